This is an optimization exercise on Yosys and OpenROAD, whose aim is small area, not a production implementation. At most, simulation tests tie the RTL to the original design; equivalence was not proved. Runs are listed by start time; runs that overlapped did not see each other's results, and the first one shown may already differ from the original design. Some runs may be left out. An edit can pass the tests and still lose a function that they never use. For runs 2, 3, 7, 10, 13 and 17, only the layout was checked, not whether the RTL still works.

`config.mk`:
```
export PLATFORM = sky130hd
export DESIGN_NAME = dot_product_top
export DESIGN_NICKNAME = dot_product_top
export VERILOG_FILES = /design/flow/design.v
export SDC_FILE = /design/flow/constraint.sdc
export NUM_CORES = 4
export LEC_CHECK = 0
export CAP_MARGIN = 20
export CORE_MARGIN = 2
export CORE_UTILIZATION = 40
export SLEW_MARGIN = 20
```
`constraint.sdc`:
```
create_clock -name core_clock -period 6.0 [get_ports {clk}]
set_input_delay 1.2000 -clock core_clock [delete_from_list [all_inputs] [get_ports {clk}]]
set_output_delay 1.2000 -clock core_clock [all_outputs]
set_load 0.01 [all_outputs]
```
`design.v`:
```
package dot_pkg;
    localparam int group_nb    = 4;    
    localparam int num_width   = 16;   
    localparam int fract_width = 8;    
    localparam int mac_latency = 2;    
    localparam int add_latency = 5;    
    localparam int group_width   = group_nb * num_width;
    localparam int product_width = 2 * num_width;
    typedef logic signed [num_width-1:0] num_t;
    typedef logic [group_width-1:0] group_t;
    typedef logic signed [product_width-1:0] product_t;
    typedef struct packed {
        logic   valid;    
        logic   last;     
        group_t data;     
        group_t weight;   
    } beat_t;
    typedef struct packed {
        logic valid;
        logic last;
    } tag_t;
    typedef enum logic {
        acc_idle,
        acc_run
    } acc_state_t;
endpackage
module group_mac (
    input  logic            clk,
    input  logic            reset,
    input  dot_pkg::beat_t  up_beat,
    output dot_pkg::group_t mac_data,
    output dot_pkg::tag_t   mac_tag
);
    dot_pkg::tag_t    tag_r;      
    dot_pkg::group_t  data_r;     
    dot_pkg::group_t  weight_r;   
    dot_pkg::num_t     data_lane   [dot_pkg::group_nb];
    dot_pkg::num_t     weight_lane [dot_pkg::group_nb];
    dot_pkg::product_t product     [dot_pkg::group_nb];
    dot_pkg::group_t   scaled;       
    always_ff @(posedge clk) begin
        if (reset) begin
            tag_r <= '0;
        end else begin
            tag_r.valid <= up_beat.valid;
            tag_r.last  <= up_beat.last;
        end
    end
    always_ff @(posedge clk) begin
        data_r   <= up_beat.data;
        weight_r <= up_beat.weight;
    end
    always_comb begin
        for (int i = 0; i < dot_pkg::group_nb; i++) begin
            data_lane[i]   = data_r[i*dot_pkg::num_width +: dot_pkg::num_width];
            weight_lane[i] = weight_r[i*dot_pkg::num_width +: dot_pkg::num_width];
        end
    end
    always_comb begin
        for (int i = 0; i < dot_pkg::group_nb; i++) begin
            product[i] = dot_pkg::product_t'(data_lane[i]) *
                         dot_pkg::product_t'(weight_lane[i]);
        end
    end
    always_comb begin
        for (int i = 0; i < dot_pkg::group_nb; i++) begin
            scaled[i*dot_pkg::num_width +: dot_pkg::num_width] =
                product[i][dot_pkg::fract_width +: dot_pkg::num_width];
        end
    end
    always_ff @(posedge clk) begin
        mac_data <= scaled;
    end
    always_ff @(posedge clk) begin
        if (reset) begin
            mac_tag <= '0;
        end else begin
            mac_tag <= tag_r;   
        end
    end
endmodule
module group_add (
    input  logic            clk,
    input  dot_pkg::group_t up_data,
    output dot_pkg::num_t   dn_data
);
    function automatic dot_pkg::num_t lane(input dot_pkg::group_t g, input int idx);
        lane = g[idx*dot_pkg::num_width +: dot_pkg::num_width];
    endfunction
    function automatic dot_pkg::num_t add_wrap(input dot_pkg::num_t a, input dot_pkg::num_t b);
        add_wrap = a + b;
    endfunction
    dot_pkg::group_t up_data_r;         
    dot_pkg::num_t   pair_sum  [2];     
    dot_pkg::num_t   pair_hold [2];     
    dot_pkg::num_t   total;             
    always_ff @(posedge clk) begin
        up_data_r <= up_data;
    end
    always_ff @(posedge clk) begin
        pair_sum[0] <= add_wrap(lane(up_data_r, 0), lane(up_data_r, 1));
        pair_sum[1] <= add_wrap(lane(up_data_r, 2), lane(up_data_r, 3));
    end
    always_ff @(posedge clk) begin
        pair_hold[0] <= pair_sum[0];
        pair_hold[1] <= pair_sum[1];
    end
    always_ff @(posedge clk) begin
        total   <= add_wrap(pair_hold[0], pair_hold[1]);
        dn_data <= total;   
    end
endmodule
module dot_accumulate (
    input  logic          clk,
    input  logic          reset,
    input  dot_pkg::tag_t mac_tag,
    input  dot_pkg::num_t sum,
    output logic          dn_valid,
    output dot_pkg::num_t dn_data
);
    logic [dot_pkg::add_latency-1:0] valid_pipe;   
    logic [dot_pkg::add_latency-1:0] last_pipe;
    dot_pkg::tag_t tag_al;                            
    always_ff @(posedge clk) begin
        if (reset) begin
            valid_pipe <= '0;
            last_pipe  <= '0;
        end else begin
            valid_pipe <= {valid_pipe[dot_pkg::add_latency-2:0], mac_tag.valid};
            last_pipe  <= {last_pipe[dot_pkg::add_latency-2:0], mac_tag.last};
        end
    end
    assign tag_al.valid = valid_pipe[dot_pkg::add_latency-1];
    assign tag_al.last  = last_pipe[dot_pkg::add_latency-1];
    dot_pkg::acc_state_t state;
    dot_pkg::acc_state_t state_next;
    dot_pkg::num_t       total;        
    dot_pkg::num_t       total_next;
    always_comb begin
        if (state == dot_pkg::acc_idle) begin
            total_next = sum;
        end else begin
            total_next = total + sum;   
        end
    end
    always_comb begin
        state_next = state;
        if (tag_al.valid) begin
            if (tag_al.last) begin
                state_next = dot_pkg::acc_idle;
            end else begin
                state_next = dot_pkg::acc_run;
            end
        end
    end
    always_ff @(posedge clk) begin
        if (reset) begin
            state    <= dot_pkg::acc_idle;
            dn_valid <= 1'b0;
        end else begin
            state    <= state_next;
            dn_valid <= tag_al.valid && tag_al.last;   
        end
    end
    always_ff @(posedge clk) begin
        if (tag_al.valid) begin
            total <= total_next;
        end
        if (tag_al.valid && tag_al.last) begin
            dn_data <= total_next;
        end
    end
endmodule
module dot_product_unit (
    input  logic           clk,
    input  logic           reset,
    input  dot_pkg::beat_t up_beat,
    output logic           dn_valid,
    output dot_pkg::num_t  dn_data
);
    dot_pkg::group_t mac_data;   
    dot_pkg::tag_t   mac_tag;    
    dot_pkg::num_t   beat_sum;   
    group_mac group_mac_i (
        .clk      (clk),
        .reset    (reset),
        .up_beat  (up_beat),
        .mac_data (mac_data),
        .mac_tag  (mac_tag)
    );
    group_add group_add_i (
        .clk     (clk),
        .up_data (mac_data),
        .dn_data (beat_sum)
    );
    dot_accumulate dot_accumulate_i (
        .clk      (clk),
        .reset    (reset),
        .mac_tag  (mac_tag),
        .sum      (beat_sum),
        .dn_valid (dn_valid),
        .dn_data  (dn_data)
    );
endmodule
module dot_product_top (
    input  logic        clk,
    input  logic        reset,
    input  logic        up_valid,
    input  logic        up_last,
    input  logic [63:0] up_data,
    input  logic [63:0] up_weight,
    output logic        dn_valid,
    output logic [15:0] dn_data
);
    dot_pkg::beat_t up_beat;
    assign up_beat.valid  = up_valid;
    assign up_beat.last   = up_last;
    assign up_beat.data   = up_data;
    assign up_beat.weight = up_weight;
    dot_product_unit dot_product_unit_i (
        .clk      (clk),
        .reset    (reset),
        .up_beat  (up_beat),
        .dn_valid (dn_valid),
        .dn_data  (dn_data)
    );
endmodule
```
`run.sh`:
```
#!/bin/bash
# synth_recipe.tcl (not shown) runs the flow's synth.tcl, then flattens the netlist and writes it again
# the make line also repeats each setting of config.mk as NAME=value (left out here)
make -C /OpenROAD-flow-scripts/flow DESIGN_CONFIG=/design/flow/config.mk WORK_HOME=/design/flow/orfs CLKGATE_MAP_FILE= SYNTH_SCRIPT=/design/flow/synth_recipe.tcl finish
```
==> flow_metrics.py, run 1 <==
metrics = {
    "outcome": {
        "status": "timing/DRC/antenna clean",
    },
    "drt": {
        "vias_per_cell": 4.58,
        "drc": 0,
        "wirelength_um": 86700,
        "wire_per_inst_um": 15.1,
        "vias": 26400,
        "first_pass_iters": 7,
        "drt_iter0_drc": 1085,
        "ant_nets": 0,
    },
    "clocking": {
        "numCtsBuffers": 49,
        "cts_tree": "built",
        "cts_num_sinks": 400,
        "cts_setup_buffers": 0,
        "clkSlewWorstSetupHoldPaths_ns": 0.06,
        "cts_max_level": 2,
        "cts_buffer_depth": 3,
        "ctsRootBufferMaster": "clkbuf_16",
        "hold_buffers": 0,
        "insertion_delay_ns": 0.64,
    },
    "timing": {
        "clock_skew_ns": 0.0365,
        "min_period_over_period_pct": 94.9,
        "clock.fmax_ghz": 0.176,
        "period_needed_ns": 5.70,
        "tightestPinTransition_ns": 0.844,
        "finalMaxSlewViolations": 0,
        "finalHoldViolCount": 0,
        "setup_viol": 0,
        "rsz0062_at_grt": "no",
        "tns_ns": 0,
        "max_slew_margin_pct": 43.6,
    },
    "global_routing": {
        "grt_pass1_wl_um": 146000,
        "grt_usage_pct": 17.7,
        "grt_pass1_vias": 28300,
        "grt_max_degree": 19,
        "antenna_found_initial": 0,
        "grt_overflow_total": 0,
    },
    "setup_path": {
        "critPathMaxFanout": 10,
        "end_kind": "register",
        "critPathLaunchType": "register",
        "required_ns": 6.52,
        "arrival_ns": 6.21,
        "crit_type": "register to register",
    },
    "final_layout": {
        "nets": 5575,
        "syn2layout_area_growth_pct": 13.0,
        "layout_common_cells": "1,006 x inv_1, 748 x fa_1, 467 x nand2_1, 442 x and2_1, 340 x ha_1",
        "antenna_cells": 0,
        "layout-drive-gt1-share_pct": 6.17,
        "final_common_cell": "inv_1",
    },
    "placement": {
        "portBuffers": 148,
        "dp_hpwl_um": 71700,
        "gp_congestion": 0.845,
    },
    "synthesis": {
        "synth_flop_cell": "dfxtp_1",
        "synth_seq_cells": 400,
        "yosysWarnings": 8,
        "synth_edf_count": 32,
        "yosysTopAreaCell": "fa_1",
        "ys_top_cells_by_area": "fa_1 37%, dfxtp_1 18%, ha_1 10%",
        "seq_area_frac_synth_pct": 20.5,
        "ys_types": 58,
        "synth_top_area_share_pct": 36.8,
        "synthArstFlopShare_pct": 0,
        "syn-mean-instance-area_um2": 9.75,
        "syn_inst": 4175,
        "syn-cell-area_um2": 40700,
    },
    "floorplanning": {
        "num_io_pins": 149,
        "rows": 117,
        "dieArea_um2": 104000,
        "coreArea_um2": 101000,
        "start_util_pct": 40.2,
        "fp.dieH_um": 323,
        "die_w_um": 323,
    },
    "run": {
        "drv_cap": 0,
    },
    "worst_hold_path": {
        "min_path_type": "register to register",
    },
}
## repair_timing
item                                    4_1_cts  5_1_grt
gates resized for setup                       0       51
endpoints found under the setup margin        0       17
hold endpoints to repair                      0        0
## flip-flops by register name (all words and copies together), names as in the netlist, 2 cells and up
signal / count
dot_product_unit_i.group_mac_i.mac_tag: 2
dot_product_unit_i.group_add_i.pair_hold: 32
dot_product_unit_i.group_mac_i.mac_data: 64
dot_product_unit_i.group_mac_i.weight_r: 64
dot_product_unit_i.dot_accumulate_i.total: 16
dot_product_unit_i.group_mac_i.tag_r: 2
dot_product_unit_i.group_add_i.up_data_r: 64
dot_product_unit_i.group_add_i.total: 16
dot_product_unit_i.group_add_i.dn_data: 16
dot_product_unit_i.dot_accumulate_i.last_pipe: 5
dot_product_unit_i.dot_accumulate_i.valid_pipe: 5
dot_product_unit_i.group_mac_i.data_r: 64
dot_product_unit_i.dot_accumulate_i.dn_data: 16
dot_product_unit_i.group_add_i.pair_sum: 32
## critical path: stages (launching register included)
cell      delay, ns
dfxtp_2        0.38
buf_4          0.18
and2_1         0.17
fa_1           0.53
inv_1          0.05
fa_1           0.49
fa_1           0.55
inv_1          0.06
fa_1           0.44
fa_1           0.51
inv_1          0.05
fa_1           0.47
inv_1          0.04
ha_1           0.33
a21o_1         0.21
a21oi_2        0.16
nor2_1         0.07
a21oi_1        0.16
o311ai_2       0.14
or3_1          0.34
a31oi_1        0.17
xnor2_1        0.08
## per-stage QoR
step | cell area [um^2] | setup slack, ns | hold WS, ns | utilization [%] | cells
2_1_floorplan | 40700 | 0.293 | 0.310 | - | 4175
3_3_place_gp | 44200 | 0.158 | 0.310 | 43.7 | 5672
3_5_place_dp | 44200 | 0.0339 | 0.312 | 43.7 | 5672
4_1_cts | 45900 | 0.0502 | 0.301 | 45.3 | 5761
5_1_grt | 46000 | 0.00217 | 0.317 | 45.4 | 5761
6_report | 46000 | 0.305 | 0.309 | 45.4 | 5761
## worst paths after layout
check	slack [ns]	end	cells after the start	startpoint
min	0.31	dot_product_unit_i.group_add_i.up_data_r[16]$_DFF_P_	0	dot_product_unit_i.group_mac_i.mac_data[16]$_DFF_P_
max	0.30	dot_product_unit_i.group_mac_i.mac_data[63]$_DFF_P_	21	dot_product_unit_i.group_mac_i.weight_r[52]$_DFF_P_
max reg2reg	0.30	dot_product_unit_i.group_mac_i.mac_data[63]$_DFF_P_	21	dot_product_unit_i.group_mac_i.weight_r[52]$_DFF_P_
min reg2reg	0.31	dot_product_unit_i.group_add_i.up_data_r[16]$_DFF_P_	0	dot_product_unit_i.group_mac_i.mac_data[16]$_DFF_P_
## metal layers
layer | track usage (%) | share of wire (%) | vias to the layer above
met5 | 0 | 0 | -
met1 | 22.4 | 43 | 13200
met3 | 2.04 | 3.2 | 144
li1 | - | - | 12600
met4 | 5.76 | 3.1 | 0
met2 | 31.4 | 51 | 405
## layout make-up
cell class / instances / area, um^2
Fill cell: 9791 / 55300
Multi-Input combinational cell: 2639 / 28100
Sequential cell: 400 / 8390
Inverter: 1006 / 3780
Timing Repair Buffer: 259 / 2310
Tap cell: 1368 / 1710
Clock buffer: 62 / 1340
Clock inverter: 27 / 355
## synth_stat cells, drive strengths merged (20+ instances only)
library cell	count
and2	442
nor3	29
nand2b	23
xor2	34
edfxtp	32
a21oi	70
o21a	20
ha	340
nor2	93
a21o	23
xnor2	155
dfxtp	368
o21ai	38
inv	1006
clkbuf	129
nor2b	34
nand2	467
fa	748
## logic make-up after synthesis
kind of cell    after synthesis  share of synthesized area (%)
fa+ha+maj                  1088                           47.2
mux                          15                          0.412
simple gates               1144                           14.0
compound gates              203                           3.30
xor+xnor                    189                           4.07
flops                       400                           20.5
buf+inv                    1136                           10.5
Power of run 1 is not shown: the default activity estimate is doubtful for this run.
--- run 2: outline of the changes from run 1 ---
design.v: 227 -> 2560 lines; modules unchanged: 0
  dot_product_top: edited, 23 -> 2550 lines, shown in part
  dp_fa: new, 10 lines
  removed: group_mac, group_add, dot_accumulate, dot_product_unit
  code outside the modules changed too, not shown
==> module dot_product_top, changes in run 2, first 106 of 2554 lines <==
@@ -10,14 +10,2541 @@
 );
-    dot_pkg::beat_t up_beat;
-    assign up_beat.valid  = up_valid;
-    assign up_beat.last   = up_last;
-    assign up_beat.data   = up_data;
-    assign up_beat.weight = up_weight;
-    dot_product_unit dot_product_unit_i (
-        .clk      (clk),
-        .reset    (reset),
-        .up_beat  (up_beat),
-        .dn_valid (dn_valid),
-        .dn_data  (dn_data)
-    );
+    wire one0;
+    wire two1;
+    wire p2;
+    wire p3;
+    wire p4;
+    wire p5;
+    wire p6;
+    wire p7;
+    wire p8;
+    wire p9;
+    wire p10;
+    wire p11;
+    wire p12;
+    wire p13;
+    wire p14;
+    wire p15;
+    wire p16;
+    wire p17;
+    wire p18;
+    wire one19;
+    wire two20;
+    wire p21;
+    wire p22;
+    wire p23;
+    wire p24;
+    wire p25;
+    wire p26;
+    wire p27;
+    wire p28;
+    wire p29;
+    wire p30;
+    wire p31;
+    wire p32;
+    wire p33;
+    wire p34;
+    wire p35;
+    wire p36;
+    wire p37;
+    wire one38;
+    wire two39;
+    wire p40;
+    wire p41;
+    wire p42;
+    wire p43;
+    wire p44;
+    wire p45;
+    wire p46;
+    wire p47;
+    wire p48;
+    wire p49;
+    wire p50;
+    wire p51;
+    wire p52;
+    wire p53;
+    wire p54;
+    wire p55;
+    wire p56;
+    wire one57;
+    wire two58;
+    wire p59;
+    wire p60;
+    wire p61;
+    wire p62;
+    wire p63;
+    wire p64;
+    wire p65;
+    wire p66;
+    wire p67;
+    wire p68;
+    wire p69;
+    wire p70;
+    wire p71;
+    wire p72;
+    wire p73;
+    wire p74;
+    wire p75;
+    wire one76;
+    wire two77;
+    wire p78;
+    wire p79;
+    wire p80;
+    wire p81;
+    wire p82;
+    wire p83;
+    wire p84;
+    wire p85;
+    wire p86;
+    wire p87;
+    wire p88;
+    wire p89;
+    wire p90;
+    wire p91;
==> module dp_fa as of run 2 <==
module dp_fa (
    input  logic a,
    input  logic b,
    input  logic c,
    output logic s,
    output logic co
);
    assign s  = a ^ b ^ c;
    assign co = (a & b) | (a & c) | (b & c);
endmodule
--- a/config.mk
+++ b/config.mk
@@ -7,2 +7,3 @@
 export LEC_CHECK = 0
+export ABC_AREA = 1
 export CAP_MARGIN = 20
@@ -10,2 +11,5 @@
 export CORE_UTILIZATION = 40
+export GPL_TIMING_DRIVEN = 0
 export SLEW_MARGIN = 20
+export SYNTH_HIERARCHICAL = 1
+export SYNTH_MINIMUM_KEEP_SIZE = 0
==> run 2 against run 1 <==
  * The layout now fails its checks (negative setup slack)
  * Clock skew is 0.031 ns lower
  * Synthesized area is 49% lower
  * Flip-flop and latch count is 341 lower
  * Sequential share of layout area is 13 points lower
  * First-iteration DRC count is 75% higher
  * Global-route usage is 13 points higher
  * Worst hold slack better by 0.13 ns
  * Register-to-register slack worse by 1.0 ns
  * Critical path depth is 3 lower
==> flow_metrics.py, run 2 <==
metrics = {
    "outcome": {
        "status": "finished with violations",
        "so_faults": "negative setup slack",
    },
    "setup_path": {
        "critPathMaxFanout": 2,
        "arrival_ns": 6.78,
        "slowest_delay_ns": 0.50,
        "required_ns": 6.07,
        "cpMostUsedCell": "fa_2",
        "critPathLaunchType": "register",
        "crit_type": "register to register",
        "cpMaxStageDelayCell": "fa_1",
        "end_kind": "register",
        "path_cells": "fa_1 > fa_2 > fa_2 > fa_2 > fa_2 > fa_2 > fa_2 > fa_2 > fa_2 > fa_2 > fa_2 > fa_2 > fa_2 > fa_2 > fa_1 > ha_4 > a31oi_2 > xor2_1",
    },
    "drt": {
        "drc": 0,
        "drt_iter0_drc": 1897,
        "vias": 17800,
        "first_pass_iters": 7,
        "vias_per_cell": 5.72,
        "ant_nets": 0,
        "wirelength_um": 81100,
        "wire_per_inst_um": 26.0,
    },
    "clocking": {
        "hold_buffers": 0,
        "cts_max_level": 3,
        "cts_buffer_depth": 2,
        "clkSlewWorstSetupHoldPaths_ns": 0.05,
        "insertion_delay_ns": 0.32,
        "cts_tree": "built",
        "cts_num_sinks": 59,
        "numCtsBuffers": 9,
        "ctsRootBufferMaster": "clkbuf_16",
    },
    "timing": {
        "setup_viol": 5,
        "rsz0062_at_grt": "yes",
        "tns_ns": -2.03,
        "finalHoldViolCount": 0,
        "worst_slack_ns": -0.710,
        "period_needed_ns": 6.71,
        "max_slew_margin_pct": 44.2,
        "tightestPinTransition_ns": 0.829,
        "min_period_over_period_pct": 112,
        "finalMaxSlewViolations": 0,
        "clock_skew_ns": 0.00540,
        "clock.fmax_ghz": 0.149,
        "timing.hold.ws_ns": 0.437,
    },
    "global_routing": {
        "grt_overflow_total": 0,
        "grt_max_degree": 20,
        "grt_usage_pct": 30.2,
        "grt_pass1_wl_um": 118000,
        "grt_pass1_vias": 18300,
        "antenna_found_initial": 2,
    },
    "final_layout": {
        "syn2layout_area_growth_pct": 17.7,
        "layout-drive-gt1-share_pct": 15.4,
        "largest_reg_flops": 16,
        "fillers": 4945,
        "layout_common_cells": "426 x xor2_1, 389 x o22ai_1, 380 x fa_1, 226 x nand2_1, 156 x inv_1",
        "top_register": "total",
        "final_common_cell": "xor2_1",
        "nets": 3025,
    },
    "placement": {
        "pre_cts_ws_ns": -1.72,
        "gp_congestion": 0.968,
        "portBuffers": 145,
        "dp_hpwl_um": 70100,
    },
    "synthesis": {
        "synth_edf_count": 16,
        "synth_top_area_share_pct": 40.5,
        "synthArstFlopShare_pct": 0,
        "yosysWarnings": 7,
        "seq_area_frac_synth_pct": 6.50,
        "yosysMostFrequentCell": "xor2_1",
        "ys_top_cells_by_area": "fa_1 41%, xor2_1 19%, o22ai_1 12%",
        "syn_inst": 2260,
        "ys_types": 44,
        "synth_flop_cell": "dfxtp_1",
        "synth_seq_cells": 59,
        "syn-cell-area_um2": 20600,
        "syn-mean-instance-area_um2": 9.14,
        "ys_top_cells_by_count": "447 x xor2_1, 418 x fa_1, 407 x o22ai_1, 243 x nand2_1, 161 x inv_1",
        "yosysTopAreaCell": "fa_1",
    },
    "run": {
        "drv_cap": 0,
    },
    "worst_hold_path": {
        "min_path_type": "register to register",
    },
    "floorplanning": {
        "fp.dieH_um": 231,
        "dieArea_um2": 53400,
        "start_util_pct": 40.3,
        "rows": 83,
        "num_io_pins": 149,
        "die_w_um": 231,
        "coreArea_um2": 51200,
    },
}
-- run 2: cell types whose count changed in the layout (fill, tap and decap cells not counted), sizes merged, moves of 34 or more --
cell	delta
fa	-330
ha	-295
a21oi	-39
o22ai	+408
and2	-438
inv	-842
clkbuf	+56
xor2	+413
nor2b	-34
xnor2	-148
nand2	-205
dfxtp	-325
-- run 2: cells by family after synthesis --
logic type,Yosys count,synth area share (%)
XOR/XNOR,454,19.3
flip-flops,59,6.50
buffers and inverters,357,7.16
AND/OR/NAND/NOR,423,8.54
AO/OA/AOI/OAI,503,15.3
other,1,0.0182
adder cells (fa/ha/maj),463,43.3
-- run 2: metrics by stage --
step / instance area, um^2 / std cells / utilization (%)
floorplan: 20800 / 2262 / -
detailed placement: 23100 / 3087 / 45.0
global route: 24300 / 3114 / 47.5
finish: 24300 / 3115 / 47.5
global placement: 23100 / 3087 / 45.0
CTS: 23900 / 3113 / 46.8
-- run 2: worst paths after layout --
| kind | from | to | slack, ns | cells after the start |
|---|---|---|---|---|
| setup / recovery | r1_2$_DFF_P_ | total[15]$_DFFE_PP_ | -0.71 | 18 |
| hold / removal | l1$_DFF_P_ | dn_valid$_SDFF_PP0_ | 0.44 | 2 |
| setup reg to reg | r1_2$_DFF_P_ | total[15]$_DFFE_PP_ | -0.71 | 18 |
| hold reg to reg | l1$_DFF_P_ | dn_valid$_SDFF_PP0_ | 0.44 | 2 |
-- run 2: critical path: cells and delay by family (launching register included) --
kind	cells	cell delay, ns
compound gates	1	0.08
xor+xnor	1	0.15
flops	1	0.32
fa+ha+maj	16	5.92
-- run 2: Yosys stat by module, one instance, submodules excluded --
module,cells inside,flip-flops and latches,times used,cell area (um^2)
dp_fa,1,0,418,20.0
dot_product_top,1842,59,1,12300
-- run 2: timing repair --
item | CTS | global route
pin swaps | 24 | 18
setup endpoints to repair | 41 | 28
setup buffers | 12 | 1
gates cloned | 0 | 0
resized for setup | 211 | 151
-- run 2: metal layers --
metal | GRT usage [%] | wire length (um) | share of wire [%]
met4 | 10.5 | 3390 | 4.2
met3 | 3.35 | 5020 | 6.2
met1 | 40.3 | 33800 | 42
met2 | 51.0 | 38800 | 48
met5 | 0 | 0 | 0
-- run 2: cell type report --
| cell class | instances | area, um^2 | share of cell area (%) |
|---|---|---|---|
| clock inverter | 3 | 40.0 | 0.165 |
| clock buffer | 12 | 246 | 1.01 |
| sequential | 59 | 1340 | 5.52 |
| tap | 680 | 851 | 3.50 |
| multi-input combinational | 1846 | 18500 | 76.2 |
| buffer | 168 | 1050 | 4.33 |
| inverter | 188 | 726 | 2.99 |
| antenna | 1 | 2.50 | 0.0103 |
| timing repair buffer | 158 | 1520 | 6.25 |
Power of run 2 is not shown: the default activity estimate is doubtful for this run.
==> run 3: changes to the inputs <==
--- a/config.mk
+++ b/config.mk
@@ -11,3 +11,2 @@
 export CORE_UTILIZATION = 40
-export GPL_TIMING_DRIVEN = 0
 export SLEW_MARGIN = 20
==> run 3 against run 2 <==
  * The layout still fails its checks (negative setup slack)
  * Maximum frequency fell by 0.46%
  * Worst hold slack got worse by 0.0046 ns
  * Synthesized area did not move
  * Critical path depth rose by 2
  * Non-clock buffer count rose by 317
  * Synthesized cell count did not move
  * Register-to-register slack got worse by 0.03 ns
  * Design area rose by 13%
  * Cell count rose by 10%
  * Routed wire length rose by 4.7%
  * Clock skew rose by 0.0017 ns
  * Via count rose by 6.3%
  * Critical path type unchanged
  * Critical endpoint unchanged
  * Largest cell class unchanged
==> flow_metrics.py, run 3 <==
metrics = {
    "outcome": {
        "status": "finished with violations",
        "so_faults": "negative setup slack",
    },
    "placement": {
        "portBuffers": 148,
        "gp_congestion": 1.05,
        "dp_hpwl_um": 73200,
        "placed_area_um2": 25700,
    },
    "clocking": {
        "cts_num_sinks": 59,
        "ctsRootBufferMaster": "clkbuf_16",
        "cts_buffer_depth": 2,
        "clkSlewWorstSetupHoldPaths_ns": 0.05,
        "insertion_delay_ns": 0.33,
        "numCtsBuffers": 9,
        "cts_tree": "built",
        "cts_max_level": 3,
        "hold_buffers": 0,
    },
    "drt": {
        "drc": 0,
        "wire_per_inst_um": 24.7,
        "ant_nets": 0,
        "wirelength_um": 84900,
        "vias": 18900,
        "first_pass_iters": 5,
        "drt_iter0_drc": 1878,
        "vias_per_cell": 5.51,
    },
    "timing": {
        "tightestPinTransition_ns": 0.870,
        "min_period_over_period_pct": 112,
        "rsz0062_at_grt": "yes",
        "setup_viol": 4,
        "clock.fmax_ghz": 0.148,
        "clock_skew_ns": 0.00707,
        "tns_ns": -1.62,
        "finalMaxSlewViolations": 0,
        "finalHoldViolCount": 0,
        "max_slew_margin_pct": 41.9,
        "worst_slack_ns": -0.741,
        "period_needed_ns": 6.74,
    },
    "final_layout": {
        "layout_common_cells": "458 x buf_4, 421 x xor2_1, 356 x o22ai_1, 349 x fa_1, 206 x nand2_1",
        "largest_reg_flops": 16,
        "seqCellArea_um2": 1340,
        "layout-drive-gt1-share_pct": 30.3,
        "final_common_cell": "buf_4",
        "postLayoutCellArea_um2": 27400,
        "syn2layout_area_growth_pct": 32.7,
        "fillers": 4666,
        "top_register": "total",
        "nets": 3342,
        "multi_input_area_um2": 18900,
    },
    "floorplanning": {
        "fp.dieH_um": 231,
        "start_util_pct": 40.3,
        "coreArea_um2": 51200,
        "rows": 83,
        "dieArea_um2": 53400,
        "die_w_um": 231,
        "num_io_pins": 149,
    },
    "global_routing": {
        "grt_max_degree": 20,
        "grt_overflow_total": 0,
        "antenna_found_initial": 4,
        "grt_pass1_vias": 19700,
        "grt_pass1_wl_um": 125000,
        "grt_usage_pct": 31.9,
    },
    "worst_hold_path": {
        "min_path_type": "register to register",
    },
    "synthesis": {
        "yosysTopAreaCell": "fa_1",
        "syn-mean-instance-area_um2": 9.14,
        "synth_flop_cell": "dfxtp_1",
        "synth_edf_count": 16,
        "syn_inst": 2260,
        "yosysWarnings": 7,
        "synth_top_area_share_pct": 40.5,
        "ys_types": 44,
        "ys_top_cells_by_count": "447 x xor2_1, 418 x fa_1, 407 x o22ai_1, 243 x nand2_1, 161 x inv_1",
        "ys_top_cells_by_area": "fa_1 41%, xor2_1 19%, o22ai_1 12%",
        "seq_area_frac_synth_pct": 6.50,
        "yosysMostFrequentCell": "xor2_1",
        "synth_seq_cells": 59,
        "syn-cell-area_um2": 20600,
        "synthArstFlopShare_pct": 0,
    },
    "setup_path": {
        "end_kind": "register",
        "required_ns": 6.08,
        "critPathLaunchType": "register",
        "critPathMaxFanout": 2,
        "arrival_ns": 6.82,
        "crit_type": "register to register",
    },
    "run": {
        "drv_cap": 0,
    },
}
## run 3: cell counts after synthesis
No cell type changed its count.
## run 3: through the flow
| stage | std cells | worst slack, ns | util [%] | hold WS, ns |
|---|---|---|---|---|
| 2_1_floorplan | 2262 | -0.603 | - | 0.410 |
| 3_3_place_gp | 3376 | -0.983 | 50.2 | 0.423 |
| 3_5_place_dp | 3376 | -0.919 | 50.2 | 0.428 |
| 4_1_cts | 3425 | -0.769 | 52.8 | 0.436 |
| 5_1_grt | 3432 | -0.905 | 53.5 | 0.485 |
| 6_report | 3433 | -0.741 | 53.5 | 0.433 |
## run 3: area by class of cell
cell class	instances	share of cell area [%]
repair buffers	643	19.2
multi-input cells	1846	69.1
clock buffers	12	0.900
inverters	188	2.65
flip-flops and latches	59	4.90
clock inverters	4	0.0959
well taps	680	3.11
diodes	1	0.00914
## run 3: what timing repair did
| item | in CTS | in global routing |
|---|---|---|
| setup endpoints to repair | 14 | 10 |
| pin swaps | 107 | 49 |
| setup buffers | 36 | 8 |
| resized for setup | 327 | 96 |
## run 3: worst paths after layout
path,start,slack [ns],cells past startpoint,to
hold reg to reg,l1$_DFF_P_,0.43,2,dn_valid$_SDFF_PP0_
hold / removal,l1$_DFF_P_,0.43,2,dn_valid$_SDFF_PP0_
setup / recovery,total[0]$_DFFE_PP_,-0.74,20,total[15]$_DFFE_PP_
setup reg to reg,total[0]$_DFFE_PP_,-0.74,20,total[15]$_DFFE_PP_
## run 3: metal layers
metal	vias to the layer above	global-route usage [%]	share of wire, %
li1	8504	-	-
met1	9592	42.8	42
met2	718	53.5	48
met3	109	4.58	6.3
met4	0	9.03	3.6
met5	-	0	0
## run 3: modules after synthesis (local to each module, per instance)
module	times used	cells	flops+latches
dot_product_top	1	1842	59
dp_fa	418	1	0
## run 3: logic make-up after synthesis
| logic type | after synthesis | synth area share, % |
|---|---|---|
| AO/OA/AOI/OAI | 503 | 15.3 |
| XOR/XNOR | 454 | 19.3 |
| adder cells (fa/ha/maj) | 463 | 43.3 |
| buffers and inverters | 357 | 7.16 |
| flip-flops | 59 | 6.50 |
| other | 1 | 0.0182 |
| AND/OR/NAND/NOR | 423 | 8.54 |
## run 3: worst max-delay path, stage by stage, from the launching register on
cell and delay [ns]:
edfxtp_1 0.38, inv_1 0.08, nor2_2 0.04, fa_2 0.34, fa_2 0.37, fa_2 0.37
fa_2 0.35, fa_2 0.35, fa_2 0.35, fa_2 0.35, fa_2 0.35, fa_2 0.35
fa_2 0.35, fa_2 0.36, fa_2 0.36, fa_2 0.37, fa_2 0.35, fa_1 0.48
ha_4 0.31, a31oi_2 0.09, xor2_1 0.14
Power of run 3 is not shown: the default activity estimate is doubtful for this run.
## Run 4: large edit since run 3, in outline
design.v: 2560 -> 2585 lines; modules unchanged: 1
  dot_product_top: edited, 2550 -> 2568 lines, shown in part
  dp_xor: new, 7 lines
==> module dot_product_top, changes in run 4, first 66 of 1012 lines <==
@@ -1310,18 +1310,18 @@
     wire c1315;
-    wire s1316;
-    wire c1317;
-    wire s1318;
-    wire c1319;
-    wire s1320;
-    wire c1321;
-    wire s1322;
-    wire c1323;
-    wire s1324;
-    wire c1325;
-    wire s1326;
-    wire c1327;
-    wire s1328;
-    wire c1329;
-    wire s1330;
-    wire c1331;
+    wire x1316;
+    wire x1317;
+    wire x1318;
+    wire x1319;
+    wire x1320;
+    wire x1321;
+    wire x1322;
+    wire x1323;
+    wire x1324;
+    wire x1325;
+    wire x1326;
+    wire x1327;
+    wire x1328;
+    wire x1329;
+    wire x1330;
+    wire x1331;
     wire x1332;
@@ -1344,19 +1344,2 @@
     wire x1349;
-    wire x1350;
-    wire x1351;
-    wire x1352;
-    wire x1353;
-    wire x1354;
-    wire x1355;
-    wire x1356;
-    wire x1357;
-    wire x1358;
-    wire x1359;
-    wire x1360;
-    wire x1361;
-    wire x1362;
-    wire x1363;
-    wire x1364;
-    wire x1365;
-    wire x1366;
     assign one0 = up_weight[0];
@@ -1980,364 +1963,355 @@
     dp_fa u_s676 (.a(lsum559[9]), .b(lsum575[9]), .c(lsum591[9]), .s(s676), .co(c677));
-    dp_fa u_s678 (.a(lsum607[9]), .b(s674), .c(c639), .s(s678), .co(c679));
-    dp_fa u_s680 (.a(up_weight[11]), .b(up_weight[27]), .c(up_weight[43]), .s(s680), .co(c681));
-    dp_fa u_s682 (.a(up_weight[59]), .b(s680), .c(p12), .s(s682), .co(c683));
-    dp_fa u_s684 (.a(p148), .b(p165), .c(p182), .s(s684), .co(c685));
-    dp_fa u_s686 (.a(p199), .b(p216), .c(p232), .s(s686), .co(c687));
-    dp_fa u_s688 (.a(p284), .b(p29), .c(p301), .s(s688), .co(c689));
-    dp_fa u_s690 (.a(p318), .b(p335), .c(p352), .s(s690), .co(c691));
-    dp_fa u_s692 (.a(p368), .b(p420), .c(p437), .s(s692), .co(c693));
-    dp_fa u_s694 (.a(p454), .b(p46), .c(p471), .s(s694), .co(c695));
==> module dp_xor as of run 4 <==
module dp_xor (
    input  logic a,
    input  logic b,
    output logic y
);
    assign y = a ^ b;
endmodule
--- a/config.mk
+++ b/config.mk
@@ -11,2 +11,3 @@
 export CORE_UTILIZATION = 40
+export GPL_TIMING_DRIVEN = 0
 export SLEW_MARGIN = 20
==> run 4 against run 3 <==
  * The run now finishes clean
  * Non-clock buffer count is 322 lower
  * Register-to-register slack improved by 1.1 ns
  * Worst hold slack better by 0.0097 ns
  * Sequential share of layout area grew 1.3 points
  * Count of clock-buffer cells in the layout shrank 3
  * Cell count down 8.3%
  * Via count is 5.7% lower
  * Synthesized cell count rose by 1.2%
  * Flip-flop and latch count increased by 9
  * Clock skew about the same
  * Largest cell class unchanged
==> flow_metrics.py, run 4 <==
metrics = {
    "outcome": {
        "status": "timing/DRC/antenna clean",
    },
    "synthesis": {
        "yosysMostFrequentCell": "xor2_1",
        "ys_types": 36,
        "synthArstFlopShare_pct": 0,
        "syn_inst": 2286,
        "synth_seq_cells": 68,
        "ys_top_cells_by_area": "fa_1 38%, xor2_1 18%, o22ai_1 9.1%",
        "synth_top_area_share_pct": 38.4,
        "synth_edf_count": 16,
        "yosysTopAreaCell": "fa_1",
        "syn-mean-instance-area_um2": 9.54,
        "ys_top_cells_by_count": "453 x xor2_1, 418 x fa_1, 316 x o22ai_1, 280 x nand2_1, 199 x inv_1",
        "seq_area_frac_synth_pct": 6.98,
        "synth_flop_cell": "dfxtp_1",
        "yosysWarnings": 7,
        "syn-cell-area_um2": 21800,
    },
    "final_layout": {
        "layout-drive-gt1-share_pct": 13.5,
        "top_register": "total",
        "largest_reg_flops": 16,
        "final_common_cell": "xor2_1",
        "antenna_cells": 0,
        "syn2layout_area_growth_pct": 13.0,
        "final_cells": 3147,
        "nets": 3041,
        "layout_common_cells": "443 x xor2_1, 416 x fa_1, 313 x o22ai_1, 276 x nand2_1, 199 x inv_1",
        "postLayoutCellArea_um2": 24700,
        "fin_util_pct": 45.8,
    },
    "drt": {
        "wl_met2_um": 37700,
        "highest_layer": "met4",
        "drc": 0,
        "m1WireLength_um": 33100,
        "wirelength_um": 80600,
        "wl_met3_um": 5420,
        "first_pass_iters": 5,
        "vias_per_cell": 5.67,
        "wire_per_inst_um": 25.6,
        "ant_nets": 0,
        "drt_iter0_drc": 1689,
        "vias": 17900,
    },
    "clocking": {
        "hold_buffers": 0,
        "cts_buffer_depth": 2,
        "clkSlewWorstSetupHoldPaths_ns": 0.06,
        "cts_num_sinks": 68,
        "cts_tree": "built",
        "numCtsBuffers": 9,
        "ctsRootBufferMaster": "clkbuf_16",
        "cts_setup_buffers": 0,
        "cts_max_level": 3,
        "insertion_delay_ns": 0.33,
    },
    "setup_path": {
        "rr_startpoint": "first$_SDFFE_PP1P_",
        "critPathMaxFanout": 9,
        "reg2reg_depth": 19,
        "required_ns": 6.17,
        "crit_type": "primary input to register",
        "arrival_ns": 6.10,
        "critPathLaunchType": "primary input",
        "reg2reg_slack_ns": 0.40,
        "slowest_delay_ns": 0.55,
        "path_cells": "clkdlybuf4s50_1 > buf_2 > or2_1 > nand2_1 > o21ai_4 > o22ai_2 > xor2_1 > fa_1 > fa_1 > fa_1 > fa_1 > fa_1 > fa_1 > fa_1",
        "r2r_end": "total[13]$_DFFE_PP_",
        "end_kind": "register",
        "cpMaxStageDelayCell": "clkdlybuf4s50_1",
        "cpMostUsedCell": "fa_1",
    },
    "timing": {
        "clock_skew_ns": 0.00701,
        "rsz0062_at_grt": "no",
        "finalMaxSlewViolations": 0,
        "setup_viol": 0,
        "finalHoldViolCount": 0,
        "tns_ns": 0,
        "max_slew_margin_pct": 41.4,
        "min_period_over_period_pct": 98.8,
        "period_needed_ns": 5.93,
        "clock.fmax_ghz": 0.169,
        "tightestPinTransition_ns": 0.879,
    },
    "placement": {
        "portBuffers": 147,
        "gp_congestion": 1.04,
        "placed_area_um2": 24200,
        "dp_hpwl_um": 69000,
        "place_inst": 3131,
    },
    "floorplanning": {
        "num_io_pins": 149,
        "start_util_pct": 40.5,
        "rows": 85,
        "die_w_um": 238,
        "dieArea_um2": 56400,
        "coreArea_um2": 53800,
        "fp.dieH_um": 238,
    },
    "worst_hold_path": {
        "holdPathEnd": "dn_valid$_SDFF_PP0_",
        "hp-start": "l1$_DFF_P_",
        "min_path_cells": 2,
        "min_path_type": "register to register",
    },
    "global_routing": {
        "grt_overflow_total": 0,
        "grt_pass1_vias": 18500,
        "grt_pass1_wl_um": 118000,
        "antenna_found_initial": 1,
        "grt_max_degree": 20,
        "grt_usage_pct": 28.5,
    },
    "run": {
        "drv_cap": 0,
    },
}
==> run 4: cell types whose count changed after synthesis, sizes merged, moves of 5 or more <==
cell	change
inv	+28
clkinv	-10
nor2	-37
nand2	+37
or2	+26
a211oi	-11
clkbuf	-80
xnor2	-5
dfxtp	+9
xor2	+6
nand3	-20
buf	+85
o22ai	+11
nand3b	-5
==> run 4: Yosys stat by module, one instance, submodules excluded <==
module | cells inside | flip-flops and latches | area, um^2
dp_fa | 1 | 0 | 20.0
dot_product_top | 1683 | 68 | 12700
dp_xor | 5 | 0 | 18.8
==> run 4: kinds of logic (layout without fill, tap and decap cells) <==
kind of cell,Yosys count,count (layout),synth area share [%]
AOI/OAI and AO/OA,498,498,17.3
adders and majority gates,463,463,40.9
xor gates and xnor gates,455,455,18.3
and+or+nand+nor,421,421,7.96
buffers and inverters,380,543,8.51
DFF,68,68,6.98
other,1,3,0.0172
==> run 4: worst max-delay path by stage <==
stage          slack (ns)       endpoint  depth (start not counted)          start
6_report             0.07  r14_1$_DFF_P_                         14  up_weight[29]
3_3_place_gp        -0.48  r14_1$_DFF_P_                         13  up_weight[57]
5_1_grt             0.003   r9_2$_DFF_P_                         15  up_weight[11]
2_1_floorplan        0.76   r9_2$_DFF_P_                         14  up_weight[11]
3_5_place_dp        -0.55  r14_1$_DFF_P_                         13  up_weight[57]
4_1_cts             0.002   r3_1$_DFF_P_                         12     up_data[1]
==> run 4: stage by stage <==
step	setup WS (ns)	hold slack (ns)
3_3_place_gp	-0.477	0.427
4_1_cts	0.00226	0.452
6_report	0.0733	0.442
2_1_floorplan	0.758	0.410
5_1_grt	0.00292	0.483
3_5_place_dp	-0.552	0.442
==> run 4: cell type report <==
class / count / area, um^2
inverter: 206 / 776
multi-input combinational: 1840 / 18600
sequential: 68 / 1520
clock buffer: 9 / 225
buffer: 174 / 1120
timing repair buffer: 147 / 1480
tap: 696 / 871
fill: 5165 / 29200
clock inverter: 7 / 82.6
==> run 4: repair_timing <==
action | in CTS | in global routing
pin swaps | 0 | 2
setup endpoints to repair | 6 | 10
resized for setup | 15 | 53
==> run 4: critical path: cells and delay by family <==
kind	cells	cell delay (ns)
adders and majority gates	7	3.18
buffers and inverters	2	0.80
and+or+nand+nor	2	0.38
AOI/OAI and AO/OA	2	0.29
xor gates and xnor gates	1	0.24
==> run 4: routing by layer <==
layer	global-route usage, %	up-vias
li1	-	7862
met1	37.7	9067
met2	47.2	787
met3	3.40	137
met4	12.2	0
met5	0	-
Power of run 4 is not shown: the default activity estimate is doubtful for this run.
==> run 5: changes to the inputs <==
==> flow/run.sh (new file) <==
#!/bin/bash
# Standard layout, except that the port buffers use a small plain buffer.
set -euo pipefail
export BUFFER_PORTS_ARGS="-buffer_cell sky130_fd_sc_hd__buf_1"
bash standard.sh > standard.log 2>&1
==> standard.sh (new file) <==
#!/bin/bash
# synth_recipe.tcl (not shown) runs the flow's synth.tcl, then flattens the netlist and writes it again
# the make line also repeats each setting of config.mk as NAME=value (left out here)
make -C /OpenROAD-flow-scripts/flow DESIGN_CONFIG=/design/flow/config.mk WORK_HOME=/design/flow/orfs CLKGATE_MAP_FILE= SYNTH_SCRIPT=/design/flow/synth_recipe.tcl "${@:-finish}"
removed: run.sh
==> run 5 against run 4 <==
  * Worst hold slack got worse by 0.00085 ns
  * Die area did not move
  * Via count is 0.82% higher
  * First-iteration DRC count is 3.1% higher
  * Cell count is the same
  * Design area decreased by 4.5%
  * Sequential share of layout area rose by 0.29 points
  * Utilization is 2.1 points lower
  * Synthesized area unchanged
  * Routed wire length decreased by 1.2%
  * Maximum frequency increased by 0.93%
==> flow_metrics.py, run 5 <==
metrics = {
    "outcome": {
        "status": "timing/DRC/antenna clean",
    },
    "synthesis": {
        "ys_top_cells_by_area": "fa_1 38%, xor2_1 18%, o22ai_1 9.1%",
        "synth_seq_cells": 68,
        "ys_types": 36,
        "yosysMostFrequentCell": "xor2_1",
        "syn-mean-instance-area_um2": 9.54,
        "yosysTopAreaCell": "fa_1",
        "syn-cell-area_um2": 21800,
        "synth_edf_count": 16,
        "seq_area_frac_synth_pct": 6.98,
        "syn_inst": 2286,
        "yosysWarnings": 7,
        "synth_top_area_share_pct": 38.4,
        "synth_flop_cell": "dfxtp_1",
        "ys_top_cells_by_count": "453 x xor2_1, 418 x fa_1, 316 x o22ai_1, 280 x nand2_1, 199 x inv_1",
        "synthArstFlopShare_pct": 0,
    },
    "global_routing": {
        "grt_usage_pct": 28.1,
        "grt_pass1_wl_um": 117000,
        "grt_pass1_vias": 18200,
        "grt_max_degree": 20,
        "antenna_found_initial": 0,
        "grt_overflow_total": 0,
    },
    "floorplanning": {
        "coreArea_um2": 53800,
        "dieArea_um2": 56400,
        "start_util_pct": 40.5,
        "rows": 85,
        "die_w_um": 238,
        "num_io_pins": 149,
        "fp.dieH_um": 238,
    },
    "drt": {
        "wirelength_um": 79600,
        "drc": 0,
        "m1WireLength_um": 32300,
        "vias_per_cell": 5.72,
        "vias": 18000,
        "first_pass_iters": 6,
        "drt_iter0_drc": 1742,
        "wl_met3_um": 5880,
        "ant_nets": 0,
        "wl_met2_um": 37300,
        "wire_per_inst_um": 25.3,
        "highest_layer": "met4",
    },
    "clocking": {
        "cts_setup_buffers": 0,
        "cts_tree": "built",
        "numCtsBuffers": 9,
        "cts_buffer_depth": 2,
        "hold_buffers": 0,
        "cts_max_level": 3,
        "clkSlewWorstSetupHoldPaths_ns": 0.06,
        "insertion_delay_ns": 0.33,
        "ctsRootBufferMaster": "clkbuf_16",
        "cts_num_sinks": 68,
    },
    "final_layout": {
        "syn2layout_area_growth_pct": 7.96,
        "seqCellArea_um2": 1520,
        "top_register": "total",
        "largest_reg_flops": 16,
        "layout-drive-gt1-share_pct": 12.1,
        "layout_common_cells": "453 x xor2_1, 418 x fa_1, 316 x o22ai_1, 280 x nand2_1, 199 x inv_1",
        "multi_input_area_um2": 18400,
        "final_common_cell": "xor2_1",
        "nets": 3041,
        "fillers": 5302,
        "antenna_cells": 0,
    },
    "placement": {
        "gp_congestion": 1.03,
        "portBuffers": 147,
        "dp_hpwl_um": 68300,
    },
    "setup_path": {
        "cp_top_family": "adder cells",
        "end_kind": "register",
        "cp.buffers_inverters": 2,
        "cpMaxStageDelayCell": "fa_1",
        "required_ns": 6.17,
        "critPathLaunchType": "primary input",
        "path_cells": "buf_1 > buf_2 > or2_1 > nand2_1 > o22ai_1 > xor2_1 > fa_1 > fa_1 > fa_1 > fa_1 > fa_1 > fa_1 > fa_1",
        "cpMostUsedCell": "fa_1",
        "slowest_delay_ns": 0.51,
        "arrival_ns": 6.04,
        "crit_type": "primary input to register",
        "critPathMaxFanout": 10,
    },
    "timing": {
        "tns_ns": 0,
        "finalHoldViolCount": 0,
        "finalMaxSlewViolations": 0,
        "setup_viol": 0,
        "period_needed_ns": 5.87,
        "clock.fmax_ghz": 0.170,
        "min_period_over_period_pct": 97.9,
        "rsz0062_at_grt": "no",
        "max_slew_margin_pct": 39.6,
        "tightestPinTransition_ns": 0.907,
        "clock_skew_ns": 0.00559,
    },
    "run": {
        "drv_cap": 0,
    },
    "worst_hold_path": {
        "min_path_type": "register to register",
    },
}
## run 5: cell counts after synthesis
Identical to the previous run, type by type.
## run 5: final cells by class
type	instances	area share (%)
Inverter	206	3.29
Multi-Input combinational cell	1840	78.3
Clock inverter	7	0.340
Buffer	174	4.59
Sequential cell	68	6.46
Clock buffer	9	0.956
Tap cell	696	3.70
Timing Repair Buffer	147	2.35
## run 5: what timing repair did
action / 4_1_cts / 5_1_grt
gates resized for setup: 0 / 1
endpoints found under the hold margin: 0 / 0
endpoints found under the setup margin: 0 / 1
## run 5: worst register-to-register path, delay by kind of cell (launching register included)
kind	cells	cell delay (ns)
fa+ha+maj	10	3.95
buf+inv	1	0.31
flops	1	0.31
simple gates	8	0.81
## run 5: logic make-up after synthesis
family,synth area share (%)
AO/OA/AOI/OAI,17.3
XOR/XNOR,18.3
adder cells (fa/ha/maj),40.9
buffers and inverters,8.51
flip-flops,6.98
other,0.0172
AND/OR/NAND/NOR,7.96
## run 5: path summary, 6_finish.rpt
path                      start             endpoint  slack [ns]  depth (start not counted)
max               up_weight[61]        r14_1$_DFF_P_        0.13                         13
min                  l1$_DFF_P_  dn_valid$_SDFF_PP0_        0.44                          2
max reg2reg  first$_SDFFE_PP1P_  total[13]$_DFFE_PP_        0.42                         19
min reg2reg          l1$_DFF_P_  dn_valid$_SDFF_PP0_        0.44                          2
## run 5: stage by stage
step	util [%]	hold slack (ns)	instances	setup WS (ns)	area, um^2
6_report	43.8	0.442	3147	0.128	23500
3_3_place_gp	43.2	0.424	3131	-0.179	23200
2_1_floorplan	-	0.410	2288	0.758	21800
5_1_grt	43.8	0.486	3147	0.0116	23500
4_1_cts	43.8	0.447	3147	0.142	23500
3_5_place_dp	43.2	0.437	3131	-0.209	23200
## run 5: metal layers
metal	vias up	track usage, %
li1	7892	-
met1	9036	36.6
met2	905	47.1
met3	166	3.70
met4	0	11.8
met5	-	0
## run 5: per-module statistics from Yosys, one instance, submodules excluded
module           cells  copies in the design
dp_fa                1                   418
dp_xor               5                    37
dot_product_top   1683                     1
Power of run 5 is not shown: the default activity estimate is doubtful for this run.
==> run 6: changes to the inputs <==
==> flow/run.sh (replaced) <==
#!/bin/bash
# Standard layout, except that the port buffers use a small plain buffer.
set -euo pipefail
export BUFFER_PORTS_ARGS="-buffer_cell sky130_fd_sc_hd__buf_2"
bash standard.sh > standard.log 2>&1
==> run 6 against run 5 <==
  * Critical path depth decreased by 1
  * Maximum frequency is 0.13% higher
  * Critical path type unchanged
  * Flip-flop and latch count is the same
  * Synthesized cell count unchanged
  * Global-route usage up 0.57 points
  * Routed wire length increased by 1.2%
  * Still clean
  * Non-clock buffer count stayed put
==> flow_metrics.py, run 6 <==
metrics = {
    "drt": {
        "vias_per_cell": 5.72,
        "wire_per_inst_um": 25.6,
        "first_pass_iters": 5,
        "highest_layer": "met5",
        "wl_met2_um": 37600,
        "vias": 18000,
        "wl_met3_um": 6310,
        "drc": 0,
        "m1WireLength_um": 32300,
        "wirelength_um": 80600,
        "drt_iter0_drc": 1884,
        "ant_nets": 0,
    },
    "clocking": {
        "clkSlewWorstSetupHoldPaths_ns": 0.06,
        "cts_max_level": 3,
        "cts_tree": "built",
        "cts_setup_buffers": 0,
        "post_cts_resized": 0,
        "insertion_delay_ns": 0.33,
        "ctsRootBufferMaster": "clkbuf_16",
        "cts_num_sinks": 68,
        "numCtsBuffers": 9,
        "cts_buffer_depth": 2,
        "hold_buffers": 0,
    },
    "global_routing": {
        "grt_usage_pct": 28.7,
        "grt_max_degree": 20,
        "grt_overflow_total": 0,
        "antenna_found_initial": 2,
        "grt_pass1_vias": 18600,
        "grt_pass1_wl_um": 119000,
    },
    "synthesis": {
        "seq_area_frac_synth_pct": 6.98,
        "syn_inst": 2286,
        "yosysTopAreaCell": "fa_1",
        "syn-cell-area_um2": 21800,
        "synthArstFlopShare_pct": 0,
        "ys_top_cells_by_area": "fa_1 38%, xor2_1 18%, o22ai_1 9.1%",
        "synth_flop_cell": "dfxtp_1",
        "ys_types": 36,
        "syn-mean-instance-area_um2": 9.54,
        "yosysWarnings": 7,
        "synth_top_area_share_pct": 38.4,
        "synth_seq_cells": 68,
        "synth_edf_count": 16,
        "yosysMostFrequentCell": "xor2_1",
        "ys_top_cells_by_count": "453 x xor2_1, 418 x fa_1, 316 x o22ai_1, 280 x nand2_1, 199 x inv_1",
    },
    "placement": {
        "gp_congestion": 1.03,
        "portBuffers": 147,
        "dp_hpwl_um": 68700,
        "placed_area_um2": 23400,
    },
    "setup_path": {
        "end_kind": "register",
        "critPathLaunchType": "primary input",
        "critPathMaxFanout": 10,
        "required_ns": 6.20,
        "crit_type": "primary input to register",
        "arrival_ns": 6.06,
    },
    "timing": {
        "clock.fmax_ghz": 0.171,
        "tightestPinTransition_ns": 0.871,
        "clock_skew_ns": 0.00819,
        "finalMaxSlewViolations": 0,
        "rsz0062_at_grt": "no",
        "period_needed_ns": 5.86,
        "setup_viol": 0,
        "timing.hold.ws_ns": 0.432,
        "max_slew_margin_pct": 41.9,
        "finalHoldViolCount": 0,
        "min_period_over_period_pct": 97.7,
    },
    "final_layout": {
        "fin_util_pct": 44.1,
        "largest_reg_flops": 16,
        "syn2layout_area_growth_pct": 8.90,
        "layout_common_cells": "453 x xor2_1, 418 x fa_1, 316 x o22ai_1, 280 x nand2_1, 224 x buf_2",
        "layout-drive-gt1-share_pct": 18.1,
        "postLayoutCellArea_um2": 23800,
        "top_register": "total",
        "nets": 3041,
        "final_common_cell": "xor2_1",
    },
    "floorplanning": {
        "dieArea_um2": 56400,
        "num_io_pins": 149,
        "fp.dieH_um": 238,
        "die_w_um": 238,
        "rows": 85,
        "coreArea_um2": 53800,
        "start_util_pct": 40.5,
    },
    "outcome": {
        "status": "timing/DRC/antenna clean",
    },
    "worst_hold_path": {
        "min_path_type": "register to register",
    },
    "run": {
        "drv_cap": 0,
    },
}
==> run 6: cell counts after synthesis <==
No cell type changed its count.
==> run 6: per-module statistics from Yosys, one instance, submodules excluded <==
module / cells inside / flops+latches / area (um^2)
dp_fa: 1 / 0 / 20.0
dot_product_top: 1683 / 68 / 12700
dp_xor: 5 / 0 / 18.8
==> run 6: per-layer routing <==
metal | up-vias | GRT usage (%)
met2 | 874 | 47.7
met1 | 9086 | 37.5
met5 | - | 0
met3 | 164 | 3.52
met4 | 2 | 12.8
li1 | 7877 | -
==> run 6: worst paths after layout <==
check                     startpoint                   to  slack (ns)  cells after the start
setup / recovery          up_data[2]         r3_1$_DFF_P_        0.14                     12
hold / removal            l1$_DFF_P_  dn_valid$_SDFF_PP0_        0.43                      2
hold reg to reg           l1$_DFF_P_  dn_valid$_SDFF_PP0_        0.43                      2
setup reg to reg  first$_SDFFE_PP1P_  total[13]$_DFFE_PP_        0.41                     19
==> run 6: cell type report <==
type / count / area, um^2
clock inverters: 4 / 35.0
inverters: 206 / 776
repair buffers: 147 / 736
flip-flops and latches: 68 / 1520
well taps: 696 / 871
diodes: 1 / 2.50
fillers: 5261 / 30100
multi-input cells: 1840 / 18400
plain buffers: 174 / 1080
clock buffers: 12 / 289
==> run 6: kinds of logic after synthesis <==
kind of cell,Yosys count,synth area share [%]
compound gates,498,17.3
fa+ha+maj,463,40.9
flops,68,6.98
buf+inv,380,8.51
simple gates,421,7.96
xor+xnor,455,18.3
other cells,1,0.0172
==> run 6: worst max-delay path, cell delays in order <==
cell	delay, ns
buf_2	0.12
inv_1	0.25
buf_1	0.66
o22ai_1	0.21
xor2_1	0.21
fa_1	0.54
fa_1	0.58
fa_1	0.51
fa_1	0.42
fa_1	0.39
fa_1	0.55
fa_1	0.41
==> run 6: through the flow <==
| stage | worst slack (ns) | std cells | setup TNS [ns] |
|---|---|---|---|
| 2_1_floorplan | 0.758 | 2288 | 0 |
| 3_3_place_gp | -0.0945 | 3131 | -0.217 |
| 3_5_place_dp | -0.0794 | 3131 | -0.160 |
| 4_1_cts | 0.243 | 3147 | 0 |
| 5_1_grt | 0.0178 | 3147 | 0 |
| 6_report | 0.136 | 3148 | 0 |
Power of run 6 is not shown: the default activity estimate is doubtful for this run.
==> run 7: changes to the inputs <==
--- a/design.v
+++ b/design.v
@@ -1310,36 +1310,26 @@
     wire c1315;
-    wire x1316;
-    wire x1317;
-    wire x1318;
-    wire x1319;
-    wire x1320;
-    wire x1321;
-    wire x1322;
-    wire x1323;
-    wire x1324;
-    wire x1325;
-    wire x1326;
-    wire x1327;
-    wire x1328;
-    wire x1329;
-    wire x1330;
-    wire x1331;
-    wire x1332;
-    wire x1333;
-    wire x1334;
-    wire x1335;
-    wire x1336;
-    wire x1337;
-    wire x1338;
-    wire x1339;
-    wire x1340;
-    wire x1341;
-    wire x1342;
-    wire x1343;
-    wire x1344;
-    wire x1345;
-    wire x1346;
-    wire x1347;
-    wire x1348;
-    wire x1349;
+    wire s1316;
+    wire c1317;
+    wire s1318;
+    wire c1319;
+    wire s1320;
+    wire c1321;
+    wire s1322;
+    wire c1323;
+    wire s1324;
+    wire c1325;
+    wire s1326;
+    wire c1327;
+    wire s1328;
+    wire c1329;
+    wire s1330;
+    wire c1331;
+    wire s1332;
+    wire c1333;
+    wire s1334;
+    wire c1335;
+    wire s1336;
+    wire c1337;
+    wire s1338;
+    wire c1339;
     assign one0 = up_weight[0];
@@ -2006,312 +1996,290 @@
     dp_fa u_s762 (.a(s756), .b(s758), .c(c717), .s(s762), .co(c763));
-    dp_fa u_s764 (.a(c719), .b(s760), .c(s762), .s(s764), .co(c765));
-    dp_fa u_s766 (.a(up_weight[13]), .b(up_weight[29]), .c(up_weight[45]), .s(s766), .co(c767));
-    dp_fa u_s768 (.a(up_weight[61]), .b(s766), .c(p112), .s(s768), .co(c769));
-    dp_fa u_s770 (.a(p14), .b(p150), .c(p167), .s(s770), .co(c771));
-    dp_fa u_s772 (.a(p184), .b(p201), .c(p218), .s(s772), .co(c773));
-    dp_fa u_s774 (.a(p234), .b(p248), .c(p286), .s(s774), .co(c775));
-    dp_fa u_s776 (.a(p303), .b(p31), .c(p320), .s(s776), .co(c777));
-    dp_fa u_s778 (.a(p337), .b(p354), .c(p370), .s(s778), .co(c779));
-    dp_fa u_s780 (.a(p384), .b(p422), .c(p439), .s(s780), .co(c781));
-    dp_fa u_s782 (.a(p456), .b(p473), .c(p48), .s(s782), .co(c783));
-    dp_fa u_s784 (.a(p490), .b(p506), .c(p520), .s(s784), .co(c785));
-    dp_fa u_s786 (.a(p65), .b(p82), .c(p98), .s(s786), .co(c787));
-    dp_fa u_s788 (.a(c723), .b(c725), .c(c727), .s(s788), .co(c789));
-    dp_fa u_s790 (.a(c729), .b(c731), .c(c733), .s(s790), .co(c791));
-    dp_fa u_s792 (.a(c735), .b(c737), .c(s768), .s(s792), .co(c793));
-    dp_fa u_s794 (.a(s770), .b(s772), .c(s774), .s(s794), .co(c795));
-    dp_fa u_s796 (.a(s776), .b(s778), .c(s780), .s(s796), .co(c797));
-    dp_fa u_s798 (.a(s782), .b(s784), .c(s786), .s(s798), .co(c799));
-    dp_fa u_s800 (.a(c739), .b(c741), .c(c743), .s(s800), .co(c801));
-    dp_fa u_s802 (.a(c745), .b(c747), .c(s788), .s(s802), .co(c803));
-    dp_fa u_s804 (.a(s790), .b(s792), .c(s794), .s(s804), .co(c805));
-    dp_fa u_s806 (.a(s796), .b(s798), .c(c749), .s(s806), .co(c807));
-    dp_fa u_s808 (.a(c751), .b(c753), .c(s800), .s(s808), .co(c809));
-    dp_fa u_s810 (.a(c755), .b(s802), .c(s804), .s(s810), .co(c811));
-    dp_fa u_s812 (.a(c757), .b(s806), .c(c759), .s(s812), .co(c813));
-    dp_fa u_s814 (.a(s808), .b(s810), .c(c761), .s(s814), .co(c815));
-    dp_fa u_s816 (.a(c767), .b(p113), .c(p15), .s(s816), .co(c817));
-    dp_fa u_s818 (.a(p151), .b(p168), .c(p185), .s(s818), .co(c819));
-    dp_fa u_s820 (.a(p202), .b(p219), .c(p235), .s(s820), .co(c821));
-    dp_fa u_s822 (.a(p249), .b(p287), .c(p304), .s(s822), .co(c823));
-    dp_fa u_s824 (.a(p32), .b(p321), .c(p338), .s(s824), .co(c825));
-    dp_fa u_s826 (.a(p355), .b(p371), .c(p385), .s(s826), .co(c827));
-    dp_fa u_s828 (.a(p423), .b(p440), .c(p457), .s(s828), .co(c829));
-    dp_fa u_s830 (.a(p474), .b(p49), .c(p491), .s(s830), .co(c831));
-    dp_fa u_s832 (.a(p507), .b(p521), .c(p66), .s(s832), .co(c833));
-    dp_fa u_s834 (.a(p83), .b(p99), .c(c769), .s(s834), .co(c835));
-    dp_fa u_s836 (.a(c771), .b(c773), .c(c775), .s(s836), .co(c837));
-    dp_fa u_s838 (.a(c777), .b(c779), .c(c781), .s(s838), .co(c839));
-    dp_fa u_s840 (.a(c783), .b(c785), .c(c787), .s(s840), .co(c841));
-    dp_fa u_s842 (.a(s816), .b(s818), .c(s820), .s(s842), .co(c843));
-    dp_fa u_s844 (.a(s822), .b(s824), .c(s826), .s(s844), .co(c845));
-    dp_fa u_s846 (.a(s828), .b(s830), .c(s832), .s(s846), .co(c847));
-    dp_fa u_s848 (.a(c789), .b(c791), .c(c793), .s(s848), .co(c849));
-    dp_fa u_s850 (.a(c795), .b(c797), .c(c799), .s(s850), .co(c851));
-    dp_fa u_s852 (.a(s834), .b(s836), .c(s838), .s(s852), .co(c853));
-    dp_fa u_s854 (.a(s840), .b(s842), .c(s844), .s(s854), .co(c855));
-    dp_fa u_s856 (.a(s846), .b(c801), .c(c803), .s(s856), .co(c857));
-    dp_fa u_s858 (.a(c805), .b(s848), .c(s850), .s(s858), .co(c859));
-    dp_fa u_s860 (.a(s852), .b(s854), .c(c807), .s(s860), .co(c861));
-    dp_fa u_s862 (.a(c809), .b(s856), .c(c811), .s(s862), .co(c863));
-    dp_fa u_s864 (.a(s858), .b(s860), .c(c813), .s(s864), .co(c865));
-    dp_fa u_s866 (.a(up_weight[15]), .b(up_weight[31]), .c(up_weight[47]), .s(s866), .co(c867));
-    dp_fa u_s868 (.a(up_weight[63]), .b(s866), .c(p100), .s(s868), .co(c869));
-    dp_fa u_s870 (.a(p114), .b(p126), .c(p152), .s(s870), .co(c871));
-    dp_fa u_s872 (.a(p16), .b(p169), .c(p186), .s(s872), .co(c873));
-    dp_fa u_s874 (.a(p203), .b(p220), .c(p236), .s(s874), .co(c875));
-    dp_fa u_s876 (.a(p250), .b(p262), .c(p288), .s(s876), .co(c877));
-    dp_fa u_s878 (.a(p305), .b(p322), .c(p33), .s(s878), .co(c879));
-    dp_fa u_s880 (.a(p339), .b(p356), .c(p372), .s(s880), .co(c881));
-    dp_fa u_s882 (.a(p386), .b(p398), .c(p424), .s(s882), .co(c883));
-    dp_fa u_s884 (.a(p441), .b(p458), .c(p475), .s(s884), .co(c885));
-    dp_fa u_s886 (.a(p492), .b(p50), .c(p508), .s(s886), .co(c887));
-    dp_fa u_s888 (.a(p522), .b(p534), .c(p67), .s(s888), .co(c889));
-    dp_fa u_s890 (.a(p84), .b(c817), .c(c819), .s(s890), .co(c891));
-    dp_fa u_s892 (.a(c821), .b(c823), .c(c825), .s(s892), .co(c893));
-    dp_fa u_s894 (.a(c827), .b(c829), .c(c831), .s(s894), .co(c895));
-    dp_fa u_s896 (.a(c833), .b(s868), .c(s870), .s(s896), .co(c897));
-    dp_fa u_s898 (.a(s872), .b(s874), .c(s876), .s(s898), .co(c899));
-    dp_fa u_s900 (.a(s878), .b(s880), .c(s882), .s(s900), .co(c901));
-    dp_fa u_s902 (.a(s884), .b(s886), .c(s888), .s(s902), .co(c903));
-    dp_fa u_s904 (.a(c835), .b(c837), .c(c839), .s(s904), .co(c905));
-    dp_fa u_s906 (.a(c841), .b(c843), .c(c845), .s(s906), .co(c907));
-    dp_fa u_s908 (.a(c847), .b(s890), .c(s892), .s(s908), .co(c909));
-    dp_fa u_s910 (.a(s894), .b(s896), .c(s898), .s(s910), .co(c911));
-    dp_fa u_s912 (.a(s900), .b(s902), .c(c849), .s(s912), .co(c913));
-    dp_fa u_s914 (.a(c851), .b(c853), .c(s904), .s(s914), .co(c915));
-    dp_fa u_s916 (.a(c855), .b(s906), .c(s908), .s(s916), .co(c917));
-    dp_fa u_s918 (.a(s910), .b(c857), .c(c859), .s(s918), .co(c919));
-    dp_fa u_s920 (.a(s912), .b(s914), .c(s916), .s(s920), .co(c921));
-    dp_fa u_s922 (.a(c861), .b(c863), .c(s918), .s(s922), .co(c923));
-    dp_fa u_s924 (.a(c867), .b(p101), .c(p115), .s(s924), .co(c925));
-    dp_fa u_s926 (.a(p127), .b(p153), .c(p17), .s(s926), .co(c927));
-    dp_fa u_s928 (.a(p170), .b(p187), .c(p204), .s(s928), .co(c929));
-    dp_fa u_s930 (.a(p221), .b(p237), .c(p251), .s(s930), .co(c931));
-    dp_fa u_s932 (.a(p263), .b(p289), .c(p306), .s(s932), .co(c933));
-    dp_fa u_s934 (.a(p323), .b(p34), .c(p340), .s(s934), .co(c935));
-    dp_fa u_s936 (.a(p357), .b(p373), .c(p387), .s(s936), .co(c937));
-    dp_fa u_s938 (.a(p399), .b(p425), .c(p442), .s(s938), .co(c939));
-    dp_fa u_s940 (.a(p459), .b(p476), .c(p493), .s(s940), .co(c941));
-    dp_fa u_s942 (.a(p509), .b(p51), .c(p523), .s(s942), .co(c943));
-    dp_fa u_s944 (.a(p535), .b(p68), .c(p85), .s(s944), .co(c945));
-    dp_fa u_s946 (.a(c869), .b(c871), .c(c873), .s(s946), .co(c947));
-    dp_fa u_s948 (.a(c875), .b(c877), .c(c879), .s(s948), .co(c949));
-    dp_fa u_s950 (.a(c881), .b(c883), .c(c885), .s(s950), .co(c951));
-    dp_fa u_s952 (.a(c887), .b(c889), .c(s924), .s(s952), .co(c953));
-    dp_fa u_s954 (.a(s926), .b(s928), .c(s930), .s(s954), .co(c955));
-    dp_fa u_s956 (.a(s932), .b(s934), .c(s936), .s(s956), .co(c957));
-    dp_fa u_s958 (.a(s938), .b(s940), .c(s942), .s(s958), .co(c959));
-    dp_fa u_s960 (.a(s944), .b(c891), .c(c893), .s(s960), .co(c961));
-    dp_fa u_s962 (.a(c895), .b(c897), .c(c899), .s(s962), .co(c963));
-    dp_fa u_s964 (.a(c901), .b(c903), .c(s946), .s(s964), .co(c965));
-    dp_fa u_s966 (.a(s948), .b(s950), .c(s952), .s(s966), .co(c967));
-    dp_fa u_s968 (.a(s954), .b(s956), .c(s958), .s(s968), .co(c969));
-    dp_fa u_s970 (.a(c905), .b(c907), .c(c909), .s(s970), .co(c971));
-    dp_fa u_s972 (.a(s960), .b(c911), .c(s962), .s(s972), .co(c973));
-    dp_fa u_s974 (.a(s964), .b(s966), .c(s968), .s(s974), .co(c975));
-    dp_fa u_s976 (.a(c913), .b(c915), .c(c917), .s(s976), .co(c977));
-    dp_fa u_s978 (.a(s970), .b(s972), .c(s974), .s(s978), .co(c979));
-    dp_fa u_s980 (.a(c919), .b(c921), .c(s976), .s(s980), .co(c981));
-    dp_fa u_s982 (.a(p102), .b(p116), .c(p128), .s(s982), .co(c983));
-    dp_fa u_s984 (.a(p154), .b(p171), .c(p18), .s(s984), .co(c985));
-    dp_fa u_s986 (.a(p188), .b(p205), .c(p222), .s(s986), .co(c987));
-    dp_fa u_s988 (.a(p238), .b(p252), .c(p264), .s(s988), .co(c989));
-    dp_fa u_s990 (.a(p290), .b(p307), .c(p324), .s(s990), .co(c991));
-    dp_fa u_s992 (.a(p341), .b(p35), .c(p358), .s(s992), .co(c993));
-    dp_fa u_s994 (.a(p374), .b(p388), .c(p400), .s(s994), .co(c995));
-    dp_fa u_s996 (.a(p426), .b(p443), .c(p460), .s(s996), .co(c997));
-    dp_fa u_s998 (.a(p477), .b(p494), .c(p510), .s(s998), .co(c999));
-    dp_fa u_s1000 (.a(p52), .b(p524), .c(p536), .s(s1000), .co(c1001));
-    dp_fa u_s1002 (.a(p69), .b(p86), .c(c925), .s(s1002), .co(c1003));
-    dp_fa u_s1004 (.a(c927), .b(c929), .c(c931), .s(s1004), .co(c1005));
-    dp_fa u_s1006 (.a(c933), .b(c935), .c(c937), .s(s1006), .co(c1007));
-    dp_fa u_s1008 (.a(c939), .b(c941), .c(c943), .s(s1008), .co(c1009));
-    dp_fa u_s1010 (.a(c945), .b(s1000), .c(s982), .s(s1010), .co(c1011));
-    dp_fa u_s1012 (.a(s984), .b(s986), .c(s988), .s(s1012), .co(c1013));
-    dp_fa u_s1014 (.a(s990), .b(s992), .c(s994), .s(s1014), .co(c1015));
-    dp_fa u_s1016 (.a(s996), .b(s998), .c(c947), .s(s1016), .co(c1017));
-    dp_fa u_s1018 (.a(c949), .b(c951), .c(c953), .s(s1018), .co(c1019));
-    dp_fa u_s1020 (.a(c955), .b(c957), .c(c959), .s(s1020), .co(c1021));
-    dp_fa u_s1022 (.a(s1002), .b(s1004), .c(s1006), .s(s1022), .co(c1023));
-    dp_fa u_s1024 (.a(s1008), .b(s1010), .c(s1012), .s(s1024), .co(c1025));
-    dp_fa u_s1026 (.a(s1014), .b(c961), .c(c963), .s(s1026), .co(c1027));
-    dp_fa u_s1028 (.a(c965), .b(s1016), .c(c967), .s(s1028), .co(c1029));
-    dp_fa u_s1030 (.a(c969), .b(s1018), .c(s1020), .s(s1030), .co(c1031));
-    dp_fa u_s1032 (.a(s1022), .b(s1024), .c(c971), .s(s1032), .co(c1033));
-    dp_fa u_s1034 (.a(c973), .b(s1026), .c(c975), .s(s1034), .co(c1035));
-    dp_fa u_s1036 (.a(s1028), .b(s1030), .c(c977), .s(s1036), .co(c1037));
-    dp_fa u_s1038 (.a(s1032), .b(c979), .c(s1034), .s(s1038), .co(c1039));
-    dp_fa u_s1040 (.a(p103), .b(p117), .c(p129), .s(s1040), .co(c1041));
-    dp_fa u_s1042 (.a(p172), .b(p189), .c(p206), .s(s1042), .co(c1043));
-    dp_fa u_s1044 (.a(p223), .b(p239), .c(p253), .s(s1044), .co(c1045));
-    dp_fa u_s1046 (.a(p265), .b(p308), .c(p325), .s(s1046), .co(c1047));
-    dp_fa u_s1048 (.a(p342), .b(p359), .c(p36), .s(s1048), .co(c1049));
-    dp_fa u_s1050 (.a(p375), .b(p389), .c(p401), .s(s1050), .co(c1051));
-    dp_fa u_s1052 (.a(p444), .b(p461), .c(p478), .s(s1052), .co(c1053));
-    dp_fa u_s1054 (.a(p495), .b(p511), .c(p525), .s(s1054), .co(c1055));
-    dp_fa u_s1056 (.a(p53), .b(p537), .c(p70), .s(s1056), .co(c1057));
-    dp_fa u_s1058 (.a(p87), .b(c1001), .c(c983), .s(s1058), .co(c1059));
-    dp_fa u_s1060 (.a(c985), .b(c987), .c(c989), .s(s1060), .co(c1061));
-    dp_fa u_s1062 (.a(c991), .b(c993), .c(c995), .s(s1062), .co(c1063));
-    dp_fa u_s1064 (.a(c997), .b(c999), .c(s1040), .s(s1064), .co(c1065));
-    dp_fa u_s1066 (.a(s1042), .b(s1044), .c(s1046), .s(s1066), .co(c1067));
-    dp_fa u_s1068 (.a(s1048), .b(s1050), .c(s1052), .s(s1068), .co(c1069));
-    dp_fa u_s1070 (.a(s1054), .b(s1056), .c(c1003), .s(s1070), .co(c1071));
-    dp_fa u_s1072 (.a(c1005), .b(c1007), .c(c1009), .s(s1072), .co(c1073));
-    dp_fa u_s1074 (.a(c1011), .b(c1013), .c(c1015), .s(s1074), .co(c1075));
-    dp_fa u_s1076 (.a(s1058), .b(s1060), .c(s1062), .s(s1076), .co(c1077));
-    dp_fa u_s1078 (.a(s1064), .b(s1066), .c(s1068), .s(s1078), .co(c1079));
-    dp_fa u_s1080 (.a(c1017), .b(c1019), .c(c1021), .s(s1080), .co(c1081));
-    dp_fa u_s1082 (.a(c1023), .b(s1070), .c(s1072), .s(s1082), .co(c1083));
-    dp_fa u_s1084 (.a(c1025), .b(s1074), .c(s1076), .s(s1084), .co(c1085));
-    dp_fa u_s1086 (.a(s1078), .b(c1027), .c(c1029), .s(s1086), .co(c1087));
-    dp_fa u_s1088 (.a(c1031), .b(s1080), .c(s1082), .s(s1088), .co(c1089));
-    dp_fa u_s1090 (.a(s1084), .b(c1033), .c(c1035), .s(s1090), .co(c1091));
-    dp_fa u_s1092 (.a(s1086), .b(s1088), .c(c1037), .s(s1092), .co(c1093));
-    dp_fa u_s1094 (.a(1'b1), .b(p104), .c(p118), .s(s1094), .co(c1095));
-    dp_fa u_s1096 (.a(p130), .b(p173), .c(p190), .s(s1096), .co(c1097));
-    dp_fa u_s1098 (.a(p207), .b(p224), .c(p240), .s(s1098), .co(c1099));
-    dp_fa u_s1100 (.a(p254), .b(p266), .c(p309), .s(s1100), .co(c1101));
-    dp_fa u_s1102 (.a(p326), .b(p343), .c(p360), .s(s1102), .co(c1103));
-    dp_fa u_s1104 (.a(p37), .b(p376), .c(p390), .s(s1104), .co(c1105));
-    dp_fa u_s1106 (.a(p402), .b(p445), .c(p462), .s(s1106), .co(c1107));
-    dp_fa u_s1108 (.a(p479), .b(p496), .c(p512), .s(s1108), .co(c1109));
-    dp_fa u_s1110 (.a(p526), .b(p538), .c(p54), .s(s1110), .co(c1111));
-    dp_fa u_s1112 (.a(p71), .b(p88), .c(c1041), .s(s1112), .co(c1113));
-    dp_fa u_s1114 (.a(c1043), .b(c1045), .c(c1047), .s(s1114), .co(c1115));
-    dp_fa u_s1116 (.a(c1049), .b(c1051), .c(c1053), .s(s1116), .co(c1117));
-    dp_fa u_s1118 (.a(c1055), .b(c1057), .c(s1094), .s(s1118), .co(c1119));
-    dp_fa u_s1120 (.a(s1096), .b(s1098), .c(s1100), .s(s1120), .co(c1121));
-    dp_fa u_s1122 (.a(s1102), .b(s1104), .c(s1106), .s(s1122), .co(c1123));
-    dp_fa u_s1124 (.a(s1108), .b(s1110), .c(c1059), .s(s1124), .co(c1125));
-    dp_fa u_s1126 (.a(c1061), .b(c1063), .c(c1065), .s(s1126), .co(c1127));
-    dp_fa u_s1128 (.a(c1067), .b(c1069), .c(s1112), .s(s1128), .co(c1129));
-    dp_fa u_s1130 (.a(s1114), .b(s1116), .c(s1118), .s(s1130), .co(c1131));
-    dp_fa u_s1132 (.a(s1120), .b(s1122), .c(c1071), .s(s1132), .co(c1133));
-    dp_fa u_s1134 (.a(c1073), .b(c1075), .c(c1077), .s(s1134), .co(c1135));
-    dp_fa u_s1136 (.a(s1124), .b(c1079), .c(s1126), .s(s1136), .co(c1137));
-    dp_fa u_s1138 (.a(s1128), .b(s1130), .c(c1081), .s(s1138), .co(c1139));
-    dp_fa u_s1140 (.a(c1083), .b(s1132), .c(c1085), .s(s1140), .co(c1141));
-    dp_fa u_s1142 (.a(s1134), .b(s1136), .c(c1087), .s(s1142), .co(c1143));
-    dp_fa u_s1144 (.a(c1089), .b(s1138), .c(s1140), .s(s1144), .co(c1145));
-    dp_fa u_s1146 (.a(1'b1), .b(p105), .c(p119), .s(s1146), .co(c1147));
-    dp_fa u_s1148 (.a(p131), .b(p191), .c(p208), .s(s1148), .co(c1149));
-    dp_fa u_s1150 (.a(p225), .b(p241), .c(p255), .s(s1150), .co(c1151));
-    dp_fa u_s1152 (.a(p267), .b(p327), .c(p344), .s(s1152), .co(c1153));
-    dp_fa u_s1154 (.a(p361), .b(p377), .c(p391), .s(s1154), .co(c1155));
-    dp_fa u_s1156 (.a(p403), .b(p463), .c(p480), .s(s1156), .co(c1157));
-    dp_fa u_s1158 (.a(p497), .b(p513), .c(p527), .s(s1158), .co(c1159));
-    dp_fa u_s1160 (.a(p539), .b(p55), .c(p72), .s(s1160), .co(c1161));
-    dp_fa u_s1162 (.a(p89), .b(c1095), .c(c1097), .s(s1162), .co(c1163));
-    dp_fa u_s1164 (.a(c1099), .b(c1101), .c(c1103), .s(s1164), .co(c1165));
-    dp_fa u_s1166 (.a(c1105), .b(c1107), .c(c1109), .s(s1166), .co(c1167));
-    dp_fa u_s1168 (.a(c1111), .b(s1146), .c(s1148), .s(s1168), .co(c1169));
-    dp_fa u_s1170 (.a(s1150), .b(s1152), .c(s1154), .s(s1170), .co(c1171));
-    dp_fa u_s1172 (.a(s1156), .b(s1158), .c(s1160), .s(s1172), .co(c1173));
-    dp_fa u_s1174 (.a(c1113), .b(c1115), .c(c1117), .s(s1174), .co(c1175));
-    dp_fa u_s1176 (.a(c1119), .b(c1121), .c(c1123), .s(s1176), .co(c1177));
-    dp_fa u_s1178 (.a(s1162), .b(s1164), .c(s1166), .s(s1178), .co(c1179));
-    dp_fa u_s1180 (.a(s1168), .b(s1170), .c(s1172), .s(s1180), .co(c1181));
-    dp_fa u_s1182 (.a(c1125), .b(c1127), .c(c1129), .s(s1182), .co(c1183));
-    dp_fa u_s1184 (.a(s1174), .b(c1131), .c(s1176), .s(s1184), .co(c1185));
-    dp_fa u_s1186 (.a(s1178), .b(s1180), .c(c1133), .s(s1186), .co(c1187));
-    dp_fa u_s1188 (.a(c1135), .b(c1137), .c(s1182), .s(s1188), .co(c1189));
-    dp_fa u_s1190 (.a(s1184), .b(c1139), .c(s1186), .s(s1190), .co(c1191));
-    dp_fa u_s1192 (.a(c1141), .b(s1188), .c(c1143), .s(s1192), .co(c1193));
-    dp_fa u_s1194 (.a(p106), .b(p120), .c(p132), .s(s1194), .co(c1195));
-    dp_fa u_s1196 (.a(p192), .b(p209), .c(p226), .s(s1196), .co(c1197));
-    dp_fa u_s1198 (.a(p242), .b(p256), .c(p268), .s(s1198), .co(c1199));
-    dp_fa u_s1200 (.a(p328), .b(p345), .c(p362), .s(s1200), .co(c1201));
-    dp_fa u_s1202 (.a(p378), .b(p392), .c(p404), .s(s1202), .co(c1203));
-    dp_fa u_s1204 (.a(p464), .b(p481), .c(p498), .s(s1204), .co(c1205));
-    dp_fa u_s1206 (.a(p514), .b(p528), .c(p540), .s(s1206), .co(c1207));
-    dp_fa u_s1208 (.a(p56), .b(p73), .c(p90), .s(s1208), .co(c1209));
-    dp_fa u_s1210 (.a(c1147), .b(c1149), .c(c1151), .s(s1210), .co(c1211));
-    dp_fa u_s1212 (.a(c1153), .b(c1155), .c(c1157), .s(s1212), .co(c1213));
-    dp_fa u_s1214 (.a(c1159), .b(c1161), .c(s1194), .s(s1214), .co(c1215));
-    dp_fa u_s1216 (.a(s1196), .b(s1198), .c(s1200), .s(s1216), .co(c1217));
-    dp_fa u_s1218 (.a(s1202), .b(s1204), .c(s1206), .s(s1218), .co(c1219));
-    dp_fa u_s1220 (.a(s1208), .b(c1163), .c(c1165), .s(s1220), .co(c1221));
-    dp_fa u_s1222 (.a(c1167), .b(c1169), .c(c1171), .s(s1222), .co(c1223));
-    dp_fa u_s1224 (.a(c1173), .b(s1210), .c(s1212), .s(s1224), .co(c1225));
-    dp_fa u_s1226 (.a(s1214), .b(s1216), .c(s1218), .s(s1226), .co(c1227));
-    dp_fa u_s1228 (.a(c1175), .b(c1177), .c(c1179), .s(s1228), .co(c1229));
-    dp_fa u_s1230 (.a(s1220), .b(c1181), .c(s1222), .s(s1230), .co(c1231));
-    dp_fa u_s1232 (.a(s1224), .b(s1226), .c(c1183), .s(s1232), .co(c1233));
-    dp_fa u_s1234 (.a(c1185), .b(s1228), .c(s1230), .s(s1234), .co(c1235));
-    dp_fa u_s1236 (.a(c1187), .b(c1189), .c(s1232), .s(s1236), .co(c1237));
-    dp_fa u_s1238 (.a(1'b1), .b(p107), .c(p121), .s(s1238), .co(c1239));
-    dp_fa u_s1240 (.a(p133), .b(p210), .c(p227), .s(s1240), .co(c1241));
-    dp_fa u_s1242 (.a(p243), .b(p257), .c(p269), .s(s1242), .co(c1243));
-    dp_fa u_s1244 (.a(p346), .b(p363), .c(p379), .s(s1244), .co(c1245));
-    dp_fa u_s1246 (.a(p393), .b(p405), .c(p482), .s(s1246), .co(c1247));
-    dp_fa u_s1248 (.a(p499), .b(p515), .c(p529), .s(s1248), .co(c1249));
-    dp_fa u_s1250 (.a(p541), .b(p74), .c(p91), .s(s1250), .co(c1251));
-    dp_fa u_s1252 (.a(c1195), .b(c1197), .c(c1199), .s(s1252), .co(c1253));
-    dp_fa u_s1254 (.a(c1201), .b(c1203), .c(c1205), .s(s1254), .co(c1255));
-    dp_fa u_s1256 (.a(c1207), .b(c1209), .c(s1238), .s(s1256), .co(c1257));
-    dp_fa u_s1258 (.a(s1240), .b(s1242), .c(s1244), .s(s1258), .co(c1259));
-    dp_fa u_s1260 (.a(s1246), .b(s1248), .c(s1250), .s(s1260), .co(c1261));
-    dp_fa u_s1262 (.a(c1211), .b(c1213), .c(c1215), .s(s1262), .co(c1263));
-    dp_fa u_s1264 (.a(c1217), .b(c1219), .c(s1252), .s(s1264), .co(c1265));
-    dp_fa u_s1266 (.a(s1254), .b(s1256), .c(s1258), .s(s1266), .co(c1267));
-    dp_fa u_s1268 (.a(s1260), .b(c1221), .c(c1223), .s(s1268), .co(c1269));
-    dp_fa u_s1270 (.a(c1225), .b(c1227), .c(s1262), .s(s1270), .co(c1271));
-    dp_fa u_s1272 (.a(s1264), .b(s1266), .c(c1229), .s(s1272), .co(c1273));
-    dp_fa u_s1274 (.a(c1231), .b(s1268), .c(s1270), .s(s1274), .co(c1275));
-    dp_fa u_s1276 (.a(c1233), .b(s1272), .c(c1235), .s(s1276), .co(c1277));
-    dp_fa u_s1278 (.a(p108), .b(p122), .c(p134), .s(s1278), .co(c1279));
-    dp_fa u_s1280 (.a(p211), .b(p228), .c(p244), .s(s1280), .co(c1281));
-    dp_fa u_s1282 (.a(p258), .b(p270), .c(p347), .s(s1282), .co(c1283));
-    dp_fa u_s1284 (.a(p364), .b(p380), .c(p394), .s(s1284), .co(c1285));
-    dp_fa u_s1286 (.a(p406), .b(p483), .c(p500), .s(s1286), .co(c1287));
-    dp_fa u_s1288 (.a(p516), .b(p530), .c(p542), .s(s1288), .co(c1289));
-    dp_fa u_s1290 (.a(p75), .b(p92), .c(c1239), .s(s1290), .co(c1291));
-    dp_fa u_s1292 (.a(c1241), .b(c1243), .c(c1245), .s(s1292), .co(c1293));
+    dp_fa u_s764 (.a(up_weight[13]), .b(up_weight[29]), .c(up_weight[45]), .s(s764), .co(c765));
+    dp_fa u_s766 (.a(up_weight[61]), .b(s764), .c(p112), .s(s766), .co(c767));
+    dp_fa u_s768 (.a(p14), .b(p150), .c(p167), .s(s768), .co(c769));
+    dp_fa u_s770 (.a(p184), .b(p201), .c(p218), .s(s770), .co(c771));
+    dp_fa u_s772 (.a(p234), .b(p248), .c(p286), .s(s772), .co(c773));
+    dp_fa u_s774 (.a(p303), .b(p31), .c(p320), .s(s774), .co(c775));
+    dp_fa u_s776 (.a(p337), .b(p354), .c(p370), .s(s776), .co(c777));
+    dp_fa u_s778 (.a(p384), .b(p422), .c(p439), .s(s778), .co(c779));
+    dp_fa u_s780 (.a(p456), .b(p473), .c(p48), .s(s780), .co(c781));
+    dp_fa u_s782 (.a(p490), .b(p506), .c(p520), .s(s782), .co(c783));
+    dp_fa u_s784 (.a(p65), .b(p82), .c(p98), .s(s784), .co(c785));
+    dp_fa u_s786 (.a(c723), .b(c725), .c(c727), .s(s786), .co(c787));
+    dp_fa u_s788 (.a(c729), .b(c731), .c(c733), .s(s788), .co(c789));
+    dp_fa u_s790 (.a(c735), .b(c737), .c(s766), .s(s790), .co(c791));
+    dp_fa u_s792 (.a(s768), .b(s770), .c(s772), .s(s792), .co(c793));
+    dp_fa u_s794 (.a(s774), .b(s776), .c(s778), .s(s794), .co(c795));
+    dp_fa u_s796 (.a(s780), .b(s782), .c(s784), .s(s796), .co(c797));
+    dp_fa u_s798 (.a(c739), .b(c741), .c(c743), .s(s798), .co(c799));
+    dp_fa u_s800 (.a(c745), .b(c747), .c(s786), .s(s800), .co(c801));
+    dp_fa u_s802 (.a(s788), .b(s790), .c(s792), .s(s802), .co(c803));
+    dp_fa u_s804 (.a(s794), .b(s796), .c(c749), .s(s804), .co(c805));
+    dp_fa u_s806 (.a(c751), .b(c753), .c(s798), .s(s806), .co(c807));
+    dp_fa u_s808 (.a(c755), .b(s800), .c(s802), .s(s808), .co(c809));
+    dp_fa u_s810 (.a(c757), .b(s804), .c(c759), .s(s810), .co(c811));
+    dp_fa u_s812 (.a(s806), .b(s808), .c(c761), .s(s812), .co(c813));
+    dp_fa u_s814 (.a(c765), .b(p113), .c(p15), .s(s814), .co(c815));
+    dp_fa u_s816 (.a(p151), .b(p168), .c(p185), .s(s816), .co(c817));
+    dp_fa u_s818 (.a(p202), .b(p219), .c(p235), .s(s818), .co(c819));
+    dp_fa u_s820 (.a(p249), .b(p287), .c(p304), .s(s820), .co(c821));
+    dp_fa u_s822 (.a(p32), .b(p321), .c(p338), .s(s822), .co(c823));
+    dp_fa u_s824 (.a(p355), .b(p371), .c(p385), .s(s824), .co(c825));
+    dp_fa u_s826 (.a(p423), .b(p440), .c(p457), .s(s826), .co(c827));
+    dp_fa u_s828 (.a(p474), .b(p49), .c(p491), .s(s828), .co(c829));
+    dp_fa u_s830 (.a(p507), .b(p521), .c(p66), .s(s830), .co(c831));
+    dp_fa u_s832 (.a(p83), .b(p99), .c(c767), .s(s832), .co(c833));
+    dp_fa u_s834 (.a(c769), .b(c771), .c(c773), .s(s834), .co(c835));
+    dp_fa u_s836 (.a(c775), .b(c777), .c(c779), .s(s836), .co(c837));
+    dp_fa u_s838 (.a(c781), .b(c783), .c(c785), .s(s838), .co(c839));
+    dp_fa u_s840 (.a(s814), .b(s816), .c(s818), .s(s840), .co(c841));
+    dp_fa u_s842 (.a(s820), .b(s822), .c(s824), .s(s842), .co(c843));
+    dp_fa u_s844 (.a(s826), .b(s828), .c(s830), .s(s844), .co(c845));
+    dp_fa u_s846 (.a(c787), .b(c789), .c(c791), .s(s846), .co(c847));
+    dp_fa u_s848 (.a(c793), .b(c795), .c(c797), .s(s848), .co(c849));
+    dp_fa u_s850 (.a(s832), .b(s834), .c(s836), .s(s850), .co(c851));
+    dp_fa u_s852 (.a(s838), .b(s840), .c(s842), .s(s852), .co(c853));
+    dp_fa u_s854 (.a(s844), .b(c799), .c(c801), .s(s854), .co(c855));
+    dp_fa u_s856 (.a(c803), .b(s846), .c(s848), .s(s856), .co(c857));
+    dp_fa u_s858 (.a(s850), .b(s852), .c(c805), .s(s858), .co(c859));
+    dp_fa u_s860 (.a(c807), .b(s854), .c(c809), .s(s860), .co(c861));
+    dp_fa u_s862 (.a(s856), .b(s858), .c(c811), .s(s862), .co(c863));
+    dp_fa u_s864 (.a(up_weight[15]), .b(up_weight[31]), .c(up_weight[47]), .s(s864), .co(c865));
+    dp_fa u_s866 (.a(up_weight[63]), .b(s864), .c(p100), .s(s866), .co(c867));
+    dp_fa u_s868 (.a(p114), .b(p126), .c(p152), .s(s868), .co(c869));
+    dp_fa u_s870 (.a(p16), .b(p169), .c(p186), .s(s870), .co(c871));
+    dp_fa u_s872 (.a(p203), .b(p220), .c(p236), .s(s872), .co(c873));
+    dp_fa u_s874 (.a(p250), .b(p262), .c(p288), .s(s874), .co(c875));
+    dp_fa u_s876 (.a(p305), .b(p322), .c(p33), .s(s876), .co(c877));
+    dp_fa u_s878 (.a(p339), .b(p356), .c(p372), .s(s878), .co(c879));
+    dp_fa u_s880 (.a(p386), .b(p398), .c(p424), .s(s880), .co(c881));
+    dp_fa u_s882 (.a(p441), .b(p458), .c(p475), .s(s882), .co(c883));
+    dp_fa u_s884 (.a(p492), .b(p50), .c(p508), .s(s884), .co(c885));
+    dp_fa u_s886 (.a(p522), .b(p534), .c(p67), .s(s886), .co(c887));
+    dp_fa u_s888 (.a(p84), .b(c815), .c(c817), .s(s888), .co(c889));
+    dp_fa u_s890 (.a(c819), .b(c821), .c(c823), .s(s890), .co(c891));
+    dp_fa u_s892 (.a(c825), .b(c827), .c(c829), .s(s892), .co(c893));
+    dp_fa u_s894 (.a(c831), .b(s866), .c(s868), .s(s894), .co(c895));
+    dp_fa u_s896 (.a(s870), .b(s872), .c(s874), .s(s896), .co(c897));
+    dp_fa u_s898 (.a(s876), .b(s878), .c(s880), .s(s898), .co(c899));
+    dp_fa u_s900 (.a(s882), .b(s884), .c(s886), .s(s900), .co(c901));
+    dp_fa u_s902 (.a(c833), .b(c835), .c(c837), .s(s902), .co(c903));
+    dp_fa u_s904 (.a(c839), .b(c841), .c(c843), .s(s904), .co(c905));
+    dp_fa u_s906 (.a(c845), .b(s888), .c(s890), .s(s906), .co(c907));
+    dp_fa u_s908 (.a(s892), .b(s894), .c(s896), .s(s908), .co(c909));
+    dp_fa u_s910 (.a(s898), .b(s900), .c(c847), .s(s910), .co(c911));
+    dp_fa u_s912 (.a(c849), .b(c851), .c(s902), .s(s912), .co(c913));
+    dp_fa u_s914 (.a(c853), .b(s904), .c(s906), .s(s914), .co(c915));
+    dp_fa u_s916 (.a(s908), .b(c855), .c(c857), .s(s916), .co(c917));
+    dp_fa u_s918 (.a(s910), .b(s912), .c(s914), .s(s918), .co(c919));
+    dp_fa u_s920 (.a(c859), .b(c861), .c(s916), .s(s920), .co(c921));
+    dp_fa u_s922 (.a(c865), .b(p101), .c(p115), .s(s922), .co(c923));
+    dp_fa u_s924 (.a(p127), .b(p153), .c(p17), .s(s924), .co(c925));
+    dp_fa u_s926 (.a(p170), .b(p187), .c(p204), .s(s926), .co(c927));
+    dp_fa u_s928 (.a(p221), .b(p237), .c(p251), .s(s928), .co(c929));
+    dp_fa u_s930 (.a(p263), .b(p289), .c(p306), .s(s930), .co(c931));
+    dp_fa u_s932 (.a(p323), .b(p34), .c(p340), .s(s932), .co(c933));
+    dp_fa u_s934 (.a(p357), .b(p373), .c(p387), .s(s934), .co(c935));
+    dp_fa u_s936 (.a(p399), .b(p425), .c(p442), .s(s936), .co(c937));
+    dp_fa u_s938 (.a(p459), .b(p476), .c(p493), .s(s938), .co(c939));
+    dp_fa u_s940 (.a(p509), .b(p51), .c(p523), .s(s940), .co(c941));
+    dp_fa u_s942 (.a(p535), .b(p68), .c(p85), .s(s942), .co(c943));
+    dp_fa u_s944 (.a(c867), .b(c869), .c(c871), .s(s944), .co(c945));
+    dp_fa u_s946 (.a(c873), .b(c875), .c(c877), .s(s946), .co(c947));
+    dp_fa u_s948 (.a(c879), .b(c881), .c(c883), .s(s948), .co(c949));
+    dp_fa u_s950 (.a(c885), .b(c887), .c(s922), .s(s950), .co(c951));
+    dp_fa u_s952 (.a(s924), .b(s926), .c(s928), .s(s952), .co(c953));
+    dp_fa u_s954 (.a(s930), .b(s932), .c(s934), .s(s954), .co(c955));
+    dp_fa u_s956 (.a(s936), .b(s938), .c(s940), .s(s956), .co(c957));
+    dp_fa u_s958 (.a(s942), .b(c889), .c(c891), .s(s958), .co(c959));
+    dp_fa u_s960 (.a(c893), .b(c895), .c(c897), .s(s960), .co(c961));
+    dp_fa u_s962 (.a(c899), .b(c901), .c(s944), .s(s962), .co(c963));
+    dp_fa u_s964 (.a(s946), .b(s948), .c(s950), .s(s964), .co(c965));
+    dp_fa u_s966 (.a(s952), .b(s954), .c(s956), .s(s966), .co(c967));
+    dp_fa u_s968 (.a(c903), .b(c905), .c(c907), .s(s968), .co(c969));
+    dp_fa u_s970 (.a(s958), .b(c909), .c(s960), .s(s970), .co(c971));
+    dp_fa u_s972 (.a(s962), .b(s964), .c(s966), .s(s972), .co(c973));
+    dp_fa u_s974 (.a(c911), .b(c913), .c(c915), .s(s974), .co(c975));
+    dp_fa u_s976 (.a(s968), .b(s970), .c(s972), .s(s976), .co(c977));
+    dp_fa u_s978 (.a(c917), .b(c919), .c(s974), .s(s978), .co(c979));
+    dp_fa u_s980 (.a(p102), .b(p116), .c(p128), .s(s980), .co(c981));
+    dp_fa u_s982 (.a(p154), .b(p171), .c(p18), .s(s982), .co(c983));
+    dp_fa u_s984 (.a(p188), .b(p205), .c(p222), .s(s984), .co(c985));
+    dp_fa u_s986 (.a(p238), .b(p252), .c(p264), .s(s986), .co(c987));
+    dp_fa u_s988 (.a(p290), .b(p307), .c(p324), .s(s988), .co(c989));
+    dp_fa u_s990 (.a(p341), .b(p35), .c(p358), .s(s990), .co(c991));
+    dp_fa u_s992 (.a(p374), .b(p388), .c(p400), .s(s992), .co(c993));
+    dp_fa u_s994 (.a(p426), .b(p443), .c(p460), .s(s994), .co(c995));
+    dp_fa u_s996 (.a(p477), .b(p494), .c(p510), .s(s996), .co(c997));
+    dp_fa u_s998 (.a(p52), .b(p524), .c(p536), .s(s998), .co(c999));
+    dp_fa u_s1000 (.a(p69), .b(p86), .c(c923), .s(s1000), .co(c1001));
+    dp_fa u_s1002 (.a(c925), .b(c927), .c(c929), .s(s1002), .co(c1003));
+    dp_fa u_s1004 (.a(c931), .b(c933), .c(c935), .s(s1004), .co(c1005));
+    dp_fa u_s1006 (.a(c937), .b(c939), .c(c941), .s(s1006), .co(c1007));
+    dp_fa u_s1008 (.a(c943), .b(s980), .c(s982), .s(s1008), .co(c1009));
+    dp_fa u_s1010 (.a(s984), .b(s986), .c(s988), .s(s1010), .co(c1011));
+    dp_fa u_s1012 (.a(s990), .b(s992), .c(s994), .s(s1012), .co(c1013));
+    dp_fa u_s1014 (.a(s996), .b(s998), .c(c945), .s(s1014), .co(c1015));
+    dp_fa u_s1016 (.a(c947), .b(c949), .c(c951), .s(s1016), .co(c1017));
+    dp_fa u_s1018 (.a(c953), .b(c955), .c(c957), .s(s1018), .co(c1019));
+    dp_fa u_s1020 (.a(s1000), .b(s1002), .c(s1004), .s(s1020), .co(c1021));
+    dp_fa u_s1022 (.a(s1006), .b(s1008), .c(s1010), .s(s1022), .co(c1023));
+    dp_fa u_s1024 (.a(s1012), .b(c959), .c(c961), .s(s1024), .co(c1025));
+    dp_fa u_s1026 (.a(c963), .b(s1014), .c(c965), .s(s1026), .co(c1027));
+    dp_fa u_s1028 (.a(c967), .b(s1016), .c(s1018), .s(s1028), .co(c1029));
+    dp_fa u_s1030 (.a(s1020), .b(s1022), .c(c969), .s(s1030), .co(c1031));
+    dp_fa u_s1032 (.a(c971), .b(s1024), .c(c973), .s(s1032), .co(c1033));
+    dp_fa u_s1034 (.a(s1026), .b(s1028), .c(c975), .s(s1034), .co(c1035));
+    dp_fa u_s1036 (.a(s1030), .b(c977), .c(s1032), .s(s1036), .co(c1037));
+    dp_fa u_s1038 (.a(p103), .b(p117), .c(p129), .s(s1038), .co(c1039));
+    dp_fa u_s1040 (.a(p172), .b(p189), .c(p206), .s(s1040), .co(c1041));
+    dp_fa u_s1042 (.a(p223), .b(p239), .c(p253), .s(s1042), .co(c1043));
+    dp_fa u_s1044 (.a(p265), .b(p308), .c(p325), .s(s1044), .co(c1045));
+    dp_fa u_s1046 (.a(p342), .b(p359), .c(p36), .s(s1046), .co(c1047));
+    dp_fa u_s1048 (.a(p375), .b(p389), .c(p401), .s(s1048), .co(c1049));
+    dp_fa u_s1050 (.a(p444), .b(p461), .c(p478), .s(s1050), .co(c1051));
+    dp_fa u_s1052 (.a(p495), .b(p511), .c(p525), .s(s1052), .co(c1053));
+    dp_fa u_s1054 (.a(p53), .b(p537), .c(p70), .s(s1054), .co(c1055));
+    dp_fa u_s1056 (.a(p87), .b(c981), .c(c983), .s(s1056), .co(c1057));
+    dp_fa u_s1058 (.a(c985), .b(c987), .c(c989), .s(s1058), .co(c1059));
+    dp_fa u_s1060 (.a(c991), .b(c993), .c(c995), .s(s1060), .co(c1061));
+    dp_fa u_s1062 (.a(c997), .b(c999), .c(s1038), .s(s1062), .co(c1063));
+    dp_fa u_s1064 (.a(s1040), .b(s1042), .c(s1044), .s(s1064), .co(c1065));
+    dp_fa u_s1066 (.a(s1046), .b(s1048), .c(s1050), .s(s1066), .co(c1067));
+    dp_fa u_s1068 (.a(s1052), .b(s1054), .c(c1001), .s(s1068), .co(c1069));
+    dp_fa u_s1070 (.a(c1003), .b(c1005), .c(c1007), .s(s1070), .co(c1071));
+    dp_fa u_s1072 (.a(c1009), .b(c1011), .c(c1013), .s(s1072), .co(c1073));
+    dp_fa u_s1074 (.a(s1056), .b(s1058), .c(s1060), .s(s1074), .co(c1075));
+    dp_fa u_s1076 (.a(s1062), .b(s1064), .c(s1066), .s(s1076), .co(c1077));
+    dp_fa u_s1078 (.a(c1015), .b(c1017), .c(c1019), .s(s1078), .co(c1079));
+    dp_fa u_s1080 (.a(c1021), .b(s1068), .c(s1070), .s(s1080), .co(c1081));
+    dp_fa u_s1082 (.a(c1023), .b(s1072), .c(s1074), .s(s1082), .co(c1083));
+    dp_fa u_s1084 (.a(s1076), .b(c1025), .c(c1027), .s(s1084), .co(c1085));
+    dp_fa u_s1086 (.a(c1029), .b(s1078), .c(s1080), .s(s1086), .co(c1087));
+    dp_fa u_s1088 (.a(s1082), .b(c1031), .c(c1033), .s(s1088), .co(c1089));
+    dp_fa u_s1090 (.a(1'b1), .b(p104), .c(p118), .s(s1090), .co(c1091));
+    dp_fa u_s1092 (.a(p130), .b(p173), .c(p190), .s(s1092), .co(c1093));
+    dp_fa u_s1094 (.a(p207), .b(p224), .c(p240), .s(s1094), .co(c1095));
+    dp_fa u_s1096 (.a(p254), .b(p266), .c(p309), .s(s1096), .co(c1097));
+    dp_fa u_s1098 (.a(p326), .b(p343), .c(p360), .s(s1098), .co(c1099));
+    dp_fa u_s1100 (.a(p37), .b(p376), .c(p390), .s(s1100), .co(c1101));
+    dp_fa u_s1102 (.a(p402), .b(p445), .c(p462), .s(s1102), .co(c1103));
+    dp_fa u_s1104 (.a(p479), .b(p496), .c(p512), .s(s1104), .co(c1105));
+    dp_fa u_s1106 (.a(p526), .b(p538), .c(p54), .s(s1106), .co(c1107));
+    dp_fa u_s1108 (.a(p71), .b(p88), .c(c1039), .s(s1108), .co(c1109));
+    dp_fa u_s1110 (.a(c1041), .b(c1043), .c(c1045), .s(s1110), .co(c1111));
+    dp_fa u_s1112 (.a(c1047), .b(c1049), .c(c1051), .s(s1112), .co(c1113));
+    dp_fa u_s1114 (.a(c1053), .b(c1055), .c(s1090), .s(s1114), .co(c1115));
+    dp_fa u_s1116 (.a(s1092), .b(s1094), .c(s1096), .s(s1116), .co(c1117));
+    dp_fa u_s1118 (.a(s1098), .b(s1100), .c(s1102), .s(s1118), .co(c1119));
+    dp_fa u_s1120 (.a(s1104), .b(s1106), .c(c1057), .s(s1120), .co(c1121));
+    dp_fa u_s1122 (.a(c1059), .b(c1061), .c(c1063), .s(s1122), .co(c1123));
+    dp_fa u_s1124 (.a(c1065), .b(c1067), .c(s1108), .s(s1124), .co(c1125));
+    dp_fa u_s1126 (.a(s1110), .b(s1112), .c(s1114), .s(s1126), .co(c1127));
+    dp_fa u_s1128 (.a(s1116), .b(s1118), .c(c1069), .s(s1128), .co(c1129));
+    dp_fa u_s1130 (.a(c1071), .b(c1073), .c(c1075), .s(s1130), .co(c1131));
+    dp_fa u_s1132 (.a(s1120), .b(c1077), .c(s1122), .s(s1132), .co(c1133));
+    dp_fa u_s1134 (.a(s1124), .b(s1126), .c(c1079), .s(s1134), .co(c1135));
+    dp_fa u_s1136 (.a(c1081), .b(s1128), .c(c1083), .s(s1136), .co(c1137));
+    dp_fa u_s1138 (.a(s1130), .b(s1132), .c(c1085), .s(s1138), .co(c1139));
+    dp_fa u_s1140 (.a(c1087), .b(s1134), .c(s1136), .s(s1140), .co(c1141));
+    dp_fa u_s1142 (.a(1'b1), .b(p105), .c(p119), .s(s1142), .co(c1143));
+    dp_fa u_s1144 (.a(p131), .b(p191), .c(p208), .s(s1144), .co(c1145));
+    dp_fa u_s1146 (.a(p225), .b(p241), .c(p255), .s(s1146), .co(c1147));
+    dp_fa u_s1148 (.a(p267), .b(p327), .c(p344), .s(s1148), .co(c1149));
+    dp_fa u_s1150 (.a(p361), .b(p377), .c(p391), .s(s1150), .co(c1151));
+    dp_fa u_s1152 (.a(p403), .b(p463), .c(p480), .s(s1152), .co(c1153));
+    dp_fa u_s1154 (.a(p497), .b(p513), .c(p527), .s(s1154), .co(c1155));
+    dp_fa u_s1156 (.a(p539), .b(p55), .c(p72), .s(s1156), .co(c1157));
+    dp_fa u_s1158 (.a(p89), .b(c1091), .c(c1093), .s(s1158), .co(c1159));
+    dp_fa u_s1160 (.a(c1095), .b(c1097), .c(c1099), .s(s1160), .co(c1161));
+    dp_fa u_s1162 (.a(c1101), .b(c1103), .c(c1105), .s(s1162), .co(c1163));
+    dp_fa u_s1164 (.a(c1107), .b(s1142), .c(s1144), .s(s1164), .co(c1165));
+    dp_fa u_s1166 (.a(s1146), .b(s1148), .c(s1150), .s(s1166), .co(c1167));
+    dp_fa u_s1168 (.a(s1152), .b(s1154), .c(s1156), .s(s1168), .co(c1169));
+    dp_fa u_s1170 (.a(c1109), .b(c1111), .c(c1113), .s(s1170), .co(c1171));
+    dp_fa u_s1172 (.a(c1115), .b(c1117), .c(c1119), .s(s1172), .co(c1173));
+    dp_fa u_s1174 (.a(s1158), .b(s1160), .c(s1162), .s(s1174), .co(c1175));
+    dp_fa u_s1176 (.a(s1164), .b(s1166), .c(s1168), .s(s1176), .co(c1177));
+    dp_fa u_s1178 (.a(c1121), .b(c1123), .c(c1125), .s(s1178), .co(c1179));
+    dp_fa u_s1180 (.a(s1170), .b(c1127), .c(s1172), .s(s1180), .co(c1181));
+    dp_fa u_s1182 (.a(s1174), .b(s1176), .c(c1129), .s(s1182), .co(c1183));
+    dp_fa u_s1184 (.a(c1131), .b(c1133), .c(s1178), .s(s1184), .co(c1185));
+    dp_fa u_s1186 (.a(s1180), .b(c1135), .c(s1182), .s(s1186), .co(c1187));
+    dp_fa u_s1188 (.a(p106), .b(p120), .c(p132), .s(s1188), .co(c1189));
+    dp_fa u_s1190 (.a(p192), .b(p209), .c(p226), .s(s1190), .co(c1191));
+    dp_fa u_s1192 (.a(p242), .b(p256), .c(p268), .s(s1192), .co(c1193));
+    dp_fa u_s1194 (.a(p328), .b(p345), .c(p362), .s(s1194), .co(c1195));
+    dp_fa u_s1196 (.a(p378), .b(p392), .c(p404), .s(s1196), .co(c1197));
+    dp_fa u_s1198 (.a(p464), .b(p481), .c(p498), .s(s1198), .co(c1199));
+    dp_fa u_s1200 (.a(p514), .b(p528), .c(p540), .s(s1200), .co(c1201));
+    dp_fa u_s1202 (.a(p56), .b(p73), .c(p90), .s(s1202), .co(c1203));
+    dp_fa u_s1204 (.a(c1143), .b(c1145), .c(c1147), .s(s1204), .co(c1205));
+    dp_fa u_s1206 (.a(c1149), .b(c1151), .c(c1153), .s(s1206), .co(c1207));
+    dp_fa u_s1208 (.a(c1155), .b(c1157), .c(s1188), .s(s1208), .co(c1209));
+    dp_fa u_s1210 (.a(s1190), .b(s1192), .c(s1194), .s(s1210), .co(c1211));
+    dp_fa u_s1212 (.a(s1196), .b(s1198), .c(s1200), .s(s1212), .co(c1213));
+    dp_fa u_s1214 (.a(s1202), .b(c1159), .c(c1161), .s(s1214), .co(c1215));
+    dp_fa u_s1216 (.a(c1163), .b(c1165), .c(c1167), .s(s1216), .co(c1217));
+    dp_fa u_s1218 (.a(c1169), .b(s1204), .c(s1206), .s(s1218), .co(c1219));
+    dp_fa u_s1220 (.a(s1208), .b(s1210), .c(s1212), .s(s1220), .co(c1221));
+    dp_fa u_s1222 (.a(c1171), .b(c1173), .c(c1175), .s(s1222), .co(c1223));
+    dp_fa u_s1224 (.a(s1214), .b(c1177), .c(s1216), .s(s1224), .co(c1225));
+    dp_fa u_s1226 (.a(s1218), .b(s1220), .c(c1179), .s(s1226), .co(c1227));
+    dp_fa u_s1228 (.a(c1181), .b(s1222), .c(s1224), .s(s1228), .co(c1229));
+    dp_fa u_s1230 (.a(c1183), .b(c1185), .c(s1226), .s(s1230), .co(c1231));
+    dp_fa u_s1232 (.a(1'b1), .b(p107), .c(p121), .s(s1232), .co(c1233));
+    dp_fa u_s1234 (.a(p133), .b(p210), .c(p227), .s(s1234), .co(c1235));
+    dp_fa u_s1236 (.a(p243), .b(p257), .c(p269), .s(s1236), .co(c1237));
+    dp_fa u_s1238 (.a(p346), .b(p363), .c(p379), .s(s1238), .co(c1239));
+    dp_fa u_s1240 (.a(p393), .b(p405), .c(p482), .s(s1240), .co(c1241));
+    dp_fa u_s1242 (.a(p499), .b(p515), .c(p529), .s(s1242), .co(c1243));
+    dp_fa u_s1244 (.a(p541), .b(p74), .c(p91), .s(s1244), .co(c1245));
+    dp_fa u_s1246 (.a(c1189), .b(c1191), .c(c1193), .s(s1246), .co(c1247));
+    dp_fa u_s1248 (.a(c1195), .b(c1197), .c(c1199), .s(s1248), .co(c1249));
+    dp_fa u_s1250 (.a(c1201), .b(c1203), .c(s1232), .s(s1250), .co(c1251));
+    dp_fa u_s1252 (.a(s1234), .b(s1236), .c(s1238), .s(s1252), .co(c1253));
+    dp_fa u_s1254 (.a(s1240), .b(s1242), .c(s1244), .s(s1254), .co(c1255));
+    dp_fa u_s1256 (.a(c1205), .b(c1207), .c(c1209), .s(s1256), .co(c1257));
+    dp_fa u_s1258 (.a(c1211), .b(c1213), .c(s1246), .s(s1258), .co(c1259));
+    dp_fa u_s1260 (.a(s1248), .b(s1250), .c(s1252), .s(s1260), .co(c1261));
+    dp_fa u_s1262 (.a(s1254), .b(c1215), .c(c1217), .s(s1262), .co(c1263));
+    dp_fa u_s1264 (.a(c1219), .b(c1221), .c(s1256), .s(s1264), .co(c1265));
+    dp_fa u_s1266 (.a(s1258), .b(s1260), .c(c1223), .s(s1266), .co(c1267));
+    dp_fa u_s1268 (.a(c1225), .b(s1262), .c(s1264), .s(s1268), .co(c1269));
+    dp_fa u_s1270 (.a(c1227), .b(s1266), .c(c1229), .s(s1270), .co(c1271));
+    dp_fa u_s1272 (.a(p108), .b(p122), .c(p134), .s(s1272), .co(c1273));
+    dp_fa u_s1274 (.a(p211), .b(p228), .c(p244), .s(s1274), .co(c1275));
+    dp_fa u_s1276 (.a(p258), .b(p270), .c(p347), .s(s1276), .co(c1277));
+    dp_fa u_s1278 (.a(p364), .b(p380), .c(p394), .s(s1278), .co(c1279));
+    dp_fa u_s1280 (.a(p406), .b(p483), .c(p500), .s(s1280), .co(c1281));
+    dp_fa u_s1282 (.a(p516), .b(p530), .c(p542), .s(s1282), .co(c1283));
+    dp_fa u_s1284 (.a(p75), .b(p92), .c(c1233), .s(s1284), .co(c1285));
+    dp_fa u_s1286 (.a(c1235), .b(c1237), .c(c1239), .s(s1286), .co(c1287));
+    dp_fa u_s1288 (.a(c1241), .b(c1243), .c(c1245), .s(s1288), .co(c1289));
+    dp_fa u_s1290 (.a(s1272), .b(s1274), .c(s1276), .s(s1290), .co(c1291));
+    dp_fa u_s1292 (.a(s1278), .b(s1280), .c(s1282), .s(s1292), .co(c1293));
     dp_fa u_s1294 (.a(c1247), .b(c1249), .c(c1251), .s(s1294), .co(c1295));
-    dp_fa u_s1296 (.a(s1278), .b(s1280), .c(s1282), .s(s1296), .co(c1297));
-    dp_fa u_s1298 (.a(s1284), .b(s1286), .c(s1288), .s(s1298), .co(c1299));
-    dp_fa u_s1300 (.a(c1253), .b(c1255), .c(c1257), .s(s1300), .co(c1301));
-    dp_fa u_s1302 (.a(c1259), .b(c1261), .c(s1290), .s(s1302), .co(c1303));
-    dp_fa u_s1304 (.a(s1292), .b(s1294), .c(s1296), .s(s1304), .co(c1305));
-    dp_fa u_s1306 (.a(s1298), .b(c1263), .c(c1265), .s(s1306), .co(c1307));
-    dp_fa u_s1308 (.a(c1267), .b(s1300), .c(s1302), .s(s1308), .co(c1309));
-    dp_fa u_s1310 (.a(s1304), .b(c1269), .c(c1271), .s(s1310), .co(c1311));
-    dp_fa u_s1312 (.a(s1306), .b(s1308), .c(c1273), .s(s1312), .co(c1313));
-    dp_fa u_s1314 (.a(c1275), .b(s1310), .c(s1312), .s(s1314), .co(c1315));
-    assign x1316 = ~p109;
-    dp_xor u_x1317 (.a(p123), .b(p135), .y(x1317));
-    dp_xor u_x1318 (.a(p229), .b(p245), .y(x1318));
-    dp_xor u_x1319 (.a(p259), .b(p271), .y(x1319));
-    dp_xor u_x1320 (.a(p365), .b(p381), .y(x1320));
-    dp_xor u_x1321 (.a(p395), .b(p407), .y(x1321));
-    dp_xor u_x1322 (.a(p501), .b(p517), .y(x1322));
-    dp_xor u_x1323 (.a(p531), .b(p543), .y(x1323));
-    dp_xor u_x1324 (.a(p93), .b(x1316), .y(x1324));
-    dp_xor u_x1325 (.a(x1317), .b(x1318), .y(x1325));
-    dp_xor u_x1326 (.a(x1319), .b(x1320), .y(x1326));
-    dp_xor u_x1327 (.a(x1321), .b(x1322), .y(x1327));
-    dp_xor u_x1328 (.a(x1323), .b(c1279), .y(x1328));
-    dp_xor u_x1329 (.a(c1281), .b(c1283), .y(x1329));
-    dp_xor u_x1330 (.a(c1285), .b(c1287), .y(x1330));
-    dp_xor u_x1331 (.a(c1289), .b(x1324), .y(x1331));
-    dp_xor u_x1332 (.a(x1325), .b(x1326), .y(x1332));
-    dp_xor u_x1333 (.a(x1327), .b(x1328), .y(x1333));
-    dp_xor u_x1334 (.a(x1329), .b(x1330), .y(x1334));
-    dp_xor u_x1335 (.a(x1331), .b(x1332), .y(x1335));
-    dp_xor u_x1336 (.a(c1291), .b(c1293), .y(x1336));
-    dp_xor u_x1337 (.a(c1295), .b(c1297), .y(x1337));
-    dp_xor u_x1338 (.a(c1299), .b(x1333), .y(x1338));
-    dp_xor u_x1339 (.a(x1334), .b(x1335), .y(x1339));
-    dp_xor u_x1340 (.a(x1336), .b(x1337), .y(x1340));
-    dp_xor u_x1341 (.a(x1338), .b(x1339), .y(x1341));
-    dp_xor u_x1342 (.a(c1301), .b(c1303), .y(x1342));
-    dp_xor u_x1343 (.a(c1305), .b(x1340), .y(x1343));
-    dp_xor u_x1344 (.a(x1341), .b(x1342), .y(x1344));
-    dp_xor u_x1345 (.a(x1343), .b(c1307), .y(x1345));
-    dp_xor u_x1346 (.a(c1309), .b(x1344), .y(x1346));
-    dp_xor u_x1347 (.a(x1345), .b(x1346), .y(x1347));
-    dp_xor u_x1348 (.a(c1311), .b(x1347), .y(x1348));
-    dp_xor u_x1349 (.a(c1313), .b(x1348), .y(x1349));
+    dp_fa u_s1296 (.a(c1253), .b(c1255), .c(s1284), .s(s1296), .co(c1297));
+    dp_fa u_s1298 (.a(s1286), .b(s1288), .c(s1290), .s(s1298), .co(c1299));
+    dp_fa u_s1300 (.a(s1292), .b(c1257), .c(c1259), .s(s1300), .co(c1301));
+    dp_fa u_s1302 (.a(c1261), .b(s1294), .c(s1296), .s(s1302), .co(c1303));
+    dp_fa u_s1304 (.a(s1298), .b(c1263), .c(c1265), .s(s1304), .co(c1305));
+    dp_fa u_s1306 (.a(s1300), .b(s1302), .c(c1267), .s(s1306), .co(c1307));
+    dp_fa u_s1308 (.a(1'b1), .b(p109), .c(p123), .s(s1308), .co(c1309));
+    dp_fa u_s1310 (.a(p135), .b(p229), .c(p245), .s(s1310), .co(c1311));
+    dp_fa u_s1312 (.a(p259), .b(p271), .c(p365), .s(s1312), .co(c1313));
+    dp_fa u_s1314 (.a(p381), .b(p395), .c(p407), .s(s1314), .co(c1315));
+    dp_fa u_s1316 (.a(p501), .b(p517), .c(p531), .s(s1316), .co(c1317));
+    dp_fa u_s1318 (.a(p543), .b(p93), .c(c1273), .s(s1318), .co(c1319));
+    dp_fa u_s1320 (.a(c1275), .b(c1277), .c(c1279), .s(s1320), .co(c1321));
+    dp_fa u_s1322 (.a(c1281), .b(c1283), .c(s1308), .s(s1322), .co(c1323));
+    dp_fa u_s1324 (.a(s1310), .b(s1312), .c(s1314), .s(s1324), .co(c1325));
+    dp_fa u_s1326 (.a(s1316), .b(c1285), .c(c1287), .s(s1326), .co(c1327));
+    dp_fa u_s1328 (.a(c1289), .b(c1291), .c(c1293), .s(s1328), .co(c1329));
+    dp_fa u_s1330 (.a(s1318), .b(s1320), .c(s1322), .s(s1330), .co(c1331));
+    dp_fa u_s1332 (.a(s1324), .b(c1295), .c(c1297), .s(s1332), .co(c1333));
+    dp_fa u_s1334 (.a(s1326), .b(c1299), .c(s1328), .s(s1334), .co(c1335));
+    dp_fa u_s1336 (.a(s1330), .b(c1301), .c(c1303), .s(s1336), .co(c1337));
+    dp_fa u_s1338 (.a(s1332), .b(s1334), .c(c1305), .s(s1338), .co(c1339));
     logic v1, l1;
@@ -2328,2 +2296,4 @@
     logic r3_1;
+    logic r3_2;
+    logic r3_3;
     logic r4_0;
@@ -2331,3 +2301,2 @@
     logic r4_2;
-    logic r4_3;
     logic r5_0;
@@ -2347,2 +2316,4 @@
     logic r9_2;
+    logic r9_3;
+    logic r9_4;
     logic r10_0;
@@ -2350,3 +2321,2 @@
     logic r10_2;
-    logic r10_3;
     logic r11_0;
@@ -2354,2 +2324,4 @@
     logic r11_2;
+    logic r11_3;
+    logic r11_4;
     logic r12_0;
@@ -2357,3 +2329,2 @@
     logic r12_2;
-    logic r12_3;
     logic r13_0;
@@ -2363,4 +2334,7 @@
     logic r14_1;
+    logic r14_2;
+    logic r14_3;
     logic r15_0;
     logic r15_1;
+    logic r15_2;
     always_ff @(posedge clk) begin
@@ -2381,41 +2355,47 @@
         r2_1 <= s720;
-        r3_0 <= c721;
-        r3_1 <= s764;
-        r4_0 <= s812;
+        r3_0 <= c719;
+        r3_1 <= s760;
+        r3_2 <= s762;
+        r3_3 <= c721;
+        r4_0 <= s810;
         r4_1 <= c763;
-        r4_2 <= s814;
-        r4_3 <= c765;
-        r5_0 <= s862;
-        r5_1 <= c815;
-        r5_2 <= s864;
-        r6_0 <= s920;
-        r6_1 <= c865;
-        r6_2 <= s922;
-        r7_0 <= s978;
-        r7_1 <= c923;
-        r7_2 <= s980;
-        r8_0 <= c981;
-        r8_1 <= s1036;
-        r8_2 <= s1038;
-        r9_0 <= c1039;
-        r9_1 <= s1090;
-        r9_2 <= s1092;
-        r10_0 <= c1091;
-        r10_1 <= s1142;
-        r10_2 <= s1144;
-        r10_3 <= c1093;
-        r11_0 <= s1190;
-        r11_1 <= c1145;
-        r11_2 <= s1192;
-        r12_0 <= s1234;
-        r12_1 <= c1191;
-        r12_2 <= s1236;
-        r12_3 <= c1193;
-        r13_0 <= s1274;
-        r13_1 <= c1237;
-        r13_2 <= s1276;
-        r14_0 <= c1277;
-        r14_1 <= s1314;
-        r15_0 <= x1349;
-        r15_1 <= c1315;
+        r4_2 <= s812;
+        r5_0 <= s860;
+        r5_1 <= c813;
+        r5_2 <= s862;
+        r6_0 <= s918;
+        r6_1 <= c863;
+        r6_2 <= s920;
+        r7_0 <= s976;
+        r7_1 <= c921;
+        r7_2 <= s978;
+        r8_0 <= c979;
+        r8_1 <= s1034;
+        r8_2 <= s1036;
+        r9_0 <= s1084;
+        r9_1 <= s1086;
+        r9_2 <= c1035;
+        r9_3 <= c1037;
+        r9_4 <= s1088;
+        r10_0 <= c1089;
+        r10_1 <= s1138;
+        r10_2 <= s1140;
+        r11_0 <= c1137;
+        r11_1 <= s1184;
+        r11_2 <= c1139;
+        r11_3 <= s1186;
+        r11_4 <= c1141;
+        r12_0 <= s1228;
+        r12_1 <= c1187;
+        r12_2 <= s1230;
+        r13_0 <= s1268;
+        r13_1 <= c1231;
+        r13_2 <= s1270;
+        r14_0 <= c1269;
+        r14_1 <= s1304;
+        r14_2 <= s1306;
+        r14_3 <= c1271;
+        r15_0 <= s1336;
+        r15_1 <= c1307;
+        r15_2 <= s1338;
     end
@@ -2506,6 +2486,16 @@
     wire bc79;
-    wire bx80;
-    wire bx81;
-    wire bx82;
-    wire bx83;
+    wire bs80;
+    wire bc81;
+    wire bs82;
+    wire bc83;
+    wire bs84;
+    wire bc85;
+    wire bs86;
+    wire bc87;
+    wire bs88;
+    wire bc89;
+    wire bs90;
+    wire bc91;
+    wire bs92;
+    wire bc93;
     dp_fa u_bs0 (.a(r0_0), .b(r0_1), .c(base[0]), .s(bs0), .co(bc1));
@@ -2516,42 +2506,45 @@
     dp_fa u_bs10 (.a(bc3), .b(bc5), .c(bs8), .s(bs10), .co(bc11));
-    dp_fa u_bs12 (.a(r3_0), .b(r3_1), .c(base[3]), .s(bs12), .co(bc13));
-    dp_fa u_bs14 (.a(bc9), .b(bs12), .c(bc11), .s(bs14), .co(bc15));
-    dp_fa u_bs16 (.a(r4_0), .b(r4_1), .c(r4_2), .s(bs16), .co(bc17));
-    dp_fa u_bs18 (.a(r4_3), .b(base[4]), .c(bs16), .s(bs18), .co(bc19));
-    dp_fa u_bs20 (.a(bc13), .b(bs18), .c(bc15), .s(bs20), .co(bc21));
-    dp_fa u_bs22 (.a(r5_0), .b(r5_1), .c(r5_2), .s(bs22), .co(bc23));
-    dp_fa u_bs24 (.a(base[5]), .b(bc17), .c(bs22), .s(bs24), .co(bc25));
-    dp_fa u_bs26 (.a(bc19), .b(bs24), .c(bc21), .s(bs26), .co(bc27));
-    dp_fa u_bs28 (.a(r6_0), .b(r6_1), .c(r6_2), .s(bs28), .co(bc29));
-    dp_fa u_bs30 (.a(base[6]), .b(bc23), .c(bs28), .s(bs30), .co(bc31));
-    dp_fa u_bs32 (.a(bc25), .b(bs30), .c(bc27), .s(bs32), .co(bc33));
-    dp_fa u_bs34 (.a(r7_0), .b(r7_1), .c(r7_2), .s(bs34), .co(bc35));
-    dp_fa u_bs36 (.a(base[7]), .b(bc29), .c(bs34), .s(bs36), .co(bc37));
-    dp_fa u_bs38 (.a(bc31), .b(bs36), .c(bc33), .s(bs38), .co(bc39));
-    dp_fa u_bs40 (.a(r8_0), .b(r8_1), .c(r8_2), .s(bs40), .co(bc41));
-    dp_fa u_bs42 (.a(base[8]), .b(bc35), .c(bs40), .s(bs42), .co(bc43));
-    dp_fa u_bs44 (.a(bc37), .b(bs42), .c(bc39), .s(bs44), .co(bc45));
-    dp_fa u_bs46 (.a(r9_0), .b(r9_1), .c(r9_2), .s(bs46), .co(bc47));
-    dp_fa u_bs48 (.a(base[9]), .b(bc41), .c(bs46), .s(bs48), .co(bc49));
-    dp_fa u_bs50 (.a(bc43), .b(bs48), .c(bc45), .s(bs50), .co(bc51));
-    dp_fa u_bs52 (.a(r10_0), .b(r10_1), .c(r10_2), .s(bs52), .co(bc53));
-    dp_fa u_bs54 (.a(r10_3), .b(base[10]), .c(bc47), .s(bs54), .co(bc55));
-    dp_fa u_bs56 (.a(bs52), .b(bc49), .c(bs54), .s(bs56), .co(bc57));
-    dp_fa u_bs58 (.a(r11_0), .b(r11_1), .c(r11_2), .s(bs58), .co(bc59));
-    dp_fa u_bs60 (.a(base[11]), .b(bc53), .c(bs58), .s(bs60), .co(bc61));
-    dp_fa u_bs62 (.a(bc55), .b(bs60), .c(bc57), .s(bs62), .co(bc63));
-    dp_fa u_bs64 (.a(r12_0), .b(r12_1), .c(r12_2), .s(bs64), .co(bc65));
-    dp_fa u_bs66 (.a(r12_3), .b(base[12]), .c(bc59), .s(bs66), .co(bc67));
-    dp_fa u_bs68 (.a(bs64), .b(bc61), .c(bs66), .s(bs68), .co(bc69));
-    dp_fa u_bs70 (.a(r13_0), .b(r13_1), .c(r13_2), .s(bs70), .co(bc71));
-    dp_fa u_bs72 (.a(base[13]), .b(bc65), .c(bs70), .s(bs72), .co(bc73));
-    dp_fa u_bs74 (.a(bc67), .b(bs72), .c(bc69), .s(bs74), .co(bc75));
-    dp_fa u_bs76 (.a(r14_0), .b(r14_1), .c(base[14]), .s(bs76), .co(bc77));
-    dp_fa u_bs78 (.a(bc71), .b(bs76), .c(bc73), .s(bs78), .co(bc79));
-    dp_xor u_bx80 (.a(r15_0), .b(r15_1), .y(bx80));
-    dp_xor u_bx81 (.a(base[15]), .b(bx80), .y(bx81));
-    dp_xor u_bx82 (.a(bx81), .b(bc77), .y(bx82));
-    dp_xor u_bx83 (.a(bx82), .b(bc79), .y(bx83));
-    assign bsum_x = {bx83, bs78, bs74, bs68, bs62, bs56, bs50, bs44, bs38, bs32, bs26, bs20, bs14, bc7, bs6, bs0};
-    assign bsum_y = {1'b0, bc75, 1'b0, bc63, 1'b0, bc51, 1'b0, 1'b0, 1'b0, 1'b0, 1'b0, 1'b0, 1'b0, bs10, 1'b0, 1'b0};
+    dp_fa u_bs12 (.a(r3_0), .b(r3_1), .c(r3_2), .s(bs12), .co(bc13));
+    dp_fa u_bs14 (.a(r3_3), .b(base[3]), .c(bs12), .s(bs14), .co(bc15));
+    dp_fa u_bs16 (.a(bc9), .b(bs14), .c(bc11), .s(bs16), .co(bc17));
+    dp_fa u_bs18 (.a(r4_0), .b(r4_1), .c(r4_2), .s(bs18), .co(bc19));
+    dp_fa u_bs20 (.a(base[4]), .b(bc13), .c(bs18), .s(bs20), .co(bc21));
+    dp_fa u_bs22 (.a(bc15), .b(bs20), .c(bc17), .s(bs22), .co(bc23));
+    dp_fa u_bs24 (.a(r5_0), .b(r5_1), .c(r5_2), .s(bs24), .co(bc25));
+    dp_fa u_bs26 (.a(base[5]), .b(bc19), .c(bs24), .s(bs26), .co(bc27));
+    dp_fa u_bs28 (.a(bc21), .b(bs26), .c(bc23), .s(bs28), .co(bc29));
+    dp_fa u_bs30 (.a(r6_0), .b(r6_1), .c(r6_2), .s(bs30), .co(bc31));
+    dp_fa u_bs32 (.a(base[6]), .b(bc25), .c(bs30), .s(bs32), .co(bc33));
+    dp_fa u_bs34 (.a(bc27), .b(bs32), .c(bc29), .s(bs34), .co(bc35));
+    dp_fa u_bs36 (.a(r7_0), .b(r7_1), .c(r7_2), .s(bs36), .co(bc37));
+    dp_fa u_bs38 (.a(base[7]), .b(bc31), .c(bs36), .s(bs38), .co(bc39));
+    dp_fa u_bs40 (.a(bc33), .b(bs38), .c(bc35), .s(bs40), .co(bc41));
+    dp_fa u_bs42 (.a(r8_0), .b(r8_1), .c(r8_2), .s(bs42), .co(bc43));
+    dp_fa u_bs44 (.a(base[8]), .b(bc37), .c(bs42), .s(bs44), .co(bc45));
+    dp_fa u_bs46 (.a(bc39), .b(bs44), .c(bc41), .s(bs46), .co(bc47));
+    dp_fa u_bs48 (.a(r9_0), .b(r9_1), .c(r9_2), .s(bs48), .co(bc49));
+    dp_fa u_bs50 (.a(r9_3), .b(r9_4), .c(base[9]), .s(bs50), .co(bc51));
+    dp_fa u_bs52 (.a(bc43), .b(bs48), .c(bs50), .s(bs52), .co(bc53));
+    dp_fa u_bs54 (.a(bc45), .b(bs52), .c(bc47), .s(bs54), .co(bc55));
+    dp_fa u_bs56 (.a(r10_0), .b(r10_1), .c(r10_2), .s(bs56), .co(bc57));
+    dp_fa u_bs58 (.a(base[10]), .b(bc49), .c(bs56), .s(bs58), .co(bc59));
+    dp_fa u_bs60 (.a(bc51), .b(bs58), .c(bc53), .s(bs60), .co(bc61));
+    dp_fa u_bs62 (.a(r11_0), .b(r11_1), .c(r11_2), .s(bs62), .co(bc63));
+    dp_fa u_bs64 (.a(r11_3), .b(r11_4), .c(base[11]), .s(bs64), .co(bc65));
+    dp_fa u_bs66 (.a(bc57), .b(bs62), .c(bs64), .s(bs66), .co(bc67));
+    dp_fa u_bs68 (.a(bc59), .b(bs66), .c(bc61), .s(bs68), .co(bc69));
+    dp_fa u_bs70 (.a(r12_0), .b(r12_1), .c(r12_2), .s(bs70), .co(bc71));
+    dp_fa u_bs72 (.a(base[12]), .b(bc63), .c(bs70), .s(bs72), .co(bc73));
+    dp_fa u_bs74 (.a(bc65), .b(bs72), .c(bc67), .s(bs74), .co(bc75));
+    dp_fa u_bs76 (.a(r13_0), .b(r13_1), .c(r13_2), .s(bs76), .co(bc77));
+    dp_fa u_bs78 (.a(base[13]), .b(bc71), .c(bs76), .s(bs78), .co(bc79));
+    dp_fa u_bs80 (.a(bc73), .b(bs78), .c(bc75), .s(bs80), .co(bc81));
+    dp_fa u_bs82 (.a(r14_0), .b(r14_1), .c(r14_2), .s(bs82), .co(bc83));
+    dp_fa u_bs84 (.a(r14_3), .b(base[14]), .c(bc77), .s(bs84), .co(bc85));
+    dp_fa u_bs86 (.a(bs82), .b(bc79), .c(bs84), .s(bs86), .co(bc87));
+    dp_fa u_bs88 (.a(r15_0), .b(r15_1), .c(r15_2), .s(bs88), .co(bc89));
+    dp_fa u_bs90 (.a(base[15]), .b(bc83), .c(bs88), .s(bs90), .co(bc91));
+    dp_fa u_bs92 (.a(bc85), .b(bs90), .c(bc87), .s(bs92), .co(bc93));
+    assign bsum_x = {bs92, bs86, bs80, bs74, bs68, bs60, bs54, bs46, bs40, bs34, bs28, bs22, bs16, bc7, bs6, bs0};
+    assign bsum_y = {1'b0, bc81, 1'b0, bc69, 1'b0, bc55, 1'b0, 1'b0, 1'b0, 1'b0, 1'b0, 1'b0, 1'b0, bs10, 1'b0, 1'b0};
     always_ff @(posedge clk) begin
@@ -2578,8 +2571 @@
 endmodule
-module dp_xor (
-    input  logic a,
-    input  logic b,
-    output logic y
-);
-    assign y = a ^ b;
-endmodule
==> flow/run.sh (replaced) <==
#!/bin/bash
# The standard layout with three changes: the port buffers are the smallest
# plain buffer, the buffers that synthesis inserted are removed at floorplan
# (the placer's repair inserts what timing and slew need), and non-critical
# gates are downsized after global routing.
set -euo pipefail
export BUFFER_PORTS_ARGS="-buffer_cell sky130_fd_sc_hd__buf_1"
export REMOVE_ABC_BUFFERS=1
export RECOVER_POWER=100
bash standard.sh > standard.log 2>&1
==> run 7 against run 6 <==
  * Synthesized area hardly changed
  * Flip-flop and latch count up 6
  * Count of clock-buffer cells in the layout shrank 3
  * Design area fell by 5.1%
  * Critical path depth is 1 lower
  * Maximum frequency shrank 1.5%
  * First-iteration DRC count fell by 12%
  * Non-clock buffer count is 172 lower
  * Setup slack got worse by 0.088 ns
  * Utilization is 2.3 points lower
  * Synthesized cell count fell by 7.0%
  * Register-to-register slack improved by 0.06 ns
  * Critical endpoint is now r8_2$_DFF_P_
==> flow_metrics.py, run 7 <==
metrics = {
    "global_routing": {
        "grt_overflow_total": 0,
        "grt_max_degree": 24,
        "antenna_found_initial": 2,
        "grt_usage_pct": 26.9,
        "grt_pass1_wl_um": 112000,
        "grt_pass1_vias": 17100,
    },
    "synthesis": {
        "synth_flop_cell": "dfxtp_1",
        "ys_top_cells_by_area": "fa_1 40%, xor2_1 18%, o22ai_1 8.1%",
        "seq_area_frac_synth_pct": 7.52,
        "synth_top_area_share_pct": 40.1,
        "synth_seq_cells": 74,
        "synthArstFlopShare_pct": 0,
        "yosysMostFrequentCell": "xor2_1",
        "syn-mean-instance-area_um2": 10.3,
        "yosysTopAreaCell": "fa_1",
        "ys_top_cells_by_count": "453 x xor2_1, 437 x fa_1, 284 x o22ai_1, 166 x nand2_1, 136 x o22ai_2",
        "synth_edf_count": 16,
        "ys_types": 35,
        "yosysWarnings": 7,
        "syn_inst": 2125,
        "syn-cell-area_um2": 21800,
    },
    "clocking": {
        "insertion_delay_ns": 0.34,
        "cts_tree": "built",
        "cts_max_level": 3,
        "clkSlewWorstSetupHoldPaths_ns": 0.06,
        "hold_buffers": 0,
        "cts_setup_buffers": 0,
        "ctsRootBufferMaster": "clkbuf_16",
        "cts_buffer_depth": 2,
        "numCtsBuffers": 9,
        "cts_num_sinks": 74,
        "post_cts_resized": 9,
    },
    "timing": {
        "tightestPinTransition_ns": 1.04,
        "clock.fmax_ghz": 0.168,
        "setup_viol": 0,
        "finalHoldViolCount": 0,
        "finalMaxSlewViolations": 0,
        "period_needed_ns": 5.95,
        "clock_skew_ns": 0.00637,
        "min_period_over_period_pct": 99.2,
        "max_slew_margin_pct": 30.7,
        "rsz0062_at_grt": "no",
    },
    "setup_path": {
        "crit_start": "up_weight[45]",
        "critPathLaunchType": "primary input",
        "cp.buffers_inverters": 1,
        "rr_startpoint": "first$_SDFFE_PP1P_",
        "path_cells": "buf_2 > or2_1 > nand2_1 > o22ai_1 > xor2_1 > fa_1 > fa_1 > fa_1 > fa_1 > fa_1 > fa_1",
        "cpMostUsedCell": "fa_1",
        "critPathMaxFanout": 17,
        "cpMaxStageDelayCell": "fa_1",
        "required_ns": 6.21,
        "arrival_ns": 6.16,
        "cp_top_family": "adder cells",
        "crit_type": "primary input to register",
        "slowest_delay_ns": 0.69,
        "end_kind": "register",
    },
    "final_layout": {
        "final_common_cell": "xor2_1",
        "largest_reg_flops": 16,
        "layout-drive-gt1-share_pct": 10.5,
        "nets": 2728,
        "postLayoutCellArea_um2": 22500,
        "syn2layout_area_growth_pct": 3.34,
        "layout_common_cells": "453 x xor2_1, 437 x fa_1, 288 x o22ai_1, 164 x nand2_1, 132 x o22ai_2",
        "final_cells": 2816,
        "fin_util_pct": 41.8,
        "top_register": "total",
    },
    "run": {
        "drv_cap": 0,
    },
    "floorplanning": {
        "rows": 85,
        "num_io_pins": 149,
        "coreArea_um2": 53900,
        "dieArea_um2": 56400,
        "die_w_um": 238,
        "start_util_pct": 40.5,
        "fp.dieH_um": 238,
    },
    "drt": {
        "wirelength_um": 75600,
        "ant_nets": 0,
        "first_pass_iters": 5,
        "vias_per_cell": 5.92,
        "drt_iter0_drc": 1664,
        "drc": 0,
        "wire_per_inst_um": 26.8,
        "vias": 16700,
    },
    "outcome": {
        "status": "timing/DRC/antenna clean",
    },
    "placement": {
        "place_inst": 2799,
        "gp_congestion": 1.02,
        "portBuffers": 148,
        "placed_area_um2": 22200,
        "dp_hpwl_um": 60400,
    },
    "worst_hold_path": {
        "hp-start": "l1$_DFF_P_",
        "min_path_type": "register to register",
    },
}
[run 7: changes by cell type in the layout (fill, tap and decap cells not counted), moves of 5 or more]
cell | previous run | this run
o22ai_1 | 316 | 288
buf_2 | 224 | 22
buf_4 | 28 | 0
nand2_1 | 280 | 164
clkbuf_1 | 24 | 0
buf_6 | 30 | 0
o22ai_2 | 104 | 132
buf_1 | 15 | 119
clkbuf_2 | 0 | 5
inv_1 | 199 | 126
fa_1 | 418 | 437
dfxtp_1 | 52 | 57
[run 7: layout make-up]
class | instances | area [um^2]
Clock buffer | 9 | 225
Tap cell | 696 | 871
Multi-Input combinational cell | 1748 | 18600
Clock inverter | 7 | 83.8
Timing Repair Buffer | 149 | 624
Sequential cell | 74 | 1640
Inverter | 132 | 495
Antenna cell | 1 | 2.50
Fill cell | 5253 | 31400
[run 7: cells by family (layout without fill, tap and decap cells)]
family / after synthesis / in the layout / synth area share, %
other: 1 / 5 / 0.0172
adder cells (fa/ha/maj): 482 / 482 / 42.7
buffers and inverters: 306 / 297 / 7.21
XOR/XNOR: 455 / 455 / 18.3
flip-flops: 74 / 74 / 7.52
AND/OR/NAND/NOR: 308 / 308 / 6.03
AO/OA/AOI/OAI: 499 / 499 / 18.3
[run 7: per-module statistics from Yosys, one instance, submodules excluded]
| module | copies in the design | flops+latches | area, um^2 | cells inside |
|---|---|---|---|---|
| dp_fa | 437 | 0 | 20.0 | 1 |
| dot_product_top | 1 | 74 | 13100 | 1688 |
[run 7: final timing paths]
check / end / slack [ns] / depth (start not counted)
hold reg to reg: dn_valid$_SDFF_PP0_ / 0.44 / 2
hold / removal: dn_valid$_SDFF_PP0_ / 0.44 / 2
setup reg to reg: total[13]$_DFFE_PP_ / 0.47 / 18
setup / recovery: r8_2$_DFF_P_ / 0.05 / 11
[run 7: metrics by stage]
step	setup TNS (ns)	hold slack, ns	setup WS [ns]
after detailed placement	-13.98	0.428	-0.671
after CTS	0	0.445	0.0107
after floorplan	0	0.410	0.782
final	0	0.441	0.0476
after global routing	0	0.467	0.0217
after global placement	-28.76	0.424	-0.888
[run 7: layer usage]
metal	vias to the layer above	part of all wire (%)	GRT usage (%)	wire [um]
met2	767	48	44.3	35900
met3	134	6.3	2.59	4770
met5	-	0	0	0
met4	0	6.3	14.7	4750
met1	8653	40	35.0	30200
li1	7111	-	-	-
[run 7: worst reg2reg max path, cell delays in order, from the launching register on]
cell     delay (ns)
dfxtp_2        0.51
nor2_1         0.12
fa_1           0.45
fa_1           0.40
fa_1           0.40
fa_1           0.40
fa_1           0.40
fa_1           0.39
fa_1           0.39
fa_1           0.39
fa_1           0.38
ha_1           0.35
nand2_1        0.07
nor2_1         0.14
nand3_1        0.14
nand2_1        0.12
nand3_1        0.10
nand3_1        0.08
nand2_1        0.05
Power of run 7 is not shown: the default activity estimate is doubtful for this run.
==> run 8: changes to the inputs <==
--- a/design.v
+++ b/design.v
@@ -1334,2 +1334,10 @@
     wire c1339;
+    wire s1340;
+    wire c1341;
+    wire s1342;
+    wire c1343;
+    wire s1344;
+    wire c1345;
+    wire s1346;
+    wire c1347;
     assign one0 = up_weight[0];
@@ -1996,290 +2004,294 @@
     dp_fa u_s762 (.a(s756), .b(s758), .c(c717), .s(s762), .co(c763));
-    dp_fa u_s764 (.a(up_weight[13]), .b(up_weight[29]), .c(up_weight[45]), .s(s764), .co(c765));
-    dp_fa u_s766 (.a(up_weight[61]), .b(s764), .c(p112), .s(s766), .co(c767));
-    dp_fa u_s768 (.a(p14), .b(p150), .c(p167), .s(s768), .co(c769));
-    dp_fa u_s770 (.a(p184), .b(p201), .c(p218), .s(s770), .co(c771));
-    dp_fa u_s772 (.a(p234), .b(p248), .c(p286), .s(s772), .co(c773));
-    dp_fa u_s774 (.a(p303), .b(p31), .c(p320), .s(s774), .co(c775));
-    dp_fa u_s776 (.a(p337), .b(p354), .c(p370), .s(s776), .co(c777));
-    dp_fa u_s778 (.a(p384), .b(p422), .c(p439), .s(s778), .co(c779));
-    dp_fa u_s780 (.a(p456), .b(p473), .c(p48), .s(s780), .co(c781));
-    dp_fa u_s782 (.a(p490), .b(p506), .c(p520), .s(s782), .co(c783));
-    dp_fa u_s784 (.a(p65), .b(p82), .c(p98), .s(s784), .co(c785));
-    dp_fa u_s786 (.a(c723), .b(c725), .c(c727), .s(s786), .co(c787));
-    dp_fa u_s788 (.a(c729), .b(c731), .c(c733), .s(s788), .co(c789));
-    dp_fa u_s790 (.a(c735), .b(c737), .c(s766), .s(s790), .co(c791));
-    dp_fa u_s792 (.a(s768), .b(s770), .c(s772), .s(s792), .co(c793));
-    dp_fa u_s794 (.a(s774), .b(s776), .c(s778), .s(s794), .co(c795));
-    dp_fa u_s796 (.a(s780), .b(s782), .c(s784), .s(s796), .co(c797));
-    dp_fa u_s798 (.a(c739), .b(c741), .c(c743), .s(s798), .co(c799));
-    dp_fa u_s800 (.a(c745), .b(c747), .c(s786), .s(s800), .co(c801));
-    dp_fa u_s802 (.a(s788), .b(s790), .c(s792), .s(s802), .co(c803));
-    dp_fa u_s804 (.a(s794), .b(s796), .c(c749), .s(s804), .co(c805));
-    dp_fa u_s806 (.a(c751), .b(c753), .c(s798), .s(s806), .co(c807));
-    dp_fa u_s808 (.a(c755), .b(s800), .c(s802), .s(s808), .co(c809));
-    dp_fa u_s810 (.a(c757), .b(s804), .c(c759), .s(s810), .co(c811));
-    dp_fa u_s812 (.a(s806), .b(s808), .c(c761), .s(s812), .co(c813));
-    dp_fa u_s814 (.a(c765), .b(p113), .c(p15), .s(s814), .co(c815));
-    dp_fa u_s816 (.a(p151), .b(p168), .c(p185), .s(s816), .co(c817));
-    dp_fa u_s818 (.a(p202), .b(p219), .c(p235), .s(s818), .co(c819));
-    dp_fa u_s820 (.a(p249), .b(p287), .c(p304), .s(s820), .co(c821));
-    dp_fa u_s822 (.a(p32), .b(p321), .c(p338), .s(s822), .co(c823));
-    dp_fa u_s824 (.a(p355), .b(p371), .c(p385), .s(s824), .co(c825));
-    dp_fa u_s826 (.a(p423), .b(p440), .c(p457), .s(s826), .co(c827));
-    dp_fa u_s828 (.a(p474), .b(p49), .c(p491), .s(s828), .co(c829));
-    dp_fa u_s830 (.a(p507), .b(p521), .c(p66), .s(s830), .co(c831));
-    dp_fa u_s832 (.a(p83), .b(p99), .c(c767), .s(s832), .co(c833));
-    dp_fa u_s834 (.a(c769), .b(c771), .c(c773), .s(s834), .co(c835));
-    dp_fa u_s836 (.a(c775), .b(c777), .c(c779), .s(s836), .co(c837));
-    dp_fa u_s838 (.a(c781), .b(c783), .c(c785), .s(s838), .co(c839));
-    dp_fa u_s840 (.a(s814), .b(s816), .c(s818), .s(s840), .co(c841));
-    dp_fa u_s842 (.a(s820), .b(s822), .c(s824), .s(s842), .co(c843));
-    dp_fa u_s844 (.a(s826), .b(s828), .c(s830), .s(s844), .co(c845));
-    dp_fa u_s846 (.a(c787), .b(c789), .c(c791), .s(s846), .co(c847));
-    dp_fa u_s848 (.a(c793), .b(c795), .c(c797), .s(s848), .co(c849));
-    dp_fa u_s850 (.a(s832), .b(s834), .c(s836), .s(s850), .co(c851));
-    dp_fa u_s852 (.a(s838), .b(s840), .c(s842), .s(s852), .co(c853));
-    dp_fa u_s854 (.a(s844), .b(c799), .c(c801), .s(s854), .co(c855));
-    dp_fa u_s856 (.a(c803), .b(s846), .c(s848), .s(s856), .co(c857));
-    dp_fa u_s858 (.a(s850), .b(s852), .c(c805), .s(s858), .co(c859));
-    dp_fa u_s860 (.a(c807), .b(s854), .c(c809), .s(s860), .co(c861));
-    dp_fa u_s862 (.a(s856), .b(s858), .c(c811), .s(s862), .co(c863));
-    dp_fa u_s864 (.a(up_weight[15]), .b(up_weight[31]), .c(up_weight[47]), .s(s864), .co(c865));
-    dp_fa u_s866 (.a(up_weight[63]), .b(s864), .c(p100), .s(s866), .co(c867));
-    dp_fa u_s868 (.a(p114), .b(p126), .c(p152), .s(s868), .co(c869));
-    dp_fa u_s870 (.a(p16), .b(p169), .c(p186), .s(s870), .co(c871));
-    dp_fa u_s872 (.a(p203), .b(p220), .c(p236), .s(s872), .co(c873));
-    dp_fa u_s874 (.a(p250), .b(p262), .c(p288), .s(s874), .co(c875));
-    dp_fa u_s876 (.a(p305), .b(p322), .c(p33), .s(s876), .co(c877));
-    dp_fa u_s878 (.a(p339), .b(p356), .c(p372), .s(s878), .co(c879));
-    dp_fa u_s880 (.a(p386), .b(p398), .c(p424), .s(s880), .co(c881));
-    dp_fa u_s882 (.a(p441), .b(p458), .c(p475), .s(s882), .co(c883));
-    dp_fa u_s884 (.a(p492), .b(p50), .c(p508), .s(s884), .co(c885));
-    dp_fa u_s886 (.a(p522), .b(p534), .c(p67), .s(s886), .co(c887));
-    dp_fa u_s888 (.a(p84), .b(c815), .c(c817), .s(s888), .co(c889));
-    dp_fa u_s890 (.a(c819), .b(c821), .c(c823), .s(s890), .co(c891));
-    dp_fa u_s892 (.a(c825), .b(c827), .c(c829), .s(s892), .co(c893));
-    dp_fa u_s894 (.a(c831), .b(s866), .c(s868), .s(s894), .co(c895));
-    dp_fa u_s896 (.a(s870), .b(s872), .c(s874), .s(s896), .co(c897));
-    dp_fa u_s898 (.a(s876), .b(s878), .c(s880), .s(s898), .co(c899));
-    dp_fa u_s900 (.a(s882), .b(s884), .c(s886), .s(s900), .co(c901));
-    dp_fa u_s902 (.a(c833), .b(c835), .c(c837), .s(s902), .co(c903));
-    dp_fa u_s904 (.a(c839), .b(c841), .c(c843), .s(s904), .co(c905));
-    dp_fa u_s906 (.a(c845), .b(s888), .c(s890), .s(s906), .co(c907));
-    dp_fa u_s908 (.a(s892), .b(s894), .c(s896), .s(s908), .co(c909));
-    dp_fa u_s910 (.a(s898), .b(s900), .c(c847), .s(s910), .co(c911));
-    dp_fa u_s912 (.a(c849), .b(c851), .c(s902), .s(s912), .co(c913));
-    dp_fa u_s914 (.a(c853), .b(s904), .c(s906), .s(s914), .co(c915));
-    dp_fa u_s916 (.a(s908), .b(c855), .c(c857), .s(s916), .co(c917));
-    dp_fa u_s918 (.a(s910), .b(s912), .c(s914), .s(s918), .co(c919));
-    dp_fa u_s920 (.a(c859), .b(c861), .c(s916), .s(s920), .co(c921));
-    dp_fa u_s922 (.a(c865), .b(p101), .c(p115), .s(s922), .co(c923));
-    dp_fa u_s924 (.a(p127), .b(p153), .c(p17), .s(s924), .co(c925));
-    dp_fa u_s926 (.a(p170), .b(p187), .c(p204), .s(s926), .co(c927));
-    dp_fa u_s928 (.a(p221), .b(p237), .c(p251), .s(s928), .co(c929));
-    dp_fa u_s930 (.a(p263), .b(p289), .c(p306), .s(s930), .co(c931));
-    dp_fa u_s932 (.a(p323), .b(p34), .c(p340), .s(s932), .co(c933));
-    dp_fa u_s934 (.a(p357), .b(p373), .c(p387), .s(s934), .co(c935));
-    dp_fa u_s936 (.a(p399), .b(p425), .c(p442), .s(s936), .co(c937));
-    dp_fa u_s938 (.a(p459), .b(p476), .c(p493), .s(s938), .co(c939));
-    dp_fa u_s940 (.a(p509), .b(p51), .c(p523), .s(s940), .co(c941));
-    dp_fa u_s942 (.a(p535), .b(p68), .c(p85), .s(s942), .co(c943));
-    dp_fa u_s944 (.a(c867), .b(c869), .c(c871), .s(s944), .co(c945));
-    dp_fa u_s946 (.a(c873), .b(c875), .c(c877), .s(s946), .co(c947));
-    dp_fa u_s948 (.a(c879), .b(c881), .c(c883), .s(s948), .co(c949));
-    dp_fa u_s950 (.a(c885), .b(c887), .c(s922), .s(s950), .co(c951));
-    dp_fa u_s952 (.a(s924), .b(s926), .c(s928), .s(s952), .co(c953));
-    dp_fa u_s954 (.a(s930), .b(s932), .c(s934), .s(s954), .co(c955));
-    dp_fa u_s956 (.a(s936), .b(s938), .c(s940), .s(s956), .co(c957));
-    dp_fa u_s958 (.a(s942), .b(c889), .c(c891), .s(s958), .co(c959));
-    dp_fa u_s960 (.a(c893), .b(c895), .c(c897), .s(s960), .co(c961));
-    dp_fa u_s962 (.a(c899), .b(c901), .c(s944), .s(s962), .co(c963));
-    dp_fa u_s964 (.a(s946), .b(s948), .c(s950), .s(s964), .co(c965));
-    dp_fa u_s966 (.a(s952), .b(s954), .c(s956), .s(s966), .co(c967));
-    dp_fa u_s968 (.a(c903), .b(c905), .c(c907), .s(s968), .co(c969));
-    dp_fa u_s970 (.a(s958), .b(c909), .c(s960), .s(s970), .co(c971));
-    dp_fa u_s972 (.a(s962), .b(s964), .c(s966), .s(s972), .co(c973));
-    dp_fa u_s974 (.a(c911), .b(c913), .c(c915), .s(s974), .co(c975));
-    dp_fa u_s976 (.a(s968), .b(s970), .c(s972), .s(s976), .co(c977));
-    dp_fa u_s978 (.a(c917), .b(c919), .c(s974), .s(s978), .co(c979));
-    dp_fa u_s980 (.a(p102), .b(p116), .c(p128), .s(s980), .co(c981));
-    dp_fa u_s982 (.a(p154), .b(p171), .c(p18), .s(s982), .co(c983));
-    dp_fa u_s984 (.a(p188), .b(p205), .c(p222), .s(s984), .co(c985));
-    dp_fa u_s986 (.a(p238), .b(p252), .c(p264), .s(s986), .co(c987));
-    dp_fa u_s988 (.a(p290), .b(p307), .c(p324), .s(s988), .co(c989));
-    dp_fa u_s990 (.a(p341), .b(p35), .c(p358), .s(s990), .co(c991));
-    dp_fa u_s992 (.a(p374), .b(p388), .c(p400), .s(s992), .co(c993));
-    dp_fa u_s994 (.a(p426), .b(p443), .c(p460), .s(s994), .co(c995));
-    dp_fa u_s996 (.a(p477), .b(p494), .c(p510), .s(s996), .co(c997));
-    dp_fa u_s998 (.a(p52), .b(p524), .c(p536), .s(s998), .co(c999));
-    dp_fa u_s1000 (.a(p69), .b(p86), .c(c923), .s(s1000), .co(c1001));
-    dp_fa u_s1002 (.a(c925), .b(c927), .c(c929), .s(s1002), .co(c1003));
-    dp_fa u_s1004 (.a(c931), .b(c933), .c(c935), .s(s1004), .co(c1005));
-    dp_fa u_s1006 (.a(c937), .b(c939), .c(c941), .s(s1006), .co(c1007));
-    dp_fa u_s1008 (.a(c943), .b(s980), .c(s982), .s(s1008), .co(c1009));
-    dp_fa u_s1010 (.a(s984), .b(s986), .c(s988), .s(s1010), .co(c1011));
-    dp_fa u_s1012 (.a(s990), .b(s992), .c(s994), .s(s1012), .co(c1013));
-    dp_fa u_s1014 (.a(s996), .b(s998), .c(c945), .s(s1014), .co(c1015));
-    dp_fa u_s1016 (.a(c947), .b(c949), .c(c951), .s(s1016), .co(c1017));
-    dp_fa u_s1018 (.a(c953), .b(c955), .c(c957), .s(s1018), .co(c1019));
-    dp_fa u_s1020 (.a(s1000), .b(s1002), .c(s1004), .s(s1020), .co(c1021));
-    dp_fa u_s1022 (.a(s1006), .b(s1008), .c(s1010), .s(s1022), .co(c1023));
-    dp_fa u_s1024 (.a(s1012), .b(c959), .c(c961), .s(s1024), .co(c1025));
-    dp_fa u_s1026 (.a(c963), .b(s1014), .c(c965), .s(s1026), .co(c1027));
-    dp_fa u_s1028 (.a(c967), .b(s1016), .c(s1018), .s(s1028), .co(c1029));
-    dp_fa u_s1030 (.a(s1020), .b(s1022), .c(c969), .s(s1030), .co(c1031));
-    dp_fa u_s1032 (.a(c971), .b(s1024), .c(c973), .s(s1032), .co(c1033));
-    dp_fa u_s1034 (.a(s1026), .b(s1028), .c(c975), .s(s1034), .co(c1035));
-    dp_fa u_s1036 (.a(s1030), .b(c977), .c(s1032), .s(s1036), .co(c1037));
-    dp_fa u_s1038 (.a(p103), .b(p117), .c(p129), .s(s1038), .co(c1039));
-    dp_fa u_s1040 (.a(p172), .b(p189), .c(p206), .s(s1040), .co(c1041));
-    dp_fa u_s1042 (.a(p223), .b(p239), .c(p253), .s(s1042), .co(c1043));
-    dp_fa u_s1044 (.a(p265), .b(p308), .c(p325), .s(s1044), .co(c1045));
-    dp_fa u_s1046 (.a(p342), .b(p359), .c(p36), .s(s1046), .co(c1047));
-    dp_fa u_s1048 (.a(p375), .b(p389), .c(p401), .s(s1048), .co(c1049));
-    dp_fa u_s1050 (.a(p444), .b(p461), .c(p478), .s(s1050), .co(c1051));
-    dp_fa u_s1052 (.a(p495), .b(p511), .c(p525), .s(s1052), .co(c1053));
-    dp_fa u_s1054 (.a(p53), .b(p537), .c(p70), .s(s1054), .co(c1055));
-    dp_fa u_s1056 (.a(p87), .b(c981), .c(c983), .s(s1056), .co(c1057));
-    dp_fa u_s1058 (.a(c985), .b(c987), .c(c989), .s(s1058), .co(c1059));
-    dp_fa u_s1060 (.a(c991), .b(c993), .c(c995), .s(s1060), .co(c1061));
-    dp_fa u_s1062 (.a(c997), .b(c999), .c(s1038), .s(s1062), .co(c1063));
-    dp_fa u_s1064 (.a(s1040), .b(s1042), .c(s1044), .s(s1064), .co(c1065));
-    dp_fa u_s1066 (.a(s1046), .b(s1048), .c(s1050), .s(s1066), .co(c1067));
-    dp_fa u_s1068 (.a(s1052), .b(s1054), .c(c1001), .s(s1068), .co(c1069));
-    dp_fa u_s1070 (.a(c1003), .b(c1005), .c(c1007), .s(s1070), .co(c1071));
-    dp_fa u_s1072 (.a(c1009), .b(c1011), .c(c1013), .s(s1072), .co(c1073));
-    dp_fa u_s1074 (.a(s1056), .b(s1058), .c(s1060), .s(s1074), .co(c1075));
-    dp_fa u_s1076 (.a(s1062), .b(s1064), .c(s1066), .s(s1076), .co(c1077));
-    dp_fa u_s1078 (.a(c1015), .b(c1017), .c(c1019), .s(s1078), .co(c1079));
-    dp_fa u_s1080 (.a(c1021), .b(s1068), .c(s1070), .s(s1080), .co(c1081));
-    dp_fa u_s1082 (.a(c1023), .b(s1072), .c(s1074), .s(s1082), .co(c1083));
-    dp_fa u_s1084 (.a(s1076), .b(c1025), .c(c1027), .s(s1084), .co(c1085));
-    dp_fa u_s1086 (.a(c1029), .b(s1078), .c(s1080), .s(s1086), .co(c1087));
-    dp_fa u_s1088 (.a(s1082), .b(c1031), .c(c1033), .s(s1088), .co(c1089));
-    dp_fa u_s1090 (.a(1'b1), .b(p104), .c(p118), .s(s1090), .co(c1091));
-    dp_fa u_s1092 (.a(p130), .b(p173), .c(p190), .s(s1092), .co(c1093));
-    dp_fa u_s1094 (.a(p207), .b(p224), .c(p240), .s(s1094), .co(c1095));
-    dp_fa u_s1096 (.a(p254), .b(p266), .c(p309), .s(s1096), .co(c1097));
-    dp_fa u_s1098 (.a(p326), .b(p343), .c(p360), .s(s1098), .co(c1099));
-    dp_fa u_s1100 (.a(p37), .b(p376), .c(p390), .s(s1100), .co(c1101));
-    dp_fa u_s1102 (.a(p402), .b(p445), .c(p462), .s(s1102), .co(c1103));
-    dp_fa u_s1104 (.a(p479), .b(p496), .c(p512), .s(s1104), .co(c1105));
-    dp_fa u_s1106 (.a(p526), .b(p538), .c(p54), .s(s1106), .co(c1107));
-    dp_fa u_s1108 (.a(p71), .b(p88), .c(c1039), .s(s1108), .co(c1109));
-    dp_fa u_s1110 (.a(c1041), .b(c1043), .c(c1045), .s(s1110), .co(c1111));
-    dp_fa u_s1112 (.a(c1047), .b(c1049), .c(c1051), .s(s1112), .co(c1113));
-    dp_fa u_s1114 (.a(c1053), .b(c1055), .c(s1090), .s(s1114), .co(c1115));
-    dp_fa u_s1116 (.a(s1092), .b(s1094), .c(s1096), .s(s1116), .co(c1117));
-    dp_fa u_s1118 (.a(s1098), .b(s1100), .c(s1102), .s(s1118), .co(c1119));
-    dp_fa u_s1120 (.a(s1104), .b(s1106), .c(c1057), .s(s1120), .co(c1121));
-    dp_fa u_s1122 (.a(c1059), .b(c1061), .c(c1063), .s(s1122), .co(c1123));
-    dp_fa u_s1124 (.a(c1065), .b(c1067), .c(s1108), .s(s1124), .co(c1125));
-    dp_fa u_s1126 (.a(s1110), .b(s1112), .c(s1114), .s(s1126), .co(c1127));
-    dp_fa u_s1128 (.a(s1116), .b(s1118), .c(c1069), .s(s1128), .co(c1129));
-    dp_fa u_s1130 (.a(c1071), .b(c1073), .c(c1075), .s(s1130), .co(c1131));
-    dp_fa u_s1132 (.a(s1120), .b(c1077), .c(s1122), .s(s1132), .co(c1133));
-    dp_fa u_s1134 (.a(s1124), .b(s1126), .c(c1079), .s(s1134), .co(c1135));
-    dp_fa u_s1136 (.a(c1081), .b(s1128), .c(c1083), .s(s1136), .co(c1137));
-    dp_fa u_s1138 (.a(s1130), .b(s1132), .c(c1085), .s(s1138), .co(c1139));
-    dp_fa u_s1140 (.a(c1087), .b(s1134), .c(s1136), .s(s1140), .co(c1141));
-    dp_fa u_s1142 (.a(1'b1), .b(p105), .c(p119), .s(s1142), .co(c1143));
-    dp_fa u_s1144 (.a(p131), .b(p191), .c(p208), .s(s1144), .co(c1145));
-    dp_fa u_s1146 (.a(p225), .b(p241), .c(p255), .s(s1146), .co(c1147));
-    dp_fa u_s1148 (.a(p267), .b(p327), .c(p344), .s(s1148), .co(c1149));
-    dp_fa u_s1150 (.a(p361), .b(p377), .c(p391), .s(s1150), .co(c1151));
-    dp_fa u_s1152 (.a(p403), .b(p463), .c(p480), .s(s1152), .co(c1153));
-    dp_fa u_s1154 (.a(p497), .b(p513), .c(p527), .s(s1154), .co(c1155));
-    dp_fa u_s1156 (.a(p539), .b(p55), .c(p72), .s(s1156), .co(c1157));
-    dp_fa u_s1158 (.a(p89), .b(c1091), .c(c1093), .s(s1158), .co(c1159));
-    dp_fa u_s1160 (.a(c1095), .b(c1097), .c(c1099), .s(s1160), .co(c1161));
-    dp_fa u_s1162 (.a(c1101), .b(c1103), .c(c1105), .s(s1162), .co(c1163));
-    dp_fa u_s1164 (.a(c1107), .b(s1142), .c(s1144), .s(s1164), .co(c1165));
-    dp_fa u_s1166 (.a(s1146), .b(s1148), .c(s1150), .s(s1166), .co(c1167));
-    dp_fa u_s1168 (.a(s1152), .b(s1154), .c(s1156), .s(s1168), .co(c1169));
-    dp_fa u_s1170 (.a(c1109), .b(c1111), .c(c1113), .s(s1170), .co(c1171));
-    dp_fa u_s1172 (.a(c1115), .b(c1117), .c(c1119), .s(s1172), .co(c1173));
-    dp_fa u_s1174 (.a(s1158), .b(s1160), .c(s1162), .s(s1174), .co(c1175));
-    dp_fa u_s1176 (.a(s1164), .b(s1166), .c(s1168), .s(s1176), .co(c1177));
-    dp_fa u_s1178 (.a(c1121), .b(c1123), .c(c1125), .s(s1178), .co(c1179));
-    dp_fa u_s1180 (.a(s1170), .b(c1127), .c(s1172), .s(s1180), .co(c1181));
-    dp_fa u_s1182 (.a(s1174), .b(s1176), .c(c1129), .s(s1182), .co(c1183));
-    dp_fa u_s1184 (.a(c1131), .b(c1133), .c(s1178), .s(s1184), .co(c1185));
-    dp_fa u_s1186 (.a(s1180), .b(c1135), .c(s1182), .s(s1186), .co(c1187));
-    dp_fa u_s1188 (.a(p106), .b(p120), .c(p132), .s(s1188), .co(c1189));
-    dp_fa u_s1190 (.a(p192), .b(p209), .c(p226), .s(s1190), .co(c1191));
-    dp_fa u_s1192 (.a(p242), .b(p256), .c(p268), .s(s1192), .co(c1193));
-    dp_fa u_s1194 (.a(p328), .b(p345), .c(p362), .s(s1194), .co(c1195));
-    dp_fa u_s1196 (.a(p378), .b(p392), .c(p404), .s(s1196), .co(c1197));
-    dp_fa u_s1198 (.a(p464), .b(p481), .c(p498), .s(s1198), .co(c1199));
-    dp_fa u_s1200 (.a(p514), .b(p528), .c(p540), .s(s1200), .co(c1201));
-    dp_fa u_s1202 (.a(p56), .b(p73), .c(p90), .s(s1202), .co(c1203));
-    dp_fa u_s1204 (.a(c1143), .b(c1145), .c(c1147), .s(s1204), .co(c1205));
-    dp_fa u_s1206 (.a(c1149), .b(c1151), .c(c1153), .s(s1206), .co(c1207));
-    dp_fa u_s1208 (.a(c1155), .b(c1157), .c(s1188), .s(s1208), .co(c1209));
-    dp_fa u_s1210 (.a(s1190), .b(s1192), .c(s1194), .s(s1210), .co(c1211));
-    dp_fa u_s1212 (.a(s1196), .b(s1198), .c(s1200), .s(s1212), .co(c1213));
-    dp_fa u_s1214 (.a(s1202), .b(c1159), .c(c1161), .s(s1214), .co(c1215));
-    dp_fa u_s1216 (.a(c1163), .b(c1165), .c(c1167), .s(s1216), .co(c1217));
-    dp_fa u_s1218 (.a(c1169), .b(s1204), .c(s1206), .s(s1218), .co(c1219));
-    dp_fa u_s1220 (.a(s1208), .b(s1210), .c(s1212), .s(s1220), .co(c1221));
-    dp_fa u_s1222 (.a(c1171), .b(c1173), .c(c1175), .s(s1222), .co(c1223));
-    dp_fa u_s1224 (.a(s1214), .b(c1177), .c(s1216), .s(s1224), .co(c1225));
-    dp_fa u_s1226 (.a(s1218), .b(s1220), .c(c1179), .s(s1226), .co(c1227));
-    dp_fa u_s1228 (.a(c1181), .b(s1222), .c(s1224), .s(s1228), .co(c1229));
-    dp_fa u_s1230 (.a(c1183), .b(c1185), .c(s1226), .s(s1230), .co(c1231));
-    dp_fa u_s1232 (.a(1'b1), .b(p107), .c(p121), .s(s1232), .co(c1233));
-    dp_fa u_s1234 (.a(p133), .b(p210), .c(p227), .s(s1234), .co(c1235));
-    dp_fa u_s1236 (.a(p243), .b(p257), .c(p269), .s(s1236), .co(c1237));
-    dp_fa u_s1238 (.a(p346), .b(p363), .c(p379), .s(s1238), .co(c1239));
-    dp_fa u_s1240 (.a(p393), .b(p405), .c(p482), .s(s1240), .co(c1241));
-    dp_fa u_s1242 (.a(p499), .b(p515), .c(p529), .s(s1242), .co(c1243));
-    dp_fa u_s1244 (.a(p541), .b(p74), .c(p91), .s(s1244), .co(c1245));
-    dp_fa u_s1246 (.a(c1189), .b(c1191), .c(c1193), .s(s1246), .co(c1247));
-    dp_fa u_s1248 (.a(c1195), .b(c1197), .c(c1199), .s(s1248), .co(c1249));
-    dp_fa u_s1250 (.a(c1201), .b(c1203), .c(s1232), .s(s1250), .co(c1251));
-    dp_fa u_s1252 (.a(s1234), .b(s1236), .c(s1238), .s(s1252), .co(c1253));
-    dp_fa u_s1254 (.a(s1240), .b(s1242), .c(s1244), .s(s1254), .co(c1255));
-    dp_fa u_s1256 (.a(c1205), .b(c1207), .c(c1209), .s(s1256), .co(c1257));
-    dp_fa u_s1258 (.a(c1211), .b(c1213), .c(s1246), .s(s1258), .co(c1259));
-    dp_fa u_s1260 (.a(s1248), .b(s1250), .c(s1252), .s(s1260), .co(c1261));
-    dp_fa u_s1262 (.a(s1254), .b(c1215), .c(c1217), .s(s1262), .co(c1263));
-    dp_fa u_s1264 (.a(c1219), .b(c1221), .c(s1256), .s(s1264), .co(c1265));
-    dp_fa u_s1266 (.a(s1258), .b(s1260), .c(c1223), .s(s1266), .co(c1267));
-    dp_fa u_s1268 (.a(c1225), .b(s1262), .c(s1264), .s(s1268), .co(c1269));
-    dp_fa u_s1270 (.a(c1227), .b(s1266), .c(c1229), .s(s1270), .co(c1271));
-    dp_fa u_s1272 (.a(p108), .b(p122), .c(p134), .s(s1272), .co(c1273));
-    dp_fa u_s1274 (.a(p211), .b(p228), .c(p244), .s(s1274), .co(c1275));
-    dp_fa u_s1276 (.a(p258), .b(p270), .c(p347), .s(s1276), .co(c1277));
-    dp_fa u_s1278 (.a(p364), .b(p380), .c(p394), .s(s1278), .co(c1279));
-    dp_fa u_s1280 (.a(p406), .b(p483), .c(p500), .s(s1280), .co(c1281));
-    dp_fa u_s1282 (.a(p516), .b(p530), .c(p542), .s(s1282), .co(c1283));
-    dp_fa u_s1284 (.a(p75), .b(p92), .c(c1233), .s(s1284), .co(c1285));
-    dp_fa u_s1286 (.a(c1235), .b(c1237), .c(c1239), .s(s1286), .co(c1287));
-    dp_fa u_s1288 (.a(c1241), .b(c1243), .c(c1245), .s(s1288), .co(c1289));
-    dp_fa u_s1290 (.a(s1272), .b(s1274), .c(s1276), .s(s1290), .co(c1291));
-    dp_fa u_s1292 (.a(s1278), .b(s1280), .c(s1282), .s(s1292), .co(c1293));
+    dp_fa u_s764 (.a(c719), .b(s760), .c(s762), .s(s764), .co(c765));
+    dp_fa u_s766 (.a(up_weight[13]), .b(up_weight[29]), .c(up_weight[45]), .s(s766), .co(c767));
+    dp_fa u_s768 (.a(up_weight[61]), .b(s766), .c(p112), .s(s768), .co(c769));
+    dp_fa u_s770 (.a(p14), .b(p150), .c(p167), .s(s770), .co(c771));
+    dp_fa u_s772 (.a(p184), .b(p201), .c(p218), .s(s772), .co(c773));
+    dp_fa u_s774 (.a(p234), .b(p248), .c(p286), .s(s774), .co(c775));
+    dp_fa u_s776 (.a(p303), .b(p31), .c(p320), .s(s776), .co(c777));
+    dp_fa u_s778 (.a(p337), .b(p354), .c(p370), .s(s778), .co(c779));
+    dp_fa u_s780 (.a(p384), .b(p422), .c(p439), .s(s780), .co(c781));
+    dp_fa u_s782 (.a(p456), .b(p473), .c(p48), .s(s782), .co(c783));
+    dp_fa u_s784 (.a(p490), .b(p506), .c(p520), .s(s784), .co(c785));
+    dp_fa u_s786 (.a(p65), .b(p82), .c(p98), .s(s786), .co(c787));
+    dp_fa u_s788 (.a(c723), .b(c725), .c(c727), .s(s788), .co(c789));
+    dp_fa u_s790 (.a(c729), .b(c731), .c(c733), .s(s790), .co(c791));
+    dp_fa u_s792 (.a(c735), .b(c737), .c(s768), .s(s792), .co(c793));
+    dp_fa u_s794 (.a(s770), .b(s772), .c(s774), .s(s794), .co(c795));
+    dp_fa u_s796 (.a(s776), .b(s778), .c(s780), .s(s796), .co(c797));
+    dp_fa u_s798 (.a(s782), .b(s784), .c(s786), .s(s798), .co(c799));
+    dp_fa u_s800 (.a(c739), .b(c741), .c(c743), .s(s800), .co(c801));
+    dp_fa u_s802 (.a(c745), .b(c747), .c(s788), .s(s802), .co(c803));
+    dp_fa u_s804 (.a(s790), .b(s792), .c(s794), .s(s804), .co(c805));
+    dp_fa u_s806 (.a(s796), .b(s798), .c(c749), .s(s806), .co(c807));
+    dp_fa u_s808 (.a(c751), .b(c753), .c(s800), .s(s808), .co(c809));
+    dp_fa u_s810 (.a(c755), .b(s802), .c(s804), .s(s810), .co(c811));
+    dp_fa u_s812 (.a(c757), .b(s806), .c(c759), .s(s812), .co(c813));
+    dp_fa u_s814 (.a(s808), .b(s810), .c(c761), .s(s814), .co(c815));
+    dp_fa u_s816 (.a(c767), .b(p113), .c(p15), .s(s816), .co(c817));
+    dp_fa u_s818 (.a(p151), .b(p168), .c(p185), .s(s818), .co(c819));
+    dp_fa u_s820 (.a(p202), .b(p219), .c(p235), .s(s820), .co(c821));
+    dp_fa u_s822 (.a(p249), .b(p287), .c(p304), .s(s822), .co(c823));
+    dp_fa u_s824 (.a(p32), .b(p321), .c(p338), .s(s824), .co(c825));
+    dp_fa u_s826 (.a(p355), .b(p371), .c(p385), .s(s826), .co(c827));
+    dp_fa u_s828 (.a(p423), .b(p440), .c(p457), .s(s828), .co(c829));
+    dp_fa u_s830 (.a(p474), .b(p49), .c(p491), .s(s830), .co(c831));
+    dp_fa u_s832 (.a(p507), .b(p521), .c(p66), .s(s832), .co(c833));
+    dp_fa u_s834 (.a(p83), .b(p99), .c(c769), .s(s834), .co(c835));
+    dp_fa u_s836 (.a(c771), .b(c773), .c(c775), .s(s836), .co(c837));
+    dp_fa u_s838 (.a(c777), .b(c779), .c(c781), .s(s838), .co(c839));
+    dp_fa u_s840 (.a(c783), .b(c785), .c(c787), .s(s840), .co(c841));
+    dp_fa u_s842 (.a(s816), .b(s818), .c(s820), .s(s842), .co(c843));
+    dp_fa u_s844 (.a(s822), .b(s824), .c(s826), .s(s844), .co(c845));
+    dp_fa u_s846 (.a(s828), .b(s830), .c(s832), .s(s846), .co(c847));
+    dp_fa u_s848 (.a(c789), .b(c791), .c(c793), .s(s848), .co(c849));
+    dp_fa u_s850 (.a(c795), .b(c797), .c(c799), .s(s850), .co(c851));
+    dp_fa u_s852 (.a(s834), .b(s836), .c(s838), .s(s852), .co(c853));
+    dp_fa u_s854 (.a(s840), .b(s842), .c(s844), .s(s854), .co(c855));
+    dp_fa u_s856 (.a(s846), .b(c801), .c(c803), .s(s856), .co(c857));
+    dp_fa u_s858 (.a(c805), .b(s848), .c(s850), .s(s858), .co(c859));
+    dp_fa u_s860 (.a(s852), .b(s854), .c(c807), .s(s860), .co(c861));
+    dp_fa u_s862 (.a(c809), .b(s856), .c(c811), .s(s862), .co(c863));
+    dp_fa u_s864 (.a(s858), .b(s860), .c(c813), .s(s864), .co(c865));
+    dp_fa u_s866 (.a(up_weight[15]), .b(up_weight[31]), .c(up_weight[47]), .s(s866), .co(c867));
+    dp_fa u_s868 (.a(up_weight[63]), .b(s866), .c(p100), .s(s868), .co(c869));
+    dp_fa u_s870 (.a(p114), .b(p126), .c(p152), .s(s870), .co(c871));
+    dp_fa u_s872 (.a(p16), .b(p169), .c(p186), .s(s872), .co(c873));
+    dp_fa u_s874 (.a(p203), .b(p220), .c(p236), .s(s874), .co(c875));
+    dp_fa u_s876 (.a(p250), .b(p262), .c(p288), .s(s876), .co(c877));
+    dp_fa u_s878 (.a(p305), .b(p322), .c(p33), .s(s878), .co(c879));
+    dp_fa u_s880 (.a(p339), .b(p356), .c(p372), .s(s880), .co(c881));
+    dp_fa u_s882 (.a(p386), .b(p398), .c(p424), .s(s882), .co(c883));
+    dp_fa u_s884 (.a(p441), .b(p458), .c(p475), .s(s884), .co(c885));
+    dp_fa u_s886 (.a(p492), .b(p50), .c(p508), .s(s886), .co(c887));
+    dp_fa u_s888 (.a(p522), .b(p534), .c(p67), .s(s888), .co(c889));
+    dp_fa u_s890 (.a(p84), .b(c817), .c(c819), .s(s890), .co(c891));
+    dp_fa u_s892 (.a(c821), .b(c823), .c(c825), .s(s892), .co(c893));
+    dp_fa u_s894 (.a(c827), .b(c829), .c(c831), .s(s894), .co(c895));
+    dp_fa u_s896 (.a(c833), .b(s868), .c(s870), .s(s896), .co(c897));
+    dp_fa u_s898 (.a(s872), .b(s874), .c(s876), .s(s898), .co(c899));
+    dp_fa u_s900 (.a(s878), .b(s880), .c(s882), .s(s900), .co(c901));
+    dp_fa u_s902 (.a(s884), .b(s886), .c(s888), .s(s902), .co(c903));
+    dp_fa u_s904 (.a(c835), .b(c837), .c(c839), .s(s904), .co(c905));
+    dp_fa u_s906 (.a(c841), .b(c843), .c(c845), .s(s906), .co(c907));
+    dp_fa u_s908 (.a(c847), .b(s890), .c(s892), .s(s908), .co(c909));
+    dp_fa u_s910 (.a(s894), .b(s896), .c(s898), .s(s910), .co(c911));
+    dp_fa u_s912 (.a(s900), .b(s902), .c(c849), .s(s912), .co(c913));
+    dp_fa u_s914 (.a(c851), .b(c853), .c(s904), .s(s914), .co(c915));
+    dp_fa u_s916 (.a(c855), .b(s906), .c(s908), .s(s916), .co(c917));
+    dp_fa u_s918 (.a(s910), .b(c857), .c(c859), .s(s918), .co(c919));
+    dp_fa u_s920 (.a(s912), .b(s914), .c(s916), .s(s920), .co(c921));
+    dp_fa u_s922 (.a(c861), .b(c863), .c(s918), .s(s922), .co(c923));
+    dp_fa u_s924 (.a(c867), .b(p101), .c(p115), .s(s924), .co(c925));
+    dp_fa u_s926 (.a(p127), .b(p153), .c(p17), .s(s926), .co(c927));
+    dp_fa u_s928 (.a(p170), .b(p187), .c(p204), .s(s928), .co(c929));
+    dp_fa u_s930 (.a(p221), .b(p237), .c(p251), .s(s930), .co(c931));
+    dp_fa u_s932 (.a(p263), .b(p289), .c(p306), .s(s932), .co(c933));
+    dp_fa u_s934 (.a(p323), .b(p34), .c(p340), .s(s934), .co(c935));
+    dp_fa u_s936 (.a(p357), .b(p373), .c(p387), .s(s936), .co(c937));
+    dp_fa u_s938 (.a(p399), .b(p425), .c(p442), .s(s938), .co(c939));
+    dp_fa u_s940 (.a(p459), .b(p476), .c(p493), .s(s940), .co(c941));
+    dp_fa u_s942 (.a(p509), .b(p51), .c(p523), .s(s942), .co(c943));
+    dp_fa u_s944 (.a(p535), .b(p68), .c(p85), .s(s944), .co(c945));
+    dp_fa u_s946 (.a(c869), .b(c871), .c(c873), .s(s946), .co(c947));
+    dp_fa u_s948 (.a(c875), .b(c877), .c(c879), .s(s948), .co(c949));
+    dp_fa u_s950 (.a(c881), .b(c883), .c(c885), .s(s950), .co(c951));
+    dp_fa u_s952 (.a(c887), .b(c889), .c(s924), .s(s952), .co(c953));
+    dp_fa u_s954 (.a(s926), .b(s928), .c(s930), .s(s954), .co(c955));
+    dp_fa u_s956 (.a(s932), .b(s934), .c(s936), .s(s956), .co(c957));
+    dp_fa u_s958 (.a(s938), .b(s940), .c(s942), .s(s958), .co(c959));
+    dp_fa u_s960 (.a(s944), .b(c891), .c(c893), .s(s960), .co(c961));
+    dp_fa u_s962 (.a(c895), .b(c897), .c(c899), .s(s962), .co(c963));
+    dp_fa u_s964 (.a(c901), .b(c903), .c(s946), .s(s964), .co(c965));
+    dp_fa u_s966 (.a(s948), .b(s950), .c(s952), .s(s966), .co(c967));
+    dp_fa u_s968 (.a(s954), .b(s956), .c(s958), .s(s968), .co(c969));
+    dp_fa u_s970 (.a(c905), .b(c907), .c(c909), .s(s970), .co(c971));
+    dp_fa u_s972 (.a(s960), .b(c911), .c(s962), .s(s972), .co(c973));
+    dp_fa u_s974 (.a(s964), .b(s966), .c(s968), .s(s974), .co(c975));
+    dp_fa u_s976 (.a(c913), .b(c915), .c(c917), .s(s976), .co(c977));
+    dp_fa u_s978 (.a(s970), .b(s972), .c(s974), .s(s978), .co(c979));
+    dp_fa u_s980 (.a(c919), .b(c921), .c(s976), .s(s980), .co(c981));
+    dp_fa u_s982 (.a(p102), .b(p116), .c(p128), .s(s982), .co(c983));
+    dp_fa u_s984 (.a(p154), .b(p171), .c(p18), .s(s984), .co(c985));
+    dp_fa u_s986 (.a(p188), .b(p205), .c(p222), .s(s986), .co(c987));
+    dp_fa u_s988 (.a(p238), .b(p252), .c(p264), .s(s988), .co(c989));
+    dp_fa u_s990 (.a(p290), .b(p307), .c(p324), .s(s990), .co(c991));
+    dp_fa u_s992 (.a(p341), .b(p35), .c(p358), .s(s992), .co(c993));
+    dp_fa u_s994 (.a(p374), .b(p388), .c(p400), .s(s994), .co(c995));
+    dp_fa u_s996 (.a(p426), .b(p443), .c(p460), .s(s996), .co(c997));
+    dp_fa u_s998 (.a(p477), .b(p494), .c(p510), .s(s998), .co(c999));
+    dp_fa u_s1000 (.a(p52), .b(p524), .c(p536), .s(s1000), .co(c1001));
+    dp_fa u_s1002 (.a(p69), .b(p86), .c(c925), .s(s1002), .co(c1003));
+    dp_fa u_s1004 (.a(c927), .b(c929), .c(c931), .s(s1004), .co(c1005));
+    dp_fa u_s1006 (.a(c933), .b(c935), .c(c937), .s(s1006), .co(c1007));
+    dp_fa u_s1008 (.a(c939), .b(c941), .c(c943), .s(s1008), .co(c1009));
+    dp_fa u_s1010 (.a(c945), .b(s1000), .c(s982), .s(s1010), .co(c1011));
+    dp_fa u_s1012 (.a(s984), .b(s986), .c(s988), .s(s1012), .co(c1013));
+    dp_fa u_s1014 (.a(s990), .b(s992), .c(s994), .s(s1014), .co(c1015));
+    dp_fa u_s1016 (.a(s996), .b(s998), .c(c947), .s(s1016), .co(c1017));
+    dp_fa u_s1018 (.a(c949), .b(c951), .c(c953), .s(s1018), .co(c1019));
+    dp_fa u_s1020 (.a(c955), .b(c957), .c(c959), .s(s1020), .co(c1021));
+    dp_fa u_s1022 (.a(s1002), .b(s1004), .c(s1006), .s(s1022), .co(c1023));
+    dp_fa u_s1024 (.a(s1008), .b(s1010), .c(s1012), .s(s1024), .co(c1025));
+    dp_fa u_s1026 (.a(s1014), .b(c961), .c(c963), .s(s1026), .co(c1027));
+    dp_fa u_s1028 (.a(c965), .b(s1016), .c(c967), .s(s1028), .co(c1029));
+    dp_fa u_s1030 (.a(c969), .b(s1018), .c(s1020), .s(s1030), .co(c1031));
+    dp_fa u_s1032 (.a(s1022), .b(s1024), .c(c971), .s(s1032), .co(c1033));
+    dp_fa u_s1034 (.a(c973), .b(s1026), .c(c975), .s(s1034), .co(c1035));
+    dp_fa u_s1036 (.a(s1028), .b(s1030), .c(c977), .s(s1036), .co(c1037));
+    dp_fa u_s1038 (.a(s1032), .b(c979), .c(s1034), .s(s1038), .co(c1039));
+    dp_fa u_s1040 (.a(p103), .b(p117), .c(p129), .s(s1040), .co(c1041));
+    dp_fa u_s1042 (.a(p172), .b(p189), .c(p206), .s(s1042), .co(c1043));
+    dp_fa u_s1044 (.a(p223), .b(p239), .c(p253), .s(s1044), .co(c1045));
+    dp_fa u_s1046 (.a(p265), .b(p308), .c(p325), .s(s1046), .co(c1047));
+    dp_fa u_s1048 (.a(p342), .b(p359), .c(p36), .s(s1048), .co(c1049));
+    dp_fa u_s1050 (.a(p375), .b(p389), .c(p401), .s(s1050), .co(c1051));
+    dp_fa u_s1052 (.a(p444), .b(p461), .c(p478), .s(s1052), .co(c1053));
+    dp_fa u_s1054 (.a(p495), .b(p511), .c(p525), .s(s1054), .co(c1055));
+    dp_fa u_s1056 (.a(p53), .b(p537), .c(p70), .s(s1056), .co(c1057));
+    dp_fa u_s1058 (.a(p87), .b(c1001), .c(c983), .s(s1058), .co(c1059));
+    dp_fa u_s1060 (.a(c985), .b(c987), .c(c989), .s(s1060), .co(c1061));
+    dp_fa u_s1062 (.a(c991), .b(c993), .c(c995), .s(s1062), .co(c1063));
+    dp_fa u_s1064 (.a(c997), .b(c999), .c(s1040), .s(s1064), .co(c1065));
+    dp_fa u_s1066 (.a(s1042), .b(s1044), .c(s1046), .s(s1066), .co(c1067));
+    dp_fa u_s1068 (.a(s1048), .b(s1050), .c(s1052), .s(s1068), .co(c1069));
+    dp_fa u_s1070 (.a(s1054), .b(s1056), .c(c1003), .s(s1070), .co(c1071));
+    dp_fa u_s1072 (.a(c1005), .b(c1007), .c(c1009), .s(s1072), .co(c1073));
+    dp_fa u_s1074 (.a(c1011), .b(c1013), .c(c1015), .s(s1074), .co(c1075));
+    dp_fa u_s1076 (.a(s1058), .b(s1060), .c(s1062), .s(s1076), .co(c1077));
+    dp_fa u_s1078 (.a(s1064), .b(s1066), .c(s1068), .s(s1078), .co(c1079));
+    dp_fa u_s1080 (.a(c1017), .b(c1019), .c(c1021), .s(s1080), .co(c1081));
+    dp_fa u_s1082 (.a(c1023), .b(s1070), .c(s1072), .s(s1082), .co(c1083));
+    dp_fa u_s1084 (.a(c1025), .b(s1074), .c(s1076), .s(s1084), .co(c1085));
+    dp_fa u_s1086 (.a(s1078), .b(c1027), .c(c1029), .s(s1086), .co(c1087));
+    dp_fa u_s1088 (.a(c1031), .b(s1080), .c(s1082), .s(s1088), .co(c1089));
+    dp_fa u_s1090 (.a(s1084), .b(c1033), .c(c1035), .s(s1090), .co(c1091));
+    dp_fa u_s1092 (.a(s1086), .b(s1088), .c(c1037), .s(s1092), .co(c1093));
+    dp_fa u_s1094 (.a(1'b1), .b(p104), .c(p118), .s(s1094), .co(c1095));
+    dp_fa u_s1096 (.a(p130), .b(p173), .c(p190), .s(s1096), .co(c1097));
+    dp_fa u_s1098 (.a(p207), .b(p224), .c(p240), .s(s1098), .co(c1099));
+    dp_fa u_s1100 (.a(p254), .b(p266), .c(p309), .s(s1100), .co(c1101));
+    dp_fa u_s1102 (.a(p326), .b(p343), .c(p360), .s(s1102), .co(c1103));
+    dp_fa u_s1104 (.a(p37), .b(p376), .c(p390), .s(s1104), .co(c1105));
+    dp_fa u_s1106 (.a(p402), .b(p445), .c(p462), .s(s1106), .co(c1107));
+    dp_fa u_s1108 (.a(p479), .b(p496), .c(p512), .s(s1108), .co(c1109));
+    dp_fa u_s1110 (.a(p526), .b(p538), .c(p54), .s(s1110), .co(c1111));
+    dp_fa u_s1112 (.a(p71), .b(p88), .c(c1041), .s(s1112), .co(c1113));
+    dp_fa u_s1114 (.a(c1043), .b(c1045), .c(c1047), .s(s1114), .co(c1115));
+    dp_fa u_s1116 (.a(c1049), .b(c1051), .c(c1053), .s(s1116), .co(c1117));
+    dp_fa u_s1118 (.a(c1055), .b(c1057), .c(s1094), .s(s1118), .co(c1119));
+    dp_fa u_s1120 (.a(s1096), .b(s1098), .c(s1100), .s(s1120), .co(c1121));
+    dp_fa u_s1122 (.a(s1102), .b(s1104), .c(s1106), .s(s1122), .co(c1123));
+    dp_fa u_s1124 (.a(s1108), .b(s1110), .c(c1059), .s(s1124), .co(c1125));
+    dp_fa u_s1126 (.a(c1061), .b(c1063), .c(c1065), .s(s1126), .co(c1127));
+    dp_fa u_s1128 (.a(c1067), .b(c1069), .c(s1112), .s(s1128), .co(c1129));
+    dp_fa u_s1130 (.a(s1114), .b(s1116), .c(s1118), .s(s1130), .co(c1131));
+    dp_fa u_s1132 (.a(s1120), .b(s1122), .c(c1071), .s(s1132), .co(c1133));
+    dp_fa u_s1134 (.a(c1073), .b(c1075), .c(c1077), .s(s1134), .co(c1135));
+    dp_fa u_s1136 (.a(s1124), .b(c1079), .c(s1126), .s(s1136), .co(c1137));
+    dp_fa u_s1138 (.a(s1128), .b(s1130), .c(c1081), .s(s1138), .co(c1139));
+    dp_fa u_s1140 (.a(c1083), .b(s1132), .c(c1085), .s(s1140), .co(c1141));
+    dp_fa u_s1142 (.a(s1134), .b(s1136), .c(c1087), .s(s1142), .co(c1143));
+    dp_fa u_s1144 (.a(c1089), .b(s1138), .c(s1140), .s(s1144), .co(c1145));
+    dp_fa u_s1146 (.a(1'b1), .b(p105), .c(p119), .s(s1146), .co(c1147));
+    dp_fa u_s1148 (.a(p131), .b(p191), .c(p208), .s(s1148), .co(c1149));
+    dp_fa u_s1150 (.a(p225), .b(p241), .c(p255), .s(s1150), .co(c1151));
+    dp_fa u_s1152 (.a(p267), .b(p327), .c(p344), .s(s1152), .co(c1153));
+    dp_fa u_s1154 (.a(p361), .b(p377), .c(p391), .s(s1154), .co(c1155));
+    dp_fa u_s1156 (.a(p403), .b(p463), .c(p480), .s(s1156), .co(c1157));
+    dp_fa u_s1158 (.a(p497), .b(p513), .c(p527), .s(s1158), .co(c1159));
+    dp_fa u_s1160 (.a(p539), .b(p55), .c(p72), .s(s1160), .co(c1161));
+    dp_fa u_s1162 (.a(p89), .b(c1095), .c(c1097), .s(s1162), .co(c1163));
+    dp_fa u_s1164 (.a(c1099), .b(c1101), .c(c1103), .s(s1164), .co(c1165));
+    dp_fa u_s1166 (.a(c1105), .b(c1107), .c(c1109), .s(s1166), .co(c1167));
+    dp_fa u_s1168 (.a(c1111), .b(s1146), .c(s1148), .s(s1168), .co(c1169));
+    dp_fa u_s1170 (.a(s1150), .b(s1152), .c(s1154), .s(s1170), .co(c1171));
+    dp_fa u_s1172 (.a(s1156), .b(s1158), .c(s1160), .s(s1172), .co(c1173));
+    dp_fa u_s1174 (.a(c1113), .b(c1115), .c(c1117), .s(s1174), .co(c1175));
+    dp_fa u_s1176 (.a(c1119), .b(c1121), .c(c1123), .s(s1176), .co(c1177));
+    dp_fa u_s1178 (.a(s1162), .b(s1164), .c(s1166), .s(s1178), .co(c1179));
+    dp_fa u_s1180 (.a(s1168), .b(s1170), .c(s1172), .s(s1180), .co(c1181));
+    dp_fa u_s1182 (.a(c1125), .b(c1127), .c(c1129), .s(s1182), .co(c1183));
+    dp_fa u_s1184 (.a(s1174), .b(c1131), .c(s1176), .s(s1184), .co(c1185));
+    dp_fa u_s1186 (.a(s1178), .b(s1180), .c(c1133), .s(s1186), .co(c1187));
+    dp_fa u_s1188 (.a(c1135), .b(c1137), .c(s1182), .s(s1188), .co(c1189));
+    dp_fa u_s1190 (.a(s1184), .b(c1139), .c(s1186), .s(s1190), .co(c1191));
+    dp_fa u_s1192 (.a(c1141), .b(s1188), .c(c1143), .s(s1192), .co(c1193));
+    dp_fa u_s1194 (.a(p106), .b(p120), .c(p132), .s(s1194), .co(c1195));
+    dp_fa u_s1196 (.a(p192), .b(p209), .c(p226), .s(s1196), .co(c1197));
+    dp_fa u_s1198 (.a(p242), .b(p256), .c(p268), .s(s1198), .co(c1199));
+    dp_fa u_s1200 (.a(p328), .b(p345), .c(p362), .s(s1200), .co(c1201));
+    dp_fa u_s1202 (.a(p378), .b(p392), .c(p404), .s(s1202), .co(c1203));
+    dp_fa u_s1204 (.a(p464), .b(p481), .c(p498), .s(s1204), .co(c1205));
+    dp_fa u_s1206 (.a(p514), .b(p528), .c(p540), .s(s1206), .co(c1207));
+    dp_fa u_s1208 (.a(p56), .b(p73), .c(p90), .s(s1208), .co(c1209));
+    dp_fa u_s1210 (.a(c1147), .b(c1149), .c(c1151), .s(s1210), .co(c1211));
+    dp_fa u_s1212 (.a(c1153), .b(c1155), .c(c1157), .s(s1212), .co(c1213));
+    dp_fa u_s1214 (.a(c1159), .b(c1161), .c(s1194), .s(s1214), .co(c1215));
+    dp_fa u_s1216 (.a(s1196), .b(s1198), .c(s1200), .s(s1216), .co(c1217));
+    dp_fa u_s1218 (.a(s1202), .b(s1204), .c(s1206), .s(s1218), .co(c1219));
+    dp_fa u_s1220 (.a(s1208), .b(c1163), .c(c1165), .s(s1220), .co(c1221));
+    dp_fa u_s1222 (.a(c1167), .b(c1169), .c(c1171), .s(s1222), .co(c1223));
+    dp_fa u_s1224 (.a(c1173), .b(s1210), .c(s1212), .s(s1224), .co(c1225));
+    dp_fa u_s1226 (.a(s1214), .b(s1216), .c(s1218), .s(s1226), .co(c1227));
+    dp_fa u_s1228 (.a(c1175), .b(c1177), .c(c1179), .s(s1228), .co(c1229));
+    dp_fa u_s1230 (.a(s1220), .b(c1181), .c(s1222), .s(s1230), .co(c1231));
+    dp_fa u_s1232 (.a(s1224), .b(s1226), .c(c1183), .s(s1232), .co(c1233));
+    dp_fa u_s1234 (.a(c1185), .b(s1228), .c(s1230), .s(s1234), .co(c1235));
+    dp_fa u_s1236 (.a(c1187), .b(c1189), .c(s1232), .s(s1236), .co(c1237));
+    dp_fa u_s1238 (.a(1'b1), .b(p107), .c(p121), .s(s1238), .co(c1239));
+    dp_fa u_s1240 (.a(p133), .b(p210), .c(p227), .s(s1240), .co(c1241));
+    dp_fa u_s1242 (.a(p243), .b(p257), .c(p269), .s(s1242), .co(c1243));
+    dp_fa u_s1244 (.a(p346), .b(p363), .c(p379), .s(s1244), .co(c1245));
+    dp_fa u_s1246 (.a(p393), .b(p405), .c(p482), .s(s1246), .co(c1247));
+    dp_fa u_s1248 (.a(p499), .b(p515), .c(p529), .s(s1248), .co(c1249));
+    dp_fa u_s1250 (.a(p541), .b(p74), .c(p91), .s(s1250), .co(c1251));
+    dp_fa u_s1252 (.a(c1195), .b(c1197), .c(c1199), .s(s1252), .co(c1253));
+    dp_fa u_s1254 (.a(c1201), .b(c1203), .c(c1205), .s(s1254), .co(c1255));
+    dp_fa u_s1256 (.a(c1207), .b(c1209), .c(s1238), .s(s1256), .co(c1257));
+    dp_fa u_s1258 (.a(s1240), .b(s1242), .c(s1244), .s(s1258), .co(c1259));
+    dp_fa u_s1260 (.a(s1246), .b(s1248), .c(s1250), .s(s1260), .co(c1261));
+    dp_fa u_s1262 (.a(c1211), .b(c1213), .c(c1215), .s(s1262), .co(c1263));
+    dp_fa u_s1264 (.a(c1217), .b(c1219), .c(s1252), .s(s1264), .co(c1265));
+    dp_fa u_s1266 (.a(s1254), .b(s1256), .c(s1258), .s(s1266), .co(c1267));
+    dp_fa u_s1268 (.a(s1260), .b(c1221), .c(c1223), .s(s1268), .co(c1269));
+    dp_fa u_s1270 (.a(c1225), .b(c1227), .c(s1262), .s(s1270), .co(c1271));
+    dp_fa u_s1272 (.a(s1264), .b(s1266), .c(c1229), .s(s1272), .co(c1273));
+    dp_fa u_s1274 (.a(c1231), .b(s1268), .c(s1270), .s(s1274), .co(c1275));
+    dp_fa u_s1276 (.a(c1233), .b(s1272), .c(c1235), .s(s1276), .co(c1277));
+    dp_fa u_s1278 (.a(p108), .b(p122), .c(p134), .s(s1278), .co(c1279));
+    dp_fa u_s1280 (.a(p211), .b(p228), .c(p244), .s(s1280), .co(c1281));
+    dp_fa u_s1282 (.a(p258), .b(p270), .c(p347), .s(s1282), .co(c1283));
+    dp_fa u_s1284 (.a(p364), .b(p380), .c(p394), .s(s1284), .co(c1285));
+    dp_fa u_s1286 (.a(p406), .b(p483), .c(p500), .s(s1286), .co(c1287));
+    dp_fa u_s1288 (.a(p516), .b(p530), .c(p542), .s(s1288), .co(c1289));
+    dp_fa u_s1290 (.a(p75), .b(p92), .c(c1239), .s(s1290), .co(c1291));
+    dp_fa u_s1292 (.a(c1241), .b(c1243), .c(c1245), .s(s1292), .co(c1293));
     dp_fa u_s1294 (.a(c1247), .b(c1249), .c(c1251), .s(s1294), .co(c1295));
-    dp_fa u_s1296 (.a(c1253), .b(c1255), .c(s1284), .s(s1296), .co(c1297));
-    dp_fa u_s1298 (.a(s1286), .b(s1288), .c(s1290), .s(s1298), .co(c1299));
-    dp_fa u_s1300 (.a(s1292), .b(c1257), .c(c1259), .s(s1300), .co(c1301));
-    dp_fa u_s1302 (.a(c1261), .b(s1294), .c(s1296), .s(s1302), .co(c1303));
-    dp_fa u_s1304 (.a(s1298), .b(c1263), .c(c1265), .s(s1304), .co(c1305));
-    dp_fa u_s1306 (.a(s1300), .b(s1302), .c(c1267), .s(s1306), .co(c1307));
-    dp_fa u_s1308 (.a(1'b1), .b(p109), .c(p123), .s(s1308), .co(c1309));
-    dp_fa u_s1310 (.a(p135), .b(p229), .c(p245), .s(s1310), .co(c1311));
-    dp_fa u_s1312 (.a(p259), .b(p271), .c(p365), .s(s1312), .co(c1313));
-    dp_fa u_s1314 (.a(p381), .b(p395), .c(p407), .s(s1314), .co(c1315));
-    dp_fa u_s1316 (.a(p501), .b(p517), .c(p531), .s(s1316), .co(c1317));
-    dp_fa u_s1318 (.a(p543), .b(p93), .c(c1273), .s(s1318), .co(c1319));
-    dp_fa u_s1320 (.a(c1275), .b(c1277), .c(c1279), .s(s1320), .co(c1321));
-    dp_fa u_s1322 (.a(c1281), .b(c1283), .c(s1308), .s(s1322), .co(c1323));
-    dp_fa u_s1324 (.a(s1310), .b(s1312), .c(s1314), .s(s1324), .co(c1325));
-    dp_fa u_s1326 (.a(s1316), .b(c1285), .c(c1287), .s(s1326), .co(c1327));
-    dp_fa u_s1328 (.a(c1289), .b(c1291), .c(c1293), .s(s1328), .co(c1329));
-    dp_fa u_s1330 (.a(s1318), .b(s1320), .c(s1322), .s(s1330), .co(c1331));
-    dp_fa u_s1332 (.a(s1324), .b(c1295), .c(c1297), .s(s1332), .co(c1333));
-    dp_fa u_s1334 (.a(s1326), .b(c1299), .c(s1328), .s(s1334), .co(c1335));
-    dp_fa u_s1336 (.a(s1330), .b(c1301), .c(c1303), .s(s1336), .co(c1337));
-    dp_fa u_s1338 (.a(s1332), .b(s1334), .c(c1305), .s(s1338), .co(c1339));
+    dp_fa u_s1296 (.a(s1278), .b(s1280), .c(s1282), .s(s1296), .co(c1297));
+    dp_fa u_s1298 (.a(s1284), .b(s1286), .c(s1288), .s(s1298), .co(c1299));
+    dp_fa u_s1300 (.a(c1253), .b(c1255), .c(c1257), .s(s1300), .co(c1301));
+    dp_fa u_s1302 (.a(c1259), .b(c1261), .c(s1290), .s(s1302), .co(c1303));
+    dp_fa u_s1304 (.a(s1292), .b(s1294), .c(s1296), .s(s1304), .co(c1305));
+    dp_fa u_s1306 (.a(s1298), .b(c1263), .c(c1265), .s(s1306), .co(c1307));
+    dp_fa u_s1308 (.a(c1267), .b(s1300), .c(s1302), .s(s1308), .co(c1309));
+    dp_fa u_s1310 (.a(s1304), .b(c1269), .c(c1271), .s(s1310), .co(c1311));
+    dp_fa u_s1312 (.a(s1306), .b(s1308), .c(c1273), .s(s1312), .co(c1313));
+    dp_fa u_s1314 (.a(c1275), .b(s1310), .c(s1312), .s(s1314), .co(c1315));
+    dp_fa u_s1316 (.a(1'b1), .b(p109), .c(p123), .s(s1316), .co(c1317));
+    dp_fa u_s1318 (.a(p135), .b(p229), .c(p245), .s(s1318), .co(c1319));
+    dp_fa u_s1320 (.a(p259), .b(p271), .c(p365), .s(s1320), .co(c1321));
+    dp_fa u_s1322 (.a(p381), .b(p395), .c(p407), .s(s1322), .co(c1323));
+    dp_fa u_s1324 (.a(p501), .b(p517), .c(p531), .s(s1324), .co(c1325));
+    dp_fa u_s1326 (.a(p543), .b(p93), .c(c1279), .s(s1326), .co(c1327));
+    dp_fa u_s1328 (.a(c1281), .b(c1283), .c(c1285), .s(s1328), .co(c1329));
+    dp_fa u_s1330 (.a(c1287), .b(c1289), .c(s1316), .s(s1330), .co(c1331));
+    dp_fa u_s1332 (.a(s1318), .b(s1320), .c(s1322), .s(s1332), .co(c1333));
+    dp_fa u_s1334 (.a(s1324), .b(c1291), .c(c1293), .s(s1334), .co(c1335));
+    dp_fa u_s1336 (.a(c1295), .b(c1297), .c(c1299), .s(s1336), .co(c1337));
+    dp_fa u_s1338 (.a(s1326), .b(s1328), .c(s1330), .s(s1338), .co(c1339));
+    dp_fa u_s1340 (.a(s1332), .b(c1301), .c(c1303), .s(s1340), .co(c1341));
+    dp_fa u_s1342 (.a(s1334), .b(c1305), .c(s1336), .s(s1342), .co(c1343));
+    dp_fa u_s1344 (.a(s1338), .b(c1307), .c(c1309), .s(s1344), .co(c1345));
+    dp_fa u_s1346 (.a(s1340), .b(s1342), .c(c1311), .s(s1346), .co(c1347));
     logic v1, l1;
@@ -2296,4 +2308,2 @@
     logic r3_1;
-    logic r3_2;
-    logic r3_3;
     logic r4_0;
@@ -2301,2 +2311,3 @@
     logic r4_2;
+    logic r4_3;
     logic r5_0;
@@ -2316,4 +2327,2 @@
     logic r9_2;
-    logic r9_3;
-    logic r9_4;
     logic r10_0;
@@ -2321,2 +2330,3 @@
     logic r10_2;
+    logic r10_3;
     logic r11_0;
@@ -2324,4 +2334,2 @@
     logic r11_2;
-    logic r11_3;
-    logic r11_4;
     logic r12_0;
@@ -2329,2 +2337,3 @@
     logic r12_2;
+    logic r12_3;
     logic r13_0;
@@ -2334,4 +2343,2 @@
     logic r14_1;
-    logic r14_2;
-    logic r14_3;
     logic r15_0;
@@ -2339,2 +2346,3 @@
     logic r15_2;
+    logic r15_3;
     always_ff @(posedge clk) begin
@@ -2355,47 +2363,43 @@
         r2_1 <= s720;
-        r3_0 <= c719;
-        r3_1 <= s760;
-        r3_2 <= s762;
-        r3_3 <= c721;
-        r4_0 <= s810;
+        r3_0 <= c721;
+        r3_1 <= s764;
+        r4_0 <= s812;
         r4_1 <= c763;
-        r4_2 <= s812;
-        r5_0 <= s860;
-        r5_1 <= c813;
-        r5_2 <= s862;
-        r6_0 <= s918;
-        r6_1 <= c863;
-        r6_2 <= s920;
-        r7_0 <= s976;
-        r7_1 <= c921;
-        r7_2 <= s978;
-        r8_0 <= c979;
-        r8_1 <= s1034;
-        r8_2 <= s1036;
-        r9_0 <= s1084;
-        r9_1 <= s1086;
-        r9_2 <= c1035;
-        r9_3 <= c1037;
-        r9_4 <= s1088;
-        r10_0 <= c1089;
-        r10_1 <= s1138;
-        r10_2 <= s1140;
-        r11_0 <= c1137;
-        r11_1 <= s1184;
-        r11_2 <= c1139;
-        r11_3 <= s1186;
-        r11_4 <= c1141;
-        r12_0 <= s1228;
-        r12_1 <= c1187;
-        r12_2 <= s1230;
-        r13_0 <= s1268;
-        r13_1 <= c1231;
-        r13_2 <= s1270;
-        r14_0 <= c1269;
-        r14_1 <= s1304;
-        r14_2 <= s1306;
-        r14_3 <= c1271;
-        r15_0 <= s1336;
-        r15_1 <= c1307;
-        r15_2 <= s1338;
+        r4_2 <= s814;
+        r4_3 <= c765;
+        r5_0 <= s862;
+        r5_1 <= c815;
+        r5_2 <= s864;
+        r6_0 <= s920;
+        r6_1 <= c865;
+        r6_2 <= s922;
+        r7_0 <= s978;
+        r7_1 <= c923;
+        r7_2 <= s980;
+        r8_0 <= c981;
+        r8_1 <= s1036;
+        r8_2 <= s1038;
+        r9_0 <= c1039;
+        r9_1 <= s1090;
+        r9_2 <= s1092;
+        r10_0 <= c1091;
+        r10_1 <= s1142;
+        r10_2 <= s1144;
+        r10_3 <= c1093;
+        r11_0 <= s1190;
+        r11_1 <= c1145;
+        r11_2 <= s1192;
+        r12_0 <= s1234;
+        r12_1 <= c1191;
+        r12_2 <= s1236;
+        r12_3 <= c1193;
+        r13_0 <= s1274;
+        r13_1 <= c1237;
+        r13_2 <= s1276;
+        r14_0 <= c1277;
+        r14_1 <= s1314;
+        r15_0 <= s1344;
+        r15_1 <= c1313;
+        r15_2 <= s1346;
+        r15_3 <= c1315;
     end
@@ -2492,10 +2496,2 @@
     wire bc85;
-    wire bs86;
-    wire bc87;
-    wire bs88;
-    wire bc89;
-    wire bs90;
-    wire bc91;
-    wire bs92;
-    wire bc93;
     dp_fa u_bs0 (.a(r0_0), .b(r0_1), .c(base[0]), .s(bs0), .co(bc1));
@@ -2506,45 +2502,41 @@
     dp_fa u_bs10 (.a(bc3), .b(bc5), .c(bs8), .s(bs10), .co(bc11));
-    dp_fa u_bs12 (.a(r3_0), .b(r3_1), .c(r3_2), .s(bs12), .co(bc13));
-    dp_fa u_bs14 (.a(r3_3), .b(base[3]), .c(bs12), .s(bs14), .co(bc15));
-    dp_fa u_bs16 (.a(bc9), .b(bs14), .c(bc11), .s(bs16), .co(bc17));
-    dp_fa u_bs18 (.a(r4_0), .b(r4_1), .c(r4_2), .s(bs18), .co(bc19));
-    dp_fa u_bs20 (.a(base[4]), .b(bc13), .c(bs18), .s(bs20), .co(bc21));
-    dp_fa u_bs22 (.a(bc15), .b(bs20), .c(bc17), .s(bs22), .co(bc23));
-    dp_fa u_bs24 (.a(r5_0), .b(r5_1), .c(r5_2), .s(bs24), .co(bc25));
-    dp_fa u_bs26 (.a(base[5]), .b(bc19), .c(bs24), .s(bs26), .co(bc27));
-    dp_fa u_bs28 (.a(bc21), .b(bs26), .c(bc23), .s(bs28), .co(bc29));
-    dp_fa u_bs30 (.a(r6_0), .b(r6_1), .c(r6_2), .s(bs30), .co(bc31));
-    dp_fa u_bs32 (.a(base[6]), .b(bc25), .c(bs30), .s(bs32), .co(bc33));
-    dp_fa u_bs34 (.a(bc27), .b(bs32), .c(bc29), .s(bs34), .co(bc35));
-    dp_fa u_bs36 (.a(r7_0), .b(r7_1), .c(r7_2), .s(bs36), .co(bc37));
-    dp_fa u_bs38 (.a(base[7]), .b(bc31), .c(bs36), .s(bs38), .co(bc39));
-    dp_fa u_bs40 (.a(bc33), .b(bs38), .c(bc35), .s(bs40), .co(bc41));
-    dp_fa u_bs42 (.a(r8_0), .b(r8_1), .c(r8_2), .s(bs42), .co(bc43));
-    dp_fa u_bs44 (.a(base[8]), .b(bc37), .c(bs42), .s(bs44), .co(bc45));
-    dp_fa u_bs46 (.a(bc39), .b(bs44), .c(bc41), .s(bs46), .co(bc47));
-    dp_fa u_bs48 (.a(r9_0), .b(r9_1), .c(r9_2), .s(bs48), .co(bc49));
-    dp_fa u_bs50 (.a(r9_3), .b(r9_4), .c(base[9]), .s(bs50), .co(bc51));
-    dp_fa u_bs52 (.a(bc43), .b(bs48), .c(bs50), .s(bs52), .co(bc53));
-    dp_fa u_bs54 (.a(bc45), .b(bs52), .c(bc47), .s(bs54), .co(bc55));
-    dp_fa u_bs56 (.a(r10_0), .b(r10_1), .c(r10_2), .s(bs56), .co(bc57));
-    dp_fa u_bs58 (.a(base[10]), .b(bc49), .c(bs56), .s(bs58), .co(bc59));
-    dp_fa u_bs60 (.a(bc51), .b(bs58), .c(bc53), .s(bs60), .co(bc61));
-    dp_fa u_bs62 (.a(r11_0), .b(r11_1), .c(r11_2), .s(bs62), .co(bc63));
-    dp_fa u_bs64 (.a(r11_3), .b(r11_4), .c(base[11]), .s(bs64), .co(bc65));
-    dp_fa u_bs66 (.a(bc57), .b(bs62), .c(bs64), .s(bs66), .co(bc67));
-    dp_fa u_bs68 (.a(bc59), .b(bs66), .c(bc61), .s(bs68), .co(bc69));
-    dp_fa u_bs70 (.a(r12_0), .b(r12_1), .c(r12_2), .s(bs70), .co(bc71));
-    dp_fa u_bs72 (.a(base[12]), .b(bc63), .c(bs70), .s(bs72), .co(bc73));
-    dp_fa u_bs74 (.a(bc65), .b(bs72), .c(bc67), .s(bs74), .co(bc75));
-    dp_fa u_bs76 (.a(r13_0), .b(r13_1), .c(r13_2), .s(bs76), .co(bc77));
-    dp_fa u_bs78 (.a(base[13]), .b(bc71), .c(bs76), .s(bs78), .co(bc79));
-    dp_fa u_bs80 (.a(bc73), .b(bs78), .c(bc75), .s(bs80), .co(bc81));
-    dp_fa u_bs82 (.a(r14_0), .b(r14_1), .c(r14_2), .s(bs82), .co(bc83));
-    dp_fa u_bs84 (.a(r14_3), .b(base[14]), .c(bc77), .s(bs84), .co(bc85));
-    dp_fa u_bs86 (.a(bs82), .b(bc79), .c(bs84), .s(bs86), .co(bc87));
-    dp_fa u_bs88 (.a(r15_0), .b(r15_1), .c(r15_2), .s(bs88), .co(bc89));
-    dp_fa u_bs90 (.a(base[15]), .b(bc83), .c(bs88), .s(bs90), .co(bc91));
-    dp_fa u_bs92 (.a(bc85), .b(bs90), .c(bc87), .s(bs92), .co(bc93));
-    assign bsum_x = {bs92, bs86, bs80, bs74, bs68, bs60, bs54, bs46, bs40, bs34, bs28, bs22, bs16, bc7, bs6, bs0};
-    assign bsum_y = {1'b0, bc81, 1'b0, bc69, 1'b0, bc55, 1'b0, 1'b0, 1'b0, 1'b0, 1'b0, 1'b0, 1'b0, bs10, 1'b0, 1'b0};
+    dp_fa u_bs12 (.a(r3_0), .b(r3_1), .c(base[3]), .s(bs12), .co(bc13));
+    dp_fa u_bs14 (.a(bc9), .b(bs12), .c(bc11), .s(bs14), .co(bc15));
+    dp_fa u_bs16 (.a(r4_0), .b(r4_1), .c(r4_2), .s(bs16), .co(bc17));
+    dp_fa u_bs18 (.a(r4_3), .b(base[4]), .c(bs16), .s(bs18), .co(bc19));
+    dp_fa u_bs20 (.a(bc13), .b(bs18), .c(bc15), .s(bs20), .co(bc21));
+    dp_fa u_bs22 (.a(r5_0), .b(r5_1), .c(r5_2), .s(bs22), .co(bc23));
+    dp_fa u_bs24 (.a(base[5]), .b(bc17), .c(bs22), .s(bs24), .co(bc25));
+    dp_fa u_bs26 (.a(bc19), .b(bs24), .c(bc21), .s(bs26), .co(bc27));
+    dp_fa u_bs28 (.a(r6_0), .b(r6_1), .c(r6_2), .s(bs28), .co(bc29));
+    dp_fa u_bs30 (.a(base[6]), .b(bc23), .c(bs28), .s(bs30), .co(bc31));
+    dp_fa u_bs32 (.a(bc25), .b(bs30), .c(bc27), .s(bs32), .co(bc33));
+    dp_fa u_bs34 (.a(r7_0), .b(r7_1), .c(r7_2), .s(bs34), .co(bc35));
+    dp_fa u_bs36 (.a(base[7]), .b(bc29), .c(bs34), .s(bs36), .co(bc37));
+    dp_fa u_bs38 (.a(bc31), .b(bs36), .c(bc33), .s(bs38), .co(bc39));
+    dp_fa u_bs40 (.a(r8_0), .b(r8_1), .c(r8_2), .s(bs40), .co(bc41));
+    dp_fa u_bs42 (.a(base[8]), .b(bc35), .c(bs40), .s(bs42), .co(bc43));
+    dp_fa u_bs44 (.a(bc37), .b(bs42), .c(bc39), .s(bs44), .co(bc45));
+    dp_fa u_bs46 (.a(r9_0), .b(r9_1), .c(r9_2), .s(bs46), .co(bc47));
+    dp_fa u_bs48 (.a(base[9]), .b(bc41), .c(bs46), .s(bs48), .co(bc49));
+    dp_fa u_bs50 (.a(bc43), .b(bs48), .c(bc45), .s(bs50), .co(bc51));
+    dp_fa u_bs52 (.a(r10_0), .b(r10_1), .c(r10_2), .s(bs52), .co(bc53));
+    dp_fa u_bs54 (.a(r10_3), .b(base[10]), .c(bc47), .s(bs54), .co(bc55));
+    dp_fa u_bs56 (.a(bs52), .b(bc49), .c(bs54), .s(bs56), .co(bc57));
+    dp_fa u_bs58 (.a(r11_0), .b(r11_1), .c(r11_2), .s(bs58), .co(bc59));
+    dp_fa u_bs60 (.a(base[11]), .b(bc53), .c(bs58), .s(bs60), .co(bc61));
+    dp_fa u_bs62 (.a(bc55), .b(bs60), .c(bc57), .s(bs62), .co(bc63));
+    dp_fa u_bs64 (.a(r12_0), .b(r12_1), .c(r12_2), .s(bs64), .co(bc65));
+    dp_fa u_bs66 (.a(r12_3), .b(base[12]), .c(bc59), .s(bs66), .co(bc67));
+    dp_fa u_bs68 (.a(bs64), .b(bc61), .c(bs66), .s(bs68), .co(bc69));
+    dp_fa u_bs70 (.a(r13_0), .b(r13_1), .c(r13_2), .s(bs70), .co(bc71));
+    dp_fa u_bs72 (.a(base[13]), .b(bc65), .c(bs70), .s(bs72), .co(bc73));
+    dp_fa u_bs74 (.a(bc67), .b(bs72), .c(bc69), .s(bs74), .co(bc75));
+    dp_fa u_bs76 (.a(r14_0), .b(r14_1), .c(base[14]), .s(bs76), .co(bc77));
+    dp_fa u_bs78 (.a(bc71), .b(bs76), .c(bc73), .s(bs78), .co(bc79));
+    dp_fa u_bs80 (.a(r15_0), .b(r15_1), .c(r15_2), .s(bs80), .co(bc81));
+    dp_fa u_bs82 (.a(r15_3), .b(base[15]), .c(bs80), .s(bs82), .co(bc83));
+    dp_fa u_bs84 (.a(bc77), .b(bs82), .c(bc79), .s(bs84), .co(bc85));
+    assign bsum_x = {bs84, bs78, bs74, bs68, bs62, bs56, bs50, bs44, bs38, bs32, bs26, bs20, bs14, bc7, bs6, bs0};
+    assign bsum_y = {1'b0, bc75, 1'b0, bc63, 1'b0, bc51, 1'b0, 1'b0, 1'b0, 1'b0, 1'b0, 1'b0, 1'b0, bs10, 1'b0, 1'b0};
     always_ff @(posedge clk) begin
==> run 8 against run 7 <==
  * Utilization about the same
  * Non-clock buffer count up 1
  * Synthesized cell count is 0.19% lower
  * Critical path depth unchanged
  * Sequential share of layout area down 0.35 points
  * Flip-flop and latch count decreased by 4
  * Maximum frequency increased by 0.50%
  * Worst hold slack worse by 0.014 ns
  * Cell count shrank 0.14%
  * Routed wire length fell by 0.60%
  * Count of clock-buffer cells in the layout unchanged
  * Largest cell class unchanged
  * Highest routed layer unchanged
==> flow_metrics.py, run 8 <==
metrics = {
    "placement": {
        "placed_area_um2": 22100,
        "place_inst": 2795,
        "portBuffers": 148,
        "pre_cts_ws_ns": -0.793,
        "gp_congestion": 0.978,
        "dp_hpwl_um": 60100,
    },
    "synthesis": {
        "ys_types": 35,
        "yosysTopAreaCell": "fa_1",
        "synthArstFlopShare_pct": 0,
        "synth_edf_count": 16,
        "syn-mean-instance-area_um2": 10.2,
        "synth_seq_cells": 70,
        "synth_top_area_share_pct": 40.2,
        "ys_top_cells_by_count": "453 x xor2_1, 437 x fa_1, 284 x o22ai_1, 166 x nand2_1, 136 x o22ai_2",
        "seq_area_frac_synth_pct": 7.18,
        "ys_top_cells_by_area": "fa_1 40%, xor2_1 18%, o22ai_1 8.2%",
        "yosysMostFrequentCell": "xor2_1",
        "syn-cell-area_um2": 21700,
        "syn_inst": 2121,
        "synth_flop_cell": "dfxtp_1",
        "yosysWarnings": 7,
    },
    "timing": {
        "worst_slack_ns": 0.0773,
        "finalMaxSlewViolations": 0,
        "tns_ns": 0,
        "max_slew_margin_pct": 29.8,
        "tightestPinTransition_ns": 1.05,
        "rsz0062_at_grt": "no",
        "min_period_over_period_pct": 98.7,
        "setup_viol": 0,
        "finalHoldViolCount": 0,
        "clock.fmax_ghz": 0.169,
        "period_needed_ns": 5.92,
        "clock_skew_ns": 0.00681,
    },
    "global_routing": {
        "antenna_found_initial": 0,
        "grt_pass1_wl_um": 111000,
        "grt_usage_pct": 26.7,
        "grt_overflow_total": 0,
        "grt_max_degree": 24,
        "grt_pass1_vias": 17000,
    },
    "clocking": {
        "post_cts_resized": 15,
        "cts_buffer_depth": 2,
        "cts_num_sinks": 70,
        "ctsRootBufferMaster": "clkbuf_16",
        "cts_setup_buffers": 0,
        "clkSlewWorstSetupHoldPaths_ns": 0.06,
        "cts_max_level": 3,
        "hold_buffers": 0,
        "numCtsBuffers": 9,
        "insertion_delay_ns": 0.34,
        "cts_tree": "built",
    },
    "final_layout": {
        "antenna_cells": 0,
        "layout-drive-gt1-share_pct": 10.8,
        "syn2layout_area_growth_pct": 3.59,
        "final_cells": 2812,
        "largest_reg_flops": 16,
        "layout_common_cells": "452 x xor2_1, 437 x fa_1, 288 x o22ai_1, 161 x nand2_1, 132 x o22ai_2",
        "nets": 2725,
        "final_common_cell": "xor2_1",
        "fillers": 5242,
        "postLayoutCellArea_um2": 22500,
        "top_register": "total",
    },
    "floorplanning": {
        "rows": 85,
        "start_util_pct": 40.4,
        "dieArea_um2": 56200,
        "coreArea_um2": 53800,
        "die_w_um": 237,
        "fp.dieH_um": 237,
        "num_io_pins": 149,
    },
    "setup_path": {
        "end_kind": "register",
        "critPathMaxFanout": 17,
        "critPathLaunchType": "primary input",
        "required_ns": 6.20,
        "arrival_ns": 6.12,
        "crit_type": "primary input to register",
    },
    "outcome": {
        "status": "timing/DRC/antenna clean",
    },
    "drt": {
        "drt_iter0_drc": 1571,
        "vias": 16500,
        "drc": 0,
        "first_pass_iters": 5,
        "wire_per_inst_um": 26.7,
        "vias_per_cell": 5.85,
        "ant_nets": 0,
        "wirelength_um": 75100,
    },
    "run": {
        "drv_cap": 0,
    },
    "worst_hold_path": {
        "min_path_type": "register to register",
    },
}
## run 8: cell count changes in the layout (fill, tap and decap cells not counted), moves of 2 or more
| cell | previous run | this run |
|---|---|---|
| nand2_1 | 164 | 161 |
| nand2_2 | 22 | 25 |
| buf_4 | 0 | 2 |
| or2_1 | 23 | 25 |
| buf_2 | 22 | 13 |
| clkbuf_2 | 5 | 1 |
| o21ai_4 | 2 | 4 |
| or2_0 | 3 | 1 |
| clkbuf_4 | 0 | 13 |
| o21ai_2 | 17 | 15 |
| dfxtp_1 | 57 | 53 |
## run 8: path summary, 6_finish.rpt
kind	slack (ns)	cells after the start	startpoint	endpoint
worst max register to register	0.48	18	first$_SDFFE_PP1P_	total[13]$_DFFE_PP_
worst min-delay path	0.43	2	l1$_DFF_P_	dn_valid$_SDFF_PP0_
worst max-delay path	0.08	11	up_weight[45]	r9_2$_DFF_P_
worst min register to register	0.43	2	l1$_DFF_P_	dn_valid$_SDFF_PP0_
## run 8: critical path: stages
cell and delay (ns):
buf_2 0.43, or2_0 0.21, nand2_1 0.30, o22ai_1 0.30, xor2_1 0.58, fa_1 0.55
fa_1 0.60, fa_1 0.44, fa_1 0.46, fa_1 0.58, fa_1 0.45
## run 8: modules after synthesis, one instance, submodules excluded
module / flip-flops and latches / cell area (um^2) / cells inside / copies in the design
dot_product_top: 70 / 13000 / 1684 / 1
dp_fa: 0 / 20.0 / 1 / 437
## run 8: area by class of cell
| cell class | instances | area [um^2] | share of cell area [%] |
|---|---|---|---|
| Multi-Input combinational cell | 1748 | 18600 | 82.7 |
| Sequential cell | 70 | 1560 | 6.94 |
| Tap cell | 696 | 871 | 3.87 |
| Timing Repair Buffer | 150 | 668 | 2.97 |
| Inverter | 132 | 495 | 2.20 |
| Clock buffer | 9 | 225 | 1.00 |
| Clock inverter | 7 | 62.6 | 0.278 |
## run 8: cell families (layout without fill, tap and decap cells)
logic type	after synthesis	count (layout)	synth area share (%)
other cells	1	4	0.0173
fa+ha+maj	482	482	42.8
compound gates	499	499	18.3
xor+xnor	455	455	18.3
flops	70	70	7.18
buf+inv	306	298	7.24
simple gates	308	308	6.05
## run 8: routing by layer
layer | share of wire (%) | track usage [%] | vias up
met1 | 41 | 35.6 | 8513
met3 | 6.1 | 3.32 | 119
li1 | - | - | 7091
met4 | 5.5 | 12.3 | 0
met2 | 47 | 43.6 | 733
met5 | 0 | 0 | -
## run 8: through the flow
stage / hold slack, ns / utilization [%]
after global routing: 0.454 / 41.8
after detailed placement: 0.421 / 41.2
after global placement: 0.421 / 41.1
after CTS: 0.430 / 41.8
after floorplan: 0.410 / -
final: 0.428 / 41.8
Power of run 8 is not shown: the default activity estimate is doubtful for this run.
==> run 9: changes to the inputs <==
--- a/config.mk
+++ b/config.mk
@@ -10,3 +10,4 @@
 export CORE_MARGIN = 2
-export CORE_UTILIZATION = 40
+export CORE_UTILIZATION = 60
+export CTS_BUF_LIST = sky130_fd_sc_hd__clkbuf_8
 export GPL_TIMING_DRIVEN = 0
==> run 9 against run 8 <==
  * Non-clock buffer count fell by 1
  * Global-route usage grew 12 points
  * Synthesized area is the same
  * Maximum frequency rose by 1.0%
  * Synthesized cell count did not move
  * Utilization is 20 points higher
  * Die area down 33%
  * First-iteration DRC count up 14%
  * Count of clock-buffer cells in the layout is the same
==> flow_metrics.py, run 9 <==
metrics = {
    "outcome": {
        "status": "timing/DRC/antenna clean",
    },
    "floorplanning": {
        "dieArea_um2": 37800,
        "num_io_pins": 149,
        "die_w_um": 194,
        "coreArea_um2": 35700,
        "fp.dieH_um": 194,
        "rows": 69,
        "start_util_pct": 61.0,
    },
    "placement": {
        "gp_congestion": 0.997,
        "place_inst": 2560,
        "portBuffers": 148,
        "dp_hpwl_um": 57200,
        "pre_cts_ws_ns": -0.809,
        "placed_area_um2": 21900,
    },
    "final_layout": {
        "top_register": "total",
        "syn2layout_area_growth_pct": 1.95,
        "postLayoutCellArea_um2": 22200,
        "largest_reg_flops": 16,
        "fillers": 3029,
        "multi_input_area_um2": 18700,
        "layout_common_cells": "453 x xor2_1, 437 x fa_1, 284 x o22ai_1, 160 x nand2_1, 136 x o22ai_2",
        "layout-drive-gt1-share_pct": 10.9,
        "seqCellArea_um2": 1560,
        "final_cells": 2576,
        "final_common_cell": "xor2_1",
        "nets": 2724,
        "antenna_cells": 0,
    },
    "synthesis": {
        "syn-cell-area_um2": 21700,
        "syn-mean-instance-area_um2": 10.2,
        "synth_seq_cells": 70,
        "seq_area_frac_synth_pct": 7.18,
        "yosysMostFrequentCell": "xor2_1",
        "synth_edf_count": 16,
        "yosysWarnings": 7,
        "synthArstFlopShare_pct": 0,
        "synth_flop_cell": "dfxtp_1",
        "yosysTopAreaCell": "fa_1",
        "synth_top_area_share_pct": 40.2,
        "syn_inst": 2121,
        "ys_top_cells_by_area": "fa_1 40%, xor2_1 18%, o22ai_1 8.2%",
        "ys_top_cells_by_count": "453 x xor2_1, 437 x fa_1, 284 x o22ai_1, 166 x nand2_1, 136 x o22ai_2",
        "ys_types": 35,
    },
    "clocking": {
        "cts_max_level": 3,
        "insertion_delay_ns": 0.35,
        "cts_num_sinks": 70,
        "clkSlewWorstSetupHoldPaths_ns": 0.08,
        "numCtsBuffers": 9,
        "cts_setup_buffers": 0,
        "ctsRootBufferMaster": "clkbuf_8",
        "cts_tree": "built",
        "cts_buffer_depth": 2,
    },
    "global_routing": {
        "grt_overflow_total": 0,
        "grt_pass1_vias": 16800,
        "grt_max_degree": 24,
        "grt_usage_pct": 38.6,
        "grt_pass1_wl_um": 108000,
        "antenna_found_initial": 0,
    },
    "timing": {
        "max_slew_margin_pct": 26.4,
        "period_needed_ns": 5.86,
        "setup_viol": 0,
        "min_period_over_period_pct": 97.7,
        "finalMaxSlewViolations": 0,
        "tightestPinTransition_ns": 1.10,
        "rsz0062_at_grt": "no",
        "finalHoldViolCount": 0,
        "clock_skew_ns": 0.00871,
        "worst_slack_ns": 0.138,
        "clock.fmax_ghz": 0.171,
    },
    "setup_path": {
        "slowest_delay_ns": 0.51,
        "rr_startpoint": "first$_SDFFE_PP1P_",
        "required_ns": 6.19,
        "crit_start": "up_weight[25]",
        "arrival_ns": 6.05,
        "path_cells": "buf_2 > or2_1 > nand2_1 > o22ai_1 > xor2_1 > fa_1 > fa_1 > fa_1 > fa_1 > fa_1 > fa_1 > fa_1",
        "critPathMaxFanout": 21,
        "crit_type": "primary input to register",
        "cpMostUsedCell": "fa_1",
        "end_kind": "register",
        "critPathLaunchType": "primary input",
        "cpMaxStageDelayCell": "buf_2",
    },
    "drt": {
        "ant_nets": 0,
        "wirelength_um": 71300,
        "highest_layer": "met4",
        "drc": 0,
        "wl_met3_um": 6420,
        "vias": 16700,
        "wl_met2_um": 33200,
        "wire_per_inst_um": 27.7,
        "vias_per_cell": 6.49,
        "m1WireLength_um": 28300,
        "drt_iter0_drc": 1786,
        "first_pass_iters": 26,
    },
    "worst_hold_path": {
        "min_path_type": "register to register",
        "hp-start": "l1$_DFF_P_",
    },
    "run": {
        "drv_cap": 0,
    },
}
-- run 9: cell counts after synthesis --
Identical to the previous run, type by type.
-- run 9: cell type report --
| class | instances | share of cell area, % |
|---|---|---|
| timing repair buffer | 149 | 2.96 |
| sequential | 70 | 7.05 |
| multi-input combinational | 1748 | 84.2 |
| inverter | 132 | 2.24 |
| tap | 461 | 2.60 |
| clock buffer | 9 | 0.559 |
| clock inverter | 7 | 0.356 |
-- run 9: worst paths after layout --
check,to,slack (ns),depth (start not counted)
setup / recovery,r14_1$_DFF_P_,0.14,12
hold / removal,dn_valid$_SDFF_PP0_,0.44,2
setup reg to reg,total[13]$_DFFE_PP_,0.48,18
hold reg to reg,dn_valid$_SDFF_PP0_,0.44,2
-- run 9: kinds of logic (layout without fill, tap and decap cells) --
kind of cell | Yosys count | in the layout | share of synthesized area, %
AOI/OAI and AO/OA | 499 | 499 | 18.3
buffers and inverters | 306 | 297 | 7.24
and+or+nand+nor | 308 | 308 | 6.05
xor gates and xnor gates | 455 | 455 | 18.3
adders and majority gates | 482 | 482 | 42.8
DFF | 70 | 70 | 7.18
other | 1 | 4 | 0.0173
-- run 9: metal layers --
layer,GRT usage (%),vias up
met5,0,-
met1,53.7,8568
met3,5.26,144
li1,-,7090
met4,14.7,0
met2,61.9,915
-- run 9: metrics by stage --
step | hold WS [ns] | TNS, ns | utilization (%)
after floorplan | 0.410 | 0 | -
after global placement | 0.423 | -26.87 | 61.1
after detailed placement | 0.432 | -17.66 | 61.3
after CTS | 0.447 | 0 | 61.9
after global routing | 0.492 | 0 | 62.2
final | 0.442 | 0 | 62.2
-- run 9: what timing repair did --
action | in CTS | in global routing
hold buffers | 0 | 0
resized for setup | 9 | 26
setup endpoints to repair | 24 | 15
cloned | 0 | 0
-- run 9: Yosys stat by module (local to each module, per instance) --
module / cell area [um^2] / cells inside / flops+latches
dp_fa: 20.0 / 1 / 0
dot_product_top: 13000 / 1684 / 70
-- run 9: worst max-delay path, delay by kind of cell --
family	cells	cell delay (ns)
buf+inv	1	0.51
compound gates	1	0.33
simple gates	2	0.57
xor+xnor	1	0.20
fa+ha+maj	7	3.24
Power of run 9 is not shown: the default activity estimate is doubtful for this run.
==> run 10: too many edits to list; what changed since run 9 <==
design.v: 2563 -> 2543 lines; modules unchanged: 1
  dot_product_top: edited, 2553 -> 2533 lines, shown in part
==> module dot_product_top, changes in run 10, first 40 of 938 lines <==
@@ -1342,2 +1342,20 @@
     wire c1347;
+    wire s1348;
+    wire c1349;
+    wire s1350;
+    wire c1351;
+    wire s1352;
+    wire c1353;
+    wire s1354;
+    wire c1355;
+    wire s1356;
+    wire c1357;
+    wire s1358;
+    wire c1359;
+    wire s1360;
+    wire c1361;
+    wire s1362;
+    wire c1363;
+    wire s1364;
+    wire c1365;
     assign one0 = up_weight[0];
@@ -1961,337 +1979,346 @@
     dp_fa u_s676 (.a(lsum559[9]), .b(lsum575[9]), .c(lsum591[9]), .s(s676), .co(c677));
-    dp_fa u_s678 (.a(up_weight[11]), .b(up_weight[27]), .c(up_weight[43]), .s(s678), .co(c679));
-    dp_fa u_s680 (.a(up_weight[59]), .b(s678), .c(p12), .s(s680), .co(c681));
-    dp_fa u_s682 (.a(p148), .b(p165), .c(p182), .s(s682), .co(c683));
-    dp_fa u_s684 (.a(p199), .b(p216), .c(p232), .s(s684), .co(c685));
-    dp_fa u_s686 (.a(p284), .b(p29), .c(p301), .s(s686), .co(c687));
-    dp_fa u_s688 (.a(p318), .b(p335), .c(p352), .s(s688), .co(c689));
-    dp_fa u_s690 (.a(p368), .b(p420), .c(p437), .s(s690), .co(c691));
-    dp_fa u_s692 (.a(p454), .b(p46), .c(p471), .s(s692), .co(c693));
-    dp_fa u_s694 (.a(p488), .b(p504), .c(p63), .s(s694), .co(c695));
-    dp_fa u_s696 (.a(p80), .b(p96), .c(c643), .s(s696), .co(c697));
-    dp_fa u_s698 (.a(c645), .b(c647), .c(c649), .s(s698), .co(c699));
-    dp_fa u_s700 (.a(c651), .b(c653), .c(c655), .s(s700), .co(c701));
-    dp_fa u_s702 (.a(s680), .b(s682), .c(s684), .s(s702), .co(c703));
-    dp_fa u_s704 (.a(s686), .b(s688), .c(s690), .s(s704), .co(c705));
-    dp_fa u_s706 (.a(s692), .b(s694), .c(c657), .s(s706), .co(c707));
-    dp_fa u_s708 (.a(c659), .b(c661), .c(c663), .s(s708), .co(c709));
-    dp_fa u_s710 (.a(s696), .b(s698), .c(s700), .s(s710), .co(c711));
--- a/config.mk
+++ b/config.mk
@@ -10,4 +10,3 @@
 export CORE_MARGIN = 2
-export CORE_UTILIZATION = 60
-export CTS_BUF_LIST = sky130_fd_sc_hd__clkbuf_8
+export CORE_UTILIZATION = 40
 export GPL_TIMING_DRIVEN = 0
==> run 10 against run 9 <==
  * Still clean on timing, DRC and antenna
  * Design area increased by 1.8%
  * Cell count rose by 8.9%
  * Synthesized cell count shrank 0.47%
  * Critical path depth grew 1
  * Setup slack got worse by 0.039 ns
  * Worst hold slack worse by 0.0070 ns
  * Register-to-register slack better by 0.21 ns
  * First-iteration DRC count is 20% lower
  * Maximum frequency down 0.66%
  * Sequential share of layout area decreased by 1.0 points
  * Largest cell class unchanged
  * Highest routed layer unchanged
==> flow_metrics.py, run 10 <==
metrics = {
    "setup_path": {
        "path_cells": "buf_4 > or2_1 > nand2_1 > nand2_2 > o22ai_1 > xor2_1 > fa_1 > fa_1 > fa_1 > fa_1 > fa_1 > fa_1 > fa_1",
        "cpMostUsedCell": "fa_1",
        "reg2reg_depth": 17,
        "arrival_ns": 6.08,
        "cpMaxStageDelayCell": "fa_1",
        "critPathLaunchType": "primary input",
        "end_kind": "register",
        "path_depth": 13,
        "cp_top_family": "adder cells",
        "crit_type": "primary input to register",
        "cp.buffers_inverters": 1,
        "required_ns": 6.18,
        "slowest_delay_ns": 0.54,
        "critPathMaxFanout": 23,
    },
    "worst_hold_path": {
        "min_path_cells": 2,
        "min_path_type": "register to register",
    },
    "synthesis": {
        "synth_top_area_share_pct": 40.6,
        "syn-mean-instance-area_um2": 10.2,
        "seq_area_frac_synth_pct": 6.32,
        "ys_top_cells_by_count": "453 x xor2_1, 437 x fa_1, 284 x o22ai_1, 166 x nand2_1, 136 x o22ai_2",
        "synthArstFlopShare_pct": 0,
        "ys_types": 35,
        "yosysWarnings": 7,
        "syn_inst": 2111,
        "synth_flop_cell": "dfxtp_1",
        "yosysMostFrequentCell": "xor2_1",
        "syn-cell-area_um2": 21500,
        "ys_top_cells_by_area": "fa_1 41%, xor2_1 18%, o22ai_1 8.3%",
        "synth_seq_cells": 60,
        "synth_edf_count": 16,
        "yosysTopAreaCell": "fa_1",
    },
    "timing": {
        "timing.hold.ws_ns": 0.435,
        "max_slew_margin_pct": 39.4,
        "tightestPinTransition_ns": 0.908,
        "rsz0062_at_grt": "no",
        "clock.fmax_ghz": 0.169,
        "setup_viol": 0,
        "clock_skew_ns": 0.0118,
        "min_period_over_period_pct": 98.3,
        "period_needed_ns": 5.90,
        "finalMaxSlewViolations": 0,
        "finalHoldViolCount": 0,
    },
    "drt": {
        "wire_per_inst_um": 26.4,
        "vias": 16400,
        "vias_per_cell": 5.86,
        "drt_iter0_drc": 1437,
        "wirelength_um": 74100,
        "first_pass_iters": 5,
        "ant_nets": 0,
        "drc": 0,
    },
    "final_layout": {
        "antenna_cells": 0,
        "postLayoutCellArea_um2": 22600,
        "top_register": "total",
        "largest_reg_flops": 16,
        "layout_common_cells": "447 x xor2_1, 437 x fa_1, 283 x o22ai_1, 145 x nand2_1, 137 x o22ai_2",
        "syn2layout_area_growth_pct": 4.78,
        "final_common_cell": "xor2_1",
        "fin_util_pct": 42.2,
        "layout-drive-gt1-share_pct": 12.2,
        "nets": 2718,
        "final_cells": 2805,
    },
    "placement": {
        "dp_hpwl_um": 59600,
        "portBuffers": 148,
        "gp_congestion": 0.993,
        "place_inst": 2785,
        "placed_area_um2": 21900,
    },
    "clocking": {
        "insertion_delay_ns": 0.34,
        "hold_buffers": 0,
        "cts_tree": "built",
        "ctsRootBufferMaster": "clkbuf_16",
        "cts_num_sinks": 60,
        "cts_max_level": 3,
        "numCtsBuffers": 9,
        "cts_buffer_depth": 2,
        "clkSlewWorstSetupHoldPaths_ns": 0.06,
    },
    "floorplanning": {
        "num_io_pins": 149,
        "fp.dieH_um": 236,
        "dieArea_um2": 55700,
        "rows": 85,
        "start_util_pct": 40.3,
        "die_w_um": 236,
        "coreArea_um2": 53500,
    },
    "outcome": {
        "status": "timing/DRC/antenna clean",
    },
    "global_routing": {
        "grt_pass1_wl_um": 110000,
        "grt_usage_pct": 26.4,
        "grt_overflow_total": 0,
        "antenna_found_initial": 1,
        "grt_max_degree": 24,
        "grt_pass1_vias": 16900,
    },
    "run": {
        "drv_cap": 0,
    },
}
==> run 10: cell count changes in the layout (fill, tap and decap cells not counted), sizes merged <==
cell	delta
buf	+11
bufinv	-1
clkbuf	-5
clkinvlp	+2
dfxtp	-10
inv	-3
==> run 10: final cells by class <==
| class | count | area [um^2] |
|---|---|---|
| Fill cell | 5209 | 30900 |
| Inverter | 132 | 499 |
| Sequential cell | 60 | 1360 |
| Clock inverter | 5 | 36.3 |
| Tap cell | 696 | 871 |
| Clock buffer | 11 | 243 |
| Multi-Input combinational cell | 1748 | 18800 |
| Timing Repair Buffer | 153 | 716 |
==> run 10: logic make-up after synthesis <==
group / synth area share, %
compound gates: 18.5
xor+xnor: 18.5
fa+ha+maj: 43.2
buf+inv: 7.30
flops: 6.32
other cells: 0.0174
simple gates: 6.11
==> run 10: metal layers <==
metal | global-route usage, % | share of wire, %
met1 | 34.1 | 40
met2 | 43.4 | 47
met3 | 3.49 | 6.4
met4 | 13.9 | 6.7
met5 | 0 | 0
==> run 10: final timing paths <==
check                          start                  end  slack [ns]
setup / recovery       up_weight[37]        r12_1$_DFF_P_         0.1
hold / removal            l1$_DFF_P_  dn_valid$_SDFF_PP0_        0.44
setup reg to reg  first$_SDFFE_PP1P_  total[13]$_DFFE_PP_        0.69
hold reg to reg           l1$_DFF_P_  dn_valid$_SDFF_PP0_        0.44
==> run 10: worst min-delay path, stage by stage (launching register included) <==
cell and delay, ns:
dfxtp_1 0.31, nand2_1 0.05, nor2_1 0.03
==> run 10: modules after synthesis, one instance, submodules excluded <==
module	cell area, um^2	flip-flops and latches
dot_product_top	12800	60
dp_fa	20.0	0
==> run 10: timing repair <==
item                       4_1_cts  5_1_grt
cloned                           0        0
setup endpoints to repair       35       15
gates resized for setup         48       52
setup buffers                    0        4
==> run 10: per-stage QoR <==
step                      setup WS [ns]  setup TNS [ns]
after floorplan                   0.353               0
after global placement            -1.20          -32.00
after detailed placement          -1.02          -25.65
after CTS                       0.00186               0
final                            0.0990               0
after global routing           0.000623               0
Power of run 10 is not shown: the default activity estimate is doubtful for this run.
==> run 11: changes to the inputs <==
==> design.v: back to that of run 8 <==
==> flow/run.sh (replaced) <==
#!/bin/bash
# The standard layout with these changes: synthesis as standard, then every
# combinational cell set to its smallest size (the placer's and router's
# repair steps size up what timing needs); the buffers synthesis inserted are
# removed at floorplan; the port buffers are the smallest plain buffer; and
# non-critical gates are downsized after global routing.
set -euo pipefail
export BUFFER_PORTS_ARGS="-buffer_cell sky130_fd_sc_hd__buf_1"
export REMOVE_ABC_BUFFERS=1
export RECOVER_POWER=100
bash standard.sh synth > synth.log 2>&1
SYNTH_ODB=orfs/results/$FLOW_PLATFORM/dot_product_top/base/1_synth.odb openroad -no_init -exit flow/downsize.tcl > downsize.log 2>&1
bash standard.sh > standard.log 2>&1
==> flow/downsize.tcl (new file) <==
# Set every combinational cell of the synthesized netlist to its smallest
# drive strength; the layout's own repair steps size up what timing needs.
set odb $::env(SYNTH_ODB)
read_db $odb
set db [ord::get_db]
set block [ord::get_db_block]
set n 0
foreach inst [$block getInsts] {
  set m [[$inst getMaster] getName]
  if { ![regexp {^(sky130_fd_sc_hd__)([a-z0-9]+)_([0-9]+)$} $m -> pfx base drive] } { continue }
  if { [regexp {^(df|edf|sdf|dl|conb|tap|fill|decap|clk)} $base] } { continue }
  if { $drive <= 1 } { continue }
  foreach d {1 0} {
    set t [$db findMaster "${pfx}${base}_${d}"]
    if { $t != "NULL" } {
      $inst swapMaster $t
      incr n
      break
    }
  }
}
puts "downsized $n instances"
write_db $odb
--- a/config.mk
+++ b/config.mk
@@ -12,2 +12,3 @@
 export GPL_TIMING_DRIVEN = 0
+export SETUP_SLACK_MARGIN = 0.1
 export SLEW_MARGIN = 20
==> run 11 against run 10 <==
  * Synthesized area is 5.6% lower
  * Still clean on timing, DRC and antenna
  * Non-clock buffer count is 4 lower
  * Worst hold slack lost 0.0064 ns
  * Critical endpoint is now r14_1$_DFF_P_
  * Design area decreased by 3.6%
  * Die area down 5.5%
  * Global-route usage rose by 1.7 points
==> flow_metrics.py, run 11 <==
metrics = {
    "clocking": {
        "cts_tree": "built",
        "insertion_delay_ns": 0.33,
        "numCtsBuffers": 9,
        "ctsRootBufferMaster": "clkbuf_16",
        "cts_setup_buffers": 0,
        "clkSlewWorstSetupHoldPaths_ns": 0.06,
        "hold_buffers": 0,
        "cts_max_level": 3,
        "cts_num_sinks": 70,
        "cts_buffer_depth": 2,
    },
    "timing": {
        "max_slew_margin_pct": 44.6,
        "finalMaxSlewViolations": 0,
        "finalHoldViolCount": 0,
        "clock.fmax_ghz": 0.170,
        "tightestPinTransition_ns": 0.831,
        "clock_skew_ns": 0.00591,
        "rsz0062_at_grt": "no",
        "min_period_over_period_pct": 98.2,
        "tns_ns": 0,
        "setup_viol": 0,
        "period_needed_ns": 5.89,
    },
    "global_routing": {
        "grt_usage_pct": 28.1,
        "grt_overflow_total": 0,
        "grt_pass1_wl_um": 111000,
        "grt_max_degree": 24,
        "grt_pass1_vias": 17100,
        "antenna_found_initial": 0,
    },
    "drt": {
        "wire_per_inst_um": 26.7,
        "vias_per_cell": 6.03,
        "drc": 0,
        "ant_nets": 0,
        "vias": 16800,
        "wirelength_um": 74500,
        "drt_iter0_drc": 2008,
        "first_pass_iters": 6,
    },
    "placement": {
        "dp_hpwl_um": 59200,
        "portBuffers": 148,
        "gp_congestion": 0.999,
    },
    "final_layout": {
        "largest_reg_flops": 16,
        "syn2layout_area_growth_pct": 7.01,
        "top_register": "total",
        "nets": 2724,
        "layout_common_cells": "448 x xor2_1, 437 x fa_1, 420 x o22ai_1, 160 x nand2_1, 127 x inv_1",
        "antenna_cells": 0,
        "layout-drive-gt1-share_pct": 4.78,
        "final_common_cell": "xor2_1",
    },
    "setup_path": {
        "rr_startpoint": "first$_SDFFE_PP1P_",
        "required_ns": 6.24,
        "arrival_ns": 6.13,
        "end_kind": "register",
        "critPathMaxFanout": 17,
        "r2r_end": "total[13]$_DFFE_PP_",
        "crit_type": "primary input to register",
        "critPathLaunchType": "primary input",
        "reg2reg_depth": 18,
        "reg2reg_slack_ns": 0.39,
    },
    "floorplanning": {
        "dieArea_um2": 52600,
        "die_w_um": 229,
        "rows": 82,
        "coreArea_um2": 50200,
        "num_io_pins": 149,
        "fp.dieH_um": 229,
        "start_util_pct": 40.5,
    },
    "outcome": {
        "status": "timing/DRC/antenna clean",
    },
    "synthesis": {
        "yosysWarnings": 7,
        "syn-cell-area_um2": 20300,
        "syn_inst": 2121,
        "syn-mean-instance-area_um2": 9.58,
    },
    "run": {
        "drv_cap": 0,
    },
    "worst_hold_path": {
        "min_path_type": "register to register",
        "holdPathEnd": "dn_valid$_SDFF_PP0_",
        "hp-start": "l1$_DFF_P_",
        "min_path_cells": 2,
    },
}
[run 11: what timing repair did]
item,4_1_cts,5_1_grt
gates resized for setup,63,38
setup endpoints to repair,41,11
endpoints found under the hold margin,0,0
[run 11: worst max-delay path by stage]
stage                       start       endpoint  slack (ns)  depth (start not counted)
floorplan           up_weight[19]   r9_2$_DFF_P_        0.62                         12
global placement    up_weight[57]  r14_1$_DFF_P_       -1.26                         11
detailed placement   up_weight[1]   r9_2$_DFF_P_       -1.12                         13
CTS                 up_weight[27]  r14_1$_DFF_P_        0.11                         13
global route        up_weight[45]  r14_1$_DFF_P_        0.07                         11
finish              up_weight[45]  r14_1$_DFF_P_        0.11                         11
[run 11: cell type report]
| cell class | count | area (um^2) |
|---|---|---|
| Clock buffer | 10 | 250 |
| Clock inverter | 6 | 51.3 |
| Fill cell | 4918 | 28400 |
| Inverter | 132 | 499 |
| Multi-Input combinational cell | 1748 | 17900 |
| Sequential cell | 70 | 1560 |
| Tap cell | 672 | 841 |
| Timing Repair Buffer | 149 | 678 |
[run 11: worst max-delay path: stages]
cell,delay (ns)
clkbuf_2,0.49
or2_1,0.21
nand2_1,0.27
o22ai_1,0.29
xor2_1,0.48
fa_1,0.53
fa_1,0.57
fa_1,0.49
fa_1,0.50
fa_1,0.40
fa_1,0.68
[run 11: through the flow]
| stage | instances | instance area [um^2] | util, % | hold WS, ns | worst slack [ns] |
|---|---|---|---|---|---|
| after floorplan | 1950 | 19700 | - | 0.410 | 0.621 |
| after detailed placement | 2771 | 21200 | 42.2 | 0.424 | -1.12 |
| after global routing | 2787 | 21800 | 43.4 | 0.451 | 0.0656 |
| after global placement | 2770 | 21100 | 42.0 | 0.419 | -1.26 |
| final | 2787 | 21800 | 43.4 | 0.429 | 0.106 |
| after CTS | 2787 | 21700 | 43.2 | 0.432 | 0.113 |
[run 11: metal layers]
metal	vias to the layer above	wire (um)	track usage, %
met5	-	0	0
met4	0	4410	13.2
met3	131	5340	2.89
met2	926	34900	46.2
met1	8645	29900	37.4
li1	7097	-	-
Power of run 11 is not shown: the default activity estimate is doubtful for this run.
==> run 12: changes to the inputs <==
--- a/config.mk
+++ b/config.mk
@@ -10,5 +10,6 @@
 export CORE_MARGIN = 2
-export CORE_UTILIZATION = 40
+export CORE_UTILIZATION = 60
+export CTS_BUF_LIST = sky130_fd_sc_hd__clkbuf_8
 export GPL_TIMING_DRIVEN = 0
-export SETUP_SLACK_MARGIN = 0.1
+export SETUP_SLACK_MARGIN = 0.05
 export SLEW_MARGIN = 20
==> run 12 against run 11 <==
  * Setup slack improved by 0.0076 ns
  * First-iteration DRC count shrank 21%
  * Cell count is 8.0% lower
  * Non-clock buffer count is 1 higher
  * Register-to-register slack improved by 0.11 ns
  * Still clean on timing, DRC and antenna
  * Largest cell class unchanged
  * Global-route usage is 12 points higher
  * Count of clock-buffer cells in the layout fell by 1
  * Maximum frequency up 0.13%
==> flow_metrics.py, run 12 <==
metrics = {
    "timing": {
        "tightestPinTransition_ns": 0.980,
        "clock.fmax_ghz": 0.170,
        "finalMaxSlewViolations": 0,
        "finalHoldViolCount": 0,
        "rsz0062_at_grt": "yes",
        "period_needed_ns": 5.89,
        "max_slew_margin_pct": 34.7,
        "setup_viol": 0,
        "clock_skew_ns": 0.00881,
        "worst_slack_ns": 0.114,
        "min_period_over_period_pct": 98.1,
        "timing.hold.ws_ns": 0.444,
    },
    "drt": {
        "vias_per_cell": 6.49,
        "ant_nets": 0,
        "first_pass_iters": 5,
        "vias": 16700,
        "drt_iter0_drc": 1581,
        "wirelength_um": 68700,
        "drc": 0,
        "wire_per_inst_um": 26.8,
    },
    "final_layout": {
        "antenna_cells": 0,
        "largest_reg_flops": 16,
        "nets": 2725,
        "postLayoutCellArea_um2": 21200,
        "fin_util_pct": 63.5,
        "layout-drive-gt1-share_pct": 3.50,
        "top_register": "total",
        "syn2layout_area_growth_pct": 4.41,
        "final_common_cell": "xor2_1",
        "layout_common_cells": "453 x xor2_1, 437 x fa_1, 420 x o22ai_1, 177 x nand2_1, 128 x inv_1",
    },
    "global_routing": {
        "grt_overflow_total": 0,
        "antenna_found_initial": 0,
        "grt_pass1_vias": 16900,
        "grt_max_degree": 24,
        "grt_pass1_wl_um": 104000,
        "grt_usage_pct": 39.9,
    },
    "floorplanning": {
        "fp.dieH_um": 188,
        "dieArea_um2": 35400,
        "start_util_pct": 60.8,
        "rows": 67,
        "num_io_pins": 149,
        "coreArea_um2": 33400,
        "die_w_um": 188,
    },
    "synthesis": {
        "syn-cell-area_um2": 20300,
        "syn_inst": 2121,
        "syn-mean-instance-area_um2": 9.58,
        "yosysWarnings": 7,
    },
    "clocking": {
        "cts_max_level": 3,
        "insertion_delay_ns": 0.36,
        "cts_num_sinks": 70,
        "ctsRootBufferMaster": "clkbuf_8",
        "cts_tree": "built",
        "clkSlewWorstSetupHoldPaths_ns": 0.08,
        "numCtsBuffers": 9,
        "cts_buffer_depth": 2,
        "cts_setup_buffers": 0,
        "hold_buffers": 0,
    },
    "placement": {
        "pre_cts_ws_ns": -0.904,
        "dp_hpwl_um": 55200,
        "gp_congestion": 1.02,
        "placed_area_um2": 20900,
        "portBuffers": 148,
    },
    "run": {
        "drv_cap": 0,
    },
    "setup_path": {
        "cpMostUsedCell": "fa_1",
        "cp_top_family": "adder cells",
        "cp.buffers_inverters": 2,
        "crit_type": "primary input to register",
        "reg2reg_depth": 18,
        "required_ns": 6.22,
        "critPathMaxFanout": 18,
        "arrival_ns": 6.11,
        "path_cells": "buf_2 > inv_1 > nand2_1 > nand2_1 > nand2_2 > o22ai_1 > xor2_1 > fa_1 > fa_1 > fa_1 > fa_1 > fa_1 > fa_1 > fa_1",
        "end_kind": "register",
        "critPathLaunchType": "primary input",
        "cpMaxStageDelayCell": "fa_1",
        "reg2reg_slack_ns": 0.50,
        "rr_startpoint": "first$_SDFFE_PP1P_",
        "r2r_end": "total[13]$_DFFE_PP_",
        "slowest_delay_ns": 0.53,
    },
    "worst_hold_path": {
        "min_path_cells": 2,
        "holdPathEnd": "dn_valid$_SDFF_PP0_",
        "min_path_type": "register to register",
        "hp-start": "l1$_DFF_P_",
    },
    "outcome": {
        "status": "timing/DRC/antenna clean",
    },
}
==> run 12: final cells by class <==
class,count,area (um^2)
Inverter,132,495
Sequential cell,70,1560
Timing Repair Buffer,150,681
Tap cell,448,561
Multi-Input combinational cell,1748,17700
Clock buffer,9,124
Fill cell,2927,12200
Clock inverter,7,78.8
==> run 12: layer usage <==
layer,vias to the layer above,wire length (um),global-route usage (%)
met2,984,31000,62.1
met5,-,0,0
met1,8370,25300,50.8
met4,0,5030,23.0
li1,7107,-,-
met3,189,7360,10.0
==> run 12: timing repair <==
action                                  in CTS  in global routing
endpoints found under the setup margin      33                 14
pin swaps                                    0                  0
resized for setup                           22                 36
==> run 12: worst reg2reg max path, cell delays in order, from the launching register on <==
cell and delay [ns]:
dfxtp_2 0.53, nor2_1 0.12, fa_1 0.45, fa_1 0.40
fa_1 0.39, fa_1 0.39, fa_1 0.39, fa_1 0.39
fa_1 0.40, fa_1 0.39, fa_1 0.39, ha_1 0.34
nand2_1 0.06, nor2_1 0.16, nand3_1 0.12, nand2_1 0.11
nand3_1 0.10, nand3_1 0.08, nand2_1 0.05
==> run 12: worst max path at each step <==
stage                     to  slack, ns     startpoint  depth (start not counted)
6_report       r11_2$_DFF_P_       0.11   up_weight[1]                         14
5_1_grt         r9_2$_DFF_P_      0.007  up_weight[33]                         12
4_1_cts         r3_1$_DFF_P_       0.05  up_weight[17]                         13
3_5_place_dp   r11_2$_DFF_P_      -0.90   up_weight[1]                         13
3_3_place_gp   r11_2$_DFF_P_      -1.31  up_weight[41]                         11
2_1_floorplan   r9_2$_DFF_P_       0.62  up_weight[19]                         12
==> run 12: per-stage QoR <==
stage / cells / TNS (ns)
2_1_floorplan: 1950 / 0
4_1_cts: 2563 / 0
6_report: 2564 / 0
3_5_place_dp: 2547 / -21.05
5_1_grt: 2564 / 0
3_3_place_gp: 2546 / -42.14
Power of run 12 is not shown: the default activity estimate is doubtful for this run.
## Run 13: large edit since run 12, in outline
design.v: 2563 -> 2541 lines; modules unchanged: 1
  dot_product_top: edited, 2553 -> 2531 lines, shown in part
==> module dot_product_top, changes in run 13, first 42 of 943 lines <==
@@ -1342,2 +1342,22 @@
     wire c1347;
+    wire s1348;
+    wire c1349;
+    wire s1350;
+    wire c1351;
+    wire s1352;
+    wire c1353;
+    wire s1354;
+    wire c1355;
+    wire s1356;
+    wire c1357;
+    wire s1358;
+    wire c1359;
+    wire s1360;
+    wire c1361;
+    wire s1362;
+    wire c1363;
+    wire s1364;
+    wire c1365;
+    wire s1366;
+    wire c1367;
     assign one0 = up_weight[0];
@@ -1961,337 +1981,347 @@
     dp_fa u_s676 (.a(lsum559[9]), .b(lsum575[9]), .c(lsum591[9]), .s(s676), .co(c677));
-    dp_fa u_s678 (.a(up_weight[11]), .b(up_weight[27]), .c(up_weight[43]), .s(s678), .co(c679));
-    dp_fa u_s680 (.a(up_weight[59]), .b(s678), .c(p12), .s(s680), .co(c681));
-    dp_fa u_s682 (.a(p148), .b(p165), .c(p182), .s(s682), .co(c683));
-    dp_fa u_s684 (.a(p199), .b(p216), .c(p232), .s(s684), .co(c685));
-    dp_fa u_s686 (.a(p284), .b(p29), .c(p301), .s(s686), .co(c687));
-    dp_fa u_s688 (.a(p318), .b(p335), .c(p352), .s(s688), .co(c689));
-    dp_fa u_s690 (.a(p368), .b(p420), .c(p437), .s(s690), .co(c691));
-    dp_fa u_s692 (.a(p454), .b(p46), .c(p471), .s(s692), .co(c693));
-    dp_fa u_s694 (.a(p488), .b(p504), .c(p63), .s(s694), .co(c695));
-    dp_fa u_s696 (.a(p80), .b(p96), .c(c643), .s(s696), .co(c697));
-    dp_fa u_s698 (.a(c645), .b(c647), .c(c649), .s(s698), .co(c699));
-    dp_fa u_s700 (.a(c651), .b(c653), .c(c655), .s(s700), .co(c701));
-    dp_fa u_s702 (.a(s680), .b(s682), .c(s684), .s(s702), .co(c703));
-    dp_fa u_s704 (.a(s686), .b(s688), .c(s690), .s(s704), .co(c705));
-    dp_fa u_s706 (.a(s692), .b(s694), .c(c657), .s(s706), .co(c707));
-    dp_fa u_s708 (.a(c659), .b(c661), .c(c663), .s(s708), .co(c709));
-    dp_fa u_s710 (.a(s696), .b(s698), .c(s700), .s(s710), .co(c711));
==> run 13 against run 12 <==
  * Still clean on timing, DRC and antenna
  * Cell count down 0.31%
  * Flip-flop and latch count shrank 11
  * Critical path depth down 1
  * Critical path type unchanged
  * Largest cell class unchanged
==> flow_metrics.py, run 13 <==
metrics = {
    "outcome": {
        "status": "timing/DRC/antenna clean",
    },
    "drt": {
        "m1WireLength_um": 24600,
        "wl_met2_um": 31500,
        "wl_met3_um": 7970,
        "drc": 0,
        "wire_per_inst_um": 26.9,
        "highest_layer": "met5",
        "vias": 16500,
        "ant_nets": 0,
        "first_pass_iters": 6,
        "vias_per_cell": 6.47,
        "wirelength_um": 68700,
        "drt_iter0_drc": 1618,
    },
    "setup_path": {
        "rr_startpoint": "r2_0$_DFF_P_",
        "arrival_ns": 6.09,
        "reg2reg_slack_ns": 0.60,
        "critPathLaunchType": "primary input",
        "reg2reg_depth": 17,
        "end_kind": "register",
        "critPathMaxFanout": 19,
        "crit_type": "primary input to register",
        "r2r_end": "total[13]$_DFFE_PP_",
        "required_ns": 6.20,
    },
    "clocking": {
        "cts_buffer_depth": 2,
        "ctsRootBufferMaster": "clkbuf_8",
        "insertion_delay_ns": 0.33,
        "cts_max_level": 3,
        "cts_num_sinks": 59,
        "clkSlewWorstSetupHoldPaths_ns": 0.06,
        "numCtsBuffers": 9,
        "cts_tree": "built",
    },
    "floorplanning": {
        "die_w_um": 187,
        "fp.dieH_um": 187,
        "dieArea_um2": 35000,
        "rows": 67,
        "coreArea_um2": 33300,
        "num_io_pins": 149,
        "start_util_pct": 60.4,
    },
    "placement": {
        "portBuffers": 148,
        "dp_hpwl_um": 55200,
        "placed_area_um2": 20600,
        "place_inst": 2535,
        "gp_congestion": 1.00,
    },
    "final_layout": {
        "fillers": 2853,
        "layout-drive-gt1-share_pct": 5.27,
        "final_common_cell": "xor2_1",
        "postLayoutCellArea_um2": 21200,
        "syn2layout_area_growth_pct": 5.59,
        "top_register": "total",
        "largest_reg_flops": 16,
        "nets": 2716,
        "layout_common_cells": "449 x xor2_1, 437 x fa_1, 418 x o22ai_1, 153 x nand2_1, 128 x inv_1",
        "final_cells": 2556,
    },
    "timing": {
        "clock.fmax_ghz": 0.170,
        "clock_skew_ns": 0.00744,
        "setup_viol": 0,
        "period_needed_ns": 5.89,
        "rsz0062_at_grt": "no",
        "max_slew_margin_pct": 32.1,
        "tightestPinTransition_ns": 1.02,
        "min_period_over_period_pct": 98.1,
        "finalMaxSlewViolations": 0,
        "finalHoldViolCount": 0,
    },
    "global_routing": {
        "grt_pass1_vias": 16400,
        "grt_max_degree": 24,
        "grt_overflow_total": 0,
        "grt_pass1_wl_um": 102000,
        "grt_usage_pct": 39.6,
        "antenna_found_initial": 3,
    },
    "synthesis": {
        "syn_inst": 2110,
        "syn-cell-area_um2": 20100,
        "yosysWarnings": 7,
        "syn-mean-instance-area_um2": 9.53,
    },
    "run": {
        "drv_cap": 0,
    },
    "worst_hold_path": {
        "hp-start": "l1$_DFF_P_",
        "holdPathEnd": "dn_valid$_SDFF_PP0_",
        "min_path_cells": 2,
        "min_path_type": "register to register",
    },
}
run 13: cell count changes in the layout (fill, tap and decap cells not counted), moves of 8 or more:
cell,before,now
buf_2,11,1
o21ai_4,1,11
nand2_1,177,153
nand2_2,9,30
buf_4,1,18
o21ai_2,16,8
dfxtp_1,53,43
run 13: how the worst max path moves through the flow:
stage | from | to | slack [ns] | depth (start not counted)
after floorplan | up_weight[35] | r10_1$_DFF_P_ | 0.37 | 12
after global placement | up_weight[41] | r8_1$_DFF_P_ | -1.40 | 11
after detailed placement | up_weight[1] | r10_1$_DFF_P_ | -1.29 | 13
after CTS | up_weight[49] | r10_1$_DFF_P_ | 0.07 | 13
after global routing | up_weight[11] | r8_1$_DFF_P_ | 0.05 | 12
final | up_weight[27] | r8_1$_DFF_P_ | 0.11 | 13
run 13: area by class of cell:
type	count	area (um^2)	share of cell area (%)
antenna	1	2.50	0.0118
clock buffer	10	138	0.648
clock inverter	6	55.1	0.259
inverter	132	497	2.34
multi-input combinational	1748	17900	84.4
sequential	59	1340	6.32
tap	448	561	2.64
timing repair buffer	152	711	3.35
run 13: routing by layer:
| layer | GRT usage (%) | vias up |
|---|---|---|
| met1 | 50.0 | 8358 |
| li1 | - | 7064 |
| met2 | 62.3 | 967 |
| met5 | 0 | - |
| met3 | 10.8 | 156 |
| met4 | 21.9 | 2 |
run 13: per-stage QoR:
step | hold slack [ns] | setup slack [ns] | TNS, ns | utilization, %
6_report | 0.434 | 0.112 | 0 | 63.8
4_1_cts | 0.433 | 0.0661 | 0 | 63.1
2_1_floorplan | 0.410 | 0.373 | 0 | -
5_1_grt | 0.458 | 0.0536 | 0 | 63.8
3_3_place_gp | 0.415 | -1.40 | -40.88 | 61.8
3_5_place_dp | 0.425 | -1.29 | -32.00 | 62.0
run 13: critical path, cell delays in order:
cell	delay (ns)
clkbuf_4	0.27
nand2_1	0.17
inv_1	0.06
o21ai_2	0.46
o22ai_1	0.18
xor2_1	0.20
fa_1	0.66
fa_1	0.53
fa_1	0.43
fa_1	0.52
fa_1	0.43
fa_1	0.54
fa_1	0.42
run 13: timing repair:
item / in CTS / in global routing
hold buffers: 0 / 0
setup endpoints to repair: 37 / 23
resized for setup: 71 / 60
setup buffers: 0 / 4
Power of run 13 is not shown: the default activity estimate is doubtful for this run.
==> run 14: changes to the inputs <==
==> design.v: back to that of run 8 <==
--- a/config.mk
+++ b/config.mk
@@ -11,3 +11,4 @@
 export CORE_UTILIZATION = 60
-export CTS_BUF_LIST = sky130_fd_sc_hd__clkbuf_8
+export CTS_BUF_LIST = sky130_fd_sc_hd__clkbuf_4 sky130_fd_sc_hd__clkbuf_8
+export CTS_CLUSTER_SIZE = 30
 export GPL_TIMING_DRIVEN = 0
==> run 14 against run 13 <==
  * Register-to-register slack lost 0.10 ns
  * Highest routed layer is now met4
  * Global-route usage up 0.22 points
  * Critical path type unchanged
  * Synthesized cell count is 0.52% higher
  * Utilization decreased by 0.34 points
==> flow_metrics.py, run 14 <==
metrics = {
    "floorplanning": {
        "coreArea_um2": 33400,
        "die_w_um": 188,
        "fp.dieH_um": 188,
        "dieArea_um2": 35400,
        "num_io_pins": 149,
        "rows": 67,
        "start_util_pct": 60.8,
    },
    "timing": {
        "clock_skew_ns": 0.00881,
        "min_period_over_period_pct": 98.1,
        "setup_viol": 0,
        "finalHoldViolCount": 0,
        "timing.hold.ws_ns": 0.444,
        "clock.fmax_ghz": 0.170,
        "period_needed_ns": 5.89,
        "tightestPinTransition_ns": 0.980,
        "rsz0062_at_grt": "yes",
        "finalMaxSlewViolations": 0,
        "max_slew_margin_pct": 34.7,
    },
    "clocking": {
        "insertion_delay_ns": 0.36,
        "clkSlewWorstSetupHoldPaths_ns": 0.08,
        "cts_num_sinks": 70,
        "cts_tree": "built",
        "ctsRootBufferMaster": "clkbuf_8",
        "cts_setup_buffers": 0,
        "numCtsBuffers": 9,
        "cts_max_level": 3,
        "cts_buffer_depth": 2,
        "hold_buffers": 0,
    },
    "final_layout": {
        "syn2layout_area_growth_pct": 4.41,
        "layout_common_cells": "453 x xor2_1, 437 x fa_1, 420 x o22ai_1, 177 x nand2_1, 128 x inv_1",
        "final_cells": 2564,
        "largest_reg_flops": 16,
        "seqCellArea_um2": 1560,
        "multi_input_area_um2": 17700,
        "nets": 2725,
        "antenna_cells": 0,
        "layout-drive-gt1-share_pct": 3.50,
        "final_common_cell": "xor2_1",
        "top_register": "total",
        "fillers": 2927,
    },
    "worst_hold_path": {
        "hp-start": "l1$_DFF_P_",
        "min_path_type": "register to register",
    },
    "synthesis": {
        "syn-mean-instance-area_um2": 9.58,
        "syn-cell-area_um2": 20300,
        "syn_inst": 2121,
        "yosysWarnings": 7,
    },
    "setup_path": {
        "crit_type": "primary input to register",
        "critPathLaunchType": "primary input",
        "arrival_ns": 6.11,
        "end_kind": "register",
        "crit_start": "up_weight[1]",
        "critPathMaxFanout": 18,
        "rr_startpoint": "first$_SDFFE_PP1P_",
        "required_ns": 6.22,
    },
    "drt": {
        "drc": 0,
        "vias": 16700,
        "drt_iter0_drc": 1581,
        "first_pass_iters": 5,
        "ant_nets": 0,
        "vias_per_cell": 6.49,
        "wirelength_um": 68700,
        "wire_per_inst_um": 26.8,
    },
    "placement": {
        "dp_hpwl_um": 55200,
        "portBuffers": 148,
        "place_inst": 2547,
        "gp_congestion": 1.02,
    },
    "outcome": {
        "status": "timing/DRC/antenna clean",
    },
    "global_routing": {
        "grt_usage_pct": 39.9,
        "grt_overflow_total": 0,
        "antenna_found_initial": 0,
        "grt_pass1_vias": 16900,
        "grt_max_degree": 24,
        "grt_pass1_wl_um": 104000,
    },
    "run": {
        "drv_cap": 0,
    },
}
-- run 14: timing repair --
item	in CTS	in global routing
setup endpoints to repair	33	14
pin swaps	0	0
cloned	0	0
resized for setup	22	36
-- run 14: area by class of cell --
class	count	area share, %
multi-input combinational	1748	83.5
clock buffer	9	0.584
inverter	132	2.33
clock inverter	7	0.371
tap	448	2.64
sequential	70	7.36
timing repair buffer	150	3.21
-- run 14: critical path: stages --
cell	delay, ns
buf_2	0.39
inv_1	0.17
nand2_1	0.19
nand2_1	0.09
nand2_2	0.31
o22ai_1	0.16
xor2_1	0.37
fa_1	0.53
fa_1	0.49
fa_1	0.48
fa_1	0.46
fa_1	0.39
fa_1	0.39
fa_1	0.49
-- run 14: metrics by stage --
step | util [%] | instance area [um^2] | setup WS [ns] | setup TNS (ns)
after floorplan | - | 19700 | 0.621 | 0
after global placement | 62.2 | 20800 | -1.31 | -42.14
after detailed placement | 62.4 | 20900 | -0.904 | -21.05
after CTS | 63.2 | 21100 | 0.0529 | 0
after global routing | 63.5 | 21200 | 0.00677 | 0
final | 63.5 | 21200 | 0.114 | 0
-- run 14: metal layers --
| layer | GRT usage, % | wire [um] |
|---|---|---|
| met5 | 0 | 0 |
| met3 | 10.0 | 7360 |
| met1 | 50.8 | 25300 |
| met2 | 62.1 | 31000 |
| met4 | 23.0 | 5030 |
-- run 14: final timing paths --
kind,to,slack (ns),cells after the start
hold reg to reg,dn_valid$_SDFF_PP0_,0.44,2
setup reg to reg,total[13]$_DFFE_PP_,0.50,18
setup / recovery,r11_2$_DFF_P_,0.11,14
hold / removal,dn_valid$_SDFF_PP0_,0.44,2
Power of run 14 is not shown: the default activity estimate is doubtful for this run.
==> run 15: changes to the inputs <==
--- a/flow/run.sh
+++ b/flow/run.sh
@@ -5,3 +5,4 @@
 # removed at floorplan; the port buffers are the smallest plain buffer; and
-# non-critical gates are downsized after global routing.
+# non-critical gates are downsized after global routing; clock tree
+# synthesis adds no dummy loads.
 set -euo pipefail
@@ -10,2 +11,3 @@
 export RECOVER_POWER=100
+export CTS_ARGS="-sink_clustering_enable -repair_clock_nets -dont_use_dummy_load -buf_list sky130_fd_sc_hd__clkbuf_8"
 bash standard.sh synth > synth.log 2>&1
--- a/config.mk
+++ b/config.mk
@@ -11,6 +11,5 @@
 export CORE_UTILIZATION = 60
-export CTS_BUF_LIST = sky130_fd_sc_hd__clkbuf_4 sky130_fd_sc_hd__clkbuf_8
-export CTS_CLUSTER_SIZE = 30
+export CTS_BUF_LIST = sky130_fd_sc_hd__clkbuf_8
 export GPL_TIMING_DRIVEN = 0
-export SETUP_SLACK_MARGIN = 0.05
+export SETUP_SLACK_MARGIN = 0.1
 export SLEW_MARGIN = 20
==> run 15 against run 14 <==
  * Routed wire length rose by 0.26%
  * First-iteration DRC count rose by 10%
  * Cell count fell by 0.23%
  * Clock skew rose by 0.021 ns
  * Critical path depth fell by 2
  * Die area did not move
  * Largest cell class unchanged
==> flow_metrics.py, run 15 <==
metrics = {
    "outcome": {
        "status": "timing/DRC/antenna clean",
    },
    "setup_path": {
        "path_cells": "clkdlybuf4s15_1 > nand2_1 > o21ai_4 > o22ai_1 > xor2_1 > fa_1 > fa_1 > fa_1 > fa_1 > fa_1 > fa_1 > fa_1",
        "reg2reg_depth": 18,
        "crit_type": "primary input to register",
        "cpMaxStageDelayCell": "clkdlybuf4s15_1",
        "r2r_end": "total[13]$_DFFE_PP_",
        "end_kind": "register",
        "required_ns": 6.18,
        "slowest_delay_ns": 0.61,
        "critPathLaunchType": "primary input",
        "arrival_ns": 6.11,
        "reg2reg_slack_ns": 0.52,
        "cpMostUsedCell": "fa_1",
        "critPathMaxFanout": 13,
        "rr_startpoint": "first$_SDFFE_PP1P_",
    },
    "final_layout": {
        "syn2layout_area_growth_pct": 4.26,
        "layout_common_cells": "452 x xor2_1, 436 x fa_1, 420 x o22ai_1, 172 x nand2_1, 128 x inv_1",
        "nets": 2725,
        "final_common_cell": "xor2_1",
        "layout-drive-gt1-share_pct": 3.56,
        "largest_reg_flops": 16,
        "top_register": "total",
        "fin_util_pct": 63.4,
    },
    "timing": {
        "clock.fmax_ghz": 0.169,
        "clock_skew_ns": 0.0294,
        "period_needed_ns": 5.93,
        "finalMaxSlewViolations": 0,
        "tightestPinTransition_ns": 0.994,
        "setup_viol": 0,
        "rsz0062_at_grt": "yes",
        "min_period_over_period_pct": 98.8,
        "max_slew_margin_pct": 33.7,
        "finalHoldViolCount": 0,
    },
    "placement": {
        "dp_hpwl_um": 55200,
        "portBuffers": 148,
        "gp_congestion": 1.02,
    },
    "drt": {
        "wirelength_um": 68900,
        "drt_iter0_drc": 1745,
        "drc": 0,
        "ant_nets": 0,
        "wire_per_inst_um": 26.9,
        "vias_per_cell": 6.55,
        "first_pass_iters": 6,
        "vias": 16800,
    },
    "clocking": {
        "insertion_delay_ns": 0.35,
        "cts_buffer_depth": 2,
        "ctsRootBufferMaster": "clkbuf_8",
        "clkSlewWorstSetupHoldPaths_ns": 0.07,
        "cts_max_level": 3,
        "cts_tree": "built",
        "hold_buffers": 0,
        "cts_num_sinks": 70,
        "numCtsBuffers": 9,
    },
    "worst_hold_path": {
        "min_path_type": "register to register",
        "min_path_cells": 2,
        "holdPathEnd": "dn_valid$_SDFF_PP0_",
        "hp-start": "l1$_DFF_P_",
    },
    "synthesis": {
        "yosysWarnings": 7,
        "syn-mean-instance-area_um2": 9.58,
        "syn-cell-area_um2": 20300,
        "syn_inst": 2121,
    },
    "floorplanning": {
        "rows": 67,
        "coreArea_um2": 33400,
        "dieArea_um2": 35400,
        "num_io_pins": 149,
        "start_util_pct": 60.8,
        "fp.dieH_um": 188,
        "die_w_um": 188,
    },
    "global_routing": {
        "grt_pass1_vias": 16900,
        "grt_usage_pct": 39.9,
        "grt_overflow_total": 0,
        "grt_pass1_wl_um": 104000,
        "grt_max_degree": 24,
        "antenna_found_initial": 0,
    },
    "run": {
        "drv_cap": 0,
    },
}
[run 15: area by class of cell]
class | count | area [um^2]
clock buffers | 9 | 124
repair buffers | 150 | 684
diodes | 1 | 2.50
well taps | 448 | 561
fillers | 2942 | 12300
multi-input cells | 1748 | 17800
inverters | 132 | 495
flip-flops and latches | 70 | 1560
[run 15: worst max-delay path by stage]
stage               slack [ns]     startpoint             to
CTS                       0.10   up_weight[5]   r3_1$_DFF_P_
global route              0.01  up_weight[15]  r14_1$_DFF_P_
detailed placement       -0.90   up_weight[1]  r11_2$_DFF_P_
finish                    0.07  up_weight[15]  r14_1$_DFF_P_
floorplan                 0.62  up_weight[19]   r9_2$_DFF_P_
global placement         -1.31  up_weight[41]  r11_2$_DFF_P_
[run 15: critical path: cells and delay by family]
kind | cells | cell delay, ns
AOI/OAI and AO/OA | 2 | 0.33
xor gates and xnor gates | 1 | 0.34
and+or+nand+nor | 1 | 0.33
adders and majority gates | 7 | 3.30
buffers and inverters | 1 | 0.61
[run 15: through the flow]
step           TNS, ns  hold slack (ns)  area [um^2]  setup slack [ns]  std cells
2_1_floorplan        0            0.410        19700             0.621       1950
3_3_place_gp    -42.14            0.423        20800             -1.31       2546
3_5_place_dp    -21.05            0.423        20900            -0.904       2547
4_1_cts              0            0.433        21100             0.101       2556
5_1_grt              0            0.483        21200           0.00962       2557
6_report             0            0.442        21200            0.0726       2558
[run 15: metal layers]
layer  track usage [%]  up-vias  share of wire (%)
met1              51.5     8401                 37
met2              62.8     1085                 46
met5                 0        -                  0
met4              21.4        0                6.6
met3              9.21      168                 11
li1                  -     7099                  -
[run 15: timing repair]
item,in CTS,in global routing
gates resized for setup,38,34
setup buffers,0,0
setup endpoints to repair,37,13
Power of run 15 is not shown: the default activity estimate is doubtful for this run.
--- run 16: outline of the changes from run 15 ---
design.v: 2563 -> 2582 lines; modules unchanged: 1
  dot_product_top: edited, 2553 -> 2572 lines, shown in part
==> module dot_product_top, changes in run 16, first 107 of 2496 lines <==
@@ -70,3 +70,3 @@
     wire p59;
-    wire p60;
+    wire q60;
     wire p61;
@@ -86,7 +86,7 @@
     wire p75;
-    wire one76;
-    wire two77;
-    wire p78;
+    wire p76;
+    wire one77;
+    wire two78;
     wire p79;
-    wire p80;
+    wire q80;
     wire p81;
@@ -104,8 +104,8 @@
     wire p93;
-    wire one94;
-    wire two95;
-    wire p96;
-    wire p97;
+    wire p94;
+    wire p95;
+    wire one96;
+    wire two97;
     wire p98;
-    wire p99;
+    wire q99;
     wire p100;
@@ -120,9 +120,9 @@
     wire p109;
-    wire one110;
-    wire two111;
+    wire p110;
+    wire p111;
     wire p112;
-    wire p113;
-    wire p114;
+    wire one113;
+    wire two114;
     wire p115;
-    wire p116;
+    wire q116;
     wire p117;
@@ -134,10 +134,10 @@
     wire p123;
-    wire one124;
-    wire two125;
+    wire p124;
+    wire p125;
     wire p126;
     wire p127;
-    wire p128;
-    wire p129;
+    wire one128;
+    wire two129;
     wire p130;
-    wire p131;
+    wire q131;
     wire p132;
@@ -146,4 +146,4 @@
     wire p135;
-    wire one136;
-    wire two137;
+    wire p136;
+    wire p137;
     wire p138;
@@ -151,4 +151,4 @@
     wire p140;
-    wire p141;
-    wire p142;
+    wire one141;
+    wire two142;
     wire p143;
@@ -165,4 +165,4 @@
     wire p154;
-    wire one155;
-    wire two156;
+    wire p155;
+    wire p156;
     wire p157;
@@ -170,4 +170,4 @@
     wire p159;
-    wire p160;
-    wire p161;
+    wire one160;
+    wire two161;
     wire p162;
@@ -184,4 +184,4 @@
     wire p173;
-    wire one174;
-    wire two175;
+    wire p174;
+    wire p175;
     wire p176;
@@ -189,4 +189,4 @@
     wire p178;
-    wire p179;
-    wire p180;
+    wire one179;
+    wire two180;
     wire p181;
@@ -203,4 +203,4 @@
     wire p192;
-    wire one193;
==> run 16 against run 15 <==
  * Still clean on timing, DRC and antenna
  * First-iteration DRC count increased by 6.7%
  * Via count increased by 1.3%
  * Synthesized cell count up 3.2%
  * Synthesized area grew 0.54%
  * Register-to-register slack better by 1.5 ns
  * Largest cell class unchanged
==> flow_metrics.py, run 16 <==
metrics = {
    "outcome": {
        "status": "timing/DRC/antenna clean",
    },
    "timing": {
        "clock.fmax_ghz": 0.170,
        "min_period_over_period_pct": 98.1,
        "max_slew_margin_pct": 27.3,
        "period_needed_ns": 5.89,
        "rsz0062_at_grt": "yes",
        "clock_skew_ns": 0.0299,
        "worst_slack_ns": 0.112,
        "setup_viol": 0,
        "tightestPinTransition_ns": 1.09,
        "finalHoldViolCount": 0,
        "finalMaxSlewViolations": 0,
    },
    "setup_path": {
        "critPathMaxFanout": 22,
        "end_kind": "register",
        "crit_type": "primary input to register",
        "critPathLaunchType": "primary input",
        "reg2reg_slack_ns": 2.04,
        "required_ns": 6.26,
        "arrival_ns": 6.15,
        "reg2reg_depth": 10,
        "r2r_end": "total[15]$_DFFE_PP_",
        "rr_startpoint": "first$_SDFFE_PP1P_",
        "crit_start": "up_weight[39]",
    },
    "drt": {
        "highest_layer": "met4",
        "vias_per_cell": 6.48,
        "wl_met2_um": 31300,
        "wl_met3_um": 7780,
        "m1WireLength_um": 26900,
        "drc": 0,
        "first_pass_iters": 6,
        "vias": 17000,
        "drt_iter0_drc": 1862,
        "ant_nets": 0,
        "wirelength_um": 69600,
        "wire_per_inst_um": 26.6,
    },
    "worst_hold_path": {
        "min_path_cells": 2,
        "min_path_type": "register to register",
        "hp-start": "l1$_DFF_P_",
        "holdPathEnd": "dn_valid$_SDFF_PP0_",
    },
    "global_routing": {
        "grt_pass1_wl_um": 105000,
        "grt_pass1_vias": 16800,
        "grt_overflow_total": 0,
        "grt_max_degree": 24,
        "grt_usage_pct": 40.1,
        "antenna_found_initial": 0,
    },
    "clocking": {
        "cts_tree": "built",
        "insertion_delay_ns": 0.38,
        "cts_num_sinks": 70,
        "clkSlewWorstSetupHoldPaths_ns": 0.09,
        "cts_buffer_depth": 2,
        "hold_buffers": 0,
        "ctsRootBufferMaster": "clkbuf_8",
        "cts_setup_buffers": 0,
        "numCtsBuffers": 9,
        "cts_max_level": 3,
    },
    "floorplanning": {
        "start_util_pct": 61.0,
        "dieArea_um2": 35600,
        "die_w_um": 189,
        "fp.dieH_um": 189,
        "coreArea_um2": 33500,
        "rows": 67,
        "num_io_pins": 149,
    },
    "synthesis": {
        "syn-cell-area_um2": 20400,
        "syn-mean-instance-area_um2": 9.34,
        "syn_inst": 2188,
        "yosysWarnings": 7,
    },
    "placement": {
        "dp_hpwl_um": 55300,
        "gp_congestion": 0.999,
        "place_inst": 2609,
        "portBuffers": 148,
        "pre_cts_ws_ns": -0.686,
    },
    "run": {
        "drv_cap": 0,
    },
    "final_layout": {
        "layout-drive-gt1-share_pct": 2.40,
        "layout_common_cells": "435 x fa_1, 431 x xor2_1, 420 x o22ai_1, 214 x nand2_1, 161 x inv_1",
        "top_register": "total",
        "seqCellArea_um2": 1560,
        "multi_input_area_um2": 17600,
        "nets": 2782,
        "final_cells": 2619,
        "fillers": 2950,
        "final_common_cell": "fa_1",
        "syn2layout_area_growth_pct": 3.50,
        "largest_reg_flops": 16,
    },
}
[run 16: cell type report]
type,count,area share [%]
inverter,168,2.98
sequential,70,7.38
multi-input combinational,1775,83.3
clock buffer,9,0.586
antenna,1,0.0118
tap,448,2.65
timing repair buffer,148,3.06
[run 16: per-layer routing]
| metal | up-vias | GRT usage [%] |
|---|---|---|
| li1 | 7233 | - |
| met1 | 8506 | 55.4 |
| met2 | 1067 | 61.9 |
| met3 | 167 | 7.82 |
| met4 | 0 | 17.5 |
| met5 | - | 0 |
[run 16: worst max-delay path, cell delays in order]
cell and delay (ns):
buf_2 0.44, or2_0 0.21, nand2_1 0.42, o21ai_0 0.73
inv_1 0.15, fa_1 0.47, fa_1 0.49, fa_1 0.43
fa_1 0.45, fa_1 0.48, fa_1 0.66
[run 16: worst max-delay path by stage]
stage	to	cells past startpoint
after global routing	r5_1$_DFF_P_	11
after CTS	r5_1$_DFF_P_	12
after detailed placement	r5_1$_DFF_P_	12
after global placement	r5_1$_DFF_P_	13
after floorplan	r14_1$_DFF_P_	12
final	r5_1$_DFF_P_	11
[run 16: through the flow]
step           setup TNS (ns)  util (%)  hold WS, ns  instance area [um^2]
3_5_place_dp           -14.37      62.4        0.431                 20900
2_1_floorplan               0         -        0.410                 19800
3_3_place_gp           -22.12      62.3        0.422                 20900
6_report                    0      63.1        0.437                 21200
4_1_cts                     0      63.0        0.439                 21100
5_1_grt                     0      63.1        0.486                 21200
[run 16: timing repair]
action / CTS / global route
pin swaps: 0 / 0
endpoints found under the setup margin: 27 / 16
gates resized for setup: 20 / 33
endpoints found under the hold margin: 0 / 0
cloned: 0 / 0
Power of run 16 is not shown: the default activity estimate is doubtful for this run.
==> run 17: changes to the inputs <==
--- a/design.v
+++ b/design.v
@@ -1354,2 +1354,20 @@
     wire c1359;
+    wire s1360;
+    wire c1361;
+    wire s1362;
+    wire c1363;
+    wire s1364;
+    wire c1365;
+    wire s1366;
+    wire c1367;
+    wire s1368;
+    wire c1369;
+    wire s1370;
+    wire c1371;
+    wire s1372;
+    wire c1373;
+    wire s1374;
+    wire c1375;
+    wire s1376;
+    wire c1377;
     assign one0 = up_weight[0];
@@ -2009,317 +2027,326 @@
     dp_fa u_s728 (.a(c683), .b(s724), .c(s726), .s(s728), .co(c729));
-    dp_fa u_s730 (.a(p100), .b(p13), .c(p154), .s(s730), .co(c731));
-    dp_fa u_s732 (.a(p171), .b(p188), .c(p206), .s(s732), .co(c733));
-    dp_fa u_s734 (.a(p224), .b(p241), .c(p295), .s(s734), .co(c735));
-    dp_fa u_s736 (.a(p30), .b(p312), .c(p329), .s(s736), .co(c737));
-    dp_fa u_s738 (.a(p347), .b(p365), .c(p382), .s(s738), .co(c739));
-    dp_fa u_s740 (.a(p436), .b(p453), .c(p47), .s(s740), .co(c741));
-    dp_fa u_s742 (.a(p470), .b(p488), .c(p506), .s(s742), .co(c743));
-    dp_fa u_s744 (.a(p523), .b(p65), .c(p83), .s(s744), .co(c745));
-    dp_fa u_s746 (.a(q240), .b(q381), .c(q522), .s(s746), .co(c747));
-    dp_fa u_s748 (.a(q99), .b(c691), .c(c693), .s(s748), .co(c749));
-    dp_fa u_s750 (.a(c695), .b(c697), .c(c699), .s(s750), .co(c751));
-    dp_fa u_s752 (.a(c701), .b(c703), .c(c705), .s(s752), .co(c753));
-    dp_fa u_s754 (.a(s730), .b(s732), .c(s734), .s(s754), .co(c755));
-    dp_fa u_s756 (.a(s736), .b(s738), .c(s740), .s(s756), .co(c757));
-    dp_fa u_s758 (.a(s742), .b(s744), .c(s746), .s(s758), .co(c759));
-    dp_fa u_s760 (.a(c707), .b(c709), .c(c711), .s(s760), .co(c761));
-    dp_fa u_s762 (.a(c713), .b(c715), .c(s748), .s(s762), .co(c763));
-    dp_fa u_s764 (.a(s750), .b(s752), .c(s754), .s(s764), .co(c765));
-    dp_fa u_s766 (.a(s756), .b(s758), .c(c717), .s(s766), .co(c767));
-    dp_fa u_s768 (.a(c719), .b(c721), .c(s760), .s(s768), .co(c769));
-    dp_fa u_s770 (.a(s762), .b(s764), .c(c723), .s(s770), .co(c771));
-    dp_fa u_s772 (.a(s766), .b(c725), .c(s768), .s(s772), .co(c773));
-    dp_fa u_s774 (.a(c727), .b(s770), .c(s772), .s(s774), .co(c775));
-    dp_fa u_s776 (.a(p101), .b(p115), .c(p14), .s(s776), .co(c777));
-    dp_fa u_s778 (.a(p155), .b(p172), .c(p189), .s(s778), .co(c779));
-    dp_fa u_s780 (.a(p207), .b(p225), .c(p242), .s(s780), .co(c781));
-    dp_fa u_s782 (.a(p256), .b(p296), .c(p31), .s(s782), .co(c783));
-    dp_fa u_s784 (.a(p313), .b(p330), .c(p348), .s(s784), .co(c785));
-    dp_fa u_s786 (.a(p366), .b(p383), .c(p397), .s(s786), .co(c787));
-    dp_fa u_s788 (.a(p437), .b(p454), .c(p471), .s(s788), .co(c789));
-    dp_fa u_s790 (.a(p48), .b(p489), .c(p507), .s(s790), .co(c791));
-    dp_fa u_s792 (.a(p524), .b(p538), .c(p66), .s(s792), .co(c793));
-    dp_fa u_s794 (.a(p84), .b(c731), .c(c733), .s(s794), .co(c795));
-    dp_fa u_s796 (.a(c735), .b(c737), .c(c739), .s(s796), .co(c797));
-    dp_fa u_s798 (.a(c741), .b(c743), .c(c745), .s(s798), .co(c799));
-    dp_fa u_s800 (.a(c747), .b(s776), .c(s778), .s(s800), .co(c801));
-    dp_fa u_s802 (.a(s780), .b(s782), .c(s784), .s(s802), .co(c803));
-    dp_fa u_s804 (.a(s786), .b(s788), .c(s790), .s(s804), .co(c805));
-    dp_fa u_s806 (.a(s792), .b(c749), .c(c751), .s(s806), .co(c807));
-    dp_fa u_s808 (.a(c753), .b(c755), .c(c757), .s(s808), .co(c809));
-    dp_fa u_s810 (.a(c759), .b(s794), .c(s796), .s(s810), .co(c811));
-    dp_fa u_s812 (.a(s798), .b(s800), .c(s802), .s(s812), .co(c813));
-    dp_fa u_s814 (.a(s804), .b(c761), .c(c763), .s(s814), .co(c815));
-    dp_fa u_s816 (.a(s806), .b(c765), .c(s808), .s(s816), .co(c817));
-    dp_fa u_s818 (.a(s810), .b(s812), .c(c767), .s(s818), .co(c819));
-    dp_fa u_s820 (.a(c769), .b(s814), .c(s816), .s(s820), .co(c821));
-    dp_fa u_s822 (.a(c771), .b(s818), .c(c773), .s(s822), .co(c823));
-    dp_fa u_s824 (.a(p102), .b(p117), .c(p15), .s(s824), .co(c825));
-    dp_fa u_s826 (.a(p156), .b(p173), .c(p190), .s(s826), .co(c827));
-    dp_fa u_s828 (.a(p208), .b(p226), .c(p243), .s(s828), .co(c829));
-    dp_fa u_s830 (.a(p258), .b(p297), .c(p314), .s(s830), .co(c831));
-    dp_fa u_s832 (.a(p32), .b(p331), .c(p349), .s(s832), .co(c833));
-    dp_fa u_s834 (.a(p367), .b(p384), .c(p399), .s(s834), .co(c835));
-    dp_fa u_s836 (.a(p438), .b(p455), .c(p472), .s(s836), .co(c837));
-    dp_fa u_s838 (.a(p49), .b(p490), .c(p508), .s(s838), .co(c839));
-    dp_fa u_s840 (.a(p525), .b(p540), .c(p67), .s(s840), .co(c841));
-    dp_fa u_s842 (.a(p85), .b(q116), .c(q257), .s(s842), .co(c843));
-    dp_fa u_s844 (.a(q398), .b(q539), .c(c777), .s(s844), .co(c845));
-    dp_fa u_s846 (.a(c779), .b(c781), .c(c783), .s(s846), .co(c847));
-    dp_fa u_s848 (.a(c785), .b(c787), .c(c789), .s(s848), .co(c849));
-    dp_fa u_s850 (.a(c791), .b(c793), .c(s824), .s(s850), .co(c851));
-    dp_fa u_s852 (.a(s826), .b(s828), .c(s830), .s(s852), .co(c853));
-    dp_fa u_s854 (.a(s832), .b(s834), .c(s836), .s(s854), .co(c855));
-    dp_fa u_s856 (.a(s838), .b(s840), .c(s842), .s(s856), .co(c857));
-    dp_fa u_s858 (.a(c795), .b(c797), .c(c799), .s(s858), .co(c859));
-    dp_fa u_s860 (.a(c801), .b(c803), .c(c805), .s(s860), .co(c861));
-    dp_fa u_s862 (.a(s844), .b(s846), .c(s848), .s(s862), .co(c863));
-    dp_fa u_s864 (.a(s850), .b(s852), .c(s854), .s(s864), .co(c865));
-    dp_fa u_s866 (.a(s856), .b(c807), .c(c809), .s(s866), .co(c867));
-    dp_fa u_s868 (.a(c811), .b(s858), .c(c813), .s(s868), .co(c869));
-    dp_fa u_s870 (.a(s860), .b(s862), .c(s864), .s(s870), .co(c871));
-    dp_fa u_s872 (.a(c815), .b(c817), .c(s866), .s(s872), .co(c873));
-    dp_fa u_s874 (.a(s868), .b(c819), .c(s870), .s(s874), .co(c875));
-    dp_fa u_s876 (.a(c821), .b(s872), .c(s874), .s(s876), .co(c877));
-    dp_fa u_s878 (.a(p103), .b(p118), .c(p130), .s(s878), .co(c879));
-    dp_fa u_s880 (.a(p157), .b(p16), .c(p174), .s(s880), .co(c881));
-    dp_fa u_s882 (.a(p191), .b(p209), .c(p227), .s(s882), .co(c883));
-    dp_fa u_s884 (.a(p244), .b(p259), .c(p271), .s(s884), .co(c885));
-    dp_fa u_s886 (.a(p298), .b(p315), .c(p33), .s(s886), .co(c887));
-    dp_fa u_s888 (.a(p332), .b(p350), .c(p368), .s(s888), .co(c889));
-    dp_fa u_s890 (.a(p385), .b(p400), .c(p412), .s(s890), .co(c891));
-    dp_fa u_s892 (.a(p439), .b(p456), .c(p473), .s(s892), .co(c893));
-    dp_fa u_s894 (.a(p491), .b(p50), .c(p509), .s(s894), .co(c895));
-    dp_fa u_s896 (.a(p526), .b(p541), .c(p553), .s(s896), .co(c897));
-    dp_fa u_s898 (.a(p68), .b(p86), .c(c825), .s(s898), .co(c899));
-    dp_fa u_s900 (.a(c827), .b(c829), .c(c831), .s(s900), .co(c901));
-    dp_fa u_s902 (.a(c833), .b(c835), .c(c837), .s(s902), .co(c903));
-    dp_fa u_s904 (.a(c839), .b(c841), .c(c843), .s(s904), .co(c905));
-    dp_fa u_s906 (.a(s878), .b(s880), .c(s882), .s(s906), .co(c907));
-    dp_fa u_s908 (.a(s884), .b(s886), .c(s888), .s(s908), .co(c909));
-    dp_fa u_s910 (.a(s890), .b(s892), .c(s894), .s(s910), .co(c911));
-    dp_fa u_s912 (.a(s896), .b(c845), .c(c847), .s(s912), .co(c913));
-    dp_fa u_s914 (.a(c849), .b(c851), .c(c853), .s(s914), .co(c915));
-    dp_fa u_s916 (.a(c855), .b(c857), .c(s898), .s(s916), .co(c917));
-    dp_fa u_s918 (.a(s900), .b(s902), .c(s904), .s(s918), .co(c919));
-    dp_fa u_s920 (.a(s906), .b(s908), .c(s910), .s(s920), .co(c921));
-    dp_fa u_s922 (.a(c859), .b(c861), .c(c863), .s(s922), .co(c923));
-    dp_fa u_s924 (.a(s912), .b(c865), .c(s914), .s(s924), .co(c925));
-    dp_fa u_s926 (.a(s916), .b(s918), .c(s920), .s(s926), .co(c927));
-    dp_fa u_s928 (.a(c867), .b(c869), .c(s922), .s(s928), .co(c929));
-    dp_fa u_s930 (.a(c871), .b(s924), .c(s926), .s(s930), .co(c931));
-    dp_fa u_s932 (.a(c873), .b(s928), .c(c875), .s(s932), .co(c933));
-    dp_fa u_s934 (.a(p104), .b(p119), .c(p132), .s(s934), .co(c935));
-    dp_fa u_s936 (.a(p158), .b(p17), .c(p175), .s(s936), .co(c937));
-    dp_fa u_s938 (.a(p192), .b(p210), .c(p228), .s(s938), .co(c939));
-    dp_fa u_s940 (.a(p245), .b(p260), .c(p273), .s(s940), .co(c941));
-    dp_fa u_s942 (.a(p299), .b(p316), .c(p333), .s(s942), .co(c943));
-    dp_fa u_s944 (.a(p34), .b(p351), .c(p369), .s(s944), .co(c945));
-    dp_fa u_s946 (.a(p386), .b(p401), .c(p414), .s(s946), .co(c947));
-    dp_fa u_s948 (.a(p440), .b(p457), .c(p474), .s(s948), .co(c949));
-    dp_fa u_s950 (.a(p492), .b(p51), .c(p510), .s(s950), .co(c951));
-    dp_fa u_s952 (.a(p527), .b(p542), .c(p555), .s(s952), .co(c953));
-    dp_fa u_s954 (.a(p69), .b(p87), .c(q131), .s(s954), .co(c955));
-    dp_fa u_s956 (.a(q272), .b(q413), .c(q554), .s(s956), .co(c957));
-    dp_fa u_s958 (.a(c879), .b(c881), .c(c883), .s(s958), .co(c959));
-    dp_fa u_s960 (.a(c885), .b(c887), .c(c889), .s(s960), .co(c961));
-    dp_fa u_s962 (.a(c891), .b(c893), .c(c895), .s(s962), .co(c963));
-    dp_fa u_s964 (.a(c897), .b(s934), .c(s936), .s(s964), .co(c965));
-    dp_fa u_s966 (.a(s938), .b(s940), .c(s942), .s(s966), .co(c967));
-    dp_fa u_s968 (.a(s944), .b(s946), .c(s948), .s(s968), .co(c969));
-    dp_fa u_s970 (.a(s950), .b(s952), .c(s954), .s(s970), .co(c971));
-    dp_fa u_s972 (.a(s956), .b(c899), .c(c901), .s(s972), .co(c973));
-    dp_fa u_s974 (.a(c903), .b(c905), .c(c907), .s(s974), .co(c975));
-    dp_fa u_s976 (.a(c909), .b(c911), .c(s958), .s(s976), .co(c977));
-    dp_fa u_s978 (.a(s960), .b(s962), .c(s964), .s(s978), .co(c979));
-    dp_fa u_s980 (.a(s966), .b(s968), .c(s970), .s(s980), .co(c981));
-    dp_fa u_s982 (.a(c913), .b(c915), .c(c917), .s(s982), .co(c983));
-    dp_fa u_s984 (.a(c919), .b(s972), .c(c921), .s(s984), .co(c985));
-    dp_fa u_s986 (.a(s974), .b(s976), .c(s978), .s(s986), .co(c987));
-    dp_fa u_s988 (.a(s980), .b(c923), .c(c925), .s(s988), .co(c989));
-    dp_fa u_s990 (.a(s982), .b(c927), .c(s984), .s(s990), .co(c991));
-    dp_fa u_s992 (.a(s986), .b(c929), .c(s988), .s(s992), .co(c993));
-    dp_fa u_s994 (.a(p105), .b(p120), .c(p133), .s(s994), .co(c995));
-    dp_fa u_s996 (.a(p159), .b(p176), .c(p18), .s(s996), .co(c997));
-    dp_fa u_s998 (.a(p193), .b(p211), .c(p229), .s(s998), .co(c999));
-    dp_fa u_s1000 (.a(p246), .b(p261), .c(p274), .s(s1000), .co(c1001));
-    dp_fa u_s1002 (.a(p300), .b(p317), .c(p334), .s(s1002), .co(c1003));
-    dp_fa u_s1004 (.a(p35), .b(p352), .c(p370), .s(s1004), .co(c1005));
-    dp_fa u_s1006 (.a(p387), .b(p402), .c(p415), .s(s1006), .co(c1007));
-    dp_fa u_s1008 (.a(p441), .b(p458), .c(p475), .s(s1008), .co(c1009));
-    dp_fa u_s1010 (.a(p493), .b(p511), .c(p52), .s(s1010), .co(c1011));
-    dp_fa u_s1012 (.a(p528), .b(p543), .c(p556), .s(s1012), .co(c1013));
-    dp_fa u_s1014 (.a(p70), .b(p88), .c(c935), .s(s1014), .co(c1015));
-    dp_fa u_s1016 (.a(c937), .b(c939), .c(c941), .s(s1016), .co(c1017));
-    dp_fa u_s1018 (.a(c943), .b(c945), .c(c947), .s(s1018), .co(c1019));
-    dp_fa u_s1020 (.a(c949), .b(c951), .c(c953), .s(s1020), .co(c1021));
-    dp_fa u_s1022 (.a(c955), .b(c957), .c(s1000), .s(s1022), .co(c1023));
-    dp_fa u_s1024 (.a(s1002), .b(s1004), .c(s1006), .s(s1024), .co(c1025));
-    dp_fa u_s1026 (.a(s1008), .b(s1010), .c(s1012), .s(s1026), .co(c1027));
-    dp_fa u_s1028 (.a(s994), .b(s996), .c(s998), .s(s1028), .co(c1029));
-    dp_fa u_s1030 (.a(c959), .b(c961), .c(c963), .s(s1030), .co(c1031));
-    dp_fa u_s1032 (.a(c965), .b(c967), .c(c969), .s(s1032), .co(c1033));
-    dp_fa u_s1034 (.a(c971), .b(s1014), .c(s1016), .s(s1034), .co(c1035));
-    dp_fa u_s1036 (.a(s1018), .b(s1020), .c(s1022), .s(s1036), .co(c1037));
-    dp_fa u_s1038 (.a(s1024), .b(s1026), .c(s1028), .s(s1038), .co(c1039));
-    dp_fa u_s1040 (.a(c973), .b(c975), .c(c977), .s(s1040), .co(c1041));
-    dp_fa u_s1042 (.a(s1030), .b(c979), .c(c981), .s(s1042), .co(c1043));
-    dp_fa u_s1044 (.a(s1032), .b(s1034), .c(s1036), .s(s1044), .co(c1045));
-    dp_fa u_s1046 (.a(s1038), .b(c983), .c(c985), .s(s1046), .co(c1047));
-    dp_fa u_s1048 (.a(s1040), .b(c987), .c(s1042), .s(s1048), .co(c1049));
-    dp_fa u_s1050 (.a(s1044), .b(c989), .c(c991), .s(s1050), .co(c1051));
-    dp_fa u_s1052 (.a(p106), .b(p121), .c(p134), .s(s1052), .co(c1053));
-    dp_fa u_s1054 (.a(p177), .b(p194), .c(p212), .s(s1054), .co(c1055));
-    dp_fa u_s1056 (.a(p230), .b(p247), .c(p262), .s(s1056), .co(c1057));
-    dp_fa u_s1058 (.a(p275), .b(p318), .c(p335), .s(s1058), .co(c1059));
-    dp_fa u_s1060 (.a(p353), .b(p36), .c(p371), .s(s1060), .co(c1061));
-    dp_fa u_s1062 (.a(p388), .b(p403), .c(p416), .s(s1062), .co(c1063));
-    dp_fa u_s1064 (.a(p459), .b(p476), .c(p494), .s(s1064), .co(c1065));
-    dp_fa u_s1066 (.a(p512), .b(p529), .c(p53), .s(s1066), .co(c1067));
-    dp_fa u_s1068 (.a(p544), .b(p557), .c(p71), .s(s1068), .co(c1069));
-    dp_fa u_s1070 (.a(p89), .b(c1001), .c(c1003), .s(s1070), .co(c1071));
-    dp_fa u_s1072 (.a(c1005), .b(c1007), .c(c1009), .s(s1072), .co(c1073));
-    dp_fa u_s1074 (.a(c1011), .b(c1013), .c(c995), .s(s1074), .co(c1075));
-    dp_fa u_s1076 (.a(c997), .b(c999), .c(s1052), .s(s1076), .co(c1077));
-    dp_fa u_s1078 (.a(s1054), .b(s1056), .c(s1058), .s(s1078), .co(c1079));
-    dp_fa u_s1080 (.a(s1060), .b(s1062), .c(s1064), .s(s1080), .co(c1081));
-    dp_fa u_s1082 (.a(s1066), .b(s1068), .c(c1015), .s(s1082), .co(c1083));
-    dp_fa u_s1084 (.a(c1017), .b(c1019), .c(c1021), .s(s1084), .co(c1085));
-    dp_fa u_s1086 (.a(c1023), .b(c1025), .c(c1027), .s(s1086), .co(c1087));
-    dp_fa u_s1088 (.a(c1029), .b(s1070), .c(s1072), .s(s1088), .co(c1089));
-    dp_fa u_s1090 (.a(s1074), .b(s1076), .c(s1078), .s(s1090), .co(c1091));
-    dp_fa u_s1092 (.a(s1080), .b(c1031), .c(c1033), .s(s1092), .co(c1093));
-    dp_fa u_s1094 (.a(c1035), .b(s1082), .c(s1084), .s(s1094), .co(c1095));
-    dp_fa u_s1096 (.a(c1037), .b(c1039), .c(s1086), .s(s1096), .co(c1097));
-    dp_fa u_s1098 (.a(s1088), .b(s1090), .c(c1041), .s(s1098), .co(c1099));
-    dp_fa u_s1100 (.a(c1043), .b(s1092), .c(s1094), .s(s1100), .co(c1101));
-    dp_fa u_s1102 (.a(c1045), .b(s1096), .c(c1047), .s(s1102), .co(c1103));
-    dp_fa u_s1104 (.a(s1098), .b(c1049), .c(s1100), .s(s1104), .co(c1105));
-    dp_fa u_s1106 (.a(1'b1), .b(p107), .c(p122), .s(s1106), .co(c1107));
-    dp_fa u_s1108 (.a(p135), .b(p178), .c(p195), .s(s1108), .co(c1109));
-    dp_fa u_s1110 (.a(p213), .b(p231), .c(p248), .s(s1110), .co(c1111));
-    dp_fa u_s1112 (.a(p263), .b(p276), .c(p319), .s(s1112), .co(c1113));
-    dp_fa u_s1114 (.a(p336), .b(p354), .c(p37), .s(s1114), .co(c1115));
-    dp_fa u_s1116 (.a(p372), .b(p389), .c(p404), .s(s1116), .co(c1117));
-    dp_fa u_s1118 (.a(p417), .b(p460), .c(p477), .s(s1118), .co(c1119));
-    dp_fa u_s1120 (.a(p495), .b(p513), .c(p530), .s(s1120), .co(c1121));
-    dp_fa u_s1122 (.a(p54), .b(p545), .c(p558), .s(s1122), .co(c1123));
-    dp_fa u_s1124 (.a(p72), .b(p90), .c(c1053), .s(s1124), .co(c1125));
-    dp_fa u_s1126 (.a(c1055), .b(c1057), .c(c1059), .s(s1126), .co(c1127));
-    dp_fa u_s1128 (.a(c1061), .b(c1063), .c(c1065), .s(s1128), .co(c1129));
-    dp_fa u_s1130 (.a(c1067), .b(c1069), .c(s1106), .s(s1130), .co(c1131));
-    dp_fa u_s1132 (.a(s1108), .b(s1110), .c(s1112), .s(s1132), .co(c1133));
-    dp_fa u_s1134 (.a(s1114), .b(s1116), .c(s1118), .s(s1134), .co(c1135));
-    dp_fa u_s1136 (.a(s1120), .b(s1122), .c(c1071), .s(s1136), .co(c1137));
-    dp_fa u_s1138 (.a(c1073), .b(c1075), .c(c1077), .s(s1138), .co(c1139));
-    dp_fa u_s1140 (.a(c1079), .b(c1081), .c(s1124), .s(s1140), .co(c1141));
-    dp_fa u_s1142 (.a(s1126), .b(s1128), .c(s1130), .s(s1142), .co(c1143));
-    dp_fa u_s1144 (.a(s1132), .b(s1134), .c(c1083), .s(s1144), .co(c1145));
-    dp_fa u_s1146 (.a(c1085), .b(c1087), .c(c1089), .s(s1146), .co(c1147));
-    dp_fa u_s1148 (.a(s1136), .b(c1091), .c(s1138), .s(s1148), .co(c1149));
-    dp_fa u_s1150 (.a(s1140), .b(s1142), .c(c1093), .s(s1150), .co(c1151));
-    dp_fa u_s1152 (.a(c1095), .b(s1144), .c(c1097), .s(s1152), .co(c1153));
-    dp_fa u_s1154 (.a(s1146), .b(s1148), .c(c1099), .s(s1154), .co(c1155));
-    dp_fa u_s1156 (.a(c1101), .b(s1150), .c(s1152), .s(s1156), .co(c1157));
-    dp_fa u_s1158 (.a(1'b1), .b(p108), .c(p123), .s(s1158), .co(c1159));
-    dp_fa u_s1160 (.a(p136), .b(p196), .c(p214), .s(s1160), .co(c1161));
-    dp_fa u_s1162 (.a(p232), .b(p249), .c(p264), .s(s1162), .co(c1163));
-    dp_fa u_s1164 (.a(p277), .b(p337), .c(p355), .s(s1164), .co(c1165));
-    dp_fa u_s1166 (.a(p373), .b(p390), .c(p405), .s(s1166), .co(c1167));
-    dp_fa u_s1168 (.a(p418), .b(p478), .c(p496), .s(s1168), .co(c1169));
-    dp_fa u_s1170 (.a(p514), .b(p531), .c(p546), .s(s1170), .co(c1171));
-    dp_fa u_s1172 (.a(p55), .b(p559), .c(p73), .s(s1172), .co(c1173));
-    dp_fa u_s1174 (.a(p91), .b(c1107), .c(c1109), .s(s1174), .co(c1175));
-    dp_fa u_s1176 (.a(c1111), .b(c1113), .c(c1115), .s(s1176), .co(c1177));
-    dp_fa u_s1178 (.a(c1117), .b(c1119), .c(c1121), .s(s1178), .co(c1179));
-    dp_fa u_s1180 (.a(c1123), .b(s1158), .c(s1160), .s(s1180), .co(c1181));
-    dp_fa u_s1182 (.a(s1162), .b(s1164), .c(s1166), .s(s1182), .co(c1183));
-    dp_fa u_s1184 (.a(s1168), .b(s1170), .c(s1172), .s(s1184), .co(c1185));
-    dp_fa u_s1186 (.a(c1125), .b(c1127), .c(c1129), .s(s1186), .co(c1187));
-    dp_fa u_s1188 (.a(c1131), .b(c1133), .c(c1135), .s(s1188), .co(c1189));
-    dp_fa u_s1190 (.a(s1174), .b(s1176), .c(s1178), .s(s1190), .co(c1191));
-    dp_fa u_s1192 (.a(s1180), .b(s1182), .c(s1184), .s(s1192), .co(c1193));
-    dp_fa u_s1194 (.a(c1137), .b(c1139), .c(c1141), .s(s1194), .co(c1195));
-    dp_fa u_s1196 (.a(s1186), .b(c1143), .c(s1188), .s(s1196), .co(c1197));
-    dp_fa u_s1198 (.a(s1190), .b(s1192), .c(c1145), .s(s1198), .co(c1199));
-    dp_fa u_s1200 (.a(c1147), .b(c1149), .c(s1194), .s(s1200), .co(c1201));
-    dp_fa u_s1202 (.a(s1196), .b(c1151), .c(s1198), .s(s1202), .co(c1203));
-    dp_fa u_s1204 (.a(c1153), .b(s1200), .c(c1155), .s(s1204), .co(c1205));
-    dp_fa u_s1206 (.a(p109), .b(p124), .c(p137), .s(s1206), .co(c1207));
-    dp_fa u_s1208 (.a(p197), .b(p215), .c(p233), .s(s1208), .co(c1209));
-    dp_fa u_s1210 (.a(p250), .b(p265), .c(p278), .s(s1210), .co(c1211));
-    dp_fa u_s1212 (.a(p338), .b(p356), .c(p374), .s(s1212), .co(c1213));
-    dp_fa u_s1214 (.a(p391), .b(p406), .c(p419), .s(s1214), .co(c1215));
-    dp_fa u_s1216 (.a(p479), .b(p497), .c(p515), .s(s1216), .co(c1217));
-    dp_fa u_s1218 (.a(p532), .b(p547), .c(p56), .s(s1218), .co(c1219));
-    dp_fa u_s1220 (.a(p560), .b(p74), .c(p92), .s(s1220), .co(c1221));
-    dp_fa u_s1222 (.a(c1159), .b(c1161), .c(c1163), .s(s1222), .co(c1223));
-    dp_fa u_s1224 (.a(c1165), .b(c1167), .c(c1169), .s(s1224), .co(c1225));
-    dp_fa u_s1226 (.a(c1171), .b(c1173), .c(s1206), .s(s1226), .co(c1227));
-    dp_fa u_s1228 (.a(s1208), .b(s1210), .c(s1212), .s(s1228), .co(c1229));
-    dp_fa u_s1230 (.a(s1214), .b(s1216), .c(s1218), .s(s1230), .co(c1231));
-    dp_fa u_s1232 (.a(s1220), .b(c1175), .c(c1177), .s(s1232), .co(c1233));
-    dp_fa u_s1234 (.a(c1179), .b(c1181), .c(c1183), .s(s1234), .co(c1235));
-    dp_fa u_s1236 (.a(c1185), .b(s1222), .c(s1224), .s(s1236), .co(c1237));
-    dp_fa u_s1238 (.a(s1226), .b(s1228), .c(s1230), .s(s1238), .co(c1239));
-    dp_fa u_s1240 (.a(c1187), .b(c1189), .c(c1191), .s(s1240), .co(c1241));
-    dp_fa u_s1242 (.a(s1232), .b(c1193), .c(s1234), .s(s1242), .co(c1243));
-    dp_fa u_s1244 (.a(s1236), .b(s1238), .c(c1195), .s(s1244), .co(c1245));
-    dp_fa u_s1246 (.a(c1197), .b(s1240), .c(s1242), .s(s1246), .co(c1247));
-    dp_fa u_s1248 (.a(c1199), .b(c1201), .c(s1244), .s(s1248), .co(c1249));
-    dp_fa u_s1250 (.a(1'b1), .b(p110), .c(p125), .s(s1250), .co(c1251));
-    dp_fa u_s1252 (.a(p138), .b(p216), .c(p234), .s(s1252), .co(c1253));
-    dp_fa u_s1254 (.a(p251), .b(p266), .c(p279), .s(s1254), .co(c1255));
-    dp_fa u_s1256 (.a(p357), .b(p375), .c(p392), .s(s1256), .co(c1257));
-    dp_fa u_s1258 (.a(p407), .b(p420), .c(p498), .s(s1258), .co(c1259));
-    dp_fa u_s1260 (.a(p516), .b(p533), .c(p548), .s(s1260), .co(c1261));
-    dp_fa u_s1262 (.a(p561), .b(p75), .c(p93), .s(s1262), .co(c1263));
-    dp_fa u_s1264 (.a(c1207), .b(c1209), .c(c1211), .s(s1264), .co(c1265));
-    dp_fa u_s1266 (.a(c1213), .b(c1215), .c(c1217), .s(s1266), .co(c1267));
-    dp_fa u_s1268 (.a(c1219), .b(c1221), .c(s1250), .s(s1268), .co(c1269));
-    dp_fa u_s1270 (.a(s1252), .b(s1254), .c(s1256), .s(s1270), .co(c1271));
-    dp_fa u_s1272 (.a(s1258), .b(s1260), .c(s1262), .s(s1272), .co(c1273));
-    dp_fa u_s1274 (.a(c1223), .b(c1225), .c(c1227), .s(s1274), .co(c1275));
-    dp_fa u_s1276 (.a(c1229), .b(c1231), .c(s1264), .s(s1276), .co(c1277));
-    dp_fa u_s1278 (.a(s1266), .b(s1268), .c(s1270), .s(s1278), .co(c1279));
-    dp_fa u_s1280 (.a(s1272), .b(c1233), .c(c1235), .s(s1280), .co(c1281));
-    dp_fa u_s1282 (.a(c1237), .b(c1239), .c(s1274), .s(s1282), .co(c1283));
-    dp_fa u_s1284 (.a(s1276), .b(s1278), .c(c1241), .s(s1284), .co(c1285));
-    dp_fa u_s1286 (.a(c1243), .b(s1280), .c(s1282), .s(s1286), .co(c1287));
-    dp_fa u_s1288 (.a(c1245), .b(s1284), .c(c1247), .s(s1288), .co(c1289));
-    dp_fa u_s1290 (.a(p111), .b(p126), .c(p139), .s(s1290), .co(c1291));
-    dp_fa u_s1292 (.a(p217), .b(p235), .c(p252), .s(s1292), .co(c1293));
-    dp_fa u_s1294 (.a(p267), .b(p280), .c(p358), .s(s1294), .co(c1295));
-    dp_fa u_s1296 (.a(p376), .b(p393), .c(p408), .s(s1296), .co(c1297));
-    dp_fa u_s1298 (.a(p421), .b(p499), .c(p517), .s(s1298), .co(c1299));
-    dp_fa u_s1300 (.a(p534), .b(p549), .c(p562), .s(s1300), .co(c1301));
-    dp_fa u_s1302 (.a(p76), .b(p94), .c(c1251), .s(s1302), .co(c1303));
-    dp_fa u_s1304 (.a(c1253), .b(c1255), .c(c1257), .s(s1304), .co(c1305));
-    dp_fa u_s1306 (.a(c1259), .b(c1261), .c(c1263), .s(s1306), .co(c1307));
-    dp_fa u_s1308 (.a(s1290), .b(s1292), .c(s1294), .s(s1308), .co(c1309));
-    dp_fa u_s1310 (.a(s1296), .b(s1298), .c(s1300), .s(s1310), .co(c1311));
-    dp_fa u_s1312 (.a(c1265), .b(c1267), .c(c1269), .s(s1312), .co(c1313));
-    dp_fa u_s1314 (.a(c1271), .b(c1273), .c(s1302), .s(s1314), .co(c1315));
-    dp_fa u_s1316 (.a(s1304), .b(s1306), .c(s1308), .s(s1316), .co(c1317));
-    dp_fa u_s1318 (.a(s1310), .b(c1275), .c(c1277), .s(s1318), .co(c1319));
-    dp_fa u_s1320 (.a(c1279), .b(s1312), .c(s1314), .s(s1320), .co(c1321));
-    dp_fa u_s1322 (.a(s1316), .b(c1281), .c(c1283), .s(s1322), .co(c1323));
-    dp_fa u_s1324 (.a(s1318), .b(s1320), .c(c1285), .s(s1324), .co(c1325));
-    dp_fa u_s1326 (.a(c1287), .b(s1322), .c(s1324), .s(s1326), .co(c1327));
-    dp_fa u_s1328 (.a(1'b1), .b(p112), .c(p127), .s(s1328), .co(c1329));
-    dp_fa u_s1330 (.a(p140), .b(p236), .c(p253), .s(s1330), .co(c1331));
-    dp_fa u_s1332 (.a(p268), .b(p281), .c(p377), .s(s1332), .co(c1333));
-    dp_fa u_s1334 (.a(p394), .b(p409), .c(p422), .s(s1334), .co(c1335));
-    dp_fa u_s1336 (.a(p518), .b(p535), .c(p550), .s(s1336), .co(c1337));
-    dp_fa u_s1338 (.a(p563), .b(p95), .c(c1291), .s(s1338), .co(c1339));
-    dp_fa u_s1340 (.a(c1293), .b(c1295), .c(c1297), .s(s1340), .co(c1341));
-    dp_fa u_s1342 (.a(c1299), .b(c1301), .c(s1328), .s(s1342), .co(c1343));
-    dp_fa u_s1344 (.a(s1330), .b(s1332), .c(s1334), .s(s1344), .co(c1345));
-    dp_fa u_s1346 (.a(s1336), .b(c1303), .c(c1305), .s(s1346), .co(c1347));
-    dp_fa u_s1348 (.a(c1307), .b(c1309), .c(c1311), .s(s1348), .co(c1349));
-    dp_fa u_s1350 (.a(s1338), .b(s1340), .c(s1342), .s(s1350), .co(c1351));
-    dp_fa u_s1352 (.a(s1344), .b(c1313), .c(c1315), .s(s1352), .co(c1353));
-    dp_fa u_s1354 (.a(s1346), .b(c1317), .c(s1348), .s(s1354), .co(c1355));
-    dp_fa u_s1356 (.a(s1350), .b(c1319), .c(c1321), .s(s1356), .co(c1357));
-    dp_fa u_s1358 (.a(s1352), .b(s1354), .c(c1323), .s(s1358), .co(c1359));
+    dp_fa u_s730 (.a(c685), .b(c687), .c(s728), .s(s730), .co(c731));
+    dp_fa u_s732 (.a(p100), .b(p13), .c(p154), .s(s732), .co(c733));
+    dp_fa u_s734 (.a(p171), .b(p188), .c(p206), .s(s734), .co(c735));
+    dp_fa u_s736 (.a(p224), .b(p241), .c(p295), .s(s736), .co(c737));
+    dp_fa u_s738 (.a(p30), .b(p312), .c(p329), .s(s738), .co(c739));
+    dp_fa u_s740 (.a(p347), .b(p365), .c(p382), .s(s740), .co(c741));
+    dp_fa u_s742 (.a(p436), .b(p453), .c(p47), .s(s742), .co(c743));
+    dp_fa u_s744 (.a(p470), .b(p488), .c(p506), .s(s744), .co(c745));
+    dp_fa u_s746 (.a(p523), .b(p65), .c(p83), .s(s746), .co(c747));
+    dp_fa u_s748 (.a(q240), .b(q381), .c(q522), .s(s748), .co(c749));
+    dp_fa u_s750 (.a(q99), .b(c691), .c(c693), .s(s750), .co(c751));
+    dp_fa u_s752 (.a(c695), .b(c697), .c(c699), .s(s752), .co(c753));
+    dp_fa u_s754 (.a(c701), .b(c703), .c(c705), .s(s754), .co(c755));
+    dp_fa u_s756 (.a(s732), .b(s734), .c(s736), .s(s756), .co(c757));
+    dp_fa u_s758 (.a(s738), .b(s740), .c(s742), .s(s758), .co(c759));
+    dp_fa u_s760 (.a(s744), .b(s746), .c(s748), .s(s760), .co(c761));
+    dp_fa u_s762 (.a(c707), .b(c709), .c(c711), .s(s762), .co(c763));
+    dp_fa u_s764 (.a(c713), .b(c715), .c(s750), .s(s764), .co(c765));
+    dp_fa u_s766 (.a(s752), .b(s754), .c(s756), .s(s766), .co(c767));
+    dp_fa u_s768 (.a(s758), .b(s760), .c(c717), .s(s768), .co(c769));
+    dp_fa u_s770 (.a(c719), .b(c721), .c(s762), .s(s770), .co(c771));
+    dp_fa u_s772 (.a(s764), .b(s766), .c(c723), .s(s772), .co(c773));
+    dp_fa u_s774 (.a(s768), .b(c725), .c(s770), .s(s774), .co(c775));
+    dp_fa u_s776 (.a(c727), .b(s772), .c(s774), .s(s776), .co(c777));
+    dp_fa u_s778 (.a(p101), .b(p115), .c(p14), .s(s778), .co(c779));
+    dp_fa u_s780 (.a(p155), .b(p172), .c(p189), .s(s780), .co(c781));
+    dp_fa u_s782 (.a(p207), .b(p225), .c(p242), .s(s782), .co(c783));
+    dp_fa u_s784 (.a(p256), .b(p296), .c(p31), .s(s784), .co(c785));
+    dp_fa u_s786 (.a(p313), .b(p330), .c(p348), .s(s786), .co(c787));
+    dp_fa u_s788 (.a(p366), .b(p383), .c(p397), .s(s788), .co(c789));
+    dp_fa u_s790 (.a(p437), .b(p454), .c(p471), .s(s790), .co(c791));
+    dp_fa u_s792 (.a(p48), .b(p489), .c(p507), .s(s792), .co(c793));
+    dp_fa u_s794 (.a(p524), .b(p538), .c(p66), .s(s794), .co(c795));
+    dp_fa u_s796 (.a(p84), .b(c733), .c(c735), .s(s796), .co(c797));
+    dp_fa u_s798 (.a(c737), .b(c739), .c(c741), .s(s798), .co(c799));
+    dp_fa u_s800 (.a(c743), .b(c745), .c(c747), .s(s800), .co(c801));
+    dp_fa u_s802 (.a(c749), .b(s778), .c(s780), .s(s802), .co(c803));
+    dp_fa u_s804 (.a(s782), .b(s784), .c(s786), .s(s804), .co(c805));
+    dp_fa u_s806 (.a(s788), .b(s790), .c(s792), .s(s806), .co(c807));
+    dp_fa u_s808 (.a(s794), .b(c751), .c(c753), .s(s808), .co(c809));
+    dp_fa u_s810 (.a(c755), .b(c757), .c(c759), .s(s810), .co(c811));
+    dp_fa u_s812 (.a(c761), .b(s796), .c(s798), .s(s812), .co(c813));
+    dp_fa u_s814 (.a(s800), .b(s802), .c(s804), .s(s814), .co(c815));
+    dp_fa u_s816 (.a(s806), .b(c763), .c(c765), .s(s816), .co(c817));
+    dp_fa u_s818 (.a(s808), .b(c767), .c(s810), .s(s818), .co(c819));
+    dp_fa u_s820 (.a(s812), .b(s814), .c(c769), .s(s820), .co(c821));
+    dp_fa u_s822 (.a(c771), .b(s816), .c(s818), .s(s822), .co(c823));
+    dp_fa u_s824 (.a(c773), .b(s820), .c(c775), .s(s824), .co(c825));
+    dp_fa u_s826 (.a(s822), .b(c777), .c(s824), .s(s826), .co(c827));
+    dp_fa u_s828 (.a(p102), .b(p117), .c(p15), .s(s828), .co(c829));
+    dp_fa u_s830 (.a(p156), .b(p173), .c(p190), .s(s830), .co(c831));
+    dp_fa u_s832 (.a(p208), .b(p226), .c(p243), .s(s832), .co(c833));
+    dp_fa u_s834 (.a(p258), .b(p297), .c(p314), .s(s834), .co(c835));
+    dp_fa u_s836 (.a(p32), .b(p331), .c(p349), .s(s836), .co(c837));
+    dp_fa u_s838 (.a(p367), .b(p384), .c(p399), .s(s838), .co(c839));
+    dp_fa u_s840 (.a(p438), .b(p455), .c(p472), .s(s840), .co(c841));
+    dp_fa u_s842 (.a(p49), .b(p490), .c(p508), .s(s842), .co(c843));
+    dp_fa u_s844 (.a(p525), .b(p540), .c(p67), .s(s844), .co(c845));
+    dp_fa u_s846 (.a(p85), .b(q116), .c(q257), .s(s846), .co(c847));
+    dp_fa u_s848 (.a(q398), .b(q539), .c(c779), .s(s848), .co(c849));
+    dp_fa u_s850 (.a(c781), .b(c783), .c(c785), .s(s850), .co(c851));
+    dp_fa u_s852 (.a(c787), .b(c789), .c(c791), .s(s852), .co(c853));
+    dp_fa u_s854 (.a(c793), .b(c795), .c(s828), .s(s854), .co(c855));
+    dp_fa u_s856 (.a(s830), .b(s832), .c(s834), .s(s856), .co(c857));
+    dp_fa u_s858 (.a(s836), .b(s838), .c(s840), .s(s858), .co(c859));
+    dp_fa u_s860 (.a(s842), .b(s844), .c(s846), .s(s860), .co(c861));
+    dp_fa u_s862 (.a(c797), .b(c799), .c(c801), .s(s862), .co(c863));
+    dp_fa u_s864 (.a(c803), .b(c805), .c(c807), .s(s864), .co(c865));
+    dp_fa u_s866 (.a(s848), .b(s850), .c(s852), .s(s866), .co(c867));
+    dp_fa u_s868 (.a(s854), .b(s856), .c(s858), .s(s868), .co(c869));
+    dp_fa u_s870 (.a(s860), .b(c809), .c(c811), .s(s870), .co(c871));
+    dp_fa u_s872 (.a(c813), .b(s862), .c(c815), .s(s872), .co(c873));
+    dp_fa u_s874 (.a(s864), .b(s866), .c(s868), .s(s874), .co(c875));
+    dp_fa u_s876 (.a(c817), .b(c819), .c(s870), .s(s876), .co(c877));
+    dp_fa u_s878 (.a(s872), .b(c821), .c(s874), .s(s878), .co(c879));
+    dp_fa u_s880 (.a(c823), .b(s876), .c(s878), .s(s880), .co(c881));
+    dp_fa u_s882 (.a(p103), .b(p118), .c(p130), .s(s882), .co(c883));
+    dp_fa u_s884 (.a(p157), .b(p16), .c(p174), .s(s884), .co(c885));
+    dp_fa u_s886 (.a(p191), .b(p209), .c(p227), .s(s886), .co(c887));
+    dp_fa u_s888 (.a(p244), .b(p259), .c(p271), .s(s888), .co(c889));
+    dp_fa u_s890 (.a(p298), .b(p315), .c(p33), .s(s890), .co(c891));
+    dp_fa u_s892 (.a(p332), .b(p350), .c(p368), .s(s892), .co(c893));
+    dp_fa u_s894 (.a(p385), .b(p400), .c(p412), .s(s894), .co(c895));
+    dp_fa u_s896 (.a(p439), .b(p456), .c(p473), .s(s896), .co(c897));
+    dp_fa u_s898 (.a(p491), .b(p50), .c(p509), .s(s898), .co(c899));
+    dp_fa u_s900 (.a(p526), .b(p541), .c(p553), .s(s900), .co(c901));
+    dp_fa u_s902 (.a(p68), .b(p86), .c(c829), .s(s902), .co(c903));
+    dp_fa u_s904 (.a(c831), .b(c833), .c(c835), .s(s904), .co(c905));
+    dp_fa u_s906 (.a(c837), .b(c839), .c(c841), .s(s906), .co(c907));
+    dp_fa u_s908 (.a(c843), .b(c845), .c(c847), .s(s908), .co(c909));
+    dp_fa u_s910 (.a(s882), .b(s884), .c(s886), .s(s910), .co(c911));
+    dp_fa u_s912 (.a(s888), .b(s890), .c(s892), .s(s912), .co(c913));
+    dp_fa u_s914 (.a(s894), .b(s896), .c(s898), .s(s914), .co(c915));
+    dp_fa u_s916 (.a(s900), .b(c849), .c(c851), .s(s916), .co(c917));
+    dp_fa u_s918 (.a(c853), .b(c855), .c(c857), .s(s918), .co(c919));
+    dp_fa u_s920 (.a(c859), .b(c861), .c(s902), .s(s920), .co(c921));
+    dp_fa u_s922 (.a(s904), .b(s906), .c(s908), .s(s922), .co(c923));
+    dp_fa u_s924 (.a(s910), .b(s912), .c(s914), .s(s924), .co(c925));
+    dp_fa u_s926 (.a(c863), .b(c865), .c(c867), .s(s926), .co(c927));
+    dp_fa u_s928 (.a(s916), .b(c869), .c(s918), .s(s928), .co(c929));
+    dp_fa u_s930 (.a(s920), .b(s922), .c(s924), .s(s930), .co(c931));
+    dp_fa u_s932 (.a(c871), .b(c873), .c(s926), .s(s932), .co(c933));
+    dp_fa u_s934 (.a(c875), .b(s928), .c(s930), .s(s934), .co(c935));
+    dp_fa u_s936 (.a(c877), .b(s932), .c(c879), .s(s936), .co(c937));
+    dp_fa u_s938 (.a(p104), .b(p119), .c(p132), .s(s938), .co(c939));
+    dp_fa u_s940 (.a(p158), .b(p17), .c(p175), .s(s940), .co(c941));
+    dp_fa u_s942 (.a(p192), .b(p210), .c(p228), .s(s942), .co(c943));
+    dp_fa u_s944 (.a(p245), .b(p260), .c(p273), .s(s944), .co(c945));
+    dp_fa u_s946 (.a(p299), .b(p316), .c(p333), .s(s946), .co(c947));
+    dp_fa u_s948 (.a(p34), .b(p351), .c(p369), .s(s948), .co(c949));
+    dp_fa u_s950 (.a(p386), .b(p401), .c(p414), .s(s950), .co(c951));
+    dp_fa u_s952 (.a(p440), .b(p457), .c(p474), .s(s952), .co(c953));
+    dp_fa u_s954 (.a(p492), .b(p51), .c(p510), .s(s954), .co(c955));
+    dp_fa u_s956 (.a(p527), .b(p542), .c(p555), .s(s956), .co(c957));
+    dp_fa u_s958 (.a(p69), .b(p87), .c(q131), .s(s958), .co(c959));
+    dp_fa u_s960 (.a(q272), .b(q413), .c(q554), .s(s960), .co(c961));
+    dp_fa u_s962 (.a(c883), .b(c885), .c(c887), .s(s962), .co(c963));
+    dp_fa u_s964 (.a(c889), .b(c891), .c(c893), .s(s964), .co(c965));
+    dp_fa u_s966 (.a(c895), .b(c897), .c(c899), .s(s966), .co(c967));
+    dp_fa u_s968 (.a(c901), .b(s938), .c(s940), .s(s968), .co(c969));
+    dp_fa u_s970 (.a(s942), .b(s944), .c(s946), .s(s970), .co(c971));
+    dp_fa u_s972 (.a(s948), .b(s950), .c(s952), .s(s972), .co(c973));
+    dp_fa u_s974 (.a(s954), .b(s956), .c(s958), .s(s974), .co(c975));
+    dp_fa u_s976 (.a(s960), .b(c903), .c(c905), .s(s976), .co(c977));
+    dp_fa u_s978 (.a(c907), .b(c909), .c(c911), .s(s978), .co(c979));
+    dp_fa u_s980 (.a(c913), .b(c915), .c(s962), .s(s980), .co(c981));
+    dp_fa u_s982 (.a(s964), .b(s966), .c(s968), .s(s982), .co(c983));
+    dp_fa u_s984 (.a(s970), .b(s972), .c(s974), .s(s984), .co(c985));
+    dp_fa u_s986 (.a(c917), .b(c919), .c(c921), .s(s986), .co(c987));
+    dp_fa u_s988 (.a(c923), .b(s976), .c(c925), .s(s988), .co(c989));
+    dp_fa u_s990 (.a(s978), .b(s980), .c(s982), .s(s990), .co(c991));
+    dp_fa u_s992 (.a(s984), .b(c927), .c(c929), .s(s992), .co(c993));
+    dp_fa u_s994 (.a(s986), .b(c931), .c(s988), .s(s994), .co(c995));
+    dp_fa u_s996 (.a(s990), .b(c933), .c(s992), .s(s996), .co(c997));
+    dp_fa u_s998 (.a(c935), .b(s994), .c(c937), .s(s998), .co(c999));
+    dp_fa u_s1000 (.a(p105), .b(p120), .c(p133), .s(s1000), .co(c1001));
+    dp_fa u_s1002 (.a(p159), .b(p176), .c(p18), .s(s1002), .co(c1003));
+    dp_fa u_s1004 (.a(p193), .b(p211), .c(p229), .s(s1004), .co(c1005));
+    dp_fa u_s1006 (.a(p246), .b(p261), .c(p274), .s(s1006), .co(c1007));
+    dp_fa u_s1008 (.a(p300), .b(p317), .c(p334), .s(s1008), .co(c1009));
+    dp_fa u_s1010 (.a(p35), .b(p352), .c(p370), .s(s1010), .co(c1011));
+    dp_fa u_s1012 (.a(p387), .b(p402), .c(p415), .s(s1012), .co(c1013));
+    dp_fa u_s1014 (.a(p441), .b(p458), .c(p475), .s(s1014), .co(c1015));
+    dp_fa u_s1016 (.a(p493), .b(p511), .c(p52), .s(s1016), .co(c1017));
+    dp_fa u_s1018 (.a(p528), .b(p543), .c(p556), .s(s1018), .co(c1019));
+    dp_fa u_s1020 (.a(p70), .b(p88), .c(c939), .s(s1020), .co(c1021));
+    dp_fa u_s1022 (.a(c941), .b(c943), .c(c945), .s(s1022), .co(c1023));
+    dp_fa u_s1024 (.a(c947), .b(c949), .c(c951), .s(s1024), .co(c1025));
+    dp_fa u_s1026 (.a(c953), .b(c955), .c(c957), .s(s1026), .co(c1027));
+    dp_fa u_s1028 (.a(c959), .b(c961), .c(s1000), .s(s1028), .co(c1029));
+    dp_fa u_s1030 (.a(s1002), .b(s1004), .c(s1006), .s(s1030), .co(c1031));
+    dp_fa u_s1032 (.a(s1008), .b(s1010), .c(s1012), .s(s1032), .co(c1033));
+    dp_fa u_s1034 (.a(s1014), .b(s1016), .c(s1018), .s(s1034), .co(c1035));
+    dp_fa u_s1036 (.a(c963), .b(c965), .c(c967), .s(s1036), .co(c1037));
+    dp_fa u_s1038 (.a(c969), .b(c971), .c(c973), .s(s1038), .co(c1039));
+    dp_fa u_s1040 (.a(c975), .b(s1020), .c(s1022), .s(s1040), .co(c1041));
+    dp_fa u_s1042 (.a(s1024), .b(s1026), .c(s1028), .s(s1042), .co(c1043));
+    dp_fa u_s1044 (.a(s1030), .b(s1032), .c(s1034), .s(s1044), .co(c1045));
+    dp_fa u_s1046 (.a(c977), .b(c979), .c(c981), .s(s1046), .co(c1047));
+    dp_fa u_s1048 (.a(s1036), .b(c983), .c(c985), .s(s1048), .co(c1049));
+    dp_fa u_s1050 (.a(s1038), .b(s1040), .c(s1042), .s(s1050), .co(c1051));
+    dp_fa u_s1052 (.a(s1044), .b(c987), .c(c989), .s(s1052), .co(c1053));
+    dp_fa u_s1054 (.a(s1046), .b(c991), .c(s1048), .s(s1054), .co(c1055));
+    dp_fa u_s1056 (.a(s1050), .b(c993), .c(c995), .s(s1056), .co(c1057));
+    dp_fa u_s1058 (.a(s1052), .b(s1054), .c(c997), .s(s1058), .co(c1059));
+    dp_fa u_s1060 (.a(p106), .b(p121), .c(p134), .s(s1060), .co(c1061));
+    dp_fa u_s1062 (.a(p177), .b(p194), .c(p212), .s(s1062), .co(c1063));
+    dp_fa u_s1064 (.a(p230), .b(p247), .c(p262), .s(s1064), .co(c1065));
+    dp_fa u_s1066 (.a(p275), .b(p318), .c(p335), .s(s1066), .co(c1067));
+    dp_fa u_s1068 (.a(p353), .b(p36), .c(p371), .s(s1068), .co(c1069));
+    dp_fa u_s1070 (.a(p388), .b(p403), .c(p416), .s(s1070), .co(c1071));
+    dp_fa u_s1072 (.a(p459), .b(p476), .c(p494), .s(s1072), .co(c1073));
+    dp_fa u_s1074 (.a(p512), .b(p529), .c(p53), .s(s1074), .co(c1075));
+    dp_fa u_s1076 (.a(p544), .b(p557), .c(p71), .s(s1076), .co(c1077));
+    dp_fa u_s1078 (.a(p89), .b(c1001), .c(c1003), .s(s1078), .co(c1079));
+    dp_fa u_s1080 (.a(c1005), .b(c1007), .c(c1009), .s(s1080), .co(c1081));
+    dp_fa u_s1082 (.a(c1011), .b(c1013), .c(c1015), .s(s1082), .co(c1083));
+    dp_fa u_s1084 (.a(c1017), .b(c1019), .c(s1060), .s(s1084), .co(c1085));
+    dp_fa u_s1086 (.a(s1062), .b(s1064), .c(s1066), .s(s1086), .co(c1087));
+    dp_fa u_s1088 (.a(s1068), .b(s1070), .c(s1072), .s(s1088), .co(c1089));
+    dp_fa u_s1090 (.a(s1074), .b(s1076), .c(c1021), .s(s1090), .co(c1091));
+    dp_fa u_s1092 (.a(c1023), .b(c1025), .c(c1027), .s(s1092), .co(c1093));
+    dp_fa u_s1094 (.a(c1029), .b(c1031), .c(c1033), .s(s1094), .co(c1095));
+    dp_fa u_s1096 (.a(c1035), .b(s1078), .c(s1080), .s(s1096), .co(c1097));
+    dp_fa u_s1098 (.a(s1082), .b(s1084), .c(s1086), .s(s1098), .co(c1099));
+    dp_fa u_s1100 (.a(s1088), .b(c1037), .c(c1039), .s(s1100), .co(c1101));
+    dp_fa u_s1102 (.a(c1041), .b(s1090), .c(s1092), .s(s1102), .co(c1103));
+    dp_fa u_s1104 (.a(c1043), .b(c1045), .c(s1094), .s(s1104), .co(c1105));
+    dp_fa u_s1106 (.a(s1096), .b(s1098), .c(c1047), .s(s1106), .co(c1107));
+    dp_fa u_s1108 (.a(c1049), .b(s1100), .c(s1102), .s(s1108), .co(c1109));
+    dp_fa u_s1110 (.a(c1051), .b(s1104), .c(c1053), .s(s1110), .co(c1111));
+    dp_fa u_s1112 (.a(s1106), .b(c1055), .c(s1108), .s(s1112), .co(c1113));
+    dp_fa u_s1114 (.a(c1057), .b(s1110), .c(s1112), .s(s1114), .co(c1115));
+    dp_fa u_s1116 (.a(1'b1), .b(p107), .c(p122), .s(s1116), .co(c1117));
+    dp_fa u_s1118 (.a(p135), .b(p178), .c(p195), .s(s1118), .co(c1119));
+    dp_fa u_s1120 (.a(p213), .b(p231), .c(p248), .s(s1120), .co(c1121));
+    dp_fa u_s1122 (.a(p263), .b(p276), .c(p319), .s(s1122), .co(c1123));
+    dp_fa u_s1124 (.a(p336), .b(p354), .c(p37), .s(s1124), .co(c1125));
+    dp_fa u_s1126 (.a(p372), .b(p389), .c(p404), .s(s1126), .co(c1127));
+    dp_fa u_s1128 (.a(p417), .b(p460), .c(p477), .s(s1128), .co(c1129));
+    dp_fa u_s1130 (.a(p495), .b(p513), .c(p530), .s(s1130), .co(c1131));
+    dp_fa u_s1132 (.a(p54), .b(p545), .c(p558), .s(s1132), .co(c1133));
+    dp_fa u_s1134 (.a(p72), .b(p90), .c(c1061), .s(s1134), .co(c1135));
+    dp_fa u_s1136 (.a(c1063), .b(c1065), .c(c1067), .s(s1136), .co(c1137));
+    dp_fa u_s1138 (.a(c1069), .b(c1071), .c(c1073), .s(s1138), .co(c1139));
+    dp_fa u_s1140 (.a(c1075), .b(c1077), .c(s1116), .s(s1140), .co(c1141));
+    dp_fa u_s1142 (.a(s1118), .b(s1120), .c(s1122), .s(s1142), .co(c1143));
+    dp_fa u_s1144 (.a(s1124), .b(s1126), .c(s1128), .s(s1144), .co(c1145));
+    dp_fa u_s1146 (.a(s1130), .b(s1132), .c(c1079), .s(s1146), .co(c1147));
+    dp_fa u_s1148 (.a(c1081), .b(c1083), .c(c1085), .s(s1148), .co(c1149));
+    dp_fa u_s1150 (.a(c1087), .b(c1089), .c(s1134), .s(s1150), .co(c1151));
+    dp_fa u_s1152 (.a(s1136), .b(s1138), .c(s1140), .s(s1152), .co(c1153));
+    dp_fa u_s1154 (.a(s1142), .b(s1144), .c(c1091), .s(s1154), .co(c1155));
+    dp_fa u_s1156 (.a(c1093), .b(c1095), .c(c1097), .s(s1156), .co(c1157));
+    dp_fa u_s1158 (.a(s1146), .b(c1099), .c(s1148), .s(s1158), .co(c1159));
+    dp_fa u_s1160 (.a(s1150), .b(s1152), .c(c1101), .s(s1160), .co(c1161));
+    dp_fa u_s1162 (.a(c1103), .b(s1154), .c(c1105), .s(s1162), .co(c1163));
+    dp_fa u_s1164 (.a(s1156), .b(s1158), .c(c1107), .s(s1164), .co(c1165));
+    dp_fa u_s1166 (.a(c1109), .b(s1160), .c(s1162), .s(s1166), .co(c1167));
+    dp_fa u_s1168 (.a(c1111), .b(s1164), .c(c1113), .s(s1168), .co(c1169));
+    dp_fa u_s1170 (.a(1'b1), .b(p108), .c(p123), .s(s1170), .co(c1171));
+    dp_fa u_s1172 (.a(p136), .b(p196), .c(p214), .s(s1172), .co(c1173));
+    dp_fa u_s1174 (.a(p232), .b(p249), .c(p264), .s(s1174), .co(c1175));
+    dp_fa u_s1176 (.a(p277), .b(p337), .c(p355), .s(s1176), .co(c1177));
+    dp_fa u_s1178 (.a(p373), .b(p390), .c(p405), .s(s1178), .co(c1179));
+    dp_fa u_s1180 (.a(p418), .b(p478), .c(p496), .s(s1180), .co(c1181));
+    dp_fa u_s1182 (.a(p514), .b(p531), .c(p546), .s(s1182), .co(c1183));
+    dp_fa u_s1184 (.a(p55), .b(p559), .c(p73), .s(s1184), .co(c1185));
+    dp_fa u_s1186 (.a(p91), .b(c1117), .c(c1119), .s(s1186), .co(c1187));
+    dp_fa u_s1188 (.a(c1121), .b(c1123), .c(c1125), .s(s1188), .co(c1189));
+    dp_fa u_s1190 (.a(c1127), .b(c1129), .c(c1131), .s(s1190), .co(c1191));
+    dp_fa u_s1192 (.a(c1133), .b(s1170), .c(s1172), .s(s1192), .co(c1193));
+    dp_fa u_s1194 (.a(s1174), .b(s1176), .c(s1178), .s(s1194), .co(c1195));
+    dp_fa u_s1196 (.a(s1180), .b(s1182), .c(s1184), .s(s1196), .co(c1197));
+    dp_fa u_s1198 (.a(c1135), .b(c1137), .c(c1139), .s(s1198), .co(c1199));
+    dp_fa u_s1200 (.a(c1141), .b(c1143), .c(c1145), .s(s1200), .co(c1201));
+    dp_fa u_s1202 (.a(s1186), .b(s1188), .c(s1190), .s(s1202), .co(c1203));
+    dp_fa u_s1204 (.a(s1192), .b(s1194), .c(s1196), .s(s1204), .co(c1205));
+    dp_fa u_s1206 (.a(c1147), .b(c1149), .c(c1151), .s(s1206), .co(c1207));
+    dp_fa u_s1208 (.a(s1198), .b(c1153), .c(s1200), .s(s1208), .co(c1209));
+    dp_fa u_s1210 (.a(s1202), .b(s1204), .c(c1155), .s(s1210), .co(c1211));
+    dp_fa u_s1212 (.a(c1157), .b(c1159), .c(s1206), .s(s1212), .co(c1213));
+    dp_fa u_s1214 (.a(s1208), .b(c1161), .c(s1210), .s(s1214), .co(c1215));
+    dp_fa u_s1216 (.a(c1163), .b(s1212), .c(c1165), .s(s1216), .co(c1217));
+    dp_fa u_s1218 (.a(p109), .b(p124), .c(p137), .s(s1218), .co(c1219));
+    dp_fa u_s1220 (.a(p197), .b(p215), .c(p233), .s(s1220), .co(c1221));
+    dp_fa u_s1222 (.a(p250), .b(p265), .c(p278), .s(s1222), .co(c1223));
+    dp_fa u_s1224 (.a(p338), .b(p356), .c(p374), .s(s1224), .co(c1225));
+    dp_fa u_s1226 (.a(p391), .b(p406), .c(p419), .s(s1226), .co(c1227));
+    dp_fa u_s1228 (.a(p479), .b(p497), .c(p515), .s(s1228), .co(c1229));
+    dp_fa u_s1230 (.a(p532), .b(p547), .c(p56), .s(s1230), .co(c1231));
+    dp_fa u_s1232 (.a(p560), .b(p74), .c(p92), .s(s1232), .co(c1233));
+    dp_fa u_s1234 (.a(c1171), .b(c1173), .c(c1175), .s(s1234), .co(c1235));
+    dp_fa u_s1236 (.a(c1177), .b(c1179), .c(c1181), .s(s1236), .co(c1237));
+    dp_fa u_s1238 (.a(c1183), .b(c1185), .c(s1218), .s(s1238), .co(c1239));
+    dp_fa u_s1240 (.a(s1220), .b(s1222), .c(s1224), .s(s1240), .co(c1241));
+    dp_fa u_s1242 (.a(s1226), .b(s1228), .c(s1230), .s(s1242), .co(c1243));
+    dp_fa u_s1244 (.a(s1232), .b(c1187), .c(c1189), .s(s1244), .co(c1245));
+    dp_fa u_s1246 (.a(c1191), .b(c1193), .c(c1195), .s(s1246), .co(c1247));
+    dp_fa u_s1248 (.a(c1197), .b(s1234), .c(s1236), .s(s1248), .co(c1249));
+    dp_fa u_s1250 (.a(s1238), .b(s1240), .c(s1242), .s(s1250), .co(c1251));
+    dp_fa u_s1252 (.a(c1199), .b(c1201), .c(c1203), .s(s1252), .co(c1253));
+    dp_fa u_s1254 (.a(s1244), .b(c1205), .c(s1246), .s(s1254), .co(c1255));
+    dp_fa u_s1256 (.a(s1248), .b(s1250), .c(c1207), .s(s1256), .co(c1257));
+    dp_fa u_s1258 (.a(c1209), .b(s1252), .c(s1254), .s(s1258), .co(c1259));
+    dp_fa u_s1260 (.a(c1211), .b(c1213), .c(s1256), .s(s1260), .co(c1261));
+    dp_fa u_s1262 (.a(s1258), .b(c1215), .c(s1260), .s(s1262), .co(c1263));
+    dp_fa u_s1264 (.a(1'b1), .b(p110), .c(p125), .s(s1264), .co(c1265));
+    dp_fa u_s1266 (.a(p138), .b(p216), .c(p234), .s(s1266), .co(c1267));
+    dp_fa u_s1268 (.a(p251), .b(p266), .c(p279), .s(s1268), .co(c1269));
+    dp_fa u_s1270 (.a(p357), .b(p375), .c(p392), .s(s1270), .co(c1271));
+    dp_fa u_s1272 (.a(p407), .b(p420), .c(p498), .s(s1272), .co(c1273));
+    dp_fa u_s1274 (.a(p516), .b(p533), .c(p548), .s(s1274), .co(c1275));
+    dp_fa u_s1276 (.a(p561), .b(p75), .c(p93), .s(s1276), .co(c1277));
+    dp_fa u_s1278 (.a(c1219), .b(c1221), .c(c1223), .s(s1278), .co(c1279));
+    dp_fa u_s1280 (.a(c1225), .b(c1227), .c(c1229), .s(s1280), .co(c1281));
+    dp_fa u_s1282 (.a(c1231), .b(c1233), .c(s1264), .s(s1282), .co(c1283));
+    dp_fa u_s1284 (.a(s1266), .b(s1268), .c(s1270), .s(s1284), .co(c1285));
+    dp_fa u_s1286 (.a(s1272), .b(s1274), .c(s1276), .s(s1286), .co(c1287));
+    dp_fa u_s1288 (.a(c1235), .b(c1237), .c(c1239), .s(s1288), .co(c1289));
+    dp_fa u_s1290 (.a(c1241), .b(c1243), .c(s1278), .s(s1290), .co(c1291));
+    dp_fa u_s1292 (.a(s1280), .b(s1282), .c(s1284), .s(s1292), .co(c1293));
+    dp_fa u_s1294 (.a(s1286), .b(c1245), .c(c1247), .s(s1294), .co(c1295));
+    dp_fa u_s1296 (.a(c1249), .b(c1251), .c(s1288), .s(s1296), .co(c1297));
+    dp_fa u_s1298 (.a(s1290), .b(s1292), .c(c1253), .s(s1298), .co(c1299));
+    dp_fa u_s1300 (.a(c1255), .b(s1294), .c(s1296), .s(s1300), .co(c1301));
+    dp_fa u_s1302 (.a(c1257), .b(s1298), .c(c1259), .s(s1302), .co(c1303));
+    dp_fa u_s1304 (.a(s1300), .b(c1261), .c(s1302), .s(s1304), .co(c1305));
+    dp_fa u_s1306 (.a(p111), .b(p126), .c(p139), .s(s1306), .co(c1307));
+    dp_fa u_s1308 (.a(p217), .b(p235), .c(p252), .s(s1308), .co(c1309));
+    dp_fa u_s1310 (.a(p267), .b(p280), .c(p358), .s(s1310), .co(c1311));
+    dp_fa u_s1312 (.a(p376), .b(p393), .c(p408), .s(s1312), .co(c1313));
+    dp_fa u_s1314 (.a(p421), .b(p499), .c(p517), .s(s1314), .co(c1315));
+    dp_fa u_s1316 (.a(p534), .b(p549), .c(p562), .s(s1316), .co(c1317));
+    dp_fa u_s1318 (.a(p76), .b(p94), .c(c1265), .s(s1318), .co(c1319));
+    dp_fa u_s1320 (.a(c1267), .b(c1269), .c(c1271), .s(s1320), .co(c1321));
+    dp_fa u_s1322 (.a(c1273), .b(c1275), .c(c1277), .s(s1322), .co(c1323));
+    dp_fa u_s1324 (.a(s1306), .b(s1308), .c(s1310), .s(s1324), .co(c1325));
+    dp_fa u_s1326 (.a(s1312), .b(s1314), .c(s1316), .s(s1326), .co(c1327));
+    dp_fa u_s1328 (.a(c1279), .b(c1281), .c(c1283), .s(s1328), .co(c1329));
+    dp_fa u_s1330 (.a(c1285), .b(c1287), .c(s1318), .s(s1330), .co(c1331));
+    dp_fa u_s1332 (.a(s1320), .b(s1322), .c(s1324), .s(s1332), .co(c1333));
+    dp_fa u_s1334 (.a(s1326), .b(c1289), .c(c1291), .s(s1334), .co(c1335));
+    dp_fa u_s1336 (.a(c1293), .b(s1328), .c(s1330), .s(s1336), .co(c1337));
+    dp_fa u_s1338 (.a(s1332), .b(c1295), .c(c1297), .s(s1338), .co(c1339));
+    dp_fa u_s1340 (.a(s1334), .b(s1336), .c(c1299), .s(s1340), .co(c1341));
+    dp_fa u_s1342 (.a(c1301), .b(s1338), .c(s1340), .s(s1342), .co(c1343));
+    dp_fa u_s1344 (.a(1'b1), .b(p112), .c(p127), .s(s1344), .co(c1345));
+    dp_fa u_s1346 (.a(p140), .b(p236), .c(p253), .s(s1346), .co(c1347));
+    dp_fa u_s1348 (.a(p268), .b(p281), .c(p377), .s(s1348), .co(c1349));
+    dp_fa u_s1350 (.a(p394), .b(p409), .c(p422), .s(s1350), .co(c1351));
+    dp_fa u_s1352 (.a(p518), .b(p535), .c(p550), .s(s1352), .co(c1353));
+    dp_fa u_s1354 (.a(p563), .b(p95), .c(c1307), .s(s1354), .co(c1355));
+    dp_fa u_s1356 (.a(c1309), .b(c1311), .c(c1313), .s(s1356), .co(c1357));
+    dp_fa u_s1358 (.a(c1315), .b(c1317), .c(s1344), .s(s1358), .co(c1359));
+    dp_fa u_s1360 (.a(s1346), .b(s1348), .c(s1350), .s(s1360), .co(c1361));
+    dp_fa u_s1362 (.a(s1352), .b(c1319), .c(c1321), .s(s1362), .co(c1363));
+    dp_fa u_s1364 (.a(c1323), .b(c1325), .c(c1327), .s(s1364), .co(c1365));
+    dp_fa u_s1366 (.a(s1354), .b(s1356), .c(s1358), .s(s1366), .co(c1367));
+    dp_fa u_s1368 (.a(s1360), .b(c1329), .c(c1331), .s(s1368), .co(c1369));
+    dp_fa u_s1370 (.a(s1362), .b(c1333), .c(s1364), .s(s1370), .co(c1371));
+    dp_fa u_s1372 (.a(s1366), .b(c1335), .c(c1337), .s(s1372), .co(c1373));
+    dp_fa u_s1374 (.a(s1368), .b(s1370), .c(c1339), .s(s1374), .co(c1375));
+    dp_fa u_s1376 (.a(s1372), .b(c1341), .c(s1374), .s(s1376), .co(c1377));
     logic v1, l1;
@@ -2332,11 +2359,9 @@
     logic r2_1;
-    logic r2_2;
-    logic r2_3;
     logic r3_0;
     logic r3_1;
+    logic r3_2;
     logic r4_0;
-    logic r4_1;
-    logic r4_2;
     logic r5_0;
     logic r5_1;
+    logic r5_2;
     logic r6_0;
@@ -2346,4 +2371,2 @@
     logic r7_1;
-    logic r7_2;
-    logic r7_3;
     logic r8_0;
@@ -2351,6 +2374,4 @@
     logic r8_2;
-    logic r8_3;
     logic r9_0;
     logic r9_1;
-    logic r9_2;
     logic r10_0;
@@ -2358,3 +2379,2 @@
     logic r10_2;
-    logic r10_3;
     logic r11_0;
@@ -2362,15 +2382,12 @@
     logic r11_2;
+    logic r11_3;
     logic r12_0;
     logic r12_1;
-    logic r12_2;
-    logic r12_3;
     logic r13_0;
     logic r13_1;
-    logic r13_2;
     logic r14_0;
     logic r14_1;
+    logic r14_2;
     logic r15_0;
     logic r15_1;
-    logic r15_2;
-    logic r15_3;
     always_ff @(posedge clk) begin
@@ -2387,47 +2404,37 @@
         r1_2 <= s688;
-        r2_0 <= c685;
-        r2_1 <= c687;
-        r2_2 <= s728;
-        r2_3 <= c689;
+        r2_0 <= c689;
+        r2_1 <= s730;
         r3_0 <= c729;
-        r3_1 <= s774;
-        r4_0 <= s820;
-        r4_1 <= c775;
-        r4_2 <= s822;
-        r5_0 <= c823;
-        r5_1 <= s876;
-        r6_0 <= s930;
-        r6_1 <= s932;
-        r6_2 <= c877;
-        r7_0 <= c931;
-        r7_1 <= s990;
-        r7_2 <= c933;
-        r7_3 <= s992;
-        r8_0 <= s1046;
-        r8_1 <= s1048;
-        r8_2 <= c993;
-        r8_3 <= s1050;
-        r9_0 <= c1051;
-        r9_1 <= s1102;
-        r9_2 <= s1104;
-        r10_0 <= c1103;
-        r10_1 <= s1154;
-        r10_2 <= c1105;
-        r10_3 <= s1156;
-        r11_0 <= s1202;
-        r11_1 <= c1157;
-        r11_2 <= s1204;
-        r12_0 <= s1246;
-        r12_1 <= c1203;
-        r12_2 <= s1248;
-        r12_3 <= c1205;
-        r13_0 <= s1286;
-        r13_1 <= c1249;
-        r13_2 <= s1288;
-        r14_0 <= c1289;
-        r14_1 <= s1326;
-        r15_0 <= s1356;
-        r15_1 <= c1325;
-        r15_2 <= s1358;
-        r15_3 <= c1327;
+        r3_1 <= s776;
+        r3_2 <= c731;
+        r4_0 <= s826;
+        r5_0 <= c825;
+        r5_1 <= s880;
+        r5_2 <= c827;
+        r6_0 <= s934;
+        r6_1 <= s936;
+        r6_2 <= c881;
+        r7_0 <= s996;
+        r7_1 <= s998;
+        r8_0 <= s1056;
+        r8_1 <= c999;
+        r8_2 <= s1058;
+        r9_0 <= c1059;
+        r9_1 <= s1114;
+        r10_0 <= s1166;
+        r10_1 <= c1115;
+        r10_2 <= s1168;
+        r11_0 <= s1214;
+        r11_1 <= c1167;
+        r11_2 <= s1216;
+        r11_3 <= c1169;
+        r12_0 <= c1217;
+        r12_1 <= s1262;
+        r13_0 <= c1263;
+        r13_1 <= s1304;
+        r14_0 <= c1303;
+        r14_1 <= s1342;
+        r14_2 <= c1305;
+        r15_0 <= c1343;
+        r15_1 <= s1376;
     end
@@ -2500,20 +2507,2 @@
     wire bc61;
-    wire bs62;
-    wire bc63;
-    wire bs64;
-    wire bc65;
-    wire bs66;
-    wire bc67;
-    wire bs68;
-    wire bc69;
-    wire bs70;
-    wire bc71;
-    wire bs72;
-    wire bc73;
-    wire bs74;
-    wire bc75;
-    wire bs76;
-    wire bc77;
-    wire bs78;
-    wire bc79;
     dp_fa u_bs0 (.a(r0_0), .b(r0_1), .c(base[0]), .s(bs0), .co(bc1));
@@ -2521,41 +2510,32 @@
     dp_fa u_bs4 (.a(base[1]), .b(bs2), .c(bc1), .s(bs4), .co(bc5));
-    dp_fa u_bs6 (.a(r2_0), .b(r2_1), .c(r2_2), .s(bs6), .co(bc7));
-    dp_fa u_bs8 (.a(r2_3), .b(base[2]), .c(bc3), .s(bs8), .co(bc9));
-    dp_fa u_bs10 (.a(bs6), .b(bs8), .c(bc5), .s(bs10), .co(bc11));
-    dp_fa u_bs12 (.a(r3_0), .b(r3_1), .c(base[3]), .s(bs12), .co(bc13));
-    dp_fa u_bs14 (.a(bc7), .b(bs12), .c(bc9), .s(bs14), .co(bc15));
-    dp_fa u_bs16 (.a(r4_0), .b(r4_1), .c(r4_2), .s(bs16), .co(bc17));
-    dp_fa u_bs18 (.a(base[4]), .b(bs16), .c(bc13), .s(bs18), .co(bc19));
-    dp_fa u_bs20 (.a(r5_0), .b(r5_1), .c(base[5]), .s(bs20), .co(bc21));
-    dp_fa u_bs22 (.a(bc17), .b(bs20), .c(bc19), .s(bs22), .co(bc23));
-    dp_fa u_bs24 (.a(r6_0), .b(r6_1), .c(r6_2), .s(bs24), .co(bc25));
-    dp_fa u_bs26 (.a(base[6]), .b(bs24), .c(bc21), .s(bs26), .co(bc27));
-    dp_fa u_bs28 (.a(r7_0), .b(r7_1), .c(r7_2), .s(bs28), .co(bc29));
-    dp_fa u_bs30 (.a(r7_3), .b(base[7]), .c(bc25), .s(bs30), .co(bc31));
-    dp_fa u_bs32 (.a(bs28), .b(bs30), .c(bc27), .s(bs32), .co(bc33));
-    dp_fa u_bs34 (.a(r8_0), .b(r8_1), .c(r8_2), .s(bs34), .co(bc35));
-    dp_fa u_bs36 (.a(r8_3), .b(base[8]), .c(bc29), .s(bs36), .co(bc37));
-    dp_fa u_bs38 (.a(bs34), .b(bc31), .c(bs36), .s(bs38), .co(bc39));
-    dp_fa u_bs40 (.a(r9_0), .b(r9_1), .c(r9_2), .s(bs40), .co(bc41));
-    dp_fa u_bs42 (.a(base[9]), .b(bc35), .c(bs40), .s(bs42), .co(bc43));
-    dp_fa u_bs44 (.a(bc37), .b(bs42), .c(bc39), .s(bs44), .co(bc45));
-    dp_fa u_bs46 (.a(r10_0), .b(r10_1), .c(r10_2), .s(bs46), .co(bc47));
-    dp_fa u_bs48 (.a(r10_3), .b(base[10]), .c(bc41), .s(bs48), .co(bc49));
-    dp_fa u_bs50 (.a(bs46), .b(bc43), .c(bs48), .s(bs50), .co(bc51));
-    dp_fa u_bs52 (.a(r11_0), .b(r11_1), .c(r11_2), .s(bs52), .co(bc53));
-    dp_fa u_bs54 (.a(base[11]), .b(bc47), .c(bs52), .s(bs54), .co(bc55));
-    dp_fa u_bs56 (.a(bc49), .b(bs54), .c(bc51), .s(bs56), .co(bc57));
-    dp_fa u_bs58 (.a(r12_0), .b(r12_1), .c(r12_2), .s(bs58), .co(bc59));
-    dp_fa u_bs60 (.a(r12_3), .b(base[12]), .c(bc53), .s(bs60), .co(bc61));
-    dp_fa u_bs62 (.a(bs58), .b(bc55), .c(bs60), .s(bs62), .co(bc63));
-    dp_fa u_bs64 (.a(r13_0), .b(r13_1), .c(r13_2), .s(bs64), .co(bc65));
-    dp_fa u_bs66 (.a(base[13]), .b(bc59), .c(bs64), .s(bs66), .co(bc67));
-    dp_fa u_bs68 (.a(bc61), .b(bs66), .c(bc63), .s(bs68), .co(bc69));
-    dp_fa u_bs70 (.a(r14_0), .b(r14_1), .c(base[14]), .s(bs70), .co(bc71));
-    dp_fa u_bs72 (.a(bc65), .b(bs70), .c(bc67), .s(bs72), .co(bc73));
-    dp_fa u_bs74 (.a(r15_0), .b(r15_1), .c(r15_2), .s(bs74), .co(bc75));
-    dp_fa u_bs76 (.a(r15_3), .b(base[15]), .c(bs74), .s(bs76), .co(bc77));
-    dp_fa u_bs78 (.a(bc71), .b(bs76), .c(bc73), .s(bs78), .co(bc79));
-    assign bsum_x = {bs78, bs72, bs68, bs62, bs56, bs50, bs44, bs38, bs32, bs26, bs22, bs18, bs14, bs10, bs4, bs0};
-    assign bsum_y = {1'b0, bc69, 1'b0, bc57, 1'b0, bc45, 1'b0, bc33, 1'b0, bc23, 1'b0, bc15, bc11, 1'b0, 1'b0, 1'b0};
+    dp_fa u_bs6 (.a(r2_0), .b(r2_1), .c(base[2]), .s(bs6), .co(bc7));
+    dp_fa u_bs8 (.a(bc3), .b(bs6), .c(bc5), .s(bs8), .co(bc9));
+    dp_fa u_bs10 (.a(r3_0), .b(r3_1), .c(r3_2), .s(bs10), .co(bc11));
+    dp_fa u_bs12 (.a(base[3]), .b(bs10), .c(bc7), .s(bs12), .co(bc13));
+    dp_fa u_bs14 (.a(r4_0), .b(base[4]), .c(bc11), .s(bs14), .co(bc15));
+    dp_fa u_bs16 (.a(r5_0), .b(r5_1), .c(r5_2), .s(bs16), .co(bc17));
+    dp_fa u_bs18 (.a(base[5]), .b(bs16), .c(bc15), .s(bs18), .co(bc19));
+    dp_fa u_bs20 (.a(r6_0), .b(r6_1), .c(r6_2), .s(bs20), .co(bc21));
+    dp_fa u_bs22 (.a(base[6]), .b(bc17), .c(bs20), .s(bs22), .co(bc23));
+    dp_fa u_bs24 (.a(r7_0), .b(r7_1), .c(base[7]), .s(bs24), .co(bc25));
+    dp_fa u_bs26 (.a(bc21), .b(bs24), .c(bc23), .s(bs26), .co(bc27));
+    dp_fa u_bs28 (.a(r8_0), .b(r8_1), .c(r8_2), .s(bs28), .co(bc29));
+    dp_fa u_bs30 (.a(base[8]), .b(bs28), .c(bc25), .s(bs30), .co(bc31));
+    dp_fa u_bs32 (.a(r9_0), .b(r9_1), .c(base[9]), .s(bs32), .co(bc33));
+    dp_fa u_bs34 (.a(bc29), .b(bs32), .c(bc31), .s(bs34), .co(bc35));
+    dp_fa u_bs36 (.a(r10_0), .b(r10_1), .c(r10_2), .s(bs36), .co(bc37));
+    dp_fa u_bs38 (.a(base[10]), .b(bs36), .c(bc33), .s(bs38), .co(bc39));
+    dp_fa u_bs40 (.a(r11_0), .b(r11_1), .c(r11_2), .s(bs40), .co(bc41));
+    dp_fa u_bs42 (.a(r11_3), .b(base[11]), .c(bc37), .s(bs42), .co(bc43));
+    dp_fa u_bs44 (.a(bs40), .b(bs42), .c(bc39), .s(bs44), .co(bc45));
+    dp_fa u_bs46 (.a(r12_0), .b(r12_1), .c(base[12]), .s(bs46), .co(bc47));
+    dp_fa u_bs48 (.a(bc41), .b(bs46), .c(bc43), .s(bs48), .co(bc49));
+    dp_fa u_bs50 (.a(r13_0), .b(r13_1), .c(base[13]), .s(bs50), .co(bc51));
+    dp_fa u_bs52 (.a(bc47), .b(bs50), .c(bc49), .s(bs52), .co(bc53));
+    dp_fa u_bs54 (.a(r14_0), .b(r14_1), .c(r14_2), .s(bs54), .co(bc55));
+    dp_fa u_bs56 (.a(base[14]), .b(bs54), .c(bc51), .s(bs56), .co(bc57));
+    dp_fa u_bs58 (.a(r15_0), .b(r15_1), .c(base[15]), .s(bs58), .co(bc59));
+    dp_fa u_bs60 (.a(bc55), .b(bs58), .c(bc57), .s(bs60), .co(bc61));
+    assign bsum_x = {bs60, bs56, bs52, bs48, bs44, bs38, bs34, bs30, bs26, bs22, bs18, bs14, bs12, bs8, bs4, bs0};
+    assign bsum_y = {1'b0, bc53, 1'b0, bc45, 1'b0, bc35, 1'b0, bc27, 1'b0, bc19, 1'b0, bc13, bc9, 1'b0, 1'b0, 1'b0};
     always_ff @(posedge clk) begin
==> run 17 against run 16 <==
  * Still clean
  * Worst hold slack better by 0.0063 ns
  * Synthesized area down 0.99%
  * Register-to-register slack better by 0.40 ns
  * Via count down 0.15%
  * Non-clock buffer count up 5
  * Setup slack better by 0.073 ns
  * First-iteration DRC count up 12%
  * Design area up 0.35%
  * Clock skew down 0.015 ns
==> flow_metrics.py, run 17 <==
metrics = {
    "final_layout": {
        "final_cells": 2614,
        "layout-drive-gt1-share_pct": 5.03,
        "fin_util_pct": 63.6,
        "syn2layout_area_growth_pct": 4.90,
        "top_register": "total",
        "seqCellArea_um2": 1360,
        "layout_common_cells": "435 x fa_1, 422 x xor2_1, 414 x o22ai_1, 184 x nand2_1, 159 x inv_1",
        "fillers": 2939,
        "final_common_cell": "fa_1",
        "multi_input_area_um2": 17800,
        "largest_reg_flops": 16,
        "nets": 2777,
    },
    "synthesis": {
        "syn-mean-instance-area_um2": 9.29,
        "syn_inst": 2178,
        "yosysWarnings": 7,
        "syn-cell-area_um2": 20200,
    },
    "floorplanning": {
        "num_io_pins": 149,
        "rows": 67,
        "die_w_um": 188,
        "start_util_pct": 60.7,
        "dieArea_um2": 35200,
        "fp.dieH_um": 188,
        "coreArea_um2": 33400,
    },
    "clocking": {
        "cts_buffer_depth": 2,
        "cts_tree": "built",
        "clkSlewWorstSetupHoldPaths_ns": 0.06,
        "ctsRootBufferMaster": "clkbuf_8",
        "numCtsBuffers": 9,
        "insertion_delay_ns": 0.33,
        "cts_num_sinks": 60,
        "cts_max_level": 3,
    },
    "timing": {
        "setup_viol": 0,
        "max_slew_margin_pct": 27.2,
        "finalHoldViolCount": 0,
        "finalMaxSlewViolations": 0,
        "worst_slack_ns": 0.185,
        "period_needed_ns": 5.82,
        "rsz0062_at_grt": "no",
        "min_period_over_period_pct": 96.9,
        "clock.fmax_ghz": 0.172,
        "clock_skew_ns": 0.0153,
        "timing.hold.ws_ns": 0.444,
        "tightestPinTransition_ns": 1.09,
    },
    "setup_path": {
        "arrival_ns": 6.02,
        "critPathLaunchType": "primary input",
        "crit_type": "primary input to register",
        "rr_startpoint": "first$_SDFFE_PP1P_",
        "end_kind": "register",
        "critPathMaxFanout": 18,
        "reg2reg_slack_ns": 2.44,
        "required_ns": 6.20,
        "reg2reg_depth": 10,
        "r2r_end": "total[15]$_DFFE_PP_",
    },
    "global_routing": {
        "grt_usage_pct": 39.7,
        "grt_max_degree": 24,
        "antenna_found_initial": 4,
        "grt_overflow_total": 0,
        "grt_pass1_vias": 16800,
        "grt_pass1_wl_um": 104000,
    },
    "outcome": {
        "status": "timing/DRC/antenna clean",
    },
    "drt": {
        "wire_per_inst_um": 26.5,
        "vias": 16900,
        "drt_iter0_drc": 2083,
        "vias_per_cell": 6.48,
        "drc": 0,
        "first_pass_iters": 5,
        "wirelength_um": 69400,
        "ant_nets": 0,
    },
    "worst_hold_path": {
        "min_path_type": "register to register",
        "min_path_cells": 2,
        "hp-start": "l1$_DFF_P_",
        "holdPathEnd": "first$_SDFFE_PP1P_",
    },
    "placement": {
        "place_inst": 2599,
        "portBuffers": 148,
        "pre_cts_ws_ns": -0.973,
        "gp_congestion": 0.990,
        "dp_hpwl_um": 54700,
    },
    "run": {
        "drv_cap": 0,
    },
}
==> run 17: how the worst max path moves through the flow <==
stage / startpoint / endpoint / slack (ns) / depth (start not counted)
detailed placement: up_weight[33] / r2_1$_DFF_P_ / -0.97 / 13
global placement: up_weight[37] / r7_1$_DFF_P_ / -1.11 / 14
finish: up_weight[1] / r9_1$_DFF_P_ / 0.18 / 12
CTS: up_weight[53] / r9_1$_DFF_P_ / 0.10 / 12
global route: up_weight[19] / r7_1$_DFF_P_ / 0.06 / 14
floorplan: up_weight[54] / r9_1$_DFF_P_ / 0.52 / 12
==> run 17: what timing repair did <==
item,CTS,global route
resized for setup,79,72
hold endpoints to repair,0,0
hold buffers,0,0
setup endpoints to repair,35,19
setup buffers,0,5
pin swaps,0,1
==> run 17: through the flow <==
stage	TNS [ns]	cell area (um^2)
2_1_floorplan	0	19600
3_3_place_gp	-28.92	20700
6_report	0	21200
3_5_place_dp	-23.72	20700
5_1_grt	0	21200
4_1_cts	0	21000
==> run 17: cell type report <==
cell class	count	share of cell area, %
tap	448	2.64
antenna	1	0.0118
inverter	168	3.01
clock buffer	9	0.583
timing repair buffer	153	3.32
sequential	60	6.41
multi-input combinational	1775	84.0
==> run 17: critical path, cell delays in order <==
cell,delay [ns]
clkbuf_4,0.24
or2_1,0.34
nand2_2,0.37
o22ai_2,0.15
xor2_2,0.22
fa_1,0.48
fa_1,0.53
fa_1,0.49
fa_1,0.43
fa_1,0.49
fa_1,0.63
fa_1,0.43
==> run 17: per-layer routing <==
| metal | wire [um] | track usage, % | vias up |
|---|---|---|---|
| met5 | 18 | 0 | - |
| met4 | 4180 | 17.9 | 2 |
| met3 | 6800 | 6.20 | 173 |
| met2 | 32100 | 62.7 | 1062 |
| met1 | 26300 | 54.4 | 8497 |
| li1 | - | - | 7214 |
Power of run 17 is not shown: the default activity estimate is doubtful for this run.
==> run 18: changes to the inputs <==
==> design.v: back to that of run 16 <==
--- a/config.mk
+++ b/config.mk
@@ -13,3 +13,3 @@
 export GPL_TIMING_DRIVEN = 0
-export SETUP_SLACK_MARGIN = 0.1
+export SETUP_SLACK_MARGIN = 0.05
 export SLEW_MARGIN = 20
==> run 18 against run 17 <==
  * Cell count up 0.19%
  * Critical path depth down 1
  * First-iteration DRC count down 15%
  * Synthesized cell count up 0.46%
  * Maximum frequency down 2.2%
  * Setup slack worse by 0.13 ns
  * Highest routed layer is now met4
==> flow_metrics.py, run 18 <==
metrics = {
    "outcome": {
        "status": "timing/DRC/antenna clean",
    },
    "final_layout": {
        "layout-drive-gt1-share_pct": 2.12,
        "final_common_cell": "fa_1",
        "largest_reg_flops": 16,
        "top_register": "total",
        "layout_common_cells": "435 x fa_1, 431 x xor2_1, 420 x o22ai_1, 218 x nand2_1, 161 x inv_1",
        "syn2layout_area_growth_pct": 3.33,
        "nets": 2782,
        "fillers": 2956,
    },
    "worst_hold_path": {
        "holdPathEnd": "dn_valid$_SDFF_PP0_",
        "min_path_cells": 2,
        "min_path_type": "register to register",
        "hp-start": "l1$_DFF_P_",
    },
    "setup_path": {
        "crit_type": "primary input to register",
        "reg2reg_slack_ns": 2.04,
        "arrival_ns": 6.21,
        "end_kind": "register",
        "critPathLaunchType": "primary input",
        "slowest_delay_ns": 0.73,
        "cpMostUsedCell": "fa_1",
        "cpMaxStageDelayCell": "o21ai_0",
        "rr_startpoint": "first$_SDFFE_PP1P_",
        "cp.buffers_inverters": 2,
        "path_cells": "clkbuf_2 > or2_0 > nand2_1 > o21ai_0 > inv_1 > fa_1 > fa_1 > fa_1 > fa_1 > fa_1 > fa_1",
        "r2r_end": "total[15]$_DFFE_PP_",
        "required_ns": 6.26,
        "critPathMaxFanout": 22,
        "cp_top_family": "adder cells",
        "reg2reg_depth": 10,
    },
    "timing": {
        "worst_slack_ns": 0.0526,
        "max_slew_margin_pct": 32.0,
        "min_period_over_period_pct": 99.1,
        "finalMaxSlewViolations": 0,
        "tightestPinTransition_ns": 1.02,
        "clock_skew_ns": 0.0303,
        "clock.fmax_ghz": 0.168,
        "rsz0062_at_grt": "yes",
        "setup_viol": 0,
        "finalHoldViolCount": 0,
        "period_needed_ns": 5.95,
        "timing.hold.ws_ns": 0.437,
    },
    "drt": {
        "vias": 17000,
        "first_pass_iters": 6,
        "ant_nets": 0,
        "drt_iter0_drc": 1776,
        "drc": 0,
        "wirelength_um": 69700,
        "vias_per_cell": 6.51,
        "wire_per_inst_um": 26.6,
    },
    "floorplanning": {
        "start_util_pct": 61.0,
        "coreArea_um2": 33500,
        "die_w_um": 189,
        "dieArea_um2": 35600,
        "rows": 67,
        "fp.dieH_um": 189,
        "num_io_pins": 149,
    },
    "clocking": {
        "cts_tree": "built",
        "clkSlewWorstSetupHoldPaths_ns": 0.09,
        "numCtsBuffers": 9,
        "cts_buffer_depth": 2,
        "cts_max_level": 3,
        "hold_buffers": 0,
        "ctsRootBufferMaster": "clkbuf_8",
        "cts_num_sinks": 70,
        "insertion_delay_ns": 0.38,
    },
    "placement": {
        "portBuffers": 148,
        "gp_congestion": 0.999,
        "dp_hpwl_um": 55300,
        "pre_cts_ws_ns": -0.686,
    },
    "global_routing": {
        "grt_pass1_vias": 16800,
        "grt_usage_pct": 40.1,
        "grt_overflow_total": 0,
        "grt_max_degree": 24,
        "antenna_found_initial": 0,
        "grt_pass1_wl_um": 105000,
    },
    "run": {
        "drv_cap": 0,
    },
    "synthesis": {
        "syn-mean-instance-area_um2": 9.34,
        "syn_inst": 2188,
        "syn-cell-area_um2": 20400,
        "yosysWarnings": 7,
    },
}
[run 18: per-stage QoR]
stage / util (%) / area, um^2 / cells / setup TNS, ns
floorplan: - / 19800 / 2013 / 0
global placement: 62.3 / 20900 / 2609 / -22.12
detailed placement: 62.4 / 20900 / 2609 / -14.37
CTS: 62.9 / 21100 / 2618 / 0
global route: 63.0 / 21100 / 2618 / 0
finish: 63.0 / 21100 / 2619 / 0
[run 18: area by class of cell]
type / count / area (um^2) / area share, %
tap: 448 / 561 / 2.65
inverter: 168 / 631 / 2.99
antenna: 1 / 2.50 / 0.0118
multi-input combinational: 1775 / 17600 / 83.4
clock buffer: 9 / 124 / 0.586
sequential: 70 / 1560 / 7.39
timing repair buffer: 148 / 623 / 2.95
[run 18: repair_timing]
| item | in CTS | in global routing |
|---|---|---|
| resized for setup | 13 | 22 |
| endpoints found under the setup margin | 23 | 15 |
| setup buffers | 0 | 0 |
[run 18: per-layer routing]
| layer | wire (um) | GRT usage [%] | vias up | share of wire, % |
|---|---|---|---|---|
| met2 | 31400 | 61.9 | 1092 | 45 |
| li1 | - | - | 7233 | - |
| met3 | 7570 | 7.92 | 162 | 11 |
| met1 | 27100 | 55.3 | 8556 | 39 |
| met4 | 3620 | 17.6 | 0 | 5.2 |
| met5 | 0 | 0 | - | 0 |
[run 18: worst max path at each step]
stage | from | end | slack [ns] | cells after the start
2_1_floorplan | up_weight[38] | r14_1$_DFF_P_ | 0.78 | 12
3_3_place_gp | up_weight[37] | r5_1$_DFF_P_ | -0.91 | 13
3_5_place_dp | up_weight[17] | r5_1$_DFF_P_ | -0.69 | 12
4_1_cts | up_weight[17] | r5_1$_DFF_P_ | 0.04 | 12
5_1_grt | up_weight[39] | r5_1$_DFF_P_ | 0.01 | 11
6_report | up_weight[39] | r5_1$_DFF_P_ | 0.05 | 11
[run 18: worst register-to-register path: cells and delay by family (launching register included)]
| kind | cells | cell delay, ns |
|---|---|---|
| compound gates | 1 | 0.42 |
| fa+ha+maj | 4 | 1.81 |
| xor+xnor | 1 | 0.17 |
| buf+inv | 1 | 0.13 |
| simple gates | 3 | 0.43 |
| flops | 1 | 0.83 |
Power of run 18 is not shown: the default activity estimate is doubtful for this run.
==> run 19: changes to the inputs <==
--- a/config.mk
+++ b/config.mk
@@ -10,6 +10,6 @@
 export CORE_MARGIN = 2
-export CORE_UTILIZATION = 60
+export CORE_UTILIZATION = 50
 export CTS_BUF_LIST = sky130_fd_sc_hd__clkbuf_8
 export GPL_TIMING_DRIVEN = 0
-export SETUP_SLACK_MARGIN = 0.05
+export SETUP_SLACK_MARGIN = 0.1
 export SLEW_MARGIN = 20
==> run 19 against run 18 <==
  * Setup slack improved by 0.10 ns
  * Synthesized cell count did not move
  * Critical path depth is the same
  * Critical path type unchanged
  * Largest cell class unchanged
==> flow_metrics.py, run 19 <==
metrics = {
    "clocking": {
        "hold_buffers": 0,
        "insertion_delay_ns": 0.37,
        "cts_max_level": 3,
        "cts_tree": "built",
        "clkSlewWorstSetupHoldPaths_ns": 0.08,
        "cts_buffer_depth": 2,
        "cts_setup_buffers": 0,
        "numCtsBuffers": 9,
        "cts_num_sinks": 70,
        "ctsRootBufferMaster": "clkbuf_8",
    },
    "floorplanning": {
        "start_util_pct": 50.4,
        "rows": 74,
        "coreArea_um2": 40600,
        "fp.dieH_um": 206,
        "dieArea_um2": 42500,
        "die_w_um": 206,
        "num_io_pins": 149,
    },
    "timing": {
        "tns_ns": 0,
        "finalMaxSlewViolations": 0,
        "rsz0062_at_grt": "no",
        "min_period_over_period_pct": 97.4,
        "max_slew_margin_pct": 36.3,
        "clock.fmax_ghz": 0.171,
        "tightestPinTransition_ns": 0.955,
        "period_needed_ns": 5.84,
        "finalHoldViolCount": 0,
        "clock_skew_ns": 0.0282,
        "setup_viol": 0,
    },
    "global_routing": {
        "antenna_found_initial": 1,
        "grt_max_degree": 24,
        "grt_pass1_wl_um": 108000,
        "grt_pass1_vias": 16700,
        "grt_usage_pct": 35.3,
        "grt_overflow_total": 0,
    },
    "synthesis": {
        "syn-mean-instance-area_um2": 9.34,
        "syn-cell-area_um2": 20400,
        "syn_inst": 2188,
        "yosysWarnings": 7,
    },
    "setup_path": {
        "end_kind": "register",
        "critPathMaxFanout": 20,
        "required_ns": 6.20,
        "arrival_ns": 6.05,
        "critPathLaunchType": "primary input",
        "crit_type": "primary input to register",
    },
    "final_layout": {
        "final_cells": 2702,
        "nets": 2782,
        "syn2layout_area_growth_pct": 4.06,
        "largest_reg_flops": 16,
        "layout_common_cells": "435 x fa_1, 430 x xor2_1, 420 x o22ai_1, 208 x nand2_1, 161 x inv_1",
        "layout-drive-gt1-share_pct": 2.72,
        "final_common_cell": "fa_1",
        "antenna_cells": 0,
        "top_register": "total",
    },
    "drt": {
        "drc": 0,
        "ant_nets": 0,
        "vias_per_cell": 6.24,
        "wirelength_um": 73900,
        "drt_iter0_drc": 1733,
        "first_pass_iters": 8,
        "wire_per_inst_um": 27.4,
        "vias": 16900,
    },
    "placement": {
        "portBuffers": 148,
        "gp_congestion": 0.987,
        "dp_hpwl_um": 59100,
        "place_inst": 2693,
    },
    "worst_hold_path": {
        "min_path_type": "register to register",
    },
    "outcome": {
        "status": "timing/DRC/antenna clean",
    },
    "run": {
        "drv_cap": 0,
    },
}
run 19: worst max-delay path, cell delays in order:
cell	delay, ns
clkbuf_2	0.48
or2_0	0.21
nand2_1	0.32
o21ai_0	0.69
inv_1	0.16
fa_1	0.45
fa_1	0.48
fa_1	0.52
fa_1	0.59
fa_1	0.43
fa_1	0.48
run 19: cell type report:
type | count | area (um^2)
fill | 3739 | 19300
inverter | 168 | 631
timing repair buffer | 148 | 637
tap | 532 | 666
clock buffer | 9 | 124
sequential | 70 | 1560
multi-input combinational | 1775 | 17700
run 19: timing repair:
item | 4_1_cts | 5_1_grt
setup endpoints to repair | 30 | 17
gates resized for setup | 27 | 40
endpoints found under the hold margin | 0 | 0
run 19: worst paths after layout:
kind                           start             endpoint  slack (ns)  cells past startpoint
setup / recovery       up_weight[41]         r5_1$_DFF_P_        0.16                     11
hold / removal            l1$_DFF_P_  dn_valid$_SDFF_PP0_        0.43                      2
setup reg to reg  first$_SDFFE_PP1P_  total[15]$_DFFE_PP_        2.04                     10
hold reg to reg           l1$_DFF_P_  dn_valid$_SDFF_PP0_        0.43                      2
run 19: through the flow:
stage | instance area [um^2] | setup slack (ns) | hold WS, ns | util [%]
floorplan | 19800 | 0.778 | 0.410 | -
global placement | 21000 | -0.905 | 0.420 | 51.8
detailed placement | 21000 | -0.709 | 0.421 | 51.8
CTS | 21200 | 0.0812 | 0.432 | 52.4
global route | 21300 | 0.0744 | 0.470 | 52.4
finish | 21300 | 0.156 | 0.430 | 52.4
run 19: per-layer routing:
metal	wire length, um	share of wire (%)	GRT usage [%]	vias to the layer above
met5	13	0.018	0	-
met4	2780	3.8	11.4	2
met3	7040	9.5	6.43	121
met2	34400	47	57.1	945
met1	29700	40	48.3	8568
li1	-	-	-	7227
Power of run 19 is not shown: the default activity estimate is doubtful for this run.

==> afterwards: timing with drivers on the ports <==
Ports are ideal in the flow. The routed layouts listed here were re-timed in OpenROAD. Step 1, drivers: a clkbuf_16 drives clk and a buf_2 each remaining input, both assumed. Step 2 adds t to the input delays and takes it off the output delays; t is the mean of the earliest and latest rising clock arrival at the registers after step 1. Input paths then give back, and output paths get back, about the clock's delay inside the block. Slacks: ideal / step 1 / step 2; pairs: ideal / step 1.
run	shift t [ns]	setup WS [ns]	hold slack, ns	slew at the worst register clock pin (ns)
run 1	0.686	0.304 / 0.304 / 0.304	0.309 / 0.309 / 0.309	0.07 / 0.07
run 2	0.353	-0.710 / -0.710 / -1.030	0.437 / 0.437 / 0.437	0.05 / 0.05
run 3	0.366	-0.741 / -0.741 / -0.741	0.433 / 0.433 / 0.433	0.06 / 0.06
run 4	0.360	0.073 / 0.088 / -0.272	0.442 / 0.442 / 0.442	0.06 / 0.06
run 5	0.362	0.128 / 0.139 / -0.223	0.442 / 0.442 / 0.442	0.06 / 0.06
run 6	0.360	0.136 / 0.152 / -0.209	0.432 / 0.432 / 0.432	0.06 / 0.06
run 7	0.375	0.048 / 0.061 / -0.314	0.441 / 0.441 / 0.441	0.06 / 0.06
run 8	0.369	0.077 / 0.089 / -0.280	0.428 / 0.428 / 0.428	0.06 / 0.06
run 9	0.379	0.138 / 0.153 / -0.226	0.442 / 0.442 / 0.442	0.08 / 0.08
run 10	0.367	0.099 / 0.110 / -0.257	0.435 / 0.435 / 0.435	0.06 / 0.06
run 11	0.365	0.106 / 0.115 / -0.251	0.429 / 0.429 / 0.429	0.06 / 0.06
run 12	0.383	0.114 / 0.123 / -0.259	0.444 / 0.444 / 0.444	0.08 / 0.08
run 13	0.363	0.112 / 0.124 / -0.240	0.434 / 0.434 / 0.434	0.07 / 0.07
run 14	0.383	0.114 / 0.123 / -0.259	0.444 / 0.444 / 0.444	0.08 / 0.08
run 15	0.368	0.073 / 0.076 / -0.292	0.442 / 0.442 / 0.442	0.08 / 0.08
run 16	0.406	0.112 / 0.133 / -0.273	0.437 / 0.437 / 0.437	0.09 / 0.09
run 17	0.350	0.185 / 0.193 / -0.157	0.444 / 0.444 / 0.444	0.06 / 0.06
run 18	0.407	0.053 / 0.074 / -0.333	0.437 / 0.437 / 0.437	0.09 / 0.09
run 19	0.396	0.156 / 0.154 / -0.242	0.430 / 0.430 / 0.430	0.08 / 0.08
With both steps, setup timing fails in 16 of these runs, where it was met with ideal ports. For run 19, which loses most, drivers alone change the setup slack by -0.002 ns; drivers and shift together by -0.398 ns.
